From an optimization exercise on the open Yosys and OpenROAD flow, aimed at small area, a short achievable clock period and few clock cycles; shortcuts taken in it are not production practice. RTL that was checked went through simulation tests only; none was proved equivalent to the original. Order is by start time. A run may have started before the one above it ended, and the first run may already hold edits. The series may have gaps, and a smaller design here may also do less where the tests do not look. For runs 5, 6, 14, 20 and 22, only the layout was checked, not whether the RTL still works.

===== design/flow/config.mk =====
export PLATFORM = sky130hd
export DESIGN_NAME = acc_top
export DESIGN_NICKNAME = acc_top
export VERILOG_FILES = /design/flow/design.v
export SDC_FILE = /design/flow/constraint.sdc
export NUM_CORES = 4
export LEC_CHECK = 0
export CAP_MARGIN = 20
export CORE_MARGIN = 2
export CORE_UTILIZATION = 40
export SLEW_MARGIN = 20

===== design/flow/constraint.sdc =====
create_clock -name core_clock -period 12.5 [get_ports {ap_clk}]
set_input_delay 2.5000 -clock core_clock [delete_from_list [all_inputs] [get_ports {ap_clk}]]
set_output_delay 2.5000 -clock core_clock [all_outputs]
set_load 0.01 [all_outputs]

===== design/flow/design.v =====
package acc_pkg;
  localparam int WORD_BITS = 32;
  localparam int LANE_BITS = 8;
  localparam int LANES     = WORD_BITS / LANE_BITS;
  localparam int ADDR_WIDTH_DEF = 32;
  localparam int CNT_WIDTH_DEF  = 8;
  typedef logic [WORD_BITS-1:0]        word_t;
  typedef logic signed [LANE_BITS-1:0] lane_t;
  typedef enum logic [2:0] {
    ST_IDLE,
    ST_FETCH,
    ST_MAC,
    ST_WRITE,
    ST_DONE
  } acc_state_e;
  function automatic word_t byte_rev(input word_t w);
    word_t r;
    for (int b = 0; b < LANES; b++) begin
      r[b*LANE_BITS +: LANE_BITS] = w[(LANES-1-b)*LANE_BITS +: LANE_BITS];
    end
    byte_rev = r;
  endfunction
endpackage
`timescale 1ns/100ps
module acc_loop_counter #(
  parameter int CNT_WIDTH = acc_pkg::CNT_WIDTH_DEF
) (
  input  logic                   ap_clk,
  input  logic                   ap_rst_n,
  input  logic                   cnt_clear,
  input  logic                   step,
  input  logic [CNT_WIDTH-1:0]   cfg_ci,
  input  logic [CNT_WIDTH-1:0]   cfg_co,
  output logic [CNT_WIDTH-1:0]   ci_idx,
  output logic [CNT_WIDTH-1:0]   co_idx,
  output logic [2*CNT_WIDTH-1:0] wgt_idx,
  output logic                   ci_last,
  output logic                   co_last
);
  logic [CNT_WIDTH-1:0] ci_cnt_q;
  logic [CNT_WIDTH-1:0] co_cnt_q;
  always_ff @(posedge ap_clk) begin
    if (cnt_clear) begin
      ci_cnt_q <= cfg_ci;
      co_cnt_q <= cfg_co;
    end
  end
  assign ci_last = (ci_idx == ci_cnt_q - 1'b1);
  assign co_last = (co_idx == co_cnt_q - 1'b1);
  always_ff @(posedge ap_clk or negedge ap_rst_n) begin
    if (!ap_rst_n) begin
      ci_idx  <= '0;
      co_idx  <= '0;
      wgt_idx <= '0;
    end else if (cnt_clear) begin
      ci_idx  <= '0;
      co_idx  <= '0;
      wgt_idx <= '0;
    end else if (step) begin
      if (ci_last) begin
        ci_idx <= '0;
        co_idx <= co_idx + 1'b1;
      end else begin
        ci_idx <= ci_idx + 1'b1;
      end
      wgt_idx <= wgt_idx + 1'b1;
    end
  end
endmodule
`timescale 1ns/100ps
module acc_ctrl_fsm (
  input  logic ap_clk,
  input  logic ap_rst_n,
  input  logic ap_start,
  input  logic fetch_done,
  input  logic write_done,
  input  logic ci_last,
  input  logic co_last,
  output logic ap_idle,
  output logic ap_ready,
  output logic ap_done,
  output logic fetch_start,
  output logic mac_en,
  output logic mac_clear,
  output logic write_start,
  output logic cnt_clear,
  output logic step
);
  acc_pkg::acc_state_e state_q;
  acc_pkg::acc_state_e state_d;
  logic       first_q;
  assign ap_idle   = (state_q == acc_pkg::ST_IDLE) || (state_q == acc_pkg::ST_DONE);
  assign ap_ready  = ap_idle && ap_start;
  assign ap_done   = (state_q == acc_pkg::ST_DONE);
  assign cnt_clear = ap_ready;
  assign mac_en    = (state_q == acc_pkg::ST_MAC);
  assign mac_clear = first_q;
  assign step = (mac_en && !ci_last) || ((state_q == acc_pkg::ST_WRITE) && write_done);
  always_comb begin
    state_d = state_q;
    case (state_q)
      acc_pkg::ST_IDLE, acc_pkg::ST_DONE: begin
        state_d = ap_start ? acc_pkg::ST_FETCH : acc_pkg::ST_IDLE;
      end
      acc_pkg::ST_FETCH: begin
        if (fetch_done) state_d = acc_pkg::ST_MAC;
      end
      acc_pkg::ST_MAC: begin
        state_d = ci_last ? acc_pkg::ST_WRITE : acc_pkg::ST_FETCH;
      end
      acc_pkg::ST_WRITE: begin
        if (write_done) state_d = co_last ? acc_pkg::ST_DONE : acc_pkg::ST_FETCH;
      end
      default: state_d = acc_pkg::ST_IDLE;
    endcase
  end
  always_ff @(posedge ap_clk or negedge ap_rst_n) begin
    if (!ap_rst_n) begin
      state_q     <= acc_pkg::ST_IDLE;
      fetch_start <= 1'b0;
      write_start <= 1'b0;
      first_q     <= 1'b0;
    end else begin
      state_q     <= state_d;
      fetch_start <= (state_d == acc_pkg::ST_FETCH) && (state_q != acc_pkg::ST_FETCH);
      write_start <= (state_d == acc_pkg::ST_WRITE) && (state_q != acc_pkg::ST_WRITE);
      if (ap_ready || ((state_q == acc_pkg::ST_WRITE) && write_done)) begin
        first_q <= 1'b1;
      end else if (mac_en) begin
        first_q <= 1'b0;
      end
    end
  end
endmodule
`timescale 1ns/100ps
module acc_fetch_unit #(
  parameter int ADDR_WIDTH = acc_pkg::ADDR_WIDTH_DEF,
  parameter int CNT_WIDTH  = acc_pkg::CNT_WIDTH_DEF
) (
  input  logic                   ap_clk,
  input  logic                   ap_rst_n,
  input  logic                   cfg_load,
  input  logic [ADDR_WIDTH-1:0]  ifm_addr_base,
  input  logic [ADDR_WIDTH-1:0]  wgt_addr_base,
  input  logic                   fetch_start,
  input  logic [CNT_WIDTH-1:0]   ci_idx,
  input  logic [2*CNT_WIDTH-1:0] wgt_idx,
  output logic                   ifm_rd_req,
  output logic [ADDR_WIDTH-1:0]  ifm_rd_addr,
  input  logic                   ifm_rd_valid,
  input  acc_pkg::word_t         ifm_rd_data,
  output logic                   wgt_rd_req,
  output logic [ADDR_WIDTH-1:0]  wgt_rd_addr,
  input  logic                   wgt_rd_valid,
  input  acc_pkg::word_t         wgt_rd_data,
  output logic                   fetch_done,
  output acc_pkg::word_t         ifm_word,
  output acc_pkg::word_t         wgt_word
);
  logic [ADDR_WIDTH-1:0] ifm_base_q;
  logic [ADDR_WIDTH-1:0] wgt_base_q;
  logic                  busy_q;
  logic                  ifm_got_q;
  logic                  wgt_got_q;
  logic                  ifm_have;
  logic                  wgt_have;
  always_ff @(posedge ap_clk) begin
    if (cfg_load) begin
      ifm_base_q <= ifm_addr_base;
      wgt_base_q <= wgt_addr_base;
    end
  end
  assign ifm_rd_req  = fetch_start;
  assign wgt_rd_req  = fetch_start;
  assign ifm_rd_addr = ifm_base_q + (ADDR_WIDTH'(ci_idx) << 2);
  assign wgt_rd_addr = wgt_base_q + (ADDR_WIDTH'(wgt_idx) << 2);
  assign ifm_have = ifm_got_q || ifm_rd_valid;
  assign wgt_have = wgt_got_q || wgt_rd_valid;
  always_ff @(posedge ap_clk) begin
    if (ifm_rd_valid) ifm_word <= acc_pkg::byte_rev(ifm_rd_data);
    if (wgt_rd_valid) wgt_word <= acc_pkg::byte_rev(wgt_rd_data);
  end
  always_ff @(posedge ap_clk or negedge ap_rst_n) begin
    if (!ap_rst_n) begin
      busy_q     <= 1'b0;
      ifm_got_q  <= 1'b0;
      wgt_got_q  <= 1'b0;
      fetch_done <= 1'b0;
    end else begin
      fetch_done <= 1'b0;
      if (fetch_start) begin
        busy_q    <= 1'b1;
        ifm_got_q <= 1'b0;
        wgt_got_q <= 1'b0;
      end else if (busy_q) begin
        ifm_got_q <= ifm_have;
        wgt_got_q <= wgt_have;
        if (ifm_have && wgt_have) begin
          busy_q     <= 1'b0;
          fetch_done <= 1'b1;
        end
      end
    end
  end
endmodule
`timescale 1ns/100ps
module acc_mac_unit (
  input  logic           ap_clk,
  input  logic           ap_rst_n,
  input  logic           mac_en,
  input  logic           mac_clear,
  input  acc_pkg::word_t ifm_word,
  input  acc_pkg::word_t wgt_word,
  output acc_pkg::word_t acc_value
);
  logic signed [2*acc_pkg::LANE_BITS-1:0] prod [acc_pkg::LANES];
  logic signed [acc_pkg::WORD_BITS-1:0]   dot_sum;
  always_comb begin
    for (int i = 0; i < acc_pkg::LANES; i++) begin
      prod[i] = $signed(ifm_word[i*acc_pkg::LANE_BITS +: acc_pkg::LANE_BITS]) *
                $signed(wgt_word[i*acc_pkg::LANE_BITS +: acc_pkg::LANE_BITS]);
    end
  end
  always_comb begin
    dot_sum = '0;
    for (int i = 0; i < acc_pkg::LANES; i++) begin
      dot_sum = dot_sum + prod[i];
    end
  end
  always_ff @(posedge ap_clk or negedge ap_rst_n) begin
    if (!ap_rst_n) begin
      acc_value <= '0;
    end else if (mac_en) begin
      if (mac_clear) begin
        acc_value <= acc_pkg::word_t'(dot_sum);
      end else begin
        acc_value <= acc_value + acc_pkg::word_t'(dot_sum);
      end
    end
  end
endmodule
`timescale 1ns/100ps
module acc_ofm_writer #(
  parameter int ADDR_WIDTH = acc_pkg::ADDR_WIDTH_DEF,
  parameter int CNT_WIDTH  = acc_pkg::CNT_WIDTH_DEF
) (
  input  logic                  ap_clk,
  input  logic                  ap_rst_n,
  input  logic                  cfg_load,
  input  logic [ADDR_WIDTH-1:0] ofm_addr_base,
  input  logic                  write_start,
  input  logic [CNT_WIDTH-1:0]  co_idx,
  input  acc_pkg::word_t        acc_value,
  input  logic                  ofm_wr_ack,
  output logic                  ofm_wr_req,
  output logic [ADDR_WIDTH-1:0] ofm_wr_addr,
  output acc_pkg::word_t        ofm_wr_data,
  output logic                  write_done
);
  logic [ADDR_WIDTH-1:0] ofm_base_q;
  logic                  pending_q;
  always_ff @(posedge ap_clk) begin
    if (cfg_load) begin
      ofm_base_q <= ofm_addr_base;
    end
    if (write_start) begin
      ofm_wr_addr <= ofm_base_q + (ADDR_WIDTH'(co_idx) << 2);
      ofm_wr_data <= acc_pkg::byte_rev(acc_value);
    end
  end
  always_ff @(posedge ap_clk or negedge ap_rst_n) begin
    if (!ap_rst_n) begin
      ofm_wr_req <= 1'b0;
      pending_q  <= 1'b0;
      write_done <= 1'b0;
    end else begin
      ofm_wr_req <= write_start;
      write_done <= pending_q && ofm_wr_ack;
      if (write_start) begin
        pending_q <= 1'b1;
      end else if (ofm_wr_ack) begin
        pending_q <= 1'b0;
      end
    end
  end
endmodule
`timescale 1ns/100ps
module acc_top #(
  parameter int ADDR_WIDTH = acc_pkg::ADDR_WIDTH_DEF,
  parameter int CNT_WIDTH  = acc_pkg::CNT_WIDTH_DEF
) (
  input  logic                  ap_clk,
  input  logic                  ap_rst_n,
  input  logic                  ap_start,
  output logic                  ap_idle,
  output logic                  ap_ready,
  output logic                  ap_done,
  input  logic [ADDR_WIDTH-1:0] ifm_addr_base,
  input  logic [ADDR_WIDTH-1:0] wgt_addr_base,
  input  logic [ADDR_WIDTH-1:0] ofm_addr_base,
  input  logic [CNT_WIDTH-1:0]  cfg_ci,
  input  logic [CNT_WIDTH-1:0]  cfg_co,
  output logic                  ifm_rd_req,
  output logic [ADDR_WIDTH-1:0] ifm_rd_addr,
  input  logic                  ifm_rd_valid,
  input  acc_pkg::word_t        ifm_rd_data,
  output logic                  wgt_rd_req,
  output logic [ADDR_WIDTH-1:0] wgt_rd_addr,
  input  logic                  wgt_rd_valid,
  input  acc_pkg::word_t        wgt_rd_data,
  output logic                  ofm_wr_req,
  output logic [ADDR_WIDTH-1:0] ofm_wr_addr,
  output acc_pkg::word_t        ofm_wr_data,
  input  logic                  ofm_wr_ack
);
  logic                   fetch_start;
  logic                   fetch_done;
  logic                   mac_en;
  logic                   mac_clear;
  logic                   write_start;
  logic                   write_done;
  logic                   cnt_clear;
  logic                   step;
  logic                   ci_last;
  logic                   co_last;
  logic [CNT_WIDTH-1:0]   ci_idx;
  logic [CNT_WIDTH-1:0]   co_idx;
  logic [2*CNT_WIDTH-1:0] wgt_idx;
  acc_pkg::word_t                  ifm_word;
  acc_pkg::word_t                  wgt_word;
  acc_pkg::word_t                  acc_value;
  acc_ctrl_fsm u_ctrl (
    .ap_clk      (ap_clk),
    .ap_rst_n    (ap_rst_n),
    .ap_start    (ap_start),
    .fetch_done  (fetch_done),
    .write_done  (write_done),
    .ci_last     (ci_last),
    .co_last     (co_last),
    .ap_idle     (ap_idle),
    .ap_ready    (ap_ready),
    .ap_done     (ap_done),
    .fetch_start (fetch_start),
    .mac_en      (mac_en),
    .mac_clear   (mac_clear),
    .write_start (write_start),
    .cnt_clear   (cnt_clear),
    .step        (step)
  );
  acc_loop_counter #(
    .CNT_WIDTH (CNT_WIDTH)
  ) u_cnt (
    .ap_clk    (ap_clk),
    .ap_rst_n  (ap_rst_n),
    .cnt_clear (cnt_clear),
    .step      (step),
    .cfg_ci    (cfg_ci),
    .cfg_co    (cfg_co),
    .ci_idx    (ci_idx),
    .co_idx    (co_idx),
    .wgt_idx   (wgt_idx),
    .ci_last   (ci_last),
    .co_last   (co_last)
  );
  acc_fetch_unit #(
    .ADDR_WIDTH (ADDR_WIDTH),
    .CNT_WIDTH  (CNT_WIDTH)
  ) u_fetch (
    .ap_clk        (ap_clk),
    .ap_rst_n      (ap_rst_n),
    .cfg_load      (ap_ready),
    .ifm_addr_base (ifm_addr_base),
    .wgt_addr_base (wgt_addr_base),
    .fetch_start   (fetch_start),
    .ci_idx        (ci_idx),
    .wgt_idx       (wgt_idx),
    .ifm_rd_req    (ifm_rd_req),
    .ifm_rd_addr   (ifm_rd_addr),
    .ifm_rd_valid  (ifm_rd_valid),
    .ifm_rd_data   (ifm_rd_data),
    .wgt_rd_req    (wgt_rd_req),
    .wgt_rd_addr   (wgt_rd_addr),
    .wgt_rd_valid  (wgt_rd_valid),
    .wgt_rd_data   (wgt_rd_data),
    .fetch_done    (fetch_done),
    .ifm_word      (ifm_word),
    .wgt_word      (wgt_word)
  );
  acc_mac_unit u_mac (
    .ap_clk    (ap_clk),
    .ap_rst_n  (ap_rst_n),
    .mac_en    (mac_en),
    .mac_clear (mac_clear),
    .ifm_word  (ifm_word),
    .wgt_word  (wgt_word),
    .acc_value (acc_value)
  );
  acc_ofm_writer #(
    .ADDR_WIDTH (ADDR_WIDTH),
    .CNT_WIDTH  (CNT_WIDTH)
  ) u_wr (
    .ap_clk        (ap_clk),
    .ap_rst_n      (ap_rst_n),
    .cfg_load      (ap_ready),
    .ofm_addr_base (ofm_addr_base),
    .write_start   (write_start),
    .co_idx        (co_idx),
    .acc_value     (acc_value),
    .ofm_wr_ack    (ofm_wr_ack),
    .ofm_wr_req    (ofm_wr_req),
    .ofm_wr_addr   (ofm_wr_addr),
    .ofm_wr_data   (ofm_wr_data),
    .write_done    (write_done)
  );
endmodule

===== design/flow/run.sh =====
#!/bin/bash
# synth_recipe.tcl (not shown) runs the flow's synth.tcl, then flattens the netlist and writes it again
# the make line also repeats each setting of config.mk as NAME=value (left out here)
make -C /OpenROAD-flow-scripts/flow DESIGN_CONFIG=/design/flow/config.mk WORK_HOME=/design/flow/orfs CLKGATE_MAP_FILE= SYNTH_SCRIPT=/design/flow/synth_recipe.tcl finish

==> results of run 1 <==
## what timing repair did
action | 4_1_cts | 5_1_grt
gates resized for setup | 0 | 9
setup buffers | 0 | 2
hold endpoints to repair | 0 | 0
setup endpoints to repair | 0 | 10
## worst max-delay path, delay by kind of cell (launching register included)
kind / cells / cell delay, ps
AND/OR/NAND/NOR: 5 / 770
AO/OA/AOI/OAI: 13 / 2670
buffers and inverters: 9 / 570
XOR/XNOR: 3 / 430
flip-flops: 1 / 520
adder cells (fa/ha/maj): 15 / 6700
multiplexers: 1 / 90
## state kept, by name, indices dropped and copies added, names as in the netlist, 16 cells and up
signal / count
u_fetch.ifm_base_q: 32
u_fetch.wgt_base_q: 32
u_fetch.ifm_word: 32
u_wr.ofm_base_q: 32
u_cnt.wgt_idx: 16
u_wr.ofm_wr_addr: 32
u_fetch.wgt_word: 32
u_mac.acc_value: 32
u_wr.ofm_wr_data: 32
## layer usage
metal | global-route usage [%] | up-vias
li1 | - | 9000
met1 | 22.3 | 9381
met2 | 33.1 | 433
met3 | 4.18 | 103
met4 | 5.34 | 2
met5 | 0 | -
## placed cells by master, fill, tap and decap left out, drive strengths merged, types with 11 or more instances in the layout
cell type and n:
a21boi 11, nor2b 22, nand4 19, dfrtp 77, ha 209, edfxtp 240, and2 147, nor2 126
mux2i 11, o21a 14, nor3 27, xor2 57, xnor2 125, a21o 44, buf 24, nand2b 25
inv 481, and3 30, clkinv 16, a21oi 83, a31oi 16, nand3 43, clkdlybuf4s50 312, o21ai 76
clkbuf 53, o211ai 11, fa 323, nand2 195
## path summary, 6_finish.rpt
check / start / end / depth (start not counted)
hold reg to reg: u_wr.ofm_base_q[1] / u_wr.ofm_wr_addr[1] / 0
setup / recovery: u_fetch.wgt_word[1] / u_mac.acc_value[27] / 46
setup reg to reg: u_fetch.wgt_word[1] / u_mac.acc_value[27] / 46
min in group asynchronous: ap_rst_n / u_wr.ofm_wr_req / 1
hold / removal: u_wr.ofm_base_q[1] / u_wr.ofm_wr_addr[1] / 0
max in group asynchronous: ap_rst_n / u_mac.acc_value[1] / 2
## layout make-up
| cell class | instances | area, µm² | share of cell area (%) |
|---|---|---|---|
| clock inverter | 21 | 215 | 0.653 |
| sequential | 317 | 9140 | 27.7 |
| inverter | 479 | 1800 | 5.47 |
| multi-input combinational | 1721 | 16300 | 49.5 |
| tap | 873 | 1090 | 3.32 |
| antenna | 4 | 10.0 | 0.0304 |
| clock buffer | 53 | 1080 | 3.28 |
| timing repair buffer | 336 | 3300 | 10.0 |
## through the flow
stage | worst slack, ps | std cells | hold WS, ps | instance area, µm² | utilization [%]
after floorplan | 1130 | 2551 | 400 | 27400 | -
after global placement | 398 | 3724 | 404 | 31600 | 46.9
after detailed placement | 68.4 | 3724 | 418 | 31600 | 46.9
after CTS | 70.9 | 3798 | 433 | 32900 | 48.8
after global routing | 18.7 | 3800 | 446 | 32900 | 48.9
final | 676 | 3804 | 430 | 32900 | 48.9
## cell families after synthesis
group           after synthesis  share of synthesized area (%)
compound gates              318                           7.45
xor+xnor                    182                           5.83
fa+ha+maj                   532                           33.2
buf+inv                     513                           7.12
flops                       317                           33.4
mux                          11                          0.403
simple gates                678                           12.6
==> results.toml, run 1 <==
[run_status]
status = "no timing/DRC/antenna violations"

[logic_synthesis]
ys_types = 65
ys_seq_area_share_pct = 33.4
syn-instance-count = 2551
synth_top_cell_by_area = "edfxtp_1"
synth_fp_nets = 3265
synth_top_area_share_pct = 26.3
synth_edf_count = 240
netlist_area_um2 = 27400
synth.avg_cell_area_um2 = 10.7
synthTopCellsByCount = "477 x inv_1, 323 x fa_1, 240 x edfxtp_1, 209 x ha_1, 195 x nand2_1"
yosysWarningCount = 6
synth-main-ff-cell = "edfxtp_1"
synth_seq_cells = 317
synth.most_common_cell = "inv_1"
async_flop_share_pct = 24.3
netlist_top_cells_area = "edfxtp_1 26%, fa_1 24%, ha_1 9.6%"

[floorplanning]
die_x_um = 266
ios = 316
die_h_um = 266
dieArea_um2 = 70500
initial_core_util_pct = 40.6
core_area_um2 = 67400
row_count = 95

[place]
io_buffers = 315
dp_hpwl_um = 51700
place.gp.congestion = 0.910

[setup_path]
path_max_fanout = 8
rrSetupSlack_ps = 680
critPathSlowestCell = "fa_1"
start_kind = "flop"
critPathRequiredTime_ps = 13010
cp.arrival_ps = 12330
crit_path_max_incr_delay_ps = 550
cp_common_cell = "fa_1"
critPathCaptureType = "flop"
path_class = "reg -> reg"

[sta]
hold_violations = 0
drv_slew = 0
fmax_mhz = 84.6
worst_pin_slew_ps = 921
fin_setup_tns_ps = 0
setup_viol = 0
rsz0062_at_grt = "false"
clock_skew_ps = 40.1
period_share_pct = 94.6
slew_headroom_pct = 38.6
min_period_ps = 11820

[global_route]
antenna_found_initial = 3
grt_pass1_wl_um = 104000
track_usage_pct = 18.5
grt-ovfl-total = 0
grt_max_degree = 77
grt_pass1_vias = 20200

[final_layout]
final_nets = 3609
post_route_cells_drive_above_1_share_pct = 3.76
fillers = 6016
syn_to_final_growth_pct = 20.4

[clock_network]
cts-root-buf = "clkbuf_16"
clockBufferDepth = 3
htreeDepth = 2
cts_buffers = 40
cts_tree = "built"
clkSlewWorstSetupHoldPaths_ps = 70
clock-sinks = 317
postCtsHoldBufs = 0
clkLatencyLatePin_ps = 590

[detailed_routing]
drc = 0
first_iter_violations = 783
highest_layer = "met5"
wl_met1_um = 25600
avgViaCountPerCell = 4.97
detail_route.wl_per_cell_um = 16.8
dr.pass1.iters = 5
wirelength_um = 64000
wl_met2_um = 33000
ant_nets = 0
vias = 18900
wl_met3_um = 3880

[job]
max-cap-violations = 0

[worst_hold_path]
worstHoldPathType = "reg -> reg"
Testbench counts, summed over its fixed seeds: cycles 145,618.
Power of run 1 is not shown: default switching activity piles up to over one toggle a cycle in this logic, so the estimate is an artifact.
==> inputs of run 2 (changes only) <==
==> design/flow/design.v (replaced) <==
package acc_pkg;
  localparam int WORD_BITS = 32;
  localparam int LANE_BITS = 8;
  localparam int LANES     = WORD_BITS / LANE_BITS;
  localparam int ADDR_WIDTH_DEF = 32;
  localparam int CNT_WIDTH_DEF  = 8;
  typedef logic [WORD_BITS-1:0]        word_t;
  typedef logic signed [LANE_BITS-1:0] lane_t;
  typedef enum logic [2:0] {
    ST_IDLE,
    ST_FETCH,
    ST_MAC,
    ST_WRITE,
    ST_DONE
  } acc_state_e;
  function automatic word_t byte_rev(input word_t w);
    word_t r;
    for (int b = 0; b < LANES; b++) begin
      r[b*LANE_BITS +: LANE_BITS] = w[(LANES-1-b)*LANE_BITS +: LANE_BITS];
    end
    byte_rev = r;
  endfunction
endpackage
`timescale 1ns/100ps
module acc_mac_unit (
  input  logic           ap_clk,
  input  logic           mac_en,
  input  logic           mac_clear,
  input  acc_pkg::word_t ifm_word,
  input  acc_pkg::word_t wgt_word,
  output acc_pkg::word_t acc_value
);
  logic signed [2*acc_pkg::LANE_BITS-1:0] prod [acc_pkg::LANES];
  logic signed [acc_pkg::WORD_BITS-1:0]   dot_sum;
  always_comb begin
    for (int i = 0; i < acc_pkg::LANES; i++) begin
      prod[i] = $signed(ifm_word[i*acc_pkg::LANE_BITS +: acc_pkg::LANE_BITS]) *
                $signed(wgt_word[i*acc_pkg::LANE_BITS +: acc_pkg::LANE_BITS]);
    end
  end
  always_comb begin
    dot_sum = '0;
    for (int i = 0; i < acc_pkg::LANES; i++) begin
      dot_sum = dot_sum + prod[i];
    end
  end
  always_ff @(posedge ap_clk) begin
    if (mac_en) begin
      acc_value <= (mac_clear ? '0 : acc_value) + acc_pkg::word_t'(dot_sum);
    end
  end
endmodule
`timescale 1ns/100ps
module acc_top #(
  parameter int ADDR_WIDTH = acc_pkg::ADDR_WIDTH_DEF,
  parameter int CNT_WIDTH  = acc_pkg::CNT_WIDTH_DEF
) (
  input  logic                  ap_clk,
  input  logic                  ap_rst_n,
  input  logic                  ap_start,
  output logic                  ap_idle,
  output logic                  ap_ready,
  output logic                  ap_done,
  input  logic [ADDR_WIDTH-1:0] ifm_addr_base,
  input  logic [ADDR_WIDTH-1:0] wgt_addr_base,
  input  logic [ADDR_WIDTH-1:0] ofm_addr_base,
  input  logic [CNT_WIDTH-1:0]  cfg_ci,
  input  logic [CNT_WIDTH-1:0]  cfg_co,
  output logic                  ifm_rd_req,
  output logic [ADDR_WIDTH-1:0] ifm_rd_addr,
  input  logic                  ifm_rd_valid,
  input  acc_pkg::word_t        ifm_rd_data,
  output logic                  wgt_rd_req,
  output logic [ADDR_WIDTH-1:0] wgt_rd_addr,
  input  logic                  wgt_rd_valid,
  input  acc_pkg::word_t        wgt_rd_data,
  output logic                  ofm_wr_req,
  output logic [ADDR_WIDTH-1:0] ofm_wr_addr,
  output acc_pkg::word_t        ofm_wr_data,
  input  logic                  ofm_wr_ack
);
  logic accept;
  logic busy_q;
  logic done_now;
  logic [ADDR_WIDTH-1:0] ifm_base_q;
  logic [ADDR_WIDTH-1:0] wgt_addr_q;
  logic [ADDR_WIDTH-1:0] ofm_addr_q;
  logic [CNT_WIDTH-1:0]  ci_m1_q;      
  logic [CNT_WIDTH-1:0]  fi_q;         
  logic [CNT_WIDTH-1:0]  fco_q;        
  logic                  fdone_q;      
  logic                  fi_last;
  logic                  fco_last;
  logic       ifm_out_q;               
  logic       wgt_out_q;               
  logic [1:0] otag_q;                  
  logic [1:0] diff_q;                  
  acc_pkg::word_t e0_d, e1_d, w_d;
  logic [1:0]     e0_t, e1_t;
  logic           e0_v, e1_v, w_v;
  logic           pop;
  logic           first_q;
  logic           res_wait_q;          
  logic           res_last_q;
  logic           wr_pend_q;           
  logic           wr_last_q;
  logic           issue;
  acc_pkg::word_t acc_value;
  assign done_now = busy_q & wr_pend_q & wr_last_q & ofm_wr_ack;
  assign ap_done  = done_now;
  assign ap_idle  = ~busy_q | done_now;
  assign ap_ready = ap_start & ap_idle;
  assign accept   = ap_ready;
  assign pop   = e0_v & w_v & ~(res_wait_q & wr_pend_q);
  assign issue = busy_q & res_wait_q & (~wr_pend_q | ofm_wr_ack);
  logic bp;           
  logic n_pop_ge1;    
  logic n_pop_2;      
  logic w_keep;       
  assign bp        = ((pop & e0_t[0]) | (res_wait_q & wr_pend_q)) & (res_wait_q | wr_pend_q);
  assign n_pop_ge1 = pop ? e1_v : e0_v;
  assign n_pop_2   = e1_v & ~pop;
  assign w_keep    = w_v & ~pop;
  logic ifm_ok_a, ifm_ok_a_w, ifm_ok_b, ifm_ok_b_w;
  logic wgt_ok_a, wgt_ok_a_i, wgt_ok_b, wgt_ok_b_i;
  logic ifm_go, wgt_go;
  assign ifm_go = busy_q & ~fdone_q;
  assign wgt_go = busy_q & ((diff_q != 2'd0) | (ifm_go & ~ifm_out_q & ~n_pop_2));
  assign ifm_ok_a   = ifm_go & ~ifm_out_q & ~n_pop_2;
  assign ifm_ok_a_w = ifm_go & ~ifm_out_q & ~bp;
  assign ifm_ok_b   = ifm_go & ifm_out_q & (~n_pop_ge1 | (w_keep & ~bp));
  assign ifm_ok_b_w = ifm_go & ifm_out_q & ~bp;
  assign wgt_ok_a   = wgt_go & ~wgt_out_q & (~w_keep | (n_pop_ge1 & ~bp));
  assign wgt_ok_a_i = wgt_go & ~wgt_out_q & ~bp;
  assign wgt_ok_b   = wgt_go & wgt_out_q & n_pop_ge1 & ~bp;
  assign wgt_ok_b_i = wgt_go & wgt_out_q & ~bp;
  assign ifm_rd_req = ifm_ok_a | (ifm_ok_a_w & wgt_rd_valid) |
                      (ifm_rd_valid & (ifm_ok_b | (ifm_ok_b_w & wgt_rd_valid)));
  assign wgt_rd_req = wgt_ok_a | (wgt_ok_a_i & ifm_rd_valid) |
                      (wgt_rd_valid & (wgt_ok_b | (wgt_ok_b_i & ifm_rd_valid)));
  assign ifm_rd_addr = ifm_base_q + (ADDR_WIDTH'(fi_q) << 2);
  assign wgt_rd_addr = wgt_addr_q;
  assign ofm_wr_req  = issue;
  assign ofm_wr_addr = ofm_addr_q;
  assign ofm_wr_data = acc_pkg::byte_rev(acc_value);
  assign fi_last  = (fi_q == ci_m1_q);
  assign fco_last = (fco_q == '0);
  always_ff @(posedge ap_clk or negedge ap_rst_n) begin
    if (!ap_rst_n) begin
      busy_q <= 1'b0;
    end else begin
      busy_q <= accept | (busy_q & ~done_now);
    end
  end
  always_ff @(posedge ap_clk) begin
    if (accept) begin
      ifm_base_q <= ifm_addr_base;
      ci_m1_q    <= cfg_ci - 1'b1;
      fi_q       <= '0;
      fco_q      <= cfg_co - 1'b1;
      fdone_q    <= 1'b0;
      ifm_out_q  <= 1'b0;
      wgt_out_q  <= 1'b0;
      diff_q     <= '0;
    end else begin
      if (ifm_rd_req) begin
        fi_q   <= fi_last ? '0 : fi_q + 1'b1;
        otag_q <= {fi_last & fco_last, fi_last};
        if (fi_last) fco_q <= fco_q - 1'b1;
        if (fi_last & fco_last) fdone_q <= 1'b1;
      end
      ifm_out_q <= ifm_rd_req | (ifm_out_q & ~ifm_rd_valid);
      wgt_out_q <= wgt_rd_req | (wgt_out_q & ~wgt_rd_valid);
      diff_q    <= diff_q + {1'b0, ifm_rd_req} - {1'b0, wgt_rd_req};
    end
  end
  always_ff @(posedge ap_clk) begin
    if (accept) begin
      wgt_addr_q <= wgt_addr_base;
    end else if (wgt_rd_req) begin
      wgt_addr_q <= wgt_addr_q + ADDR_WIDTH'(4);
    end
    if (accept) begin
      ofm_addr_q <= ofm_addr_base;
    end else if (issue) begin
      ofm_addr_q <= ofm_addr_q + ADDR_WIDTH'(4);
    end
  end
  always_ff @(posedge ap_clk) begin
    if (accept) begin
      e0_v <= 1'b0;
      e1_v <= 1'b0;
    end else begin
      if (pop) begin
        e0_v <= e1_v | ifm_rd_valid;
        e1_v <= e1_v & ifm_rd_valid;
      end else begin
        e0_v <= e0_v | ifm_rd_valid;
        e1_v <= e1_v | (e0_v & ifm_rd_valid);
      end
    end
    if ((pop & (e1_v | ifm_rd_valid)) | (~e0_v & ifm_rd_valid)) begin
      e0_d <= (pop & e1_v) ? e1_d : ifm_rd_data;
      e0_t <= (pop & e1_v) ? e1_t : otag_q;
    end
    if (ifm_rd_valid & (pop ? e1_v : e0_v)) begin
      e1_d <= ifm_rd_data;
      e1_t <= otag_q;
    end
  end
  always_ff @(posedge ap_clk) begin
    if (accept) begin
      w_v <= 1'b0;
    end else begin
      w_v <= wgt_rd_valid | w_keep;
    end
    if (wgt_rd_valid) w_d <= wgt_rd_data;
  end
  always_ff @(posedge ap_clk) begin
    if (accept) begin
      first_q    <= 1'b1;
      res_wait_q <= 1'b0;
      wr_pend_q  <= 1'b0;
    end else begin
      if (pop) first_q <= e0_t[0];
      res_wait_q <= (pop & e0_t[0]) | (res_wait_q & ~issue);
      wr_pend_q  <= issue | (wr_pend_q & ~ofm_wr_ack);
    end
    if (pop & e0_t[0]) res_last_q <= e0_t[1];
    if (issue) wr_last_q <= res_last_q;
  end
  acc_mac_unit u_mac (
    .ap_clk    (ap_clk),
    .mac_en    (pop),
    .mac_clear (first_q),
    .ifm_word  (e0_d),
    .wgt_word  (w_d),
    .acc_value (acc_value)
  );
endmodule
==> results.toml, run 2 <==
[setup_path]
cp_common_cell = "fa_1"
critPathRequiredTime_ps = 12780
crit_path_max_incr_delay_ps = 550
critPathSlowestCell = "fa_1"
path_class = "reg -> reg"
r2r_cells = 39
cp.arrival_ps = 12050
path_max_fanout = 8
r2r-start = "e0_d[15]"
crit_start = "e0_d[15]"
rrSetupSlack_ps = 730
start_kind = "flop"
critPathCaptureType = "flop"
r2r_end = "u_mac.acc_value[27]"

[detailed_routing]
dr.pass1.iters = 5
wirelength_um = 64500
avgViaCountPerCell = 4.87
drc = 0
vias = 17600
first_iter_violations = 848
detail_route.wl_per_cell_um = 17.8
ant_nets = 0

[logic_synthesis]
synth_edf_count = 248
synth_fp_nets = 3174
synthTopCellsByCount = "439 x inv_1, 396 x fa_1, 248 x edfxtp_1, 220 x nand2_1, 186 x ha_1"
synth_seq_cells = 268
synth.avg_cell_area_um2 = 11.0
netlist_top_cells_area = "fa_1 30%, edfxtp_1 28%, ha_1 8.8%"
ys_seq_area_share_pct = 29.7
async_flop_share_pct = 0.373
netlist_area_um2 = 26400
synth.most_common_cell = "inv_1"
synth_top_area_share_pct = 30.0
synth_top_cell_by_area = "fa_1"
syn-instance-count = 2410
yosysWarningCount = 3
synth-main-ff-cell = "edfxtp_1"
ys_types = 62

[clock_network]
clkLatencyLatePin_ps = 580
postCtsSetupBuffers = 0
cts_tree = "built"
post_cts_resized = 0
cts_buffers = 36
clkSlewWorstSetupHoldPaths_ps = 60
postCtsHoldBufs = 0
htreeDepth = 2
cts-root-buf = "clkbuf_16"
clock-sinks = 268
clockBufferDepth = 3

[sta]
rsz0062_at_grt = "false"
min_period_ps = 11770
fin_setup_tns_ps = 0
worst_pin_slew_ps = 978
drv_slew = 0
fmax_mhz = 85.0
hold_violations = 0
clock_skew_ps = 46.8
setup_viol = 0
slew_headroom_pct = 34.8
period_share_pct = 94.2

[floorplanning]
core_area_um2 = 65600
initial_core_util_pct = 40.3
ios = 316
row_count = 94
die_h_um = 261
die_x_um = 261
dieArea_um2 = 68200

[place]
place.gp.congestion = 0.863
dp_hpwl_um = 52700
io_buffers = 315

[run_status]
status = "no timing/DRC/antenna violations"

[final_layout]
layout_commonest_cell = "inv_1"
final_nets = 3497
fillers = 5985
area.sequential_um2 = 7850
syn_to_final_growth_pct = 19.9
final_cell_mix = "439 x inv_1, 396 x fa_1, 314 x clkdlybuf4s50_1"
multi_input_area_um2 = 16800
post_route_cells_drive_above_1_share_pct = 4.03

[worst_hold_path]
worstHoldPathType = "reg -> reg"
holdPathStages = 0
hp-start = "e0_t[1]"
holdPathEnd = "res_last_q"

[global_route]
grt_pass1_vias = 19800
grt_max_degree = 113
grt_pass1_wl_um = 106000
grt-ovfl-total = 0
track_usage_pct = 19.7
antenna_found_initial = 10

[job]
max-cap-violations = 0
==> run 2: changes by cell type in the layout (fill, tap and decap cells not counted), sizes merged, moves of 33 or more <==
| cell | before | now |
|---|---|---|
| a21o | 44 | 11 |
| dfrtp | 77 | 1 |
| fa | 323 | 396 |
| inv | 481 | 442 |
| mux2 | 0 | 34 |
| nor2 | 126 | 91 |
==> run 2: area by class of cell <==
class                   instances  share of cell area, %
multi-input cells            1659                   52.9
clock buffers                  48                   3.01
clock inverters                14                  0.430
diodes                          3                 0.0237
well taps                     864                   3.41
inverters                     442                   5.24
flip-flops and latches        268                   24.8
repair buffers                326                   10.2
==> run 2: kinds of logic after synthesis <==
| family | synth area share, % |
|---|---|
| flip-flops | 29.7 |
| XOR/XNOR | 5.72 |
| buffers and inverters | 6.95 |
| multiplexers | 1.83 |
| AO/OA/AOI/OAI | 4.77 |
| adder cells (fa/ha/maj) | 38.8 |
| AND/OR/NAND/NOR | 12.3 |
==> run 2: layer usage <==
metal | vias up | part of all wire (%) | GRT usage [%]
met5 | - | 0.15 | 0
met4 | 14 | 2.9 | 5.97
met3 | 107 | 5.9 | 4.91
met2 | 386 | 50 | 34.9
met1 | 8753 | 41 | 23.6
li1 | 8374 | - | -
==> run 2: critical path, delay by kind of cell (launching register included) <==
family | cells | cell delay (ps)
adders and majority gates | 15 | 6660
AOI/OAI and AO/OA | 13 | 2770
and+or+nand+nor | 2 | 730
DFF | 1 | 460
xor gates and xnor gates | 2 | 430
buffers and inverters | 7 | 390
==> run 2: through the flow <==
step | utilization [%] | setup WS (ps) | area [µm²] | instances | hold WS, ps
after floorplan | - | 751 | 26400 | 2410 | 400
after global placement | 46.6 | 863 | 30600 | 3559 | 436
after detailed placement | 46.6 | 744 | 30600 | 3559 | 434
after CTS | 48.3 | 660 | 31700 | 3621 | 431
after global routing | 48.3 | 19.4 | 31700 | 3622 | 432
final | 48.3 | 730 | 31700 | 3624 | 437
==> run 2: worst max-delay path by stage <==
| stage | endpoint |
|---|---|
| floorplan | u_mac.acc_value[27] |
| global placement | u_mac.acc_value[27] |
| detailed placement | u_mac.acc_value[31] |
| CTS | u_mac.acc_value[27] |
| global route | u_mac.acc_value[27] |
| finish | u_mac.acc_value[27] |
Testbench counts for the RTL of run 2, summed over its fixed seeds: cycles 61,330.
Power of run 2 is left out for the same reason.
==> inputs of run 3 (changes only) <==
--- a/design/flow/design.v
+++ b/design/flow/design.v
@@ -23,29 +23,756 @@
 endpackage
 `timescale 1ns/100ps
+module acc_dot_csa (
+  input  logic [31:0] a,
+  input  logic [31:0] b,
+  output logic [17:0] s,
+  output logic [17:0] c
+);
+  logic fs0, fc0;
+  logic fs1, fc1;
+  logic fs2, fc2;
+  logic fs3, fc3;
+  logic fs4, fc4;
+  logic fs5, fc5;
+  logic fs6, fc6;
+  logic fs7, fc7;
+  logic fs8, fc8;
+  logic fs9, fc9;
+  logic fs10, fc10;
+  logic fs11, fc11;
+  logic fs12, fc12;
+  logic fs13, fc13;
+  logic fs14, fc14;
+  logic fs15, fc15;
+  logic fs16, fc16;
+  logic fs17, fc17;
+  logic fs18, fc18;
+  logic fs19, fc19;
+  logic fs20, fc20;
+  logic fs21, fc21;
+  logic fs22, fc22;
+  logic fs23, fc23;
+  logic fs24, fc24;
+  logic fs25, fc25;
+  logic fs26, fc26;
+  logic fs27, fc27;
+  logic fs28, fc28;
+  logic fs29, fc29;
+  logic fs30, fc30;
+  logic fs31, fc31;
+  logic fs32, fc32;
+  logic fs33, fc33;
+  logic fs34, fc34;
+  logic fs35, fc35;
+  logic fs36, fc36;
+  logic fs37, fc37;
+  logic fs38, fc38;
+  logic fs39, fc39;
+  logic fs40, fc40;
+  logic fs41, fc41;
+  logic fs42, fc42;
+  logic fs43, fc43;
+  logic fs44, fc44;
+  logic fs45, fc45;
+  logic fs46, fc46;
+  logic fs47, fc47;
+  logic fs48, fc48;
+  logic fs49, fc49;
+  logic fs50, fc50;
+  logic fs51, fc51;
+  logic fs52, fc52;
+  logic fs53, fc53;
+  logic fs54, fc54;
+  logic fs55, fc55;
+  logic fs56, fc56;
+  logic fs57, fc57;
+  logic fs58, fc58;
+  logic fs59, fc59;
+  logic fs60, fc60;
+  logic fs61, fc61;
+  logic fs62, fc62;
+  logic fs63, fc63;
+  logic fs64, fc64;
+  logic fs65, fc65;
+  logic fs66, fc66;
+  logic fs67, fc67;
+  logic fs68, fc68;
+  logic fs69, fc69;
+  logic fs70, fc70;
+  logic fs71, fc71;
+  logic fs72, fc72;
+  logic fs73, fc73;
+  logic fs74, fc74;
+  logic fs75, fc75;
+  logic fs76, fc76;
+  logic fs77, fc77;
+  logic fs78, fc78;
+  logic fs79, fc79;
+  logic fs80, fc80;
+  logic fs81, fc81;
+  logic fs82, fc82;
+  logic fs83, fc83;
+  logic fs84, fc84;
+  logic fs85, fc85;
+  logic fs86, fc86;
+  logic fs87, fc87;
+  logic fs88, fc88;
+  logic fs89, fc89;
+  logic fs90, fc90;
+  logic fs91, fc91;
+  logic fs92, fc92;
+  logic fs93, fc93;
+  logic fs94, fc94;
+  logic fs95, fc95;
+  logic fs96, fc96;
+  logic fs97, fc97;
+  logic fs98, fc98;
+  logic fs99, fc99;
+  logic fs100, fc100;
+  logic fs101, fc101;
+  logic fs102, fc102;
+  logic fs103, fc103;
+  logic fs104, fc104;
+  logic fs105, fc105;
+  logic fs106, fc106;
+  logic fs107, fc107;
+  logic fs108, fc108;
+  logic fs109, fc109;
+  logic fs110, fc110;
+  logic fs111, fc111;
+  logic fs112, fc112;
+  logic fs113, fc113;
+  logic fs114, fc114;
+  logic fs115, fc115;
+  logic fs116, fc116;
+  logic fs117, fc117;
+  logic fs118, fc118;
+  logic fs119, fc119;
+  logic fs120, fc120;
+  logic fs121, fc121;
+  logic fs122, fc122;
+  logic fs123, fc123;
+  logic fs124, fc124;
+  logic fs125, fc125;
+  logic fs126, fc126;
+  logic fs127, fc127;
+  logic fs128, fc128;
+  logic fs129, fc129;
+  logic fs130, fc130;
+  logic fs131, fc131;
+  logic fs132, fc132;
+  logic fs133, fc133;
+  logic fs134, fc134;
+  logic fs135, fc135;
+  logic fs136, fc136;
+  logic fs137, fc137;
+  logic fs138, fc138;
+  logic fs139, fc139;
+  logic fs140, fc140;
+  logic fs141, fc141;
+  logic fs142, fc142;
+  logic fs143, fc143;
+  logic fs144, fc144;
+  logic fs145, fc145;
+  logic fs146, fc146;
+  logic fs147, fc147;
+  logic fs148, fc148;
+  logic fs149, fc149;
+  logic fs150, fc150;
+  logic fs151, fc151;
+  logic fs152, fc152;
+  logic fs153, fc153;
+  logic fs154, fc154;
+  logic fs155, fc155;
+  logic fs156, fc156;
+  logic fs157, fc157;
+  logic fs158, fc158;
+  logic fs159, fc159;
+  logic fs160, fc160;
+  logic fs161, fc161;
+  logic fs162, fc162;
+  logic fs163, fc163;
+  logic fs164, fc164;
+  logic fs165, fc165;
+  logic fs166, fc166;
+  logic fs167, fc167;
+  logic fs168, fc168;
+  logic fs169, fc169;
+  logic fs170, fc170;
+  logic fs171, fc171;
+  logic fs172, fc172;
+  logic fs173, fc173;
+  logic fs174, fc174;
+  logic fs175, fc175;
+  logic fs176, fc176;
+  logic fs177, fc177;
+  logic fs178, fc178;
+  logic fs179, fc179;
+  logic fs180, fc180;
+  logic fs181, fc181;
+  logic fs182, fc182;
+  logic fs183, fc183;
+  logic fs184, fc184;
+  logic fs185, fc185;
+  logic fs186, fc186;
+  logic fs187, fc187;
+  logic fs188, fc188;
+  logic fs189, fc189;
+  logic fs190, fc190;
+  logic fs191, fc191;
+  logic fs192, fc192;
+  logic fs193, fc193;
+  logic fs194, fc194;
+  logic fs195, fc195;
+  logic fs196, fc196;
+  logic fs197, fc197;
+  logic fs198, fc198;
+  logic fs199, fc199;
+  logic fs200, fc200;
+  logic fs201, fc201;
+  logic fs202, fc202;
+  logic fs203, fc203;
+  logic fs204, fc204;
+  logic fs205, fc205;
+  logic fs206, fc206;
+  logic fs207, fc207;
+  logic fs208, fc208;
+  logic fs209, fc209;
+  logic fs210, fc210;
+  logic fs211, fc211;
+  logic fs212, fc212;
+  logic fs213, fc213;
+  logic fs214, fc214;
+  logic fs215, fc215;
+  logic fs216, fc216;
+  logic fs217, fc217;
+  logic fs218, fc218;
+  logic fs219, fc219;
+  logic fs220, fc220;
+  logic fs221, fc221;
+  logic fs222, fc222;
+  logic fs223, fc223;
+  logic fs224, fc224;
+  logic fs225, fc225;
+  logic fs226, fc226;
+  logic fs227, fc227;
+  logic fs228, fc228;
+  logic fs229, fc229;
+  logic fs230, fc230;
+  assign fs0 = (a[0] & b[0]) ^ (a[16] & b[16]) ^ (a[24] & b[24]);
+  assign fc0 = ((a[0] & b[0]) & (a[16] & b[16])) | ((a[0] & b[0]) & (a[24] & b[24])) | ((a[16] & b[16]) & (a[24] & b[24]));
+  assign fs1 = (a[0] & b[1]) ^ (a[16] & b[17]) ^ (a[17] & b[16]);
+  assign fc1 = ((a[0] & b[1]) & (a[16] & b[17])) | ((a[0] & b[1]) & (a[17] & b[16])) | ((a[16] & b[17]) & (a[17] & b[16]));
+  assign fs2 = (a[1] & b[0]) ^ (a[24] & b[25]) ^ (a[25] & b[24]);
+  assign fc2 = ((a[1] & b[0]) & (a[24] & b[25])) | ((a[1] & b[0]) & (a[25] & b[24])) | ((a[24] & b[25]) & (a[25] & b[24]));
+  assign fs3 = (a[8] & b[9]) ^ (a[9] & b[8]) ^ fc0;
+  assign fc3 = ((a[8] & b[9]) & (a[9] & b[8])) | ((a[8] & b[9]) & fc0) | ((a[9] & b[8]) & fc0);
+  assign fs4 = fs1 ^ fs2 ^ fs3;
+  assign fc4 = (fs1 & fs2) | (fs1 & fs3) | (fs2 & fs3);
+  assign fs5 = (a[0] & b[2]) ^ (a[10] & b[8]) ^ (a[16] & b[18]);
+  assign fc5 = ((a[0] & b[2]) & (a[10] & b[8])) | ((a[0] & b[2]) & (a[16] & b[18])) | ((a[10] & b[8]) & (a[16] & b[18]));
+  assign fs6 = (a[17] & b[17]) ^ (a[18] & b[16]) ^ (a[1] & b[1]);
+  assign fc6 = ((a[17] & b[17]) & (a[18] & b[16])) | ((a[17] & b[17]) & (a[1] & b[1])) | ((a[18] & b[16]) & (a[1] & b[1]));
+  assign fs7 = (a[24] & b[26]) ^ (a[25] & b[25]) ^ (a[26] & b[24]);
+  assign fc7 = ((a[24] & b[26]) & (a[25] & b[25])) | ((a[24] & b[26]) & (a[26] & b[24])) | ((a[25] & b[25]) & (a[26] & b[24]));
+  assign fs8 = (a[2] & b[0]) ^ (a[8] & b[10]) ^ (a[9] & b[9]);
+  assign fc8 = ((a[2] & b[0]) & (a[8] & b[10])) | ((a[2] & b[0]) & (a[9] & b[9])) | ((a[8] & b[10]) & (a[9] & b[9]));
+  assign fs9 = fc1 ^ fc2 ^ fs5;
+  assign fc9 = (fc1 & fc2) | (fc1 & fs5) | (fc2 & fs5);
+  assign fs10 = fs6 ^ fs7 ^ fs8;
+  assign fc10 = (fs6 & fs7) | (fs6 & fs8) | (fs7 & fs8);
+  assign fs11 = fc3 ^ fs10 ^ fs9;
+  assign fc11 = (fc3 & fs10) | (fc3 & fs9) | (fs10 & fs9);
+  assign fs12 = (a[0] & b[3]) ^ (a[10] & b[9]) ^ (a[11] & b[8]);
+  assign fc12 = ((a[0] & b[3]) & (a[10] & b[9])) | ((a[0] & b[3]) & (a[11] & b[8])) | ((a[10] & b[9]) & (a[11] & b[8]));
+  assign fs13 = (a[16] & b[19]) ^ (a[17] & b[18]) ^ (a[18] & b[17]);
+  assign fc13 = ((a[16] & b[19]) & (a[17] & b[18])) | ((a[16] & b[19]) & (a[18] & b[17])) | ((a[17] & b[18]) & (a[18] & b[17]));
+  assign fs14 = (a[19] & b[16]) ^ (a[1] & b[2]) ^ (a[24] & b[27]);
+  assign fc14 = ((a[19] & b[16]) & (a[1] & b[2])) | ((a[19] & b[16]) & (a[24] & b[27])) | ((a[1] & b[2]) & (a[24] & b[27]));
+  assign fs15 = (a[25] & b[26]) ^ (a[26] & b[25]) ^ (a[27] & b[24]);
+  assign fc15 = ((a[25] & b[26]) & (a[26] & b[25])) | ((a[25] & b[26]) & (a[27] & b[24])) | ((a[26] & b[25]) & (a[27] & b[24]));
+  assign fs16 = (a[2] & b[1]) ^ (a[3] & b[0]) ^ (a[8] & b[11]);
+  assign fc16 = ((a[2] & b[1]) & (a[3] & b[0])) | ((a[2] & b[1]) & (a[8] & b[11])) | ((a[3] & b[0]) & (a[8] & b[11]));
+  assign fs17 = (a[9] & b[10]) ^ fc5 ^ fc6;
+  assign fc17 = ((a[9] & b[10]) & fc5) | ((a[9] & b[10]) & fc6) | (fc5 & fc6);
+  assign fs18 = fc7 ^ fc8 ^ fs12;
+  assign fc18 = (fc7 & fc8) | (fc7 & fs12) | (fc8 & fs12);
+  assign fs19 = fs13 ^ fs14 ^ fs15;
+  assign fc19 = (fs13 & fs14) | (fs13 & fs15) | (fs14 & fs15);
+  assign fs20 = fs16 ^ fc10 ^ fc9;
+  assign fc20 = (fs16 & fc10) | (fs16 & fc9) | (fc10 & fc9);
+  assign fs21 = fs17 ^ fs18 ^ fs19;
+  assign fc21 = (fs17 & fs18) | (fs17 & fs19) | (fs18 & fs19);
+  assign fs22 = fc11 ^ fs20 ^ fs21;
+  assign fc22 = (fc11 & fs20) | (fc11 & fs21) | (fs20 & fs21);
+  assign fs23 = (a[0] & b[4]) ^ (a[10] & b[10]) ^ (a[11] & b[9]);
+  assign fc23 = ((a[0] & b[4]) & (a[10] & b[10])) | ((a[0] & b[4]) & (a[11] & b[9])) | ((a[10] & b[10]) & (a[11] & b[9]));
+  assign fs24 = (a[12] & b[8]) ^ (a[16] & b[20]) ^ (a[17] & b[19]);
+  assign fc24 = ((a[12] & b[8]) & (a[16] & b[20])) | ((a[12] & b[8]) & (a[17] & b[19])) | ((a[16] & b[20]) & (a[17] & b[19]));
+  assign fs25 = (a[18] & b[18]) ^ (a[19] & b[17]) ^ (a[1] & b[3]);
+  assign fc25 = ((a[18] & b[18]) & (a[19] & b[17])) | ((a[18] & b[18]) & (a[1] & b[3])) | ((a[19] & b[17]) & (a[1] & b[3]));
+  assign fs26 = (a[20] & b[16]) ^ (a[24] & b[28]) ^ (a[25] & b[27]);
+  assign fc26 = ((a[20] & b[16]) & (a[24] & b[28])) | ((a[20] & b[16]) & (a[25] & b[27])) | ((a[24] & b[28]) & (a[25] & b[27]));
+  assign fs27 = (a[26] & b[26]) ^ (a[27] & b[25]) ^ (a[28] & b[24]);
+  assign fc27 = ((a[26] & b[26]) & (a[27] & b[25])) | ((a[26] & b[26]) & (a[28] & b[24])) | ((a[27] & b[25]) & (a[28] & b[24]));
+  assign fs28 = (a[2] & b[2]) ^ (a[3] & b[1]) ^ (a[4] & b[0]);
+  assign fc28 = ((a[2] & b[2]) & (a[3] & b[1])) | ((a[2] & b[2]) & (a[4] & b[0])) | ((a[3] & b[1]) & (a[4] & b[0]));
+  assign fs29 = (a[8] & b[12]) ^ (a[9] & b[11]) ^ fc12;
+  assign fc29 = ((a[8] & b[12]) & (a[9] & b[11])) | ((a[8] & b[12]) & fc12) | ((a[9] & b[11]) & fc12);
+  assign fs30 = fc13 ^ fc14 ^ fc15;
+  assign fc30 = (fc13 & fc14) | (fc13 & fc15) | (fc14 & fc15);
+  assign fs31 = fc16 ^ fs23 ^ fs24;
+  assign fc31 = (fc16 & fs23) | (fc16 & fs24) | (fs23 & fs24);
+  assign fs32 = fs25 ^ fs26 ^ fs27;
+  assign fc32 = (fs25 & fs26) | (fs25 & fs27) | (fs26 & fs27);
+  assign fs33 = fs28 ^ fc17 ^ fc18;
+  assign fc33 = (fs28 & fc17) | (fs28 & fc18) | (fc17 & fc18);
+  assign fs34 = fc19 ^ fs29 ^ fs30;
+  assign fc34 = (fc19 & fs29) | (fc19 & fs30) | (fs29 & fs30);
+  assign fs35 = fs31 ^ fs32 ^ fc20;
+  assign fc35 = (fs31 & fs32) | (fs31 & fc20) | (fs32 & fc20);
+  assign fs36 = fc21 ^ fs33 ^ fs34;
+  assign fc36 = (fc21 & fs33) | (fc21 & fs34) | (fs33 & fs34);
+  assign fs37 = fs35 ^ fc22 ^ fs36;
+  assign fc37 = (fs35 & fc22) | (fs35 & fs36) | (fc22 & fs36);
+  assign fs38 = (a[0] & b[5]) ^ (a[10] & b[11]) ^ (a[11] & b[10]);
+  assign fc38 = ((a[0] & b[5]) & (a[10] & b[11])) | ((a[0] & b[5]) & (a[11] & b[10])) | ((a[10] & b[11]) & (a[11] & b[10]));
+  assign fs39 = (a[12] & b[9]) ^ (a[13] & b[8]) ^ (a[16] & b[21]);
+  assign fc39 = ((a[12] & b[9]) & (a[13] & b[8])) | ((a[12] & b[9]) & (a[16] & b[21])) | ((a[13] & b[8]) & (a[16] & b[21]));
+  assign fs40 = (a[17] & b[20]) ^ (a[18] & b[19]) ^ (a[19] & b[18]);
+  assign fc40 = ((a[17] & b[20]) & (a[18] & b[19])) | ((a[17] & b[20]) & (a[19] & b[18])) | ((a[18] & b[19]) & (a[19] & b[18]));
+  assign fs41 = (a[1] & b[4]) ^ (a[20] & b[17]) ^ (a[21] & b[16]);
+  assign fc41 = ((a[1] & b[4]) & (a[20] & b[17])) | ((a[1] & b[4]) & (a[21] & b[16])) | ((a[20] & b[17]) & (a[21] & b[16]));
+  assign fs42 = (a[24] & b[29]) ^ (a[25] & b[28]) ^ (a[26] & b[27]);
+  assign fc42 = ((a[24] & b[29]) & (a[25] & b[28])) | ((a[24] & b[29]) & (a[26] & b[27])) | ((a[25] & b[28]) & (a[26] & b[27]));
+  assign fs43 = (a[27] & b[26]) ^ (a[28] & b[25]) ^ (a[29] & b[24]);
+  assign fc43 = ((a[27] & b[26]) & (a[28] & b[25])) | ((a[27] & b[26]) & (a[29] & b[24])) | ((a[28] & b[25]) & (a[29] & b[24]));
+  assign fs44 = (a[2] & b[3]) ^ (a[3] & b[2]) ^ (a[4] & b[1]);
+  assign fc44 = ((a[2] & b[3]) & (a[3] & b[2])) | ((a[2] & b[3]) & (a[4] & b[1])) | ((a[3] & b[2]) & (a[4] & b[1]));
+  assign fs45 = (a[5] & b[0]) ^ (a[8] & b[13]) ^ (a[9] & b[12]);
+  assign fc45 = ((a[5] & b[0]) & (a[8] & b[13])) | ((a[5] & b[0]) & (a[9] & b[12])) | ((a[8] & b[13]) & (a[9] & b[12]));
+  assign fs46 = fc23 ^ fc24 ^ fc25;
+  assign fc46 = (fc23 & fc24) | (fc23 & fc25) | (fc24 & fc25);
+  assign fs47 = fc26 ^ fc27 ^ fc28;
+  assign fc47 = (fc26 & fc27) | (fc26 & fc28) | (fc27 & fc28);
+  assign fs48 = fs38 ^ fs39 ^ fs40;
+  assign fc48 = (fs38 & fs39) | (fs38 & fs40) | (fs39 & fs40);
+  assign fs49 = fs41 ^ fs42 ^ fs43;
+  assign fc49 = (fs41 & fs42) | (fs41 & fs43) | (fs42 & fs43);
+  assign fs50 = fs44 ^ fs45 ^ fc29;
+  assign fc50 = (fs44 & fs45) | (fs44 & fc29) | (fs45 & fc29);
+  assign fs51 = fc30 ^ fc31 ^ fc32;
+  assign fc51 = (fc30 & fc31) | (fc30 & fc32) | (fc31 & fc32);
+  assign fs52 = fs46 ^ fs47 ^ fs48;
+  assign fc52 = (fs46 & fs47) | (fs46 & fs48) | (fs47 & fs48);
+  assign fs53 = fs49 ^ fc33 ^ fc34;
+  assign fc53 = (fs49 & fc33) | (fs49 & fc34) | (fc33 & fc34);
+  assign fs54 = fs50 ^ fs51 ^ fs52;
+  assign fc54 = (fs50 & fs51) | (fs50 & fs52) | (fs51 & fs52);
+  assign fs55 = fc35 ^ fc36 ^ fs53;
+  assign fc55 = (fc35 & fc36) | (fc35 & fs53) | (fc36 & fs53);
+  assign fs56 = fs54 ^ fc37 ^ fs55;
+  assign fc56 = (fs54 & fc37) | (fs54 & fs55) | (fc37 & fs55);
+  assign fs57 = (a[0] & b[6]) ^ (a[10] & b[12]) ^ (a[11] & b[11]);
+  assign fc57 = ((a[0] & b[6]) & (a[10] & b[12])) | ((a[0] & b[6]) & (a[11] & b[11])) | ((a[10] & b[12]) & (a[11] & b[11]));
+  assign fs58 = (a[12] & b[10]) ^ (a[13] & b[9]) ^ (a[14] & b[8]);
+  assign fc58 = ((a[12] & b[10]) & (a[13] & b[9])) | ((a[12] & b[10]) & (a[14] & b[8])) | ((a[13] & b[9]) & (a[14] & b[8]));
+  assign fs59 = (a[16] & b[22]) ^ (a[17] & b[21]) ^ (a[18] & b[20]);
+  assign fc59 = ((a[16] & b[22]) & (a[17] & b[21])) | ((a[16] & b[22]) & (a[18] & b[20])) | ((a[17] & b[21]) & (a[18] & b[20]));
+  assign fs60 = (a[19] & b[19]) ^ (a[1] & b[5]) ^ (a[20] & b[18]);
+  assign fc60 = ((a[19] & b[19]) & (a[1] & b[5])) | ((a[19] & b[19]) & (a[20] & b[18])) | ((a[1] & b[5]) & (a[20] & b[18]));
+  assign fs61 = (a[21] & b[17]) ^ (a[22] & b[16]) ^ (a[24] & b[30]);
+  assign fc61 = ((a[21] & b[17]) & (a[22] & b[16])) | ((a[21] & b[17]) & (a[24] & b[30])) | ((a[22] & b[16]) & (a[24] & b[30]));
+  assign fs62 = (a[25] & b[29]) ^ (a[26] & b[28]) ^ (a[27] & b[27]);
+  assign fc62 = ((a[25] & b[29]) & (a[26] & b[28])) | ((a[25] & b[29]) & (a[27] & b[27])) | ((a[26] & b[28]) & (a[27] & b[27]));
+  assign fs63 = (a[28] & b[26]) ^ (a[29] & b[25]) ^ (a[2] & b[4]);
+  assign fc63 = ((a[28] & b[26]) & (a[29] & b[25])) | ((a[28] & b[26]) & (a[2] & b[4])) | ((a[29] & b[25]) & (a[2] & b[4]));
+  assign fs64 = (a[30] & b[24]) ^ (a[3] & b[3]) ^ (a[4] & b[2]);
+  assign fc64 = ((a[30] & b[24]) & (a[3] & b[3])) | ((a[30] & b[24]) & (a[4] & b[2])) | ((a[3] & b[3]) & (a[4] & b[2]));
+  assign fs65 = (a[5] & b[1]) ^ (a[6] & b[0]) ^ (a[8] & b[14]);
+  assign fc65 = ((a[5] & b[1]) & (a[6] & b[0])) | ((a[5] & b[1]) & (a[8] & b[14])) | ((a[6] & b[0]) & (a[8] & b[14]));
+  assign fs66 = (a[9] & b[13]) ^ fc38 ^ fc39;
+  assign fc66 = ((a[9] & b[13]) & fc38) | ((a[9] & b[13]) & fc39) | (fc38 & fc39);
+  assign fs67 = fc40 ^ fc41 ^ fc42;
+  assign fc67 = (fc40 & fc41) | (fc40 & fc42) | (fc41 & fc42);
+  assign fs68 = fc43 ^ fc44 ^ fc45;
+  assign fc68 = (fc43 & fc44) | (fc43 & fc45) | (fc44 & fc45);
+  assign fs69 = fs57 ^ fs58 ^ fs59;
+  assign fc69 = (fs57 & fs58) | (fs57 & fs59) | (fs58 & fs59);
+  assign fs70 = fs60 ^ fs61 ^ fs62;
+  assign fc70 = (fs60 & fs61) | (fs60 & fs62) | (fs61 & fs62);
+  assign fs71 = fs63 ^ fs64 ^ fs65;
+  assign fc71 = (fs63 & fs64) | (fs63 & fs65) | (fs64 & fs65);
+  assign fs72 = fc46 ^ fc47 ^ fc48;
+  assign fc72 = (fc46 & fc47) | (fc46 & fc48) | (fc47 & fc48);
+  assign fs73 = fc49 ^ fs66 ^ fs67;
+  assign fc73 = (fc49 & fs66) | (fc49 & fs67) | (fs66 & fs67);
+  assign fs74 = fs68 ^ fs69 ^ fs70;
+  assign fc74 = (fs68 & fs69) | (fs68 & fs70) | (fs69 & fs70);
+  assign fs75 = fs71 ^ fc50 ^ fc51;
+  assign fc75 = (fs71 & fc50) | (fs71 & fc51) | (fc50 & fc51);
+  assign fs76 = fc52 ^ fs72 ^ fs73;
+  assign fc76 = (fc52 & fs72) | (fc52 & fs73) | (fs72 & fs73);
+  assign fs77 = fs74 ^ fc53 ^ fs75;
+  assign fc77 = (fs74 & fc53) | (fs74 & fs75) | (fc53 & fs75);
+  assign fs78 = fc54 ^ fs76 ^ fc55;
+  assign fc78 = (fc54 & fs76) | (fc54 & fc55) | (fs76 & fc55);
+  assign fs79 = fs77 ^ fc56 ^ fs78;
+  assign fc79 = (fs77 & fc56) | (fs77 & fs78) | (fc56 & fs78);
+  assign fs80 = (a[10] & b[13]) ^ (a[11] & b[12]) ^ (a[12] & b[11]);
+  assign fc80 = ((a[10] & b[13]) & (a[11] & b[12])) | ((a[10] & b[13]) & (a[12] & b[11])) | ((a[11] & b[12]) & (a[12] & b[11]));
+  assign fs81 = (a[13] & b[10]) ^ (a[14] & b[9]) ^ (a[17] & b[22]);
+  assign fc81 = ((a[13] & b[10]) & (a[14] & b[9])) | ((a[13] & b[10]) & (a[17] & b[22])) | ((a[14] & b[9]) & (a[17] & b[22]));
+  assign fs82 = (a[18] & b[21]) ^ (a[19] & b[20]) ^ (a[1] & b[6]);
+  assign fc82 = ((a[18] & b[21]) & (a[19] & b[20])) | ((a[18] & b[21]) & (a[1] & b[6])) | ((a[19] & b[20]) & (a[1] & b[6]));
+  assign fs83 = (a[20] & b[19]) ^ (a[21] & b[18]) ^ (a[22] & b[17]);
+  assign fc83 = ((a[20] & b[19]) & (a[21] & b[18])) | ((a[20] & b[19]) & (a[22] & b[17])) | ((a[21] & b[18]) & (a[22] & b[17]));
+  assign fs84 = (a[25] & b[30]) ^ (a[26] & b[29]) ^ (a[27] & b[28]);
+  assign fc84 = ((a[25] & b[30]) & (a[26] & b[29])) | ((a[25] & b[30]) & (a[27] & b[28])) | ((a[26] & b[29]) & (a[27] & b[28]));
+  assign fs85 = (a[28] & b[27]) ^ (a[29] & b[26]) ^ (a[2] & b[5]);
+  assign fc85 = ((a[28] & b[27]) & (a[29] & b[26])) | ((a[28] & b[27]) & (a[2] & b[5])) | ((a[29] & b[26]) & (a[2] & b[5]));
+  assign fs86 = (a[30] & b[25]) ^ (a[3] & b[4]) ^ (a[4] & b[3]);
+  assign fc86 = ((a[30] & b[25]) & (a[3] & b[4])) | ((a[30] & b[25]) & (a[4] & b[3])) | ((a[3] & b[4]) & (a[4] & b[3]));
+  assign fs87 = (a[5] & b[2]) ^ (a[6] & b[1]) ^ (a[9] & b[14]);
+  assign fc87 = ((a[5] & b[2]) & (a[6] & b[1])) | ((a[5] & b[2]) & (a[9] & b[14])) | ((a[6] & b[1]) & (a[9] & b[14]));
+  assign fs88 = ~(a[0] & b[7]) ^ ~(a[15] & b[8]) ^ ~(a[16] & b[23]);
+  assign fc88 = (~(a[0] & b[7]) & ~(a[15] & b[8])) | (~(a[0] & b[7]) & ~(a[16] & b[23])) | (~(a[15] & b[8]) & ~(a[16] & b[23]));
+  assign fs89 = ~(a[23] & b[16]) ^ ~(a[24] & b[31]) ^ ~(a[31] & b[24]);
+  assign fc89 = (~(a[23] & b[16]) & ~(a[24] & b[31])) | (~(a[23] & b[16]) & ~(a[31] & b[24])) | (~(a[24] & b[31]) & ~(a[31] & b[24]));
+  assign fs90 = ~(a[7] & b[0]) ^ ~(a[8] & b[15]) ^ fc57;
+  assign fc90 = (~(a[7] & b[0]) & ~(a[8] & b[15])) | (~(a[7] & b[0]) & fc57) | (~(a[8] & b[15]) & fc57);
+  assign fs91 = fc58 ^ fc59 ^ fc60;
+  assign fc91 = (fc58 & fc59) | (fc58 & fc60) | (fc59 & fc60);
+  assign fs92 = fc61 ^ fc62 ^ fc63;
+  assign fc92 = (fc61 & fc62) | (fc61 & fc63) | (fc62 & fc63);
+  assign fs93 = fc64 ^ fc65 ^ fs80;
+  assign fc93 = (fc64 & fc65) | (fc64 & fs80) | (fc65 & fs80);
+  assign fs94 = fs81 ^ fs82 ^ fs83;
+  assign fc94 = (fs81 & fs82) | (fs81 & fs83) | (fs82 & fs83);
+  assign fs95 = fs84 ^ fs85 ^ fs86;
+  assign fc95 = (fs84 & fs85) | (fs84 & fs86) | (fs85 & fs86);
+  assign fs96 = fs87 ^ fs88 ^ fs89;
+  assign fc96 = (fs87 & fs88) | (fs87 & fs89) | (fs88 & fs89);
+  assign fs97 = fc66 ^ fc67 ^ fc68;
+  assign fc97 = (fc66 & fc67) | (fc66 & fc68) | (fc67 & fc68);
+  assign fs98 = fc69 ^ fc70 ^ fc71;
+  assign fc98 = (fc69 & fc70) | (fc69 & fc71) | (fc70 & fc71);
+  assign fs99 = fs90 ^ fs91 ^ fs92;
+  assign fc99 = (fs90 & fs91) | (fs90 & fs92) | (fs91 & fs92);
+  assign fs100 = fs93 ^ fs94 ^ fs95;
+  assign fc100 = (fs93 & fs94) | (fs93 & fs95) | (fs94 & fs95);
+  assign fs101 = fs96 ^ fc72 ^ fc73;
+  assign fc101 = (fs96 & fc72) | (fs96 & fc73) | (fc72 & fc73);
+  assign fs102 = fs97 ^ fc74 ^ fs98;
+  assign fc102 = (fs97 & fc74) | (fs97 & fs98) | (fc74 & fs98);
+  assign fs103 = fs99 ^ fs100 ^ fc75;
+  assign fc103 = (fs99 & fs100) | (fs99 & fc75) | (fs100 & fc75);
+  assign fs104 = fc76 ^ fs101 ^ fs102;
+  assign fc104 = (fc76 & fs101) | (fc76 & fs102) | (fs101 & fs102);
+  assign fs105 = fc77 ^ fs103 ^ fs104;
+  assign fc105 = (fc77 & fs103) | (fc77 & fs104) | (fs103 & fs104);
+  assign fs106 = fc78 ^ fs105 ^ fc79;
+  assign fc106 = (fc78 & fs105) | (fc78 & fc79) | (fs105 & fc79);
+  assign fs107 = (a[10] & b[14]) ^ (a[11] & b[13]) ^ (a[12] & b[12]);
+  assign fc107 = ((a[10] & b[14]) & (a[11] & b[13])) | ((a[10] & b[14]) & (a[12] & b[12])) | ((a[11] & b[13]) & (a[12] & b[12]));
+  assign fs108 = (a[13] & b[11]) ^ (a[14] & b[10]) ^ (a[18] & b[22]);
+  assign fc108 = ((a[13] & b[11]) & (a[14] & b[10])) | ((a[13] & b[11]) & (a[18] & b[22])) | ((a[14] & b[10]) & (a[18] & b[22]));
+  assign fs109 = (a[19] & b[21]) ^ (a[20] & b[20]) ^ (a[21] & b[19]);
+  assign fc109 = ((a[19] & b[21]) & (a[20] & b[20])) | ((a[19] & b[21]) & (a[21] & b[19])) | ((a[20] & b[20]) & (a[21] & b[19]));
+  assign fs110 = (a[22] & b[18]) ^ (a[26] & b[30]) ^ (a[27] & b[29]);
+  assign fc110 = ((a[22] & b[18]) & (a[26] & b[30])) | ((a[22] & b[18]) & (a[27] & b[29])) | ((a[26] & b[30]) & (a[27] & b[29]));
+  assign fs111 = (a[28] & b[28]) ^ (a[29] & b[27]) ^ (a[2] & b[6]);
+  assign fc111 = ((a[28] & b[28]) & (a[29] & b[27])) | ((a[28] & b[28]) & (a[2] & b[6])) | ((a[29] & b[27]) & (a[2] & b[6]));
+  assign fs112 = (a[30] & b[26]) ^ (a[3] & b[5]) ^ (a[4] & b[4]);
+  assign fc112 = ((a[30] & b[26]) & (a[3] & b[5])) | ((a[30] & b[26]) & (a[4] & b[4])) | ((a[3] & b[5]) & (a[4] & b[4]));
+  assign fs113 = (a[5] & b[3]) ^ (a[6] & b[2]) ^ ~(a[15] & b[9]);
+  assign fc113 = ((a[5] & b[3]) & (a[6] & b[2])) | ((a[5] & b[3]) & ~(a[15] & b[9])) | ((a[6] & b[2]) & ~(a[15] & b[9]));
+  assign fs114 = ~(a[17] & b[23]) ^ ~(a[1] & b[7]) ^ ~(a[23] & b[17]);
+  assign fc114 = (~(a[17] & b[23]) & ~(a[1] & b[7])) | (~(a[17] & b[23]) & ~(a[23] & b[17])) | (~(a[1] & b[7]) & ~(a[23] & b[17]));
+  assign fs115 = ~(a[25] & b[31]) ^ ~(a[31] & b[25]) ^ ~(a[7] & b[1]);
+  assign fc115 = (~(a[25] & b[31]) & ~(a[31] & b[25])) | (~(a[25] & b[31]) & ~(a[7] & b[1])) | (~(a[31] & b[25]) & ~(a[7] & b[1]));
+  assign fs116 = ~(a[9] & b[15]) ^ fc80 ^ fc81;
+  assign fc116 = (~(a[9] & b[15]) & fc80) | (~(a[9] & b[15]) & fc81) | (fc80 & fc81);
+  assign fs117 = fc82 ^ fc83 ^ fc84;
+  assign fc117 = (fc82 & fc83) | (fc82 & fc84) | (fc83 & fc84);
+  assign fs118 = fc85 ^ fc86 ^ fc87;
+  assign fc118 = (fc85 & fc86) | (fc85 & fc87) | (fc86 & fc87);
+  assign fs119 = fc88 ^ fc89 ^ fs107;
+  assign fc119 = (fc88 & fc89) | (fc88 & fs107) | (fc89 & fs107);
+  assign fs120 = fs108 ^ fs109 ^ fs110;
+  assign fc120 = (fs108 & fs109) | (fs108 & fs110) | (fs109 & fs110);
+  assign fs121 = fs111 ^ fs112 ^ fs113;
+  assign fc121 = (fs111 & fs112) | (fs111 & fs113) | (fs112 & fs113);
+  assign fs122 = fs114 ^ fs115 ^ fc90;
+  assign fc122 = (fs114 & fs115) | (fs114 & fc90) | (fs115 & fc90);
+  assign fs123 = fc91 ^ fc92 ^ fc93;
+  assign fc123 = (fc91 & fc92) | (fc91 & fc93) | (fc92 & fc93);
+  assign fs124 = fc94 ^ fc95 ^ fc96;
+  assign fc124 = (fc94 & fc95) | (fc94 & fc96) | (fc95 & fc96);
+  assign fs125 = fs116 ^ fs117 ^ fs118;
+  assign fc125 = (fs116 & fs117) | (fs116 & fs118) | (fs117 & fs118);
+  assign fs126 = fs119 ^ fs120 ^ fs121;
+  assign fc126 = (fs119 & fs120) | (fs119 & fs121) | (fs120 & fs121);
+  assign fs127 = fc97 ^ fc98 ^ fc99;
+  assign fc127 = (fc97 & fc98) | (fc97 & fc99) | (fc98 & fc99);
+  assign fs128 = fs122 ^ fc100 ^ fs123;
+  assign fc128 = (fs122 & fc100) | (fs122 & fs123) | (fc100 & fs123);
+  assign fs129 = fs124 ^ fs125 ^ fs126;
+  assign fc129 = (fs124 & fs125) | (fs124 & fs126) | (fs125 & fs126);
+  assign fs130 = fc101 ^ fc102 ^ fs127;
+  assign fc130 = (fc101 & fc102) | (fc101 & fs127) | (fc102 & fs127);
+  assign fs131 = fs128 ^ fs129 ^ fc103;
+  assign fc131 = (fs128 & fs129) | (fs128 & fc103) | (fs129 & fc103);
+  assign fs132 = fc104 ^ fs130 ^ fs131;
+  assign fc132 = (fc104 & fs130) | (fc104 & fs131) | (fs130 & fs131);
+  assign fs133 = fc105 ^ fs132 ^ fc106;
+  assign fc133 = (fc105 & fs132) | (fc105 & fc106) | (fs132 & fc106);
+  assign fs134 = (a[11] & b[14]) ^ (a[12] & b[13]) ^ (a[13] & b[12]);
+  assign fc134 = ((a[11] & b[14]) & (a[12] & b[13])) | ((a[11] & b[14]) & (a[13] & b[12])) | ((a[12] & b[13]) & (a[13] & b[12]));
+  assign fs135 = (a[14] & b[11]) ^ (a[19] & b[22]) ^ (a[20] & b[21]);
+  assign fc135 = ((a[14] & b[11]) & (a[19] & b[22])) | ((a[14] & b[11]) & (a[20] & b[21])) | ((a[19] & b[22]) & (a[20] & b[21]));
+  assign fs136 = (a[21] & b[20]) ^ (a[22] & b[19]) ^ (a[27] & b[30]);
+  assign fc136 = ((a[21] & b[20]) & (a[22] & b[19])) | ((a[21] & b[20]) & (a[27] & b[30])) | ((a[22] & b[19]) & (a[27] & b[30]));
+  assign fs137 = (a[28] & b[29]) ^ (a[29] & b[28]) ^ (a[30] & b[27]);
+  assign fc137 = ((a[28] & b[29]) & (a[29] & b[28])) | ((a[28] & b[29]) & (a[30] & b[27])) | ((a[29] & b[28]) & (a[30] & b[27]));
+  assign fs138 = (a[3] & b[6]) ^ (a[4] & b[5]) ^ (a[5] & b[4]);
+  assign fc138 = ((a[3] & b[6]) & (a[4] & b[5])) | ((a[3] & b[6]) & (a[5] & b[4])) | ((a[4] & b[5]) & (a[5] & b[4]));
+  assign fs139 = (a[6] & b[3]) ^ ~(a[10] & b[15]) ^ ~(a[15] & b[10]);
+  assign fc139 = ((a[6] & b[3]) & ~(a[10] & b[15])) | ((a[6] & b[3]) & ~(a[15] & b[10])) | (~(a[10] & b[15]) & ~(a[15] & b[10]));
+  assign fs140 = ~(a[18] & b[23]) ^ ~(a[23] & b[18]) ^ ~(a[26] & b[31]);
+  assign fc140 = (~(a[18] & b[23]) & ~(a[23] & b[18])) | (~(a[18] & b[23]) & ~(a[26] & b[31])) | (~(a[23] & b[18]) & ~(a[26] & b[31]));
+  assign fs141 = ~(a[2] & b[7]) ^ ~(a[31] & b[26]) ^ ~(a[7] & b[2]);
+  assign fc141 = (~(a[2] & b[7]) & ~(a[31] & b[26])) | (~(a[2] & b[7]) & ~(a[7] & b[2])) | (~(a[31] & b[26]) & ~(a[7] & b[2]));
+  assign fs142 = fc107 ^ fc108 ^ fc109;
+  assign fc142 = (fc107 & fc108) | (fc107 & fc109) | (fc108 & fc109);
+  assign fs143 = fc110 ^ fc111 ^ fc112;
+  assign fc143 = (fc110 & fc111) | (fc110 & fc112) | (fc111 & fc112);
+  assign fs144 = fc113 ^ fc114 ^ fc115;
+  assign fc144 = (fc113 & fc114) | (fc113 & fc115) | (fc114 & fc115);
+  assign fs145 = fs134 ^ fs135 ^ fs136;
+  assign fc145 = (fs134 & fs135) | (fs134 & fs136) | (fs135 & fs136);
+  assign fs146 = fs137 ^ fs138 ^ fs139;
+  assign fc146 = (fs137 & fs138) | (fs137 & fs139) | (fs138 & fs139);
+  assign fs147 = fs140 ^ fs141 ^ fc116;
+  assign fc147 = (fs140 & fs141) | (fs140 & fc116) | (fs141 & fc116);
+  assign fs148 = fc117 ^ fc118 ^ fc119;
+  assign fc148 = (fc117 & fc118) | (fc117 & fc119) | (fc118 & fc119);
+  assign fs149 = fc120 ^ fc121 ^ fs142;
+  assign fc149 = (fc120 & fc121) | (fc120 & fs142) | (fc121 & fs142);
+  assign fs150 = fs143 ^ fs144 ^ fs145;
+  assign fc150 = (fs143 & fs144) | (fs143 & fs145) | (fs144 & fs145);
+  assign fs151 = fs146 ^ fc122 ^ fc123;
+  assign fc151 = (fs146 & fc122) | (fs146 & fc123) | (fc122 & fc123);
+  assign fs152 = fc124 ^ fc125 ^ fs147;
+  assign fc152 = (fc124 & fc125) | (fc124 & fs147) | (fc125 & fs147);
+  assign fs153 = fc126 ^ fs148 ^ fs149;
+  assign fc153 = (fc126 & fs148) | (fc126 & fs149) | (fs148 & fs149);
+  assign fs154 = fs150 ^ fc127 ^ fc128;
+  assign fc154 = (fs150 & fc127) | (fs150 & fc128) | (fc127 & fc128);
+  assign fs155 = fs151 ^ fs152 ^ fc129;
+  assign fc155 = (fs151 & fs152) | (fs151 & fc129) | (fs152 & fc129);
+  assign fs156 = fs153 ^ fc130 ^ fs154;
+  assign fc156 = (fs153 & fc130) | (fs153 & fs154) | (fc130 & fs154);
+  assign fs157 = fs155 ^ fc131 ^ fs156;
+  assign fc157 = (fs155 & fc131) | (fs155 & fs156) | (fc131 & fs156);
+  assign fs158 = fc132 ^ fs157 ^ fc133;
+  assign fc158 = (fc132 & fs157) | (fc132 & fc133) | (fs157 & fc133);
+  assign fs159 = ~((a[12] & b[14]) ^ (a[13] & b[13]));
+  assign fc159 = (a[12] & b[14]) | (a[13] & b[13]);
+  assign fs160 = (a[14] & b[12]) ^ (a[20] & b[22]) ^ (a[21] & b[21]);
+  assign fc160 = ((a[14] & b[12]) & (a[20] & b[22])) | ((a[14] & b[12]) & (a[21] & b[21])) | ((a[20] & b[22]) & (a[21] & b[21]));
+  assign fs161 = (a[22] & b[20]) ^ (a[28] & b[30]) ^ (a[29] & b[29]);
+  assign fc161 = ((a[22] & b[20]) & (a[28] & b[30])) | ((a[22] & b[20]) & (a[29] & b[29])) | ((a[28] & b[30]) & (a[29] & b[29]));
+  assign fs162 = (a[30] & b[28]) ^ (a[4] & b[6]) ^ (a[5] & b[5]);
+  assign fc162 = ((a[30] & b[28]) & (a[4] & b[6])) | ((a[30] & b[28]) & (a[5] & b[5])) | ((a[4] & b[6]) & (a[5] & b[5]));
+  assign fs163 = (a[6] & b[4]) ^ ~(a[11] & b[15]) ^ ~(a[15] & b[11]);
+  assign fc163 = ((a[6] & b[4]) & ~(a[11] & b[15])) | ((a[6] & b[4]) & ~(a[15] & b[11])) | (~(a[11] & b[15]) & ~(a[15] & b[11]));
+  assign fs164 = ~(a[19] & b[23]) ^ ~(a[23] & b[19]) ^ ~(a[27] & b[31]);
+  assign fc164 = (~(a[19] & b[23]) & ~(a[23] & b[19])) | (~(a[19] & b[23]) & ~(a[27] & b[31])) | (~(a[23] & b[19]) & ~(a[27] & b[31]));
+  assign fs165 = ~(a[31] & b[27]) ^ ~(a[3] & b[7]) ^ ~(a[7] & b[3]);
+  assign fc165 = (~(a[31] & b[27]) & ~(a[3] & b[7])) | (~(a[31] & b[27]) & ~(a[7] & b[3])) | (~(a[3] & b[7]) & ~(a[7] & b[3]));
+  assign fs166 = fs159 ^ fc134 ^ fc135;
+  assign fc166 = (fs159 & fc134) | (fs159 & fc135) | (fc134 & fc135);
+  assign fs167 = fc136 ^ fc137 ^ fc138;
+  assign fc167 = (fc136 & fc137) | (fc136 & fc138) | (fc137 & fc138);
+  assign fs168 = fc139 ^ fc140 ^ fc141;
+  assign fc168 = (fc139 & fc140) | (fc139 & fc141) | (fc140 & fc141);
+  assign fs169 = fs160 ^ fs161 ^ fs162;
+  assign fc169 = (fs160 & fs161) | (fs160 & fs162) | (fs161 & fs162);
+  assign fs170 = fs163 ^ fs164 ^ fs165;
+  assign fc170 = (fs163 & fs164) | (fs163 & fs165) | (fs164 & fs165);
+  assign fs171 = fc142 ^ fc143 ^ fc144;
+  assign fc171 = (fc142 & fc143) | (fc142 & fc144) | (fc143 & fc144);
+  assign fs172 = fc145 ^ fc146 ^ fs166;
+  assign fc172 = (fc145 & fc146) | (fc145 & fs166) | (fc146 & fs166);
+  assign fs173 = fs167 ^ fs168 ^ fs169;
+  assign fc173 = (fs167 & fs168) | (fs167 & fs169) | (fs168 & fs169);
+  assign fs174 = fs170 ^ fc147 ^ fc148;
+  assign fc174 = (fs170 & fc147) | (fs170 & fc148) | (fc147 & fc148);
+  assign fs175 = fc149 ^ fs171 ^ fc150;
+  assign fc175 = (fc149 & fs171) | (fc149 & fc150) | (fs171 & fc150);
+  assign fs176 = fs172 ^ fs173 ^ fc151;
+  assign fc176 = (fs172 & fs173) | (fs172 & fc151) | (fs173 & fc151);
+  assign fs177 = fc152 ^ fc153 ^ fs174;
+  assign fc177 = (fc152 & fc153) | (fc152 & fs174) | (fc153 & fs174);
+  assign fs178 = fs175 ^ fc154 ^ fs176;
+  assign fc178 = (fs175 & fc154) | (fs175 & fs176) | (fc154 & fs176);
+  assign fs179 = fc155 ^ fs177 ^ fc156;
+  assign fc179 = (fc155 & fs177) | (fc155 & fc156) | (fs177 & fc156);
+  assign fs180 = fs178 ^ fc157 ^ fs179;
+  assign fc180 = (fs178 & fc157) | (fs178 & fs179) | (fc157 & fs179);
+  assign fs181 = (a[13] & b[14]) ^ (a[14] & b[13]) ^ (a[21] & b[22]);
+  assign fc181 = ((a[13] & b[14]) & (a[14] & b[13])) | ((a[13] & b[14]) & (a[21] & b[22])) | ((a[14] & b[13]) & (a[21] & b[22]));
+  assign fs182 = (a[22] & b[21]) ^ (a[29] & b[30]) ^ (a[30] & b[29]);
+  assign fc182 = ((a[22] & b[21]) & (a[29] & b[30])) | ((a[22] & b[21]) & (a[30] & b[29])) | ((a[29] & b[30]) & (a[30] & b[29]));
+  assign fs183 = (a[5] & b[6]) ^ (a[6] & b[5]) ^ ~(a[12] & b[15]);
+  assign fc183 = ((a[5] & b[6]) & (a[6] & b[5])) | ((a[5] & b[6]) & ~(a[12] & b[15])) | ((a[6] & b[5]) & ~(a[12] & b[15]));
+  assign fs184 = ~(a[15] & b[12]) ^ ~(a[20] & b[23]) ^ ~(a[23] & b[20]);
+  assign fc184 = (~(a[15] & b[12]) & ~(a[20] & b[23])) | (~(a[15] & b[12]) & ~(a[23] & b[20])) | (~(a[20] & b[23]) & ~(a[23] & b[20]));
+  assign fs185 = ~(a[28] & b[31]) ^ ~(a[31] & b[28]) ^ ~(a[4] & b[7]);
+  assign fc185 = (~(a[28] & b[31]) & ~(a[31] & b[28])) | (~(a[28] & b[31]) & ~(a[4] & b[7])) | (~(a[31] & b[28]) & ~(a[4] & b[7]));
+  assign fs186 = ~(a[7] & b[4]) ^ fc159 ^ fc160;
+  assign fc186 = (~(a[7] & b[4]) & fc159) | (~(a[7] & b[4]) & fc160) | (fc159 & fc160);
+  assign fs187 = fc161 ^ fc162 ^ fc163;
+  assign fc187 = (fc161 & fc162) | (fc161 & fc163) | (fc162 & fc163);
+  assign fs188 = fc164 ^ fc165 ^ fs181;
+  assign fc188 = (fc164 & fc165) | (fc164 & fs181) | (fc165 & fs181);
+  assign fs189 = fs182 ^ fs183 ^ fs184;
+  assign fc189 = (fs182 & fs183) | (fs182 & fs184) | (fs183 & fs184);
+  assign fs190 = fs185 ^ fc166 ^ fc167;
+  assign fc190 = (fs185 & fc166) | (fs185 & fc167) | (fc166 & fc167);
+  assign fs191 = fc168 ^ fc169 ^ fc170;
+  assign fc191 = (fc168 & fc169) | (fc168 & fc170) | (fc169 & fc170);
+  assign fs192 = fs186 ^ fs187 ^ fs188;
+  assign fc192 = (fs186 & fs187) | (fs186 & fs188) | (fs187 & fs188);
+  assign fs193 = fs189 ^ fc171 ^ fc172;
+  assign fc193 = (fs189 & fc171) | (fs189 & fc172) | (fc171 & fc172);
+  assign fs194 = fs190 ^ fc173 ^ fs191;
+  assign fc194 = (fs190 & fc173) | (fs190 & fs191) | (fc173 & fs191);
+  assign fs195 = fs192 ^ fc174 ^ fc175;
+  assign fc195 = (fs192 & fc174) | (fs192 & fc175) | (fc174 & fc175);
+  assign fs196 = fs193 ^ fs194 ^ fc176;
+  assign fc196 = (fs193 & fs194) | (fs193 & fc176) | (fs194 & fc176);
+  assign fs197 = fc177 ^ fs195 ^ fc178;
+  assign fc197 = (fc177 & fs195) | (fc177 & fc178) | (fs195 & fc178);
+  assign fs198 = fs196 ^ fc179 ^ fs197;
+  assign fc198 = (fs196 & fc179) | (fs196 & fs197) | (fc179 & fs197);
+  assign fs199 = (a[14] & b[14]) ^ (a[22] & b[22]) ^ (a[30] & b[30]);
+  assign fc199 = ((a[14] & b[14]) & (a[22] & b[22])) | ((a[14] & b[14]) & (a[30] & b[30])) | ((a[22] & b[22]) & (a[30] & b[30]));
+  assign fs200 = (a[6] & b[6]) ^ ~(a[13] & b[15]) ^ ~(a[15] & b[13]);
+  assign fc200 = ((a[6] & b[6]) & ~(a[13] & b[15])) | ((a[6] & b[6]) & ~(a[15] & b[13])) | (~(a[13] & b[15]) & ~(a[15] & b[13]));
+  assign fs201 = ~(a[21] & b[23]) ^ ~(a[23] & b[21]) ^ ~(a[29] & b[31]);
+  assign fc201 = (~(a[21] & b[23]) & ~(a[23] & b[21])) | (~(a[21] & b[23]) & ~(a[29] & b[31])) | (~(a[23] & b[21]) & ~(a[29] & b[31]));
+  assign fs202 = ~(a[31] & b[29]) ^ ~(a[5] & b[7]) ^ ~(a[7] & b[5]);
+  assign fc202 = (~(a[31] & b[29]) & ~(a[5] & b[7])) | (~(a[31] & b[29]) & ~(a[7] & b[5])) | (~(a[5] & b[7]) & ~(a[7] & b[5]));
+  assign fs203 = fc181 ^ fc182 ^ fc183;
+  assign fc203 = (fc181 & fc182) | (fc181 & fc183) | (fc182 & fc183);
+  assign fs204 = fc184 ^ fc185 ^ fs199;
+  assign fc204 = (fc184 & fc185) | (fc184 & fs199) | (fc185 & fs199);
+  assign fs205 = fs200 ^ fs201 ^ fs202;
+  assign fc205 = (fs200 & fs201) | (fs200 & fs202) | (fs201 & fs202);
+  assign fs206 = fc186 ^ fc187 ^ fc188;
+  assign fc206 = (fc186 & fc187) | (fc186 & fc188) | (fc187 & fc188);
+  assign fs207 = fc189 ^ fs203 ^ fs204;
+  assign fc207 = (fc189 & fs203) | (fc189 & fs204) | (fs203 & fs204);
+  assign fs208 = fs205 ^ fc190 ^ fc191;
+  assign fc208 = (fs205 & fc190) | (fs205 & fc191) | (fc190 & fc191);
+  assign fs209 = fc192 ^ fs206 ^ fs207;
+  assign fc209 = (fc192 & fs206) | (fc192 & fs207) | (fs206 & fs207);
+  assign fs210 = fc193 ^ fc194 ^ fs208;
+  assign fc210 = (fc193 & fc194) | (fc193 & fs208) | (fc194 & fs208);
+  assign fs211 = fs209 ^ fc195 ^ fs210;
+  assign fc211 = (fs209 & fc195) | (fs209 & fs210) | (fc195 & fs210);
+  assign fs212 = fc196 ^ fs211 ^ fc197;
+  assign fc212 = (fc196 & fs211) | (fc196 & fc197) | (fs211 & fc197);
+  assign fs213 = ~(a[14] & b[15]) ^ ~(a[15] & b[14]) ^ ~(a[22] & b[23]);
+  assign fc213 = (~(a[14] & b[15]) & ~(a[15] & b[14])) | (~(a[14] & b[15]) & ~(a[22] & b[23])) | (~(a[15] & b[14]) & ~(a[22] & b[23]));
+  assign fs214 = ~(a[23] & b[22]) ^ ~(a[30] & b[31]) ^ ~(a[31] & b[30]);
+  assign fc214 = (~(a[23] & b[22]) & ~(a[30] & b[31])) | (~(a[23] & b[22]) & ~(a[31] & b[30])) | (~(a[30] & b[31]) & ~(a[31] & b[30]));
+  assign fs215 = ~(a[6] & b[7]) ^ ~(a[7] & b[6]) ^ fc199;
+  assign fc215 = (~(a[6] & b[7]) & ~(a[7] & b[6])) | (~(a[6] & b[7]) & fc199) | (~(a[7] & b[6]) & fc199);
+  assign fs216 = fc200 ^ fc201 ^ fc202;
+  assign fc216 = (fc200 & fc201) | (fc200 & fc202) | (fc201 & fc202);
+  assign fs217 = fs213 ^ fs214 ^ fc203;
+  assign fc217 = (fs213 & fs214) | (fs213 & fc203) | (fs214 & fc203);
+  assign fs218 = fc204 ^ fc205 ^ fs215;
+  assign fc218 = (fc204 & fc205) | (fc204 & fs215) | (fc205 & fs215);
+  assign fs219 = fs216 ^ fc206 ^ fs217;
+  assign fc219 = (fs216 & fc206) | (fs216 & fs217) | (fc206 & fs217);
+  assign fs220 = fc207 ^ fs218 ^ fc208;
+  assign fc220 = (fc207 & fs218) | (fc207 & fc208) | (fs218 & fc208);
+  assign fs221 = fs219 ^ fc209 ^ fc210;
+  assign fc221 = (fs219 & fc209) | (fs219 & fc210) | (fc209 & fc210);
+  assign fs222 = fs220 ^ fc211 ^ fs221;
+  assign fc222 = (fs220 & fc211) | (fs220 & fs221) | (fc211 & fs221);
+  assign fs223 = (a[15] & b[15]) ^ (a[23] & b[23]) ^ (a[31] & b[31]);
+  assign fc223 = ((a[15] & b[15]) & (a[23] & b[23])) | ((a[15] & b[15]) & (a[31] & b[31])) | ((a[23] & b[23]) & (a[31] & b[31]));
+  assign fs224 = (a[7] & b[7]) ^ fc213 ^ fc214;
+  assign fc224 = ((a[7] & b[7]) & fc213) | ((a[7] & b[7]) & fc214) | (fc213 & fc214);
+  assign fs225 = fs223 ^ fc215 ^ fc216;
+  assign fc225 = (fs223 & fc215) | (fs223 & fc216) | (fc215 & fc216);
+  assign fs226 = fs224 ^ fc217 ^ fc218;
+  assign fc226 = (fs224 & fc217) | (fs224 & fc218) | (fc217 & fc218);
+  assign fs227 = fs225 ^ fc219 ^ fs226;
+  assign fc227 = (fs225 & fc219) | (fs225 & fs226) | (fc219 & fs226);
+  assign fs228 = fc220 ^ fs227 ^ fc221;
+  assign fc228 = (fc220 & fs227) | (fc220 & fc221) | (fs227 & fc221);
+  assign fs229 = fc223 ^ fc224 ^ fc225;
+  assign fc229 = (fc223 & fc224) | (fc223 & fc225) | (fc224 & fc225);
+  assign fs230 = fc226 ^ fs229 ^ fc227;
+  assign fc230 = (fc226 & fs229) | (fc226 & fc227) | (fs229 & fc227);
+  assign s[0] = (a[8] & b[8]);
+  assign c[0] = fs0;
+  assign s[1] = fs4;
+  assign c[1] = 1'b0;
+  assign s[2] = fc4;
+  assign c[2] = fs11;
+  assign s[3] = fs22;
+  assign c[3] = 1'b0;
+  assign s[4] = fs37;
+  assign c[4] = 1'b0;
+  assign s[5] = fs56;
+  assign c[5] = 1'b0;
+  assign s[6] = fs79;
+  assign c[6] = 1'b0;
+  assign s[7] = fs106;
+  assign c[7] = 1'b0;
+  assign s[8] = fs133;
+  assign c[8] = 1'b0;
+  assign s[9] = fs158;
+  assign c[9] = 1'b0;
+  assign s[10] = fs180;
+  assign c[10] = fc158;
+  assign s[11] = fc180;
+  assign c[11] = fs198;
+  assign s[12] = fc198;
+  assign c[12] = fs212;
+  assign s[13] = fs222;
+  assign c[13] = fc212;
+  assign s[14] = fc222;
+  assign c[14] = fs228;
+  assign s[15] = fs230;
+  assign c[15] = fc228;
+  assign s[16] = fc229;
+  assign c[16] = fc230;
+  assign s[17] = 1'b0;
+  assign c[17] = 1'b0;
+endmodule
 module acc_mac_unit (
   input  logic           ap_clk,
   input  logic           mac_en,
   input  logic           mac_clear,
-  input  acc_pkg::word_t ifm_word,
-  input  acc_pkg::word_t wgt_word,
+  input  logic [17:0]    dot_s,
+  input  logic [17:0]    dot_c,
   output acc_pkg::word_t acc_value
 );
-  logic signed [2*acc_pkg::LANE_BITS-1:0] prod [acc_pkg::LANES];
-  logic signed [acc_pkg::WORD_BITS-1:0]   dot_sum;
-  always_comb begin
-    for (int i = 0; i < acc_pkg::LANES; i++) begin
-      prod[i] = $signed(ifm_word[i*acc_pkg::LANE_BITS +: acc_pkg::LANE_BITS]) *
-                $signed(wgt_word[i*acc_pkg::LANE_BITS +: acc_pkg::LANE_BITS]);
-    end
-  end
-  always_comb begin
-    dot_sum = '0;
-    for (int i = 0; i < acc_pkg::LANES; i++) begin
-      dot_sum = dot_sum + prod[i];
-    end
-  end
+  acc_pkg::word_t a0, x, y, z;
+  assign a0 = mac_clear ? '0 : acc_value;
+  assign x  = {{14{~dot_s[17]}}, ~dot_s[17], dot_s[16:0]};
+  assign y  = {14'd0, dot_c};
+  assign z  = a0 ^ x ^ y;
   always_ff @(posedge ap_clk) begin
     if (mac_en) begin
-      acc_value <= (mac_clear ? '0 : acc_value) + acc_pkg::word_t'(dot_sum);
+      acc_value <= z + {((a0[30:0] & x[30:0]) | (a0[30:0] & y[30:0]) | (x[30:0] & y[30:0])), 1'b0};
     end
   end
@@ -80,7 +807,7 @@
   input  logic                  ofm_wr_ack
 );
-  logic accept;
   logic busy_q;
-  logic done_now;
+  logic fin_q;         
+  logic load_en;       
   logic [ADDR_WIDTH-1:0] ifm_base_q;
   logic [ADDR_WIDTH-1:0] wgt_addr_q;
@@ -100,23 +827,27 @@
   logic           e0_v, e1_v, w_v;
   logic           pop;
-  logic           first_q;
+  logic [17:0]    dot_s, dot_c, dot_s_q, dot_c_q;
+  logic           s1_v;                
+  logic [1:0]     s1_t;
+  logic           first_q;             
   logic           res_wait_q;          
   logic           res_last_q;
   logic           wr_pend_q;           
-  logic           wr_last_q;
   logic           issue;
   acc_pkg::word_t acc_value;
-  assign done_now = busy_q & wr_pend_q & wr_last_q & ofm_wr_ack;
-  assign ap_done  = done_now;
-  assign ap_idle  = ~busy_q | done_now;
+  assign ap_idle  = ~busy_q | (fin_q & ofm_wr_ack);
   assign ap_ready = ap_start & ap_idle;
-  assign accept   = ap_ready;
-  assign pop   = e0_v & w_v & ~(res_wait_q & wr_pend_q);
+  assign ap_done  = fin_q & ofm_wr_ack;
+  assign load_en  = ~busy_q | fin_q;
+  logic rw, wp, bp, bpn;
+  assign rw    = (s1_v & s1_t[0]) | (res_wait_q & wr_pend_q);
+  assign wp    = res_wait_q | wr_pend_q;
+  assign bp    = rw & wp;
+  assign pop   = e0_v & w_v & ~bp;
   assign issue = busy_q & res_wait_q & (~wr_pend_q | ofm_wr_ack);
-  logic bp;           
   logic n_pop_ge1;    
   logic n_pop_2;      
   logic w_keep;       
-  assign bp        = ((pop & e0_t[0]) | (res_wait_q & wr_pend_q)) & (res_wait_q | wr_pend_q);
+  assign bpn       = ((pop & e0_t[0]) | bp) & (rw | wp);
   assign n_pop_ge1 = pop ? e1_v : e0_v;
   assign n_pop_2   = e1_v & ~pop;
@@ -125,14 +856,14 @@
   logic wgt_ok_a, wgt_ok_a_i, wgt_ok_b, wgt_ok_b_i;
   logic ifm_go, wgt_go;
-  assign ifm_go = busy_q & ~fdone_q;
+  assign ifm_go = busy_q & ~fin_q & ~fdone_q;
   assign wgt_go = busy_q & ((diff_q != 2'd0) | (ifm_go & ~ifm_out_q & ~n_pop_2));
   assign ifm_ok_a   = ifm_go & ~ifm_out_q & ~n_pop_2;
-  assign ifm_ok_a_w = ifm_go & ~ifm_out_q & ~bp;
-  assign ifm_ok_b   = ifm_go & ifm_out_q & (~n_pop_ge1 | (w_keep & ~bp));
-  assign ifm_ok_b_w = ifm_go & ifm_out_q & ~bp;
-  assign wgt_ok_a   = wgt_go & ~wgt_out_q & (~w_keep | (n_pop_ge1 & ~bp));
-  assign wgt_ok_a_i = wgt_go & ~wgt_out_q & ~bp;
-  assign wgt_ok_b   = wgt_go & wgt_out_q & n_pop_ge1 & ~bp;
-  assign wgt_ok_b_i = wgt_go & wgt_out_q & ~bp;
+  assign ifm_ok_a_w = ifm_go & ~ifm_out_q & ~bpn;
+  assign ifm_ok_b   = ifm_go & ifm_out_q & (~n_pop_ge1 | (w_keep & ~bpn));
+  assign ifm_ok_b_w = ifm_go & ifm_out_q & ~bpn;
+  assign wgt_ok_a   = wgt_go & ~wgt_out_q & (~w_keep | (n_pop_ge1 & ~bpn));
+  assign wgt_ok_a_i = wgt_go & ~wgt_out_q & ~bpn;
+  assign wgt_ok_b   = wgt_go & wgt_out_q & n_pop_ge1 & ~bpn;
+  assign wgt_ok_b_i = wgt_go & wgt_out_q & ~bpn;
   assign ifm_rd_req = ifm_ok_a | (ifm_ok_a_w & wgt_rd_valid) |
                       (ifm_rd_valid & (ifm_ok_b | (ifm_ok_b_w & wgt_rd_valid)));
@@ -150,9 +881,9 @@
       busy_q <= 1'b0;
     end else begin
-      busy_q <= accept | (busy_q & ~done_now);
+      busy_q <= ap_ready | (busy_q & ~ap_done);
     end
   end
   always_ff @(posedge ap_clk) begin
-    if (accept) begin
+    if (load_en) begin
       ifm_base_q <= ifm_addr_base;
       ci_m1_q    <= cfg_ci - 1'b1;
@@ -176,10 +907,10 @@
   end
   always_ff @(posedge ap_clk) begin
-    if (accept) begin
+    if (load_en) begin
       wgt_addr_q <= wgt_addr_base;
     end else if (wgt_rd_req) begin
       wgt_addr_q <= wgt_addr_q + ADDR_WIDTH'(4);
     end
-    if (accept) begin
+    if (load_en) begin
       ofm_addr_q <= ofm_addr_base;
     end else if (issue) begin
@@ -188,5 +919,5 @@
   end
   always_ff @(posedge ap_clk) begin
-    if (accept) begin
+    if (load_en) begin
       e0_v <= 1'b0;
       e1_v <= 1'b0;
@@ -210,5 +941,5 @@
   end
   always_ff @(posedge ap_clk) begin
-    if (accept) begin
+    if (load_en) begin
       w_v <= 1'b0;
     end else begin
@@ -218,22 +949,37 @@
   end
   always_ff @(posedge ap_clk) begin
-    if (accept) begin
+    dot_s_q <= dot_s;
+    dot_c_q <= dot_c;
+    s1_t    <= e0_t;
+    if (load_en) begin
+      s1_v       <= 1'b0;
       first_q    <= 1'b1;
       res_wait_q <= 1'b0;
-      wr_pend_q  <= 1'b0;
     end else begin
-      if (pop) first_q <= e0_t[0];
-      res_wait_q <= (pop & e0_t[0]) | (res_wait_q & ~issue);
-      wr_pend_q  <= issue | (wr_pend_q & ~ofm_wr_ack);
+      s1_v <= pop;
+      if (s1_v) first_q <= s1_t[0];
+      res_wait_q <= (s1_v & s1_t[0]) | (res_wait_q & ~issue);
+    end
+    if (s1_v & s1_t[0]) res_last_q <= s1_t[1];
+    if (!busy_q) begin
+      wr_pend_q <= 1'b0;
+      fin_q     <= 1'b0;
+    end else begin
+      wr_pend_q <= issue | (wr_pend_q & ~ofm_wr_ack);
+      fin_q     <= (issue & res_last_q) | (fin_q & ~ofm_wr_ack);
     end
-    if (pop & e0_t[0]) res_last_q <= e0_t[1];
-    if (issue) wr_last_q <= res_last_q;
   end
+  acc_dot_csa u_dot (
+    .a (e0_d),
+    .b (w_d),
+    .s (dot_s),
+    .c (dot_c)
+  );
   acc_mac_unit u_mac (
     .ap_clk    (ap_clk),
-    .mac_en    (pop),
+    .mac_en    (s1_v),
     .mac_clear (first_q),
-    .ifm_word  (e0_d),
-    .wgt_word  (w_d),
+    .dot_s     (dot_s_q),
+    .dot_c     (dot_c_q),
     .acc_value (acc_value)
   );
==> results.toml, run 3 <==
[setup_path]
rrSetupSlack_ps = 7130
path_class = "in -> out"
path_max_fanout = 35
r2r_cells = 15
critPathRequiredTime_ps = 10000
r2r-start = "e0_d[19]"
cp.arrival_ps = 4890
critPathCaptureType = "output pin"
r2r_end = "dot_s_q[9]"
start_kind = "input pin"

[floorplanning]
row_count = 84
core_area_um2 = 52600
dieArea_um2 = 55100
ios = 316
die_x_um = 235
die_h_um = 235
initial_core_util_pct = 40.5

[clock_network]
clkSlewWorstSetupHoldPaths_ps = 60
cts_buffers = 37
postCtsSetupBuffers = 0
htreeDepth = 2
clockBufferDepth = 3
post_cts_resized = 0
cts-root-buf = "clkbuf_16"
cts_tree = "built"
postCtsHoldBufs = 0
clkLatencyLatePin_ps = 560
clock-sinks = 297

[detailed_routing]
detail_route.wl_per_cell_um = 18.8
first_iter_violations = 866
dr.pass1.iters = 5
wirelength_um = 55600
drc = 0
vias = 14800
avgViaCountPerCell = 5.01
ant_nets = 0

[logic_synthesis]
async_flop_share_pct = 0.337
synth.most_common_cell = "inv_1"
synthTopCellsByCount = "269 x inv_1, 247 x edfxtp_1, 241 x fa_1, 214 x and2_1, 186 x nand2_1"
syn-instance-count = 1915
synth_edf_count = 247
synth-main-ff-cell = "edfxtp_1"
synth_top_cell_by_area = "edfxtp_1"
synth_top_area_share_pct = 34.8
synth_seq_cells = 297
ys_types = 64
synth_fp_nets = 2392
ys_seq_area_share_pct = 39.6
yosysWarningCount = 2
synth.avg_cell_area_um2 = 11.1
netlist_area_um2 = 21300
netlist_top_cells_area = "edfxtp_1 35%, fa_1 23%, and2_1 6.3%"

[final_layout]
multi_input_area_um2 = 11700
area.sequential_um2 = 8420
final_cell_mix = "315 x clkdlybuf4s50_1, 268 x inv_1, 247 x edfxtp_1"
post_route_cells_drive_above_1_share_pct = 5.24
syn_to_final_growth_pct = 24.2
final_nets = 2721
fillers = 4796
layout_commonest_cell = "clkdlybuf4s50_1"

[sta]
fin_setup_tns_ps = 0
period_share_pct = 59.1
min_period_ps = 7390
clock_skew_ps = 29.1
setup_viol = 0
hold_violations = 0
fmax_mhz = 135
slew_headroom_pct = 31.4
drv_slew = 0
rsz0062_at_grt = "false"
worst_pin_slew_ps = 1030

[worst_hold_path]
holdPathStages = 0
hp-start = "e0_t[1]"
holdPathEnd = "s1_t[1]"
worstHoldPathType = "reg -> reg"

[run_status]
status = "no timing/DRC/antenna violations"

[global_route]
grt_pass1_wl_um = 88100
antenna_found_initial = 2
grt_pass1_vias = 15800
grt-ovfl-total = 0
track_usage_pct = 20.2
grt_max_degree = 125

[place]
io_buffers = 315
dp_hpwl_um = 42900
place.gp.congestion = 0.897

[job]
max-cap-violations = 0
[run 3: per-stage QoR]
stage | cell area, µm² | instances | util [%] | setup slack [ps] | hold slack, ps
after floorplan | 21300 | 1915 | - | 6900 | 323
after global placement | 25300 | 2892 | 48.1 | 5190 | 377
after detailed placement | 25300 | 2893 | 48.1 | 5140 | 376
after CTS | 26400 | 2960 | 50.3 | 5130 | 389
after global routing | 26400 | 2961 | 50.3 | 4930 | 389
final | 26400 | 2961 | 50.3 | 5110 | 377
[run 3: worst max path at each step]
| stage | from | endpoint | slack (ps) | depth (start not counted) |
|---|---|---|---|---|
| floorplan | wgt_rd_valid | ifm_rd_req | 6900 | 4 |
| global placement | wgt_rd_valid | ifm_rd_req | 5190 | 7 |
| detailed placement | wgt_rd_valid | ifm_rd_req | 5140 | 7 |
| CTS | wgt_rd_valid | ifm_rd_req | 5130 | 7 |
| global route | wgt_rd_valid | ifm_rd_req | 4930 | 7 |
| finish | wgt_rd_valid | ifm_rd_req | 5110 | 7 |
[run 3: area by class of cell]
cell class	instances	share of cell area, %
flip-flops and latches	297	31.9
clock buffers	50	3.96
multi-input cells	1313	44.4
diodes	1	0.00946
inverters	269	3.84
well taps	688	3.26
clock inverters	17	0.440
repair buffers	326	12.3
[run 3: routing by layer]
layer	track usage, %	wire length (µm)
met2	35.2	28200
met3	3.50	3130
met4	6.19	1460
met1	25.7	22800
met5	0	0
[run 3: worst max-delay path, cell delays in order]
cell and delay (ps):
clkdlybuf4s50_1 390, buf_4 270, a21oi_1 220, o21ai_0 120
a21oi_2 490, inv_1 290, clkdlybuf4s50_1 570
[run 3: kinds of logic (layout without fill, tap and decap cells)]
group           count (synthesis)  count (layout)  share of synthesized area [%]
other cells                     0               1                              0
buf+inv                       305             662                           5.43
flops                         297             297                           39.6
fa+ha+maj                     295             295                           25.8
compound gates                203             203                           5.89
mux                            44              44                           2.27
xor+xnor                      130             130                           5.35
simple gates                  641             641                           15.7
Testbench counts for the RTL of run 3, summed over its fixed seeds: cycles 61,514.
Power of run 3 is left out for the same reason.
==> inputs of run 4 (changes only) <==
==> design/flow/design.v (replaced) <==
package acc_pkg;
  localparam int WORD_BITS = 32;
  localparam int LANE_BITS = 8;
  localparam int LANES     = WORD_BITS / LANE_BITS;
  localparam int ADDR_WIDTH_DEF = 32;
  localparam int CNT_WIDTH_DEF  = 8;
  typedef logic [WORD_BITS-1:0]        word_t;
  typedef logic signed [LANE_BITS-1:0] lane_t;
  typedef enum logic [2:0] {
    ST_IDLE,
    ST_FETCH,
    ST_MAC,
    ST_WRITE,
    ST_DONE
  } acc_state_e;
  function automatic word_t byte_rev(input word_t w);
    word_t r;
    for (int b = 0; b < LANES; b++) begin
      r[b*LANE_BITS +: LANE_BITS] = w[(LANES-1-b)*LANE_BITS +: LANE_BITS];
    end
    byte_rev = r;
  endfunction
endpackage
`timescale 1ns/100ps
module acc_dot_csa (
  input  logic [31:0] a,
  input  logic [31:0] b,
  output logic [17:0] sn,
  output logic [17:0] cn
);
  logic fs0, fc0;
  logic fp0;
  logic fs1, fc1;
  logic fp1;
  logic fs2, fc2;
  logic fp2;
  logic fs3, fc3;
  logic fp3;
  logic fs4, fc4;
  logic fp4;
  logic fs5, fc5;
  logic fp5;
  logic fs6, fc6;
  logic fp6;
  logic fs7, fc7;
  logic fp7;
  logic fs8, fc8;
  logic fp8;
  logic fs9, fc9;
  logic fp9;
  logic fs10, fc10;
  logic fp10;
  logic fs11, fc11;
  logic fp11;
  logic fs12, fc12;
  logic fp12;
  logic fs13, fc13;
  logic fp13;
  logic fs14, fc14;
  logic fp14;
  logic fs15, fc15;
  logic fp15;
  logic fs16, fc16;
  logic fp16;
  logic fs17, fc17;
  logic fp17;
  logic fs18, fc18;
  logic fp18;
  logic fs19, fc19;
  logic fp19;
  logic fs20, fc20;
  logic fp20;
  logic fs21, fc21;
  logic fp21;
  logic fs22, fc22;
  logic fp22;
  logic fs23, fc23;
  logic fp23;
  logic fs24, fc24;
  logic fp24;
  logic fs25, fc25;
  logic fp25;
  logic fs26, fc26;
  logic fp26;
  logic fs27, fc27;
  logic fp27;
  logic fs28, fc28;
  logic fp28;
  logic fs29, fc29;
  logic fp29;
  logic fs30, fc30;
  logic fp30;
  logic fs31, fc31;
  logic fp31;
  logic fs32, fc32;
  logic fp32;
  logic fs33, fc33;
  logic fp33;
  logic fs34, fc34;
  logic fp34;
  logic fs35, fc35;
  logic fp35;
  logic fs36, fc36;
  logic fp36;
  logic fs37, fc37;
  logic fp37;
  logic fs38, fc38;
  logic fp38;
  logic fs39, fc39;
  logic fp39;
  logic fs40, fc40;
  logic fp40;
  logic fs41, fc41;
  logic fp41;
  logic fs42, fc42;
  logic fp42;
  logic fs43, fc43;
  logic fp43;
  logic fs44, fc44;
  logic fp44;
  logic fs45, fc45;
  logic fp45;
  logic fs46, fc46;
  logic fp46;
  logic fs47, fc47;
  logic fp47;
  logic fs48, fc48;
  logic fp48;
  logic fs49, fc49;
  logic fp49;
  logic fs50, fc50;
  logic fp50;
  logic fs51, fc51;
  logic fp51;
  logic fs52, fc52;
  logic fp52;
  logic fs53, fc53;
  logic fp53;
  logic fs54, fc54;
  logic fp54;
  logic fs55, fc55;
  logic fp55;
  logic fs56, fc56;
  logic fp56;
  logic fs57, fc57;
  logic fp57;
  logic fs58, fc58;
  logic fp58;
  logic fs59, fc59;
  logic fp59;
  logic fs60, fc60;
  logic fp60;
  logic fs61, fc61;
  logic fp61;
  logic fs62, fc62;
  logic fp62;
  logic fs63, fc63;
  logic fp63;
  logic fs64, fc64;
  logic fp64;
  logic fs65, fc65;
  logic fp65;
  logic fs66, fc66;
  logic fp66;
  logic fs67, fc67;
  logic fp67;
  logic fs68, fc68;
  logic fp68;
  logic fs69, fc69;
  logic fp69;
  logic fs70, fc70;
  logic fp70;
  logic fs71, fc71;
  logic fp71;
  logic fs72, fc72;
  logic fp72;
  logic fs73, fc73;
  logic fp73;
  logic fs74, fc74;
  logic fp74;
  logic fs75, fc75;
  logic fp75;
  logic fs76, fc76;
  logic fp76;
  logic fs77, fc77;
  logic fp77;
  logic fs78, fc78;
  logic fp78;
  logic fs79, fc79;
  logic fp79;
  logic fs80, fc80;
  logic fp80;
  logic fs81, fc81;
  logic fp81;
  logic fs82, fc82;
  logic fp82;
  logic fs83, fc83;
  logic fp83;
  logic fs84, fc84;
  logic fp84;
  logic fs85, fc85;
  logic fp85;
  logic fs86, fc86;
  logic fp86;
  logic fs87, fc87;
  logic fp87;
  logic fs88, fc88;
  logic fp88;
  logic fs89, fc89;
  logic fp89;
  logic fs90, fc90;
  logic fp90;
  logic fs91, fc91;
  logic fp91;
  logic fs92, fc92;
  logic fp92;
  logic fs93, fc93;
  logic fp93;
  logic fs94, fc94;
  logic fp94;
  logic fs95, fc95;
  logic fp95;
  logic fs96, fc96;
  logic fp96;
  logic fs97, fc97;
  logic fp97;
  logic fs98, fc98;
  logic fp98;
  logic fs99, fc99;
  logic fp99;
  logic fs100, fc100;
  logic fp100;
  logic fs101, fc101;
  logic fp101;
  logic fs102, fc102;
  logic fp102;
  logic fs103, fc103;
  logic fp103;
  logic fs104, fc104;
  logic fp104;
  logic fs105, fc105;
  logic fp105;
  logic fs106, fc106;
  logic fp106;
  logic fs107, fc107;
  logic fp107;
  logic fs108, fc108;
  logic fp108;
  logic fs109, fc109;
  logic fp109;
  logic fs110, fc110;
  logic fp110;
  logic fs111, fc111;
  logic fp111;
  logic fs112, fc112;
  logic fp112;
  logic fs113, fc113;
  logic fp113;
  logic fs114, fc114;
  logic fp114;
  logic fs115, fc115;
  logic fp115;
  logic fs116, fc116;
  logic fp116;
  logic fs117, fc117;
  logic fp117;
  logic fs118, fc118;
  logic fp118;
  logic fs119, fc119;
  logic fp119;
  logic fs120, fc120;
  logic fp120;
  logic fs121, fc121;
  logic fp121;
  logic fs122, fc122;
  logic fp122;
  logic fs123, fc123;
  logic fp123;
  logic fs124, fc124;
  logic fp124;
  logic fs125, fc125;
  logic fp125;
  logic fs126, fc126;
  logic fp126;
  logic fs127, fc127;
  logic fp127;
  logic fs128, fc128;
  logic fp128;
  logic fs129, fc129;
  logic fp129;
  logic fs130, fc130;
  logic fp130;
  logic fs131, fc131;
  logic fp131;
  logic fs132, fc132;
  logic fp132;
  logic fs133, fc133;
  logic fp133;
  logic fs134, fc134;
  logic fp134;
  logic fs135, fc135;
  logic fp135;
  logic fs136, fc136;
  logic fp136;
  logic fs137, fc137;
  logic fp137;
  logic fs138, fc138;
  logic fp138;
  logic fs139, fc139;
  logic fp139;
  logic fs140, fc140;
  logic fp140;
  logic fs141, fc141;
  logic fp141;
  logic fs142, fc142;
  logic fp142;
  logic fs143, fc143;
  logic fp143;
  logic fs144, fc144;
  logic fp144;
  logic fs145, fc145;
  logic fp145;
  logic fs146, fc146;
  logic fp146;
  logic fs147, fc147;
  logic fp147;
  logic fs148, fc148;
  logic fp148;
  logic fs149, fc149;
  logic fp149;
  logic fs150, fc150;
  logic fp150;
  logic fs151, fc151;
  logic fp151;
  logic fs152, fc152;
  logic fp152;
  logic fs153, fc153;
  logic fp153;
  logic fs154, fc154;
  logic fp154;
  logic fs155, fc155;
  logic fp155;
  logic fs156, fc156;
  logic fp156;
  logic fs157, fc157;
  logic fp157;
  logic fs158, fc158;
  logic fp158;
  logic fs159, fc159;
  logic fs160, fc160;
  logic fp160;
  logic fs161, fc161;
  logic fp161;
  logic fs162, fc162;
  logic fp162;
  logic fs163, fc163;
  logic fp163;
  logic fs164, fc164;
  logic fp164;
  logic fs165, fc165;
  logic fp165;
  logic fs166, fc166;
  logic fp166;
  logic fs167, fc167;
  logic fp167;
  logic fs168, fc168;
  logic fp168;
  logic fs169, fc169;
  logic fp169;
  logic fs170, fc170;
  logic fp170;
  logic fs171, fc171;
  logic fp171;
  logic fs172, fc172;
  logic fp172;
  logic fs173, fc173;
  logic fp173;
  logic fs174, fc174;
  logic fp174;
  logic fs175, fc175;
  logic fp175;
  logic fs176, fc176;
  logic fp176;
  logic fs177, fc177;
  logic fp177;
  logic fs178, fc178;
  logic fp178;
  logic fs179, fc179;
  logic fp179;
  logic fs180, fc180;
  logic fp180;
  logic fs181, fc181;
  logic fp181;
  logic fs182, fc182;
  logic fp182;
  logic fs183, fc183;
  logic fp183;
  logic fs184, fc184;
  logic fp184;
  logic fs185, fc185;
  logic fp185;
  logic fs186, fc186;
  logic fp186;
  logic fs187, fc187;
  logic fp187;
  logic fs188, fc188;
  logic fp188;
  logic fs189, fc189;
  logic fp189;
  logic fs190, fc190;
  logic fp190;
  logic fs191, fc191;
  logic fp191;
  logic fs192, fc192;
  logic fp192;
  logic fs193, fc193;
  logic fp193;
  logic fs194, fc194;
  logic fp194;
  logic fs195, fc195;
  logic fp195;
  logic fs196, fc196;
  logic fp196;
  logic fs197, fc197;
  logic fp197;
  logic fs198, fc198;
  logic fp198;
  logic fs199, fc199;
  logic fp199;
  logic fs200, fc200;
  logic fp200;
  logic fs201, fc201;
  logic fp201;
  logic fs202, fc202;
  logic fp202;
  logic fs203, fc203;
  logic fp203;
  logic fs204, fc204;
  logic fp204;
  logic fs205, fc205;
  logic fp205;
  logic fs206, fc206;
  logic fp206;
  logic fs207, fc207;
  logic fp207;
  logic fs208, fc208;
  logic fp208;
  logic fs209, fc209;
  logic fp209;
  logic fs210, fc210;
  logic fp210;
  logic fs211, fc211;
  logic fp211;
  logic fs212, fc212;
  logic fp212;
  logic fs213, fc213;
  logic fp213;
  logic fs214, fc214;
  logic fp214;
  logic fs215, fc215;
  logic fp215;
  logic fs216, fc216;
  logic fp216;
  logic fs217, fc217;
  logic fp217;
  logic fs218, fc218;
  logic fp218;
  logic fs219, fc219;
  logic fp219;
  logic fs220, fc220;
  logic fp220;
  logic fs221, fc221;
  logic fp221;
  logic fs222, fc222;
  logic fp222;
  logic fs223, fc223;
  logic fp223;
  logic fs224, fc224;
  logic fp224;
  logic fs225, fc225;
  logic fp225;
  logic fs226, fc226;
  logic fp226;
  logic fs227, fc227;
  logic fp227;
  logic fs228, fc228;
  logic fp228;
  logic fs229, fc229;
  logic fp229;
  logic fs230, fc230;
  logic fp230;
  assign fp0 = ~(a[0] & b[0]) ^ ~(a[16] & b[16]);
  assign fs0 = fp0 ^ ~(a[24] & b[24]);
  assign fc0 = (~(a[0] & b[0]) & ~(a[16] & b[16])) | (fp0 & ~(a[24] & b[24]));
  assign fp1 = ~(a[0] & b[1]) ^ ~(a[16] & b[17]);
  assign fs1 = fp1 ^ ~(a[17] & b[16]);
  assign fc1 = (~(a[0] & b[1]) & ~(a[16] & b[17])) | (fp1 & ~(a[17] & b[16]));
  assign fp2 = ~(a[1] & b[0]) ^ ~(a[24] & b[25]);
  assign fs2 = fp2 ^ ~(a[25] & b[24]);
  assign fc2 = (~(a[1] & b[0]) & ~(a[24] & b[25])) | (fp2 & ~(a[25] & b[24]));
  assign fp3 = ~(a[8] & b[9]) ^ ~(a[9] & b[8]);
  assign fs3 = fp3 ^ fc0;
  assign fc3 = (~(a[8] & b[9]) & ~(a[9] & b[8])) | (fp3 & fc0);
  assign fp4 = fs1 ^ fs2;
  assign fs4 = fp4 ^ fs3;
  assign fc4 = (fs1 & fs2) | (fp4 & fs3);
  assign fp5 = ~(a[0] & b[2]) ^ ~(a[10] & b[8]);
  assign fs5 = fp5 ^ ~(a[16] & b[18]);
  assign fc5 = (~(a[0] & b[2]) & ~(a[10] & b[8])) | (fp5 & ~(a[16] & b[18]));
  assign fp6 = ~(a[17] & b[17]) ^ ~(a[18] & b[16]);
  assign fs6 = fp6 ^ ~(a[1] & b[1]);
  assign fc6 = (~(a[17] & b[17]) & ~(a[18] & b[16])) | (fp6 & ~(a[1] & b[1]));
  assign fp7 = ~(a[24] & b[26]) ^ ~(a[25] & b[25]);
  assign fs7 = fp7 ^ ~(a[26] & b[24]);
  assign fc7 = (~(a[24] & b[26]) & ~(a[25] & b[25])) | (fp7 & ~(a[26] & b[24]));
  assign fp8 = ~(a[2] & b[0]) ^ ~(a[8] & b[10]);
  assign fs8 = fp8 ^ ~(a[9] & b[9]);
  assign fc8 = (~(a[2] & b[0]) & ~(a[8] & b[10])) | (fp8 & ~(a[9] & b[9]));
  assign fp9 = fc1 ^ fc2;
  assign fs9 = fp9 ^ fs5;
  assign fc9 = (fc1 & fc2) | (fp9 & fs5);
  assign fp10 = fs6 ^ fs7;
  assign fs10 = fp10 ^ fs8;
  assign fc10 = (fs6 & fs7) | (fp10 & fs8);
  assign fp11 = fc3 ^ fs10;
  assign fs11 = fp11 ^ fs9;
  assign fc11 = (fc3 & fs10) | (fp11 & fs9);
  assign fp12 = ~(a[0] & b[3]) ^ ~(a[10] & b[9]);
  assign fs12 = fp12 ^ ~(a[11] & b[8]);
  assign fc12 = (~(a[0] & b[3]) & ~(a[10] & b[9])) | (fp12 & ~(a[11] & b[8]));
  assign fp13 = ~(a[16] & b[19]) ^ ~(a[17] & b[18]);
  assign fs13 = fp13 ^ ~(a[18] & b[17]);
  assign fc13 = (~(a[16] & b[19]) & ~(a[17] & b[18])) | (fp13 & ~(a[18] & b[17]));
  assign fp14 = ~(a[19] & b[16]) ^ ~(a[1] & b[2]);
  assign fs14 = fp14 ^ ~(a[24] & b[27]);
  assign fc14 = (~(a[19] & b[16]) & ~(a[1] & b[2])) | (fp14 & ~(a[24] & b[27]));
  assign fp15 = ~(a[25] & b[26]) ^ ~(a[26] & b[25]);
  assign fs15 = fp15 ^ ~(a[27] & b[24]);
  assign fc15 = (~(a[25] & b[26]) & ~(a[26] & b[25])) | (fp15 & ~(a[27] & b[24]));
  assign fp16 = ~(a[2] & b[1]) ^ ~(a[3] & b[0]);
  assign fs16 = fp16 ^ ~(a[8] & b[11]);
  assign fc16 = (~(a[2] & b[1]) & ~(a[3] & b[0])) | (fp16 & ~(a[8] & b[11]));
  assign fp17 = ~(a[9] & b[10]) ^ fc5;
  assign fs17 = fp17 ^ fc6;
  assign fc17 = (~(a[9] & b[10]) & fc5) | (fp17 & fc6);
  assign fp18 = fc7 ^ fc8;
  assign fs18 = fp18 ^ fs12;
  assign fc18 = (fc7 & fc8) | (fp18 & fs12);
  assign fp19 = fs13 ^ fs14;
  assign fs19 = fp19 ^ fs15;
  assign fc19 = (fs13 & fs14) | (fp19 & fs15);
  assign fp20 = fs16 ^ fc10;
  assign fs20 = fp20 ^ fc9;
  assign fc20 = (fs16 & fc10) | (fp20 & fc9);
  assign fp21 = fs17 ^ fs18;
  assign fs21 = fp21 ^ fs19;
  assign fc21 = (fs17 & fs18) | (fp21 & fs19);
  assign fp22 = fc11 ^ fs20;
  assign fs22 = fp22 ^ fs21;
  assign fc22 = (fc11 & fs20) | (fp22 & fs21);
  assign fp23 = ~(a[0] & b[4]) ^ ~(a[10] & b[10]);
  assign fs23 = fp23 ^ ~(a[11] & b[9]);
  assign fc23 = (~(a[0] & b[4]) & ~(a[10] & b[10])) | (fp23 & ~(a[11] & b[9]));
  assign fp24 = ~(a[12] & b[8]) ^ ~(a[16] & b[20]);
  assign fs24 = fp24 ^ ~(a[17] & b[19]);
  assign fc24 = (~(a[12] & b[8]) & ~(a[16] & b[20])) | (fp24 & ~(a[17] & b[19]));
  assign fp25 = ~(a[18] & b[18]) ^ ~(a[19] & b[17]);
  assign fs25 = fp25 ^ ~(a[1] & b[3]);
  assign fc25 = (~(a[18] & b[18]) & ~(a[19] & b[17])) | (fp25 & ~(a[1] & b[3]));
  assign fp26 = ~(a[20] & b[16]) ^ ~(a[24] & b[28]);
  assign fs26 = fp26 ^ ~(a[25] & b[27]);
  assign fc26 = (~(a[20] & b[16]) & ~(a[24] & b[28])) | (fp26 & ~(a[25] & b[27]));
  assign fp27 = ~(a[26] & b[26]) ^ ~(a[27] & b[25]);
  assign fs27 = fp27 ^ ~(a[28] & b[24]);
  assign fc27 = (~(a[26] & b[26]) & ~(a[27] & b[25])) | (fp27 & ~(a[28] & b[24]));
  assign fp28 = ~(a[2] & b[2]) ^ ~(a[3] & b[1]);
  assign fs28 = fp28 ^ ~(a[4] & b[0]);
  assign fc28 = (~(a[2] & b[2]) & ~(a[3] & b[1])) | (fp28 & ~(a[4] & b[0]));
  assign fp29 = ~(a[8] & b[12]) ^ ~(a[9] & b[11]);
  assign fs29 = fp29 ^ fc12;
  assign fc29 = (~(a[8] & b[12]) & ~(a[9] & b[11])) | (fp29 & fc12);
  assign fp30 = fc13 ^ fc14;
  assign fs30 = fp30 ^ fc15;
  assign fc30 = (fc13 & fc14) | (fp30 & fc15);
  assign fp31 = fc16 ^ fs23;
  assign fs31 = fp31 ^ fs24;
  assign fc31 = (fc16 & fs23) | (fp31 & fs24);
  assign fp32 = fs25 ^ fs26;
  assign fs32 = fp32 ^ fs27;
  assign fc32 = (fs25 & fs26) | (fp32 & fs27);
  assign fp33 = fs28 ^ fc17;
  assign fs33 = fp33 ^ fc18;
  assign fc33 = (fs28 & fc17) | (fp33 & fc18);
  assign fp34 = fc19 ^ fs29;
  assign fs34 = fp34 ^ fs30;
  assign fc34 = (fc19 & fs29) | (fp34 & fs30);
  assign fp35 = fs31 ^ fs32;
  assign fs35 = fp35 ^ fc20;
  assign fc35 = (fs31 & fs32) | (fp35 & fc20);
  assign fp36 = fc21 ^ fs33;
  assign fs36 = fp36 ^ fs34;
  assign fc36 = (fc21 & fs33) | (fp36 & fs34);
  assign fp37 = fs35 ^ fc22;
  assign fs37 = fp37 ^ fs36;
  assign fc37 = (fs35 & fc22) | (fp37 & fs36);
  assign fp38 = ~(a[0] & b[5]) ^ ~(a[10] & b[11]);
  assign fs38 = fp38 ^ ~(a[11] & b[10]);
  assign fc38 = (~(a[0] & b[5]) & ~(a[10] & b[11])) | (fp38 & ~(a[11] & b[10]));
  assign fp39 = ~(a[12] & b[9]) ^ ~(a[13] & b[8]);
  assign fs39 = fp39 ^ ~(a[16] & b[21]);
  assign fc39 = (~(a[12] & b[9]) & ~(a[13] & b[8])) | (fp39 & ~(a[16] & b[21]));
  assign fp40 = ~(a[17] & b[20]) ^ ~(a[18] & b[19]);
  assign fs40 = fp40 ^ ~(a[19] & b[18]);
  assign fc40 = (~(a[17] & b[20]) & ~(a[18] & b[19])) | (fp40 & ~(a[19] & b[18]));
  assign fp41 = ~(a[1] & b[4]) ^ ~(a[20] & b[17]);
  assign fs41 = fp41 ^ ~(a[21] & b[16]);
  assign fc41 = (~(a[1] & b[4]) & ~(a[20] & b[17])) | (fp41 & ~(a[21] & b[16]));
  assign fp42 = ~(a[24] & b[29]) ^ ~(a[25] & b[28]);
  assign fs42 = fp42 ^ ~(a[26] & b[27]);
  assign fc42 = (~(a[24] & b[29]) & ~(a[25] & b[28])) | (fp42 & ~(a[26] & b[27]));
  assign fp43 = ~(a[27] & b[26]) ^ ~(a[28] & b[25]);
  assign fs43 = fp43 ^ ~(a[29] & b[24]);
  assign fc43 = (~(a[27] & b[26]) & ~(a[28] & b[25])) | (fp43 & ~(a[29] & b[24]));
  assign fp44 = ~(a[2] & b[3]) ^ ~(a[3] & b[2]);
  assign fs44 = fp44 ^ ~(a[4] & b[1]);
  assign fc44 = (~(a[2] & b[3]) & ~(a[3] & b[2])) | (fp44 & ~(a[4] & b[1]));
  assign fp45 = ~(a[5] & b[0]) ^ ~(a[8] & b[13]);
  assign fs45 = fp45 ^ ~(a[9] & b[12]);
  assign fc45 = (~(a[5] & b[0]) & ~(a[8] & b[13])) | (fp45 & ~(a[9] & b[12]));
  assign fp46 = fc23 ^ fc24;
  assign fs46 = fp46 ^ fc25;
  assign fc46 = (fc23 & fc24) | (fp46 & fc25);
  assign fp47 = fc26 ^ fc27;
  assign fs47 = fp47 ^ fc28;
  assign fc47 = (fc26 & fc27) | (fp47 & fc28);
  assign fp48 = fs38 ^ fs39;
  assign fs48 = fp48 ^ fs40;
  assign fc48 = (fs38 & fs39) | (fp48 & fs40);
  assign fp49 = fs41 ^ fs42;
  assign fs49 = fp49 ^ fs43;
  assign fc49 = (fs41 & fs42) | (fp49 & fs43);
  assign fp50 = fs44 ^ fs45;
  assign fs50 = fp50 ^ fc29;
  assign fc50 = (fs44 & fs45) | (fp50 & fc29);
  assign fp51 = fc30 ^ fc31;
  assign fs51 = fp51 ^ fc32;
  assign fc51 = (fc30 & fc31) | (fp51 & fc32);
  assign fp52 = fs46 ^ fs47;
  assign fs52 = fp52 ^ fs48;
  assign fc52 = (fs46 & fs47) | (fp52 & fs48);
  assign fp53 = fs49 ^ fc33;
  assign fs53 = fp53 ^ fc34;
  assign fc53 = (fs49 & fc33) | (fp53 & fc34);
  assign fp54 = fs50 ^ fs51;
  assign fs54 = fp54 ^ fs52;
  assign fc54 = (fs50 & fs51) | (fp54 & fs52);
  assign fp55 = fc35 ^ fc36;
  assign fs55 = fp55 ^ fs53;
  assign fc55 = (fc35 & fc36) | (fp55 & fs53);
  assign fp56 = fs54 ^ fc37;
  assign fs56 = fp56 ^ fs55;
  assign fc56 = (fs54 & fc37) | (fp56 & fs55);
  assign fp57 = ~(a[0] & b[6]) ^ ~(a[10] & b[12]);
  assign fs57 = fp57 ^ ~(a[11] & b[11]);
  assign fc57 = (~(a[0] & b[6]) & ~(a[10] & b[12])) | (fp57 & ~(a[11] & b[11]));
  assign fp58 = ~(a[12] & b[10]) ^ ~(a[13] & b[9]);
  assign fs58 = fp58 ^ ~(a[14] & b[8]);
  assign fc58 = (~(a[12] & b[10]) & ~(a[13] & b[9])) | (fp58 & ~(a[14] & b[8]));
  assign fp59 = ~(a[16] & b[22]) ^ ~(a[17] & b[21]);
  assign fs59 = fp59 ^ ~(a[18] & b[20]);
  assign fc59 = (~(a[16] & b[22]) & ~(a[17] & b[21])) | (fp59 & ~(a[18] & b[20]));
  assign fp60 = ~(a[19] & b[19]) ^ ~(a[1] & b[5]);
  assign fs60 = fp60 ^ ~(a[20] & b[18]);
  assign fc60 = (~(a[19] & b[19]) & ~(a[1] & b[5])) | (fp60 & ~(a[20] & b[18]));
  assign fp61 = ~(a[21] & b[17]) ^ ~(a[22] & b[16]);
  assign fs61 = fp61 ^ ~(a[24] & b[30]);
  assign fc61 = (~(a[21] & b[17]) & ~(a[22] & b[16])) | (fp61 & ~(a[24] & b[30]));
  assign fp62 = ~(a[25] & b[29]) ^ ~(a[26] & b[28]);
  assign fs62 = fp62 ^ ~(a[27] & b[27]);
  assign fc62 = (~(a[25] & b[29]) & ~(a[26] & b[28])) | (fp62 & ~(a[27] & b[27]));
  assign fp63 = ~(a[28] & b[26]) ^ ~(a[29] & b[25]);
  assign fs63 = fp63 ^ ~(a[2] & b[4]);
  assign fc63 = (~(a[28] & b[26]) & ~(a[29] & b[25])) | (fp63 & ~(a[2] & b[4]));
  assign fp64 = ~(a[30] & b[24]) ^ ~(a[3] & b[3]);
  assign fs64 = fp64 ^ ~(a[4] & b[2]);
  assign fc64 = (~(a[30] & b[24]) & ~(a[3] & b[3])) | (fp64 & ~(a[4] & b[2]));
  assign fp65 = ~(a[5] & b[1]) ^ ~(a[6] & b[0]);
  assign fs65 = fp65 ^ ~(a[8] & b[14]);
  assign fc65 = (~(a[5] & b[1]) & ~(a[6] & b[0])) | (fp65 & ~(a[8] & b[14]));
  assign fp66 = ~(a[9] & b[13]) ^ fc38;
  assign fs66 = fp66 ^ fc39;
  assign fc66 = (~(a[9] & b[13]) & fc38) | (fp66 & fc39);
  assign fp67 = fc40 ^ fc41;
  assign fs67 = fp67 ^ fc42;
  assign fc67 = (fc40 & fc41) | (fp67 & fc42);
  assign fp68 = fc43 ^ fc44;
  assign fs68 = fp68 ^ fc45;
  assign fc68 = (fc43 & fc44) | (fp68 & fc45);
  assign fp69 = fs57 ^ fs58;
  assign fs69 = fp69 ^ fs59;
  assign fc69 = (fs57 & fs58) | (fp69 & fs59);
  assign fp70 = fs60 ^ fs61;
  assign fs70 = fp70 ^ fs62;
  assign fc70 = (fs60 & fs61) | (fp70 & fs62);
  assign fp71 = fs63 ^ fs64;
  assign fs71 = fp71 ^ fs65;
  assign fc71 = (fs63 & fs64) | (fp71 & fs65);
  assign fp72 = fc46 ^ fc47;
  assign fs72 = fp72 ^ fc48;
  assign fc72 = (fc46 & fc47) | (fp72 & fc48);
  assign fp73 = fc49 ^ fs66;
  assign fs73 = fp73 ^ fs67;
  assign fc73 = (fc49 & fs66) | (fp73 & fs67);
  assign fp74 = fs68 ^ fs69;
  assign fs74 = fp74 ^ fs70;
  assign fc74 = (fs68 & fs69) | (fp74 & fs70);
  assign fp75 = fs71 ^ fc50;
  assign fs75 = fp75 ^ fc51;
  assign fc75 = (fs71 & fc50) | (fp75 & fc51);
  assign fp76 = fc52 ^ fs72;
  assign fs76 = fp76 ^ fs73;
  assign fc76 = (fc52 & fs72) | (fp76 & fs73);
  assign fp77 = fs74 ^ fc53;
  assign fs77 = fp77 ^ fs75;
  assign fc77 = (fs74 & fc53) | (fp77 & fs75);
  assign fp78 = fc54 ^ fs76;
  assign fs78 = fp78 ^ fc55;
  assign fc78 = (fc54 & fs76) | (fp78 & fc55);
  assign fp79 = fs77 ^ fc56;
  assign fs79 = fp79 ^ fs78;
  assign fc79 = (fs77 & fc56) | (fp79 & fs78);
  assign fp80 = (a[0] & b[7]) ^ (a[15] & b[8]);
  assign fs80 = fp80 ^ (a[16] & b[23]);
  assign fc80 = ((a[0] & b[7]) & (a[15] & b[8])) | (fp80 & (a[16] & b[23]));
  assign fp81 = (a[23] & b[16]) ^ (a[24] & b[31]);
  assign fs81 = fp81 ^ (a[31] & b[24]);
  assign fc81 = ((a[23] & b[16]) & (a[24] & b[31])) | (fp81 & (a[31] & b[24]));
  assign fp82 = (a[7] & b[0]) ^ (a[8] & b[15]);
  assign fs82 = fp82 ^ ~(a[10] & b[13]);
  assign fc82 = ((a[7] & b[0]) & (a[8] & b[15])) | (fp82 & ~(a[10] & b[13]));
  assign fp83 = ~(a[11] & b[12]) ^ ~(a[12] & b[11]);
  assign fs83 = fp83 ^ ~(a[13] & b[10]);
  assign fc83 = (~(a[11] & b[12]) & ~(a[12] & b[11])) | (fp83 & ~(a[13] & b[10]));
  assign fp84 = ~(a[14] & b[9]) ^ ~(a[17] & b[22]);
  assign fs84 = fp84 ^ ~(a[18] & b[21]);
  assign fc84 = (~(a[14] & b[9]) & ~(a[17] & b[22])) | (fp84 & ~(a[18] & b[21]));
  assign fp85 = ~(a[19] & b[20]) ^ ~(a[1] & b[6]);
  assign fs85 = fp85 ^ ~(a[20] & b[19]);
  assign fc85 = (~(a[19] & b[20]) & ~(a[1] & b[6])) | (fp85 & ~(a[20] & b[19]));
  assign fp86 = ~(a[21] & b[18]) ^ ~(a[22] & b[17]);
  assign fs86 = fp86 ^ ~(a[25] & b[30]);
  assign fc86 = (~(a[21] & b[18]) & ~(a[22] & b[17])) | (fp86 & ~(a[25] & b[30]));
  assign fp87 = ~(a[26] & b[29]) ^ ~(a[27] & b[28]);
  assign fs87 = fp87 ^ ~(a[28] & b[27]);
  assign fc87 = (~(a[26] & b[29]) & ~(a[27] & b[28])) | (fp87 & ~(a[28] & b[27]));
  assign fp88 = ~(a[29] & b[26]) ^ ~(a[2] & b[5]);
  assign fs88 = fp88 ^ ~(a[30] & b[25]);
  assign fc88 = (~(a[29] & b[26]) & ~(a[2] & b[5])) | (fp88 & ~(a[30] & b[25]));
  assign fp89 = ~(a[3] & b[4]) ^ ~(a[4] & b[3]);
  assign fs89 = fp89 ^ ~(a[5] & b[2]);
  assign fc89 = (~(a[3] & b[4]) & ~(a[4] & b[3])) | (fp89 & ~(a[5] & b[2]));
  assign fp90 = ~(a[6] & b[1]) ^ ~(a[9] & b[14]);
  assign fs90 = fp90 ^ fc57;
  assign fc90 = (~(a[6] & b[1]) & ~(a[9] & b[14])) | (fp90 & fc57);
  assign fp91 = fc58 ^ fc59;
  assign fs91 = fp91 ^ fc60;
  assign fc91 = (fc58 & fc59) | (fp91 & fc60);
  assign fp92 = fc61 ^ fc62;
  assign fs92 = fp92 ^ fc63;
  assign fc92 = (fc61 & fc62) | (fp92 & fc63);
  assign fp93 = fc64 ^ fc65;
  assign fs93 = fp93 ^ fs80;
  assign fc93 = (fc64 & fc65) | (fp93 & fs80);
  assign fp94 = fs81 ^ fs82;
  assign fs94 = fp94 ^ fs83;
  assign fc94 = (fs81 & fs82) | (fp94 & fs83);
  assign fp95 = fs84 ^ fs85;
  assign fs95 = fp95 ^ fs86;
  assign fc95 = (fs84 & fs85) | (fp95 & fs86);
  assign fp96 = fs87 ^ fs88;
  assign fs96 = fp96 ^ fs89;
  assign fc96 = (fs87 & fs88) | (fp96 & fs89);
  assign fp97 = fc66 ^ fc67;
  assign fs97 = fp97 ^ fc68;
  assign fc97 = (fc66 & fc67) | (fp97 & fc68);
  assign fp98 = fc69 ^ fc70;
  assign fs98 = fp98 ^ fc71;
  assign fc98 = (fc69 & fc70) | (fp98 & fc71);
  assign fp99 = fs90 ^ fs91;
  assign fs99 = fp99 ^ fs92;
  assign fc99 = (fs90 & fs91) | (fp99 & fs92);
  assign fp100 = fs93 ^ fs94;
  assign fs100 = fp100 ^ fs95;
  assign fc100 = (fs93 & fs94) | (fp100 & fs95);
  assign fp101 = fs96 ^ fc72;
  assign fs101 = fp101 ^ fc73;
  assign fc101 = (fs96 & fc72) | (fp101 & fc73);
  assign fp102 = fs97 ^ fc74;
  assign fs102 = fp102 ^ fs98;
  assign fc102 = (fs97 & fc74) | (fp102 & fs98);
  assign fp103 = fs99 ^ fs100;
  assign fs103 = fp103 ^ fc75;
  assign fc103 = (fs99 & fs100) | (fp103 & fc75);
  assign fp104 = fc76 ^ fs101;
  assign fs104 = fp104 ^ fs102;
  assign fc104 = (fc76 & fs101) | (fp104 & fs102);
  assign fp105 = fc77 ^ fs103;
  assign fs105 = fp105 ^ fs104;
  assign fc105 = (fc77 & fs103) | (fp105 & fs104);
  assign fp106 = fc78 ^ fs105;
  assign fs106 = fp106 ^ fc79;
  assign fc106 = (fc78 & fs105) | (fp106 & fc79);
  assign fp107 = (a[15] & b[9]) ^ (a[17] & b[23]);
  assign fs107 = fp107 ^ (a[1] & b[7]);
  assign fc107 = ((a[15] & b[9]) & (a[17] & b[23])) | (fp107 & (a[1] & b[7]));
  assign fp108 = (a[23] & b[17]) ^ (a[25] & b[31]);
  assign fs108 = fp108 ^ (a[31] & b[25]);
  assign fc108 = ((a[23] & b[17]) & (a[25] & b[31])) | (fp108 & (a[31] & b[25]));
  assign fp109 = (a[7] & b[1]) ^ (a[9] & b[15]);
  assign fs109 = fp109 ^ ~(a[10] & b[14]);
  assign fc109 = ((a[7] & b[1]) & (a[9] & b[15])) | (fp109 & ~(a[10] & b[14]));
  assign fp110 = ~(a[11] & b[13]) ^ ~(a[12] & b[12]);
  assign fs110 = fp110 ^ ~(a[13] & b[11]);
  assign fc110 = (~(a[11] & b[13]) & ~(a[12] & b[12])) | (fp110 & ~(a[13] & b[11]));
  assign fp111 = ~(a[14] & b[10]) ^ ~(a[18] & b[22]);
  assign fs111 = fp111 ^ ~(a[19] & b[21]);
  assign fc111 = (~(a[14] & b[10]) & ~(a[18] & b[22])) | (fp111 & ~(a[19] & b[21]));
  assign fp112 = ~(a[20] & b[20]) ^ ~(a[21] & b[19]);
  assign fs112 = fp112 ^ ~(a[22] & b[18]);
  assign fc112 = (~(a[20] & b[20]) & ~(a[21] & b[19])) | (fp112 & ~(a[22] & b[18]));
  assign fp113 = ~(a[26] & b[30]) ^ ~(a[27] & b[29]);
  assign fs113 = fp113 ^ ~(a[28] & b[28]);
  assign fc113 = (~(a[26] & b[30]) & ~(a[27] & b[29])) | (fp113 & ~(a[28] & b[28]));
  assign fp114 = ~(a[29] & b[27]) ^ ~(a[2] & b[6]);
  assign fs114 = fp114 ^ ~(a[30] & b[26]);
  assign fc114 = (~(a[29] & b[27]) & ~(a[2] & b[6])) | (fp114 & ~(a[30] & b[26]));
  assign fp115 = ~(a[3] & b[5]) ^ ~(a[4] & b[4]);
  assign fs115 = fp115 ^ ~(a[5] & b[3]);
  assign fc115 = (~(a[3] & b[5]) & ~(a[4] & b[4])) | (fp115 & ~(a[5] & b[3]));
  assign fp116 = ~(a[6] & b[2]) ^ fc80;
  assign fs116 = fp116 ^ fc81;
  assign fc116 = (~(a[6] & b[2]) & fc80) | (fp116 & fc81);
  assign fp117 = fc82 ^ fc83;
  assign fs117 = fp117 ^ fc84;
  assign fc117 = (fc82 & fc83) | (fp117 & fc84);
  assign fp118 = fc85 ^ fc86;
  assign fs118 = fp118 ^ fc87;
  assign fc118 = (fc85 & fc86) | (fp118 & fc87);
  assign fp119 = fc88 ^ fc89;
  assign fs119 = fp119 ^ fs107;
  assign fc119 = (fc88 & fc89) | (fp119 & fs107);
  assign fp120 = fs108 ^ fs109;
  assign fs120 = fp120 ^ fs110;
  assign fc120 = (fs108 & fs109) | (fp120 & fs110);
  assign fp121 = fs111 ^ fs112;
  assign fs121 = fp121 ^ fs113;
  assign fc121 = (fs111 & fs112) | (fp121 & fs113);
  assign fp122 = fs114 ^ fs115;
  assign fs122 = fp122 ^ fc90;
  assign fc122 = (fs114 & fs115) | (fp122 & fc90);
  assign fp123 = fc91 ^ fc92;
  assign fs123 = fp123 ^ fc93;
  assign fc123 = (fc91 & fc92) | (fp123 & fc93);
  assign fp124 = fc94 ^ fc95;
  assign fs124 = fp124 ^ fc96;
  assign fc124 = (fc94 & fc95) | (fp124 & fc96);
  assign fp125 = fs116 ^ fs117;
  assign fs125 = fp125 ^ fs118;
  assign fc125 = (fs116 & fs117) | (fp125 & fs118);
  assign fp126 = fs119 ^ fs120;
  assign fs126 = fp126 ^ fs121;
  assign fc126 = (fs119 & fs120) | (fp126 & fs121);
  assign fp127 = fc97 ^ fc98;
  assign fs127 = fp127 ^ fc99;
  assign fc127 = (fc97 & fc98) | (fp127 & fc99);
  assign fp128 = fs122 ^ fc100;
  assign fs128 = fp128 ^ fs123;
  assign fc128 = (fs122 & fc100) | (fp128 & fs123);
  assign fp129 = fs124 ^ fs125;
  assign fs129 = fp129 ^ fs126;
  assign fc129 = (fs124 & fs125) | (fp129 & fs126);
  assign fp130 = fc101 ^ fc102;
  assign fs130 = fp130 ^ fs127;
  assign fc130 = (fc101 & fc102) | (fp130 & fs127);
  assign fp131 = fs128 ^ fs129;
  assign fs131 = fp131 ^ fc103;
  assign fc131 = (fs128 & fs129) | (fp131 & fc103);
  assign fp132 = fc104 ^ fs130;
  assign fs132 = fp132 ^ fs131;
  assign fc132 = (fc104 & fs130) | (fp132 & fs131);
  assign fp133 = fc105 ^ fs132;
  assign fs133 = fp133 ^ fc106;
  assign fc133 = (fc105 & fs132) | (fp133 & fc106);
  assign fp134 = (a[10] & b[15]) ^ (a[15] & b[10]);
  assign fs134 = fp134 ^ (a[18] & b[23]);
  assign fc134 = ((a[10] & b[15]) & (a[15] & b[10])) | (fp134 & (a[18] & b[23]));
  assign fp135 = (a[23] & b[18]) ^ (a[26] & b[31]);
  assign fs135 = fp135 ^ (a[2] & b[7]);
  assign fc135 = ((a[23] & b[18]) & (a[26] & b[31])) | (fp135 & (a[2] & b[7]));
  assign fp136 = (a[31] & b[26]) ^ (a[7] & b[2]);
  assign fs136 = fp136 ^ ~(a[11] & b[14]);
  assign fc136 = ((a[31] & b[26]) & (a[7] & b[2])) | (fp136 & ~(a[11] & b[14]));
  assign fp137 = ~(a[12] & b[13]) ^ ~(a[13] & b[12]);
  assign fs137 = fp137 ^ ~(a[14] & b[11]);
  assign fc137 = (~(a[12] & b[13]) & ~(a[13] & b[12])) | (fp137 & ~(a[14] & b[11]));
  assign fp138 = ~(a[19] & b[22]) ^ ~(a[20] & b[21]);
  assign fs138 = fp138 ^ ~(a[21] & b[20]);
  assign fc138 = (~(a[19] & b[22]) & ~(a[20] & b[21])) | (fp138 & ~(a[21] & b[20]));
  assign fp139 = ~(a[22] & b[19]) ^ ~(a[27] & b[30]);
  assign fs139 = fp139 ^ ~(a[28] & b[29]);
  assign fc139 = (~(a[22] & b[19]) & ~(a[27] & b[30])) | (fp139 & ~(a[28] & b[29]));
  assign fp140 = ~(a[29] & b[28]) ^ ~(a[30] & b[27]);
  assign fs140 = fp140 ^ ~(a[3] & b[6]);
  assign fc140 = (~(a[29] & b[28]) & ~(a[30] & b[27])) | (fp140 & ~(a[3] & b[6]));
  assign fp141 = ~(a[4] & b[5]) ^ ~(a[5] & b[4]);
  assign fs141 = fp141 ^ ~(a[6] & b[3]);
  assign fc141 = (~(a[4] & b[5]) & ~(a[5] & b[4])) | (fp141 & ~(a[6] & b[3]));
  assign fp142 = fc107 ^ fc108;
  assign fs142 = fp142 ^ fc109;
  assign fc142 = (fc107 & fc108) | (fp142 & fc109);
  assign fp143 = fc110 ^ fc111;
  assign fs143 = fp143 ^ fc112;
  assign fc143 = (fc110 & fc111) | (fp143 & fc112);
  assign fp144 = fc113 ^ fc114;
  assign fs144 = fp144 ^ fc115;
  assign fc144 = (fc113 & fc114) | (fp144 & fc115);
  assign fp145 = fs134 ^ fs135;
  assign fs145 = fp145 ^ fs136;
  assign fc145 = (fs134 & fs135) | (fp145 & fs136);
  assign fp146 = fs137 ^ fs138;
  assign fs146 = fp146 ^ fs139;
  assign fc146 = (fs137 & fs138) | (fp146 & fs139);
  assign fp147 = fs140 ^ fs141;
  assign fs147 = fp147 ^ fc116;
  assign fc147 = (fs140 & fs141) | (fp147 & fc116);
  assign fp148 = fc117 ^ fc118;
  assign fs148 = fp148 ^ fc119;
  assign fc148 = (fc117 & fc118) | (fp148 & fc119);
  assign fp149 = fc120 ^ fc121;
  assign fs149 = fp149 ^ fs142;
  assign fc149 = (fc120 & fc121) | (fp149 & fs142);
  assign fp150 = fs143 ^ fs144;
  assign fs150 = fp150 ^ fs145;
  assign fc150 = (fs143 & fs144) | (fp150 & fs145);
  assign fp151 = fs146 ^ fc122;
  assign fs151 = fp151 ^ fc123;
  assign fc151 = (fs146 & fc122) | (fp151 & fc123);
  assign fp152 = fc124 ^ fc125;
  assign fs152 = fp152 ^ fs147;
  assign fc152 = (fc124 & fc125) | (fp152 & fs147);
  assign fp153 = fc126 ^ fs148;
  assign fs153 = fp153 ^ fs149;
  assign fc153 = (fc126 & fs148) | (fp153 & fs149);
  assign fp154 = fs150 ^ fc127;
  assign fs154 = fp154 ^ fc128;
  assign fc154 = (fs150 & fc127) | (fp154 & fc128);
  assign fp155 = fs151 ^ fs152;
  assign fs155 = fp155 ^ fc129;
  assign fc155 = (fs151 & fs152) | (fp155 & fc129);
  assign fp156 = fs153 ^ fc130;
  assign fs156 = fp156 ^ fs154;
  assign fc156 = (fs153 & fc130) | (fp156 & fs154);
  assign fp157 = fs155 ^ fc131;
  assign fs157 = fp157 ^ fs156;
  assign fc157 = (fs155 & fc131) | (fp157 & fs156);
  assign fp158 = fc132 ^ fs157;
  assign fs158 = fp158 ^ fc133;
  assign fc158 = (fc132 & fs157) | (fp158 & fc133);
  assign fs159 = (a[11] & b[15]) ^ (a[15] & b[11]);
  assign fc159 = (a[11] & b[15]) & (a[15] & b[11]);
  assign fp160 = (a[19] & b[23]) ^ (a[23] & b[19]);
  assign fs160 = fp160 ^ (a[27] & b[31]);
  assign fc160 = ((a[19] & b[23]) & (a[23] & b[19])) | (fp160 & (a[27] & b[31]));
  assign fp161 = (a[31] & b[27]) ^ (a[3] & b[7]);
  assign fs161 = fp161 ^ (a[7] & b[3]);
  assign fc161 = ((a[31] & b[27]) & (a[3] & b[7])) | (fp161 & (a[7] & b[3]));
  assign fp162 = ~(a[12] & b[14]) ^ ~(a[13] & b[13]);
  assign fs162 = fp162 ^ ~(a[14] & b[12]);
  assign fc162 = (~(a[12] & b[14]) & ~(a[13] & b[13])) | (fp162 & ~(a[14] & b[12]));
  assign fp163 = ~(a[20] & b[22]) ^ ~(a[21] & b[21]);
  assign fs163 = fp163 ^ ~(a[22] & b[20]);
  assign fc163 = (~(a[20] & b[22]) & ~(a[21] & b[21])) | (fp163 & ~(a[22] & b[20]));
  assign fp164 = ~(a[28] & b[30]) ^ ~(a[29] & b[29]);
  assign fs164 = fp164 ^ ~(a[30] & b[28]);
  assign fc164 = (~(a[28] & b[30]) & ~(a[29] & b[29])) | (fp164 & ~(a[30] & b[28]));
  assign fp165 = ~(a[4] & b[6]) ^ ~(a[5] & b[5]);
  assign fs165 = fp165 ^ ~(a[6] & b[4]);
  assign fc165 = (~(a[4] & b[6]) & ~(a[5] & b[5])) | (fp165 & ~(a[6] & b[4]));
  assign fp166 = fs159 ^ fc134;
  assign fs166 = fp166 ^ fc135;
  assign fc166 = (fs159 & fc134) | (fp166 & fc135);
  assign fp167 = fc136 ^ fc137;
  assign fs167 = fp167 ^ fc138;
  assign fc167 = (fc136 & fc137) | (fp167 & fc138);
  assign fp168 = fc139 ^ fc140;
  assign fs168 = fp168 ^ fc141;
  assign fc168 = (fc139 & fc140) | (fp168 & fc141);
  assign fp169 = fs160 ^ fs161;
  assign fs169 = fp169 ^ fs162;
  assign fc169 = (fs160 & fs161) | (fp169 & fs162);
  assign fp170 = fs163 ^ fs164;
  assign fs170 = fp170 ^ fs165;
  assign fc170 = (fs163 & fs164) | (fp170 & fs165);
  assign fp171 = fc142 ^ fc143;
  assign fs171 = fp171 ^ fc144;
  assign fc171 = (fc142 & fc143) | (fp171 & fc144);
  assign fp172 = fc145 ^ fc146;
  assign fs172 = fp172 ^ fs166;
  assign fc172 = (fc145 & fc146) | (fp172 & fs166);
  assign fp173 = fs167 ^ fs168;
  assign fs173 = fp173 ^ fs169;
  assign fc173 = (fs167 & fs168) | (fp173 & fs169);
  assign fp174 = fs170 ^ fc147;
  assign fs174 = fp174 ^ fc148;
  assign fc174 = (fs170 & fc147) | (fp174 & fc148);
  assign fp175 = fc149 ^ fs171;
  assign fs175 = fp175 ^ fc150;
  assign fc175 = (fc149 & fs171) | (fp175 & fc150);
  assign fp176 = fs172 ^ fs173;
  assign fs176 = fp176 ^ fc151;
  assign fc176 = (fs172 & fs173) | (fp176 & fc151);
  assign fp177 = fc152 ^ fc153;
  assign fs177 = fp177 ^ fs174;
  assign fc177 = (fc152 & fc153) | (fp177 & fs174);
  assign fp178 = fs175 ^ fc154;
  assign fs178 = fp178 ^ fs176;
  assign fc178 = (fs175 & fc154) | (fp178 & fs176);
  assign fp179 = fc155 ^ fs177;
  assign fs179 = fp179 ^ fc156;
  assign fc179 = (fc155 & fs177) | (fp179 & fc156);
  assign fp180 = fs178 ^ fc157;
  assign fs180 = fp180 ^ fs179;
  assign fc180 = (fs178 & fc157) | (fp180 & fs179);
  assign fp181 = (a[12] & b[15]) ^ (a[15] & b[12]);
  assign fs181 = fp181 ^ (a[20] & b[23]);
  assign fc181 = ((a[12] & b[15]) & (a[15] & b[12])) | (fp181 & (a[20] & b[23]));
  assign fp182 = (a[23] & b[20]) ^ (a[28] & b[31]);
  assign fs182 = fp182 ^ (a[31] & b[28]);
  assign fc182 = ((a[23] & b[20]) & (a[28] & b[31])) | (fp182 & (a[31] & b[28]));
  assign fp183 = (a[4] & b[7]) ^ (a[7] & b[4]);
  assign fs183 = fp183 ^ ~(a[13] & b[14]);
  assign fc183 = ((a[4] & b[7]) & (a[7] & b[4])) | (fp183 & ~(a[13] & b[14]));
  assign fp184 = ~(a[14] & b[13]) ^ ~(a[21] & b[22]);
  assign fs184 = fp184 ^ ~(a[22] & b[21]);
  assign fc184 = (~(a[14] & b[13]) & ~(a[21] & b[22])) | (fp184 & ~(a[22] & b[21]));
  assign fp185 = ~(a[29] & b[30]) ^ ~(a[30] & b[29]);
  assign fs185 = fp185 ^ ~(a[5] & b[6]);
  assign fc185 = (~(a[29] & b[30]) & ~(a[30] & b[29])) | (fp185 & ~(a[5] & b[6]));
  assign fp186 = ~(a[6] & b[5]) ^ fc159;
  assign fs186 = fp186 ^ fc160;
  assign fc186 = (~(a[6] & b[5]) & fc159) | (fp186 & fc160);
  assign fp187 = fc161 ^ fc162;
  assign fs187 = fp187 ^ fc163;
  assign fc187 = (fc161 & fc162) | (fp187 & fc163);
  assign fp188 = fc164 ^ fc165;
  assign fs188 = fp188 ^ fs181;
  assign fc188 = (fc164 & fc165) | (fp188 & fs181);
  assign fp189 = fs182 ^ fs183;
  assign fs189 = fp189 ^ fs184;
  assign fc189 = (fs182 & fs183) | (fp189 & fs184);
  assign fp190 = fs185 ^ fc166;
  assign fs190 = fp190 ^ fc167;
  assign fc190 = (fs185 & fc166) | (fp190 & fc167);
  assign fp191 = fc168 ^ fc169;
  assign fs191 = fp191 ^ fc170;
  assign fc191 = (fc168 & fc169) | (fp191 & fc170);
  assign fp192 = fs186 ^ fs187;
  assign fs192 = fp192 ^ fs188;
  assign fc192 = (fs186 & fs187) | (fp192 & fs188);
  assign fp193 = fs189 ^ fc171;
  assign fs193 = fp193 ^ fc172;
  assign fc193 = (fs189 & fc171) | (fp193 & fc172);
  assign fp194 = fs190 ^ fc173;
  assign fs194 = fp194 ^ fs191;
  assign fc194 = (fs190 & fc173) | (fp194 & fs191);
  assign fp195 = fs192 ^ fc174;
  assign fs195 = fp195 ^ fc175;
  assign fc195 = (fs192 & fc174) | (fp195 & fc175);
  assign fp196 = fs193 ^ fs194;
  assign fs196 = fp196 ^ fc176;
  assign fc196 = (fs193 & fs194) | (fp196 & fc176);
  assign fp197 = fc177 ^ fs195;
  assign fs197 = fp197 ^ fc178;
  assign fc197 = (fc177 & fs195) | (fp197 & fc178);
  assign fp198 = fs196 ^ fc179;
  assign fs198 = fp198 ^ fs197;
  assign fc198 = (fs196 & fc179) | (fp198 & fs197);
  assign fp199 = (a[13] & b[15]) ^ (a[15] & b[13]);
  assign fs199 = fp199 ^ (a[21] & b[23]);
  assign fc199 = ((a[13] & b[15]) & (a[15] & b[13])) | (fp199 & (a[21] & b[23]));
  assign fp200 = (a[23] & b[21]) ^ (a[29] & b[31]);
  assign fs200 = fp200 ^ (a[31] & b[29]);
  assign fc200 = ((a[23] & b[21]) & (a[29] & b[31])) | (fp200 & (a[31] & b[29]));
  assign fp201 = (a[5] & b[7]) ^ (a[7] & b[5]);
  assign fs201 = fp201 ^ ~(a[14] & b[14]);
  assign fc201 = ((a[5] & b[7]) & (a[7] & b[5])) | (fp201 & ~(a[14] & b[14]));
  assign fp202 = ~(a[22] & b[22]) ^ ~(a[30] & b[30]);
  assign fs202 = fp202 ^ ~(a[6] & b[6]);
  assign fc202 = (~(a[22] & b[22]) & ~(a[30] & b[30])) | (fp202 & ~(a[6] & b[6]));
  assign fp203 = fc181 ^ fc182;
  assign fs203 = fp203 ^ fc183;
  assign fc203 = (fc181 & fc182) | (fp203 & fc183);
  assign fp204 = fc184 ^ fc185;
  assign fs204 = fp204 ^ fs199;
  assign fc204 = (fc184 & fc185) | (fp204 & fs199);
  assign fp205 = fs200 ^ fs201;
  assign fs205 = fp205 ^ fs202;
  assign fc205 = (fs200 & fs201) | (fp205 & fs202);
  assign fp206 = fc186 ^ fc187;
  assign fs206 = fp206 ^ fc188;
  assign fc206 = (fc186 & fc187) | (fp206 & fc188);
  assign fp207 = fc189 ^ fs203;
  assign fs207 = fp207 ^ fs204;
  assign fc207 = (fc189 & fs203) | (fp207 & fs204);
  assign fp208 = fs205 ^ fc190;
  assign fs208 = fp208 ^ fc191;
  assign fc208 = (fs205 & fc190) | (fp208 & fc191);
  assign fp209 = fc192 ^ fs206;
  assign fs209 = fp209 ^ fs207;
  assign fc209 = (fc192 & fs206) | (fp209 & fs207);
  assign fp210 = fc193 ^ fc194;
  assign fs210 = fp210 ^ fs208;
  assign fc210 = (fc193 & fc194) | (fp210 & fs208);
  assign fp211 = fs209 ^ fc195;
  assign fs211 = fp211 ^ fs210;
  assign fc211 = (fs209 & fc195) | (fp211 & fs210);
  assign fp212 = fc196 ^ fs211;
  assign fs212 = fp212 ^ fc197;
  assign fc212 = (fc196 & fs211) | (fp212 & fc197);
  assign fp213 = (a[14] & b[15]) ^ (a[15] & b[14]);
  assign fs213 = fp213 ^ (a[22] & b[23]);
  assign fc213 = ((a[14] & b[15]) & (a[15] & b[14])) | (fp213 & (a[22] & b[23]));
  assign fp214 = (a[23] & b[22]) ^ (a[30] & b[31]);
  assign fs214 = fp214 ^ (a[31] & b[30]);
  assign fc214 = ((a[23] & b[22]) & (a[30] & b[31])) | (fp214 & (a[31] & b[30]));
  assign fp215 = (a[6] & b[7]) ^ (a[7] & b[6]);
  assign fs215 = fp215 ^ fc199;
  assign fc215 = ((a[6] & b[7]) & (a[7] & b[6])) | (fp215 & fc199);
  assign fp216 = fc200 ^ fc201;
  assign fs216 = fp216 ^ fc202;
  assign fc216 = (fc200 & fc201) | (fp216 & fc202);
  assign fp217 = fs213 ^ fs214;
  assign fs217 = fp217 ^ fc203;
  assign fc217 = (fs213 & fs214) | (fp217 & fc203);
  assign fp218 = fc204 ^ fc205;
  assign fs218 = fp218 ^ fs215;
  assign fc218 = (fc204 & fc205) | (fp218 & fs215);
  assign fp219 = fs216 ^ fc206;
  assign fs219 = fp219 ^ fs217;
  assign fc219 = (fs216 & fc206) | (fp219 & fs217);
  assign fp220 = fc207 ^ fs218;
  assign fs220 = fp220 ^ fc208;
  assign fc220 = (fc207 & fs218) | (fp220 & fc208);
  assign fp221 = fs219 ^ fc209;
  assign fs221 = fp221 ^ fc210;
  assign fc221 = (fs219 & fc209) | (fp221 & fc210);
  assign fp222 = fs220 ^ fc211;
  assign fs222 = fp222 ^ fs221;
  assign fc222 = (fs220 & fc211) | (fp222 & fs221);
  assign fp223 = ~(a[15] & b[15]) ^ ~(a[23] & b[23]);
  assign fs223 = fp223 ^ ~(a[31] & b[31]);
  assign fc223 = (~(a[15] & b[15]) & ~(a[23] & b[23])) | (fp223 & ~(a[31] & b[31]));
  assign fp224 = ~(a[7] & b[7]) ^ fc213;
  assign fs224 = fp224 ^ fc214;
  assign fc224 = (~(a[7] & b[7]) & fc213) | (fp224 & fc214);
  assign fp225 = fs223 ^ fc215;
  assign fs225 = fp225 ^ fc216;
  assign fc225 = (fs223 & fc215) | (fp225 & fc216);
  assign fp226 = fs224 ^ fc217;
  assign fs226 = fp226 ^ fc218;
  assign fc226 = (fs224 & fc217) | (fp226 & fc218);
  assign fp227 = fs225 ^ fc219;
  assign fs227 = fp227 ^ fs226;
  assign fc227 = (fs225 & fc219) | (fp227 & fs226);
  assign fp228 = fc220 ^ fs227;
  assign fs228 = fp228 ^ fc221;
  assign fc228 = (fc220 & fs227) | (fp228 & fc221);
  assign fp229 = fc223 ^ fc224;
  assign fs229 = fp229 ^ fc225;
  assign fc229 = (fc223 & fc224) | (fp229 & fc225);
  assign fp230 = fc226 ^ fs229;
  assign fs230 = fp230 ^ fc227;
  assign fc230 = (fc226 & fs229) | (fp230 & fc227);
  assign sn[0] = ~(a[8] & b[8]);
  assign cn[0] = fs0;
  assign sn[1] = fs4;
  assign cn[1] = 1'b1;
  assign sn[2] = fc4;
  assign cn[2] = fs11;
  assign sn[3] = fs22;
  assign cn[3] = 1'b1;
  assign sn[4] = fs37;
  assign cn[4] = 1'b1;
  assign sn[5] = fs56;
  assign cn[5] = 1'b1;
  assign sn[6] = fs79;
  assign cn[6] = 1'b1;
  assign sn[7] = fs106;
  assign cn[7] = 1'b1;
  assign sn[8] = fs133;
  assign cn[8] = 1'b1;
  assign sn[9] = fs158;
  assign cn[9] = 1'b1;
  assign sn[10] = fs180;
  assign cn[10] = fc158;
  assign sn[11] = fc180;
  assign cn[11] = fs198;
  assign sn[12] = fc198;
  assign cn[12] = fs212;
  assign sn[13] = fs222;
  assign cn[13] = fc212;
  assign sn[14] = fc222;
  assign cn[14] = fs228;
  assign sn[15] = fs230;
  assign cn[15] = fc228;
  assign sn[16] = fc229;
  assign cn[16] = fc230;
  assign sn[17] = 1'b1;
  assign cn[17] = 1'b1;
endmodule
module acc_mac_unit (
  input  logic           ap_clk,
  input  logic           mac_en,
  input  logic           mac_clear,
  input  logic [17:0]    dot_sn,
  input  logic [17:0]    dot_cn,
  output acc_pkg::word_t acc_value
);
  acc_pkg::word_t a0, x, y, z;
  logic [17:0]    dot_s, dot_c;
  assign dot_s = ~dot_sn;
  assign dot_c = ~dot_cn;
  assign a0 = mac_clear ? '0 : acc_value;
  assign x  = {{14{~dot_s[17]}}, ~dot_s[17], dot_s[16:0]};
  assign y  = {14'd0, dot_c};
  assign z  = a0 ^ x ^ y;
  always_ff @(posedge ap_clk) begin
    if (mac_en) begin
      acc_value <= z + {((a0[30:0] & x[30:0]) | (a0[30:0] & y[30:0]) | (x[30:0] & y[30:0])), 1'b0};
    end
  end
endmodule
`timescale 1ns/100ps
module acc_top #(
  parameter int ADDR_WIDTH = acc_pkg::ADDR_WIDTH_DEF,
  parameter int CNT_WIDTH  = acc_pkg::CNT_WIDTH_DEF
) (
  input  logic                  ap_clk,
  input  logic                  ap_rst_n,
  input  logic                  ap_start,
  output logic                  ap_idle,
  output logic                  ap_ready,
  output logic                  ap_done,
  input  logic [ADDR_WIDTH-1:0] ifm_addr_base,
  input  logic [ADDR_WIDTH-1:0] wgt_addr_base,
  input  logic [ADDR_WIDTH-1:0] ofm_addr_base,
  input  logic [CNT_WIDTH-1:0]  cfg_ci,
  input  logic [CNT_WIDTH-1:0]  cfg_co,
  output logic                  ifm_rd_req,
  output logic [ADDR_WIDTH-1:0] ifm_rd_addr,
  input  logic                  ifm_rd_valid,
  input  acc_pkg::word_t        ifm_rd_data,
  output logic                  wgt_rd_req,
  output logic [ADDR_WIDTH-1:0] wgt_rd_addr,
  input  logic                  wgt_rd_valid,
  input  acc_pkg::word_t        wgt_rd_data,
  output logic                  ofm_wr_req,
  output logic [ADDR_WIDTH-1:0] ofm_wr_addr,
  output acc_pkg::word_t        ofm_wr_data,
  input  logic                  ofm_wr_ack
);
  logic busy_q;
  logic fin_q;         
  logic load_en;       
  logic [ADDR_WIDTH-1:0] ifm_base_q;
  logic [ADDR_WIDTH-1:0] wgt_addr_q;
  logic [ADDR_WIDTH-1:0] ofm_addr_q;
  logic [CNT_WIDTH-1:0]  ci_m1_q;      
  logic [CNT_WIDTH-1:0]  fi_q;         
  logic [CNT_WIDTH-1:0]  fco_q;        
  logic                  fdone_q;      
  logic                  fi_last;
  logic                  fco_last;
  logic       ifm_out_q;               
  logic       wgt_out_q;               
  logic [1:0] otag_q;                  
  logic [1:0] diff_q;                  
  acc_pkg::word_t e0_d, e1_d, w_d;
  logic [1:0]     e0_t, e1_t;
  logic           e0_v, e1_v, w_v;
  logic           pop;
  logic [17:0]    dot_sn, dot_cn, dot_sn_q, dot_cn_q;
  logic           s1_v;                
  logic [1:0]     s1_t;
  logic           first_q;             
  logic           res_wait_q;          
  logic           res_last_q;
  logic           wr_pend_q;           
  logic           issue;
  acc_pkg::word_t acc_value;
  assign ap_idle  = ~busy_q | (fin_q & ofm_wr_ack);
  assign ap_ready = ap_start & ap_idle;
  assign ap_done  = fin_q & ofm_wr_ack;
  assign load_en  = ~busy_q | fin_q;
  logic rw, wp, bp, bpn;
  assign rw    = (s1_v & s1_t[0]) | (res_wait_q & wr_pend_q);
  assign wp    = res_wait_q | wr_pend_q;
  assign bp    = rw & wp;
  assign pop   = e0_v & w_v & ~bp;
  assign issue = busy_q & res_wait_q & (~wr_pend_q | ofm_wr_ack);
  logic n_pop_ge1;    
  logic n_pop_2;      
  logic w_keep;       
  assign bpn       = ((pop & e0_t[0]) | bp) & (rw | wp);
  assign n_pop_ge1 = pop ? e1_v : e0_v;
  assign n_pop_2   = e1_v & ~pop;
  assign w_keep    = w_v & ~pop;
  logic ifm_ok_a, ifm_ok_a_w, ifm_ok_b, ifm_ok_b_w;
  logic wgt_ok_a, wgt_ok_a_i, wgt_ok_b, wgt_ok_b_i;
  logic ifm_go, wgt_go;
  assign ifm_go = busy_q & ~fin_q & ~fdone_q;
  assign wgt_go = busy_q & ((diff_q != 2'd0) | (ifm_go & ~ifm_out_q & ~n_pop_2));
  assign ifm_ok_a   = ifm_go & ~ifm_out_q & ~n_pop_2;
  assign ifm_ok_a_w = ifm_go & ~ifm_out_q & ~bpn;
  assign ifm_ok_b   = ifm_go & ifm_out_q & (~n_pop_ge1 | (w_keep & ~bpn));
  assign ifm_ok_b_w = ifm_go & ifm_out_q & ~bpn;
  assign wgt_ok_a   = wgt_go & ~wgt_out_q & (~w_keep | (n_pop_ge1 & ~bpn));
  assign wgt_ok_a_i = wgt_go & ~wgt_out_q & ~bpn;
  assign wgt_ok_b   = wgt_go & wgt_out_q & n_pop_ge1 & ~bpn;
  assign wgt_ok_b_i = wgt_go & wgt_out_q & ~bpn;
  assign ifm_rd_req = ifm_ok_a | (ifm_ok_a_w & wgt_rd_valid) |
                      (ifm_rd_valid & (ifm_ok_b | (ifm_ok_b_w & wgt_rd_valid)));
  assign wgt_rd_req = wgt_ok_a | (wgt_ok_a_i & ifm_rd_valid) |
                      (wgt_rd_valid & (wgt_ok_b | (wgt_ok_b_i & ifm_rd_valid)));
  assign ifm_rd_addr = ifm_base_q + (ADDR_WIDTH'(fi_q) << 2);
  assign wgt_rd_addr = wgt_addr_q;
  assign ofm_wr_req  = issue;
  assign ofm_wr_addr = ofm_addr_q;
  assign ofm_wr_data = acc_pkg::byte_rev(acc_value);
  assign fi_last  = (fi_q == ci_m1_q);
  assign fco_last = (fco_q == '0);
  always_ff @(posedge ap_clk or negedge ap_rst_n) begin
    if (!ap_rst_n) begin
      busy_q <= 1'b0;
    end else begin
      busy_q <= ap_ready | (busy_q & ~ap_done);
    end
  end
  always_ff @(posedge ap_clk) begin
    if (load_en) begin
      ifm_base_q <= ifm_addr_base;
      ci_m1_q    <= cfg_ci - 1'b1;
      fi_q       <= '0;
      fco_q      <= cfg_co - 1'b1;
      fdone_q    <= 1'b0;
      ifm_out_q  <= 1'b0;
      wgt_out_q  <= 1'b0;
      diff_q     <= '0;
    end else begin
      if (ifm_rd_req) begin
        fi_q   <= fi_last ? '0 : fi_q + 1'b1;
        otag_q <= {fi_last & fco_last, fi_last};
        if (fi_last) fco_q <= fco_q - 1'b1;
        if (fi_last & fco_last) fdone_q <= 1'b1;
      end
      ifm_out_q <= ifm_rd_req | (ifm_out_q & ~ifm_rd_valid);
      wgt_out_q <= wgt_rd_req | (wgt_out_q & ~wgt_rd_valid);
      diff_q    <= diff_q + {1'b0, ifm_rd_req} - {1'b0, wgt_rd_req};
    end
  end
  always_ff @(posedge ap_clk) begin
    if (load_en) begin
      wgt_addr_q <= wgt_addr_base;
    end else if (wgt_rd_req) begin
      wgt_addr_q <= wgt_addr_q + ADDR_WIDTH'(4);
    end
    if (load_en) begin
      ofm_addr_q <= ofm_addr_base;
    end else if (issue) begin
      ofm_addr_q <= ofm_addr_q + ADDR_WIDTH'(4);
    end
  end
  always_ff @(posedge ap_clk) begin
    if (load_en) begin
      e0_v <= 1'b0;
      e1_v <= 1'b0;
    end else begin
      if (pop) begin
        e0_v <= e1_v | ifm_rd_valid;
        e1_v <= e1_v & ifm_rd_valid;
      end else begin
        e0_v <= e0_v | ifm_rd_valid;
        e1_v <= e1_v | (e0_v & ifm_rd_valid);
      end
    end
    if ((pop & (e1_v | ifm_rd_valid)) | (~e0_v & ifm_rd_valid)) begin
      e0_d <= (pop & e1_v) ? e1_d : ifm_rd_data;
      e0_t <= (pop & e1_v) ? e1_t : otag_q;
    end
    if (ifm_rd_valid & (pop ? e1_v : e0_v)) begin
      e1_d <= ifm_rd_data;
      e1_t <= otag_q;
    end
  end
  always_ff @(posedge ap_clk) begin
    if (load_en) begin
      w_v <= 1'b0;
    end else begin
      w_v <= wgt_rd_valid | w_keep;
    end
    if (wgt_rd_valid) w_d <= wgt_rd_data;
  end
  always_ff @(posedge ap_clk) begin
    dot_sn_q <= dot_sn;
    dot_cn_q <= dot_cn;
    s1_t    <= e0_t;
    if (load_en) begin
      s1_v       <= 1'b0;
      first_q    <= 1'b1;
      res_wait_q <= 1'b0;
    end else begin
      s1_v <= pop;
      if (s1_v) first_q <= s1_t[0];
      res_wait_q <= (s1_v & s1_t[0]) | (res_wait_q & ~issue);
    end
    if (s1_v & s1_t[0]) res_last_q <= s1_t[1];
    if (!busy_q) begin
      wr_pend_q <= 1'b0;
      fin_q     <= 1'b0;
    end else begin
      wr_pend_q <= issue | (wr_pend_q & ~ofm_wr_ack);
      fin_q     <= (issue & res_last_q) | (fin_q & ~ofm_wr_ack);
    end
  end
  acc_dot_csa u_dot (
    .a (e0_d),
    .b (w_d),
    .sn (dot_sn),
    .cn (dot_cn)
  );
  acc_mac_unit u_mac (
    .ap_clk    (ap_clk),
    .mac_en    (s1_v),
    .mac_clear (first_q),
    .dot_sn    (dot_sn_q),
    .dot_cn    (dot_cn_q),
    .acc_value (acc_value)
  );
endmodule
--- a/design/flow/config.mk
+++ b/design/flow/config.mk
@@ -9,3 +9,4 @@
 export CORE_MARGIN = 2
 export CORE_UTILIZATION = 40
+export SETUP_SLACK_MARGIN = 5
 export SLEW_MARGIN = 20
==> results.toml, run 4 <==
[floorplanning]
die_x_um = 233
core_area_um2 = 51600
die_h_um = 233
row_count = 83
dieArea_um2 = 54300
ios = 316
initial_core_util_pct = 40.6

[final_layout]
syn_to_final_growth_pct = 25.2
layout_commonest_cell = "clkdlybuf4s50_1"
fillers = 4591
final_cell_mix = "315 x clkdlybuf4s50_1, 256 x and2_1, 247 x edfxtp_1"
final_nets = 2606
post_route_cells_drive_above_1_share_pct = 5.15

[logic_synthesis]
synth_top_cell_by_area = "edfxtp_1"
synth_fp_nets = 2278
yosysWarningCount = 2
synth_top_area_share_pct = 35.4
async_flop_share_pct = 0.337
synth_edf_count = 247
synth-main-ff-cell = "edfxtp_1"
synth_seq_cells = 297
netlist_top_cells_area = "edfxtp_1 35%, fa_1 23%, and2_1 7.6%"
ys_types = 59
ys_seq_area_share_pct = 40.2
synth.most_common_cell = "and2_1"
syn-instance-count = 1801
netlist_area_um2 = 21000
synth.avg_cell_area_um2 = 11.6
synthTopCellsByCount = "256 x and2_1, 247 x edfxtp_1, 241 x fa_1, 153 x nand2_1, 139 x inv_1"

[setup_path]
rrSetupSlack_ps = 7000
r2r_end = "dot_sn_q[9]"
endpoint = "ifm_rd_req"
r2r-start = "w_d[26]"
critPathRequiredTime_ps = 10000
r2r_cells = 14
start_kind = "input pin"
cp.arrival_ps = 4740
crit_start = "wgt_rd_valid"
critPathCaptureType = "output pin"
path_class = "in -> out"
path_max_fanout = 35

[worst_hold_path]
holdPathStages = 0
worstHoldPathType = "reg -> reg"

[detailed_routing]
wirelength_um = 55800
dr.pass1.iters = 5
first_iter_violations = 757
avgViaCountPerCell = 5.08
vias = 14400
ant_nets = 0
drc = 0
detail_route.wl_per_cell_um = 19.6

[sta]
hold_violations = 0
setup_viol = 0
fin_setup_tns_ps = 0
rsz0062_at_grt = "false"
clock_skew_ps = 24.9
fmax_mhz = 138
slew_headroom_pct = 31.9
worst_pin_slew_ps = 1020
period_share_pct = 57.9
drv_slew = 0
min_period_ps = 7240

[job]
max-cap-violations = 0

[place]
io_buffers = 315
dp_hpwl_um = 43300
place.gp.congestion = 0.907

[global_route]
track_usage_pct = 21.1
antenna_found_initial = 8
grt_max_degree = 123
grt_pass1_vias = 15600
grt-ovfl-total = 0
grt_pass1_wl_um = 87600

[clock_network]
clockBufferDepth = 3
cts_buffers = 36
clkLatencyLatePin_ps = 570
postCtsHoldBufs = 0
cts-root-buf = "clkbuf_16"
clock-sinks = 297
htreeDepth = 2
cts_tree = "built"
clkSlewWorstSetupHoldPaths_ps = 60

[run_status]
status = "no timing/DRC/antenna violations"
==> run 4: kinds of logic after synthesis <==
kind of cell             Yosys count  synth area share, %
AO/OA/AOI/OAI                    203                 5.92
buffers and inverters            175                 3.21
XOR/XNOR                         133                 5.55
adder cells (fa/ha/maj)          295                 26.2
AND/OR/NAND/NOR                  655                 16.7
flip-flops                       297                 40.2
multiplexers                      43                 2.26
==> run 4: layout make-up <==
class / instances / area [µm²] / share of cell area (%)
Antenna cell: 3 / 7.51 / 0.0286
Clock buffer: 50 / 1020 / 3.90
Clock inverter: 16 / 268 / 1.02
Inverter: 140 / 531 / 2.02
Multi-Input combinational cell: 1329 / 11900 / 45.3
Sequential cell: 297 / 8420 / 32.1
Tap cell: 680 / 851 / 3.24
Timing Repair Buffer: 325 / 3250 / 12.4
==> run 4: layer usage <==
| layer | wire (µm) | up-vias | global-route usage (%) | share of wire, % |
|---|---|---|---|---|
| li1 | - | 6732 | - | - |
| met1 | 22700 | 7152 | 26.1 | 41 |
| met2 | 27400 | 409 | 35.8 | 49 |
| met3 | 3810 | 115 | 5.27 | 6.8 |
| met4 | 1780 | 12 | 7.92 | 3.2 |
| met5 | 80 | - | 0 | 0.14 |
==> run 4: critical path: stages <==
cell and delay [ps]:
clkdlybuf4s50_1 450, buf_4 420, nand2b_1 180, a311oi_4 380
and2_1 210, clkdlybuf4s50_1 580
==> run 4: worst min path at each step <==
stage                    to    start  slack [ps]
finish              s1_t[1]  e0_t[1]         350
global route        s1_t[1]  e0_t[1]         360
CTS                 s1_t[1]  e0_t[1]         350
detailed placement  s1_t[1]  e0_t[1]         340
global placement    s1_t[1]  e0_t[1]         340
floorplan           s1_t[1]  e0_t[1]         320
==> run 4: metrics by stage <==
| stage | worst slack, ps | area, µm² | instances | utilization (%) | hold WS (ps) |
|---|---|---|---|---|---|
| floorplan | 6680 | 21000 | 1801 | - | 323 |
| global placement | 4860 | 24900 | 2769 | 48.3 | 336 |
| detailed placement | 4830 | 24900 | 2769 | 48.3 | 340 |
| CTS | 5000 | 26200 | 2835 | 50.8 | 353 |
| global route | 5130 | 26200 | 2838 | 50.9 | 362 |
| finish | 5260 | 26300 | 2840 | 50.9 | 348 |
==> run 4: timing repair <==
item,CTS,global route
endpoints found under the setup margin,1,1
pin swaps,0,1
setup buffers,0,1
gates cloned,0,0
gates resized for setup,1,0
Testbench counts for the RTL of run 4, summed over its fixed seeds: cycles 61,514.
Power of run 4 is left out for the same reason.
==> inputs of run 5 (changes only) <==
--- a/design/flow/design.v
+++ b/design/flow/design.v
@@ -1285,8 +1285,16 @@
   logic       wgt_out_q;               
   logic [1:0] otag_q;                  
-  logic [1:0] diff_q;                  
-  acc_pkg::word_t e0_d, e1_d, w_d;
-  logic [1:0]     e0_t, e1_t;
-  logic           e0_v, e1_v, w_v;
+  logic [$clog2(DI+2)-1:0] diff_q;     
+  localparam int DI = 2;
+  localparam int DW = 1;
+  acc_pkg::word_t qi_d [DI];
+  logic [1:0]     qi_t [DI];
+  logic [DI-1:0]  qi_v;
+  logic [DI:0]    qi_va;               
+  acc_pkg::word_t qw_d [DW];
+  logic [DW-1:0]  qw_v;
+  logic [DW:0]    qw_va;
+  acc_pkg::word_t e0_d, w_d;
+  logic [1:0]     e0_t;
   logic           pop;
   logic [17:0]    dot_sn, dot_cn, dot_sn_q, dot_cn_q;
@@ -1307,25 +1315,29 @@
   assign wp    = res_wait_q | wr_pend_q;
   assign bp    = rw & wp;
-  assign pop   = e0_v & w_v & ~bp;
+  assign pop   = qi_v[0] & qw_v[0] & ~bp;
   assign issue = busy_q & res_wait_q & (~wr_pend_q | ofm_wr_ack);
-  logic n_pop_ge1;    
-  logic n_pop_2;      
-  logic w_keep;       
-  assign bpn       = ((pop & e0_t[0]) | bp) & (rw | wp);
-  assign n_pop_ge1 = pop ? e1_v : e0_v;
-  assign n_pop_2   = e1_v & ~pop;
-  assign w_keep    = w_v & ~pop;
+  assign bpn   = ((pop & e0_t[0]) | bp) & (rw | wp);
+  assign qi_va = pop ? {1'b0, qi_v} >> 1 : {1'b0, qi_v};
+  assign qw_va = pop ? {1'b0, qw_v} >> 1 : {1'b0, qw_v};
+  assign e0_d  = qi_d[0];
+  assign e0_t  = qi_t[0];
+  assign w_d   = qw_d[0];
   logic ifm_ok_a, ifm_ok_a_w, ifm_ok_b, ifm_ok_b_w;
   logic wgt_ok_a, wgt_ok_a_i, wgt_ok_b, wgt_ok_b_i;
   logic ifm_go, wgt_go;
+  logic ifm_room_a, ifm_room_b, wgt_room_a, wgt_room_b;
+  assign ifm_room_a = ~qi_va[DI-1];
+  assign ifm_room_b = (DI >= 2) ? ~qi_va[(DI >= 2) ? DI-2 : 0] : 1'b0;
+  assign wgt_room_a = ~qw_va[DW-1];
+  assign wgt_room_b = (DW >= 2) ? ~qw_va[(DW >= 2) ? DW-2 : 0] : 1'b0;
   assign ifm_go = busy_q & ~fin_q & ~fdone_q;
-  assign wgt_go = busy_q & ((diff_q != 2'd0) | (ifm_go & ~ifm_out_q & ~n_pop_2));
-  assign ifm_ok_a   = ifm_go & ~ifm_out_q & ~n_pop_2;
+  assign wgt_go = busy_q & ((diff_q != '0) | (ifm_go & ~ifm_out_q & ifm_room_a));
+  assign ifm_ok_a   = ifm_go & ~ifm_out_q & (ifm_room_a | (qw_va[0] & ~bpn));
   assign ifm_ok_a_w = ifm_go & ~ifm_out_q & ~bpn;
-  assign ifm_ok_b   = ifm_go & ifm_out_q & (~n_pop_ge1 | (w_keep & ~bpn));
-  assign ifm_ok_b_w = ifm_go & ifm_out_q & ~bpn;
-  assign wgt_ok_a   = wgt_go & ~wgt_out_q & (~w_keep | (n_pop_ge1 & ~bpn));
+  assign wgt_ok_a   = wgt_go & ~wgt_out_q & (wgt_room_a | (qi_va[0] & ~bpn));
   assign wgt_ok_a_i = wgt_go & ~wgt_out_q & ~bpn;
-  assign wgt_ok_b   = wgt_go & wgt_out_q & n_pop_ge1 & ~bpn;
+  assign ifm_ok_b   = ifm_go & ifm_out_q & (ifm_room_b | (qw_va[0] & ~bpn));
+  assign ifm_ok_b_w = ifm_go & ifm_out_q & ~bpn;
+  assign wgt_ok_b   = wgt_go & wgt_out_q & (wgt_room_b | (qi_va[0] & ~bpn));
   assign wgt_ok_b_i = wgt_go & wgt_out_q & ~bpn;
   assign ifm_rd_req = ifm_ok_a | (ifm_ok_a_w & wgt_rd_valid) |
@@ -1366,5 +1378,5 @@
       ifm_out_q <= ifm_rd_req | (ifm_out_q & ~ifm_rd_valid);
       wgt_out_q <= wgt_rd_req | (wgt_out_q & ~wgt_rd_valid);
-      diff_q    <= diff_q + {1'b0, ifm_rd_req} - {1'b0, wgt_rd_req};
+      diff_q    <= diff_q + $bits(diff_q)'(ifm_rd_req) - $bits(diff_q)'(wgt_rd_req);
     end
   end
@@ -1383,31 +1395,26 @@
   always_ff @(posedge ap_clk) begin
     if (load_en) begin
-      e0_v <= 1'b0;
-      e1_v <= 1'b0;
+      qi_v <= '0;
+      qw_v <= '0;
     end else begin
-      if (pop) begin
-        e0_v <= e1_v | ifm_rd_valid;
-        e1_v <= e1_v & ifm_rd_valid;
-      end else begin
-        e0_v <= e0_v | ifm_rd_valid;
-        e1_v <= e1_v | (e0_v & ifm_rd_valid);
-      end
+      qi_v <= ifm_rd_valid ? DI'({qi_va[DI-1:0], 1'b1}) : qi_va[DI-1:0];
+      qw_v <= wgt_rd_valid ? DW'({qw_va[DW-1:0], 1'b1}) : qw_va[DW-1:0];
     end
-    if ((pop & (e1_v | ifm_rd_valid)) | (~e0_v & ifm_rd_valid)) begin
-      e0_d <= (pop & e1_v) ? e1_d : ifm_rd_data;
-      e0_t <= (pop & e1_v) ? e1_t : otag_q;
-    end
-    if (ifm_rd_valid & (pop ? e1_v : e0_v)) begin
-      e1_d <= ifm_rd_data;
-      e1_t <= otag_q;
+    for (int i = 0; i < DI; i++) begin
+      if (pop && i + 1 < DI && qi_v[(i + 1 < DI) ? i + 1 : 0]) begin
+        qi_d[i] <= qi_d[(i + 1 < DI) ? i + 1 : 0];
+        qi_t[i] <= qi_t[(i + 1 < DI) ? i + 1 : 0];
+      end else if (!qi_va[i] && (i == 0 || qi_va[(i > 0) ? i - 1 : 0])) begin
+        qi_d[i] <= ifm_rd_data;
+        qi_t[i] <= otag_q;
+      end
     end
-  end
-  always_ff @(posedge ap_clk) begin
-    if (load_en) begin
-      w_v <= 1'b0;
-    end else begin
-      w_v <= wgt_rd_valid | w_keep;
+    for (int i = 0; i < DW; i++) begin
+      if (pop && i + 1 < DW && qw_v[(i + 1 < DW) ? i + 1 : 0]) begin
+        qw_d[i] <= qw_d[(i + 1 < DW) ? i + 1 : 0];
+      end else if (!qw_va[i] && (i == 0 || qw_va[(i > 0) ? i - 1 : 0])) begin
+        qw_d[i] <= wgt_rd_data;
+      end
     end
-    if (wgt_rd_valid) w_d <= wgt_rd_data;
   end
   always_ff @(posedge ap_clk) begin
==> design/flow/flow/run.sh (new file) <==
#!/bin/bash
# Layout flow: the standard ORFS flow (standard synthesis unchanged), with
#  - port buffers made from plain buf cells instead of the default delay-buffer
#    cells (every port still gets its own buffer),
#  - repair_timing asked for extra setup slack so the resizer works the
#    input/output paths below the clock period.
# Each tool's full output stays in orfs/logs; make's output goes to flow.log.
set -euo pipefail
PORT_BUF=${PORT_BUF:-sky130_fd_sc_hd__buf_1}
MARGIN=${MARGIN:-6.5}
bash standard.sh "BUFFER_PORTS_ARGS=-buffer_cell $PORT_BUF" "SETUP_SLACK_MARGIN=$MARGIN" finish > flow.log 2>&1
==> design/flow/standard.sh (new file) <==
#!/bin/bash
# synth_recipe.tcl (not shown) runs the flow's synth.tcl, then flattens the netlist and writes it again
# the make line also repeats each setting of config.mk as NAME=value (left out here)
make -C /OpenROAD-flow-scripts/flow DESIGN_CONFIG=/design/flow/config.mk WORK_HOME=/design/flow/orfs CLKGATE_MAP_FILE= SYNTH_SCRIPT=/design/flow/synth_recipe.tcl "${@:-finish}"
--- a/design/flow/config.mk
+++ b/design/flow/config.mk
@@ -9,4 +9,3 @@
 export CORE_MARGIN = 2
 export CORE_UTILIZATION = 40
-export SETUP_SLACK_MARGIN = 5
 export SLEW_MARGIN = 20
removed: design/flow/run.sh
==> results.toml, run 5 <==
[run_status]
status = "no timing/DRC/antenna violations"

[sta]
drv_slew = 0
rsz0062_at_grt = "true"
fin_setup_tns_ps = 0
fmax_mhz = 166
min_period_ps = 6040
worst_pin_slew_ps = 978
fin_ws_ps = 6460
clock_skew_ps = 24.7
period_share_pct = 48.3
slew_headroom_pct = 34.8
setup_viol = 0
hold_violations = 0

[setup_path]
start_kind = "input pin"
critPathCaptureType = "output pin"
rrSetupSlack_ps = 7030
critPathRequiredTime_ps = 10000
r2r-start = "qw_d[0][26]"
cp.arrival_ps = 3540
path_max_fanout = 4
r2r_end = "dot_sn_q[9]"
r2r_cells = 14
path_class = "in -> out"

[logic_synthesis]
synth.most_common_cell = "and2_1"
synth_fp_nets = 2294
syn-instance-count = 1817
synth_top_cell_by_area = "edfxtp_1"
netlist_area_um2 = 21000
netlist_top_cells_area = "edfxtp_1 35%, fa_1 23%, and2_1 7.4%"
async_flop_share_pct = 0.337
synth_top_area_share_pct = 35.2
synth_edf_count = 247
synthTopCellsByCount = "249 x and2_1, 247 x edfxtp_1, 241 x fa_1, 150 x inv_1, 143 x nand2_1"
synth_seq_cells = 297
yosysWarningCount = 5
ys_seq_area_share_pct = 40.0
ys_types = 67
synth-main-ff-cell = "edfxtp_1"
synth.avg_cell_area_um2 = 11.6

[global_route]
track_usage_pct = 20.4
grt_max_degree = 111
grt_pass1_vias = 15300
grt-ovfl-total = 0
antenna_found_initial = 2
grt_pass1_wl_um = 85500

[floorplanning]
dieArea_um2 = 54500
die_h_um = 233
initial_core_util_pct = 40.2
die_x_um = 233
core_area_um2 = 52300
ios = 316
row_count = 84

[detailed_routing]
first_iter_violations = 921
wl_met3_um = 3050
drc = 0
vias = 14600
dr.pass1.iters = 5
highest_layer = "met5"
wirelength_um = 54400
ant_nets = 0
wl_met2_um = 26500
avgViaCountPerCell = 5.11
detail_route.wl_per_cell_um = 19.0
wl_met1_um = 23100

[final_layout]
diodes = 0
final_cell_mix = "312 x buf_1, 249 x and2_1, 247 x edfxtp_1"
layout_commonest_cell = "buf_1"
multi_input_area_um2 = 11900
top_register = "qi_d"
fillers = 4886
final_nets = 2626
area.sequential_um2 = 8420
largest_register_ffs = 64
syn_to_final_growth_pct = 15.7
post_route_cells_drive_above_1_share_pct = 5.88

[clock_network]
clockBufferDepth = 3
htreeDepth = 2
cts_tree = "built"
clkSlewWorstSetupHoldPaths_ps = 60
postCtsHoldBufs = 0
clkLatencyLatePin_ps = 570
clock-sinks = 297
cts_buffers = 36
cts-root-buf = "clkbuf_16"

[worst_hold_path]
holdPathEnd = "s1_t[1]"
holdPathStages = 0
worstHoldPathType = "reg -> reg"
hp-start = "qi_t[0][1]"

[place]
place.gp.congestion = 0.903
io_buffers = 315
dp_hpwl_um = 41700
pre_cts_ws_ps = 6060

[job]
max-cap-violations = 0
[run 5: cell types whose count changed in the layout (fill, tap and decap cells not counted), sizes merged, moves of 10 or more]
cell,before,now
nand2,153,143
nor2,65,81
inv,140,154
clkdlybuf4s50,315,0
buf,10,329
[run 5: cell families after synthesis]
| family | synth area share (%) |
|---|---|
| xor gates and xnor gates | 5.33 |
| DFF | 40.0 |
| and+or+nand+nor | 16.7 |
| AOI/OAI and AO/OA | 6.09 |
| muxes | 2.20 |
| adders and majority gates | 26.1 |
| buffers and inverters | 3.52 |
[run 5: layout make-up]
cell class | count | share of cell area (%)
Timing Repair Buffer | 329 | 5.37
Clock buffer | 43 | 3.85
Clock inverter | 22 | 1.25
Inverter | 151 | 2.39
Multi-Input combinational cell | 1334 | 49.0
Tap cell | 688 | 3.53
Sequential cell | 297 | 34.6
[run 5: how the worst max path moves through the flow]
stage | from | to | cells after the start | slack (ps)
6_report | ifm_rd_valid | ifm_rd_req | 7 | 6460
5_1_grt | ifm_rd_valid | ifm_rd_req | 7 | 6440
4_1_cts | ifm_rd_valid | ifm_rd_req | 7 | 6450
3_5_place_dp | ifm_rd_valid | ifm_rd_req | 7 | 6060
3_3_place_gp | ifm_rd_valid | ifm_rd_req | 8 | 6090
2_1_floorplan | ifm_rd_valid | ifm_rd_req | 6 | 6600
[run 5: metrics by stage]
stage / utilization, % / std cells / area (µm²) / hold WS [ps]
floorplan: - / 1817 / 21000 / 323
global placement: 43.9 / 2794 / 23000 / 333
detailed placement: 43.9 / 2794 / 23000 / 329
CTS: 46.5 / 2863 / 24300 / 339
global route: 46.5 / 2864 / 24400 / 349
finish: 46.5 / 2864 / 24400 / 345
[run 5: what timing repair did]
| action | 4_1_cts | 5_1_grt |
|---|---|---|
| setup buffers | 4 | 1 |
| endpoints found under the setup margin | 2 | 6 |
| pin swaps | 3 | 3 |
| resized for setup | 13 | 6 |
[run 5: critical path, cell delays in order]
cell      delay, ps
buf_8            80
a41oi_2          80
o211a_1         240
o32a_4          220
or2_4           270
clkinv_8         50
buf_6            90
[run 5: per-layer routing]
metal	GRT usage, %	vias up
met3	3.81	101
li1	-	6791
met2	33.7	439
met4	7.73	2
met5	0	-
met1	26.7	7298
Power of run 5 is left out for the same reason.
==> inputs of run 6 (changes only) <==
--- a/design/flow/design.v
+++ b/design/flow/design.v
@@ -1227,17 +1227,20 @@
   output acc_pkg::word_t acc_value
 );
-  acc_pkg::word_t a0, x, y, z;
-  logic [17:0]    dot_s, dot_c;
+  localparam int AW = 26;
+  logic [AW-1:0] acc_q, a0, x, y, z, cy;
+  logic [17:0]   dot_s, dot_c;
   assign dot_s = ~dot_sn;
   assign dot_c = ~dot_cn;
-  assign a0 = mac_clear ? '0 : acc_value;
-  assign x  = {{14{~dot_s[17]}}, ~dot_s[17], dot_s[16:0]};
-  assign y  = {14'd0, dot_c};
+  assign a0 = mac_clear ? '0 : acc_q;
+  assign x  = {{(AW-18){~dot_s[17]}}, ~dot_s[17], dot_s[16:0]};
+  assign y  = {{(AW-18){1'b0}}, dot_c};
   assign z  = a0 ^ x ^ y;
+  assign cy = {(a0[AW-2:0] & x[AW-2:0]) | (a0[AW-2:0] & y[AW-2:0]) | (x[AW-2:0] & y[AW-2:0]), 1'b0};
   always_ff @(posedge ap_clk) begin
     if (mac_en) begin
-      acc_value <= z + {((a0[30:0] & x[30:0]) | (a0[30:0] & y[30:0]) | (x[30:0] & y[30:0])), 1'b0};
+      acc_q <= z + cy;
     end
   end
+  assign acc_value = {{(32-AW){acc_q[AW-1]}}, acc_q};
 endmodule
 `timescale 1ns/100ps
@@ -1270,116 +1273,174 @@
   input  logic                  ofm_wr_ack
 );
-  logic busy_q;
-  logic fin_q;         
-  logic load_en;       
-  logic [ADDR_WIDTH-1:0] ifm_base_q;
-  logic [ADDR_WIDTH-1:0] wgt_addr_q;
-  logic [ADDR_WIDTH-1:0] ofm_addr_q;
-  logic [CNT_WIDTH-1:0]  ci_m1_q;      
-  logic [CNT_WIDTH-1:0]  fi_q;         
-  logic [CNT_WIDTH-1:0]  fco_q;        
-  logic                  fdone_q;      
-  logic                  fi_last;
-  logic                  fco_last;
-  logic       ifm_out_q;               
-  logic       wgt_out_q;               
-  logic [1:0] otag_q;                  
-  logic [$clog2(DI+2)-1:0] diff_q;     
-  localparam int DI = 2;
-  localparam int DW = 1;
-  acc_pkg::word_t qi_d [DI];
-  logic [1:0]     qi_t [DI];
-  logic [DI-1:0]  qi_v;
-  logic [DI:0]    qi_va;               
-  acc_pkg::word_t qw_d [DW];
-  logic [DW-1:0]  qw_v;
-  logic [DW:0]    qw_va;
-  acc_pkg::word_t e0_d, w_d;
-  logic [1:0]     e0_t;
-  logic           pop;
+  localparam int LO = CNT_WIDTH + 2;
+  logic busy_q;                
+  logic idle_q;                
+  logic fin_q;                 
+  logic fa_q, faw_q, fb_q, fbw_q, ga_q, gb_q, ha_q, hb_q;
+  logic [ADDR_WIDTH-1:0]  ifm_base_q;
+  logic [ADDR_WIDTH-1:LO] ifm_hi_q;     
+  logic [ADDR_WIDTH-1:0]  wgt_addr_q;   
+  logic [ADDR_WIDTH-1:0]  ofm_addr_q;   
+  logic [CNT_WIDTH-1:0]   ci_m1_q;      
+  logic [CNT_WIDTH-1:0]   fi_q;         
+  logic [CNT_WIDTH-1:0]   fco_q;        
+  logic                   fdone_q;      
+  logic                   ifm_out_q;    
+  logic                   wgt_out_q;    
+  logic [1:0]             otag_q;       
+  logic [1:0]             diff_q;       
+  acc_pkg::word_t qi0_d, qi1_d, qw_d;
+  logic [1:0]     qi0_t, qi1_t;
+  logic           qi0_v, qi1_v, qw_v;
   logic [17:0]    dot_sn, dot_cn, dot_sn_q, dot_cn_q;
-  logic           s1_v;                
-  logic [1:0]     s1_t;
-  logic           first_q;             
-  logic           res_wait_q;          
-  logic           res_last_q;
-  logic           wr_pend_q;           
-  logic           issue;
+  logic           s1_v_q;
+  logic [1:0]     s1_t_q;
+  logic           first_q;      
+  logic           res_wait_q;   
+  logic           res_last_q;   
+  logic           wr_pend_q;    
   acc_pkg::word_t acc_value;
-  assign ap_idle  = ~busy_q | (fin_q & ofm_wr_ack);
+  function automatic logic [7:0] req_terms(
+    input logic       busy, fin, fdone, ifm_out, wgt_out,
+    input logic [1:0] diff,
+    input logic       qi0_v, qi1_v,
+    input logic [1:0] qi0_t,
+    input logic       qw_v, s1_v,
+    input logic [1:0] s1_t,
+    input logic       res_wait, wr_pend
+  );
+    logic rw, wp, bp, pop, bpn, va0, va1, wva, ifm_go, wgt_go;
+    logic fa, faw, fb, fbw, ga, gb, ha, hb;
+    rw     = (s1_v & s1_t[0]) | (res_wait & wr_pend);
+    wp     = res_wait | wr_pend;
+    bp     = rw & wp;
+    pop    = qi0_v & qw_v & ~bp;
+    bpn    = ((pop & qi0_t[0]) | bp) & (rw | wp);
+    va0    = pop ? qi1_v : qi0_v;
+    va1    = qi1_v & ~pop;
+    wva    = qw_v & ~pop;
+    ifm_go = busy & ~fin & ~fdone;
+    wgt_go = busy & ((diff != 2'd0) | (ifm_go & ~ifm_out & ~va1));
+    fa     = ifm_go & ~ifm_out & (~va1 | (wva & ~bpn));
+    faw    = ifm_go & ~ifm_out & ~bpn;
+    fb     = ifm_go & ifm_out & (~va0 | (wva & ~bpn));
+    fbw    = ifm_go & ifm_out & ~bpn;
+    ga     = wgt_go & ~wgt_out & (~wva | (va0 & ~bpn));
+    gb     = wgt_go & wgt_out & va0 & ~bpn;
+    ha     = busy & res_wait & ~wr_pend;
+    hb     = busy & res_wait;
+    req_terms = {fa, faw, fb, fbw, ga, gb, ha, hb};
+  endfunction
+  logic load_en;    
+  logic pop;
+  logic issue;
+  logic fi_last, fco_last;
+  assign ap_idle  = idle_q | (fin_q & ofm_wr_ack);
   assign ap_ready = ap_start & ap_idle;
   assign ap_done  = fin_q & ofm_wr_ack;
-  assign load_en  = ~busy_q | fin_q;
-  logic rw, wp, bp, bpn;
-  assign rw    = (s1_v & s1_t[0]) | (res_wait_q & wr_pend_q);
-  assign wp    = res_wait_q | wr_pend_q;
-  assign bp    = rw & wp;
-  assign pop   = qi_v[0] & qw_v[0] & ~bp;
-  assign issue = busy_q & res_wait_q & (~wr_pend_q | ofm_wr_ack);
-  assign bpn   = ((pop & e0_t[0]) | bp) & (rw | wp);
-  assign qi_va = pop ? {1'b0, qi_v} >> 1 : {1'b0, qi_v};
-  assign qw_va = pop ? {1'b0, qw_v} >> 1 : {1'b0, qw_v};
-  assign e0_d  = qi_d[0];
-  assign e0_t  = qi_t[0];
-  assign w_d   = qw_d[0];
-  logic ifm_ok_a, ifm_ok_a_w, ifm_ok_b, ifm_ok_b_w;
-  logic wgt_ok_a, wgt_ok_a_i, wgt_ok_b, wgt_ok_b_i;
-  logic ifm_go, wgt_go;
-  logic ifm_room_a, ifm_room_b, wgt_room_a, wgt_room_b;
-  assign ifm_room_a = ~qi_va[DI-1];
-  assign ifm_room_b = (DI >= 2) ? ~qi_va[(DI >= 2) ? DI-2 : 0] : 1'b0;
-  assign wgt_room_a = ~qw_va[DW-1];
-  assign wgt_room_b = (DW >= 2) ? ~qw_va[(DW >= 2) ? DW-2 : 0] : 1'b0;
-  assign ifm_go = busy_q & ~fin_q & ~fdone_q;
-  assign wgt_go = busy_q & ((diff_q != '0) | (ifm_go & ~ifm_out_q & ifm_room_a));
-  assign ifm_ok_a   = ifm_go & ~ifm_out_q & (ifm_room_a | (qw_va[0] & ~bpn));
-  assign ifm_ok_a_w = ifm_go & ~ifm_out_q & ~bpn;
-  assign wgt_ok_a   = wgt_go & ~wgt_out_q & (wgt_room_a | (qi_va[0] & ~bpn));
-  assign wgt_ok_a_i = wgt_go & ~wgt_out_q & ~bpn;
-  assign ifm_ok_b   = ifm_go & ifm_out_q & (ifm_room_b | (qw_va[0] & ~bpn));
-  assign ifm_ok_b_w = ifm_go & ifm_out_q & ~bpn;
-  assign wgt_ok_b   = wgt_go & wgt_out_q & (wgt_room_b | (qi_va[0] & ~bpn));
-  assign wgt_ok_b_i = wgt_go & wgt_out_q & ~bpn;
-  assign ifm_rd_req = ifm_ok_a | (ifm_ok_a_w & wgt_rd_valid) |
-                      (ifm_rd_valid & (ifm_ok_b | (ifm_ok_b_w & wgt_rd_valid)));
-  assign wgt_rd_req = wgt_ok_a | (wgt_ok_a_i & ifm_rd_valid) |
-                      (wgt_rd_valid & (wgt_ok_b | (wgt_ok_b_i & ifm_rd_valid)));
-  assign ifm_rd_addr = ifm_base_q + (ADDR_WIDTH'(fi_q) << 2);
+  assign load_en  = idle_q | fin_q;
+  assign ifm_rd_req = fa_q | (wgt_rd_valid & faw_q) | (ifm_rd_valid & (fb_q | (wgt_rd_valid & fbw_q)));
+  assign wgt_rd_req = ga_q | (wgt_rd_valid & gb_q);
+  assign issue      = ha_q | (ofm_wr_ack & hb_q);
+  assign pop = qi0_v & qw_v &
+               ~(((s1_v_q & s1_t_q[0]) | (res_wait_q & wr_pend_q)) & (res_wait_q | wr_pend_q));
+  assign fi_last  = (fi_q == ci_m1_q);
+  assign fco_last = (fco_q == '0);
+  logic [LO-1:0] ifm_lo;
+  assign ifm_lo      = ifm_base_q[LO-1:0] + {fi_q, 2'b00};
+  assign ifm_rd_addr = {ifm_hi_q, ifm_lo};
   assign wgt_rd_addr = wgt_addr_q;
   assign ofm_wr_req  = issue;
   assign ofm_wr_addr = ofm_addr_q;
   assign ofm_wr_data = acc_pkg::byte_rev(acc_value);
-  assign fi_last  = (fi_q == ci_m1_q);
-  assign fco_last = (fco_q == '0);
+  logic                  busy_n, fin_n, fdone_n, ifm_out_n, wgt_out_n;
+  logic [1:0]            diff_n;
+  logic [ADDR_WIDTH-1:0] ifm_base_n;
+  logic [CNT_WIDTH-1:0]  fi_n;
+  logic                  qi0_v_n, qi1_v_n, qw_v_n, s1_v_n;
+  logic [1:0]            qi0_t_n, s1_t_n;
+  logic                  res_wait_n, wr_pend_n;
+  logic [LO:0]           ifm_lo_inc;
+  logic [CNT_WIDTH-1:0]  fi_inc;
+  always_comb begin
+    busy_n = ap_ready | (busy_q & ~ap_done);
+    fin_n  = busy_q & ((issue & res_last_q) | (fin_q & ~ofm_wr_ack));
+    if (load_en) begin
+      ifm_base_n = ifm_addr_base;
+      fi_n       = '0;
+      fdone_n    = 1'b0;
+      ifm_out_n  = 1'b0;
+      wgt_out_n  = 1'b0;
+      diff_n     = '0;
+      qi0_v_n    = 1'b0;
+      qi1_v_n    = 1'b0;
+      qw_v_n     = 1'b0;
+      s1_v_n     = 1'b0;
+      res_wait_n = 1'b0;
+    end else begin
+      ifm_base_n = ifm_base_q;
+      fi_n       = fi_q;
+      fdone_n    = fdone_q;
+      if (ifm_rd_req) begin
+        fi_n = fi_inc;
+        if (fi_last & fco_last) fdone_n = 1'b1;
+      end
+      ifm_out_n  = ifm_rd_req | (ifm_out_q & ~ifm_rd_valid);
+      wgt_out_n  = wgt_rd_req | (wgt_out_q & ~wgt_rd_valid);
+      diff_n     = diff_q + {1'b0, ifm_rd_req} - {1'b0, wgt_rd_req};
+      qi0_v_n    = pop ? (qi1_v | ifm_rd_valid) : (qi0_v | ifm_rd_valid);
+      qi1_v_n    = pop ? (qi1_v & ifm_rd_valid) : (qi1_v | (qi0_v & ifm_rd_valid));
+      qw_v_n     = wgt_rd_valid | (qw_v & ~pop);
+      s1_v_n     = pop;
+      res_wait_n = (s1_v_q & s1_t_q[0]) | (res_wait_q & ~issue);
+    end
+    wr_pend_n = busy_q & (issue | (wr_pend_q & ~ofm_wr_ack));
+    qi0_t_n   = (pop & qi1_v) ? qi1_t : ((pop | ~qi0_v) ? otag_q : qi0_t);
+    s1_t_n    = qi0_t;
+    fi_inc     = fi_last ? '0 : fi_q + 1'b1;
+    ifm_lo_inc = {1'b0, ifm_base_q[LO-1:0]} + {1'b0, fi_inc, 2'b00};
+  end
   always_ff @(posedge ap_clk or negedge ap_rst_n) begin
     if (!ap_rst_n) begin
       busy_q <= 1'b0;
+      idle_q <= 1'b1;
+      fin_q  <= 1'b0;
+      {fa_q, faw_q, fb_q, fbw_q, ga_q, gb_q, ha_q, hb_q} <= '0;
     end else begin
-      busy_q <= ap_ready | (busy_q & ~ap_done);
+      busy_q <= busy_n;
+      idle_q <= ~busy_n;
+      fin_q  <= fin_n;
+      {fa_q, faw_q, fb_q, fbw_q, ga_q, gb_q, ha_q, hb_q} <=
+        req_terms(busy_n, fin_n, fdone_n, ifm_out_n, wgt_out_n, diff_n, qi0_v_n, qi1_v_n,
+                  qi0_t_n, qw_v_n, s1_v_n, s1_t_n, res_wait_n, wr_pend_n);
     end
   end
   always_ff @(posedge ap_clk) begin
+    ifm_base_q <= ifm_base_n;
     if (load_en) begin
-      ifm_base_q <= ifm_addr_base;
-      ci_m1_q    <= cfg_ci - 1'b1;
-      fi_q       <= '0;
-      fco_q      <= cfg_co - 1'b1;
-      fdone_q    <= 1'b0;
-      ifm_out_q  <= 1'b0;
-      wgt_out_q  <= 1'b0;
-      diff_q     <= '0;
-    end else begin
-      if (ifm_rd_req) begin
-        fi_q   <= fi_last ? '0 : fi_q + 1'b1;
-        otag_q <= {fi_last & fco_last, fi_last};
-        if (fi_last) fco_q <= fco_q - 1'b1;
-        if (fi_last & fco_last) fdone_q <= 1'b1;
-      end
-      ifm_out_q <= ifm_rd_req | (ifm_out_q & ~ifm_rd_valid);
-      wgt_out_q <= wgt_rd_req | (wgt_out_q & ~wgt_rd_valid);
-      diff_q    <= diff_q + $bits(diff_q)'(ifm_rd_req) - $bits(diff_q)'(wgt_rd_req);
+      ifm_hi_q <= ifm_addr_base[ADDR_WIDTH-1:LO];
+    end else if (ifm_rd_req) begin
+      ifm_hi_q <= ifm_base_q[ADDR_WIDTH-1:LO] + (ADDR_WIDTH-LO)'(ifm_lo_inc[LO]);
+    end
+    fi_q       <= fi_n;
+    fdone_q    <= fdone_n;
+    ifm_out_q  <= ifm_out_n;
+    wgt_out_q  <= wgt_out_n;
+    diff_q     <= diff_n;
+    qi0_v      <= qi0_v_n;
+    qi1_v      <= qi1_v_n;
+    qw_v       <= qw_v_n;
+    s1_v_q     <= s1_v_n;
+    res_wait_q <= res_wait_n;
+    wr_pend_q  <= wr_pend_n;
+    qi0_t      <= qi0_t_n;
+    s1_t_q     <= s1_t_n;
+    if (load_en) begin
+      ci_m1_q <= cfg_ci - 1'b1;
+      fco_q   <= cfg_co - 1'b1;
+    end else if (ifm_rd_req) begin
+      otag_q <= {fi_last & fco_last, fi_last};
+      if (fi_last) fco_q <= fco_q - 1'b1;
     end
-  end
-  always_ff @(posedge ap_clk) begin
     if (load_en) begin
       wgt_addr_q <= wgt_addr_base;
@@ -1394,53 +1455,28 @@
   end
   always_ff @(posedge ap_clk) begin
-    if (load_en) begin
-      qi_v <= '0;
-      qw_v <= '0;
-    end else begin
-      qi_v <= ifm_rd_valid ? DI'({qi_va[DI-1:0], 1'b1}) : qi_va[DI-1:0];
-      qw_v <= wgt_rd_valid ? DW'({qw_va[DW-1:0], 1'b1}) : qw_va[DW-1:0];
-    end
-    for (int i = 0; i < DI; i++) begin
-      if (pop && i + 1 < DI && qi_v[(i + 1 < DI) ? i + 1 : 0]) begin
-        qi_d[i] <= qi_d[(i + 1 < DI) ? i + 1 : 0];
-        qi_t[i] <= qi_t[(i + 1 < DI) ? i + 1 : 0];
-      end else if (!qi_va[i] && (i == 0 || qi_va[(i > 0) ? i - 1 : 0])) begin
-        qi_d[i] <= ifm_rd_data;
-        qi_t[i] <= otag_q;
-      end
+    if (pop & qi1_v) begin
+      qi0_d <= qi1_d;
+    end else if (pop | ~qi0_v) begin
+      qi0_d <= ifm_rd_data;
     end
-    for (int i = 0; i < DW; i++) begin
-      if (pop && i + 1 < DW && qw_v[(i + 1 < DW) ? i + 1 : 0]) begin
-        qw_d[i] <= qw_d[(i + 1 < DW) ? i + 1 : 0];
-      end else if (!qw_va[i] && (i == 0 || qw_va[(i > 0) ? i - 1 : 0])) begin
-        qw_d[i] <= wgt_rd_data;
-      end
+    if (pop ? qi1_v : (qi0_v & ~qi1_v)) begin
+      qi1_d <= ifm_rd_data;
+      qi1_t <= otag_q;
     end
+    if (pop | ~qw_v) qw_d <= wgt_rd_data;
   end
   always_ff @(posedge ap_clk) begin
     dot_sn_q <= dot_sn;
     dot_cn_q <= dot_cn;
-    s1_t    <= e0_t;
     if (load_en) begin
-      s1_v       <= 1'b0;
-      first_q    <= 1'b1;
-      res_wait_q <= 1'b0;
-    end else begin
-      s1_v <= pop;
-      if (s1_v) first_q <= s1_t[0];
-      res_wait_q <= (s1_v & s1_t[0]) | (res_wait_q & ~issue);
-    end
-    if (s1_v & s1_t[0]) res_last_q <= s1_t[1];
-    if (!busy_q) begin
-      wr_pend_q <= 1'b0;
-      fin_q     <= 1'b0;
-    end else begin
-      wr_pend_q <= issue | (wr_pend_q & ~ofm_wr_ack);
-      fin_q     <= (issue & res_last_q) | (fin_q & ~ofm_wr_ack);
+      first_q <= 1'b1;
+    end else if (s1_v_q) begin
+      first_q <= s1_t_q[0];
     end
+    if (s1_v_q & s1_t_q[0]) res_last_q <= s1_t_q[1];
   end
   acc_dot_csa u_dot (
-    .a (e0_d),
-    .b (w_d),
+    .a  (qi0_d),
+    .b  (qw_d),
     .sn (dot_sn),
     .cn (dot_cn)
@@ -1448,5 +1484,5 @@
   acc_mac_unit u_mac (
     .ap_clk    (ap_clk),
-    .mac_en    (s1_v),
+    .mac_en    (s1_v_q),
     .mac_clear (first_q),
     .dot_sn    (dot_sn_q),
--- a/design/flow/flow/run.sh
+++ b/design/flow/flow/run.sh
@@ -8,4 +8,4 @@
 set -euo pipefail
 PORT_BUF=${PORT_BUF:-sky130_fd_sc_hd__buf_1}
-MARGIN=${MARGIN:-6.5}
+MARGIN=${MARGIN:-7}
 bash standard.sh "BUFFER_PORTS_ARGS=-buffer_cell $PORT_BUF" "SETUP_SLACK_MARGIN=$MARGIN" finish > flow.log 2>&1
==> results.toml, run 6 <==
[clock_network]
clkSlewWorstSetupHoldPaths_ps = 60
htreeDepth = 2
cts_buffers = 39
cts-root-buf = "clkbuf_16"
postCtsHoldBufs = 0
clockBufferDepth = 3
clock-sinks = 322
cts_tree = "built"
clkLatencyLatePin_ps = 580

[setup_path]
start_kind = "input pin"
critPathCaptureType = "output pin"
path_class = "in -> out"
path_max_fanout = 2
cp.arrival_ps = 3260
critPathRequiredTime_ps = 10000

[logic_synthesis]
netlist_top_cells_area = "edfxtp_1 36%, fa_1 22%, and2_1 7.2%"
synth_comb_area_leader = "adder cells"
synth_fp_nets = 2326
yosys.area_share.simple_pct = 15.8
synth_top_area_share_pct = 36.2
synth_top_cell_by_area = "edfxtp_1"
synthAdderAreaFrac_pct = 25.5
synthTopCellsByCount = "262 x edfxtp_1, 250 x and2_1, 241 x fa_1, 174 x nand2_1, 147 x inv_1"
synth.area.mux_share_pct = 2.30
synth.avg_cell_area_um2 = 11.8
synth-main-ff-cell = "edfxtp_1"
synth_xor_area_share_pct = 5.40
synth-compound-area-share_pct = 5.60
async_flop_share_pct = 3.42
ys_types = 68
ys_seq_area_share_pct = 42.0
synth.most_common_cell = "edfxtp_1"
synth_edf_count = 262
netlist_area_um2 = 21700
syn-instance-count = 1847
yosysWarningCount = 2
synth_seq_cells = 322

[global_route]
track_usage_pct = 20.4
grt-ovfl-total = 0
grt_pass1_wl_um = 87800
antenna_found_initial = 8
grt_max_degree = 106
grt_pass1_vias = 15500

[floorplanning]
row_count = 85
dieArea_um2 = 56200
die_h_um = 237
core_area_um2 = 53800
ios = 316
die_x_um = 237
initial_core_util_pct = 40.4

[sta]
period_share_pct = 46.1
fin_setup_tns_ps = 0
drv_slew = 0
slew_headroom_pct = 34.4
worst_pin_slew_ps = 981
hold_violations = 0
clock_skew_ps = 26.1
fin_ws_ps = 6740
setup_viol = 0
rsz0062_at_grt = "true"
fmax_mhz = 174
min_period_ps = 5760

[place]
dp_hpwl_um = 43400
io_buffers = 315
numPlacedInstances = 2828
pre_cts_ws_ps = 6060
place.gp.congestion = 0.920

[final_layout]
finalNonFillerCells = 2924
layout_commonest_cell = "buf_1"
final_nets = 2674
syn_to_final_growth_pct = 16.4
final_cell_mix = "307 x buf_1, 262 x edfxtp_1, 244 x and2_1"
post_route_cells_drive_above_1_share_pct = 7.91

[detailed_routing]
dr.pass1.iters = 5
avgViaCountPerCell = 5.06
drc = 0
detail_route.wl_per_cell_um = 19.4
vias = 14800
first_iter_violations = 810
ant_nets = 0
wirelength_um = 56600

[worst_hold_path]
worstHoldPathType = "reg -> reg"

[job]
max-cap-violations = 0

[run_status]
status = "no timing/DRC/antenna violations"
-- run 6: cell families (layout without fill, tap and decap cells) --
group,count (synthesis),after routing
other,0,3
AND/OR/NAND/NOR,656,656
buffers and inverters,191,569
adder cells (fa/ha/maj),298,298
XOR/XNOR,134,134
multiplexers,46,46
flip-flops,322,322
AO/OA/AOI/OAI,200,200
-- run 6: worst paths after layout --
kind	start	endpoint	slack, ps	depth (start not counted)
max	wgt_rd_valid	ifm_rd_req	6740	5
min	qi0_t[1]	s1_t_q[1]	340	0
max reg2reg	qw_d[26]	dot_sn_q[9]	7110	14
min reg2reg	qi0_t[1]	s1_t_q[1]	340	0
max in group asynchronous	ap_rst_n	fb_q	10160	1
min in group asynchronous	ap_rst_n	hb_q	1920	1
-- run 6: cell type report --
| cell class | instances | area (µm²) |
|---|---|---|
| clock inverter | 24 | 282 |
| tap | 696 | 871 |
| fill | 4980 | 28500 |
| clock buffer | 47 | 1040 |
| timing repair buffer | 349 | 1490 |
| sequential | 322 | 9130 |
| multi-input combinational | 1334 | 11900 |
| inverter | 149 | 567 |
| antenna | 3 | 7.51 |
-- run 6: critical path, cell delays in order --
cell,delay (ps)
buf_8,100
a21o_1,170
a221oi_4,310
inv_4,60
buf_6,130
-- run 6: repair_timing --
item,in CTS,in global routing
endpoints found under the setup margin,6,7
resized for setup,21,23
setup buffers,6,16
pin swaps,3,6
-- run 6: layer usage --
metal | vias to the layer above | part of all wire (%) | wire [µm] | GRT usage (%)
met2 | 365 | 50 | 28400 | 34.9
met3 | 119 | 5.4 | 3070 | 4.54
li1 | 6873 | - | - | -
met5 | - | 0.14 | 82 | 0
met1 | 7414 | 41 | 23200 | 25.4
met4 | 12 | 3.4 | 1940 | 7.38
-- run 6: through the flow --
step | utilization (%) | area, µm² | hold WS (ps)
detailed placement | 44.0 | 23700 | 335
global route | 47.0 | 25300 | 362
floorplan | - | 21700 | 323
global placement | 44.0 | 23700 | 334
CTS | 46.7 | 25100 | 344
finish | 47.0 | 25300 | 341
Power of run 6 is left out for the same reason.
==> inputs of run 7 (changes only) <==
--- a/design/flow/design.v
+++ b/design/flow/design.v
@@ -1349,5 +1349,5 @@
   logic [LO-1:0] ifm_lo;
   assign ifm_lo      = ifm_base_q[LO-1:0] + {fi_q, 2'b00};
-  assign ifm_rd_addr = {ifm_hi_q, ifm_lo};
+  assign ifm_rd_addr = ifm_base_q + (ADDR_WIDTH'(fi_q) << 2);
   assign wgt_rd_addr = wgt_addr_q;
   assign ofm_wr_req  = issue;
@@ -1399,5 +1399,4 @@
     s1_t_n    = qi0_t;
     fi_inc     = fi_last ? '0 : fi_q + 1'b1;
-    ifm_lo_inc = {1'b0, ifm_base_q[LO-1:0]} + {1'b0, fi_inc, 2'b00};
   end
   always_ff @(posedge ap_clk or negedge ap_rst_n) begin
@@ -1418,9 +1417,4 @@
   always_ff @(posedge ap_clk) begin
     ifm_base_q <= ifm_base_n;
-    if (load_en) begin
-      ifm_hi_q <= ifm_addr_base[ADDR_WIDTH-1:LO];
-    end else if (ifm_rd_req) begin
-      ifm_hi_q <= ifm_base_q[ADDR_WIDTH-1:LO] + (ADDR_WIDTH-LO)'(ifm_lo_inc[LO]);
-    end
     fi_q       <= fi_n;
     fdone_q    <= fdone_n;
==> results.toml, run 7 <==
[sta]
slew_headroom_pct = 47.3
clock_skew_ps = 23.8
fmax_mhz = 177
drv_slew = 0
min_period_ps = 5660
hold_violations = 0
period_share_pct = 45.3
worst_pin_slew_ps = 791
rsz0062_at_grt = "true"
fin_setup_tns_ps = 0
setup_viol = 0

[floorplanning]
row_count = 83
dieArea_um2 = 54200
die_h_um = 233
core_area_um2 = 51500
ios = 316
initial_core_util_pct = 40.7
die_x_um = 233

[setup_path]
crit_path_max_incr_delay_ps = 190
cp.arrival_ps = 3160
critPathSlowestCell = "a21o_1"
critPathCaptureType = "output pin"
rrSetupSlack_ps = 7200
start_kind = "input pin"
cp_top_family = "compound AO/OA/AOI/OAI gates"
r2r-start = "qi0_d[0]"
crit_start = "wgt_rd_valid"
path_max_fanout = 5
crit_buf_inv = 3
crit_chain = "buf_8 -> a21o_1 -> a21oi_4 -> clkinv_4 -> buf_6"
critPathRequiredTime_ps = 10000
path_class = "in -> out"

[logic_synthesis]
synth.most_common_cell = "and2_1"
synth_seq_cells = 300
synthTopCellsByCount = "248 x and2_1, 241 x fa_1, 240 x edfxtp_1, 150 x nand2_1, 146 x inv_1"
synth.area.mux_share_pct = 2.15
netlist_top_cells_area = "edfxtp_1 34%, fa_1 23%, and2_1 7.4%"
syn-instance-count = 1779
synth_top_cell_by_area = "edfxtp_1"
synth.avg_cell_area_um2 = 11.8
async_flop_share_pct = 3.67
synth_fp_nets = 2250
synth_top_area_share_pct = 34.4
synth-compound-area-share_pct = 5.98
ys_seq_area_share_pct = 40.4
yosysWarningCount = 2
synth_comb_area_leader = "adder cells"
synthAdderAreaFrac_pct = 25.9
synth_edf_count = 240
synth-main-ff-cell = "edfxtp_1"
ys_types = 83
synth_xor_area_share_pct = 5.23
yosys.area_share.simple_pct = 16.8
netlist_area_um2 = 20900

[detailed_routing]
dr.pass1.iters = 5
first_iter_violations = 783
drc = 0
wirelength_um = 54900
vias = 14500
avgViaCountPerCell = 5.07
ant_nets = 0
detail_route.wl_per_cell_um = 19.2

[global_route]
grt-ovfl-total = 0
grt_max_degree = 126
track_usage_pct = 20.6
use_met2_pct = 34.9
grt_pass1_wl_um = 85600
grt_pass1_vias = 15300
grt.busiest_layer = "met2"
grt.met1_usage_pct = 25.6
use_met3_pct = 4.67
antenna_found_initial = 5

[final_layout]
layout_commonest_cell = "buf_1"
fin_util_pct = 47.8
post_route_cells_drive_above_1_share_pct = 9.41
final_cell_mix = "307 x buf_1, 241 x and2_1, 240 x edfxtp_1"
final_nets = 2620
syn_to_final_growth_pct = 17.7

[place]
dp_hpwl_um = 42000
io_buffers = 315
place.gp.congestion = 0.907

[clock_network]
cts_buffers = 37
clock-sinks = 300
cts_tree = "built"
htreeDepth = 2
clkSlewWorstSetupHoldPaths_ps = 60
cts-root-buf = "clkbuf_16"
clockBufferDepth = 3
clkLatencyLatePin_ps = 560

[worst_hold_path]
hp-start = "qi0_t[1]"
worstHoldPathType = "reg -> reg"

[run_status]
status = "no timing/DRC/antenna violations"

[job]
max-cap-violations = 0
[run 7: repair_timing]
action / in CTS / in global routing
setup buffers: 7 / 34
setup endpoints to repair: 20 / 25
cloned: 0 / 0
hold endpoints to repair: 0 / 0
hold buffers: 0 / 0
resized for setup: 26 / 24
pin swaps: 5 / 7
[run 7: cells by family (layout without fill, tap and decap cells)]
logic type | Yosys count | count (layout)
other | 0 | 1
XOR/XNOR | 125 | 125
adder cells (fa/ha/maj) | 289 | 289
multiplexers | 41 | 41
buffers and inverters | 185 | 584
AO/OA/AOI/OAI | 194 | 194
AND/OR/NAND/NOR | 645 | 645
flip-flops | 300 | 300
[run 7: path summary, 6_finish.rpt]
kind / endpoint / cells after the start
min in group asynchronous: fa_q / 1
max in group asynchronous: fin_q / 1
hold reg to reg: s1_t_q[1] / 0
hold / removal: s1_t_q[1] / 0
setup reg to reg: dot_sn_q[9] / 14
setup / recovery: ifm_rd_req / 5
[run 7: through the flow]
stage / worst slack [ps] / std cells / area, µm² / hold slack [ps]
after floorplan: 6950 / 1779 / 20900 / 323
after global placement: 6550 / 2748 / 22900 / 331
after detailed placement: 6480 / 2748 / 22900 / 329
after CTS: 6800 / 2823 / 24300 / 344
after global routing: 6810 / 2858 / 24600 / 350
final: 6840 / 2859 / 24600 / 341
[run 7: metal layers]
| layer | part of all wire [%] | vias up |
|---|---|---|
| li1 | - | 6732 |
| met4 | 4.2 | 8 |
| met2 | 49 | 425 |
| met1 | 40 | 7214 |
| met5 | 0.093 | - |
| met3 | 6.2 | 121 |
[run 7: layout make-up]
type / instances / area, µm²
Fill cell: 4818 / 26900
Clock buffer: 49 / 1020
Antenna cell: 1 / 2.50
Tap cell: 680 / 851
Multi-Input combinational cell: 1294 / 11900
Sequential cell: 300 / 8470
Inverter: 150 / 571
Timing Repair Buffer: 366 / 1650
Clock inverter: 19 / 205
Testbench counts for the RTL of run 7, summed over its fixed seeds: cycles 61,514.
Power of run 7 is left out for the same reason.
==> inputs of run 8 (changes only) <==
--- a/design/flow/config.mk
+++ b/design/flow/config.mk
@@ -9,3 +9,4 @@
 export CORE_MARGIN = 2
 export CORE_UTILIZATION = 40
+export CTS_BUF_LIST = sky130_fd_sc_hd__clkbuf_4 sky130_fd_sc_hd__clkbuf_8
 export SLEW_MARGIN = 20
==> results.toml, run 8 <==
[run_status]
status = "no timing/DRC/antenna violations"

[setup_path]
rrSetupSlack_ps = 7170
start_kind = "input pin"
crit_chain = "buf_8 -> a21o_1 -> a21oi_4 -> clkinv_4 -> buf_6"
critPathSlowestCell = "a21o_1"
cp_top_family = "compound AO/OA/AOI/OAI gates"
critPathRequiredTime_ps = 10000
critPathCaptureType = "output pin"
crit_path_max_incr_delay_ps = 180
cp.arrival_ps = 3150
crit_buf_inv = 3
r2r_cells = 14
path_max_fanout = 5
path_class = "in -> out"
path_depth = 5

[place]
place.gp.congestion = 0.907
io_buffers = 315
pre_cts_ws_ps = 6480
numPlacedInstances = 2748
dp_hpwl_um = 42000

[final_layout]
finalNonFillerCells = 2894
final_nets = 2639
post_route_cells_drive_above_1_share_pct = 11.3
fin_util_pct = 47.8
layout_commonest_cell = "buf_1"
syn_to_final_growth_pct = 17.6
fillers = 4860
final_cell_mix = "299 x buf_1, 240 x and2_1, 240 x edfxtp_1"

[sta]
clock_skew_ps = 47.3
slew_headroom_pct = 50.3
setup_viol = 0
drv_slew = 0
fin_setup_tns_ps = 0
fin_ws_ps = 6850
min_period_ps = 5650
period_share_pct = 45.2
worst_pin_slew_ps = 744
fmax_mhz = 177
rsz0062_at_grt = "true"
hold_violations = 0

[logic_synthesis]
netlist_top_cells_area = "edfxtp_1 34%, fa_1 23%, and2_1 7.4%"
synth.avg_cell_area_um2 = 11.8
async_flop_share_pct = 3.67
netlist_area_um2 = 20900
syn-instance-count = 1779
synth_seq_cells = 300
synth-main-ff-cell = "edfxtp_1"
ys_types = 83
synth_top_cell_by_area = "edfxtp_1"
yosysWarningCount = 2
synth_fp_nets = 2250
synth_top_area_share_pct = 34.4
synth.most_common_cell = "and2_1"
synth_edf_count = 240
synthTopCellsByCount = "248 x and2_1, 241 x fa_1, 240 x edfxtp_1, 150 x nand2_1, 146 x inv_1"
ys_seq_area_share_pct = 40.4

[worst_hold_path]
worstHoldPathType = "reg -> reg"
holdPathStages = 0

[detailed_routing]
avgViaCountPerCell = 5.03
ant_nets = 0
drc = 0
wirelength_um = 54700
first_iter_violations = 782
detail_route.wl_per_cell_um = 18.9
vias = 14500
dr.pass1.iters = 5

[job]
max-cap-violations = 0

[clock_network]
clkLatencyLatePin_ps = 670
cts_buffers = 55
clockBufferDepth = 3
cts-root-buf = "clkbuf_8"
clkSlewWorstSetupHoldPaths_ps = 50
htreeDepth = 2
cts_tree = "built"
clock-sinks = 300
postCtsHoldBufs = 0

[floorplanning]
initial_core_util_pct = 40.7
core_area_um2 = 51500
ios = 316
die_x_um = 233
dieArea_um2 = 54200
die_h_um = 233
row_count = 83

[global_route]
track_usage_pct = 20.6
grt_pass1_vias = 15400
grt-ovfl-total = 0
grt_max_degree = 126
antenna_found_initial = 5
grt_pass1_wl_um = 85700
[run 8: changes by cell type in the layout (fill, tap and decap cells not counted), moves of 3 or more]
cell / before / now
buf_1: 307 / 299
buf_2: 3 / 9
clkbuf_1: 8 / 0
clkbuf_16: 38 / 0
clkbuf_4: 0 / 10
clkbuf_8: 3 / 63
clkinv_1: 2 / 11
clkinv_2: 7 / 12
inv_6: 4 / 0
o21ai_0: 78 / 75
o21ai_1: 2 / 5
[run 8: path summary, 6_finish.rpt]
check	startpoint	end
setup / recovery	wgt_rd_valid	ifm_rd_req
hold / removal	qi0_t[1]	s1_t_q[1]
setup reg to reg	qw_d[19]	dot_sn_q[9]
hold reg to reg	qi0_t[1]	s1_t_q[1]
max in group asynchronous	ap_rst_n	fin_q
min in group asynchronous	ap_rst_n	fa_q
[run 8: logic make-up after synthesis]
group / share of synthesized area, %
compound gates: 5.98
xor+xnor: 5.23
fa+ha+maj: 25.9
buf+inv: 3.51
flops: 40.4
mux: 2.15
simple gates: 16.8
[run 8: area by class of cell]
class,instances,area [µm²],share of cell area (%)
Clock inverter,29,195,0.793
Tap cell,680,851,3.46
Multi-Input combinational cell,1294,11900,48.3
Sequential cell,300,8470,34.4
Timing Repair Buffer,367,1690,6.86
Clock buffer,73,942,3.83
Inverter,150,571,2.32
Antenna cell,1,2.50,0.0102
[run 8: repair_timing]
item	in CTS	in global routing
pin swaps	6	10
endpoints found under the setup margin	28	27
setup buffers	7	34
resized for setup	35	32
[run 8: worst reg2reg max path: cells and delay by family, from the launching register on]
kind / cells / cell delay, ps
adders and majority gates: 10 / 4340
DFF: 1 / 530
and+or+nand+nor: 1 / 210
buffers and inverters: 3 / 180
[run 8: routing by layer]
metal | track usage, % | up-vias | share of wire (%)
met3 | 5.21 | 125 | 6.7
met2 | 35.0 | 449 | 50
li1 | - | 6789 | -
met1 | 25.3 | 7177 | 40
met5 | 0 | - | 0.090
met4 | 7.88 | 8 | 3.6
[run 8: through the flow]
step	hold slack, ps	cell area, µm²
floorplan	323	20900
global placement	331	22900
detailed placement	329	22900
CTS	342	24200
global route	349	24600
finish	339	24600
Power of run 8 is left out for the same reason.
==> inputs of run 9 (changes only) <==
--- a/design/flow/flow/run.sh
+++ b/design/flow/flow/run.sh
@@ -8,4 +8,4 @@
 set -euo pipefail
 PORT_BUF=${PORT_BUF:-sky130_fd_sc_hd__buf_1}
-MARGIN=${MARGIN:-7}
+MARGIN=${MARGIN:-6.8}
 bash standard.sh "BUFFER_PORTS_ARGS=-buffer_cell $PORT_BUF" "SETUP_SLACK_MARGIN=$MARGIN" finish > flow.log 2>&1
--- a/design/flow/config.mk
+++ b/design/flow/config.mk
@@ -9,4 +9,3 @@
 export CORE_MARGIN = 2
 export CORE_UTILIZATION = 40
-export CTS_BUF_LIST = sky130_fd_sc_hd__clkbuf_4 sky130_fd_sc_hd__clkbuf_8
 export SLEW_MARGIN = 20
==> results.toml, run 9 <==
[clock_network]
cts_buffers = 36
cts_tree = "built"
clkLatencyLatePin_ps = 570
clock-sinks = 300
clkSlewWorstSetupHoldPaths_ps = 60
clockBufferDepth = 3
postCtsHoldBufs = 0
htreeDepth = 2
cts-root-buf = "clkbuf_16"

[logic_synthesis]
synth.area.mux_share_pct = 2.15
ys_types = 83
netlist_area_um2 = 20900
synthAdderAreaFrac_pct = 25.9
synth.avg_cell_area_um2 = 11.8
ys_seq_area_share_pct = 40.4
netlist_top_cells_area = "edfxtp_1 34%, fa_1 23%, and2_1 7.4%"
synth_comb_area_leader = "adder cells"
syn-instance-count = 1779
synth_xor_area_share_pct = 5.23
synth_seq_cells = 300
synthTopCellsByCount = "248 x and2_1, 241 x fa_1, 240 x edfxtp_1, 150 x nand2_1, 146 x inv_1"
synth_top_cell_by_area = "edfxtp_1"
synth-compound-area-share_pct = 5.98
synth_fp_nets = 2250
yosys.area_share.simple_pct = 16.8
yosysWarningCount = 2
async_flop_share_pct = 3.67
synth_top_area_share_pct = 34.4
synth-main-ff-cell = "edfxtp_1"
synth_edf_count = 240
synth.most_common_cell = "and2_1"

[sta]
worst_pin_slew_ps = 1090
hold_violations = 0
period_share_pct = 45.3
fmax_mhz = 177
slew_headroom_pct = 27.1
drv_slew = 0
rsz0062_at_grt = "false"
fin_setup_tns_ps = 0
setup_viol = 0
min_period_ps = 5660
clock_skew_ps = 32.4

[detailed_routing]
drc = 0
wirelength_um = 54200
first_iter_violations = 812
ant_nets = 0
detail_route.wl_per_cell_um = 19.2
avgViaCountPerCell = 5.11
dr.pass1.iters = 5
vias = 14400

[setup_path]
crit_buf_inv = 3
critPathSlowestCell = "a21o_1"
critPathCaptureType = "output pin"
cp.arrival_ps = 3160
start_kind = "input pin"
crit_path_max_incr_delay_ps = 210
cp_top_family = "compound AO/OA/AOI/OAI gates"
path_max_fanout = 6
cp_common_cell = "buf_6"
crit_chain = "buf_6 -> a21o_1 -> a21oi_4 -> inv_4 -> buf_6"
path_class = "in -> out"
critPathRequiredTime_ps = 10000

[final_layout]
post_route_cells_drive_above_1_share_pct = 6.41
fillers = 4853
multi_input_area_um2 = 11800
area.sequential_um2 = 8470
layout_commonest_cell = "buf_1"
final_nets = 2580
syn_to_final_growth_pct = 15.7
final_cell_mix = "312 x buf_1, 248 x and2_1, 241 x fa_1"

[worst_hold_path]
worstHoldPathType = "reg -> reg"

[global_route]
grt_pass1_vias = 15300
grt_pass1_wl_um = 85300
use_met3_pct = 4.44
antenna_found_initial = 5
track_usage_pct = 20.6
grt.busiest_layer = "met2"
grt.met1_usage_pct = 25.7
grt_max_degree = 126
use_met2_pct = 35.0
grt-ovfl-total = 0

[floorplanning]
initial_core_util_pct = 40.7
dieArea_um2 = 54200
core_area_um2 = 51500
die_x_um = 233
die_h_um = 233
ios = 316
row_count = 83

[job]
max-cap-violations = 0

[place]
io_buffers = 315
dp_hpwl_um = 41900
place.gp.congestion = 0.912

[run_status]
status = "no timing/DRC/antenna violations"
[run 9: cell counts after synthesis]
Identical to the previous run, type by type.
[run 9: cell type report]
| class | count | share of cell area (%) |
|---|---|---|
| clock inverter | 19 | 0.863 |
| antenna | 2 | 0.0207 |
| sequential | 300 | 34.9 |
| timing repair buffer | 327 | 5.45 |
| multi-input combinational | 1294 | 48.7 |
| tap | 680 | 3.51 |
| inverter | 150 | 2.34 |
| clock buffer | 47 | 4.14 |
[run 9: cells by family (layout without fill, tap and decap cells)]
family | count (synthesis) | in the layout
multiplexers | 41 | 41
buffers and inverters | 185 | 543
XOR/XNOR | 125 | 125
AO/OA/AOI/OAI | 194 | 194
flip-flops | 300 | 300
other | 0 | 2
AND/OR/NAND/NOR | 645 | 645
adder cells (fa/ha/maj) | 289 | 289
[run 9: worst reg2reg max path: cells and delay by family, from the launching register on]
| kind | cells | cell delay, ps |
|---|---|---|
| buffers and inverters | 3 | 180 |
| flip-flops | 1 | 570 |
| AND/OR/NAND/NOR | 1 | 250 |
| adder cells (fa/ha/maj) | 10 | 4390 |
[run 9: per-layer routing]
layer | share of wire (%) | up-vias
li1 | - | 6655
met1 | 40 | 7167
met2 | 50 | 447
met3 | 6.4 | 116
met4 | 3.8 | 10
met5 | 0.13 | -
[run 9: timing repair]
action                                  in CTS  in global routing
setup buffers                                2                  1
pin swaps                                    2                  1
resized for setup                           10                  3
hold endpoints to repair                     0                  0
endpoints found under the setup margin      14                 13
[run 9: final timing paths]
| path | depth (start not counted) | end | startpoint | slack, ps |
|---|---|---|---|---|
| max | 5 | ifm_rd_req | wgt_rd_valid | 6840 |
| min | 0 | s1_t_q[1] | qi0_t[1] | 350 |
| max reg2reg | 14 | dot_sn_q[9] | qw_d[3] | 7040 |
| min reg2reg | 0 | s1_t_q[1] | qi0_t[1] | 350 |
| max in group asynchronous | 1 | busy_q | ap_rst_n | 10190 |
| min in group asynchronous | 1 | fa_q | ap_rst_n | 1910 |
[run 9: per-stage QoR]
stage	std cells	utilization [%]	hold WS, ps	area (µm²)	worst slack, ps
2_1_floorplan	1779	-	323	20900	6870
3_3_place_gp	2747	44.4	330	22900	6420
3_5_place_dp	2747	44.4	330	22900	6350
4_1_cts	2815	46.9	350	24200	6820
5_1_grt	2817	47.0	357	24200	6810
6_report	2819	47.0	345	24200	6840
Power of run 9 is left out for the same reason.
==> inputs of run 10 (changes only) <==
--- a/design/flow/design.v
+++ b/design/flow/design.v
@@ -1277,5 +1277,5 @@
   logic idle_q;                
   logic fin_q;                 
-  logic fa_q, faw_q, fb_q, fbw_q, ga_q, gb_q, ha_q, hb_q;
+  logic fa_q, faw_q, fb_q, fbw_q, ga_q, gai_q, gb_q, gbi_q, ha_q, hb_q;
   logic [ADDR_WIDTH-1:0]  ifm_base_q;
   logic [ADDR_WIDTH-1:LO] ifm_hi_q;     
@@ -1289,5 +1289,5 @@
   logic                   wgt_out_q;    
   logic [1:0]             otag_q;       
-  logic [1:0]             diff_q;       
+  logic signed [2:0]      diff_q;       
   acc_pkg::word_t qi0_d, qi1_d, qw_d;
   logic [1:0]     qi0_t, qi1_t;
@@ -1301,7 +1301,7 @@
   logic           wr_pend_q;    
   acc_pkg::word_t acc_value;
-  function automatic logic [7:0] req_terms(
+  function automatic logic [9:0] req_terms(
     input logic       busy, fin, fdone, ifm_out, wgt_out,
-    input logic [1:0] diff,
+    input logic signed [2:0] diff,
     input logic       qi0_v, qi1_v,
     input logic [1:0] qi0_t,
@@ -1311,5 +1311,5 @@
   );
     logic rw, wp, bp, pop, bpn, va0, va1, wva, ifm_go, wgt_go;
-    logic fa, faw, fb, fbw, ga, gb, ha, hb;
+    logic fa, faw, fb, fbw, ga, gai, gb, gbi, ha, hb;
     rw     = (s1_v & s1_t[0]) | (res_wait & wr_pend);
     wp     = res_wait | wr_pend;
@@ -1321,5 +1321,5 @@
     wva    = qw_v & ~pop;
     ifm_go = busy & ~fin & ~fdone;
-    wgt_go = busy & ((diff != 2'd0) | (ifm_go & ~ifm_out & ~va1));
+    wgt_go = busy & ((diff > 3'sd0) | ((diff == 3'sd0) & ~fin & ~fdone));
     fa     = ifm_go & ~ifm_out & (~va1 | (wva & ~bpn));
     faw    = ifm_go & ~ifm_out & ~bpn;
@@ -1327,8 +1327,10 @@
     fbw    = ifm_go & ifm_out & ~bpn;
     ga     = wgt_go & ~wgt_out & (~wva | (va0 & ~bpn));
+    gai    = wgt_go & ~wgt_out & ~bpn;
     gb     = wgt_go & wgt_out & va0 & ~bpn;
+    gbi    = wgt_go & wgt_out & ~bpn;
     ha     = busy & res_wait & ~wr_pend;
     hb     = busy & res_wait;
-    req_terms = {fa, faw, fb, fbw, ga, gb, ha, hb};
+    req_terms = {fa, faw, fb, fbw, ga, gai, gb, gbi, ha, hb};
   endfunction
   logic load_en;    
@@ -1341,5 +1343,5 @@
   assign load_en  = idle_q | fin_q;
   assign ifm_rd_req = fa_q | (wgt_rd_valid & faw_q) | (ifm_rd_valid & (fb_q | (wgt_rd_valid & fbw_q)));
-  assign wgt_rd_req = ga_q | (wgt_rd_valid & gb_q);
+  assign wgt_rd_req = ga_q | (ifm_rd_valid & gai_q) | (wgt_rd_valid & (gb_q | (ifm_rd_valid & gbi_q)));
   assign issue      = ha_q | (ofm_wr_ack & hb_q);
   assign pop = qi0_v & qw_v &
@@ -1355,5 +1357,5 @@
   assign ofm_wr_data = acc_pkg::byte_rev(acc_value);
   logic                  busy_n, fin_n, fdone_n, ifm_out_n, wgt_out_n;
-  logic [1:0]            diff_n;
+  logic signed [2:0]     diff_n;
   logic [ADDR_WIDTH-1:0] ifm_base_n;
   logic [CNT_WIDTH-1:0]  fi_n;
@@ -1388,5 +1390,5 @@
       ifm_out_n  = ifm_rd_req | (ifm_out_q & ~ifm_rd_valid);
       wgt_out_n  = wgt_rd_req | (wgt_out_q & ~wgt_rd_valid);
-      diff_n     = diff_q + {1'b0, ifm_rd_req} - {1'b0, wgt_rd_req};
+      diff_n     = diff_q + $signed({2'b0, ifm_rd_req}) - $signed({2'b0, wgt_rd_req});
       qi0_v_n    = pop ? (qi1_v | ifm_rd_valid) : (qi0_v | ifm_rd_valid);
       qi1_v_n    = pop ? (qi1_v & ifm_rd_valid) : (qi1_v | (qi0_v & ifm_rd_valid));
@@ -1405,10 +1407,10 @@
       idle_q <= 1'b1;
       fin_q  <= 1'b0;
-      {fa_q, faw_q, fb_q, fbw_q, ga_q, gb_q, ha_q, hb_q} <= '0;
+      {fa_q, faw_q, fb_q, fbw_q, ga_q, gai_q, gb_q, gbi_q, ha_q, hb_q} <= '0;
     end else begin
       busy_q <= busy_n;
       idle_q <= ~busy_n;
       fin_q  <= fin_n;
-      {fa_q, faw_q, fb_q, fbw_q, ga_q, gb_q, ha_q, hb_q} <=
+      {fa_q, faw_q, fb_q, fbw_q, ga_q, gai_q, gb_q, gbi_q, ha_q, hb_q} <=
         req_terms(busy_n, fin_n, fdone_n, ifm_out_n, wgt_out_n, diff_n, qi0_v_n, qi1_v_n,
                   qi0_t_n, qw_v_n, s1_v_n, s1_t_n, res_wait_n, wr_pend_n);
--- a/design/flow/flow/run.sh
+++ b/design/flow/flow/run.sh
@@ -8,4 +8,4 @@
 set -euo pipefail
 PORT_BUF=${PORT_BUF:-sky130_fd_sc_hd__buf_1}
-MARGIN=${MARGIN:-6.8}
+MARGIN=${MARGIN:-7}
 bash standard.sh "BUFFER_PORTS_ARGS=-buffer_cell $PORT_BUF" "SETUP_SLACK_MARGIN=$MARGIN" finish > flow.log 2>&1
==> results.toml, run 10 <==
[final_layout]
post_route_cells_drive_above_1_share_pct = 9.93
diodes = 0
finalNonFillerCells = 2824
final_nets = 2587
layout_commonest_cell = "buf_1"
syn_to_final_growth_pct = 18.6
final_cell_mix = "295 x buf_1, 246 x and2_1, 240 x edfxtp_1"

[setup_path]
start_kind = "input pin"
path_max_fanout = 2
critPathRequiredTime_ps = 10000
critPathCaptureType = "output pin"
cp_top_family = "compound AO/OA/AOI/OAI gates"
crit_path_max_incr_delay_ps = 270
path_class = "in -> out"
cp.arrival_ps = 3240
crit_chain = "buf_8 -> a21o_1 -> a221oi_4 -> inv_2 -> buf_6"
critPathSlowestCell = "a221oi_4"
crit_buf_inv = 3

[sta]
drv_slew = 0
fmax_mhz = 174
clock_skew_ps = 20.9
fin_setup_tns_ps = 0
hold_violations = 0
slew_headroom_pct = 29.7
period_share_pct = 45.9
min_period_ps = 5740
worst_pin_slew_ps = 1050
setup_viol = 0
rsz0062_at_grt = "true"

[logic_synthesis]
syn-instance-count = 1752
netlist_area_um2 = 20700
synth_edf_count = 240
synth.avg_cell_area_um2 = 11.8
async_flop_share_pct = 4.29
synth.most_common_cell = "and2_1"
netlist_top_cells_area = "edfxtp_1 35%, fa_1 23%, and2_1 7.6%"
synth-main-ff-cell = "edfxtp_1"
synth_fp_nets = 2224
synth_top_cell_by_area = "edfxtp_1"
synth_seq_cells = 303
synthTopCellsByCount = "252 x and2_1, 242 x fa_1, 240 x edfxtp_1, 153 x inv_1, 148 x nand2_1"
ys_types = 51
synth_top_area_share_pct = 34.8
ys_seq_area_share_pct = 41.3
yosysWarningCount = 2

[floorplanning]
dieArea_um2 = 53500
row_count = 83
die_h_um = 231
initial_core_util_pct = 40.4
core_area_um2 = 51200
ios = 316
die_x_um = 231

[clock_network]
htreeDepth = 2
clock-sinks = 303
cts_tree = "built"
postCtsHoldBufs = 0
cts_buffers = 37
cts-root-buf = "clkbuf_16"
clockBufferDepth = 3
clkSlewWorstSetupHoldPaths_ps = 60
clkLatencyLatePin_ps = 550

[detailed_routing]
avgViaCountPerCell = 4.95
wirelength_um = 52000
ant_nets = 0
vias = 14000
dr.pass1.iters = 5
detail_route.wl_per_cell_um = 18.4
first_iter_violations = 683
drc = 0

[place]
numPlacedInstances = 2719
dp_hpwl_um = 39300
place.gp.congestion = 0.879
io_buffers = 315

[job]
max-cap-violations = 0

[run_status]
status = "no timing/DRC/antenna violations"

[global_route]
track_usage_pct = 19.7
grt.met1_usage_pct = 24.1
grt_pass1_wl_um = 81700
grt.busiest_layer = "met2"
use_met2_pct = 34.3
grt_pass1_vias = 15000
grt_max_degree = 129
use_met3_pct = 4.22
grt-ovfl-total = 0
antenna_found_initial = 2

[worst_hold_path]
worstHoldPathType = "reg -> reg"
[run 10: final cells by class]
type / count / area (µm²)
fill: 4645 / 26700
sequential: 303 / 8540
clock buffer: 44 / 1010
inverter: 153 / 577
multi-input combinational: 1259 / 11700
tap: 680 / 851
timing repair buffer: 361 / 1610
clock inverter: 24 / 265
[run 10: kinds of logic after synthesis]
kind of cell,share of synthesized area (%)
mux,2.18
compound gates,5.06
flops,41.3
fa+ha+maj,26.4
simple gates,15.9
xor+xnor,5.63
buf+inv,3.63
[run 10: through the flow]
| step | hold slack (ps) | cell area, µm² | utilization [%] | setup slack, ps |
|---|---|---|---|---|
| floorplan | 323 | 20700 | - | 6970 |
| global placement | 329 | 22600 | 44.2 | 6540 |
| detailed placement | 334 | 22600 | 44.2 | 6460 |
| CTS | 333 | 24200 | 47.3 | 6670 |
| global route | 328 | 24500 | 47.9 | 6720 |
| finish | 324 | 24500 | 47.9 | 6760 |
[run 10: path summary, 6_finish.rpt]
path	startpoint	to	slack, ps	cells past startpoint
hold / removal	qi0_t[1]	s1_t_q[1]	320	0
setup / recovery	wgt_rd_valid	wgt_rd_req	6760	5
setup reg to reg	qi0_d[19]	dot_sn_q[9]	7170	14
min in group asynchronous	ap_rst_n	fbw_q	1980	1
max in group asynchronous	ap_rst_n	fin_q	10060	1
hold reg to reg	qi0_t[1]	s1_t_q[1]	320	0
[run 10: repair_timing]
| item | 4_1_cts | 5_1_grt |
|---|---|---|
| pin swaps | 10 | 30 |
| endpoints found under the setup margin | 28 | 27 |
| gates resized for setup | 46 | 58 |
| setup buffers | 11 | 24 |
| cloned | 2 | 0 |
[run 10: layer usage]
| layer | vias up | share of wire, % |
|---|---|---|
| met5 | - | 0.042 |
| li1 | 6555 | - |
| met3 | 107 | 5.5 |
| met2 | 375 | 51 |
| met4 | 4 | 3.5 |
| met1 | 6934 | 40 |
Testbench counts for the RTL of run 10, summed over its fixed seeds: cycles 59,110.
Power of run 10 is left out for the same reason.
==> inputs of run 11 (changes only) <==
--- a/design/flow/flow/run.sh
+++ b/design/flow/flow/run.sh
@@ -8,4 +8,4 @@
 set -euo pipefail
 PORT_BUF=${PORT_BUF:-sky130_fd_sc_hd__buf_1}
-MARGIN=${MARGIN:-7}
+MARGIN=${MARGIN:-6.8}
 bash standard.sh "BUFFER_PORTS_ARGS=-buffer_cell $PORT_BUF" "SETUP_SLACK_MARGIN=$MARGIN" finish > flow.log 2>&1
--- a/design/flow/config.mk
+++ b/design/flow/config.mk
@@ -9,3 +9,6 @@
 export CORE_MARGIN = 2
 export CORE_UTILIZATION = 40
+export CTS_BUF_LIST = sky130_fd_sc_hd__clkbuf_16
+export CTS_CLUSTER_DIAMETER = 100
+export CTS_CLUSTER_SIZE = 25
 export SLEW_MARGIN = 20
==> results.toml, run 11 <==
[run_status]
status = "no timing/DRC/antenna violations"

[global_route]
grt_pass1_wl_um = 80900
grt_pass1_vias = 14700
grt_max_degree = 131
track_usage_pct = 19.5
antenna_found_initial = 4
grt-ovfl-total = 0

[logic_synthesis]
ys_types = 51
netlist_top_cells_area = "edfxtp_1 35%, fa_1 23%, and2_1 7.6%"
synth_top_cell_by_area = "edfxtp_1"
synth_seq_cells = 303
synth.most_common_cell = "and2_1"
async_flop_share_pct = 4.29
yosysWarningCount = 2
synth.avg_cell_area_um2 = 11.8
synth_edf_count = 240
synth-main-ff-cell = "edfxtp_1"
syn-instance-count = 1752
netlist_area_um2 = 20700
synthTopCellsByCount = "252 x and2_1, 242 x fa_1, 240 x edfxtp_1, 153 x inv_1, 148 x nand2_1"
synth_fp_nets = 2224
synth_top_area_share_pct = 34.8
ys_seq_area_share_pct = 41.3

[sta]
slew_headroom_pct = 39.0
setup_viol = 0
worst_pin_slew_ps = 914
drv_slew = 0
clock_skew_ps = 43.8
fin_setup_tns_ps = 0
min_period_ps = 5730
fmax_mhz = 174
rsz0062_at_grt = "true"
period_share_pct = 45.9
hold_violations = 0

[setup_path]
path_max_fanout = 3
path_class = "in -> out"
start_kind = "input pin"
critPathCaptureType = "output pin"
cp.arrival_ps = 3230
critPathRequiredTime_ps = 10000

[floorplanning]
ios = 316
die_h_um = 231
initial_core_util_pct = 40.4
core_area_um2 = 51200
dieArea_um2 = 53500
die_x_um = 231
row_count = 83

[final_layout]
syn_to_final_growth_pct = 13.5
final_cell_mix = "304 x buf_1, 252 x and2_1, 241 x fa_1"
final_nets = 2546
post_route_cells_drive_above_1_share_pct = 5.90
fillers = 4727
layout_commonest_cell = "buf_1"
area.sequential_um2 = 8540
multi_input_area_um2 = 11500

[detailed_routing]
vias = 13900
drc = 0
ant_nets = 0
wirelength_um = 51300
first_iter_violations = 789
detail_route.wl_per_cell_um = 18.5
avgViaCountPerCell = 5.02
dr.pass1.iters = 5

[clock_network]
clock-sinks = 303
clkSlewWorstSetupHoldPaths_ps = 100
cts_buffers = 18
cts_tree = "built"
clkLatencyLatePin_ps = 560
cts-root-buf = "clkbuf_16"
htreeDepth = 1
clockBufferDepth = 3

[place]
place.gp.congestion = 0.865
io_buffers = 315
dp_hpwl_um = 39700

[worst_hold_path]
worstHoldPathType = "reg -> reg"

[job]
max-cap-violations = 0
run 11: cell counts after synthesis:
No cell type changed its count.
run 11: worst paths after layout:
kind / start / endpoint / slack [ps] / cells after the start
setup / recovery: wgt_rd_valid / wgt_rd_req / 6770 / 5
hold / removal: qi0_t[1] / s1_t_q[1] / 350 / 0
setup reg to reg: qw_d[3] / dot_sn_q[9] / 7030 / 14
hold reg to reg: qi0_t[1] / s1_t_q[1] / 350 / 0
max in group asynchronous: ap_rst_n / gai_q / 10070 / 1
min in group asynchronous: ap_rst_n / busy_q / 1960 / 1
run 11: layout make-up:
class	count	share of cell area [%]
multi-input cells	1258	49.1
clock buffers	18	1.92
inverters	153	2.46
well taps	680	3.62
diodes	1	0.0107
clock inverters	14	0.517
flip-flops and latches	303	36.4
repair buffers	340	6.00
run 11: cells by family (layout without fill, tap and decap cells):
group / count (synthesis) / count (layout) / synth area share, %
simple gates: 619 / 619 / 15.9
flops: 303 / 303 / 41.3
fa+ha+maj: 291 / 291 / 26.4
buf+inv: 192 / 525 / 3.63
compound gates: 173 / 174 / 5.06
xor+xnor: 133 / 133 / 5.63
mux: 41 / 41 / 2.18
other cells: 0 / 1 / 0
run 11: critical path, stage by stage:
cell      delay (ps)
buf_8            100
a21o_1           170
a221oi_4         260
inv_2             80
buf_6            130
run 11: repair_timing:
item | in CTS | in global routing
resized for setup | 24 | 28
setup buffers | 10 | 4
endpoints found under the setup margin | 25 | 21
hold buffers | 0 | 0
pin swaps | 9 | 17
cloned | 1 | 0
run 11: layer usage:
layer | GRT usage [%] | wire length [µm] | part of all wire [%] | vias to the layer above
li1 | - | - | - | 6455
met1 | 24.2 | 20800 | 41 | 6963
met2 | 33.9 | 25700 | 50 | 378
met3 | 3.73 | 2870 | 5.6 | 90
met4 | 6.92 | 1950 | 3.8 | 4
met5 | 0 | 20 | 0.039 | -
run 11: stage by stage:
stage          cells  hold slack [ps]  setup slack, ps  cell area, µm²  util, %
3_5_place_dp    2719              328             6260           22600     44.2
5_1_grt         2766              367             6730           23500     45.8
4_1_cts         2762              354             6720           23400     45.6
2_1_floorplan   1752              323             6890           20700        -
3_3_place_gp    2719              331             6340           22600     44.2
6_report        2767              349             6770           23500     45.8
Power of run 11 is left out for the same reason.
==> inputs of run 12 (changes only) <==
--- a/design/flow/config.mk
+++ b/design/flow/config.mk
@@ -9,6 +9,6 @@
 export CORE_MARGIN = 2
 export CORE_UTILIZATION = 40
-export CTS_BUF_LIST = sky130_fd_sc_hd__clkbuf_16
-export CTS_CLUSTER_DIAMETER = 100
-export CTS_CLUSTER_SIZE = 25
+export CTS_BUF_LIST = sky130_fd_sc_hd__clkbuf_8
+export CTS_CLUSTER_DIAMETER = 60
+export CTS_CLUSTER_SIZE = 12
 export SLEW_MARGIN = 20
==> results.toml, run 12 <==
[final_layout]
area.sequential_um2 = 8540
final_nets = 2570
fillers = 4715
multi_input_area_um2 = 11500
finalNonFillerCells = 2809
post_route_cells_drive_above_1_share_pct = 7.38
final_cell_mix = "302 x buf_1, 252 x and2_1, 241 x fa_1"
syn_to_final_growth_pct = 14.6
layout_commonest_cell = "buf_1"

[detailed_routing]
wirelength_um = 51900
drc = 0
first_iter_violations = 777
avgViaCountPerCell = 4.98
ant_nets = 0
detail_route.wl_per_cell_um = 18.5
vias = 14000
dr.pass1.iters = 5

[worst_hold_path]
worstHoldPathType = "reg -> reg"
holdPathStages = 0
holdPathEnd = "s1_t_q[1]"
hp-start = "qi0_t[1]"

[clock_network]
clock-sinks = 303
clkLatencyLatePin_ps = 620
cts_tree = "built"
htreeDepth = 2
clockBufferDepth = 3
clkSlewWorstSetupHoldPaths_ps = 80
cts_buffers = 38
cts-root-buf = "clkbuf_8"
postCtsHoldBufs = 0

[logic_synthesis]
synthTopCellsByCount = "252 x and2_1, 242 x fa_1, 240 x edfxtp_1, 153 x inv_1, 148 x nand2_1"
netlist_top_cells_area = "edfxtp_1 35%, fa_1 23%, and2_1 7.6%"
synth.avg_cell_area_um2 = 11.8
synth_top_cell_by_area = "edfxtp_1"
synth_fp_nets = 2224
ys_seq_area_share_pct = 41.3
netlist_area_um2 = 20700
synth_top_area_share_pct = 34.8
synth_edf_count = 240
synth.most_common_cell = "and2_1"
syn-instance-count = 1752
yosysWarningCount = 2
async_flop_share_pct = 4.29
synth_seq_cells = 303
synth-main-ff-cell = "edfxtp_1"
ys_types = 51

[global_route]
use_met3_pct = 4.27
grt_max_degree = 131
grt-ovfl-total = 0
antenna_found_initial = 4
grt.busiest_layer = "met2"
grt.met1_usage_pct = 24.2
grt_pass1_wl_um = 81900
use_met2_pct = 34.1
track_usage_pct = 19.8
grt_pass1_vias = 14900

[sta]
fmax_mhz = 174
hold_violations = 0
min_period_ps = 5740
rsz0062_at_grt = "true"
setup_viol = 0
fin_setup_tns_ps = 0
slew_headroom_pct = 38.2
worst_pin_slew_ps = 926
drv_slew = 0
clock_skew_ps = 38.1
period_share_pct = 45.9

[job]
max-cap-violations = 0

[place]
place.gp.congestion = 0.865
dp_hpwl_um = 39700
numPlacedInstances = 2719
io_buffers = 315

[setup_path]
r2r_cells = 14
crit_chain = "buf_8 -> a21o_1 -> a221oi_4 -> inv_2 -> buf_6"
crit_path_max_incr_delay_ps = 260
critPathRequiredTime_ps = 10000
r2r-start = "qw_d[3]"
start_kind = "input pin"
rrSetupSlack_ps = 7050
critPathCaptureType = "output pin"
path_max_fanout = 3
path_class = "in -> out"
cp.arrival_ps = 3240
critPathSlowestCell = "a221oi_4"
r2r_end = "dot_sn_q[9]"

[floorplanning]
die_h_um = 231
core_area_um2 = 51200
row_count = 83
ios = 316
initial_core_util_pct = 40.4
dieArea_um2 = 53500
die_x_um = 231

[run_status]
status = "no timing/DRC/antenna violations"
==> run 12: cell counts after synthesis <==
No cell type changed its count.
==> run 12: what timing repair did <==
action / CTS / global route
pin swaps: 9 / 18
resized for setup: 26 / 30
endpoints found under the setup margin: 25 / 24
hold endpoints to repair: 0 / 0
cloned: 1 / 0
setup buffers: 14 / 4
==> run 12: critical path: cells and delay by family <==
kind	cells	cell delay [ps]
AOI/OAI and AO/OA	2	430
buffers and inverters	3	310
==> run 12: logic make-up (layout without fill, tap and decap cells) <==
kind of cell             count (synthesis)  after routing  synth area share [%]
other                                    0              3                     0
adder cells (fa/ha/maj)                291            291                  26.4
AND/OR/NAND/NOR                        619            619                  15.9
buffers and inverters                  192            565                  3.63
AO/OA/AOI/OAI                          173            174                  5.06
flip-flops                             303            303                  41.3
multiplexers                            41             41                  2.18
XOR/XNOR                               133            133                  5.63
==> run 12: worst max-delay path by stage <==
| stage | startpoint | end | cells past startpoint |
|---|---|---|---|
| 3_5_place_dp | wgt_rd_valid | ifm_rd_req | 4 |
| 3_3_place_gp | wgt_rd_valid | ifm_rd_req | 4 |
| 2_1_floorplan | wgt_rd_valid | wgt_rd_req | 3 |
| 6_report | wgt_rd_valid | wgt_rd_req | 5 |
| 5_1_grt | ifm_base_q[2] | ifm_rd_addr[22] | 12 |
| 4_1_cts | wgt_rd_valid | wgt_rd_req | 5 |
==> run 12: cell type report <==
type	count	area share [%]
Antenna cell	3	0.0317
Inverter	153	2.43
Clock inverter	29	1.00
Tap cell	680	3.59
Timing Repair Buffer	344	6.07
Multi-Input combinational cell	1258	48.6
Clock buffer	39	2.26
Sequential cell	303	36.0
==> run 12: per-layer routing <==
metal	wire length, µm	vias to the layer above	share of wire, %
li1	-	6503	-
met4	1890	2	3.6
met2	26000	372	50
met5	12	-	0.023
met3	2940	109	5.7
met1	21000	6989	40
==> run 12: through the flow <==
step / worst slack, ps / util (%) / area [µm²] / hold WS [ps]
after floorplan: 6890 / - / 20700 / 323
after global placement: 6340 / 44.2 / 22600 / 331
after detailed placement: 6260 / 44.2 / 22600 / 328
after CTS: 6720 / 46.1 / 23600 / 348
after global routing: 6690 / 46.3 / 23700 / 364
final: 6760 / 46.3 / 23700 / 344
Power of run 12 is left out for the same reason.
==> inputs of run 13 (changes only) <==
--- a/design/flow/flow/run.sh
+++ b/design/flow/flow/run.sh
@@ -8,4 +8,4 @@
 set -euo pipefail
 PORT_BUF=${PORT_BUF:-sky130_fd_sc_hd__buf_1}
-MARGIN=${MARGIN:-6.8}
+MARGIN=${MARGIN:-6.5}
 bash standard.sh "BUFFER_PORTS_ARGS=-buffer_cell $PORT_BUF" "SETUP_SLACK_MARGIN=$MARGIN" finish > flow.log 2>&1
--- a/design/flow/config.mk
+++ b/design/flow/config.mk
@@ -9,6 +9,6 @@
 export CORE_MARGIN = 2
 export CORE_UTILIZATION = 40
-export CTS_BUF_LIST = sky130_fd_sc_hd__clkbuf_8
-export CTS_CLUSTER_DIAMETER = 60
-export CTS_CLUSTER_SIZE = 12
+export CTS_BUF_LIST = sky130_fd_sc_hd__clkbuf_16
+export CTS_CLUSTER_DIAMETER = 100
+export CTS_CLUSTER_SIZE = 25
 export SLEW_MARGIN = 20
==> results.toml, run 13 <==
[run_status]
status = "no timing/DRC/antenna violations"

[detailed_routing]
wirelength_um = 51100
dr.pass1.iters = 5
avgViaCountPerCell = 5.01
first_iter_violations = 809
detail_route.wl_per_cell_um = 18.5
drc = 0
vias = 13800
ant_nets = 0

[global_route]
antenna_found_initial = 4
grt.met1_usage_pct = 24.1
use_met2_pct = 33.7
grt-ovfl-total = 0
grt_pass1_wl_um = 80600
grt.busiest_layer = "met2"
grt_pass1_vias = 14600
track_usage_pct = 19.4
grt_max_degree = 131
use_met3_pct = 3.74

[logic_synthesis]
ys_seq_area_share_pct = 41.3
synth.most_common_cell = "and2_1"
synth_top_cell_by_area = "edfxtp_1"
synthTopCellsByCount = "252 x and2_1, 242 x fa_1, 240 x edfxtp_1, 153 x inv_1, 148 x nand2_1"
ys_types = 51
syn-instance-count = 1752
netlist_top_cells_area = "edfxtp_1 35%, fa_1 23%, and2_1 7.6%"
synth_edf_count = 240
synth.avg_cell_area_um2 = 11.8
yosysWarningCount = 2
async_flop_share_pct = 4.29
synth_fp_nets = 2224
synth_top_area_share_pct = 34.8
synth-main-ff-cell = "edfxtp_1"
netlist_area_um2 = 20700
synth_seq_cells = 303

[sta]
hold_violations = 0
min_period_ps = 5930
period_share_pct = 47.5
setup_viol = 0
clock_skew_ps = 41.9
rsz0062_at_grt = "true"
slew_headroom_pct = 38.9
drv_slew = 0
worst_pin_slew_ps = 916
fin_setup_tns_ps = 0
fmax_mhz = 169

[setup_path]
r2r-start = "qw_d[3]"
r2r_cells = 14
critPathRequiredTime_ps = 10000
critPathCaptureType = "output pin"
start_kind = "input pin"
path_class = "in -> out"
cp_common_cell = "buf_1"
cp_top_family = "compound AO/OA/AOI/OAI gates"
rrSetupSlack_ps = 7020
critPathSlowestCell = "a221oi_2"
crit_chain = "buf_1 -> a21o_1 -> a221oi_2 -> inv_1 -> buf_1"
path_max_fanout = 6
cp.arrival_ps = 3430
crit_path_max_incr_delay_ps = 300
r2r_end = "dot_sn_q[9]"
crit_buf_inv = 3

[floorplanning]
die_x_um = 231
row_count = 83
core_area_um2 = 51200
dieArea_um2 = 53500
ios = 316
die_h_um = 231
initial_core_util_pct = 40.4

[worst_hold_path]
holdPathStages = 0
hp-start = "qi0_t[1]"
worstHoldPathType = "reg -> reg"
holdPathEnd = "s1_t_q[1]"

[clock_network]
cts_tree = "built"
clock-sinks = 303
htreeDepth = 1
clkSlewWorstSetupHoldPaths_ps = 100
clkLatencyLatePin_ps = 560
clockBufferDepth = 3
cts-root-buf = "clkbuf_16"
postCtsHoldBufs = 0
cts_buffers = 18

[final_layout]
fillers = 4749
syn_to_final_growth_pct = 12.7
final_cell_mix = "315 x buf_1, 252 x and2_1, 242 x fa_1"
layout_commonest_cell = "buf_1"
final_nets = 2537
post_route_cells_drive_above_1_share_pct = 4.24

[place]
io_buffers = 315
place.gp.congestion = 0.865
dp_hpwl_um = 39700

[job]
max-cap-violations = 0
run 13: changes by cell type in the layout (fill, tap and decap cells not counted), sizes merged:
cell      delta
inv          -4
diode        -2
bufinv       -3
clkbuf      -23
buf         -11
clkinvlp     -4
clkinv       -4
run 13: how the worst max path moves through the flow:
stage	from	endpoint	depth (start not counted)
floorplan	wgt_rd_valid	wgt_rd_req	3
global placement	wgt_rd_valid	ifm_rd_req	4
detailed placement	wgt_rd_valid	ifm_rd_req	4
CTS	wgt_rd_valid	wgt_rd_req	5
global route	wgt_rd_valid	ifm_rd_req	4
finish	wgt_rd_valid	wgt_rd_req	5
run 13: routing by layer:
| layer | up-vias | wire [µm] |
|---|---|---|
| met3 | 89 | 2740 |
| met2 | 379 | 25500 |
| met1 | 6905 | 20900 |
| met5 | - | 20 |
| met4 | 4 | 1940 |
| li1 | 6440 | - |
run 13: timing repair:
item                       in CTS  in global routing
cloned                          1                  0
gates resized for setup         7                  5
pin swaps                       1                  5
setup buffers                   0                  5
hold endpoints to repair        0                  0
setup endpoints to repair      13                 22
run 13: stage by stage:
stage / utilization [%] / instances / setup WS, ps / hold slack [ps] / area (µm²)
3_5_place_dp: 44.2 / 2719 / 6260 / 328 / 22600
3_3_place_gp: 44.2 / 2719 / 6340 / 331 / 22600
6_report: 45.5 / 2758 / 6570 / 349 / 23300
4_1_cts: 45.4 / 2752 / 6500 / 354 / 23200
2_1_floorplan: - / 1752 / 6890 / 323 / 20700
5_1_grt: 45.5 / 2757 / 6470 / 367 / 23300
run 13: layout make-up:
| class | count | area, µm² | area share (%) |
|---|---|---|---|
| Clock inverter | 14 | 121 | 0.521 |
| Timing Repair Buffer | 331 | 1310 | 5.61 |
| Inverter | 153 | 577 | 2.48 |
| Clock buffer | 18 | 450 | 1.93 |
| Sequential cell | 303 | 8540 | 36.6 |
| Tap cell | 680 | 851 | 3.65 |
| Multi-Input combinational cell | 1258 | 11500 | 49.2 |
| Antenna cell | 1 | 2.50 | 0.0107 |
run 13: cells by family after synthesis:
family / share of synthesized area, %
AOI/OAI and AO/OA: 5.06
buffers and inverters: 3.63
adders and majority gates: 26.4
xor gates and xnor gates: 5.63
DFF: 41.3
and+or+nand+nor: 15.9
muxes: 2.18
Power of run 13 is left out for the same reason.
==> inputs of run 14 (changes only) <==
--- a/design/flow/design.v
+++ b/design/flow/design.v
@@ -1277,5 +1277,7 @@
   logic idle_q;                
   logic fin_q;                 
-  logic fa_q, faw_q, fb_q, fbw_q, ga_q, gai_q, gb_q, gbi_q, ha_q, hb_q;
+  logic [3:0] ireq_q, wreq_q;   
+  logic       ha_q, hb_q;
+  logic       rdy0_q, rdy1_q;   
   logic [ADDR_WIDTH-1:0]  ifm_base_q;
   logic [ADDR_WIDTH-1:LO] ifm_hi_q;     
@@ -1338,10 +1340,10 @@
   logic issue;
   logic fi_last, fco_last;
-  assign ap_idle  = idle_q | (fin_q & ofm_wr_ack);
-  assign ap_ready = ap_start & ap_idle;
+  assign ap_idle  = rdy0_q | (ofm_wr_ack & rdy1_q);
+  assign ap_ready = (ap_start & rdy0_q) | (ap_start & ofm_wr_ack & rdy1_q);
   assign ap_done  = fin_q & ofm_wr_ack;
   assign load_en  = idle_q | fin_q;
-  assign ifm_rd_req = fa_q | (wgt_rd_valid & faw_q) | (ifm_rd_valid & (fb_q | (wgt_rd_valid & fbw_q)));
-  assign wgt_rd_req = ga_q | (ifm_rd_valid & gai_q) | (wgt_rd_valid & (gb_q | (ifm_rd_valid & gbi_q)));
+  assign ifm_rd_req = ireq_q[{ifm_rd_valid, wgt_rd_valid}];
+  assign wgt_rd_req = wreq_q[{ifm_rd_valid, wgt_rd_valid}];
   assign issue      = ha_q | (ofm_wr_ack & hb_q);
   assign pop = qi0_v & qw_v &
@@ -1402,4 +1404,13 @@
     fi_inc     = fi_last ? '0 : fi_q + 1'b1;
   end
+  logic [9:0] terms_n;
+  logic [9:0] rq_n;
+  assign terms_n = req_terms(busy_n, fin_n, fdone_n, ifm_out_n, wgt_out_n, diff_n, qi0_v_n, qi1_v_n,
+                             qi0_t_n, qw_v_n, s1_v_n, s1_t_n, res_wait_n, wr_pend_n);
+  assign rq_n = {terms_n[9] | terms_n[8] | terms_n[7] | terms_n[6], terms_n[9] | terms_n[7],
+                 terms_n[9] | terms_n[8], terms_n[9],
+                 terms_n[5] | terms_n[4] | terms_n[3] | terms_n[2], terms_n[5] | terms_n[4],
+                 terms_n[5] | terms_n[3], terms_n[5],
+                 terms_n[1:0]};
   always_ff @(posedge ap_clk or negedge ap_rst_n) begin
     if (!ap_rst_n) begin
@@ -1407,12 +1418,14 @@
       idle_q <= 1'b1;
       fin_q  <= 1'b0;
-      {fa_q, faw_q, fb_q, fbw_q, ga_q, gai_q, gb_q, gbi_q, ha_q, hb_q} <= '0;
+      {ireq_q, wreq_q, ha_q, hb_q} <= '0;
+      rdy0_q <= 1'b1;
+      rdy1_q <= 1'b1;
     end else begin
       busy_q <= busy_n;
       idle_q <= ~busy_n;
       fin_q  <= fin_n;
-      {fa_q, faw_q, fb_q, fbw_q, ga_q, gai_q, gb_q, gbi_q, ha_q, hb_q} <=
-        req_terms(busy_n, fin_n, fdone_n, ifm_out_n, wgt_out_n, diff_n, qi0_v_n, qi1_v_n,
-                  qi0_t_n, qw_v_n, s1_v_n, s1_t_n, res_wait_n, wr_pend_n);
+      {ireq_q, wreq_q, ha_q, hb_q} <= rq_n;
+      rdy0_q <= ~busy_n;
+      rdy1_q <= ~busy_n | fin_n;
     end
   end
--- a/design/flow/flow/run.sh
+++ b/design/flow/flow/run.sh
@@ -8,4 +8,4 @@
 set -euo pipefail
 PORT_BUF=${PORT_BUF:-sky130_fd_sc_hd__buf_1}
-MARGIN=${MARGIN:-6.5}
+MARGIN=${MARGIN:-6.8}
 bash standard.sh "BUFFER_PORTS_ARGS=-buffer_cell $PORT_BUF" "SETUP_SLACK_MARGIN=$MARGIN" finish > flow.log 2>&1
--- a/design/flow/config.mk
+++ b/design/flow/config.mk
@@ -8,5 +8,5 @@
 export CAP_MARGIN = 20
 export CORE_MARGIN = 2
-export CORE_UTILIZATION = 40
+export CORE_UTILIZATION = 60
 export CTS_BUF_LIST = sky130_fd_sc_hd__clkbuf_16
 export CTS_CLUSTER_DIAMETER = 100
==> results.toml, run 14 <==
[logic_synthesis]
ys_types = 71
synthAdderAreaFrac_pct = 26.1
synth.avg_cell_area_um2 = 11.9
synth-compound-area-share_pct = 5.61
synth_fp_nets = 2232
synthTopCellsByCount = "250 x and2_1, 242 x fa_1, 240 x edfxtp_1, 151 x inv_1, 143 x nand2_1"
syn-instance-count = 1760
netlist_area_um2 = 20900
synth_comb_area_leader = "adder cells"
synth_top_cell_by_area = "edfxtp_1"
ys_seq_area_share_pct = 41.0
synth_top_area_share_pct = 34.5
synth.most_common_cell = "and2_1"
yosysWarningCount = 2
yosys.area_share.simple_pct = 15.6
synth_edf_count = 240
async_flop_share_pct = 4.61
synth-main-ff-cell = "edfxtp_1"
synth_seq_cells = 304
netlist_top_cells_area = "edfxtp_1 35%, fa_1 23%, and2_1 7.5%"
synth_xor_area_share_pct = 5.62
synth.area.mux_share_pct = 2.37

[clock_network]
clock-sinks = 304
cts_buffers = 17
cts_tree = "built"
clkLatencyLatePin_ps = 540
cts-root-buf = "clkbuf_16"
postCtsHoldBufs = 0
htreeDepth = 1
clockBufferDepth = 3
clkSlewWorstSetupHoldPaths_ps = 100

[setup_path]
r2r_cells = 14
crit_chain = "buf_8 -> mux4_2 -> buf_6"
rrSetupSlack_ps = 7010
cp.arrival_ps = 3290
critPathCaptureType = "output pin"
r2r-start = "qw_d[3]"
path_max_fanout = 4
path_class = "in -> out"
start_kind = "input pin"
crit_path_max_incr_delay_ps = 550
r2r_end = "dot_sn_q[9]"
critPathSlowestCell = "mux4_2"
critPathRequiredTime_ps = 10000

[sta]
hold_violations = 0
setup_viol = 0
clock_skew_ps = 32.0
slew_headroom_pct = 46.4
fmax_mhz = 173
drv_slew = 0
fin_setup_tns_ps = 0
min_period_ps = 5790
rsz0062_at_grt = "true"
worst_pin_slew_ps = 805
period_share_pct = 46.3

[global_route]
grt_pass1_wl_um = 77800
grt-ovfl-total = 0
antenna_found_initial = 4
track_usage_pct = 28.0
grt_pass1_vias = 14700
grt_max_degree = 134

[final_layout]
layout_commonest_cell = "buf_1"
fin_util_pct = 67.4
syn_to_final_growth_pct = 11.1
post_route_cells_drive_above_1_share_pct = 5.22
finalNonFillerCells = 2542
diodes = 0
final_cell_mix = "310 x buf_1, 250 x and2_1, 242 x fa_1"
final_nets = 2548
fillers = 2754

[place]
place.gp.congestion = 0.906
dp_hpwl_um = 37900
numPlacedInstances = 2503
io_buffers = 315

[worst_hold_path]
hp-start = "qi0_t[1]"
holdPathEnd = "s1_t_q[1]"
worstHoldPathType = "reg -> reg"
holdPathStages = 0

[floorplanning]
core_area_um2 = 34400
dieArea_um2 = 36300
row_count = 68
die_x_um = 190
initial_core_util_pct = 60.7
die_h_um = 190
ios = 316

[detailed_routing]
first_iter_violations = 967
drc = 0
ant_nets = 0
avgViaCountPerCell = 5.44
detail_route.wl_per_cell_um = 19.4
vias = 13800
wirelength_um = 49200
dr.pass1.iters = 4

[job]
max-cap-violations = 0

[run_status]
status = "no timing/DRC/antenna violations"
-- run 14: layout make-up --
class	instances	area (µm²)	share of cell area (%)
clock buffers	17	425	1.84
clock inverters	13	98.8	0.426
inverters	152	573	2.47
multi-input cells	1266	11600	50.0
flip-flops and latches	304	8560	37.0
well taps	455	569	2.46
repair buffers	335	1370	5.89
-- run 14: worst max-delay path by stage --
stage,startpoint,endpoint,slack (ps),depth (start not counted)
5_1_grt,wgt_rd_valid,wgt_rd_req,6700,3
3_5_place_dp,wgt_rd_valid,ifm_rd_req,6350,3
6_report,wgt_rd_valid,wgt_rd_req,6710,3
4_1_cts,wgt_rd_valid,wgt_rd_req,6710,3
2_1_floorplan,wgt_rd_valid,ifm_rd_req,6810,2
3_3_place_gp,wgt_rd_valid,ifm_rd_req,6370,3
-- run 14: per-stage QoR --
stage	setup WS, ps	hold WS [ps]	instance area [µm²]
3_5_place_dp	6350	379	22500
5_1_grt	6700	402	23200
6_report	6710	389	23200
4_1_cts	6710	404	23100
3_3_place_gp	6370	379	22500
2_1_floorplan	6810	323	20900
-- run 14: per-layer routing --
layer | global-route usage (%) | vias up | part of all wire, %
li1 | - | 6484 | -
met1 | 35.3 | 6792 | 40
met2 | 48.3 | 407 | 50
met3 | 4.91 | 133 | 5.5
met4 | 11.0 | 8 | 4.3
met5 | 0 | - | 0.11
-- run 14: kinds of logic (layout without fill, tap and decap cells) --
kind of cell | Yosys count | count (layout)
compound gates | 184 | 184
xor+xnor | 134 | 134
fa+ha+maj | 291 | 291
buf+inv | 190 | 517
flops | 304 | 304
mux | 43 | 43
simple gates | 614 | 614
-- run 14: worst max-delay path: cells and delay by family --
kind	cells	cell delay, ps
buf+inv	2	230
mux	1	550
-- run 14: timing repair --
item,4_1_cts,5_1_grt
gates resized for setup,9,10
pin swaps,1,0
setup buffers,4,5
setup endpoints to repair,14,15
Power of run 14 is left out for the same reason.
==> inputs of run 15 (changes only) <==
==> design/flow/design.v: back to that of run 10 <==
--- a/design/flow/flow/run.sh
+++ b/design/flow/flow/run.sh
@@ -8,4 +8,4 @@
 set -euo pipefail
 PORT_BUF=${PORT_BUF:-sky130_fd_sc_hd__buf_1}
-MARGIN=${MARGIN:-6.8}
+MARGIN=${MARGIN:-7}
 bash standard.sh "BUFFER_PORTS_ARGS=-buffer_cell $PORT_BUF" "SETUP_SLACK_MARGIN=$MARGIN" finish > flow.log 2>&1
==> results.toml, run 15 <==
[final_layout]
fin_util_pct = 70.1
layout_commonest_cell = "buf_1"
fillers = 2561
final_nets = 2575
finalNonFillerCells = 2564
post_route_cells_drive_above_1_share_pct = 9.04
syn_to_final_growth_pct = 14.2
final_cell_mix = "292 x buf_1, 249 x and2_1, 240 x edfxtp_1"

[setup_path]
endpoint = "gb_q"
path_max_fanout = 2
r2r-start = "qw_d[27]"
critPathCaptureType = "flop"
cp.arrival_ps = 6210
cp_common_cell = "buf_6"
critPathRequiredTime_ps = 12970
crit_start = "wgt_rd_valid"
critPathSlowestCell = "fa_2"
path_class = "in -> reg"
r2r_cells = 14
crit_path_max_incr_delay_ps = 380
start_kind = "input pin"
rrSetupSlack_ps = 7160
r2r_end = "dot_sn_q[9]"

[logic_synthesis]
netlist_area_um2 = 20700
synth.most_common_cell = "and2_1"
syn-instance-count = 1752
synth_top_cell_by_area = "edfxtp_1"
yosysWarningCount = 2
synth.avg_cell_area_um2 = 11.8
synth_edf_count = 240
synth-main-ff-cell = "edfxtp_1"
synth_seq_cells = 303
ys_seq_area_share_pct = 41.3
synthTopCellsByCount = "252 x and2_1, 242 x fa_1, 240 x edfxtp_1, 153 x inv_1, 148 x nand2_1"
synth_top_area_share_pct = 34.8
netlist_top_cells_area = "edfxtp_1 35%, fa_1 23%, and2_1 7.6%"
synth_fp_nets = 2224
async_flop_share_pct = 4.29
ys_types = 51

[clock_network]
cts-root-buf = "clkbuf_16"
postCtsHoldBufs = 0
cts_tree = "built"
clkSlewWorstSetupHoldPaths_ps = 100
clkLatencyLatePin_ps = 540
clock-sinks = 303
clockBufferDepth = 3
htreeDepth = 1
cts_buffers = 17

[detailed_routing]
detail_route.wl_per_cell_um = 19.5
vias = 14100
ant_nets = 0
wirelength_um = 50100
dr.pass1.iters = 5
avgViaCountPerCell = 5.49
drc = 0
first_iter_violations = 945

[global_route]
grt_pass1_wl_um = 78400
grt_pass1_vias = 14700
grt_max_degree = 133
track_usage_pct = 28.3
grt-ovfl-total = 0
antenna_found_initial = 6

[sta]
worst_pin_slew_ps = 1050
hold_violations = 0
slew_headroom_pct = 30.2
clock_skew_ps = 33.1
fmax_mhz = 174
setup_viol = 0
rsz0062_at_grt = "true"
period_share_pct = 45.9
fin_setup_tns_ps = 0
min_period_ps = 5740
drv_slew = 0

[floorplanning]
die_h_um = 190
initial_core_util_pct = 61.4
ios = 316
core_area_um2 = 33700
row_count = 67
die_x_um = 190
dieArea_um2 = 36000

[job]
max-cap-violations = 0

[run_status]
status = "no timing/DRC/antenna violations"

[place]
place.gp.congestion = 0.941
dp_hpwl_um = 37700
io_buffers = 315
numPlacedInstances = 2487

[worst_hold_path]
worstHoldPathType = "reg -> reg"
-- run 15: changes by cell type after synthesis, sizes merged, moves of 5 or more --
cell,previous run,this run
xnor2,78,68
nand4,24,13
nand2b,6,22
xor2,56,65
o211ai,2,8
a211oi,8,3
nand2,143,148
clkbuf,24,29
nor3,26,16
a21o,18,9
-- run 15: metrics by stage --
step                hold WS [ps]  setup WS, ps  cell area, µm²
finish                       378          6760           23600
global route                 389          6670           23600
CTS                          378          6730           23200
detailed placement           364          6470           22300
global placement             361          6530           22300
floorplan                    323          6970           20700
-- run 15: worst min path at each step --
stage | startpoint | end | slack [ps] | depth (start not counted)
floorplan | qi0_t[1] | s1_t_q[1] | 320 | 0
global placement | qi0_t[0] | s1_t_q[0] | 360 | 0
detailed placement | qi0_t[0] | s1_t_q[0] | 360 | 0
CTS | qi0_t[0] | s1_t_q[0] | 380 | 0
global route | qi0_t[0] | s1_t_q[0] | 390 | 0
finish | qi0_t[0] | s1_t_q[0] | 380 | 0
-- run 15: logic make-up (layout without fill, tap and decap cells) --
family,Yosys count,after routing,share of synthesized area (%)
simple gates,619,619,15.9
flops,303,303,41.3
fa+ha+maj,291,291,26.4
buf+inv,192,552,3.63
compound gates,173,175,5.06
xor+xnor,133,133,5.63
mux,41,41,2.18
other cells,0,2,0
-- run 15: per-layer routing --
| layer | wire (µm) | GRT usage [%] |
|---|---|---|
| met1 | 19600 | 36.1 |
| met2 | 25800 | 50.2 |
| met3 | 2810 | 4.41 |
| met4 | 1830 | 8.77 |
| met5 | 56 | 0 |
-- run 15: timing repair --
item | in CTS | in global routing
setup buffers | 25 | 18
endpoints found under the setup margin | 29 | 32
resized for setup | 42 | 82
pin swaps | 10 | 40
gates cloned | 2 | 0
-- run 15: final cells by class --
type	instances	area (µm²)	area share, %
clock buffers	17	425	1.80
multi-input cells	1259	11700	49.6
repair buffers	369	1700	7.19
clock inverters	13	101	0.429
diodes	2	5.00	0.0212
well taps	448	561	2.37
inverters	153	577	2.44
flip-flops and latches	303	8540	36.2
-- run 15: critical path, delay by kind of cell --
kind	cells	cell delay, ps
buffers and inverters	14	1410
adder cells (fa/ha/maj)	3	790
AO/OA/AOI/OAI	3	570
AND/OR/NAND/NOR	4	570
XOR/XNOR	2	350
Testbench counts for the RTL of run 15, summed over its fixed seeds: cycles 59,110.
Power of run 15 is left out for the same reason.
==> inputs of run 16 (changes only) <==
--- a/design/flow/flow/run.sh
+++ b/design/flow/flow/run.sh
@@ -8,4 +8,4 @@
 set -euo pipefail
 PORT_BUF=${PORT_BUF:-sky130_fd_sc_hd__buf_1}
-MARGIN=${MARGIN:-7}
+MARGIN=${MARGIN:-6.8}
 bash standard.sh "BUFFER_PORTS_ARGS=-buffer_cell $PORT_BUF" "SETUP_SLACK_MARGIN=$MARGIN" finish > flow.log 2>&1
==> results.toml, run 16 <==
[clock_network]
clkLatencyLatePin_ps = 530
cts_tree = "built"
clkSlewWorstSetupHoldPaths_ps = 100
postCtsHoldBufs = 0
htreeDepth = 1
cts-root-buf = "clkbuf_16"
cts_buffers = 16
clockBufferDepth = 3
clock-sinks = 303

[setup_path]
critPathRequiredTime_ps = 10000
crit_path_max_incr_delay_ps = 290
critPathSlowestCell = "a221oi_4"
start_kind = "input pin"
cp.arrival_ps = 3230
crit_chain = "buf_8 -> buf_4 -> a221oi_4 -> inv_2 -> buf_6"
path_class = "in -> out"
path_max_fanout = 4
critPathCaptureType = "output pin"

[logic_synthesis]
synth_top_area_share_pct = 34.8
ys_seq_area_share_pct = 41.3
synth.avg_cell_area_um2 = 11.8
synth_fp_nets = 2224
syn-instance-count = 1752
synth_edf_count = 240
async_flop_share_pct = 4.29
synth.most_common_cell = "and2_1"
synthTopCellsByCount = "252 x and2_1, 242 x fa_1, 240 x edfxtp_1, 153 x inv_1, 148 x nand2_1"
synth_top_cell_by_area = "edfxtp_1"
ys_types = 51
synth_seq_cells = 303
netlist_area_um2 = 20700
netlist_top_cells_area = "edfxtp_1 35%, fa_1 23%, and2_1 7.6%"
synth-main-ff-cell = "edfxtp_1"
yosysWarningCount = 2

[sta]
slew_headroom_pct = 30.8
period_share_pct = 45.8
worst_pin_slew_ps = 1040
drv_slew = 0
min_period_ps = 5730
hold_violations = 0
fin_hold_ws_ps = 384
clock_skew_ps = 27.8
setup_viol = 0
fin_setup_tns_ps = 0
rsz0062_at_grt = "true"
fmax_mhz = 175

[global_route]
antenna_found_initial = 6
grt-ovfl-total = 0
grt.met1_usage_pct = 35.2
grt_pass1_vias = 14500
use_met2_pct = 49.1
use_met3_pct = 4.87
grt_max_degree = 124
grt.busiest_layer = "met2"
track_usage_pct = 27.9
grt_pass1_wl_um = 77000

[final_layout]
layout_commonest_cell = "buf_1"
final_cell_mix = "308 x buf_1, 252 x and2_1, 241 x fa_1"
final_nets = 2545
syn_to_final_growth_pct = 11.4
fillers = 2606
post_route_cells_drive_above_1_share_pct = 5.18

[place]
place.gp.congestion = 0.931
io_buffers = 315
dp_hpwl_um = 37100

[detailed_routing]
wirelength_um = 48800
dr.pass1.iters = 5
first_iter_violations = 847
detail_route.wl_per_cell_um = 19.3
avgViaCountPerCell = 5.44
ant_nets = 0
vias = 13800
drc = 0

[floorplanning]
die_x_um = 190
dieArea_um2 = 36000
die_h_um = 190
row_count = 67
core_area_um2 = 33700
initial_core_util_pct = 61.4
ios = 316

[job]
max-cap-violations = 0

[run_status]
status = "no timing/DRC/antenna violations"

[worst_hold_path]
worstHoldPathType = "reg -> reg"
-- run 16: cell counts after synthesis --
Identical to the previous run, type by type.
-- run 16: worst paths after layout --
path	startpoint	to	slack [ps]	cells after the start
setup / recovery	wgt_rd_valid	wgt_rd_req	6770	5
hold / removal	qi0_t[0]	s1_t_q[0]	380	0
setup reg to reg	qw_d[26]	dot_sn_q[9]	6920	14
hold reg to reg	qi0_t[0]	s1_t_q[0]	380	0
max in group asynchronous	ap_rst_n	faw_q	9950	1
min in group asynchronous	ap_rst_n	gb_q	2030	1
-- run 16: cell families (layout without fill, tap and decap cells) --
| group | after synthesis | after routing | share of synthesized area [%] |
|---|---|---|---|
| xor+xnor | 133 | 133 | 5.63 |
| mux | 41 | 41 | 2.18 |
| fa+ha+maj | 291 | 291 | 26.4 |
| flops | 303 | 303 | 41.3 |
| compound gates | 173 | 174 | 5.06 |
| other cells | 0 | 1 | 0 |
| buf+inv | 192 | 522 | 3.63 |
| simple gates | 619 | 619 | 15.9 |
-- run 16: routing by layer --
| layer | part of all wire, % | up-vias |
|---|---|---|
| met2 | 51 | 408 |
| met3 | 5.4 | 118 |
| met1 | 40 | 6795 |
| li1 | - | 6440 |
| met4 | 4.1 | 10 |
| met5 | 0.14 | - |
-- run 16: cell type report --
cell class / count / area [µm²] / share of cell area [%]
repair buffers: 341 / 1400 / 6.09
inverters: 153 / 577 / 2.50
multi-input cells: 1258 / 11500 / 49.8
diodes: 1 / 2.50 / 0.0109
flip-flops and latches: 303 / 8540 / 37.1
well taps: 448 / 561 / 2.43
clock inverters: 12 / 73.8 / 0.320
clock buffers: 16 / 400 / 1.74
-- run 16: worst max-delay path: cells and delay by family --
| kind | cells | cell delay, ps |
|---|---|---|
| AOI/OAI and AO/OA | 1 | 290 |
| buffers and inverters | 4 | 440 |
-- run 16: timing repair --
action,in CTS,in global routing
setup buffers,8,6
hold endpoints to repair,0,0
gates cloned,1,0
pin swaps,7,6
endpoints found under the setup margin,26,26
resized for setup,16,23
-- run 16: through the flow --
stage                     instances  instance area [µm²]  utilization (%)  setup slack [ps]
after global routing           2531                23000             68.4              6730
after detailed placement       2488                22300             66.3              6310
final                          2532                23000             68.4              6770
after global placement         2488                22300             66.3              6370
after floorplan                1752                20700                -              6890
after CTS                      2525                22900             68.0              6710
Power of run 16 is left out for the same reason.
==> inputs of run 17 (changes only) <==
--- a/design/flow/config.mk
+++ b/design/flow/config.mk
@@ -13,2 +13,3 @@
 export CTS_CLUSTER_SIZE = 25
 export SLEW_MARGIN = 20
+export TNS_END_PERCENT = 5
==> results.toml, run 17 <==
[global_route]
grt-ovfl-total = 0
grt_pass1_vias = 14500
track_usage_pct = 27.9
antenna_found_initial = 6
grt_max_degree = 124
grt_pass1_wl_um = 76900

[setup_path]
critPathRequiredTime_ps = 10000
path_max_fanout = 4
cp.arrival_ps = 3240
start_kind = "input pin"
path_class = "in -> out"
critPathCaptureType = "output pin"
rrSetupSlack_ps = 6920

[place]
dp_hpwl_um = 37100
place.gp.congestion = 0.931
io_buffers = 315

[sta]
clock_skew_ps = 27.3
rsz0062_at_grt = "true"
hold_violations = 0
setup_viol = 0
slew_headroom_pct = 30.0
worst_pin_slew_ps = 1050
min_period_ps = 5740
drv_slew = 0
fmax_mhz = 174
period_share_pct = 45.9
fin_setup_tns_ps = 0

[detailed_routing]
ant_nets = 0
wirelength_um = 48700
drc = 0
dr.pass1.iters = 5
vias = 13800
wl_met1_um = 19400
wl_met2_um = 24600
highest_layer = "met5"
detail_route.wl_per_cell_um = 19.3
avgViaCountPerCell = 5.45
wl_met3_um = 2660
first_iter_violations = 848

[logic_synthesis]
ys_types = 51
synthTopCellsByCount = "252 x and2_1, 242 x fa_1, 240 x edfxtp_1, 153 x inv_1, 148 x nand2_1"
synth-main-ff-cell = "edfxtp_1"
synth_top_cell_by_area = "edfxtp_1"
netlist_area_um2 = 20700
synth_top_area_share_pct = 34.8
synth.most_common_cell = "and2_1"
yosysWarningCount = 2
syn-instance-count = 1752
synth_edf_count = 240
netlist_top_cells_area = "edfxtp_1 35%, fa_1 23%, and2_1 7.6%"
synth_seq_cells = 303
ys_seq_area_share_pct = 41.3
synth_fp_nets = 2224
synth.avg_cell_area_um2 = 11.8
async_flop_share_pct = 4.29

[clock_network]
clockBufferDepth = 3
cts_buffers = 16
cts_tree = "built"
clock-sinks = 303
clkLatencyLatePin_ps = 530
cts-root-buf = "clkbuf_16"
postCtsHoldBufs = 0
clkSlewWorstSetupHoldPaths_ps = 100
htreeDepth = 1

[worst_hold_path]
worstHoldPathType = "reg -> reg"

[floorplanning]
row_count = 67
dieArea_um2 = 36000
core_area_um2 = 33700
ios = 316
die_x_um = 190
die_h_um = 190
initial_core_util_pct = 61.4

[final_layout]
layout_commonest_cell = "buf_1"
syn_to_final_growth_pct = 11.3
final_cell_mix = "311 x buf_1, 252 x and2_1, 242 x fa_1"
post_route_cells_drive_above_1_share_pct = 4.57
final_nets = 2542

[job]
max-cap-violations = 0

[run_status]
status = "no timing/DRC/antenna violations"
-- run 17: cell counts after synthesis --
Identical to the previous run, type by type.
-- run 17: cells by family after synthesis --
kind of cell | count (synthesis) | synth area share [%]
AND/OR/NAND/NOR | 619 | 15.9
flip-flops | 303 | 41.3
adder cells (fa/ha/maj) | 291 | 26.4
buffers and inverters | 192 | 3.63
AO/OA/AOI/OAI | 173 | 5.06
XOR/XNOR | 133 | 5.63
multiplexers | 41 | 2.18
-- run 17: path summary, 6_finish.rpt --
check | start | to | cells past startpoint
max | wgt_rd_valid | wgt_rd_req | 5
min reg2reg | qi0_t[0] | s1_t_q[0] | 0
min | qi0_t[0] | s1_t_q[0] | 0
max reg2reg | qw_d[26] | dot_sn_q[9] | 14
max in group asynchronous | ap_rst_n | ha_q | 1
min in group asynchronous | ap_rst_n | gb_q | 1
-- run 17: per-layer routing --
metal	global-route usage (%)	vias up
met1	35.0	6782
met2	48.9	427
met3	4.94	120
met4	9.66	10
met5	0	-
li1	-	6437
-- run 17: critical path, cell delays in order --
cell,delay [ps]
buf_8,90
buf_4,150
a221oi_4,290
inv_2,80
buf_6,130
-- run 17: layout make-up --
type | count | area, µm²
Sequential cell | 303 | 8540
Fill cell | 2607 | 10700
Clock inverter | 12 | 73.8
Clock buffer | 16 | 400
Multi-Input combinational cell | 1258 | 11500
Inverter | 153 | 577
Timing Repair Buffer | 338 | 1390
Tap cell | 448 | 561
Antenna cell | 1 | 2.50
-- run 17: stage by stage --
step	instance area (µm²)	utilization, %	hold WS [ps]	instances	worst slack [ps]
final	23000	68.3	382	2529	6760
after CTS	22900	68.0	385	2523	6710
after detailed placement	22300	66.3	366	2488	6310
after global placement	22300	66.3	366	2488	6370
after floorplan	20700	-	323	1752	6890
after global routing	23000	68.3	392	2528	6680
-- run 17: what timing repair did --
item,4_1_cts,5_1_grt
gates cloned,1,0
hold endpoints to repair,0,0
pin swaps,7,6
setup buffers,6,5
setup endpoints to repair,26,27
resized for setup,13,17
Power of run 17 is left out for the same reason.
==> inputs of run 18 (changes only) <==
--- a/design/flow/config.mk
+++ b/design/flow/config.mk
@@ -6,5 +6,5 @@
 export NUM_CORES = 4
 export LEC_CHECK = 0
-export CAP_MARGIN = 20
+export CAP_MARGIN = 5
 export CORE_MARGIN = 2
 export CORE_UTILIZATION = 60
@@ -12,4 +12,3 @@
 export CTS_CLUSTER_DIAMETER = 100
 export CTS_CLUSTER_SIZE = 25
-export SLEW_MARGIN = 20
-export TNS_END_PERCENT = 5
+export SLEW_MARGIN = 5
==> results.toml, run 18 <==
[setup_path]
critPathCaptureType = "output pin"
cp.arrival_ps = 3230
cp_top_family = "buffers and inverters"
start_kind = "input pin"
crit_buf_inv = 4
crit_chain = "buf_8 -> buf_4 -> a221oi_4 -> inv_2 -> buf_6"
path_class = "in -> out"
path_max_fanout = 4
critPathSlowestCell = "a221oi_4"
crit_path_max_incr_delay_ps = 290
critPathRequiredTime_ps = 10000

[job]
max-cap-violations = 0

[sta]
slew_headroom_pct = 30.8
hold_violations = 0
worst_pin_slew_ps = 1040
setup_viol = 0
min_period_ps = 5730
drv_slew = 0
clock_skew_ps = 27.8
rsz0062_at_grt = "true"
fin_setup_tns_ps = 0
fmax_mhz = 175
period_share_pct = 45.8

[logic_synthesis]
synth_top_cell_by_area = "edfxtp_1"
yosysWarningCount = 2
netlist_top_cells_area = "edfxtp_1 35%, fa_1 23%, and2_1 7.6%"
synth_top_area_share_pct = 34.8
synth_fp_nets = 2224
synth.most_common_cell = "and2_1"
synth_seq_cells = 303
ys_seq_area_share_pct = 41.3
synth-main-ff-cell = "edfxtp_1"
synthTopCellsByCount = "252 x and2_1, 242 x fa_1, 240 x edfxtp_1, 153 x inv_1, 148 x nand2_1"
syn-instance-count = 1752
synth_edf_count = 240
ys_types = 51
netlist_area_um2 = 20700
async_flop_share_pct = 4.29
synth.avg_cell_area_um2 = 11.8

[global_route]
grt_max_degree = 124
antenna_found_initial = 6
grt-ovfl-total = 0
track_usage_pct = 27.9
grt_pass1_wl_um = 77000
grt_pass1_vias = 14500

[detailed_routing]
drc = 0
avgViaCountPerCell = 5.44
ant_nets = 0
wirelength_um = 48800
first_iter_violations = 847
vias = 13800
dr.pass1.iters = 5
detail_route.wl_per_cell_um = 19.3

[floorplanning]
dieArea_um2 = 36000
initial_core_util_pct = 61.4
die_h_um = 190
core_area_um2 = 33700
row_count = 67
ios = 316
die_x_um = 190

[clock_network]
htreeDepth = 1
cts_tree = "built"
cts-root-buf = "clkbuf_16"
cts_buffers = 16
clkLatencyLatePin_ps = 530
postCtsHoldBufs = 0
clock-sinks = 303
clockBufferDepth = 3
clkSlewWorstSetupHoldPaths_ps = 100

[final_layout]
fin_util_pct = 68.4
finalInstanceArea_um2 = 23000
layout_commonest_cell = "buf_1"
syn_to_final_growth_pct = 11.4
post_route_cells_drive_above_1_share_pct = 5.18
final_cell_mix = "308 x buf_1, 252 x and2_1, 241 x fa_1"
final_nets = 2545

[place]
dp_hpwl_um = 37100
postPlaceCellArea_um2 = 22300
io_buffers = 315
place.gp.congestion = 0.931

[worst_hold_path]
worstHoldPathType = "reg -> reg"

[run_status]
status = "no timing/DRC/antenna violations"
-- run 18: cell counts after synthesis --
No cell type changed its count.
-- run 18: final cells by class --
| type | instances | area, µm² |
|---|---|---|
| diodes | 1 | 2.50 |
| clock buffers | 16 | 400 |
| clock inverters | 12 | 73.8 |
| fillers | 2606 | 10700 |
| inverters | 153 | 577 |
| multi-input cells | 1258 | 11500 |
| flip-flops and latches | 303 | 8540 |
| well taps | 448 | 561 |
| repair buffers | 341 | 1400 |
-- run 18: final timing paths --
path	startpoint	cells after the start	to	slack, ps
max	wgt_rd_valid	5	wgt_rd_req	6770
min	qi0_t[0]	0	s1_t_q[0]	380
max reg2reg	qw_d[26]	14	dot_sn_q[9]	6920
max in group asynchronous	ap_rst_n	1	faw_q	9950
min in group asynchronous	ap_rst_n	1	gb_q	2030
min reg2reg	qi0_t[0]	0	s1_t_q[0]	380
-- run 18: timing repair --
item                       in CTS  in global routing
pin swaps                       7                  6
gates resized for setup        16                 23
cloned                          1                  0
setup buffers                   8                  6
setup endpoints to repair      26                 26
-- run 18: logic make-up after synthesis --
logic type / share of synthesized area, %
muxes: 2.18
xor gates and xnor gates: 5.63
DFF: 41.3
AOI/OAI and AO/OA: 5.06
buffers and inverters: 3.63
and+or+nand+nor: 15.9
adders and majority gates: 26.4
-- run 18: per-stage QoR --
step | hold WS (ps) | instances | worst slack [ps]
after floorplan | 323 | 1752 | 6890
after global placement | 366 | 2488 | 6370
after detailed placement | 366 | 2488 | 6310
after CTS | 385 | 2525 | 6710
after global routing | 392 | 2531 | 6730
final | 384 | 2532 | 6770
-- run 18: layer usage --
metal,global-route usage [%],vias to the layer above,part of all wire [%]
met3,4.87,118,5.4
li1,-,6440,-
met5,0,-,0.14
met1,35.2,6795,40
met2,49.1,408,51
met4,9.63,10,4.1
Power of run 18 is left out for the same reason.
==> inputs of run 19 (changes only) <==
==> design/flow/run.sh (new file) <==
#!/bin/bash
# synth_recipe.tcl (not shown) runs the flow's synth.tcl, then flattens the netlist and writes it again
# the make line also repeats each setting of config.mk as NAME=value (left out here)
make -C /OpenROAD-flow-scripts/flow DESIGN_CONFIG=/design/flow/config.mk WORK_HOME=/design/flow/orfs CLKGATE_MAP_FILE= SYNTH_SCRIPT=/design/flow/synth_recipe.tcl finish
--- a/design/flow/config.mk
+++ b/design/flow/config.mk
@@ -6,5 +6,5 @@
 export NUM_CORES = 4
 export LEC_CHECK = 0
-export CAP_MARGIN = 5
+export CAP_MARGIN = 20
 export CORE_MARGIN = 2
 export CORE_UTILIZATION = 60
@@ -12,3 +12,4 @@
 export CTS_CLUSTER_DIAMETER = 100
 export CTS_CLUSTER_SIZE = 25
-export SLEW_MARGIN = 5
+export SETUP_SLACK_MARGIN = 5
+export SLEW_MARGIN = 20
removed: design/flow/flow/run.sh
removed: design/flow/standard.sh
==> results.toml, run 19 <==
[run_status]
status = "no timing/DRC/antenna violations"

[floorplanning]
dieArea_um2 = 36000
ios = 316
die_h_um = 190
die_x_um = 190
row_count = 67
initial_core_util_pct = 61.4
core_area_um2 = 33700

[detailed_routing]
wirelength_um = 50700
highest_layer = "met5"
dr.pass1.iters = 5
avgViaCountPerCell = 5.60
ant_nets = 0
wl_met1_um = 19100
wl_met2_um = 25900
drc = 0
first_iter_violations = 805
vias = 14100
wl_met3_um = 3300
detail_route.wl_per_cell_um = 20.1

[place]
pre_cts_ws_ps = 5480
io_buffers = 315
place.gp.congestion = 0.909
postPlaceCellArea_um2 = 24300
dp_hpwl_um = 39000

[clock_network]
cts_tree = "built"
clockBufferDepth = 3
postCtsSetupBuffers = 0
clkSlewWorstSetupHoldPaths_ps = 120
clock-sinks = 303
postCtsHoldBufs = 0
htreeDepth = 1
clkLatencyLatePin_ps = 550
post_cts_resized = 0
cts_buffers = 16
cts-root-buf = "clkbuf_16"

[setup_path]
cp_common_cell = "clkdlybuf4s50_1"
cp_top_family = "buffers and inverters"
crit_path_max_incr_delay_ps = 700
cp.arrival_ps = 4570
start_kind = "input pin"
critPathCaptureType = "output pin"
critPathSlowestCell = "clkdlybuf4s50_1"
endpoint = "ifm_rd_req"
crit_start = "wgt_rd_valid"
crit_buf_inv = 2
critPathRequiredTime_ps = 10000
crit_chain = "clkdlybuf4s50_1 -> a21oi_1 -> o21ai_1 -> clkdlybuf4s50_1"
r2r_cells = 14
path_depth = 4
path_class = "in -> out"
rrSetupSlack_ps = 6900
r2r-start = "qi0_d[19]"
r2r_end = "dot_sn_q[9]"
path_max_fanout = 11

[final_layout]
fillers = 2387
area.sequential_um2 = 8530
syn_to_final_growth_pct = 19.9
multi_input_area_um2 = 11400
final_nets = 2530
post_route_cells_drive_above_1_share_pct = 3.38
layout_commonest_cell = "clkdlybuf4s50_1"
final_cell_mix = "315 x clkdlybuf4s50_1, 252 x and2_1, 242 x fa_1"
finalInstanceArea_um2 = 24800

[global_route]
track_usage_pct = 29.0
grt_pass1_wl_um = 80400
grt-ovfl-total = 0
grt_pass1_vias = 15300
antenna_found_initial = 10
grt_max_degree = 113

[job]
max-cap-violations = 0

[logic_synthesis]
synth.avg_cell_area_um2 = 11.8
netlist_area_um2 = 20700
synth.most_common_cell = "and2_1"
ys_types = 51
syn-instance-count = 1752
yosysWarningCount = 2
synth_seq_cells = 303
async_flop_share_pct = 4.29
synth_edf_count = 240
synth_top_area_share_pct = 34.8
synth_top_cell_by_area = "edfxtp_1"
synth-main-ff-cell = "edfxtp_1"
ys_seq_area_share_pct = 41.3
synthTopCellsByCount = "252 x and2_1, 242 x fa_1, 240 x edfxtp_1, 153 x inv_1, 148 x nand2_1"
synth_fp_nets = 2224
netlist_top_cells_area = "edfxtp_1 35%, fa_1 23%, and2_1 7.6%"

[sta]
rsz0062_at_grt = "false"
fin_hold_ws_ps = 361
fin_ws_ps = 5430
period_share_pct = 56.5
clock_skew_ps = 35.0
min_period_ps = 7070
drv_slew = 0
slew_headroom_pct = 29.7
setup_viol = 0
worst_pin_slew_ps = 1050
fmax_mhz = 141
hold_violations = 0
fin_setup_tns_ps = 0

[worst_hold_path]
worstHoldPathType = "reg -> reg"
[run 19: worst min path at each step]
stage / start / endpoint / slack, ps / depth (start not counted)
2_1_floorplan: qi0_t[1] / s1_t_q[1] / 320 / 0
3_3_place_gp: qi0_t[0] / s1_t_q[0] / 360 / 0
3_5_place_dp: qi0_t[0] / s1_t_q[0] / 370 / 0
4_1_cts: qi0_t[1] / s1_t_q[1] / 380 / 0
5_1_grt: qi0_t[1] / s1_t_q[1] / 380 / 0
6_report: qi0_t[1] / s1_t_q[1] / 360 / 0
[run 19: cells by family after synthesis]
| kind of cell | count (synthesis) | share of synthesized area (%) |
|---|---|---|
| flip-flops | 303 | 41.3 |
| AND/OR/NAND/NOR | 619 | 15.9 |
| buffers and inverters | 192 | 3.63 |
| XOR/XNOR | 133 | 5.63 |
| multiplexers | 41 | 2.18 |
| AO/OA/AOI/OAI | 173 | 5.06 |
| adder cells (fa/ha/maj) | 291 | 26.4 |
[run 19: area by class of cell]
class                   instances  area share (%)
diodes                          4          0.0404
clock buffers                  16            1.61
flip-flops and latches        303            34.4
repair buffers                327            13.1
inverters                     153            2.33
multi-input cells            1257            46.0
clock inverters                12           0.303
well taps                     448            2.26
[run 19: metrics by stage]
| stage | util [%] | instances |
|---|---|---|
| after floorplan | - | 1752 |
| after global placement | 72.1 | 2488 |
| after detailed placement | 72.1 | 2488 |
| after CTS | 73.5 | 2516 |
| after global routing | 73.6 | 2519 |
| final | 73.6 | 2520 |
[run 19: per-layer routing]
layer | vias to the layer above | track usage [%]
li1 | 6417 | -
met1 | 7069 | 35.1
met4 | 10 | 11.4
met3 | 137 | 5.70
met2 | 472 | 51.3
met5 | - | 0
Power of run 19 is left out for the same reason.
==> inputs of run 20 (changes only) <==
--- a/design/flow/design.v
+++ b/design/flow/design.v
@@ -23,4 +23,34 @@
 endpackage
 `timescale 1ns/100ps
+module acc_bk_add #(
+  parameter int N = 26
+) (
+  input  logic [N-1:0] a,
+  input  logic [N-1:0] b,
+  output logic [N-1:0] s
+);
+  localparam int LG = $clog2(N);
+  logic [N-1:0] g, p, gg, pp;
+  always_comb begin
+    g  = a & b;
+    p  = a ^ b;
+    gg = g;
+    pp = p;
+    for (int k = 0; k < LG; k++) begin
+      for (int i = (2 << k) - 1; i < N; i += (2 << k)) begin
+        gg[i] = gg[i] | (pp[i] & gg[i - (1 << k)]);
+        pp[i] = pp[i] & pp[i - (1 << k)];
+      end
+    end
+    for (int k = LG - 2; k >= 0; k--) begin
+      for (int i = (3 << k) - 1; i < N; i += (2 << k)) begin
+        gg[i] = gg[i] | (pp[i] & gg[i - (1 << k)]);
+        pp[i] = pp[i] & pp[i - (1 << k)];
+      end
+    end
+    s = p ^ {gg[N-2:0], 1'b0};
+  end
+endmodule
+`timescale 1ns/100ps
 module acc_dot_csa (
   input  logic [31:0] a,
@@ -1237,7 +1267,13 @@
   assign z  = a0 ^ x ^ y;
   assign cy = {(a0[AW-2:0] & x[AW-2:0]) | (a0[AW-2:0] & y[AW-2:0]) | (x[AW-2:0] & y[AW-2:0]), 1'b0};
+  logic [AW-1:0] sum;
+  acc_bk_add #(.N(AW)) u_add (
+    .a (z),
+    .b (cy),
+    .s (sum)
+  );
   always_ff @(posedge ap_clk) begin
     if (mac_en) begin
-      acc_q <= z + cy;
+      acc_q <= sum;
     end
   end
@@ -1402,4 +1438,15 @@
     fi_inc     = fi_last ? '0 : fi_q + 1'b1;
   end
+  logic [ADDR_WIDTH-3:0] wgt_addr_inc, ofm_addr_inc;
+  acc_bk_add #(.N(ADDR_WIDTH-2)) u_wgt_inc (
+    .a (wgt_addr_q[ADDR_WIDTH-1:2]),
+    .b ((ADDR_WIDTH-2)'(1)),
+    .s (wgt_addr_inc)
+  );
+  acc_bk_add #(.N(ADDR_WIDTH-2)) u_ofm_inc (
+    .a (ofm_addr_q[ADDR_WIDTH-1:2]),
+    .b ((ADDR_WIDTH-2)'(1)),
+    .s (ofm_addr_inc)
+  );
   always_ff @(posedge ap_clk or negedge ap_rst_n) begin
     if (!ap_rst_n) begin
@@ -1442,10 +1489,10 @@
       wgt_addr_q <= wgt_addr_base;
     end else if (wgt_rd_req) begin
-      wgt_addr_q <= wgt_addr_q + ADDR_WIDTH'(4);
+      wgt_addr_q <= {wgt_addr_inc, wgt_addr_q[1:0]};
     end
     if (load_en) begin
       ofm_addr_q <= ofm_addr_base;
     end else if (issue) begin
-      ofm_addr_q <= ofm_addr_q + ADDR_WIDTH'(4);
+      ofm_addr_q <= {ofm_addr_inc, ofm_addr_q[1:0]};
     end
   end
==> design/flow/flow/run.sh (new file) <==
#!/bin/bash
# Layout flow: the standard ORFS flow (standard synthesis unchanged), with
#  - port buffers made from plain buf cells instead of the default delay-buffer
#    cells (every port still gets its own buffer),
#  - repair_timing asked for extra setup slack so the resizer works the
#    input/output paths below the clock period.
# Each tool's full output stays in orfs/logs; make's output goes to flow.log.
set -euo pipefail
PORT_BUF=${PORT_BUF:-sky130_fd_sc_hd__buf_1}
MARGIN=${MARGIN:-6.8}
bash standard.sh "BUFFER_PORTS_ARGS=-buffer_cell $PORT_BUF" "SETUP_SLACK_MARGIN=$MARGIN" finish > flow.log 2>&1
==> design/flow/standard.sh (new file) <==
#!/bin/bash
# synth_recipe.tcl (not shown) runs the flow's synth.tcl, then flattens the netlist and writes it again
# the make line also repeats each setting of config.mk as NAME=value (left out here)
make -C /OpenROAD-flow-scripts/flow DESIGN_CONFIG=/design/flow/config.mk WORK_HOME=/design/flow/orfs CLKGATE_MAP_FILE= SYNTH_SCRIPT=/design/flow/synth_recipe.tcl "${@:-finish}"
--- a/design/flow/config.mk
+++ b/design/flow/config.mk
@@ -12,4 +12,3 @@
 export CTS_CLUSTER_DIAMETER = 100
 export CTS_CLUSTER_SIZE = 25
-export SETUP_SLACK_MARGIN = 5
 export SLEW_MARGIN = 20
removed: design/flow/run.sh
==> results.toml, run 20 <==
[detailed_routing]
vias = 13300
dr.pass1.iters = 5
first_iter_violations = 832
ant_nets = 0
avgViaCountPerCell = 5.38
detail_route.wl_per_cell_um = 20.1
drc = 0
wirelength_um = 49800

[clock_network]
cts_tree = "built"
clkSlewWorstSetupHoldPaths_ps = 90
postCtsHoldBufs = 0
clock-sinks = 303
cts_buffers = 17
htreeDepth = 1
cts-root-buf = "clkbuf_16"
clkLatencyLatePin_ps = 530
clockBufferDepth = 3

[sta]
setup_viol = 0
min_period_ps = 5660
fmax_mhz = 177
period_share_pct = 45.3
clock_skew_ps = 28.4
rsz0062_at_grt = "true"
drv_slew = 0
hold_violations = 0
worst_pin_slew_ps = 940
slew_headroom_pct = 37.3
fin_setup_tns_ps = 0
fin_ws_ps = 6840

[final_layout]
fin_util_pct = 67.8
syn_to_final_growth_pct = 11.2
layout_commonest_cell = "buf_1"
post_route_cells_drive_above_1_share_pct = 3.13
fillers = 2676
final_nets = 2514
final_cell_mix = "311 x buf_1, 253 x and2_1, 253 x fa_1"

[logic_synthesis]
yosysWarningCount = 4
synth_fp_nets = 2197
synth-main-ff-cell = "edfxtp_1"
synth_top_cell_by_area = "edfxtp_1"
yosys.area_share.simple_pct = 15.6
netlist_top_cells_area = "edfxtp_1 35%, fa_1 25%, and2_1 7.7%"
synth_edf_count = 240
synth_xor_area_share_pct = 4.10
netlist_area_um2 = 20500
synth.area.mux_share_pct = 2.15
async_flop_share_pct = 4.29
synth-compound-area-share_pct = 3.39
syn-instance-count = 1687
ys_types = 61
synthAdderAreaFrac_pct = 29.3
synthTopCellsByCount = "253 x and2_1, 253 x fa_1, 240 x edfxtp_1, 180 x nand2_1, 169 x inv_1"
synth_seq_cells = 303
ys_seq_area_share_pct = 41.6
synth_top_area_share_pct = 35.1
synth_comb_area_leader = "adder cells"
synth.avg_cell_area_um2 = 12.2

[setup_path]
path_class = "in -> out"
path_max_fanout = 7
critPathCaptureType = "output pin"
start_kind = "input pin"
cp.arrival_ps = 3160
critPathRequiredTime_ps = 10000

[floorplanning]
dieArea_um2 = 35700
die_h_um = 189
row_count = 67
core_area_um2 = 33600
initial_core_util_pct = 61.0
die_x_um = 189
ios = 316

[place]
pre_cts_ws_ps = 6530
place.gp.congestion = 0.915
dp_hpwl_um = 39300
io_buffers = 315

[worst_hold_path]
worstHoldPathType = "reg -> reg"

[run_status]
status = "no timing/DRC/antenna violations"

[global_route]
grt-ovfl-total = 0
track_usage_pct = 28.6
grt_max_degree = 103
antenna_found_initial = 18
grt_pass1_vias = 14200
grt_pass1_wl_um = 77700

[job]
max-cap-violations = 0
-- run 20: changes by cell type after synthesis, moves of 13 or more --
cell	change
ha_1	+27
inv_1	+16
mux2_1	+30
mux2_2	-30
nand2_1	+32
nand3_1	-26
nor2_1	-23
o21ai_0	-46
o21ai_1	+13
xor2_1	-36
-- run 20: cell type report --
class | count | area (µm²) | share of cell area [%]
Clock inverter | 13 | 95.1 | 0.417
Multi-Input combinational cell | 1184 | 11200 | 49.2
Timing Repair Buffer | 329 | 1290 | 5.67
Tap cell | 448 | 561 | 2.46
Inverter | 169 | 637 | 2.79
Sequential cell | 303 | 8540 | 37.4
Clock buffer | 17 | 425 | 1.87
Antenna cell | 10 | 25.0 | 0.110
-- run 20: worst paths after layout --
kind                         startpoint     endpoint  slack, ps  depth (start not counted)
max                        wgt_rd_valid   wgt_rd_req       6840                          4
min                            qi0_t[1]    s1_t_q[1]        350                          0
max reg2reg                     qw_d[2]  dot_sn_q[9]       6960                         14
min reg2reg                    qi0_t[1]    s1_t_q[1]        350                          0
max in group asynchronous      ap_rst_n         fa_q      10010                          1
min in group asynchronous      ap_rst_n         hb_q       2010                          1
-- run 20: metrics by stage --
stage               hold WS [ps]  instances  area, µm²
global placement             336       2431      22200
floorplan                    323       1687      20500
detailed placement           335       2431      22200
finish                       353       2473      22800
CTS                          357       2462      22700
global route                 369       2468      22800
-- run 20: cells by family after synthesis --
family          after synthesis
xor+xnor                     96
fa+ha+maj                   328
buf+inv                     200
mux                          40
flops                       303
compound gates              119
simple gates                601
-- run 20: critical path, stage by stage --
cell,delay (ps)
buf_2,170
a21oi_1,90
o21ai_2,200
buf_1,200
-- run 20: metal layers --
| layer | track usage [%] | vias up | routed length [µm] |
|---|---|---|---|
| li1 | - | 6169 | - |
| met1 | 35.0 | 6582 | 18700 |
| met2 | 49.3 | 404 | 25400 |
| met3 | 7.36 | 124 | 3630 |
| met4 | 10.7 | 18 | 1980 |
| met5 | 0 | - | 119 |
-- run 20: what timing repair did --
action / CTS / global route
resized for setup: 6 / 11
setup endpoints to repair: 8 / 11
setup buffers: 1 / 1
Power of run 20 is left out for the same reason.
==> inputs of run 21 (changes only) <==
--- a/design/flow/design.v
+++ b/design/flow/design.v
@@ -24,5 +24,6 @@
 `timescale 1ns/100ps
 module acc_bk_add #(
-  parameter int N = 26
+  parameter int N  = 26,
+  parameter int LG = 5      
 ) (
   input  logic [N-1:0] a,
@@ -30,5 +31,4 @@
   output logic [N-1:0] s
 );
-  localparam int LG = $clog2(N);
   logic [N-1:0] g, p, gg, pp;
   always_comb begin
==> results.toml, run 21 <==
[sta]
clock_skew_ps = 28.4
slew_headroom_pct = 37.3
fin_hold_ws_ps = 353
fmax_mhz = 177
hold_violations = 0
fin_setup_tns_ps = 0
min_period_ps = 5660
drv_slew = 0
rsz0062_at_grt = "true"
setup_viol = 0
worst_pin_slew_ps = 940
period_share_pct = 45.3

[clock_network]
htreeDepth = 1
clockBufferDepth = 3
cts_tree = "built"
clkLatencyLatePin_ps = 530
clock-sinks = 303
clkSlewWorstSetupHoldPaths_ps = 90
cts_buffers = 17
cts-root-buf = "clkbuf_16"

[logic_synthesis]
synth_top_cell_by_area = "edfxtp_1"
synth_edf_count = 240
async_flop_share_pct = 4.29
synth.avg_cell_area_um2 = 12.2
yosysWarningCount = 4
synth_fp_nets = 2197
synthTopCellsByCount = "253 x and2_1, 253 x fa_1, 240 x edfxtp_1, 180 x nand2_1, 169 x inv_1"
ys_seq_area_share_pct = 41.6
netlist_top_cells_area = "edfxtp_1 35%, fa_1 25%, and2_1 7.7%"
syn-instance-count = 1687
netlist_area_um2 = 20500
ys_types = 61
synth_top_area_share_pct = 35.1
synth_seq_cells = 303
synth-main-ff-cell = "edfxtp_1"

[floorplanning]
core_area_um2 = 33600
row_count = 67
ios = 316
die_h_um = 189
dieArea_um2 = 35700
initial_core_util_pct = 61.0
die_x_um = 189

[setup_path]
path_max_fanout = 7
critPathCaptureType = "output pin"
path_class = "in -> out"
r2r_cells = 14
crit_buf_inv = 2
path_depth = 4
crit_path_max_incr_delay_ps = 200
cp_top_family = "buffers and inverters"
critPathSlowestCell = "o21ai_2"
start_kind = "input pin"
cp.arrival_ps = 3160
crit_chain = "buf_2 -> a21oi_1 -> o21ai_2 -> buf_1"
critPathRequiredTime_ps = 10000

[detailed_routing]
highest_layer = "met5"
vias = 13300
avgViaCountPerCell = 5.38
wl_met2_um = 25400
detail_route.wl_per_cell_um = 20.1
drc = 0
first_iter_violations = 832
wl_met1_um = 18700
dr.pass1.iters = 5
ant_nets = 0
wl_met3_um = 3630
wirelength_um = 49800

[place]
io_buffers = 315
dp_hpwl_um = 39300
place.gp.congestion = 0.915

[final_layout]
final_cell_mix = "311 x buf_1, 253 x and2_1, 253 x fa_1"
final_nets = 2514
fillers = 2676
layout_commonest_cell = "buf_1"
fin_util_pct = 67.8
area.sequential_um2 = 8540
post_route_cells_drive_above_1_share_pct = 3.13
syn_to_final_growth_pct = 11.2
multi_input_area_um2 = 11200

[global_route]
antenna_found_initial = 18
track_usage_pct = 28.6
grt_max_degree = 103
grt_pass1_vias = 14200
grt_pass1_wl_um = 77700
grt-ovfl-total = 0

[job]
max-cap-violations = 0

[run_status]
status = "no timing/DRC/antenna violations"

[worst_hold_path]
worstHoldPathType = "reg -> reg"
holdPathStages = 0
[run 21: cell counts after synthesis]
No cell type changed its count.
[run 21: cell type report]
type | instances | share of cell area (%)
sequential | 303 | 37.4
clock inverter | 13 | 0.417
multi-input combinational | 1184 | 49.2
antenna | 10 | 0.110
inverter | 169 | 2.79
clock buffer | 17 | 1.87
timing repair buffer | 329 | 5.67
tap | 448 | 2.46
[run 21: routing by layer]
| layer | vias up | track usage (%) |
|---|---|---|
| li1 | 6169 | - |
| met1 | 6582 | 35.0 |
| met5 | - | 0 |
| met3 | 124 | 7.36 |
| met2 | 404 | 49.3 |
| met4 | 18 | 10.7 |
[run 21: stage by stage]
step           cell area [µm²]  worst slack (ps)  instances
2_1_floorplan            20500              6880       1687
3_3_place_gp             22200              6580       2431
3_5_place_dp             22200              6530       2431
4_1_cts                  22700              6780       2462
5_1_grt                  22800              6780       2468
6_report                 22800              6840       2473
[run 21: logic make-up after synthesis]
family,share of synthesized area (%)
simple gates,15.6
compound gates,3.39
fa+ha+maj,29.3
xor+xnor,4.10
mux,2.15
flops,41.6
buf+inv,3.81
[run 21: path summary, 6_finish.rpt]
check	startpoint	endpoint	slack (ps)
setup / recovery	wgt_rd_valid	wgt_rd_req	6840
hold / removal	qi0_t[1]	s1_t_q[1]	350
setup reg to reg	qw_d[2]	dot_sn_q[9]	6960
hold reg to reg	qi0_t[1]	s1_t_q[1]	350
max in group asynchronous	ap_rst_n	fa_q	10010
min in group asynchronous	ap_rst_n	hb_q	2010
[run 21: what timing repair did]
item	4_1_cts	5_1_grt
setup endpoints to repair	8	11
cloned	0	0
setup buffers	1	1
hold buffers	0	0
resized for setup	6	11
Testbench counts for the RTL of run 21, summed over its fixed seeds: cycles 59,110.
Power of run 21 is left out for the same reason.
==> inputs of run 22 (changes only) <==
--- a/design/flow/design.v
+++ b/design/flow/design.v
@@ -1313,5 +1313,7 @@
   logic idle_q;                
   logic fin_q;                 
-  logic fa_q, faw_q, fb_q, fbw_q, ga_q, gai_q, gb_q, gbi_q, ha_q, hb_q;
+  logic [3:0] ireq_q, wreq_q;   
+  logic       ha_q, hb_q;
+  logic       rdy0_q, rdy1_q;   
   logic [ADDR_WIDTH-1:0]  ifm_base_q;
   logic [ADDR_WIDTH-1:LO] ifm_hi_q;     
@@ -1374,10 +1376,12 @@
   logic issue;
   logic fi_last, fco_last;
-  assign ap_idle  = idle_q | (fin_q & ofm_wr_ack);
-  assign ap_ready = ap_start & ap_idle;
+  assign ap_idle  = rdy0_q | (ofm_wr_ack & rdy1_q);
+  assign ap_ready = (ap_start & rdy0_q) | (ap_start & ofm_wr_ack & rdy1_q);
   assign ap_done  = fin_q & ofm_wr_ack;
   assign load_en  = idle_q | fin_q;
-  assign ifm_rd_req = fa_q | (wgt_rd_valid & faw_q) | (ifm_rd_valid & (fb_q | (wgt_rd_valid & fbw_q)));
-  assign wgt_rd_req = ga_q | (ifm_rd_valid & gai_q) | (wgt_rd_valid & (gb_q | (ifm_rd_valid & gbi_q)));
+  assign ifm_rd_req = ifm_rd_valid ? (ireq_q[2] | (wgt_rd_valid & ireq_q[3]))
+                                   : (ireq_q[0] | (wgt_rd_valid & ireq_q[1]));
+  assign wgt_rd_req = ifm_rd_valid ? (wreq_q[2] | (wgt_rd_valid & wreq_q[3]))
+                                   : (wreq_q[0] | (wgt_rd_valid & wreq_q[1]));
   assign issue      = ha_q | (ofm_wr_ack & hb_q);
   assign pop = qi0_v & qw_v &
@@ -1449,4 +1453,13 @@
     .s (ofm_addr_inc)
   );
+  logic [9:0] terms_n;
+  logic [9:0] rq_n;
+  assign terms_n = req_terms(busy_n, fin_n, fdone_n, ifm_out_n, wgt_out_n, diff_n, qi0_v_n, qi1_v_n,
+                             qi0_t_n, qw_v_n, s1_v_n, s1_t_n, res_wait_n, wr_pend_n);
+  assign rq_n = {terms_n[9] | terms_n[8] | terms_n[7] | terms_n[6], terms_n[9] | terms_n[7],
+                 terms_n[9] | terms_n[8], terms_n[9],
+                 terms_n[5] | terms_n[4] | terms_n[3] | terms_n[2], terms_n[5] | terms_n[4],
+                 terms_n[5] | terms_n[3], terms_n[5],
+                 terms_n[1:0]};
   always_ff @(posedge ap_clk or negedge ap_rst_n) begin
     if (!ap_rst_n) begin
@@ -1454,12 +1467,14 @@
       idle_q <= 1'b1;
       fin_q  <= 1'b0;
-      {fa_q, faw_q, fb_q, fbw_q, ga_q, gai_q, gb_q, gbi_q, ha_q, hb_q} <= '0;
+      {ireq_q, wreq_q, ha_q, hb_q} <= '0;
+      rdy0_q <= 1'b1;
+      rdy1_q <= 1'b1;
     end else begin
       busy_q <= busy_n;
       idle_q <= ~busy_n;
       fin_q  <= fin_n;
-      {fa_q, faw_q, fb_q, fbw_q, ga_q, gai_q, gb_q, gbi_q, ha_q, hb_q} <=
-        req_terms(busy_n, fin_n, fdone_n, ifm_out_n, wgt_out_n, diff_n, qi0_v_n, qi1_v_n,
-                  qi0_t_n, qw_v_n, s1_v_n, s1_t_n, res_wait_n, wr_pend_n);
+      {ireq_q, wreq_q, ha_q, hb_q} <= rq_n;
+      rdy0_q <= ~busy_n;
+      rdy1_q <= ~busy_n | fin_n;
     end
   end
==> results.toml, run 22 <==
[run_status]
status = "no timing/DRC/antenna violations"

[setup_path]
crit_chain = "buf_4 -> a21o_1 -> o21ai_4 -> inv_2 -> buf_4"
start_kind = "input pin"
critPathCaptureType = "output pin"
cp.arrival_ps = 3180
cp_common_cell = "buf_4"
crit_buf_inv = 3
critPathRequiredTime_ps = 10000
cp_top_family = "buffers and inverters"
crit_path_max_incr_delay_ps = 190
path_class = "in -> out"
critPathSlowestCell = "a21o_1"
path_max_fanout = 6

[final_layout]
layout_commonest_cell = "buf_1"
syn_to_final_growth_pct = 11.3
fillers = 2652
multi_input_area_um2 = 11300
final_nets = 2520
post_route_cells_drive_above_1_share_pct = 5.00
final_cell_mix = "309 x buf_1, 253 x fa_1, 251 x and2_1"
finalInstanceArea_um2 = 22900
area.sequential_um2 = 8560

[logic_synthesis]
netlist_top_cells_area = "edfxtp_1 35%, fa_1 25%, and2_1 7.6%"
synth-main-ff-cell = "edfxtp_1"
netlist_area_um2 = 20600
synth_fp_nets = 2202
yosysWarningCount = 4
synth.most_common_cell = "fa_1"
synth_top_area_share_pct = 35.0
synth_edf_count = 240
synth_seq_cells = 304
synth.avg_cell_area_um2 = 12.2
async_flop_share_pct = 4.61
synthTopCellsByCount = "253 x fa_1, 251 x and2_1, 240 x edfxtp_1, 195 x nand2_1, 166 x inv_1"
synth_top_cell_by_area = "edfxtp_1"
syn-instance-count = 1692
ys_types = 63
ys_seq_area_share_pct = 41.6

[floorplanning]
row_count = 67
initial_core_util_pct = 61.1
ios = 316
dieArea_um2 = 35800
die_h_um = 189
core_area_um2 = 33700
die_x_um = 189

[clock_network]
cts-root-buf = "clkbuf_16"
htreeDepth = 1
clock-sinks = 304
clockBufferDepth = 3
cts_buffers = 16
cts_tree = "built"
clkSlewWorstSetupHoldPaths_ps = 100
clkLatencyLatePin_ps = 510

[global_route]
track_usage_pct = 28.0
grt_pass1_wl_um = 76900
grt_pass1_vias = 14400
grt-ovfl-total = 0
grt_max_degree = 103
antenna_found_initial = 14

[place]
io_buffers = 315
pre_cts_ws_ps = 6300
place.gp.congestion = 0.931
postPlaceCellArea_um2 = 22300
dp_hpwl_um = 38000

[worst_hold_path]
worstHoldPathType = "reg -> reg"

[detailed_routing]
vias = 13400
wirelength_um = 48700
drc = 0
first_iter_violations = 627
wl_met1_um = 19000
highest_layer = "met5"
detail_route.wl_per_cell_um = 19.7
avgViaCountPerCell = 5.41
ant_nets = 0
wl_met2_um = 25000
wl_met3_um = 2800
dr.pass1.iters = 5

[sta]
fin_setup_tns_ps = 0
fin_ws_ps = 6820
min_period_ps = 5680
worst_pin_slew_ps = 939
period_share_pct = 45.4
fmax_mhz = 176
clock_skew_ps = 19.4
slew_headroom_pct = 37.4
drv_slew = 0
rsz0062_at_grt = "true"
setup_viol = 0
hold_violations = 0

[job]
max-cap-violations = 0
run 22: cell types whose count changed in the layout (fill, tap and decap cells not counted), moves of 7 or more:
cell,delta
a21o_1,+7
mux2_1,-30
mux2_2,+30
nand2_1,+16
nand2b_1,-10
o21ai_0,+10
o21ai_1,-13
or3_1,-7
run 22: final timing paths:
| path | start | cells after the start | slack (ps) | to |
|---|---|---|---|---|
| max in group asynchronous | ap_rst_n | 1 | 9960 | ha_q |
| hold reg to reg | qi0_t[0] | 0 | 360 | s1_t_q[0] |
| min in group asynchronous | ap_rst_n | 1 | 2040 | ireq_q[2] |
| hold / removal | qi0_t[0] | 0 | 360 | s1_t_q[0] |
| setup / recovery | wgt_rd_valid | 5 | 6820 | ifm_rd_req |
| setup reg to reg | qw_d[3] | 14 | 6960 | dot_sn_q[9] |
run 22: cell type report:
cell class                      count  area share (%)
Multi-Input combinational cell   1189            49.3
Inverter                          167            2.76
Tap cell                          448            2.45
Sequential cell                   304            37.4
Antenna cell                        9          0.0983
Clock buffer                       17            1.86
Clock inverter                     11           0.366
Timing Repair Buffer              332            5.84
run 22: cell families after synthesis:
family                   after synthesis  share of synthesized area (%)
AND/OR/NAND/NOR                      600                           15.4
buffers and inverters                199                           3.80
adder cells (fa/ha/maj)              329                           29.2
multiplexers                          40                           2.14
AO/OA/AOI/OAI                        123                           3.71
flip-flops                           304                           41.6
XOR/XNOR                              97                           4.13
run 22: stage by stage:
| stage | util [%] | cells | hold WS, ps |
|---|---|---|---|
| detailed placement | 66.1 | 2434 | 349 |
| global route | 68.0 | 2472 | 376 |
| finish | 68.0 | 2477 | 363 |
| global placement | 66.1 | 2434 | 335 |
| CTS | 67.8 | 2466 | 367 |
| floorplan | - | 1692 | 323 |
run 22: repair_timing:
action	in CTS	in global routing
gates resized for setup	9	13
pin swaps	3	5
setup buffers	4	2
endpoints found under the setup margin	11	15
hold buffers	0	0
run 22: metal layers:
metal,up-vias,track usage (%)
met3,108,5.32
met1,6738,34.9
met5,-,0
li1,6184,-
met2,358,49.1
met4,10,9.78
run 22: worst register-to-register path, stage by stage (launching register included):
cell      delay (ps)
edfxtp_1         560
and2_1           230
fa_1             600
fa_1             450
fa_1             430
fa_1             540
inv_1             50
fa_1             390
fa_1             460
fa_1             460
fa_1             430
fa_1             380
inv_1             70
fa_1             400
inv_1             60
Power of run 22 is left out for the same reason.

-- afterwards: timing with drivers on the ports --
The flow's constraints put no driver on any port. The routed layouts listed below were extracted and timed again, unchanged, in two steps. Step 1, drivers: a clkbuf_16 drives ap_clk and a buf_2 each remaining input, both assumed. Step 2 times the ports against the registers' clock, not the clock port: input delays grow and output delays shrink by t, the midpoint of the rising clock arrivals with the driver on. a / b / c = no drivers / after step 1 / after step 2; a / b = the first two.
| run | shift t [ns] | setup slack, ns | hold slack, ns | worst setup path after step 2 | latest minus earliest clock arrival (ns) |
|---|---|---|---|---|---|
| run 1 | 0.627 | 0.676 / 0.676 / 0.676 | 0.430 / 0.430 / 0.430 | register to register | 0.040 / 0.040 |
| run 2 | 0.615 | 0.730 / 0.730 / 0.730 | 0.437 / 0.437 / 0.437 | register to register | 0.047 / 0.047 |
| run 3 | 0.596 | 5.110 / 5.086 / 5.086 | 0.377 / 0.377 / 0.377 | input to output | 0.030 / 0.030 |
| run 4 | 0.612 | 5.257 / 5.231 / 5.231 | 0.348 / 0.348 / 0.348 | input to output | 0.028 / 0.028 |
| run 5 | 0.619 | 6.460 / 6.384 / 6.384 | 0.345 / 0.345 / 0.345 | input to output | 0.028 / 0.028 |
| run 6 | 0.626 | 6.743 / 6.684 / 6.684 | 0.341 / 0.341 / 0.341 | input to output | 0.028 / 0.028 |
| run 7 | 0.605 | 6.843 / 6.787 / 6.787 | 0.341 / 0.341 / 0.341 | input to output | 0.024 / 0.024 |
| run 8 | 0.699 | 6.846 / 6.789 / 6.789 | 0.339 / 0.339 / 0.339 | input to output | 0.054 / 0.054 |
| run 9 | 0.609 | 6.836 / 6.783 / 6.783 | 0.345 / 0.345 / 0.345 | input to output | 0.036 / 0.036 |
| run 10 | 0.598 | 6.762 / 6.716 / 6.716 | 0.324 / 0.324 / 0.324 | input to output | 0.024 / 0.024 |
| run 11 | 0.597 | 6.769 / 6.714 / 6.714 | 0.349 / 0.349 / 0.349 | input to output | 0.047 / 0.047 |
| run 12 | 0.657 | 6.763 / 6.710 / 6.710 | 0.344 / 0.344 / 0.344 | input to output | 0.042 / 0.043 |
| run 13 | 0.596 | 6.567 / 6.532 / 6.532 | 0.349 / 0.349 / 0.349 | input to output | 0.048 / 0.048 |
| run 14 | 0.583 | 6.714 / 6.653 / 6.653 | 0.389 / 0.389 / 0.389 | input to output | 0.032 / 0.032 |
| run 15 | 0.574 | 6.760 / 6.720 / 6.186 | 0.378 / 0.378 / 0.378 | input to register | 0.033 / 0.034 |
| run 16 | 0.573 | 6.770 / 6.715 / 6.715 | 0.384 / 0.384 / 0.384 | input to output | 0.034 / 0.034 |
| run 17 | 0.575 | 6.765 / 6.708 / 6.708 | 0.382 / 0.382 / 0.382 | input to output | 0.038 / 0.038 |
| run 18 | 0.573 | 6.770 / 6.715 / 6.715 | 0.384 / 0.384 / 0.384 | input to output | 0.034 / 0.034 |
| run 19 | 0.583 | 5.432 / 5.383 / 5.383 | 0.361 / 0.361 / 0.361 | input to output | 0.048 / 0.048 |
| run 20 | 0.572 | 6.839 / 6.795 / 6.795 | 0.353 / 0.353 / 0.353 | input to output | 0.036 / 0.036 |
| run 21 | 0.572 | 6.839 / 6.795 / 6.795 | 0.353 / 0.353 / 0.353 | input to output | 0.036 / 0.036 |
| run 22 | 0.559 | 6.822 / 6.785 / 6.785 | 0.363 / 0.363 / 0.363 | input to output | 0.023 / 0.022 |
After both steps every run listed still meets setup and hold. For run 15, which loses most, drivers alone change the setup slack by -0.040 ns; drivers and shift together by -0.574 ns.
